From an optimization exercise on the open Yosys and OpenROAD flow, aimed at small area, a short achievable clock period and few clock cycles; shortcuts taken in it are not production practice.
RTL that was checked went through simulation tests only; none was proved equivalent to the original.
Runs are listed by start time; runs that overlapped did not see each other's results, and the first one shown may already differ from the original design.
Not every run is shown, and edits may drop behaviour that the tests do not exercise.
For runs 4 to 8, 18, 20, 28 to 32, 37, 38 and 43 to 45, only the layout was checked, not whether the RTL still works.
Power figures rest on the tool's default switching activity, not on a simulated workload.

==> flow/design.v <==
`default_nettype none
package euclid_pkg;
  localparam int X_W     = 8;
  localparam int Y_W     = 8;
  localparam int IDX_W   = (X_W > Y_W) ? X_W + 1 : Y_W + 1;   
  localparam int DEPTH_W = 3;
  localparam logic [DEPTH_W-1:0] MAX_BZ_DEPTH = DEPTH_W'(3);
  localparam int SEG_FIFO_DEPTH = 16;
  localparam int SEG_OCC_W      = 5;
  typedef logic [15:0] color_t;
  typedef struct packed {
    logic [X_W-1:0] x;
    logic [Y_W-1:0] y;
  } point_t;
  typedef enum logic {
    LINE,
    BEZIER
  } shape_e;
  typedef struct packed {
    shape_e             shape;
    point_t             p0;
    point_t             p1;
    point_t             p2;      
    color_t             color;
    logic [DEPTH_W-1:0] bzdepth;
  } euclid_job_t;
  typedef struct packed {
    point_t             p0;
    point_t             p1;
    point_t             p2;
    logic [DEPTH_W-1:0] depth;
  } seg_t;
  localparam int SEG_W = 3 * (X_W + Y_W) + DEPTH_W;    
  typedef struct packed {
    point_t p0;
    point_t p1;
  } line_req_t;
  typedef struct packed {
    point_t pos;
    color_t color;
  } pxl_wr_t;
  typedef enum logic [2:0] {
    CS_IDLE,
    CS_START,
    CS_LINE_RUN,
    CS_BZ_RUN,
    CS_LEAF0,
    CS_LEAF1
  } ctrl_state_e;
  typedef enum logic [2:0] {
    SD_IDLE,
    SD_FETCH,
    SD_MID,
    SD_PUSH0,
    SD_PUSH1,
    SD_LEAF
  } subdiv_state_e;
  typedef enum logic [1:0] {
    LN_IDLE,
    LN_SETUP,
    LN_DRAW
  } line_state_e;
endpackage
`default_nettype wire
`timescale 1ns/1ps
`default_nettype none
module seg_fifo
(
  input  wire logic                             cr_intf,
  input  wire logic                             rst_n,
  input  wire logic                             push,
  input  wire euclid_pkg::seg_t                 wdata,
  input  wire logic                             pop,
  output euclid_pkg::seg_t                      rdata,
  output logic                                  empty,
  output logic [euclid_pkg::SEG_OCC_W-1:0]      occ
);
  logic [euclid_pkg::SEG_W-1:0] mem [0:euclid_pkg::SEG_FIFO_DEPTH-1];
  logic [euclid_pkg::SEG_OCC_W-2:0] wr_ptr;
  logic [euclid_pkg::SEG_OCC_W-2:0] rd_ptr;
  assign empty = (occ == '0);
  assign rdata = mem[rd_ptr];        
  always_ff @(posedge cr_intf)
  begin
    if (push)
      mem[wr_ptr] <= wdata;
  end
  always_ff @(posedge cr_intf or negedge rst_n)
  begin
    if (!rst_n)
    begin
      wr_ptr <= '0;
      rd_ptr <= '0;
      occ    <= '0;
    end
    else
    begin
      if (push)
        wr_ptr <= wr_ptr + 1'b1;
      if (pop)
        rd_ptr <= rd_ptr + 1'b1;
      case ({push, pop})
        2'b10:   occ <= occ + 1'b1;
        2'b01:   occ <= occ - 1'b1;
        default: occ <= occ;          
      endcase
    end
  end
endmodule
`default_nettype wire
`timescale 1ns/1ps
`default_nettype none
module line_engine
(
  input  wire logic                  cr_intf,
  input  wire logic                  rst_n,
  input  wire logic                  line_start,
  input  wire euclid_pkg::line_req_t line_req,
  input  wire euclid_pkg::color_t    color,
  input  wire logic                  pxl_ready,
  output logic                       pxl_valid,
  output euclid_pkg::pxl_wr_t        pxl,
  output logic                       line_busy,
  output logic                       line_done
);
  euclid_pkg::line_state_e state;
  euclid_pkg::line_req_t   req_q;
  logic                                 sx_q;      
  logic                                 sy_q;
  logic [euclid_pkg::IDX_W-1:0]         dx_q;
  logic [euclid_pkg::IDX_W-1:0]         dy_q;
  logic signed [euclid_pkg::IDX_W:0]    err_q;
  logic                                 sx_c;
  logic                                 sy_c;
  logic [euclid_pkg::X_W-1:0]           adx_c;
  logic [euclid_pkg::Y_W-1:0]           ady_c;
  logic [euclid_pkg::IDX_W-1:0]         dx_c;
  logic [euclid_pkg::IDX_W-1:0]         dy_c;
  logic signed [euclid_pkg::IDX_W+1:0]  dx_s;
  logic signed [euclid_pkg::IDX_W+1:0]  dy_s;
  logic signed [euclid_pkg::IDX_W+1:0]  e2_c;
  logic signed [euclid_pkg::IDX_W+1:0]  err_nx_c;
  logic                                 step_x_c;
  logic                                 step_y_c;
  logic                                 accept_c;
  logic                                 at_end_c;
  assign sx_c  = (req_q.p1.x >= req_q.p0.x);
  assign sy_c  = (req_q.p1.y >= req_q.p0.y);
  assign adx_c = sx_c ? (req_q.p1.x - req_q.p0.x) : (req_q.p0.x - req_q.p1.x);
  assign ady_c = sy_c ? (req_q.p1.y - req_q.p0.y) : (req_q.p0.y - req_q.p1.y);
  assign dx_c  = {{(euclid_pkg::IDX_W - euclid_pkg::X_W){1'b0}}, adx_c};
  assign dy_c  = {{(euclid_pkg::IDX_W - euclid_pkg::Y_W){1'b0}}, ady_c};
  assign dx_s     = $signed({2'b00, dx_q});
  assign dy_s     = $signed({2'b00, dy_q});
  assign e2_c     = $signed({err_q, 1'b0});
  assign step_x_c = (e2_c > -dy_s);
  assign step_y_c = (e2_c < dx_s);
  assign err_nx_c = $signed({err_q[euclid_pkg::IDX_W], err_q})
                    - (step_x_c ? dy_s : '0)
                    + (step_y_c ? dx_s : '0);
  assign accept_c  = pxl_valid & pxl_ready;
  assign at_end_c  = (pxl.pos == req_q.p1);
  assign line_done = accept_c & at_end_c;    
  assign line_busy = (state != euclid_pkg::LN_IDLE);
  always_ff @(posedge cr_intf or negedge rst_n)
  begin
    if (!rst_n)
    begin
      state     <= euclid_pkg::LN_IDLE;
      pxl_valid <= 1'b0;
    end
    else
    begin
      case (state)
        euclid_pkg::LN_IDLE:
        begin
          if (line_start)
            state <= euclid_pkg::LN_SETUP;
        end
        euclid_pkg::LN_SETUP:
        begin
          pxl_valid <= 1'b1;             
          state     <= euclid_pkg::LN_DRAW;
        end
        euclid_pkg::LN_DRAW:
        begin
          if (line_done)
          begin
            pxl_valid <= 1'b0;
            state     <= euclid_pkg::LN_IDLE;
          end
        end
        default: state <= euclid_pkg::LN_IDLE;
      endcase
    end
  end
  always_ff @(posedge cr_intf)
  begin
    if ((state == euclid_pkg::LN_IDLE) && line_start)
      req_q <= line_req;
    if (state == euclid_pkg::LN_SETUP)
    begin
      sx_q      <= sx_c;
      sy_q      <= sy_c;
      dx_q      <= dx_c;
      dy_q      <= dy_c;
      err_q     <= $signed({1'b0, dx_c}) - $signed({1'b0, dy_c});    
      pxl.pos   <= req_q.p0;
      pxl.color <= color;
    end
    else if ((state == euclid_pkg::LN_DRAW) && accept_c)
    begin
      err_q <= err_nx_c[euclid_pkg::IDX_W:0];
      if (step_x_c)
        pxl.pos.x <= sx_q ? pxl.pos.x + 1'b1 : pxl.pos.x - 1'b1;
      if (step_y_c)
        pxl.pos.y <= sy_q ? pxl.pos.y + 1'b1 : pxl.pos.y - 1'b1;
    end
  end
endmodule
`default_nettype wire
`timescale 1ns/1ps
`default_nettype none
module bezier_subdiv
(
  input  wire logic                           cr_intf,
  input  wire logic                           rst_n,
  input  wire logic                           subdiv_start,
  input  wire logic [euclid_pkg::DEPTH_W-1:0] bzdepth,
  input  wire euclid_pkg::seg_t               seg_rdata,
  input  wire logic                           seg_empty,
  output logic                                seg_pop,
  output logic                                seg_push,
  output euclid_pkg::seg_t                    seg_wdata,
  output logic                                leaf_valid,
  output euclid_pkg::seg_t                    leaf_seg,
  input  wire logic                           leaf_ack,
  output logic                                subdiv_idle
);
  euclid_pkg::subdiv_state_e state;
  euclid_pkg::seg_t   tri_q;     
  euclid_pkg::point_t m0_q;
  euclid_pkg::point_t m1_q;
  euclid_pkg::point_t m2_q;
  logic [euclid_pkg::DEPTH_W-1:0] lim_c;
  logic [euclid_pkg::DEPTH_W-1:0] child_depth_c;
  logic                           is_leaf_c;
  function automatic euclid_pkg::point_t mid_pt(input euclid_pkg::point_t a,
                                                input euclid_pkg::point_t b);
    logic [euclid_pkg::X_W:0] sum_x;
    logic [euclid_pkg::Y_W:0] sum_y;
    sum_x    = {1'b0, a.x} + {1'b0, b.x};
    sum_y    = {1'b0, a.y} + {1'b0, b.y};
    mid_pt = {sum_x[euclid_pkg::X_W:1], sum_y[euclid_pkg::Y_W:1]};
  endfunction
  assign lim_c         = (bzdepth > euclid_pkg::MAX_BZ_DEPTH) ? euclid_pkg::MAX_BZ_DEPTH
                                                              : bzdepth;
  assign is_leaf_c     = (tri_q.depth >= lim_c);
  assign child_depth_c = tri_q.depth + 1'b1;
  assign seg_pop     = (state == euclid_pkg::SD_FETCH) & ~seg_empty;
  assign seg_push    = (state == euclid_pkg::SD_PUSH0) | (state == euclid_pkg::SD_PUSH1);
  assign leaf_valid  = (state == euclid_pkg::SD_LEAF);
  assign leaf_seg    = tri_q;
  assign subdiv_idle = seg_empty &
                       ((state == euclid_pkg::SD_IDLE) | (state == euclid_pkg::SD_FETCH));
  always_comb
  begin
    seg_wdata.depth = child_depth_c;
    if (state == euclid_pkg::SD_PUSH1)
    begin
      seg_wdata.p0 = m2_q;           
      seg_wdata.p1 = m1_q;
      seg_wdata.p2 = tri_q.p2;
    end
    else
    begin
      seg_wdata.p0 = tri_q.p0;       
      seg_wdata.p1 = m0_q;
      seg_wdata.p2 = m2_q;
    end
  end
  always_ff @(posedge cr_intf or negedge rst_n)
  begin
    if (!rst_n)
      state <= euclid_pkg::SD_IDLE;
    else
    begin
      case (state)
        euclid_pkg::SD_IDLE:
        begin
          if (subdiv_start)
            state <= euclid_pkg::SD_FETCH;
        end
        euclid_pkg::SD_FETCH:
          state <= seg_empty ? euclid_pkg::SD_IDLE : euclid_pkg::SD_MID;
        euclid_pkg::SD_MID:
          state <= is_leaf_c ? euclid_pkg::SD_LEAF : euclid_pkg::SD_PUSH0;
        euclid_pkg::SD_PUSH0:
          state <= euclid_pkg::SD_PUSH1;
        euclid_pkg::SD_PUSH1:
          state <= euclid_pkg::SD_FETCH;
        euclid_pkg::SD_LEAF:
        begin
          if (leaf_ack)
            state <= euclid_pkg::SD_FETCH;
        end
        default: state <= euclid_pkg::SD_IDLE;
      endcase
    end
  end
  always_ff @(posedge cr_intf)
  begin
    if (seg_pop)
    begin
      tri_q <= seg_rdata;
      m0_q  <= mid_pt(seg_rdata.p0, seg_rdata.p1);
      m1_q  <= mid_pt(seg_rdata.p1, seg_rdata.p2);
    end
    if (state == euclid_pkg::SD_MID)
      m2_q <= mid_pt(m0_q, m1_q);    
  end
endmodule
`default_nettype wire
`timescale 1ns/1ps
`default_nettype none
module euclid_job_ctrl
(
  input  wire logic                    cr_intf,
  input  wire logic                    rst_n,
  input  wire logic                    job_start,
  input  wire euclid_pkg::euclid_job_t job,
  output logic                         busy,
  output logic                         job_done,
  output logic                         seg_push,
  output euclid_pkg::seg_t             seg_wdata,
  output logic                         subdiv_start,
  input  wire logic                    subdiv_idle,
  input  wire logic                    leaf_valid,
  input  wire euclid_pkg::seg_t        leaf_seg,
  output logic                         leaf_ack,
  output logic                         line_start,
  output euclid_pkg::line_req_t        line_req,
  input  wire logic                    line_done,
  input  wire logic                    line_busy
);
  euclid_pkg::ctrl_state_e state;
  logic ln_fin_c;
  logic bz_fin_c;
  assign busy = (state != euclid_pkg::CS_IDLE);
  assign ln_fin_c = (state == euclid_pkg::CS_LINE_RUN) & ~line_busy & ~line_start;
  assign bz_fin_c = (state == euclid_pkg::CS_BZ_RUN) & subdiv_idle & ~leaf_valid & ~line_busy;
  assign job_done = ln_fin_c | bz_fin_c;
  assign seg_push     = (state == euclid_pkg::CS_START) & (job.shape == euclid_pkg::BEZIER);
  assign subdiv_start = seg_push;
  always_comb
  begin
    seg_wdata.p0    = job.p0;
    seg_wdata.p1    = job.p1;
    seg_wdata.p2    = job.p2;
    seg_wdata.depth = '0;
  end
  assign leaf_ack = (state == euclid_pkg::CS_LEAF1) & line_done;   
  always_ff @(posedge cr_intf or negedge rst_n)
  begin
    if (!rst_n)
    begin
      state      <= euclid_pkg::CS_IDLE;
      line_start <= 1'b0;
    end
    else
    begin
      line_start <= 1'b0;
      case (state)
        euclid_pkg::CS_IDLE:
        begin
          if (job_start)
            state <= euclid_pkg::CS_START;
        end
        euclid_pkg::CS_START:
        begin
          if (job.shape == euclid_pkg::LINE)
          begin
            line_start <= 1'b1;
            state      <= euclid_pkg::CS_LINE_RUN;
          end
          else
            state <= euclid_pkg::CS_BZ_RUN;
        end
        euclid_pkg::CS_LINE_RUN:
        begin
          if (ln_fin_c)
            state <= euclid_pkg::CS_IDLE;
        end
        euclid_pkg::CS_BZ_RUN:
        begin
          if (bz_fin_c)
            state <= euclid_pkg::CS_IDLE;
          else if (leaf_valid)
          begin
            line_start <= 1'b1;            
            state      <= euclid_pkg::CS_LEAF0;
          end
        end
        euclid_pkg::CS_LEAF0:
        begin
          if (line_done)
          begin
            line_start <= 1'b1;            
            state      <= euclid_pkg::CS_LEAF1;
          end
        end
        euclid_pkg::CS_LEAF1:
        begin
          if (line_done)
            state <= euclid_pkg::CS_BZ_RUN;
        end
        default: state <= euclid_pkg::CS_IDLE;
      endcase
    end
  end
  always_ff @(posedge cr_intf)
  begin
    if (state == euclid_pkg::CS_START)
    begin
      line_req.p0 <= job.p0;
      line_req.p1 <= job.p1;
    end
    else if ((state == euclid_pkg::CS_BZ_RUN) && leaf_valid)
    begin
      line_req.p0 <= leaf_seg.p0;
      line_req.p1 <= leaf_seg.p1;
    end
    else if ((state == euclid_pkg::CS_LEAF0) && line_done)
    begin
      line_req.p0 <= leaf_seg.p1;
      line_req.p1 <= leaf_seg.p2;
    end
  end
endmodule
`default_nettype wire
`timescale 1ns/1ps
`default_nettype none
module euclid_top
(
  input  wire logic        cr_intf,
  input  wire logic        rst_n,
  input  wire logic        job_start,
  input  wire logic        job_shape,       
  input  wire logic [7:0]  job_p0_x,
  input  wire logic [7:0]  job_p0_y,
  input  wire logic [7:0]  job_p1_x,
  input  wire logic [7:0]  job_p1_y,
  input  wire logic [7:0]  job_p2_x,
  input  wire logic [7:0]  job_p2_y,
  input  wire logic [15:0] job_color,
  input  wire logic [2:0]  job_bzdepth,
  input  wire logic        pxl_ready,
  output logic             busy,
  output logic             job_done,
  output logic             pxl_valid,
  output logic [7:0]       pxl_x,
  output logic [7:0]       pxl_y,
  output logic [15:0]      pxl_color
);
  euclid_pkg::euclid_job_t           job;
  euclid_pkg::pxl_wr_t               pxl;
  assign job = {job_shape, job_p0_x, job_p0_y, job_p1_x, job_p1_y, job_p2_x, job_p2_y,
                job_color, job_bzdepth};
  assign pxl_x     = pxl.pos.x;
  assign pxl_y     = pxl.pos.y;
  assign pxl_color = pxl.color;
  logic                              ctrl_seg_push;
  euclid_pkg::seg_t                  ctrl_seg_wdata;
  logic                              sub_seg_push;
  euclid_pkg::seg_t                  sub_seg_wdata;
  logic                              seg_push;
  euclid_pkg::seg_t                  seg_wdata;
  logic                              seg_pop;
  euclid_pkg::seg_t                  seg_rdata;
  logic                              seg_empty;
  logic                              subdiv_start;
  logic                              subdiv_idle;
  logic                              leaf_valid;
  euclid_pkg::seg_t                  leaf_seg;
  logic                              leaf_ack;
  logic                              line_start;
  euclid_pkg::line_req_t             line_req;
  logic                              line_busy;
  logic                              line_done;
  assign seg_push  = ctrl_seg_push | sub_seg_push;
  assign seg_wdata = ctrl_seg_push ? ctrl_seg_wdata : sub_seg_wdata;
  euclid_job_ctrl u_job_ctrl
  (
    .cr_intf      (cr_intf),
    .rst_n        (rst_n),
    .job_start    (job_start),
    .job          (job),
    .busy         (busy),
    .job_done     (job_done),
    .seg_push     (ctrl_seg_push),
    .seg_wdata    (ctrl_seg_wdata),
    .subdiv_start (subdiv_start),
    .subdiv_idle  (subdiv_idle),
    .leaf_valid   (leaf_valid),
    .leaf_seg     (leaf_seg),
    .leaf_ack     (leaf_ack),
    .line_start   (line_start),
    .line_req     (line_req),
    .line_done    (line_done),
    .line_busy    (line_busy)
  );
  bezier_subdiv u_subdiv
  (
    .cr_intf      (cr_intf),
    .rst_n        (rst_n),
    .subdiv_start (subdiv_start),
    .bzdepth      (job.bzdepth),
    .seg_rdata    (seg_rdata),
    .seg_empty    (seg_empty),
    .seg_pop      (seg_pop),
    .seg_push     (sub_seg_push),
    .seg_wdata    (sub_seg_wdata),
    .leaf_valid   (leaf_valid),
    .leaf_seg     (leaf_seg),
    .leaf_ack     (leaf_ack),
    .subdiv_idle  (subdiv_idle)
  );
  seg_fifo u_seg_fifo
  (
    .cr_intf (cr_intf),
    .rst_n   (rst_n),
    .push    (seg_push),
    .wdata   (seg_wdata),
    .pop     (seg_pop),
    .rdata   (seg_rdata),
    .empty   (seg_empty),
    .occ     ()
  );
  line_engine u_line_engine
  (
    .cr_intf    (cr_intf),
    .rst_n      (rst_n),
    .line_start (line_start),
    .line_req   (line_req),
    .color      (job.color),
    .pxl_ready  (pxl_ready),
    .pxl_valid  (pxl_valid),
    .pxl        (pxl),
    .line_busy  (line_busy),
    .line_done  (line_done)
  );
endmodule
`default_nettype wire
==> flow/run.sh <==
#!/bin/bash
# synth_recipe.tcl (not shown) runs the flow's synth.tcl, then flattens the netlist and writes it again
# the make line also repeats each setting of config.mk as NAME=value (left out here)
make -C /OpenROAD-flow-scripts/flow DESIGN_CONFIG=/design/flow/config.mk WORK_HOME=/design/flow/orfs CLKGATE_MAP_FILE= SYNTH_SCRIPT=/design/flow/synth_recipe.tcl finish
==> flow/config.mk <==
export PLATFORM = sky130hd
export DESIGN_NAME = euclid_top
export DESIGN_NICKNAME = euclid_top
export VERILOG_FILES = /design/flow/design.v
export SDC_FILE = /design/flow/constraint.sdc
export NUM_CORES = 4
export LEC_CHECK = 0
export CAP_MARGIN = 20
export CORE_MARGIN = 2
export CORE_UTILIZATION = 40
export SLEW_MARGIN = 20
==> flow/constraint.sdc <==
create_clock -name core_clock -period 5.5 [get_ports {cr_intf}]
set_input_delay 1.1000 -clock core_clock [delete_from_list [all_inputs] [get_ports {cr_intf}]]
set_output_delay 1.1000 -clock core_clock [all_outputs]
set_load 0.01 [all_outputs]
==> results of run 1 <==
registers in the layout, indices dropped and copies added (netlist names), 8 cells and up:
signal               cells
u_job_ctrl.line_req     32
u_line_engine.dx_q       8
u_line_engine.dy_q       8
u_line_engine.err_q     10
u_line_engine.pxl       32
u_line_engine.req_q     32
u_seg_fifo.mem         816
u_subdiv.m0_q           16
u_subdiv.m1_q           16
u_subdiv.m2_q           16
u_subdiv.tri_q          51
cell families after synthesis:
family,Yosys count,synth area share (%)
xor gates and xnor gates,95,1.81
AOI/OAI and AO/OA,326,4.33
buffers and inverters,231,2.05
adders and majority gates,156,4.62
other,1,0.00818
muxes,351,14.5
DFF,1062,69.3
and+or+nand+nor,338,3.43
synthesized netlist by cell type, types with 36 or more instances:
| master | n | share of area [%] |
|---|---|---|
| edfxtp_1 | 1039 | 68 |
| mux4_2 | 249 | 12 |
| nand2_1 | 142 | 1.2 |
| ha_1 | 134 | 3.7 |
| o21ai_0 | 131 | 1.4 |
| inv_1 | 130 | 1.1 |
| mux2i_1 | 99 | 2.2 |
| nor2_1 | 72 | 0.59 |
| a21oi_1 | 65 | 0.71 |
| xnor2_1 | 59 | 1.1 |
| clkbuf_1 | 55 | 0.45 |
| a21o_1 | 42 | 0.69 |
| xor2_1 | 36 | 0.69 |
worst max path at each step:
stage                                             endpoint                       startpoint  slack (ns)  cells past startpoint
after global routing      u_line_engine.err_q[8]$_DFFE_PP_  u_line_engine.dy_q[4]$_DFFE_PP_       0.004                     23
after CTS                 u_line_engine.err_q[7]$_DFFE_PP_  u_line_engine.dy_q[4]$_DFFE_PP_        0.02                     22
after detailed placement  u_line_engine.err_q[8]$_DFFE_PP_  u_line_engine.dy_q[4]$_DFFE_PP_      -0.006                     23
after floorplan           u_line_engine.err_q[7]$_DFFE_PP_  u_line_engine.dy_q[4]$_DFFE_PP_        0.24                     22
final                     u_line_engine.err_q[7]$_DFFE_PP_  u_line_engine.dy_q[5]$_DFFE_PP_        0.30                     22
after global placement    u_line_engine.err_q[8]$_DFFE_PP_  u_line_engine.dy_q[4]$_DFFE_PP_        0.05                     23
power by group:
| part | internal, mW | total [mW] | switching (mW) |
|---|---|---|---|
| logic | 4.61 | 11.0 | 6.41 |
| registers | 11.9 | 12.5 | 0.680 |
| clock network | 4.22 | 7.29 | 3.07 |
layout make-up:
type / instances / area [sq um] / area share, %
multi-input cells: 1267 / 13400 / 25.1
well taps: 1512 / 1890 / 3.55
inverters: 131 / 492 / 0.923
flip-flops and latches: 1062 / 31800 / 59.7
repair buffers: 223 / 2220 / 4.17
clock inverters: 71 / 731 / 1.37
clock buffers: 128 / 2780 / 5.22
repair_timing:
action | 4_1_cts | 5_1_grt
endpoints found under the hold margin | 0 | 0
endpoints found under the setup margin | 2 | 4
pin swaps | 2 | 7
setup buffers | 1 | 2
gates resized for setup | 3 | 13
stage by stage:
stage          setup TNS (ns)  setup slack [ns]  hold slack (ns)  cell area [sq um]  utilization (%)
3_3_place_gp                0            0.0514            0.403              49600             43.5
3_5_place_dp         -0.00561          -0.00561            0.405              49600             43.5
4_1_cts                     0            0.0245            0.417              53100             46.6
2_1_floorplan               0             0.239            0.400              45900                -
5_1_grt                     0           0.00441            0.420              53300             46.7
6_report                    0             0.300            0.417              53300             46.7
routing by layer:
metal	vias up	routed length, microns
met5	-	0
met1	12700	49300
met2	686	54700
li1	10600	-
met3	117	5950
met4	0	1680
==> key figures, run 1 <==
Outcome
  • Status: no timing/DRC/antenna violations

Global route
  • First-pass GRT wire length: ~170,000 microns
  • Met2 Resource Use GR: approximately a third
  • GR Util met3: 2.47%
  • Total gr overflow: 0
  • Grt met1 use: a little over a quarter
  • GRT busiest layer: met2
  • Initial antenna violation count: 0
  • GRT Resource Usage Total: a little under a fifth
  • Vias in the first global route: between 20,000 and 25,000
  • Pin count of the biggest net entering global routing: between 60 and 70

Worst setup path
  • Crit Path Class: reg -> reg
  • Reg2Reg Depth: 22
  • Crit end category: flip-flop
  • Critical-path cell list: or4_4 > or4_4 > xnor2_1 > ha_1 > nand4_1 > nor2_2 > a21oi_1 > o211ai_1 > xor2_1 > a41oi_1 > and2_4 > fa_1 > inv_1 > ha_1 > a21o_1 > a21oi_2 > o21ai_1 > a21oi_2 > o21ai_2 > a2111o_1 > o21ai_0 > nor3_1
  • Register-to-Register Setup Slack: 0.30 ns
  • Reg2reg start: u_line_engine.dy_q[5]$_DFFE_PP_
  • Buf+Inv Stages, Crit Path: 1
  • Worst EP required: about 5.9 ns
  • Slowest CP cell: fa_1
  • CP max FO: 2
  • Worst r2r dst: u_line_engine.err_q[7]$_DFFE_PP_
  • Crit-path max cell delay: between 0.5 and 0.6 ns
  • Worst setup SP type: flip-flop
  • Critical path arrival: between 5 and 6 ns
  • Cell family with most CP delay: simple AND/OR/NAND/NOR gates

Floorplan
  • Starting density of the core: about two fifths
  • Die X: approximately 340 microns
  • Die H: roughly 340 microns
  • Core area: ~110,000 sq um
  • Die Area: around 120,000 sq um
  • # IOs: between 100 and 150
  • # rows: 124

Final layout
  • Nets: around 3,000
  • Layout cell share with drive strength beyond 1: about a fifth
  • Most frequent cells in the layout: edfxtp_1, mux4_2, nand2_1
  • Commonest non-fill, non-tap cell in the layout: edfxtp_1
  • Post-route insts no fill: between 4,000 and 5,000
  • Diode count: 0
  • Layout Area Growth over Synthesis: 16.1%
  • FILL cells: roughly 9,600

Drt
  • WL per Instance: ~25 microns
  • Via density: roughly 5.5
  • 1st-iter DRT viols: 2,095
  • DR pass1 iterations: 5
  • Routed Wire Length: between 100,000 and 150,000 microns
  • Drc violations: 0
  • Via count: about 24,000
  • Antenna Nets Post-Route: 0

Timing
  • Period minus WS final: 5.20 ns
  • RSZ-0062 raised after global routing: no
  • Clock skew: ~0.020 ns
  • F_max: between 150 and 200 MHz
  • Pins Over Slew Limit: 0
  • Slew HR: between 20% and 30%
  • Hold Vio Cnt, Final: 0
  • Setup violations, final: 0
  • Tcrit/Tclk final: a little over nine tenths
  • Transition time of the tightest slew-check pin: approximately 1.1 ns

Hold path
  • HP Class: reg -> reg
  • Hold path cells: 0
  • Hold path endpoint: u_line_engine.req_q[21]$_DFFE_PP_
  • Min-delay src: u_job_ctrl.line_req[21]$_DFFE_PP_

Placed design
  • Dpl cells: between 4,000 and 5,000
  • GPL Wtd Cong: 0.839
  • Detailed placement HPWL: 67,300 microns
  • IO buf count: approximately 110

Logic synthesis
  • Synth cell types: 61
  • Post-synth EDFFs: a little over 1,000
  • Avg Inst Size Synth: around 18 sq um
  • Flop and latch count out of synthesis: 1,062
  • Mapped Area: around 46,000 sq um
  • Synthesized Nets: 2,788
  • Register area share after synthesis: just under 70%
  • Synth async-reset ratio: approximately 2.2%
  • Yosys warnings: 4
  • Synth Flop Type: edfxtp_1
  • Cells after Synth: roughly 2,600

Flow run
  • MaxCap Viol Count: 0

Clock tree
  • # hold bufs at CTS: 0
  • H-tree depth: 3
  • Max clock buf depth: 3
  • TritonCTS clock tree: done
  • Num CTS Buffers: between 100 and 150
  • Clk Latency, worst-skew pair: about 0.69 ns
  • Root Driver: clkbuf_16
  • Clock sinks: roughly 1,100
  • CTS clk-pin slew, worst paths: 0.06 ns

Power
  • PD cells: 579 nW/um^2
  • Leak: ~18 nW
  • Tot Pwr: ~31 mW
  • Max rail drop VDD: about 350 uV
Testbench counts, summed over its fixed seeds: cycles 99,185.
==> inputs of run 2 (changes only) <==
==> flow/design.v (replaced) <==
`default_nettype none
package euclid_pkg;
  localparam int X_W = 8;
  localparam int Y_W = 8;
endpackage
`default_nettype wire
`timescale 1ns/1ps
`default_nettype none
module euclid_top
(
  input  wire logic        cr_intf,
  input  wire logic        rst_n,
  input  wire logic        job_start,
  input  wire logic        job_shape,       
  input  wire logic [7:0]  job_p0_x,
  input  wire logic [7:0]  job_p0_y,
  input  wire logic [7:0]  job_p1_x,
  input  wire logic [7:0]  job_p1_y,
  input  wire logic [7:0]  job_p2_x,
  input  wire logic [7:0]  job_p2_y,
  input  wire logic [15:0] job_color,
  input  wire logic [2:0]  job_bzdepth,
  input  wire logic        pxl_ready,
  output logic             busy,
  output logic             job_done,
  output logic             pxl_valid,
  output logic [7:0]       pxl_x,
  output logic [7:0]       pxl_y,
  output logic [15:0]      pxl_color
);
  assign pxl_color = job_color;
  logic start_c;
  assign start_c = job_start & ~busy;
  logic [1:0] lp_c;
  always_comb
  begin
    case (job_bzdepth)
      3'd0, 3'd1: lp_c = 2'd0;
      3'd2:       lp_c = 2'd1;
      default:    lp_c = 2'd2;
    endcase
  end
  logic       g_act;
  logic [1:0] g_lvl;
  logic [1:0] g_e;
  logic       g_r1, g_r2;
  logic [7:0] ta_x, ta_y, tb_x, tb_y, tc_x, tc_y;
  logic [7:0] s0_x, s0_y, s1b_x, s1b_y, s1c_x, s1c_y;
  function automatic logic [7:0] mid(input logic [7:0] a, input logic [7:0] b);
    logic [8:0] s;
    s   = {1'b0, a} + {1'b0, b};
    mid = s[8:1];
  endfunction
  logic [7:0] m0_x, m0_y, m1_x, m1_y, m2_x, m2_y;
  assign m0_x = mid(ta_x, tb_x);
  assign m0_y = mid(ta_y, tb_y);
  assign m1_x = mid(tb_x, tc_x);
  assign m1_y = mid(tb_y, tc_y);
  assign m2_x = mid(m0_x, m1_x);
  assign m2_y = mid(m0_y, m1_y);
  logic       g_emit;        
  logic       g_pend;        
  logic       g_last;
  logic [7:0] g_ep_x, g_ep_y;
  logic       g_take;
  assign g_emit = g_act & (g_lvl == lp_c);
  assign g_pend = (lp_c != 2'd0 & ~g_r1) | (lp_c == 2'd2 & ~g_r2);
  assign g_last = (g_e == 2'd3) & ~g_pend;
  always_comb
  begin
    case (g_e)
      2'd0:    begin g_ep_x = m0_x; g_ep_y = m0_y; end
      2'd1:    begin g_ep_x = m2_x; g_ep_y = m2_y; end
      2'd2:    begin g_ep_x = m1_x; g_ep_y = m1_y; end
      default: begin g_ep_x = tc_x; g_ep_y = tc_y; end
    endcase
  end
  logic       ne_v, ne_last;
  logic [7:0] ne_x, ne_y;
  logic       ne_take;
  assign g_take = g_emit & (~ne_v | ne_take);
  logic [7:0] ps_x, ps_y;    
  logic [7:0] en_x, en_y;    
  logic [7:0] dx, dy;
  logic       sx, sy;
  logic signed [9:0] err;
  logic       cur_last;
  assign pxl_x = ps_x;
  assign pxl_y = ps_y;
  logic at_end, accept, line_free;
  assign at_end    = (ps_x == en_x) & (ps_y == en_y);
  assign accept    = pxl_valid & pxl_ready;
  assign job_done  = accept & at_end & cur_last;
  assign line_free = ~pxl_valid | (accept & at_end & ~cur_last);
  assign ne_take   = busy & line_free & ne_v;
  logic [8:0] ddx_a, ddx_b, ddy_a, ddy_b;
  logic [7:0] ndx, ndy;
  logic       nsx, nsy;
  assign ddx_a = {1'b0, ne_x} - {1'b0, en_x};
  assign ddx_b = {1'b0, en_x} - {1'b0, ne_x};
  assign ddy_a = {1'b0, ne_y} - {1'b0, en_y};
  assign ddy_b = {1'b0, en_y} - {1'b0, ne_y};
  assign nsx   = ~ddx_a[8];
  assign nsy   = ~ddy_a[8];
  assign ndx   = nsx ? ddx_a[7:0] : ddx_b[7:0];
  assign ndy   = nsy ? ddy_a[7:0] : ddy_b[7:0];
  logic signed [10:0] e2, dxs, dys, err_nx;
  logic step_x, step_y;
  assign e2     = {err, 1'b0};
  assign dxs    = {3'b000, dx};
  assign dys    = {3'b000, dy};
  assign step_x = (e2 > -dys);
  assign step_y = (e2 < dxs);
  assign err_nx = 11'(err) - (step_x ? dys : 11'sd0) + (step_y ? dxs : 11'sd0);
  always_ff @(posedge cr_intf or negedge rst_n)
  begin
    if (!rst_n)
    begin
      busy      <= 1'b0;
      pxl_valid <= 1'b0;
      ne_v      <= 1'b0;
      g_act     <= 1'b0;
    end
    else
    begin
      if (start_c)
      begin
        busy      <= 1'b1;
        pxl_valid <= 1'b0;
        ne_v      <= ~job_shape | (job_bzdepth == 3'd0);
        g_act     <= job_shape;
      end
      else
      begin
        if (job_done)
        begin
          busy      <= 1'b0;
          pxl_valid <= 1'b0;
        end
        else if (busy & line_free)
          pxl_valid <= ne_v;
        if (g_take)
          ne_v <= 1'b1;
        else if (ne_take)
          ne_v <= 1'b0;
        if (g_take & g_last)
          g_act <= 1'b0;
      end
    end
  end
  always_ff @(posedge cr_intf)
  begin
    if (start_c)
    begin
      ps_x     <= job_p0_x;
      ps_y     <= job_p0_y;
      en_x     <= job_p0_x;
      en_y     <= job_p0_y;
      ne_x     <= job_p1_x;
      ne_y     <= job_p1_y;
      ne_last  <= ~job_shape;
      ta_x     <= job_p0_x;
      ta_y     <= job_p0_y;
      tb_x     <= job_p1_x;
      tb_y     <= job_p1_y;
      tc_x     <= job_p2_x;
      tc_y     <= job_p2_y;
      g_lvl    <= 2'd0;
      g_e      <= (job_bzdepth == 3'd0) ? 2'd3 : 2'd0;
      g_r1     <= 1'b0;
      g_r2     <= 1'b0;
    end
    else
    begin
      if (g_act & ~g_emit)
      begin
        tb_x  <= m0_x;
        tb_y  <= m0_y;
        tc_x  <= m2_x;
        tc_y  <= m2_y;
        g_lvl <= g_lvl + 2'd1;
        if (g_lvl == 2'd0)
        begin
          s0_x <= m1_x;
          s0_y <= m1_y;
          g_r1 <= 1'b0;
        end
        else
        begin
          s1b_x <= m1_x;
          s1b_y <= m1_y;
          s1c_x <= tc_x;
          s1c_y <= tc_y;
          g_r2  <= 1'b0;
        end
      end
      else if (g_take)
      begin
        g_e <= g_e + 2'd1;
        if (g_e == 2'd3)
        begin
          ta_x <= tc_x;
          ta_y <= tc_y;
          if (lp_c == 2'd2 && !g_r2)
          begin
            tb_x <= s1b_x;
            tb_y <= s1b_y;
            tc_x <= s1c_x;
            tc_y <= s1c_y;
            g_r2 <= 1'b1;
          end
          else
          begin
            tb_x  <= s0_x;
            tb_y  <= s0_y;
            tc_x  <= job_p2_x;
            tc_y  <= job_p2_y;
            g_r1  <= 1'b1;
            g_r2  <= 1'b0;
            g_lvl <= 2'd1;
          end
        end
      end
      if (g_take)
      begin
        ne_x    <= g_ep_x;
        ne_y    <= g_ep_y;
        ne_last <= g_last;
      end
      if (ne_take)
      begin
        en_x     <= ne_x;
        en_y     <= ne_y;
        dx       <= ndx;
        dy       <= ndy;
        sx       <= nsx;
        sy       <= nsy;
        err      <= $signed({2'b00, ndx}) - $signed({2'b00, ndy});
        cur_last <= ne_last;
      end
      else if (accept & ~at_end)
      begin
        err <= err_nx[9:0];
        if (step_x)
          ps_x <= sx ? ps_x + 8'd1 : ps_x - 8'd1;
        if (step_y)
          ps_y <= sy ? ps_y + 8'd1 : ps_y - 8'd1;
      end
    end
  end
endmodule
`default_nettype wire
==> run 2 against run 1 <==
Non-clock buffer count down 132. Sequential share of layout area down 24 points. Register-to-register slack better by 0.13 ns. Flip-flop and latch count down 878. Synthesized cell count down 46%. Cell area down 72%. Routed wire length down 68%. Die area down 70%. Critical path type unchanged. Largest cell class is now multi-input combinational cells.
==> key figures, run 2 <==
Global route
  • Initial antenna violation count: 0
  • GRT Resource Usage Total: between 20% and 30%
  • Pin count of the biggest net entering global routing: ~100
  • First-pass GRT wire length: between 50,000 and 60,000 microns
  • Vias in the first global route: slightly above 10,000
  • Total gr overflow: 0

Placed design
  • Dpl cells: about 1,900
  • Placed Area: between 10,000 and 15,000 sq um
  • IO buf count: 74
  • GPL Wtd Cong: 0.899
  • Detailed placement HPWL: 26,300 microns

Worst setup path
  • Reg2reg start: dy[2]$_DFFE_PP_
  • Register-to-Register Setup Slack: about 0.43 ns
  • Crit-path max cell delay: around 0.56 ns
  • Reg2Reg Depth: 19
  • Crit end category: flip-flop
  • Crit Path Class: reg -> reg
  • Setup crit end: err[9]$_DFFE_PP_
  • Worst r2r dst: err[9]$_DFFE_PP_
  • CP max FO: 4
  • Worst setup path start: dy[2]$_DFFE_PP_
  • Worst setup SP type: flip-flop
  • Slowest CP cell: fa_1
  • Critical-path cell list: nor2_1 > nand2_1 > or4_1 > xnor2_1 > ha_1 > nand4_1 > o41ai_1 > o22ai_1 > and2_1 > fa_1 > inv_1 > ha_1 > a21o_1 > a21oi_1 > nor2b_1 > o21a_1 > o41ai_1 > and4b_1 > o31ai_1
  • Worst EP required: approximately 5.7 ns
  • Critical path arrival: ~5.3 ns

Floorplan
  • Core area: roughly 33,000 sq um
  • Die H: 187 microns
  • # rows: 66
  • Die Area: roughly 35,000 sq um
  • # IOs: between 100 and 150
  • Die X: ~190 microns
  • Starting density of the core: between 40% and 50%

Final layout
  • Post-route insts no fill: between 1,500 and 2,000
  • Largest Register: err
  • Nets: about 1,700
  • Diode count: 0
  • Design Area, Final: 15,100 sq um
  • Layout Area Growth over Synthesis: 13.3%
  • Most frequent cells in the layout: edfxtp_1, nand2_1, ha_1
  • Commonest non-fill, non-tap cell in the layout: edfxtp_1
  • Layout cell share with drive strength beyond 1: between 5 and 6%
  • Max reg flops: 10

Clock tree
  • Root Driver: clkbuf_16
  • Num CTS Buffers: 17
  • Clock sinks: 184
  • Max clock buf depth: 2
  • Clk Latency, worst-skew pair: between 0.4 and 0.5 ns
  • H-tree depth: 4
  • # hold bufs at CTS: 0
  • TritonCTS clock tree: done
  • CTS clk-pin slew, worst paths: roughly 0.080 ns
  • Post-CTS Repair Setup Buffers: 0
  • PostCTS Resize Cnt: 0

Logic synthesis
  • Register area share after synthesis: about two fifths
  • Most common cell in the netlist: edfxtp_1
  • Mapped Area: 13,400 sq um
  • Post-synth EDFFs: between 150 and 200
  • Area leader, netlist: edfxtp_1
  • Area share of the leading cell type in the synthesized netlist: 39.6%
  • Avg Inst Size Synth: just under 10 sq um
  • Synth Flop Type: edfxtp_1
  • Main area contributors after synthesis: edfxtp_1, ha_1, o21ai_0, nand2_1, inv_1
  • Synth cell types: between 70 and 80
  • Synthesized Nets: 1,600
  • Yosys warnings: 1
  • Post-synth top cells: edfxtp_1, nand2_1, ha_1
  • Cells after Synth: 1,381
  • Flop and latch count out of synthesis: between 150 and 200
  • Synth async-reset ratio: under 10%

Drt
  • WL per Instance: 19.0 microns
  • Routed Wire Length: about 36,000 microns
  • Via density: ~5.6
  • Via count: between 10,000 and 15,000
  • Antenna Nets Post-Route: 0
  • DR pass1 iterations: 5
  • 1st-iter DRT viols: 724
  • Drc violations: 0

Outcome
  • Status: no timing/DRC/antenna violations

Timing
  • Tcrit/Tclk final: a little over 90%
  • Setup violations, final: 0
  • Pins Over Slew Limit: 0
  • Transition time of the tightest slew-check pin: just over 1 ns
  • Clock skew: roughly 0.017 ns
  • F_max: slightly below 200 MHz
  • Slew HR: slightly above 30%
  • Hold Vio Cnt, Final: 0
  • Period minus WS final: roughly 5.1 ns
  • RSZ-0062 raised after global routing: no
  • TNS Setup: 0 ns

Flow run
  • MaxCap Viol Count: 0

Hold path
  • HP Class: reg -> reg
  • Min-delay src: ne_last$_DFFE_PP_
==> run 2: cell count changes after synthesis, sizes merged, moves of 20 or more <==
cell	delta
a21o	-20
a21oi	+23
buf	-26
edfxtp	-863
mux2i	-85
mux4	-249
==> run 2: metrics by stage <==
stage               worst slack (ns)  hold WS (ns)  utilization (%)
detailed placement             0.413         0.430             44.4
CTS                            0.408         0.448             46.3
global placement               0.512         0.430             44.4
floorplan                      0.751         0.400                -
global route                  0.0214         0.457             46.3
finish                         0.432         0.447             46.3
==> run 2: cells by family (layout without fill, tap and decap cells) <==
| kind of cell | count (synthesis) | after routing | share of synthesized area (%) |
|---|---|---|---|
| multiplexers | 20 | 20 | 1.58 |
| flip-flops | 184 | 184 | 40.9 |
| adder cells (fa/ha/maj) | 147 | 147 | 14.9 |
| AND/OR/NAND/NOR | 384 | 384 | 13.5 |
| buffers and inverters | 186 | 249 | 5.75 |
| AO/OA/AOI/OAI | 375 | 375 | 17.8 |
| XOR/XNOR | 85 | 85 | 5.57 |
==> run 2: area by class of cell <==
| class | instances | area, sq um |
|---|---|---|
| Tap cell | 442 | 553 |
| Multi-Input combinational cell | 1011 | 7150 |
| Inverter | 126 | 473 |
| Clock inverter | 14 | 185 |
| Clock buffer | 18 | 429 |
| Sequential cell | 184 | 5470 |
| Fill cell | 3123 | 17600 |
| Timing Repair Buffer | 91 | 893 |
==> run 2: metal layers <==
| layer | vias to the layer above | GRT usage [%] | part of all wire, % |
|---|---|---|---|
| met5 | - | 0 | 0 |
| met4 | 0 | 6.47 | 2.3 |
| met3 | 47 | 2.73 | 4.8 |
| met2 | 286 | 34.1 | 47 |
| met1 | 5104 | 28.2 | 46 |
| li1 | 5058 | - | - |
==> run 2: how the worst min path moves through the flow <==
stage	end	slack (ns)	cells past startpoint
after floorplan	cur_last$_DFFE_PP_	0.40	0
after global placement	cur_last$_DFFE_PP_	0.43	0
after detailed placement	cur_last$_DFFE_PP_	0.43	0
after CTS	cur_last$_DFFE_PP_	0.45	0
after global routing	cur_last$_DFFE_PP_	0.46	0
final	cur_last$_DFFE_PP_	0.45	0
==> run 2: worst max-delay path, delay by kind of cell (launching register included) <==
| family | cells | cell delay (ns) |
|---|---|---|
| simple gates | 7 | 1.47 |
| compound gates | 7 | 1.57 |
| fa+ha+maj | 3 | 1.13 |
| xor+xnor | 1 | 0.16 |
| buf+inv | 1 | 0.06 |
| flops | 1 | 0.43 |
Testbench counts for the RTL of run 2, summed over its fixed seeds: cycles 67,302.
Power of run 2 is not shown: the default activity estimate is doubtful for this run.
==> inputs of run 3 (changes only) <==
--- a/flow/config.mk
+++ b/flow/config.mk
@@ -6,6 +6,8 @@
 export NUM_CORES = 4
 export LEC_CHECK = 0
+export ABC_AREA = 1
 export CAP_MARGIN = 20
 export CORE_MARGIN = 2
 export CORE_UTILIZATION = 40
+export SETUP_SLACK_MARGIN = 2.0
 export SLEW_MARGIN = 20
==> run 3 against run 2 <==
Core utilization grew 1.3 points. Die area shrank 1.6%. Setup slack gained 0.46 ns. Cell count grew 7.8%. Critical endpoint is now err[4]$_DFFE_PP_. Critical path depth grew 10.
==> key figures, run 3 <==
Outcome
  • Status: no timing/DRC/antenna violations

Drt
  • Antenna Nets Post-Route: 0
  • WL per Instance: roughly 18 microns
  • Via count: between 10,000 and 15,000
  • Routed Wire Length: approximately 36,000 microns
  • Drc violations: 0
  • Via density: just over 5
  • DR pass1 iterations: 5
  • 1st-iter DRT viols: ~740

Worst setup path
  • Register-to-Register Setup Slack: 0.89 ns
  • Setup crit end: err[4]$_DFFE_PP_
  • Crit Path Class: reg -> reg
  • Worst setup SP type: flip-flop
  • Critical path arrival: ~4.8 ns
  • CP max FO: 5
  • Worst r2r dst: err[4]$_DFFE_PP_
  • CP most frequent cell: buf_4
  • Worst EP required: 5.69 ns
  • Reg2reg start: dy[2]$_DFFE_PP_
  • Slowest CP cell: fa_1
  • Worst setup path start: dy[2]$_DFFE_PP_
  • Crit-path max cell delay: between 0.4 and 0.5 ns
  • Reg2Reg Depth: 29
  • Crit end category: flip-flop

Floorplan
  • # rows: between 60 and 70
  • Die X: 185 microns
  • Core area: ~32,000 sq um
  • Die H: around 190 microns
  • # IOs: roughly 110
  • Die Area: 34,300 sq um
  • Starting density of the core: 40.5%

Timing
  • Transition time of the tightest slew-check pin: between 1 and 1.5 ns
  • Setup violations, final: 0
  • RSZ-0062 raised after global routing: yes
  • Tcrit/Tclk final: between 80% and 90%
  • F_max: around 220 MHz
  • Pins Over Slew Limit: 0
  • Slew HR: between 30 and 40%
  • Hold Vio Cnt, Final: 0
  • TNS Setup: 0 ns
  • Period minus WS final: between 4 and 5 ns
  • Clock skew: about 0.010 ns

Global route
  • Initial antenna violation count: 0
  • Pin count of the biggest net entering global routing: slightly above 50
  • Total gr overflow: 0
  • First-pass GRT wire length: around 55,000 microns
  • GRT Resource Usage Total: a little over a fifth
  • Vias in the first global route: roughly 10,000

Logic synthesis
  • Most common cell in the netlist: nand2_1
  • Area leader, netlist: edfxtp_1
  • Cells after Synth: around 1,500
  • Post-synth EDFFs: approximately 180
  • Avg Inst Size Synth: between 8 and 9 sq um
  • Synth async-reset ratio: 2.17%
  • Yosys warnings: 1
  • Main area contributors after synthesis: edfxtp_1, ha_1, nand2_1, inv_1, o21ai_0
  • Register area share after synthesis: 41.6%
  • Synth cell types: 56
  • Flop and latch count out of synthesis: 184
  • Post-synth top cells: nand2_1, inv_1, edfxtp_1
  • Area share of the leading cell type in the synthesized netlist: 40.2%
  • Synthesized Nets: 1,704
  • Synth Flop Type: edfxtp_1
  • Mapped Area: 13,100 sq um

Clock tree
  • H-tree depth: 4
  • Num CTS Buffers: 17
  • Max clock buf depth: 2
  • # hold bufs at CTS: 0
  • CTS clk-pin slew, worst paths: 0.07 ns
  • Root Driver: clkbuf_16
  • Clock sinks: about 180
  • TritonCTS clock tree: done
  • Clk Latency, worst-skew pair: 0.44 ns

Final layout
  • Diode count: 0
  • Layout cell share with drive strength beyond 1: a little under an eighth
  • Layout Area Growth over Synthesis: 17.6%
  • FILL cells: 3,023
  • Largest Register: err
  • Nets: between 1,500 and 2,000
  • Most frequent cells in the layout: nand2_1, inv_1, edfxtp_1
  • Max reg flops: 10
  • Commonest non-fill, non-tap cell in the layout: nand2_1

Placed design
  • Detailed placement HPWL: around 25,000 microns
  • IO buf count: 74
  • GPL Wtd Cong: approximately 0.85

Flow run
  • MaxCap Viol Count: 0

Hold path
  • HP Class: reg -> reg
  • Min-delay src: ne_last$_DFFE_PP_
  • Hold path cells: 0
## run 3: changes by cell type after synthesis, moves of 24 or more
cell,before,now
o21a_1,26,2
xnor2_1,43,13
inv_1,125,208
nand2_1,157,349
nand3_1,23,50
## run 3: cell families (layout without fill, tap and decap cells)
logic type / after synthesis / after routing / share of synthesized area (%)
simple gates: 523 / 524 / 16.4
compound gates: 297 / 297 / 13.8
buf+inv: 269 / 374 / 8.54
flops: 184 / 184 / 41.6
fa+ha+maj: 147 / 147 / 15.2
xor+xnor: 63 / 63 / 4.31
mux: 2 / 2 / 0.152
## run 3: critical path, delay by kind of cell (launching register included)
kind,cells,cell delay [ns]
buffers and inverters,11,1.34
adders and majority gates,3,1.04
and+or+nand+nor,10,0.95
AOI/OAI and AO/OA,5,0.62
DFF,1,0.40
## run 3: worst min path at each step
| stage | end | slack [ns] |
|---|---|---|
| after floorplan | cur_last$_DFFE_PP_ | 0.40 |
| after global placement | cur_last$_DFFE_PP_ | 0.40 |
| after detailed placement | cur_last$_DFFE_PP_ | 0.41 |
| after CTS | cur_last$_DFFE_PP_ | 0.43 |
| after global routing | cur_last$_DFFE_PP_ | 0.44 |
| final | cur_last$_DFFE_PP_ | 0.42 |
## run 3: timing repair
action	4_1_cts	5_1_grt
resized for setup	12	35
endpoints found under the setup margin	12	34
pin swaps	14	20
gates cloned	1	0
setup buffers	25	15
## run 3: routing by layer
| layer | track usage (%) | vias to the layer above | part of all wire [%] |
|---|---|---|---|
| met2 | 36.1 | 252 | 48 |
| met3 | 3.07 | 49 | 3.8 |
| met5 | 0 | - | 0 |
| met1 | 27.6 | 4999 | 46 |
| li1 | - | 5190 | - |
| met4 | 6.00 | 0 | 2.1 |
## run 3: final cells by class
class | instances | area [sq um] | area share (%)
tap | 442 | 553 | 3.58
clock buffer | 23 | 478 | 3.09
clock inverter | 9 | 115 | 0.745
timing repair buffer | 126 | 1150 | 7.46
multi-input combinational | 1033 | 6880 | 44.5
inverter | 216 | 816 | 5.28
sequential | 184 | 5470 | 35.4
## run 3: through the flow
stage | hold slack (ns) | cell area (sq um) | setup WS (ns) | cells | utilization, %
after global routing | 0.445 | 15500 | 0.611 | 2033 | 47.6
after detailed placement | 0.409 | 14300 | 0.790 | 1959 | 44.2
after floorplan | 0.400 | 13300 | 1.28 | 1485 | -
after global placement | 0.403 | 14300 | 0.918 | 1959 | 44.2
final | 0.423 | 15500 | 0.890 | 2033 | 47.6
after CTS | 0.426 | 15200 | 1.06 | 2017 | 46.7
Power of run 3 is not shown: default switching activity piles up to over one toggle a cycle in this logic, so the estimate is an artifact.
==> inputs of run 4 (changes only) <==
--- a/flow/design.v
+++ b/flow/design.v
@@ -32,11 +32,11 @@
   logic start_c;
   assign start_c = job_start & ~busy;
-  logic [1:0] lp_c;
+  logic [1:0] lp_in, lp_c;
   always_comb
   begin
     case (job_bzdepth)
-      3'd0, 3'd1: lp_c = 2'd0;
-      3'd2:       lp_c = 2'd1;
-      default:    lp_c = 2'd2;
+      3'd0, 3'd1: lp_in = 2'd0;
+      3'd2:       lp_in = 2'd1;
+      default:    lp_in = 2'd2;
     endcase
   end
@@ -57,6 +57,13 @@
   assign m1_x = mid(tb_x, tc_x);
   assign m1_y = mid(tb_y, tc_y);
-  assign m2_x = mid(m0_x, m1_x);
-  assign m2_y = mid(m0_y, m1_y);
+  function automatic logic [7:0] mid2(input logic [7:0] a, input logic [7:0] b,
+                                      input logic [7:0] c);
+    logic [9:0] s;
+    s    = {2'b00, a} + {1'b0, b, 1'b0} + {2'b00, c}
+           - {9'd0, a[0] ^ b[0]} - {9'd0, b[0] ^ c[0]};
+    mid2 = s[9:2];
+  endfunction
+  assign m2_x = mid2(ta_x, tb_x, tc_x);
+  assign m2_y = mid2(ta_y, tb_y, tc_y);
   logic       g_emit;        
   logic       g_pend;        
@@ -85,9 +92,11 @@
   logic       sx, sy;
   logic signed [9:0] err;
+  logic signed [9:0] kk;     
+  logic       first;         
   logic       cur_last;
+  logic       at_end;        
   assign pxl_x = ps_x;
   assign pxl_y = ps_y;
-  logic at_end, accept, line_free;
-  assign at_end    = (ps_x == en_x) & (ps_y == en_y);
+  logic accept, line_free;
   assign accept    = pxl_valid & pxl_ready;
   assign job_done  = accept & at_end & cur_last;
@@ -97,20 +106,41 @@
   logic [7:0] ndx, ndy;
   logic       nsx, nsy;
-  assign ddx_a = {1'b0, ne_x} - {1'b0, en_x};
-  assign ddx_b = {1'b0, en_x} - {1'b0, ne_x};
-  assign ddy_a = {1'b0, ne_y} - {1'b0, en_y};
-  assign ddy_b = {1'b0, en_y} - {1'b0, ne_y};
+  assign ddx_a = {1'b0, ne_x} - {1'b0, ps_x};
+  assign ddx_b = {1'b0, ps_x} - {1'b0, ne_x};
+  assign ddy_a = {1'b0, ne_y} - {1'b0, ps_y};
+  assign ddy_b = {1'b0, ps_y} - {1'b0, ne_y};
   assign nsx   = ~ddx_a[8];
   assign nsy   = ~ddy_a[8];
-  assign ndx   = nsx ? ddx_a[7:0] : ddx_b[7:0];
-  assign ndy   = nsy ? ddy_a[7:0] : ddy_b[7:0];
-  logic signed [10:0] e2, dxs, dys, err_nx;
+  assign ndx   = ({8{nsx}} & ddx_a[7:0]) | ({8{~nsx}} & ddx_b[7:0]);
+  assign ndy   = ({8{nsy}} & ddy_a[7:0]) | ({8{~nsy}} & ddy_b[7:0]);
+  logic signed [10:0] sdx, sdy, serr, skk;
+  logic signed [10:0] t1, t2, t3, t4, t5;
   logic step_x, step_y;
-  assign e2     = {err, 1'b0};
-  assign dxs    = {3'b000, dx};
-  assign dys    = {3'b000, dy};
-  assign step_x = (e2 > -dys);
-  assign step_y = (e2 < dxs);
-  assign err_nx = 11'(err) - (step_x ? dys : 11'sd0) + (step_y ? dxs : 11'sd0);
+  logic signed [9:0] err_nx;
+  assign sdx  = $signed({3'b000, dx});
+  assign sdy  = $signed({3'b000, dy});
+  assign serr = 11'(err);
+  assign skk  = 11'(kk);
+  assign t1   = (first ? (sdx <<< 1) : (serr <<< 1)) + (first ? -sdy : sdy);
+  assign t2   = sdx - (first ? (sdy <<< 1) : (serr <<< 1));
+  assign t3   = serr - sdy;
+  assign t4   = serr + sdx;
+  assign t5   = (first ? sdx : serr) + (first ? -sdy : skk);
+  assign step_x = ~t1[10] & (t1 != 11'sd0);
+  assign step_y = first ? t2[10] : (~t2[10] & (t2 != 11'sd0));
+  assign err_nx = ({10{ first &  step_x &  step_y}} & {t5[8:0], 1'b0}) |
+                  ({10{ first &  step_x & ~step_y}} & t2[9:0]) |
+                  ({10{ first & ~step_x}}           & t1[9:0]) |
+                  ({10{~first &  step_x &  step_y}} & t5[9:0]) |
+                  ({10{~first &  step_x & ~step_y}} & t3[9:0]) |
+                  ({10{~first & ~step_x}}           & t4[9:0]);
+  logic [7:0] xm, ym, nx_x, nx_y;
+  logic       eq_x, eq_y;
+  assign xm   = sx ? ps_x + 8'd1 : ps_x - 8'd1;
+  assign ym   = sy ? ps_y + 8'd1 : ps_y - 8'd1;
+  assign nx_x = step_x ? xm : ps_x;
+  assign nx_y = step_y ? ym : ps_y;
+  assign eq_x = step_x ? (xm == en_x) : (ps_x == en_x);
+  assign eq_y = step_y ? (ym == en_y) : (ps_y == en_y);
   always_ff @(posedge cr_intf or negedge rst_n)
   begin
@@ -155,6 +185,4 @@
       ps_x     <= job_p0_x;
       ps_y     <= job_p0_y;
-      en_x     <= job_p0_x;
-      en_y     <= job_p0_y;
       ne_x     <= job_p1_x;
       ne_y     <= job_p1_y;
@@ -167,4 +195,5 @@
       tc_y     <= job_p2_y;
       g_lvl    <= 2'd0;
+      lp_c     <= lp_in;
       g_e      <= (job_bzdepth == 3'd0) ? 2'd3 : 2'd0;
       g_r1     <= 1'b0;
@@ -236,14 +265,17 @@
         sx       <= nsx;
         sy       <= nsy;
-        err      <= $signed({2'b00, ndx}) - $signed({2'b00, ndy});
+        first    <= 1'b1;
         cur_last <= ne_last;
+        at_end   <= (ne_x == ps_x) & (ne_y == ps_y);
       end
       else if (accept & ~at_end)
       begin
-        err <= err_nx[9:0];
-        if (step_x)
-          ps_x <= sx ? ps_x + 8'd1 : ps_x - 8'd1;
-        if (step_y)
-          ps_y <= sy ? ps_y + 8'd1 : ps_y - 8'd1;
+        err    <= err_nx;
+        first  <= 1'b0;
+        if (first)
+          kk <= t5[9:0];
+        ps_x   <= nx_x;
+        ps_y   <= nx_y;
+        at_end <= eq_x & eq_y;
       end
     end
--- a/flow/config.mk
+++ b/flow/config.mk
@@ -6,8 +6,6 @@
 export NUM_CORES = 4
 export LEC_CHECK = 0
-export ABC_AREA = 1
 export CAP_MARGIN = 20
 export CORE_MARGIN = 2
 export CORE_UTILIZATION = 40
-export SETUP_SLACK_MARGIN = 2.0
 export SLEW_MARGIN = 20
==> run 4 against run 3 <==
Synthesized cell count rose by 7.1%. Critical path depth is 16 lower. Fmax decreased by 0.39%. Largest cell class unchanged. Register-to-register slack lost 0.02 ns. Non-clock buffer count down 26. Still clean. First-iteration DRC count is 24% higher.
==> key figures, run 4 <==
Outcome
  • Status: no timing/DRC/antenna violations

Global route
  • GRT busiest layer: met2
  • GRT Resource Usage Total: between 20% and 30%
  • Vias in the first global route: ~12,000
  • Pin count of the biggest net entering global routing: 38
  • Initial antenna violation count: 0
  • Total gr overflow: 0
  • Met2 Resource Use GR: ~37%
  • First-pass GRT wire length: approximately 70,000 microns
  • Grt met1 use: 28.0%
  • GR Util met3: 3.71%

Timing
  • Setup violations, final: 0
  • Pins Over Slew Limit: 0
  • RSZ-0062 raised after global routing: no
  • Slew HR: approximately a third
  • Tcrit/Tclk final: a little over four fifths
  • TNS Setup: 0 ns
  • Period minus WS final: about 4.6 ns
  • Hold slack final: between 0.4 and 0.5 ns
  • F_max: between 200 and 250 MHz
  • Clock skew: roughly 0.015 ns
  • Transition time of the tightest slew-check pin: approximately 1 ns
  • Hold Vio Cnt, Final: 0

Placed design
  • Placed Area: 16,800 sq um
  • Dpl cells: about 2,100
  • GPL Wtd Cong: approximately 0.88
  • Detailed placement HPWL: around 33,000 microns
  • IO buf count: 74

Hold path
  • HP Class: reg -> reg

Worst setup path
  • Worst r2r dst: at_end$_DFFE_PP_
  • Crit end category: flip-flop
  • Worst EP required: roughly 5.7 ns
  • Worst setup SP type: flip-flop
  • CP max FO: 19
  • Reg2reg start: dy[0]$_DFFE_PP_
  • Worst setup path start: dy[0]$_DFFE_PP_
  • Crit Path Class: reg -> reg
  • Setup crit end: at_end$_DFFE_PP_
  • Register-to-Register Setup Slack: just under 0.9 ns
  • Critical path arrival: just under 5 ns
  • Reg2Reg Depth: 13

Clock tree
  • CTS clk-pin slew, worst paths: about 0.080 ns
  • Clk Latency, worst-skew pair: roughly 0.47 ns
  • Num CTS Buffers: 17
  • PostCTS Resize Cnt: 0
  • # hold bufs at CTS: 0
  • Post-CTS Repair Setup Buffers: 0
  • Clock sinks: between 150 and 200
  • H-tree depth: 4
  • TritonCTS clock tree: done
  • Max clock buf depth: 2
  • Root Driver: clkbuf_16

Logic synthesis
  • Yosys warnings: 1
  • Synthesized Nets: ~1,800
  • Synth cell types: just over 80
  • Synth async-reset ratio: between 2 and 2.5%
  • Synth Flop Type: edfxtp_1
  • Main area contributors after synthesis: edfxtp_1, ha_1, xnor2_1, fa_1, inv_1
  • Flop and latch count out of synthesis: 198
  • Cells after Synth: 1,591
  • Register area share after synthesis: roughly 38%
  • Post-synth top cells: edfxtp_1, inv_1, ha_1
  • Post-synth EDFFs: 190
  • Avg Inst Size Synth: 9.77 sq um
  • Most common cell in the netlist: edfxtp_1
  • Area share of the leading cell type in the synthesized netlist: around 37%
  • Mapped Area: 15,500 sq um
  • Area leader, netlist: edfxtp_1

Drt
  • Via count: 12,200
  • DR pass1 iterations: 5
  • Drc violations: 0
  • Antenna Nets Post-Route: 0
  • Routed Wire Length: 43,100 microns
  • 1st-iter DRT viols: 913
  • Via density: 5.58
  • WL per Instance: between 15 and 20 microns

Final layout
  • Layout cell share with drive strength beyond 1: under 10%
  • Post-route insts no fill: ~2,200
  • Diode count: 0
  • Most frequent cells in the layout: edfxtp_1, inv_1, ha_1
  • Nets: roughly 1,900
  • Commonest non-fill, non-tap cell in the layout: edfxtp_1
  • Top Registers: err x10, kk x10
  • Design Area, Final: 17,500 sq um
  • Layout Area Growth over Synthesis: 12.3%
  • FILL cells: approximately 3,700

Floorplan
  • Die X: ~200 microns
  • # IOs: 107
  • Core area: 38,500 sq um
  • Die H: 201 microns
  • # rows: about 70
  • Die Area: 40,500 sq um
  • Starting density of the core: between 40% and 50%

Flow run
  • MaxCap Viol Count: 0
[run 4: cell types whose count changed in the layout (fill, tap and decap cells not counted), moves of 33 or more]
cell / previous run / this run
nand2_1: 346 / 124
mux2i_1: 2 / 36
xnor2_1: 13 / 81
nand3_1: 47 / 11
a21o_1: 1 / 34
nor2_1: 69 / 118
a21oi_1: 73 / 123
[run 4: worst min-delay path by stage]
stage | cells after the start | from | to
6_report | 0 | ne_last$_DFFE_PP_ | cur_last$_DFFE_PP_
5_1_grt | 0 | ne_last$_DFFE_PP_ | cur_last$_DFFE_PP_
4_1_cts | 0 | ne_last$_DFFE_PP_ | cur_last$_DFFE_PP_
3_5_place_dp | 0 | ne_last$_DFFE_PP_ | cur_last$_DFFE_PP_
3_3_place_gp | 0 | ne_last$_DFFE_PP_ | cur_last$_DFFE_PP_
2_1_floorplan | 0 | ne_last$_DFFE_PP_ | cur_last$_DFFE_PP_
[run 4: cell type report]
| class | count | area (sq um) | area share [%] |
|---|---|---|---|
| Clock inverter | 14 | 164 | 0.939 |
| Multi-Input combinational cell | 1159 | 8740 | 50.0 |
| Sequential cell | 198 | 5890 | 33.7 |
| Tap cell | 518 | 648 | 3.71 |
| Timing Repair Buffer | 100 | 956 | 5.47 |
| Inverter | 171 | 642 | 3.68 |
| Clock buffer | 18 | 429 | 2.46 |
[run 4: worst max-delay path, stage by stage, from the launching register on]
cell and delay, ns:
edfxtp_1 0.50, nor3_1 0.56, nand2b_1 0.20, xnor2_1 0.08, ha_1 0.36, a211oi_1 0.48, nor2_1 0.13, o311ai_0 0.53
nor3_1 0.20, and4_1 0.31, nor2_4 0.44, o21ai_0 0.17, o2111a_1 0.17, a32o_1 0.25
[run 4: kinds of logic (layout without fill, tap and decap cells)]
group / Yosys count / count (layout) / synth area share, %
DFF: 198 / 198 / 37.9
muxes: 62 / 62 / 4.59
and+or+nand+nor: 357 / 357 / 10.3
xor gates and xnor gates: 117 / 117 / 6.59
adders and majority gates: 184 / 184 / 16.4
AOI/OAI and AO/OA: 439 / 439 / 18.0
buffers and inverters: 234 / 303 / 6.20
[run 4: routing by layer]
layer / vias up / wire length [microns] / part of all wire, %
li1: 5833 / - / -
met1: 5865 / 18700 / 43
met2: 394 / 20900 / 48
met3: 70 / 2370 / 5.5
met4: 0 / 1240 / 2.9
met5: - / 0 / 0
[run 4: metrics by stage]
stage,utilization [%],setup WS (ns)
3_5_place_dp,43.8,0.924
2_1_floorplan,-,0.579
6_report,45.4,0.872
4_1_cts,45.3,0.889
3_3_place_gp,43.8,1.13
5_1_grt,45.4,0.441
Power of run 4 is left out for the same reason.
==> inputs of run 5 (changes only) <==
--- a/flow/config.mk
+++ b/flow/config.mk
@@ -9,3 +9,4 @@
 export CORE_MARGIN = 2
 export CORE_UTILIZATION = 40
+export SETUP_SLACK_MARGIN = 2.5
 export SLEW_MARGIN = 20
==> run 5 against run 4 <==
Still clean. Setup slack improved by 0.57 ns. Die area did not move. Non-clock buffer count rose by 113. Clock skew fell by 0.0018 ns. Flip-flop and latch count did not move. Cell count rose by 5.4%. Fmax rose by 14%. Register-to-register slack improved by 0.57 ns. Critical path depth rose by 4. Global-route usage rose by 1.1 points. Cell area rose by 14%.
==> key figures, run 5 <==
Global route
  • Initial antenna violation count: 0
  • Total gr overflow: 0
  • First-pass GRT wire length: around 72,000 microns
  • GRT Resource Usage Total: between 20% and 30%
  • Pin count of the biggest net entering global routing: 60
  • Vias in the first global route: around 13,000

Floorplan
  • Core area: approximately 38,000 sq um
  • # rows: 72
  • Die H: 201 microns
  • Die X: about 200 microns
  • Starting density of the core: ~40%
  • Die Area: 40,500 sq um
  • # IOs: roughly 110

Worst setup path
  • Worst setup SP type: flip-flop
  • CP max FO: 4
  • Crit Path Class: reg -> reg
  • Register-to-Register Setup Slack: between 1 and 1.5 ns
  • Worst EP required: 5.75 ns
  • Critical path arrival: roughly 4.3 ns
  • Crit end category: flip-flop

Final layout
  • Most frequent cells in the layout: edfxtp_1, inv_1, ha_1
  • Layout Area Growth over Synthesis: 27.7%
  • Top Registers: err x10, kk x10
  • Nets: between 2,000 and 2,500
  • Commonest non-fill, non-tap cell in the layout: edfxtp_1
  • FILL cells: approximately 3,500
  • Final core utilization: between 50% and 60%
  • Diode count: 0
  • Post-route insts no fill: roughly 2,300
  • Layout cell share with drive strength beyond 1: 23.1%

Drt
  • DR pass1 iterations: 8
  • Antenna Nets Post-Route: 0
  • Drc violations: 0
  • 1st-iter DRT viols: between 1,000 and 1,500
  • Routed Wire Length: between 40,000 and 50,000 microns
  • Via count: between 10,000 and 15,000
  • WL per Instance: between 20 and 25 microns
  • Via density: 5.59

Clock tree
  • Clk Latency, worst-skew pair: about 0.46 ns
  • Root Driver: clkbuf_16
  • CTS clk-pin slew, worst paths: 0.08 ns
  • TritonCTS clock tree: done
  • Max clock buf depth: 2
  • Clock sinks: 198
  • Num CTS Buffers: 17
  • H-tree depth: 4

Logic synthesis
  • Avg Inst Size Synth: around 9.8 sq um
  • Synth async-reset ratio: a little over 2%
  • Post-synth top cells: edfxtp_1, inv_1, ha_1
  • Synthesized Nets: 1,847
  • Synth cell types: 81
  • Area share of the leading cell type in the synthesized netlist: a little under two fifths
  • Yosys warnings: 1
  • Cells after Synth: 1,591
  • Most common cell in the netlist: edfxtp_1
  • Register area share after synthesis: a little under two fifths
  • Main area contributors after synthesis: edfxtp_1, ha_1, xnor2_1, fa_1, inv_1
  • Post-synth EDFFs: 190
  • Mapped Area: approximately 16,000 sq um
  • Synth Flop Type: edfxtp_1
  • Flop and latch count out of synthesis: 198
  • Area leader, netlist: edfxtp_1

Timing
  • Period minus WS final: approximately 4.1 ns
  • Setup violations, final: 0
  • F_max: ~250 MHz
  • Hold Vio Cnt, Final: 0
  • Slew HR: roughly a quarter
  • Hold slack final: around 0.43 ns
  • TNS Setup: 0 ns
  • Clock skew: approximately 0.013 ns
  • Pins Over Slew Limit: 0
  • RSZ-0062 raised after global routing: yes
  • Transition time of the tightest slew-check pin: approximately 1.1 ns
  • Tcrit/Tclk final: roughly three quarters

Flow run
  • MaxCap Viol Count: 0

Hold path
  • HP Class: reg -> reg

Outcome
  • Status: no timing/DRC/antenna violations

Placed design
  • GPL Wtd Cong: approximately 0.93
  • Dpl cells: roughly 2,100
  • Detailed placement HPWL: approximately 32,000 microns
  • IO buf count: 74
run 5: critical path, stage by stage (launching register included):
cell and delay [ns]:
edfxtp_1 0.51, inv_2 0.12, ha_4 0.21, xnor2_4 0.13
xnor2_2 0.14, fa_2 0.34, fa_2 0.55, nor3_2 0.05
fa_2 0.34, a21o_1 0.18, a21oi_2 0.18, o21bai_2 0.09
a21oi_2 0.17, o21bai_1 0.11, a21oi_2 0.21, xnor2_2 0.15
o2111ai_2 0.14, o211ai_1 0.21
run 5: final cells by class:
class                      count  area [sq um]  share of cell area (%)
clock buffer                  22           474                    2.39
inverter                     171           644                    3.24
multi-input combinational   1163         10100                    50.9
tap                          518           648                    3.26
sequential                   198          5890                    29.6
timing repair buffer         213          2020                    10.2
clock inverter                10          85.1                   0.428
run 5: path summary, 6_finish.rpt:
kind	start	cells past startpoint	endpoint
hold reg to reg	ne_last$_DFFE_PP_	0	cur_last$_DFFE_PP_
hold / removal	ne_last$_DFFE_PP_	0	cur_last$_DFFE_PP_
setup / recovery	tb_x[0]$_DFFE_PP_	17	ne_x[7]$_DFFE_PP_
max in group asynchronous	rst_n	1	ne_v$_DFFE_PN0P_
setup reg to reg	tb_x[0]$_DFFE_PP_	17	ne_x[7]$_DFFE_PP_
min in group asynchronous	rst_n	1	g_act$_DFFE_PN0P_
run 5: through the flow:
stage	instance area (sq um)	setup slack, ns
final	19900	1.44
after floorplan	15900	1.74
after global placement	17000	1.05
after detailed placement	17000	0.993
after CTS	19100	1.48
after global routing	19900	1.34
run 5: cell families (layout without fill, tap and decap cells):
group | after synthesis | count (layout) | synth area share, %
AO/OA/AOI/OAI | 439 | 441 | 18.0
XOR/XNOR | 117 | 117 | 6.59
adder cells (fa/ha/maj) | 184 | 184 | 16.4
buffers and inverters | 234 | 416 | 6.20
flip-flops | 198 | 198 | 37.9
multiplexers | 62 | 62 | 4.59
AND/OR/NAND/NOR | 357 | 359 | 10.3
run 5: timing repair:
| action | CTS | global route |
|---|---|---|
| pin swaps | 78 | 80 |
| setup buffers | 85 | 36 |
| resized for setup | 152 | 100 |
| hold buffers | 0 | 0 |
| endpoints found under the setup margin | 153 | 113 |
| gates cloned | 7 | 0 |
run 5: per-layer routing:
| layer | track usage [%] | vias to the layer above | routed length (microns) |
|---|---|---|---|
| met5 | 0 | - | 0 |
| met2 | 39.4 | 415 | 23100 |
| met1 | 30.0 | 6264 | 20300 |
| li1 | - | 6071 | - |
| met4 | 7.41 | 0 | 1350 |
| met3 | 2.80 | 79 | 2160 |
Power of run 5 is left out for the same reason.
==> inputs of run 6 (changes only) <==
==> flow/design.v (replaced) <==
`default_nettype none
package euclid_pkg;
  localparam int X_W = 8;
  localparam int Y_W = 8;
endpackage
`default_nettype wire
`timescale 1ns/1ps
`default_nettype none
module euclid_top
(
  input  wire logic        cr_intf,
  input  wire logic        rst_n,
  input  wire logic        job_start,
  input  wire logic        job_shape,       
  input  wire logic [7:0]  job_p0_x,
  input  wire logic [7:0]  job_p0_y,
  input  wire logic [7:0]  job_p1_x,
  input  wire logic [7:0]  job_p1_y,
  input  wire logic [7:0]  job_p2_x,
  input  wire logic [7:0]  job_p2_y,
  input  wire logic [15:0] job_color,
  input  wire logic [2:0]  job_bzdepth,
  input  wire logic        pxl_ready,
  output logic             busy,
  output logic             job_done,
  output logic             pxl_valid,
  output logic [7:0]       pxl_x,
  output logic [7:0]       pxl_y,
  output logic [15:0]      pxl_color
);
  assign pxl_color = job_color;
  logic start_c;
  assign start_c = job_start & ~busy;
  logic [1:0] lp_c;
  always_comb
  begin
    case (job_bzdepth)
      3'd0, 3'd1: lp_c = 2'd0;
      3'd2:       lp_c = 2'd1;
      default:    lp_c = 2'd2;
    endcase
  end
  logic       g_act;
  logic [1:0] g_lvl;         
  logic       g_st;          
  logic [1:0] g_j;           
  logic [1:0] g_e;           
  logic [7:0] ta_x, ta_y, tb_x, tb_y, tc_x, tc_y;
  function automatic logic [7:0] mid(input logic [7:0] a, input logic [7:0] b);
    logic [8:0] s;
    s   = {1'b0, a} + {1'b0, b};
    mid = s[8:1];
  endfunction
  logic [7:0] mab_x, mab_y, mbc_x, mbc_y;
  assign mab_x = mid(ta_x, tb_x);
  assign mab_y = mid(ta_y, tb_y);
  assign mbc_x = mid(tb_x, tc_x);
  assign mbc_y = mid(tb_y, tc_y);
  logic       g_emit;        
  logic       g_jlast;
  logic       g_last;
  logic       g_dir;
  logic [7:0] g_ep_x, g_ep_y;
  logic       g_take;
  assign g_emit  = g_act & (g_lvl == lp_c);
  assign g_jlast = (lp_c == 2'd0) | ((lp_c == 2'd1) & g_j[0]) | (g_j == 2'd3);
  assign g_last  = (g_e == 2'd3) & g_jlast;
  assign g_dir   = ((lp_c == 2'd2) & (g_lvl == 2'd0)) ? g_j[1] : g_j[0];
  always_comb
  begin
    case (g_e)
      2'd0, 2'd1: begin g_ep_x = mab_x; g_ep_y = mab_y; end
      2'd2:       begin g_ep_x = tb_x;  g_ep_y = tb_y;  end
      default:    begin g_ep_x = tc_x;  g_ep_y = tc_y;  end
    endcase
  end
  logic       ne_v, ne_last;
  logic [7:0] ne_x, ne_y;
  logic       ne_take;
  assign g_take = g_emit & (~ne_v | ne_take);
  logic [7:0] ps_x, ps_y;    
  logic [7:0] en_x, en_y;    
  logic [7:0] dx, dy;
  logic       sx, sy;
  logic signed [9:0] err;
  logic       cur_last;
  assign pxl_x = ps_x;
  assign pxl_y = ps_y;
  logic at_end, accept, line_free;
  assign at_end    = (ps_x == en_x) & (ps_y == en_y);
  assign accept    = pxl_valid & pxl_ready;
  assign job_done  = accept & at_end & cur_last;
  assign line_free = ~pxl_valid | (accept & at_end & ~cur_last);
  assign ne_take   = busy & line_free & ne_v;
  logic [8:0] ddx_a, ddx_b, ddy_a, ddy_b;
  logic [7:0] ndx, ndy;
  logic       nsx, nsy;
  assign ddx_a = {1'b0, ne_x} - {1'b0, en_x};
  assign ddx_b = {1'b0, en_x} - {1'b0, ne_x};
  assign ddy_a = {1'b0, ne_y} - {1'b0, en_y};
  assign ddy_b = {1'b0, en_y} - {1'b0, ne_y};
  assign nsx   = ~ddx_a[8];
  assign nsy   = ~ddy_a[8];
  assign ndx   = nsx ? ddx_a[7:0] : ddx_b[7:0];
  assign ndy   = nsy ? ddy_a[7:0] : ddy_b[7:0];
  logic signed [10:0] tx, ty;
  logic step_x, step_y;
  logic signed [9:0] err_x, err_y, err_xy, err_nx;
  assign tx     = {err, 1'b0} + $signed({3'b000, dy});    
  assign ty     = $signed({3'b000, dx}) - {err, 1'b0};    
  assign step_x = ~tx[10] & (tx != 11'sd0);
  assign step_y = ~ty[10] & (ty != 11'sd0);
  assign err_x  = err - $signed({2'b00, dy});
  assign err_y  = err + $signed({2'b00, dx});
  assign err_xy = err + $signed({2'b00, dx}) - $signed({2'b00, dy});
  assign err_nx = ({10{step_x &  step_y}} & err_xy) |
                  ({10{step_x & ~step_y}} & err_x) |
                  ({10{~step_x}}          & err_y);
  always_ff @(posedge cr_intf or negedge rst_n)
  begin
    if (!rst_n)
    begin
      busy      <= 1'b0;
      pxl_valid <= 1'b0;
      ne_v      <= 1'b0;
      g_act     <= 1'b0;
    end
    else
    begin
      if (start_c)
      begin
        busy      <= 1'b1;
        pxl_valid <= 1'b0;
        ne_v      <= ~job_shape | (job_bzdepth == 3'd0);
        g_act     <= job_shape;
      end
      else
      begin
        if (job_done)
        begin
          busy      <= 1'b0;
          pxl_valid <= 1'b0;
        end
        else if (busy & line_free)
          pxl_valid <= ne_v;
        if (g_take)
          ne_v <= 1'b1;
        else if (ne_take)
          ne_v <= 1'b0;
        if (g_take & g_last)
          g_act <= 1'b0;
      end
    end
  end
  always_ff @(posedge cr_intf)
  begin
    if (start_c)
    begin
      ps_x     <= job_p0_x;
      ps_y     <= job_p0_y;
      en_x     <= job_p0_x;
      en_y     <= job_p0_y;
      ne_x     <= job_p1_x;
      ne_y     <= job_p1_y;
      ne_last  <= ~job_shape;
      ta_x     <= job_p0_x;
      ta_y     <= job_p0_y;
      tb_x     <= job_p1_x;
      tb_y     <= job_p1_y;
      tc_x     <= job_p2_x;
      tc_y     <= job_p2_y;
      g_lvl    <= 2'd0;
      g_e      <= (job_bzdepth == 3'd0) ? 2'd3 : 2'd0;
      g_st     <= 1'b0;
      g_j      <= 2'd0;
    end
    else
    begin
      if (g_act & ~g_emit)
      begin
        g_st <= ~g_st;
        if (!g_st)
        begin
          if (g_dir)
          begin
            ta_x <= mab_x; ta_y <= mab_y;
            tb_x <= mbc_x; tb_y <= mbc_y;
          end
          else
          begin
            tb_x <= mab_x; tb_y <= mab_y;
            tc_x <= mbc_x; tc_y <= mbc_y;
          end
        end
        else
        begin
          g_lvl <= g_lvl + 2'd1;
          if (g_dir)
          begin
            ta_x <= mab_x; ta_y <= mab_y;
          end
          else
          begin
            tc_x <= mbc_x; tc_y <= mbc_y;
          end
        end
      end
      else if (g_take)
      begin
        g_e <= g_e + 2'd1;
        if (g_e == 2'd0)
        begin
          ta_x <= mab_x; ta_y <= mab_y;
          tb_x <= mbc_x; tb_y <= mbc_y;
        end
        if (g_e == 2'd3)
        begin
          g_j   <= g_j + 2'd1;
          g_lvl <= 2'd0;
          ta_x  <= job_p0_x; ta_y <= job_p0_y;
          tb_x  <= job_p1_x; tb_y <= job_p1_y;
          tc_x  <= job_p2_x; tc_y <= job_p2_y;
        end
      end
      if (g_take)
      begin
        ne_x    <= g_ep_x;
        ne_y    <= g_ep_y;
        ne_last <= g_last;
      end
      if (ne_take)
      begin
        en_x     <= ne_x;
        en_y     <= ne_y;
        dx       <= ndx;
        dy       <= ndy;
        sx       <= nsx;
        sy       <= nsy;
        err      <= $signed({2'b00, ndx}) - $signed({2'b00, ndy});
        cur_last <= ne_last;
      end
      else if (accept & ~at_end)
      begin
        err <= err_nx[9:0];
        if (step_x)
          ps_x <= sx ? ps_x + 8'd1 : ps_x - 8'd1;
        if (step_y)
          ps_y <= sy ? ps_y + 8'd1 : ps_y - 8'd1;
      end
    end
  end
endmodule
`default_nettype wire
--- a/flow/config.mk
+++ b/flow/config.mk
@@ -9,4 +9,3 @@
 export CORE_MARGIN = 2
 export CORE_UTILIZATION = 40
-export SETUP_SLACK_MARGIN = 2.5
 export SLEW_MARGIN = 20
==> run 6 against run 5 <==
Clock skew is 0.00077 ns higher. Sequential share of layout area up 1.2 points. Synthesized cell count shrank 23%. Routed wire length is 41% lower. Die area down 25%. First-iteration DRC count fell by 59%. Flip-flop and latch count decreased by 61. Clock-buffer cell count fell by 3. Register-to-register slack worse by 0.44 ns. Critical endpoint is now err[9]$_DFFE_PP_. Cell count decreased by 27%. Still clean. Setup slack worse by 0.44 ns.
==> key figures, run 6 <==
Power
  • Tot Pwr: 5.86 mW
  • Psw: ~2.3 mW
  • Leak: between 5 and 6 nW
  • Max rail drop VDD: approximately 230 uV
  • Logic pwr share: between 50% and 60%
  • Pint: approximately 3.6 mW
  • Clock network power share: between 15 and 20%
  • PD cells: 446 nW/um^2
  • Switching fraction of total power: between 30 and 40%
  • Seq pwr share: between 20% and 30%

Placed design
  • Pre-CTS WS: 0.991 ns
  • Detailed placement HPWL: about 22,000 microns
  • IO buf count: 74
  • GPL Wtd Cong: around 0.8
  • Dpl cells: roughly 1,600

Logic synthesis
  • Yosys warnings: 1
  • Synth async-reset ratio: approximately 2.9%
  • Post-synth EDFFs: ~130
  • Area share of the leading cell type in the synthesized netlist: approximately a third
  • Main area contributors after synthesis: edfxtp_1, ha_1, o21ai_0, xnor2_1, nand2_1
  • Mapped Area: 11,500 sq um
  • Register area share after synthesis: a little over a third
  • Area leader, netlist: edfxtp_1
  • Flop and latch count out of synthesis: ~140
  • Most common cell in the netlist: o21ai_0
  • Avg Inst Size Synth: 9.44 sq um
  • Synth cell types: 76
  • Cells after Synth: roughly 1,200
  • Synth Flop Type: edfxtp_1
  • Post-synth top cells: o21ai_0, edfxtp_1, nand2_1
  • Synthesized Nets: between 1,000 and 1,500

Drt
  • Via count: roughly 9,000
  • Antenna Nets Post-Route: 0
  • Via density: 5.35
  • Drc violations: 0
  • 1st-iter DRT viols: approximately 420
  • WL per Instance: roughly 17 microns
  • Routed Wire Length: between 20,000 and 30,000 microns
  • DR pass1 iterations: 5

Clock tree
  • Clk Latency, worst-skew pair: roughly 0.44 ns
  • PostCTS Resize Cnt: 0
  • Root Driver: clkbuf_16
  • Num CTS Buffers: 17
  • CTS clk-pin slew, worst paths: roughly 0.060 ns
  • TritonCTS clock tree: done
  • Max clock buf depth: 2
  • # hold bufs at CTS: 0
  • H-tree depth: 4
  • Clock sinks: about 140
  • Post-CTS Repair Setup Buffers: 0

Worst setup path
  • Critical-path cell list: inv_1 > ha_1 > inv_1 > fa_1 > a21o_1 > a211oi_1 > o21ai_0 > nand2_1 > buf_4 > mux2i_1 > a221o_1 > nand2_1 > nand2_1 > xor2_1 > ha_1 > o21ai_0 > nand2b_1 > a211oi_1 > nor2_1 > o21ai_0 > a21oi_1 > a41o_2 > a21oi_1
  • Crit Path Class: reg -> reg
  • Critical path arrival: 4.78 ns
  • Crit-path max cell delay: ~0.40 ns
  • Crit end category: flip-flop
  • Cell family with most CP delay: compound AO/OA/AOI/OAI gates
  • Buf+Inv Stages, Crit Path: 3
  • CP max FO: 15
  • Slowest CP cell: edfxtp_1
  • Worst setup SP type: flip-flop
  • Worst EP required: 5.78 ns
  • Register-to-Register Setup Slack: 1.00 ns

Final layout
  • Commonest non-fill, non-tap cell in the layout: edfxtp_1
  • Nets: 1,480
  • Layout cell share with drive strength beyond 1: about 7.3%
  • Post-route insts no fill: ~1,700
  • Largest Register: err
  • Most frequent cells in the layout: edfxtp_1, o21ai_0, nand2_1
  • Max reg flops: 10
  • Diode count: 0
  • Final core utilization: 46.0%
  • Layout Area Growth over Synthesis: 14.1%

Global route
  • GRT busiest layer: met2
  • Vias in the first global route: approximately 9,100
  • Initial antenna violation count: 0
  • Grt met1 use: roughly a quarter
  • Met2 Resource Use GR: between 30% and 40%
  • GR Util met3: under 10%
  • GRT Resource Usage Total: 18.5%
  • Pin count of the biggest net entering global routing: 48
  • First-pass GRT wire length: about 45,000 microns
  • Total gr overflow: 0

Timing
  • TNS Setup: 0 ns
  • Transition time of the tightest slew-check pin: between 1 and 1.5 ns
  • Tcrit/Tclk final: between 80 and 90%
  • Clock skew: around 0.014 ns
  • RSZ-0062 raised after global routing: no
  • Pins Over Slew Limit: 0
  • Setup violations, final: 0
  • Slew HR: approximately 29%
  • Period minus WS final: 4.50 ns
  • Fin worst setup slack: between 1 and 1.5 ns
  • Hold Vio Cnt, Final: 0
  • F_max: around 220 MHz

Floorplan
  • # IOs: approximately 110
  • Die X: 174 microns
  • Starting density of the core: between 40% and 50%
  • # rows: 62
  • Core area: roughly 29,000 sq um
  • Die Area: ~30,000 sq um
  • Die H: between 150 and 200 microns

Flow run
  • MaxCap Viol Count: 0

Hold path
  • HP Class: reg -> reg

Outcome
  • Status: no timing/DRC/antenna violations
-- run 6: metrics by stage --
step | hold slack [ns] | instance area [sq um]
finish | 0.431 | 13100
global route | 0.453 | 13100
CTS | 0.428 | 13100
detailed placement | 0.412 | 12500
global placement | 0.411 | 12500
floorplan | 0.400 | 11500
-- run 6: logic make-up (layout without fill, tap and decap cells) --
kind of cell | count (synthesis) | after routing | synth area share, %
buffers and inverters | 167 | 231 | 6.18
multiplexers | 50 | 50 | 4.70
XOR/XNOR | 90 | 90 | 6.85
AO/OA/AOI/OAI | 349 | 349 | 19.6
adder cells (fa/ha/maj) | 138 | 138 | 16.0
AND/OR/NAND/NOR | 288 | 288 | 11.5
flip-flops | 137 | 137 | 35.1
-- run 6: path summary, 6_finish.rpt --
| check | start | endpoint | depth (start not counted) |
|---|---|---|---|
| worst max-delay path | ne_x[0]$_DFFE_PP_ | err[9]$_DFFE_PP_ | 23 |
| worst min-delay path | ne_last$_DFFE_PP_ | cur_last$_DFFE_PP_ | 0 |
| worst max register to register | ne_x[0]$_DFFE_PP_ | err[9]$_DFFE_PP_ | 23 |
| worst min register to register | ne_last$_DFFE_PP_ | cur_last$_DFFE_PP_ | 0 |
| max in group asynchronous | rst_n | pxl_valid$_DFFE_PN0P_ | 1 |
| min in group asynchronous | rst_n | busy$_DFFE_PN0P_ | 1 |
-- run 6: layer usage --
| layer | vias to the layer above | part of all wire [%] |
|---|---|---|
| li1 | 4467 | - |
| met1 | 4258 | 45 |
| met2 | 169 | 50 |
| met3 | 25 | 3.7 |
| met4 | 0 | 1.5 |
| met5 | - | 0 |
-- run 6: final cells by class --
cell class | instances | area (sq um)
fill | 2808 | 15400
multi-input combinational | 915 | 6770
sequential | 137 | 4040
timing repair buffer | 85 | 823
tap | 384 | 480
clock buffer | 19 | 443
inverter | 114 | 428
clock inverter | 13 | 148
-- run 6: power groups by stage --
stage / registers [mW] / logic, mW / clock network (mW)
finish: 1.72 / 2.98 / 1.16
global route: 1.74 / 3.36 / 1.21
CTS: 1.72 / 2.99 / 1.18
detailed placement: 1.74 / 2.98 / 0
global placement: 1.73 / 2.91 / 0
floorplan: 1.66 / 2.31 / 0
==> inputs of run 7 (changes only) <==
--- a/flow/design.v
+++ b/flow/design.v
@@ -84,4 +84,5 @@
   logic       sx, sy;
   logic signed [9:0] err;
+  logic       first;         
   logic       cur_last;
   assign pxl_x = ps_x;
@@ -96,25 +97,37 @@
   logic [7:0] ndx, ndy;
   logic       nsx, nsy;
-  assign ddx_a = {1'b0, ne_x} - {1'b0, en_x};
-  assign ddx_b = {1'b0, en_x} - {1'b0, ne_x};
-  assign ddy_a = {1'b0, ne_y} - {1'b0, en_y};
-  assign ddy_b = {1'b0, en_y} - {1'b0, ne_y};
+  assign ddx_a = {1'b0, ne_x} - {1'b0, ps_x};
+  assign ddx_b = {1'b0, ps_x} - {1'b0, ne_x};
+  assign ddy_a = {1'b0, ne_y} - {1'b0, ps_y};
+  assign ddy_b = {1'b0, ps_y} - {1'b0, ne_y};
   assign nsx   = ~ddx_a[8];
   assign nsy   = ~ddy_a[8];
-  assign ndx   = nsx ? ddx_a[7:0] : ddx_b[7:0];
-  assign ndy   = nsy ? ddy_a[7:0] : ddy_b[7:0];
-  logic signed [10:0] tx, ty;
+  assign ndx   = ({8{nsx}} & ddx_a[7:0]) | ({8{~nsx}} & ddx_b[7:0]);
+  assign ndy   = ({8{nsy}} & ddy_a[7:0]) | ({8{~nsy}} & ddy_b[7:0]);
+  logic signed [10:0] sdx, sdy, serr, a1, a2, a3, a4, a5;
   logic step_x, step_y;
-  logic signed [9:0] err_x, err_y, err_xy, err_nx;
-  assign tx     = {err, 1'b0} + $signed({3'b000, dy});    
-  assign ty     = $signed({3'b000, dx}) - {err, 1'b0};    
-  assign step_x = ~tx[10] & (tx != 11'sd0);
-  assign step_y = ~ty[10] & (ty != 11'sd0);
-  assign err_x  = err - $signed({2'b00, dy});
-  assign err_y  = err + $signed({2'b00, dx});
-  assign err_xy = err + $signed({2'b00, dx}) - $signed({2'b00, dy});
-  assign err_nx = ({10{step_x &  step_y}} & err_xy) |
-                  ({10{step_x & ~step_y}} & err_x) |
-                  ({10{~step_x}}          & err_y);
+  logic [9:0] err_nx;
+  assign sdx  = $signed({3'b000, dx});
+  assign sdy  = $signed({3'b000, dy});
+  assign serr = 11'(err);
+  assign a1   = (first ? (sdx <<< 1) : (serr <<< 1)) + (first ? -sdy : sdy);
+  assign a2   = sdx - (first ? (sdy <<< 1) : (serr <<< 1));
+  assign a3   = serr - sdy;
+  assign a4   = serr + sdx;
+  assign a5   = (serr & {11{~first}}) + sdx - sdy;
+  assign step_x = ~a1[10] & (a1 != 11'sd0);
+  assign step_y = first ? a2[10] : (~a2[10] & (a2 != 11'sd0));
+  assign err_nx = ({10{ first &  step_x &  step_y}} & {a5[8:0], 1'b0}) |
+                  ({10{ first &  step_x & ~step_y}} & a2[9:0]) |
+                  ({10{ first & ~step_x}}           & a1[9:0]) |
+                  ({10{~first &  step_x &  step_y}} & a5[9:0]) |
+                  ({10{~first &  step_x & ~step_y}} & a3[9:0]) |
+                  ({10{~first & ~step_x}}           & a4[9:0]);
+  logic [7:0] xm, ym, nx_x, nx_y;
+  logic       eq_x, eq_y;
+  assign xm   = sx ? ps_x + 8'd1 : ps_x - 8'd1;
+  assign ym   = sy ? ps_y + 8'd1 : ps_y - 8'd1;
+  assign nx_x = step_x ? xm : ps_x;
+  assign nx_y = step_y ? ym : ps_y;
   always_ff @(posedge cr_intf or negedge rst_n)
   begin
@@ -237,14 +250,13 @@
         sx       <= nsx;
         sy       <= nsy;
-        err      <= $signed({2'b00, ndx}) - $signed({2'b00, ndy});
+        first    <= 1'b1;
         cur_last <= ne_last;
       end
       else if (accept & ~at_end)
       begin
-        err <= err_nx[9:0];
-        if (step_x)
-          ps_x <= sx ? ps_x + 8'd1 : ps_x - 8'd1;
-        if (step_y)
-          ps_y <= sy ? ps_y + 8'd1 : ps_y - 8'd1;
+        err   <= err_nx;
+        first <= 1'b0;
+        ps_x  <= nx_x;
+        ps_y  <= nx_y;
       end
     end
==> run 7 against run 6 <==
Flip-flop and latch count increased by 1. Core utilization increased by 0.067 points. Sequential share of layout area decreased by 0.96 points. Cell count increased by 4.4%. Global-route usage increased by 1.4 points. Critical path type unchanged. Highest routed layer unchanged.
==> key figures, run 7 <==
Clock tree
  • Post-CTS Repair Setup Buffers: 0
  • Clock sinks: roughly 140
  • Clk Latency, worst-skew pair: between 0.4 and 0.5 ns
  • Root Driver: clkbuf_16
  • PostCTS Resize Cnt: 0
  • TritonCTS clock tree: done
  • Max clock buf depth: 2
  • CTS clk-pin slew, worst paths: 0.07 ns
  • H-tree depth: 4
  • Num CTS Buffers: 17
  • # hold bufs at CTS: 0

Logic synthesis
  • Flop and latch count out of synthesis: roughly 140
  • Area share of the leading cell type in the synthesized netlist: 32.2%
  • Synth cell types: 69
  • Cells after Synth: approximately 1,300
  • Synth async-reset ratio: 2.90%
  • Main area contributors after synthesis: edfxtp_1, ha_1, o21ai_0, xnor2_1, nand2_1
  • Avg Inst Size Synth: 9.30 sq um
  • Most common cell in the netlist: nand2_1
  • Yosys warnings: 1
  • Area leader, netlist: edfxtp_1
  • Post-synth top cells: nand2_1, o21ai_0, edfxtp_1
  • Post-synth EDFFs: approximately 130
  • Synthesized Nets: 1,508
  • Mapped Area: ~12,000 sq um
  • Register area share after synthesis: 33.8%
  • Synth Flop Type: edfxtp_1

Worst setup path
  • Register-to-Register Setup Slack: approximately 0.95 ns
  • Cell family with most CP delay: simple AND/OR/NAND/NOR gates
  • Worst EP required: roughly 5.7 ns
  • Worst setup SP type: flip-flop
  • Critical path arrival: approximately 4.7 ns
  • Crit-path max cell delay: about 0.48 ns
  • Slowest CP cell: nor4_4
  • Buf+Inv Stages, Crit Path: 2
  • Critical-path cell list: inv_1 > buf_4 > nand2_1 > a21boi_0 > ha_1 > or3b_2 > o221ai_1 > a211oi_1 > o21ai_0 > nor4_4 > or2b_2 > mux2_2 > mux4_2
  • Crit end category: flip-flop
  • CP max FO: 24
  • Crit Path Class: reg -> reg

Drt
  • Antenna Nets Post-Route: 0
  • Via count: 9,417
  • Routed Wire Length: 30,600 microns
  • 1st-iter DRT viols: roughly 540
  • Met3 routed WL: roughly 1200 microns
  • WL per Instance: 17.6 microns
  • Drc violations: 0
  • Met2 WL: approximately 15,000 microns
  • Via density: between 5 and 6
  • Met1 WL: around 14,000 microns
  • Uppermost layer routed: met4
  • DR pass1 iterations: 5

Placed design
  • IO buf count: 74
  • Placed Area: around 13,000 sq um
  • Detailed placement HPWL: around 24,000 microns
  • Dpl cells: ~1,700
  • GPL Wtd Cong: between 0.9 and 1

Global route
  • Pin count of the biggest net entering global routing: between 80 and 90
  • Vias in the first global route: 9,431
  • GRT Resource Usage Total: 19.9%
  • Total gr overflow: 0
  • Initial antenna violation count: 0
  • First-pass GRT wire length: between 40,000 and 50,000 microns

Timing
  • Transition time of the tightest slew-check pin: about 1.1 ns
  • Hold Vio Cnt, Final: 0
  • Clock skew: 0.0198 ns
  • Period minus WS final: 4.55 ns
  • Tcrit/Tclk final: 82.7%
  • F_max: around 220 MHz
  • Setup violations, final: 0
  • RSZ-0062 raised after global routing: no
  • Pins Over Slew Limit: 0
  • TNS Setup: 0 ns
  • Slew HR: between 20 and 30%

Final layout
  • FILL cells: between 2,000 and 3,000
  • Layout cell share with drive strength beyond 1: approximately 8%
  • Register Area: 4070 sq um
  • Most frequent cells in the layout: nand2_1, o21ai_0, edfxtp_1
  • Max reg flops: 10
  • Commonest non-fill, non-tap cell in the layout: nand2_1
  • Nets: roughly 1,600
  • Diode count: 0
  • Layout Area Growth over Synthesis: 13.4%
  • Largest Register: err
  • Design Area, Final: between 10,000 and 15,000 sq um
  • Area of the multi-input gates: between 7000 and 8000 sq um
  • Post-route insts no fill: 1,740

Floorplan
  • # rows: 63
  • # IOs: 107
  • Die H: around 180 microns
  • Die X: 178 microns
  • Die Area: 31,500 sq um
  • Starting density of the core: 40.6%
  • Core area: roughly 30,000 sq um

Flow run
  • MaxCap Viol Count: 0

Hold path
  • HP Class: reg -> reg

Outcome
  • Status: no timing/DRC/antenna violations
## run 7: cell count changes after synthesis, sizes merged, moves of 9 or more
cell and change:
a21oi +14, inv +14, nand2 +19, nand2b -10
nand3 -9, nor2 -13, nor3 +9
## run 7: final cells by class
class	count	share of cell area [%]
multi-input combinational	967	52.7
sequential	138	29.8
timing repair buffer	86	6.08
tap	390	3.57
inverter	127	3.49
clock buffer	18	3.22
clock inverter	14	1.09
## run 7: stage by stage
| stage | worst slack [ns] | utilization (%) | hold WS (ns) |
|---|---|---|---|
| floorplan | 1.18 | - | 0.400 |
| global placement | 1.14 | 44.1 | 0.405 |
| detailed placement | 1.03 | 44.1 | 0.412 |
| CTS | 1.03 | 46.1 | 0.423 |
| global route | 0.732 | 46.1 | 0.441 |
| finish | 0.953 | 46.1 | 0.424 |
## run 7: worst paths after layout
check | startpoint | endpoint | cells after the start
min in group asynchronous | rst_n | pxl_valid$_DFFE_PN0P_ | 1
min | ne_last$_DFFE_PP_ | cur_last$_DFFE_PP_ | 0
max reg2reg | first$_SDFFCE_PP1P_ | err[2]$_DFFE_PP_ | 13
max in group asynchronous | rst_n | busy$_DFFE_PN0P_ | 1
min reg2reg | ne_last$_DFFE_PP_ | cur_last$_DFFE_PP_ | 0
max | first$_SDFFCE_PP1P_ | err[2]$_DFFE_PP_ | 13
## run 7: layer usage
layer / vias up / track usage [%]
met5: - / 0
met4: 0 / 7.82
met3: 43 / 2.49
met2: 244 / 33.5
met1: 4428 / 26.1
li1: 4702 / -
## run 7: logic make-up after synthesis
family          after synthesis  share of synthesized area, %
xor+xnor                    104                          7.56
mux                          59                          5.91
flops                       138                          33.8
buf+inv                     190                          6.59
compound gates              371                          18.9
simple gates                292                          11.1
fa+ha+maj                   141                          16.0
Power of run 7 is not shown: the default activity estimate is doubtful for this run.
==> inputs of run 8 (changes only) <==
--- a/flow/design.v
+++ b/flow/design.v
@@ -32,19 +32,21 @@
   logic start_c;
   assign start_c = job_start & ~busy;
-  logic [1:0] lp_c;
-  always_comb
-  begin
-    case (job_bzdepth)
-      3'd0, 3'd1: lp_c = 2'd0;
-      3'd2:       lp_c = 2'd1;
-      default:    lp_c = 2'd2;
-    endcase
-  end
   logic       g_act;
+  logic [1:0] g_lp;          
   logic [1:0] g_lvl;         
   logic       g_st;          
   logic [1:0] g_j;           
   logic [1:0] g_e;           
+  logic       g_line;        
   logic [7:0] ta_x, ta_y, tb_x, tb_y, tc_x, tc_y;
+  logic [1:0] lp_in;
+  always_comb
+  begin
+    case (job_bzdepth)
+      3'd0, 3'd1: lp_in = 2'd0;
+      3'd2:       lp_in = 2'd1;
+      default:    lp_in = 2'd2;
+    endcase
+  end
   function automatic logic [7:0] mid(input logic [7:0] a, input logic [7:0] b);
     logic [8:0] s;
@@ -58,47 +60,42 @@
   assign mbc_y = mid(tb_y, tc_y);
   logic       g_emit;        
-  logic       g_jlast;
   logic       g_last;
   logic       g_dir;
-  logic [7:0] g_ep_x, g_ep_y;
+  logic [7:0] ep_x, ep_y;
   logic       g_take;
-  assign g_emit  = g_act & (g_lvl == lp_c);
-  assign g_jlast = (lp_c == 2'd0) | ((lp_c == 2'd1) & g_j[0]) | (g_j == 2'd3);
-  assign g_last  = (g_e == 2'd3) & g_jlast;
-  assign g_dir   = ((lp_c == 2'd2) & (g_lvl == 2'd0)) ? g_j[1] : g_j[0];
+  assign g_emit = g_act & (g_lvl == g_lp);
+  assign g_last = g_line | ((g_e == 2'd3) & ((g_lp == 2'd0) | ((g_lp == 2'd1) & g_j[0]) |
+                                             (g_j == 2'd3)));
+  assign g_dir  = ((g_lp == 2'd2) & (g_lvl == 2'd0)) ? g_j[1] : g_j[0];
   always_comb
   begin
     case (g_e)
-      2'd0, 2'd1: begin g_ep_x = mab_x; g_ep_y = mab_y; end
-      2'd2:       begin g_ep_x = tb_x;  g_ep_y = tb_y;  end
-      default:    begin g_ep_x = tc_x;  g_ep_y = tc_y;  end
+      2'd0, 2'd1: begin ep_x = mab_x; ep_y = mab_y; end
+      2'd2:       begin ep_x = tb_x;  ep_y = tb_y;  end
+      default:    begin ep_x = tc_x;  ep_y = tc_y;  end
     endcase
   end
-  logic       ne_v, ne_last;
-  logic [7:0] ne_x, ne_y;
-  logic       ne_take;
-  assign g_take = g_emit & (~ne_v | ne_take);
   logic [7:0] ps_x, ps_y;    
-  logic [7:0] en_x, en_y;    
   logic [7:0] dx, dy;
   logic       sx, sy;
   logic signed [9:0] err;
+  logic [7:0] rem;           
   logic       first;         
   logic       cur_last;
+  logic       at_end;        
   assign pxl_x = ps_x;
   assign pxl_y = ps_y;
-  logic at_end, accept, line_free;
-  assign at_end    = (ps_x == en_x) & (ps_y == en_y);
+  logic accept, line_free;
   assign accept    = pxl_valid & pxl_ready;
   assign job_done  = accept & at_end & cur_last;
   assign line_free = ~pxl_valid | (accept & at_end & ~cur_last);
-  assign ne_take   = busy & line_free & ne_v;
+  assign g_take    = busy & line_free & g_emit;
   logic [8:0] ddx_a, ddx_b, ddy_a, ddy_b;
   logic [7:0] ndx, ndy;
   logic       nsx, nsy;
-  assign ddx_a = {1'b0, ne_x} - {1'b0, ps_x};
-  assign ddx_b = {1'b0, ps_x} - {1'b0, ne_x};
-  assign ddy_a = {1'b0, ne_y} - {1'b0, ps_y};
-  assign ddy_b = {1'b0, ps_y} - {1'b0, ne_y};
+  assign ddx_a = {1'b0, ep_x} - {1'b0, ps_x};
+  assign ddx_b = {1'b0, ps_x} - {1'b0, ep_x};
+  assign ddy_a = {1'b0, ep_y} - {1'b0, ps_y};
+  assign ddy_b = {1'b0, ps_y} - {1'b0, ep_y};
   assign nsx   = ~ddx_a[8];
   assign nsy   = ~ddy_a[8];
@@ -124,10 +121,11 @@
                   ({10{~first &  step_x & ~step_y}} & a3[9:0]) |
                   ({10{~first & ~step_x}}           & a4[9:0]);
-  logic [7:0] xm, ym, nx_x, nx_y;
-  logic       eq_x, eq_y;
-  assign xm   = sx ? ps_x + 8'd1 : ps_x - 8'd1;
-  assign ym   = sy ? ps_y + 8'd1 : ps_y - 8'd1;
-  assign nx_x = step_x ? xm : ps_x;
-  assign nx_y = step_y ? ym : ps_y;
+  logic [7:0] rem_nx;
+  logic       end_nx;
+  assign rem_nx = first ? (a5[10] ? dy - 8'd1 : dx - 8'd1) : rem - 8'd1;
+  assign end_nx = first ? ((dx[7:1] == 7'd0) & (dy[7:1] == 7'd0)) : (rem == 8'd1);
+  logic [7:0] nx_x, nx_y;
+  assign nx_x = step_x ? (sx ? ps_x + 8'd1 : ps_x - 8'd1) : ps_x;
+  assign nx_y = step_y ? (sy ? ps_y + 8'd1 : ps_y - 8'd1) : ps_y;
   always_ff @(posedge cr_intf or negedge rst_n)
   begin
@@ -136,5 +134,4 @@
       busy      <= 1'b0;
       pxl_valid <= 1'b0;
-      ne_v      <= 1'b0;
       g_act     <= 1'b0;
     end
@@ -145,6 +142,5 @@
         busy      <= 1'b1;
         pxl_valid <= 1'b0;
-        ne_v      <= ~job_shape | (job_bzdepth == 3'd0);
-        g_act     <= job_shape;
+        g_act     <= 1'b1;
       end
       else
@@ -156,9 +152,5 @@
         end
         else if (busy & line_free)
-          pxl_valid <= ne_v;
-        if (g_take)
-          ne_v <= 1'b1;
-        else if (ne_take)
-          ne_v <= 1'b0;
+          pxl_valid <= g_emit;
         if (g_take & g_last)
           g_act <= 1'b0;
@@ -170,21 +162,18 @@
     if (start_c)
     begin
-      ps_x     <= job_p0_x;
-      ps_y     <= job_p0_y;
-      en_x     <= job_p0_x;
-      en_y     <= job_p0_y;
-      ne_x     <= job_p1_x;
-      ne_y     <= job_p1_y;
-      ne_last  <= ~job_shape;
-      ta_x     <= job_p0_x;
-      ta_y     <= job_p0_y;
-      tb_x     <= job_p1_x;
-      tb_y     <= job_p1_y;
-      tc_x     <= job_p2_x;
-      tc_y     <= job_p2_y;
-      g_lvl    <= 2'd0;
-      g_e      <= (job_bzdepth == 3'd0) ? 2'd3 : 2'd0;
-      g_st     <= 1'b0;
-      g_j      <= 2'd0;
+      ps_x   <= job_p0_x;
+      ps_y   <= job_p0_y;
+      ta_x   <= job_p0_x;
+      ta_y   <= job_p0_y;
+      tb_x   <= job_p1_x;
+      tb_y   <= job_p1_y;
+      tc_x   <= job_p2_x;
+      tc_y   <= job_p2_y;
+      g_lvl  <= 2'd0;
+      g_lp   <= job_shape ? lp_in : 2'd0;
+      g_line <= ~job_shape;
+      g_e    <= (~job_shape | (job_bzdepth == 3'd0)) ? 2'd2 : 2'd0;
+      g_st   <= 1'b0;
+      g_j    <= 2'd0;
     end
     else
@@ -238,12 +227,4 @@
       if (g_take)
       begin
-        ne_x    <= g_ep_x;
-        ne_y    <= g_ep_y;
-        ne_last <= g_last;
-      end
-      if (ne_take)
-      begin
-        en_x     <= ne_x;
-        en_y     <= ne_y;
         dx       <= ndx;
         dy       <= ndy;
@@ -251,12 +232,15 @@
         sy       <= nsy;
         first    <= 1'b1;
-        cur_last <= ne_last;
+        cur_last <= g_last;
+        at_end   <= (ndx == 8'd0) & (ndy == 8'd0);
       end
       else if (accept & ~at_end)
       begin
-        err   <= err_nx;
-        first <= 1'b0;
-        ps_x  <= nx_x;
-        ps_y  <= nx_y;
+        err    <= err_nx;
+        first  <= 1'b0;
+        rem    <= rem_nx;
+        at_end <= end_nx;
+        ps_x   <= nx_x;
+        ps_y   <= nx_y;
       end
     end
==> run 8 against run 7 <==
Still clean. Cell count increased by 2.0%. Clock skew increased by 0.0075 ns. Hold slack improved by 0.074 ns. Routed wire length increased by 10%. Flip-flop and latch count decreased by 22. Die area decreased by 2.6%. Core utilization increased by 0.17 points. First-iteration DRC count increased by 25%. Global-route usage increased by 2.1 points. Synthesized area decreased by 2.7%.
==> key figures, run 8 <==
Worst setup path
  • Slowest CP cell: a21oi_1
  • CP most frequent cell: a21oi_1
  • Crit end category: flip-flop
  • Critical path arrival: ~5.1 ns
  • CP max FO: 8
  • Worst EP required: between 5 and 6 ns
  • Worst setup SP type: flip-flop
  • Crit-path max cell delay: roughly 0.5 ns
  • Critical-path cell list: ha_1 > a31o_2 > a21oi_1 > o21ai_0 > a21o_1 > a21oi_1 > xor2_1 > a2bb2oi_1 > o21ai_0 > ha_1 > or2_2 > a21oi_1 > nor2_1 > mux2_2 > a21oi_1 > xnor2_1 > o41ai_2
  • Crit Path Class: reg -> reg

Floorplan
  • Die H: 175 microns
  • Starting density of the core: a little over 40%
  • Core area: 28,800 sq um
  • Die Area: a little over 30,000 sq um
  • # IOs: ~110
  • Die X: 175 microns
  • # rows: 62

Timing
  • Setup violations, final: 0
  • Pins Over Slew Limit: 0
  • Tcrit/Tclk final: 89.2%
  • Slew HR: 31.7%
  • RSZ-0062 raised after global routing: no
  • Period minus WS final: 4.90 ns
  • TNS Setup: 0 ns
  • Clock skew: between 0.02 and 0.03 ns
  • F_max: 204 MHz
  • Transition time of the tightest slew-check pin: approximately 1 ns
  • Hold Vio Cnt, Final: 0

Final layout
  • Most frequent cells in the layout: nand2_1, ha_1, inv_1
  • Layout cell share with drive strength beyond 1: just under 8%
  • Commonest non-fill, non-tap cell in the layout: nand2_1
  • Diode count: 0
  • Largest Register: err
  • FILL cells: approximately 2,800
  • Nets: 1,594
  • Max reg flops: 10
  • Layout Area Growth over Synthesis: 13.6%

Logic synthesis
  • Synth Flop Type: edfxtp_1
  • Synthesized Nets: ~1,500
  • Cells after Synth: approximately 1,300
  • Flop and latch count out of synthesis: 116
  • Post-synth EDFFs: approximately 110
  • Area leader, netlist: edfxtp_1
  • Synth cell types: 85
  • Mapped Area: ~12,000 sq um
  • Main area contributors after synthesis: edfxtp_1, ha_1, a21oi_1, xnor2_1, o21ai_0
  • Post-synth top cells: nand2_1, ha_1, inv_1
  • Yosys warnings: 1
  • Register area share after synthesis: between 20% and 30%
  • Area share of the leading cell type in the synthesized netlist: around 28%
  • Avg Inst Size Synth: between 8 and 9 sq um
  • Most common cell in the netlist: nand2_1
  • Synth async-reset ratio: under 10%

Global route
  • Vias in the first global route: a little under 10,000
  • First-pass GRT wire length: 53,000 microns
  • Initial antenna violation count: 0
  • GRT Resource Usage Total: between 20% and 30%
  • Total gr overflow: 0
  • Pin count of the biggest net entering global routing: 34

Hold path
  • HP Class: reg -> reg

Clock tree
  • Root Driver: clkbuf_16
  • TritonCTS clock tree: done
  • PostCTS Resize Cnt: 0
  • Post-CTS Repair Setup Buffers: 0
  • Clk Latency, worst-skew pair: 0.44 ns
  • H-tree depth: 4
  • Clock sinks: about 120
  • Num CTS Buffers: 17
  • # hold bufs at CTS: 0
  • Max clock buf depth: 2
  • CTS clk-pin slew, worst paths: approximately 0.06 ns

Drt
  • Via density: 5.67
  • Antenna Nets Post-Route: 0
  • Drc violations: 0
  • DR pass1 iterations: 7
  • Routed Wire Length: ~34,000 microns
  • 1st-iter DRT viols: 680
  • Via count: 10,100
  • WL per Instance: about 19 microns

Outcome
  • Status: no timing/DRC/antenna violations

Placed design
  • Detailed placement HPWL: ~27,000 microns
  • IO buf count: between 70 and 80
  • GPL Wtd Cong: about 0.92

Flow run
  • MaxCap Viol Count: 0
## run 8: changes by cell type after synthesis, moves of 8 or more
cell,previous run,this run
nand2_1,142,129
a21o_1,20,28
mux2i_1,16,8
o21ai_0,135,98
a211oi_1,6,20
mux2_2,36,25
edfxtp_1,129,108
a21oi_1,84,102
a31oi_1,12,3
nand3_1,9,27
o21bai_1,9,18
xor2_1,43,34
nor2_1,53,81
## run 8: path summary, 6_finish.rpt
path                                       start                     to  slack (ns)  depth (start not counted)
max                            tb_x[1]$_DFFE_PP_       at_end$_DFFE_PP_        0.60                         17
min                        g_lvl[1]$_SDFFE_PP0P_  g_lvl[1]$_SDFFE_PP0P_        0.50                          2
max reg2reg                    tb_x[1]$_DFFE_PP_       at_end$_DFFE_PP_        0.60                         17
min reg2reg                g_lvl[1]$_SDFFE_PP0P_  g_lvl[1]$_SDFFE_PP0P_        0.50                          2
max in group asynchronous                  rst_n  pxl_valid$_DFFE_PN0P_        4.39                          1
min in group asynchronous                  rst_n      g_act$_DFFE_PN0P_        0.91                          1
## run 8: cells by family after synthesis
group	after synthesis	synth area share, %
and+or+nand+nor	356	14.6
DFF	116	29.2
buffers and inverters	180	6.56
muxes	35	3.47
xor gates and xnor gates	92	6.88
adders and majority gates	145	16.9
AOI/OAI and AO/OA	403	22.5
## run 8: routing by layer
layer | wire (microns) | up-vias | GRT usage (%)
li1 | - | 4903 | -
met1 | 14900 | 4784 | 27.9
met2 | 16300 | 316 | 37.7
met3 | 1510 | 56 | 3.05
met4 | 1110 | 0 | 9.03
met5 | 0 | - | 0
## run 8: cell type report
cell class | count | area [sq um] | area share, %
Clock inverter | 15 | 121 | 0.912
Sequential cell | 116 | 3420 | 25.7
Tap cell | 384 | 480 | 3.61
Timing Repair Buffer | 91 | 868 | 6.52
Multi-Input combinational cell | 1031 | 7540 | 56.7
Clock buffer | 17 | 425 | 3.20
Inverter | 120 | 450 | 3.38
## run 8: stage by stage
stage / setup WS (ns) / instance area, sq um / util [%] / std cells / hold slack [ns]
after floorplan: 0.853 / 11700 / - / 1327 / 0.468
after global placement: 0.802 / 12800 / 44.3 / 1742 / 0.481
after detailed placement: 0.679 / 12800 / 44.3 / 1742 / 0.488
after CTS: 0.651 / 13300 / 46.2 / 1774 / 0.497
after global routing: 0.223 / 13300 / 46.2 / 1774 / 0.509
final: 0.596 / 13300 / 46.2 / 1774 / 0.497
## run 8: worst max-delay path, delay by kind of cell (launching register included)
family,cells,cell delay (ns)
AOI/OAI and AO/OA,10,2.26
xor gates and xnor gates,2,0.45
adders and majority gates,2,0.66
DFF,1,0.49
muxes,1,0.31
and+or+nand+nor,2,0.52
Power of run 8 is not shown: the default activity estimate is doubtful for this run.
==> inputs of run 9 (changes only) <==
==> flow/design.v (replaced) <==
`default_nettype none
package euclid_pkg;
  localparam int X_W = 8;
  localparam int Y_W = 8;
endpackage
`default_nettype wire
`timescale 1ns/1ps
`default_nettype none
module euclid_top
(
  input  wire logic        cr_intf,
  input  wire logic        rst_n,
  input  wire logic        job_start,
  input  wire logic        job_shape,       
  input  wire logic [7:0]  job_p0_x,
  input  wire logic [7:0]  job_p0_y,
  input  wire logic [7:0]  job_p1_x,
  input  wire logic [7:0]  job_p1_y,
  input  wire logic [7:0]  job_p2_x,
  input  wire logic [7:0]  job_p2_y,
  input  wire logic [15:0] job_color,
  input  wire logic [2:0]  job_bzdepth,
  input  wire logic        pxl_ready,
  output logic             busy,
  output logic             job_done,
  output logic             pxl_valid,
  output logic [7:0]       pxl_x,
  output logic [7:0]       pxl_y,
  output logic [15:0]      pxl_color
);
  assign pxl_color = job_color;
  logic start_c;
  assign start_c = job_start & ~busy;
  logic [1:0] lp_c;
  always_comb
  begin
    case (job_bzdepth)
      3'd0, 3'd1: lp_c = 2'd0;
      3'd2:       lp_c = 2'd1;
      default:    lp_c = 2'd2;
    endcase
  end
  logic       g_act;
  logic [1:0] g_lvl;         
  logic       g_st;          
  logic [1:0] g_j;           
  logic [1:0] g_e;           
  logic [7:0] ta_x, ta_y, tb_x, tb_y, tc_x, tc_y;
  function automatic logic [7:0] mid(input logic [7:0] a, input logic [7:0] b);
    logic [8:0] s;
    logic       cy;
    cy = 1'b0;
    for (int i = 0; i < 8; i++)
    begin
      s[i] = a[i] ^ b[i] ^ cy;
      cy   = (a[i] & b[i]) | (cy & (a[i] ^ b[i]));
    end
    s[8] = cy;
    mid  = s[8:1];
  endfunction
  function automatic logic [7:0] step1(input logic [7:0] x, input logic up);
    logic t;
    t = 1'b1;
    for (int i = 0; i < 8; i++)
    begin
      step1[i] = x[i] ^ t;
      t        = t & (x[i] ^ ~up);
    end
  endfunction
  logic [7:0] mab_x, mab_y, mbc_x, mbc_y;
  assign mab_x = mid(ta_x, tb_x);
  assign mab_y = mid(ta_y, tb_y);
  assign mbc_x = mid(tb_x, tc_x);
  assign mbc_y = mid(tb_y, tc_y);
  logic       g_emit;        
  logic       g_jlast;
  logic       g_last;
  logic       g_dir;
  logic [7:0] g_ep_x, g_ep_y;
  logic       g_take;
  assign g_emit  = g_act & (g_lvl == lp_c);
  assign g_jlast = (lp_c == 2'd0) | ((lp_c == 2'd1) & g_j[0]) | (g_j == 2'd3);
  assign g_last  = (g_e == 2'd3) & g_jlast;
  assign g_dir   = ((lp_c == 2'd2) & (g_lvl == 2'd0)) ? g_j[1] : g_j[0];
  always_comb
  begin
    case (g_e)
      2'd0, 2'd1: begin g_ep_x = mab_x; g_ep_y = mab_y; end
      2'd2:       begin g_ep_x = tb_x;  g_ep_y = tb_y;  end
      default:    begin g_ep_x = tc_x;  g_ep_y = tc_y;  end
    endcase
  end
  logic       ne_v, ne_last;
  logic [7:0] ne_x, ne_y;
  logic       ne_take;
  assign g_take = g_emit & (~ne_v | ne_take);
  logic [7:0] ps_x, ps_y;    
  logic [7:0] en_x, en_y;    
  logic [7:0] dx, dy;
  logic       sx, sy;
  logic signed [9:0] err;
  logic       cur_last;
  assign pxl_x = ps_x;
  assign pxl_y = ps_y;
  logic at_end, accept, line_free;
  assign at_end    = (ps_x == en_x) & (ps_y == en_y);
  assign accept    = pxl_valid & pxl_ready;
  assign job_done  = accept & at_end & cur_last;
  assign line_free = ~pxl_valid | (accept & at_end & ~cur_last);
  assign ne_take   = busy & line_free & ne_v;
  logic [8:0] ddx_a, ddx_b, ddy_a, ddy_b;
  logic [7:0] ndx, ndy;
  logic       nsx, nsy;
  assign ddx_a = {1'b0, ne_x} - {1'b0, en_x};
  assign ddx_b = {1'b0, en_x} - {1'b0, ne_x};
  assign ddy_a = {1'b0, ne_y} - {1'b0, en_y};
  assign ddy_b = {1'b0, en_y} - {1'b0, ne_y};
  assign nsx   = ~ddx_a[8];
  assign nsy   = ~ddy_a[8];
  assign ndx   = nsx ? ddx_a[7:0] : ddx_b[7:0];
  assign ndy   = nsy ? ddy_a[7:0] : ddy_b[7:0];
  logic signed [10:0] tx, ty;
  logic step_x, step_y;
  logic signed [9:0] err_x, err_y, err_xy, err_nx;
  assign tx     = {err, 1'b0} + $signed({3'b000, dy});    
  assign ty     = $signed({3'b000, dx}) - {err, 1'b0};    
  assign step_x = ~tx[10] & (tx != 11'sd0);
  assign step_y = ~ty[10] & (ty != 11'sd0);
  assign err_x  = err - $signed({2'b00, dy});
  assign err_y  = err + $signed({2'b00, dx});
  assign err_xy = err + $signed({2'b00, dx}) - $signed({2'b00, dy});
  assign err_nx = ({10{step_x &  step_y}} & err_xy) |
                  ({10{step_x & ~step_y}} & err_x) |
                  ({10{~step_x}}          & err_y);
  always_ff @(posedge cr_intf or negedge rst_n)
  begin
    if (!rst_n)
    begin
      busy      <= 1'b0;
      pxl_valid <= 1'b0;
      ne_v      <= 1'b0;
      g_act     <= 1'b0;
    end
    else
    begin
      if (start_c)
      begin
        busy      <= 1'b1;
        pxl_valid <= 1'b0;
        ne_v      <= ~job_shape | (job_bzdepth == 3'd0);
        g_act     <= job_shape;
      end
      else
      begin
        if (job_done)
        begin
          busy      <= 1'b0;
          pxl_valid <= 1'b0;
        end
        else if (busy & line_free)
          pxl_valid <= ne_v;
        if (g_take)
          ne_v <= 1'b1;
        else if (ne_take)
          ne_v <= 1'b0;
        if (g_take & g_last)
          g_act <= 1'b0;
      end
    end
  end
  always_ff @(posedge cr_intf)
  begin
    if (start_c)
    begin
      ps_x     <= job_p0_x;
      ps_y     <= job_p0_y;
      en_x     <= job_p0_x;
      en_y     <= job_p0_y;
      ne_x     <= job_p1_x;
      ne_y     <= job_p1_y;
      ne_last  <= ~job_shape;
      ta_x     <= job_p0_x;
      ta_y     <= job_p0_y;
      tb_x     <= job_p1_x;
      tb_y     <= job_p1_y;
      tc_x     <= job_p2_x;
      tc_y     <= job_p2_y;
      g_lvl    <= 2'd0;
      g_e      <= (job_bzdepth == 3'd0) ? 2'd3 : 2'd0;
      g_st     <= 1'b0;
      g_j      <= 2'd0;
    end
    else
    begin
      if (g_act & ~g_emit)
      begin
        g_st <= ~g_st;
        if (!g_st)
        begin
          if (g_dir)
          begin
            ta_x <= mab_x; ta_y <= mab_y;
            tb_x <= mbc_x; tb_y <= mbc_y;
          end
          else
          begin
            tb_x <= mab_x; tb_y <= mab_y;
            tc_x <= mbc_x; tc_y <= mbc_y;
          end
        end
        else
        begin
          g_lvl <= g_lvl + 2'd1;
          if (g_dir)
          begin
            ta_x <= mab_x; ta_y <= mab_y;
          end
          else
          begin
            tc_x <= mbc_x; tc_y <= mbc_y;
          end
        end
      end
      else if (g_take)
      begin
        g_e <= g_e + 2'd1;
        if (g_e == 2'd0)
        begin
          ta_x <= mab_x; ta_y <= mab_y;
          tb_x <= mbc_x; tb_y <= mbc_y;
        end
        if (g_e == 2'd3)
        begin
          g_j   <= g_j + 2'd1;
          g_lvl <= 2'd0;
          ta_x  <= job_p0_x; ta_y <= job_p0_y;
          tb_x  <= job_p1_x; tb_y <= job_p1_y;
          tc_x  <= job_p2_x; tc_y <= job_p2_y;
        end
      end
      if (g_take)
      begin
        ne_x    <= g_ep_x;
        ne_y    <= g_ep_y;
        ne_last <= g_last;
      end
      if (ne_take)
      begin
        en_x     <= ne_x;
        en_y     <= ne_y;
        dx       <= ndx;
        dy       <= ndy;
        sx       <= nsx;
        sy       <= nsy;
        err      <= $signed({2'b00, ndx}) - $signed({2'b00, ndy});
        cur_last <= ne_last;
      end
      else if (accept & ~at_end)
      begin
        err <= err_nx[9:0];
        if (step_x)
          ps_x <= step1(ps_x, sx);
        if (step_y)
          ps_y <= step1(ps_y, sy);
      end
    end
  end
endmodule
`default_nettype wire
==> run 9 against run 8 <==
Still clean. Cell area down 4.4%. Synthesized area down 5.3%. Sequential share of layout area up 6.1 points. Non-clock buffer count down 5.
==> key figures, run 9 <==
Global route
  • Initial antenna violation count: 0
  • Pin count of the biggest net entering global routing: 74
  • Total gr overflow: 0
  • First-pass GRT wire length: ~45,000 microns
  • Vias in the first global route: 8,414
  • GRT Resource Usage Total: 20.1%

Drt
  • Via count: slightly below 9,000
  • Drc violations: 0
  • DR pass1 iterations: 5
  • Routed Wire Length: 28,500 microns
  • Antenna Nets Post-Route: 0
  • WL per Instance: roughly 18 microns
  • 1st-iter DRT viols: just under 700
  • Via density: 5.46

Final layout
  • Layout Area Growth over Synthesis: 14.7%
  • Nets: 1,405
  • Commonest non-fill, non-tap cell in the layout: edfxtp_1
  • FILL cells: 2,641
  • Most frequent cells in the layout: edfxtp_1, inv_1, nand2_1
  • Diode count: 0
  • Largest Register: err
  • Max reg flops: 10
  • Layout cell share with drive strength beyond 1: under 10%

Logic synthesis
  • Yosys warnings: 1
  • Synth Flop Type: edfxtp_1
  • Synth cell types: approximately 70
  • Main area contributors after synthesis: edfxtp_1, ha_1, fa_1, o21ai_0, inv_1
  • Area leader, netlist: edfxtp_1
  • Synth async-reset ratio: under 10%
  • Synthesized Nets: approximately 1,400
  • Mapped Area: around 11,000 sq um
  • Most common cell in the netlist: edfxtp_1
  • Avg Inst Size Synth: about 9.5 sq um
  • Post-synth EDFFs: between 100 and 150
  • Flop and latch count out of synthesis: about 140
  • Cells after Synth: 1,166
  • Area share of the leading cell type in the synthesized netlist: 34.6%
  • Post-synth top cells: edfxtp_1, o21ai_0, inv_1, nand2_1, ha_1
  • Register area share after synthesis: 36.5%

Timing
  • Slew HR: ~33%
  • Setup violations, final: 0
  • Hold Vio Cnt, Final: 0
  • Fin worst setup slack: approximately 1.3 ns
  • F_max: approximately 240 MHz
  • TNS Setup: 0 ns
  • Clock skew: about 0.016 ns
  • RSZ-0062 raised after global routing: no
  • Period minus WS final: 4.23 ns
  • Pins Over Slew Limit: 0
  • Transition time of the tightest slew-check pin: between 0.9 and 1 ns
  • Tcrit/Tclk final: ~77%

Power
  • Max rail drop VDD: between 200 and 250 uV
  • Leak: between 4 and 5 nW
  • Tot Pwr: approximately 6.2 mW
  • PD cells: approximately 490 nW/um^2

Clock tree
  • Post-CTS Repair Setup Buffers: 0
  • # hold bufs at CTS: 0
  • Clock sinks: 137
  • H-tree depth: 4
  • TritonCTS clock tree: done
  • Num CTS Buffers: 17
  • CTS clk-pin slew, worst paths: about 0.070 ns
  • PostCTS Resize Cnt: 0
  • Max clock buf depth: 2
  • Clk Latency, worst-skew pair: roughly 0.43 ns
  • Root Driver: clkbuf_16

Floorplan
  • Die H: 171 microns
  • # IOs: between 100 and 150
  • Starting density of the core: between 40% and 50%
  • Die X: 171 microns
  • # rows: 60
  • Die Area: between 20,000 and 30,000 sq um
  • Core area: about 27,000 sq um

Hold path
  • Hold path cells: 0
  • HP Class: reg -> reg

Placed design
  • Detailed placement HPWL: 21,800 microns
  • Pre-CTS WS: 1.27 ns
  • GPL Wtd Cong: 0.833
  • IO buf count: 74

Worst setup path
  • Setup crit end: err[6]$_DFFE_PP_
  • Crit Path Class: reg -> reg
  • Critical path arrival: 4.48 ns
  • Reg2reg start: en_y[0]$_DFFE_PP_
  • Worst EP required: about 5.8 ns
  • Crit end category: flip-flop
  • Worst setup SP type: flip-flop
  • Worst r2r dst: err[6]$_DFFE_PP_
  • Reg2Reg Depth: 16
  • CP max FO: 5
  • Worst setup path start: en_y[0]$_DFFE_PP_
  • Register-to-Register Setup Slack: 1.27 ns

Flow run
  • MaxCap Viol Count: 0

Outcome
  • Status: no timing/DRC/antenna violations
-- run 9: power breakdown --
part	internal, mW	leakage (nW)	switching (mW)
combinational	1.42	3.44	1.77
clock	0.613	0.292	0.537
sequential	1.52	1.26	0.309
-- run 9: per-stage QoR --
stage          instances  utilization, %  area (sq um)  hold WS, ns
5_1_grt             1598            46.9         12700        0.454
3_5_place_dp        1566            44.7         12100        0.439
3_3_place_gp        1566            44.7         12100        0.410
6_report            1598            46.9         12700        0.442
2_1_floorplan       1166               -         11100        0.400
4_1_cts             1598            46.9         12700        0.445
-- run 9: cell families (layout without fill, tap and decap cells) --
family	after synthesis	count (layout)	synth area share (%)
buffers and inverters	167	227	6.28
adders and majority gates	120	120	16.1
AOI/OAI and AO/OA	327	327	18.9
DFF	137	137	36.5
muxes	35	35	3.41
xor gates and xnor gates	72	72	5.68
and+or+nand+nor	308	308	13.1
-- run 9: worst min path at each step --
stage | endpoint | startpoint
2_1_floorplan | cur_last$_DFFE_PP_ | ne_last$_DFFE_PP_
3_5_place_dp | cur_last$_DFFE_PP_ | ne_last$_DFFE_PP_
4_1_cts | cur_last$_DFFE_PP_ | ne_last$_DFFE_PP_
5_1_grt | cur_last$_DFFE_PP_ | ne_last$_DFFE_PP_
3_3_place_gp | cur_last$_DFFE_PP_ | ne_last$_DFFE_PP_
6_report | cur_last$_DFFE_PP_ | ne_last$_DFFE_PP_
-- run 9: final cells by class --
cell class                 instances  area [sq um]  share of cell area [%]
sequential                       137          4040                    31.8
clock buffer                      17           425                    3.34
inverter                         109           409                    3.22
timing repair buffer              86           843                    6.63
multi-input combinational        862          6370                    50.1
clock inverter                    15           166                    1.31
tap                              372           465                    3.66
-- run 9: worst max-delay path, stage by stage (launching register included) --
cell and delay [ns]:
edfxtp_1 0.43, ha_1 0.24, fa_1 0.39, nor2b_1 0.13
o21a_1 0.12, o21ai_1 0.06, a21oi_1 0.32, nor2_1 0.17
mux2_2 0.35, fa_1 0.44, a21o_1 0.20, a21oi_1 0.20
nand2b_1 0.13, a21boi_0 0.10, o21ai_0 0.21, or3b_2 0.47
o31ai_1 0.08
-- run 9: metal layers --
layer / up-vias / share of wire [%] / track usage (%)
li1: 4269 / - / -
met1: 4139 / 46 / 27.3
met2: 279 / 48 / 33.2
met3: 34 / 4.9 / 3.19
met4: 0 / 1.5 / 5.95
met5: - / 0 / 0
Testbench counts for the RTL of run 9, summed over its fixed seeds: cycles 68,592.
==> inputs of run 10 (changes only) <==
--- a/flow/config.mk
+++ b/flow/config.mk
@@ -8,4 +8,5 @@
 export CAP_MARGIN = 20
 export CORE_MARGIN = 2
-export CORE_UTILIZATION = 40
+export CORE_UTILIZATION = 60
+export PLACE_DENSITY = 0.75
 export SLEW_MARGIN = 20
==> run 10 against run 9 <==
Sequential share of layout area up 0.55 points. Core utilization grew 22 points. Highest routed layer unchanged. Register-to-register slack hardly changed. Clock power about the same. Critical path depth unchanged. Still clean. Sequential power hardly changed. Global-route usage increased by 8.2 points. Fmax up 0.25%. Cell area shrank 1.7%. Clock skew down 0.010 ns. Non-clock buffer count is 2 lower.
==> key figures, run 10 <==
Outcome
  • Status: no timing/DRC/antenna violations

Logic synthesis
  • Cells after Synth: roughly 1,200
  • Mapped Area: 11,100 sq um
  • Avg Inst Size Synth: between 9 and 10 sq um
  • Post-synth top cells: edfxtp_1, o21ai_0, inv_1, nand2_1, ha_1
  • Synthesized Nets: roughly 1,400
  • Post-synth EDFFs: 128
  • Synth Flop Type: edfxtp_1
  • Main area contributors after synthesis: edfxtp_1, ha_1, fa_1, o21ai_0, inv_1
  • Yosys warnings: 1
  • Synth cell types: 69
  • Synth async-reset ratio: 2.92%
  • Area share of the leading cell type in the synthesized netlist: 34.6%
  • Most common cell in the netlist: edfxtp_1
  • Area leader, netlist: edfxtp_1
  • Register area share after synthesis: 36.5%
  • Flop and latch count out of synthesis: around 140

Timing
  • Setup violations, final: 0
  • Clock skew: about 0.0057 ns
  • Tcrit/Tclk final: roughly 77%
  • Hold slack final: around 0.43 ns
  • Slew HR: 24.0%
  • Pins Over Slew Limit: 0
  • F_max: roughly 240 MHz
  • Transition time of the tightest slew-check pin: 1.13 ns
  • RSZ-0062 raised after global routing: no
  • TNS Setup: 0 ns
  • Hold Vio Cnt, Final: 0
  • Period minus WS final: 4.22 ns

Global route
  • First-pass GRT wire length: 43,700 microns
  • Vias in the first global route: about 8,500
  • Initial antenna violation count: 0
  • Pin count of the biggest net entering global routing: 66
  • GRT Resource Usage Total: approximately 28%
  • Total gr overflow: 0

Placed design
  • Placed Area: approximately 12,000 sq um
  • GPL Wtd Cong: 0.890
  • IO buf count: 74
  • Dpl cells: between 1,000 and 1,500
  • Detailed placement HPWL: roughly 21,000 microns

Clock tree
  • Max clock buf depth: 2
  • Clock sinks: 137
  • CTS clk-pin slew, worst paths: about 0.060 ns
  • Num CTS Buffers: 17
  • # hold bufs at CTS: 0
  • Root Driver: clkbuf_16
  • TritonCTS clock tree: done
  • Clk Latency, worst-skew pair: 0.43 ns
  • H-tree depth: 4
  • Post-CTS Repair Setup Buffers: 0
  • PostCTS Resize Cnt: 0

Drt
  • WL per Instance: 18.8 microns
  • DR pass1 iterations: 5
  • Drc violations: 0
  • Routed Wire Length: ~27,000 microns
  • 1st-iter DRT viols: between 600 and 700
  • Via count: approximately 8,800
  • Via density: 6.03
  • Antenna Nets Post-Route: 0

Floorplan
  • # IOs: 107
  • Starting density of the core: between 60% and 70%
  • Core area: approximately 18,000 sq um
  • Die X: ~140 microns
  • Die H: around 140 microns
  • Die Area: ~20,000 sq um
  • # rows: 49

Worst setup path
  • Slowest CP cell: or3b_2
  • Crit Path Class: reg -> reg
  • Critical-path cell list: ha_1 > fa_1 > nor2b_1 > o21a_1 > o21ai_1 > a21oi_1 > nor2_1 > mux2_2 > fa_1 > a21o_1 > a21oi_1 > nand2b_1 > a21boi_0 > o21ai_0 > or3b_2 > o31ai_1
  • Critical path arrival: about 4.5 ns
  • Register-to-Register Setup Slack: roughly 1.3 ns
  • Worst setup SP type: flip-flop
  • CP max FO: 5
  • Crit-path max cell delay: between 0.4 and 0.5 ns
  • Crit end category: flip-flop
  • Worst EP required: ~5.8 ns

Power
  • Max rail drop VDD: approximately 450 uV
  • PD cells: slightly below 500 nW/um^2
  • Leak: 4.97 nW

Final layout
  • Most frequent cells in the layout: edfxtp_1, inv_1, nand2_1
  • Design Area, Final: roughly 13,000 sq um
  • Max reg flops: 10
  • Largest Register: err
  • Diode count: 0
  • Post-route insts no fill: approximately 1,500
  • FILL cells: approximately 1,400
  • Nets: about 1,400
  • Layout cell share with drive strength beyond 1: between 6 and 7%
  • Commonest non-fill, non-tap cell in the layout: edfxtp_1
  • Layout Area Growth over Synthesis: 12.7%

Flow run
  • MaxCap Viol Count: 0

Hold path
  • HP Class: reg -> reg
[run 10: cell counts after synthesis]
Identical to the previous run, type by type.
[run 10: kinds of logic (layout without fill, tap and decap cells)]
logic type	count (synthesis)	count (layout)	synth area share [%]
xor gates and xnor gates	72	72	5.68
buffers and inverters	167	225	6.28
adders and majority gates	120	120	16.1
AOI/OAI and AO/OA	327	327	18.9
DFF	137	137	36.5
muxes	35	35	3.41
and+or+nand+nor	308	308	13.1
[run 10: final timing paths]
kind | startpoint | endpoint | depth (start not counted)
setup / recovery | en_y[0]$_DFFE_PP_ | err[6]$_DFFE_PP_ | 16
hold / removal | ne_last$_DFFE_PP_ | cur_last$_DFFE_PP_ | 0
setup reg to reg | en_y[0]$_DFFE_PP_ | err[6]$_DFFE_PP_ | 16
hold reg to reg | ne_last$_DFFE_PP_ | cur_last$_DFFE_PP_ | 0
max in group asynchronous | rst_n | ne_v$_DFFE_PN0P_ | 1
min in group asynchronous | rst_n | busy$_DFFE_PN0P_ | 1
[run 10: where the power goes]
part	total, mW	leakage [nW]	switching, mW	internal (mW)
sequential	1.83	1.26	0.304	1.52
clock	1.15	0.283	0.444	0.703
combinational	3.20	3.43	1.78	1.42
total	6.17	4.97	2.53	3.65
[run 10: cell type report]
class,instances,area (sq um),share of cell area (%)
Multi-Input combinational cell,862,6370,50.9
Clock buffer,17,425,3.40
Clock inverter,15,158,1.26
Timing Repair Buffer,84,816,6.52
Inverter,109,409,3.27
Sequential cell,137,4040,32.3
Tap cell,229,287,2.29
[run 10: metrics by stage]
step	utilization [%]	power, mW	setup slack [ns]
2_1_floorplan	-	4.13	1.67
3_3_place_gp	66.1	4.94	1.34
3_5_place_dp	66.1	4.99	1.30
4_1_cts	69.3	6.16	1.27
5_1_grt	69.4	6.60	0.936
6_report	69.4	6.17	1.28
[run 10: worst max-delay path, delay by kind of cell (launching register included)]
kind	cells	cell delay [ns]
adders and majority gates	3	1.07
AOI/OAI and AO/OA	8	1.33
muxes	1	0.35
and+or+nand+nor	4	0.89
DFF	1	0.42
[run 10: routing by layer]
| metal | part of all wire, % | global-route usage [%] | vias up | routed length (microns) |
|---|---|---|---|---|
| li1 | - | - | 4267 | - |
| met2 | 49 | 47.4 | 324 | 13400 |
| met3 | 6.4 | 4.65 | 51 | 1750 |
| met5 | 0 | 0 | - | 0 |
| met1 | 41 | 36.4 | 4118 | 11100 |
| met4 | 3.9 | 12.9 | 0 | 1070 |
==> inputs of run 11 (changes only) <==
--- a/flow/config.mk
+++ b/flow/config.mk
@@ -8,5 +8,5 @@
 export CAP_MARGIN = 20
 export CORE_MARGIN = 2
-export CORE_UTILIZATION = 60
-export PLACE_DENSITY = 0.75
+export CORE_UTILIZATION = 40
+export CTS_BUF_LIST = sky130_fd_sc_hd__clkbuf_8
 export SLEW_MARGIN = 20
==> run 11 against run 10 <==
Die area grew 48%. Fmax shrank 0.60%. Cell area grew 0.19%. Hold slack gained 0.022 ns. Setup slack lost 0.026 ns. Combinational power is essentially flat. Sequential power is essentially flat. First-iteration DRC count grew 7.7%. Core utilization shrank 23 points. Total power shrank 4.9%. Register-to-register slack lost 0.03 ns. Critical path type unchanged. Critical endpoint unchanged. Largest power group unchanged.
==> key figures, run 11 <==
Logic synthesis
  • Synth cell types: around 70
  • Area share of the leading cell type in the synthesized netlist: about 35%
  • Post-synthesis compound-gate area fraction: approximately a fifth
  • Main area contributors after synthesis: edfxtp_1, ha_1, fa_1, o21ai_0, inv_1
  • Post-synth EDFFs: ~130
  • Mapped Area: around 11,000 sq um
  • Post-synth top cells: edfxtp_1, o21ai_0, inv_1, nand2_1, ha_1
  • Area leader, netlist: edfxtp_1
  • Post-synthesis simple-gate area fraction: about an eighth
  • Main combinational cell family by area after synthesis: compound AO/OA/AOI/OAI gates
  • Synthesized Nets: 1,358
  • Most common cell in the netlist: edfxtp_1
  • Yosys warnings: 1
  • Post-synthesis mux area share: between 3 and 4%
  • Adder-cell share of the synthesized area: between 10% and 20%
  • Xor and xnor area share after synthesis: approximately 5.7%
  • Register area share after synthesis: a little over a third
  • Cells after Synth: around 1,200
  • Flop and latch count out of synthesis: between 100 and 150
  • Synth Flop Type: edfxtp_1
  • Avg Inst Size Synth: between 9 and 10 sq um
  • Synth async-reset ratio: under 10%

Hold path
  • Hold path cells: 0
  • HP Class: reg -> reg

Timing
  • Slew HR: between 30 and 40%
  • Hold slack final: 0.448 ns
  • Hold Vio Cnt, Final: 0
  • TNS Setup: 0 ns
  • Clock skew: roughly 0.024 ns
  • Setup violations, final: 0
  • Period minus WS final: roughly 4.2 ns
  • Transition time of the tightest slew-check pin: 0.994 ns
  • Tcrit/Tclk final: slightly below 80%
  • Pins Over Slew Limit: 0
  • Fin worst setup slack: about 1.3 ns
  • F_max: 235 MHz
  • RSZ-0062 raised after global routing: no

Drt
  • Antenna Nets Post-Route: 0
  • 1st-iter DRT viols: 710
  • WL per Instance: about 18 microns
  • Drc violations: 0
  • DR pass1 iterations: 5
  • Routed Wire Length: roughly 28,000 microns
  • Via count: between 8,000 and 9,000
  • Via density: around 5.5

Worst setup path
  • WP depth: 16
  • Crit end category: flip-flop
  • Worst r2r dst: err[6]$_DFFE_PP_
  • Reg2Reg Depth: 16
  • Worst setup SP type: flip-flop
  • Critical path arrival: around 4.5 ns
  • Setup crit end: err[6]$_DFFE_PP_
  • Worst EP required: between 5 and 6 ns
  • Critical-path cell list: ha_1 > fa_1 > nor2b_1 > o21a_1 > o21ai_1 > a21oi_1 > nor2_1 > mux2_2 > fa_1 > a21o_1 > a21oi_1 > nand2b_1 > a21boi_0 > o21ai_0 > or3b_2 > o31ai_1
  • Crit Path Class: reg -> reg
  • Register-to-Register Setup Slack: between 1 and 1.5 ns
  • Reg2reg start: en_y[0]$_DFFE_PP_
  • Buf+Inv Stages, Crit Path: 0
  • Worst setup path start: en_y[0]$_DFFE_PP_
  • Slowest CP cell: or3b_2
  • CP max FO: 5
  • Crit-path max cell delay: 0.47 ns
  • Cell family with most CP delay: compound AO/OA/AOI/OAI gates

Final layout
  • Final core utilization: between 40 and 50%
  • Layout cell share with drive strength beyond 1: 6.61%
  • Commonest non-fill, non-tap cell in the layout: edfxtp_1
  • Max reg flops: 10
  • Layout Area Growth over Synthesis: 12.9%
  • Design Area, Final: approximately 13,000 sq um
  • Most frequent cells in the layout: edfxtp_1, inv_1, nand2_1
  • Diode count: 0
  • Largest Register: err
  • Nets: ~1,400

Global route
  • Vias in the first global route: between 8,000 and 9,000
  • Total gr overflow: 0
  • GRT Resource Usage Total: roughly 20%
  • Pin count of the biggest net entering global routing: 74
  • First-pass GRT wire length: 45,200 microns
  • Initial antenna violation count: 0

Floorplan
  • Starting density of the core: between 40 and 50%
  • Die H: 171 microns
  • Die X: approximately 170 microns
  • # IOs: 107
  • Die Area: between 20,000 and 30,000 sq um
  • Core area: ~27,000 sq um
  • # rows: 60

Clock tree
  • Max clock buf depth: 2
  • TritonCTS clock tree: done
  • Clk Latency, worst-skew pair: ~0.48 ns
  • PostCTS Resize Cnt: 0
  • Root Driver: clkbuf_8
  • # hold bufs at CTS: 0
  • Num CTS Buffers: 17
  • H-tree depth: 4
  • CTS clk-pin slew, worst paths: ~0.09 ns
  • Post-CTS Repair Setup Buffers: 0
  • Clock sinks: 137

Power
  • PD cells: roughly 470 nW/um^2
  • Max rail drop VDD: about 160 uV
  • Leak: between 4 and 5 nW

Flow run
  • MaxCap Viol Count: 0

Placed design
  • Pre-CTS WS: about 1.3 ns
  • IO buf count: 74
  • GPL Wtd Cong: roughly 0.83
  • Detailed placement HPWL: about 22,000 microns
  • Placed Area: 12,100 sq um

Outcome
  • Status: no timing/DRC/antenna violations
-- run 11: cell types whose count changed in the layout (fill, tap and decap cells not counted), sizes merged --
| cell | delta |
|---|---|
| buf | +2 |
| bufinv | -3 |
| clkinv | -6 |
| clkinvlp | -2 |
| inv | +11 |
-- run 11: logic make-up (layout without fill, tap and decap cells) --
group	after synthesis	count (layout)
flops	137	137
buf+inv	167	227
compound gates	327	327
simple gates	308	308
fa+ha+maj	120	120
xor+xnor	72	72
mux	35	35
-- run 11: worst min path at each step --
stage                                  from                  to  slack [ns]
after floorplan           ne_last$_DFFE_PP_  cur_last$_DFFE_PP_        0.40
after global placement    ne_last$_DFFE_PP_  cur_last$_DFFE_PP_        0.41
final                     ne_last$_DFFE_PP_  cur_last$_DFFE_PP_        0.45
after CTS                 ne_last$_DFFE_PP_  cur_last$_DFFE_PP_        0.45
after detailed placement  ne_last$_DFFE_PP_  cur_last$_DFFE_PP_        0.44
after global routing      ne_last$_DFFE_PP_  cur_last$_DFFE_PP_        0.46
-- run 11: cell type report --
| type | instances | area (sq um) |
|---|---|---|
| clock buffers | 17 | 234 |
| clock inverters | 15 | 166 |
| fillers | 2646 | 14600 |
| inverters | 109 | 409 |
| multi-input cells | 862 | 6370 |
| flip-flops and latches | 137 | 4040 |
| well taps | 372 | 465 |
| repair buffers | 86 | 843 |
-- run 11: stage by stage --
| step | power (mW) | instances |
|---|---|---|
| 2_1_floorplan | 4.13 | 1166 |
| 3_3_place_gp | 4.98 | 1566 |
| 3_5_place_dp | 5.02 | 1566 |
| 4_1_cts | 5.89 | 1598 |
| 5_1_grt | 6.35 | 1598 |
| 6_report | 5.87 | 1598 |
-- run 11: report_power, final --
| group | switching (mW) | internal (mW) |
|---|---|---|
| clock | 0.504 | 0.347 |
| combinational | 1.77 | 1.42 |
| sequential | 0.308 | 1.52 |
-- run 11: routing by layer --
metal,GRT usage [%],part of all wire (%)
met2,32.8,48
met1,27.3,46
met4,5.72,1.5
met3,3.24,4.7
met5,0,0
==> inputs of run 12 (changes only) <==
--- a/flow/config.mk
+++ b/flow/config.mk
@@ -9,4 +9,4 @@
 export CORE_MARGIN = 2
 export CORE_UTILIZATION = 40
-export CTS_BUF_LIST = sky130_fd_sc_hd__clkbuf_8
+export CTS_BUF_LIST = sky130_fd_sc_hd__clkbuf_4 sky130_fd_sc_hd__clkbuf_8
 export SLEW_MARGIN = 20
==> run 12 against run 11 <==
Synthesized area did not move. Combinational power barely moved. Flip-flop and latch count did not move. Critical endpoint unchanged. Hold slack did not move. Clock power barely moved. Largest cell class unchanged. Core utilization did not move. Setup slack did not move. Cell count did not move. Still clean on timing, DRC and antenna.
==> key figures, run 12 <==
Outcome
  • Status: no timing/DRC/antenna violations

Clock tree
  • Clk Latency, worst-skew pair: around 0.48 ns
  • # hold bufs at CTS: 0
  • CTS clk-pin slew, worst paths: around 0.09 ns
  • Post-CTS Repair Setup Buffers: 0
  • Root Driver: clkbuf_8
  • Num CTS Buffers: 17
  • Max clock buf depth: 2
  • H-tree depth: 4
  • PostCTS Resize Cnt: 0
  • TritonCTS clock tree: done
  • Clock sinks: approximately 140

Floorplan
  • Core area: ~27,000 sq um
  • Die X: between 150 and 200 microns
  • # IOs: 107
  • Die H: ~170 microns
  • # rows: 60
  • Starting density of the core: about two fifths
  • Die Area: about 29,000 sq um

Placed design
  • Pre-CTS WS: ~1.3 ns
  • Detailed placement HPWL: 21,800 microns
  • IO buf count: 74
  • GPL Wtd Cong: between 0.8 and 0.9

Final layout
  • Layout Area Growth over Synthesis: 12.9%
  • Largest Register: err
  • Layout cell share with drive strength beyond 1: approximately 6.6%
  • Most frequent cells in the layout: edfxtp_1, inv_1, nand2_1
  • Nets: 1,405
  • Diode count: 0
  • Max reg flops: 10
  • Commonest non-fill, non-tap cell in the layout: edfxtp_1

Worst setup path
  • Worst EP required: 5.79 ns
  • Crit end category: flip-flop
  • Register-to-Register Setup Slack: 1.25 ns
  • Critical path arrival: 4.54 ns
  • Crit-path max cell delay: between 0.4 and 0.5 ns
  • Cell family with most CP delay: compound AO/OA/AOI/OAI gates
  • Critical-path cell list: ha_1 > fa_1 > nor2b_1 > o21a_1 > o21ai_1 > a21oi_1 > nor2_1 > mux2_2 > fa_1 > a21o_1 > a21oi_1 > nand2b_1 > a21boi_0 > o21ai_0 > or3b_2 > o31ai_1
  • Slowest CP cell: or3b_2
  • CP max FO: 5
  • Crit Path Class: reg -> reg
  • Worst setup SP type: flip-flop
  • Buf+Inv Stages, Crit Path: 0

Hold path
  • HP Class: reg -> reg

Logic synthesis
  • Main area contributors after synthesis: edfxtp_1, ha_1, fa_1, o21ai_0, inv_1
  • Cells after Synth: around 1,200
  • Most common cell in the netlist: edfxtp_1
  • Synth Flop Type: edfxtp_1
  • Synthesized Nets: ~1,400
  • Synth async-reset ratio: a little under 3%
  • Yosys warnings: 1
  • Mapped Area: 11,100 sq um
  • Flop and latch count out of synthesis: 137
  • Post-synth top cells: edfxtp_1, o21ai_0, inv_1, nand2_1, ha_1
  • Avg Inst Size Synth: 9.51 sq um
  • Post-synth EDFFs: about 130
  • Register area share after synthesis: 36.5%
  • Area leader, netlist: edfxtp_1
  • Synth cell types: slightly below 70
  • Area share of the leading cell type in the synthesized netlist: about a third

Power
  • Max rail drop VDD: about 160 uV
  • PD cells: approximately 470 nW/um^2
  • Leak: around 4.9 nW

Timing
  • Period minus WS final: 4.25 ns
  • Setup violations, final: 0
  • RSZ-0062 raised after global routing: no
  • Hold Vio Cnt, Final: 0
  • Tcrit/Tclk final: 77.3%
  • Clock skew: around 0.024 ns
  • F_max: around 240 MHz
  • Slew HR: between 30% and 40%
  • TNS Setup: 0 ns
  • Hold slack final: between 0.4 and 0.5 ns
  • Transition time of the tightest slew-check pin: 0.994 ns
  • Pins Over Slew Limit: 0
  • Fin worst setup slack: ~1.3 ns

Drt
  • DR pass1 iterations: 5
  • 1st-iter DRT viols: 710
  • Via density: 5.46
  • Via count: approximately 8,700
  • Drc violations: 0
  • Antenna Nets Post-Route: 0
  • WL per Instance: roughly 18 microns
  • Routed Wire Length: ~28,000 microns

Global route
  • First-pass GRT wire length: approximately 45,000 microns
  • Initial antenna violation count: 0
  • GRT Resource Usage Total: approximately a fifth
  • Pin count of the biggest net entering global routing: between 70 and 80
  • Vias in the first global route: 8,384
  • Total gr overflow: 0

Flow run
  • MaxCap Viol Count: 0
==> run 12: metal layers <==
| metal | vias to the layer above | part of all wire [%] | wire (microns) | GRT usage, % |
|---|---|---|---|---|
| met5 | - | 0 | 0 | 0 |
| met4 | 0 | 1.5 | 411 | 5.72 |
| met3 | 33 | 4.7 | 1330 | 3.24 |
| met2 | 238 | 48 | 13500 | 32.8 |
| met1 | 4178 | 46 | 13000 | 27.3 |
| li1 | 4274 | - | - | - |
==> run 12: cell families (layout without fill, tap and decap cells) <==
family	Yosys count	count (layout)	share of synthesized area (%)
adders and majority gates	120	120	16.1
AOI/OAI and AO/OA	327	327	18.9
muxes	35	35	3.41
and+or+nand+nor	308	308	13.1
xor gates and xnor gates	72	72	5.68
DFF	137	137	36.5
buffers and inverters	167	227	6.28
==> run 12: report_power, final <==
group / internal [mW] / switching, mW
Combinational: 1.42 / 1.77
Clock: 0.347 / 0.504
Sequential: 1.52 / 0.308
==> run 12: final timing paths <==
kind / from / to / depth (start not counted)
worst max register to register: en_y[0]$_DFFE_PP_ / err[6]$_DFFE_PP_ / 16
worst min-delay path: ne_last$_DFFE_PP_ / cur_last$_DFFE_PP_ / 0
worst min register to register: ne_last$_DFFE_PP_ / cur_last$_DFFE_PP_ / 0
worst max-delay path: en_y[0]$_DFFE_PP_ / err[6]$_DFFE_PP_ / 16
max in group asynchronous: rst_n / g_act$_DFFE_PN0P_ / 1
min in group asynchronous: rst_n / busy$_DFFE_PN0P_ / 1
==> run 12: through the flow <==
step,utilization (%),cell area (sq um),instances,total power [mW]
floorplan,-,11100,1166,4.13
global placement,44.7,12100,1566,4.98
detailed placement,44.7,12100,1566,5.02
CTS,46.2,12500,1598,5.89
global route,46.2,12500,1598,6.35
finish,46.2,12500,1598,5.87
==> run 12: final cells by class <==
| cell class | instances | area [sq um] |
|---|---|---|
| fill | 2646 | 14600 |
| multi-input combinational | 862 | 6370 |
| sequential | 137 | 4040 |
| timing repair buffer | 86 | 843 |
| tap | 372 | 465 |
| inverter | 109 | 409 |
| clock buffer | 17 | 234 |
| clock inverter | 15 | 166 |
==> inputs of run 13 (changes only) <==
--- a/flow/config.mk
+++ b/flow/config.mk
@@ -9,4 +9,5 @@
 export CORE_MARGIN = 2
 export CORE_UTILIZATION = 40
-export CTS_BUF_LIST = sky130_fd_sc_hd__clkbuf_4 sky130_fd_sc_hd__clkbuf_8
+export CTS_BUF_LIST = sky130_fd_sc_hd__clkbuf_8
+export SETUP_SLACK_MARGIN = 0.6
 export SLEW_MARGIN = 20
==> run 13 against run 12 <==
Clock skew unchanged. Die area unchanged. Synthesized area unchanged. Combinational power hardly changed. Largest cell class unchanged. Largest power group unchanged.
==> key figures, run 13 <==
Final layout
  • Most frequent cells in the layout: edfxtp_1, inv_1, nand2_1
  • Commonest non-fill, non-tap cell in the layout: edfxtp_1
  • Largest Register: err
  • Layout cell share with drive strength beyond 1: roughly 6.6%
  • Max reg flops: 10
  • Layout Area Growth over Synthesis: 12.9%
  • Design Area, Final: 12,500 sq um
  • Diode count: 0
  • Nets: ~1,400

Floorplan
  • # IOs: ~110
  • Die H: ~170 microns
  • Die X: about 170 microns
  • # rows: 60
  • Starting density of the core: roughly two fifths
  • Die Area: about 29,000 sq um
  • Core area: about 27,000 sq um

Timing
  • Setup violations, final: 0
  • Hold Vio Cnt, Final: 0
  • Clock skew: between 0.02 and 0.025 ns
  • Period minus WS final: ~4.2 ns
  • Transition time of the tightest slew-check pin: about 0.99 ns
  • Pins Over Slew Limit: 0
  • Slew HR: 33.3%
  • F_max: between 200 and 250 MHz
  • Tcrit/Tclk final: 77.3%
  • TNS Setup: 0 ns
  • RSZ-0062 raised after global routing: no

Clock tree
  • CTS clk-pin slew, worst paths: 0.09 ns
  • Root Driver: clkbuf_8
  • # hold bufs at CTS: 0
  • H-tree depth: 4
  • PostCTS Resize Cnt: 0
  • Post-CTS Repair Setup Buffers: 0
  • Num CTS Buffers: 17
  • Max clock buf depth: 2
  • TritonCTS clock tree: done
  • Clock sinks: 137
  • Clk Latency, worst-skew pair: about 0.48 ns

Hold path
  • HP Class: reg -> reg

Placed design
  • IO buf count: between 70 and 80
  • Detailed placement HPWL: approximately 22,000 microns
  • Placed Area: approximately 12,000 sq um
  • GPL Wtd Cong: roughly 0.83

Logic synthesis
  • Cells after Synth: approximately 1,200
  • Post-synth top cells: edfxtp_1, o21ai_0, inv_1, nand2_1, ha_1
  • Adder-cell share of the synthesized area: ~16%
  • Xor and xnor area share after synthesis: roughly 5.7%
  • Main combinational cell family by area after synthesis: compound AO/OA/AOI/OAI gates
  • Synth async-reset ratio: approximately 2.9%
  • Synthesized Nets: roughly 1,400
  • Avg Inst Size Synth: 9.51 sq um
  • Area leader, netlist: edfxtp_1
  • Synth cell types: 69
  • Post-synth EDFFs: 128
  • Area share of the leading cell type in the synthesized netlist: roughly 35%
  • Flop and latch count out of synthesis: around 140
  • Most common cell in the netlist: edfxtp_1
  • Synth Flop Type: edfxtp_1
  • Main area contributors after synthesis: edfxtp_1, ha_1, fa_1, o21ai_0, inv_1
  • Mapped Area: approximately 11,000 sq um
  • Yosys warnings: 1
  • Register area share after synthesis: between 30% and 40%
  • Post-synthesis simple-gate area fraction: about an eighth
  • Post-synthesis mux area share: roughly 3.4%
  • Post-synthesis compound-gate area fraction: a little under a fifth

Drt
  • DR pass1 iterations: 5
  • Via density: approximately 5.5
  • 1st-iter DRT viols: roughly 700
  • Drc violations: 0
  • Antenna Nets Post-Route: 0
  • Routed Wire Length: roughly 28,000 microns
  • WL per Instance: roughly 18 microns
  • Via count: between 8,000 and 9,000

Global route
  • GRT Resource Usage Total: between 20% and 30%
  • Vias in the first global route: about 8,400
  • Pin count of the biggest net entering global routing: 74
  • Initial antenna violation count: 0
  • Total gr overflow: 0
  • First-pass GRT wire length: 45,200 microns

Power
  • Max rail drop VDD: around 160 uV
  • Leak: just under 5 nW
  • Tot Pwr: just under 6 mW
  • PD cells: about 470 nW/um^2

Worst setup path
  • Worst EP required: roughly 5.8 ns
  • Worst setup SP type: flip-flop
  • Slowest CP cell: or3b_2
  • CP max FO: 5
  • Crit end category: flip-flop
  • Crit-path max cell delay: ~0.47 ns
  • Crit Path Class: reg -> reg
  • Critical-path cell list: ha_1 > fa_1 > nor2b_1 > o21a_1 > o21ai_1 > a21oi_1 > nor2_1 > mux2_2 > fa_1 > a21o_1 > a21oi_1 > nand2b_1 > a21boi_0 > o21ai_0 > or3b_2 > o31ai_1
  • Critical path arrival: around 4.5 ns

Outcome
  • Status: no timing/DRC/antenna violations

Flow run
  • MaxCap Viol Count: 0
[run 13: cell counts after synthesis]
No cell type changed its count.
[run 13: area by class of cell]
class,count,area [sq um]
Fill cell,2646,14600
Multi-Input combinational cell,862,6370
Sequential cell,137,4040
Timing Repair Buffer,86,843
Tap cell,372,465
Inverter,109,409
Clock buffer,17,234
Clock inverter,15,166
[run 13: worst paths after layout]
path	depth (start not counted)	endpoint	slack (ns)	start
max	16	err[6]$_DFFE_PP_	1.25	en_y[0]$_DFFE_PP_
min	0	cur_last$_DFFE_PP_	0.45	ne_last$_DFFE_PP_
max reg2reg	16	err[6]$_DFFE_PP_	1.25	en_y[0]$_DFFE_PP_
min reg2reg	0	cur_last$_DFFE_PP_	0.45	ne_last$_DFFE_PP_
max in group asynchronous	1	g_act$_DFFE_PN0P_	4.51	rst_n
min in group asynchronous	1	busy$_DFFE_PN0P_	0.82	rst_n
[run 13: layer usage]
| metal | track usage (%) | vias up | wire [microns] |
|---|---|---|---|
| met5 | 0 | - | 0 |
| met4 | 5.72 | 0 | 411 |
| met3 | 3.24 | 33 | 1330 |
| met2 | 32.8 | 238 | 13500 |
| met1 | 27.3 | 4178 | 13000 |
| li1 | - | 4274 | - |
[run 13: kinds of logic (layout without fill, tap and decap cells)]
kind of cell    count (synthesis)  count (layout)
fa+ha+maj                     120             120
xor+xnor                       72              72
compound gates                327             327
mux                            35              35
flops                         137             137
buf+inv                       167             227
simple gates                  308             308
[run 13: where the power goes]
| part | switching [mW] | internal (mW) |
|---|---|---|
| clock network | 0.504 | 0.347 |
| logic | 1.77 | 1.42 |
| registers | 0.308 | 1.52 |
| total | 2.58 | 3.29 |
[run 13: worst max-delay path: cells and delay by family, from the launching register on]
| kind | cells | cell delay, ns |
|---|---|---|
| AOI/OAI and AO/OA | 8 | 1.30 |
| and+or+nand+nor | 4 | 0.90 |
| DFF | 1 | 0.44 |
| muxes | 1 | 0.35 |
| adders and majority gates | 3 | 1.06 |
[run 13: per-stage QoR]
| stage | setup WS, ns | std cells | hold WS (ns) | util [%] |
|---|---|---|---|---|
| 2_1_floorplan | 1.67 | 1166 | 0.400 | - |
| 3_3_place_gp | 1.38 | 1566 | 0.410 | 44.7 |
| 3_5_place_dp | 1.27 | 1566 | 0.439 | 44.7 |
| 4_1_cts | 1.23 | 1598 | 0.452 | 46.2 |
| 5_1_grt | 0.955 | 1598 | 0.463 | 46.2 |
| 6_report | 1.25 | 1598 | 0.448 | 46.2 |
==> inputs of run 14 (changes only) <==
--- a/flow/design.v
+++ b/flow/design.v
@@ -123,8 +123,8 @@
   logic step_x, step_y;
   logic signed [9:0] err_x, err_y, err_xy, err_nx;
-  assign tx     = {err, 1'b0} + $signed({3'b000, dy});    
-  assign ty     = $signed({3'b000, dx}) - {err, 1'b0};    
-  assign step_x = ~tx[10] & (tx != 11'sd0);
-  assign step_y = ~ty[10] & (ty != 11'sd0);
+  assign tx     = {err, 1'b0};                            
+  assign ty     = -$signed({3'b000, dy});
+  assign step_x = (tx > ty);                              
+  assign step_y = (tx < $signed({3'b000, dx}));           
   assign err_x  = err - $signed({2'b00, dy});
   assign err_y  = err + $signed({2'b00, dx});
--- a/flow/config.mk
+++ b/flow/config.mk
@@ -10,4 +10,3 @@
 export CORE_UTILIZATION = 40
 export CTS_BUF_LIST = sky130_fd_sc_hd__clkbuf_8
-export SETUP_SLACK_MARGIN = 0.6
 export SLEW_MARGIN = 20
==> run 14 against run 13 <==
Register-to-register slack about the same. Setup slack worse by 0.011 ns. Sequential share of layout area up 1.2 points. Critical path depth up 1. Highest routed layer unchanged. Clock power up 0.6%. Die area down 3.4%. Clock skew down 0.0090 ns. First-iteration DRC count down 26%. Flip-flop and latch count unchanged. Via count down 7.6%. Total power down 21%. Cell count down 6.8%.
==> key figures, run 14 <==
Flow run
  • MaxCap Viol Count: 0

Floorplan
  • # rows: 59
  • Core area: 26,200 sq um
  • Starting density of the core: 40.9%
  • Die X: 168 microns
  • # IOs: between 100 and 150
  • Die Area: about 28,000 sq um
  • Die H: 168 microns

Clock tree
  • CTS clk-pin slew, worst paths: ~0.08 ns
  • Max clock buf depth: 2
  • Post-CTS Repair Setup Buffers: 0
  • # hold bufs at CTS: 0
  • Clock sinks: roughly 140
  • H-tree depth: 4
  • PostCTS Resize Cnt: 0
  • Clk Latency, worst-skew pair: roughly 0.47 ns
  • TritonCTS clock tree: done
  • Root Driver: clkbuf_8
  • Num CTS Buffers: 17

Power
  • Switching fraction of total power: a little under 40%
  • Logic pwr share: 46.4%
  • Seq pwr share: between 30% and 40%
  • Pint: 2.83 mW
  • Psw: ~1.8 mW
  • Clock network power share: approximately 19%
  • PD cells: around 380 nW/um^2
  • Leak: between 4 and 5 nW
  • Max rail drop VDD: roughly 150 uV

Final layout
  • Max reg flops: 10
  • Largest Register: err
  • Diode count: 0
  • Nets: ~1,300
  • Layout cell share with drive strength beyond 1: approximately 7%
  • Commonest non-fill, non-tap cell in the layout: edfxtp_1
  • Post-route insts no fill: roughly 1,500
  • Layout Area Growth over Synthesis: 12.7%
  • Most frequent cells in the layout: edfxtp_1, nand2_1, o21ai_0

Logic synthesis
  • Post-synthesis simple-gate area fraction: between 10% and 20%
  • Area share of the leading cell type in the synthesized netlist: roughly 36%
  • Adder-cell share of the synthesized area: between 15 and 20%
  • Cells after Synth: about 1,100
  • Synth async-reset ratio: roughly 2.9%
  • Mapped Area: ~11,000 sq um
  • Main area contributors after synthesis: edfxtp_1, ha_1, fa_1, o21ai_0, xnor2_1
  • Yosys warnings: 1
  • Synthesized Nets: approximately 1,300
  • Post-synthesis compound-gate area fraction: around 16%
  • Register area share after synthesis: between 30 and 40%
  • Synth cell types: 72
  • Flop and latch count out of synthesis: 137
  • Xor and xnor area share after synthesis: ~6.1%
  • Area leader, netlist: edfxtp_1
  • Avg Inst Size Synth: 9.78 sq um
  • Post-synth top cells: edfxtp_1, nand2_1, o21ai_0
  • Most common cell in the netlist: edfxtp_1
  • Synth Flop Type: edfxtp_1
  • Main combinational cell family by area after synthesis: adder cells
  • Post-synth EDFFs: between 100 and 150
  • Post-synthesis mux area share: 5.14%

Drt
  • Routed Wire Length: between 20,000 and 30,000 microns
  • Drc violations: 0
  • Via count: 8,057
  • Antenna Nets Post-Route: 0
  • WL per Instance: between 15 and 20 microns
  • Met2 WL: approximately 12,000 microns
  • Via density: 5.41
  • 1st-iter DRT viols: between 500 and 600
  • Met1 WL: 11,900 microns
  • Uppermost layer routed: met4
  • DR pass1 iterations: 5
  • Met3 routed WL: around 1400 microns

Placed design
  • Detailed placement HPWL: about 20,000 microns
  • Dpl cells: 1,458
  • GPL Wtd Cong: 0.822
  • IO buf count: 74
  • Pre-CTS WS: 1.29 ns

Timing
  • Pins Over Slew Limit: 0
  • Transition time of the tightest slew-check pin: a little under 1 ns
  • Setup violations, final: 0
  • F_max: 235 MHz
  • Fin worst setup slack: around 1.2 ns
  • Tcrit/Tclk final: 77.5%
  • Slew HR: 33.9%
  • Hold Vio Cnt, Final: 0
  • Clock skew: roughly 0.015 ns
  • RSZ-0062 raised after global routing: no
  • TNS Setup: 0 ns
  • Period minus WS final: 4.26 ns

Outcome
  • Status: no timing/DRC/antenna violations

Worst setup path
  • Worst setup SP type: flip-flop
  • Crit Path Class: reg -> reg
  • CP max FO: 12
  • Worst EP required: 5.81 ns
  • Critical path arrival: ~4.6 ns
  • Crit end category: flip-flop

Global route
  • Pin count of the biggest net entering global routing: 53
  • GRT Resource Usage Total: 19.1%
  • First-pass GRT wire length: about 43,000 microns
  • Vias in the first global route: between 8,000 and 9,000
  • Total gr overflow: 0
  • Initial antenna violation count: 0

Hold path
  • HP Class: reg -> reg
## run 14: cell types whose count changed in the layout (fill, tap and decap cells not counted), sizes merged, moves of 6 or more
cell,change
o31ai,-7
inv,-16
nor3,-8
mux2i,+12
and2,-7
a21boi,-8
xor2,-16
a21oi,+11
nor2,-7
a211oi,-6
xnor2,+19
o21a,-8
## run 14: power by group through the flow
| stage | Sequential [mW] | Combinational, mW | Clock, mW |
|---|---|---|---|
| after detailed placement | 1.64 | 2.13 | 0 |
| after global placement | 1.64 | 2.09 | 0 |
| after floorplan | 1.56 | 1.59 | 0 |
| after CTS | 1.62 | 2.14 | 0.873 |
| after global routing | 1.64 | 2.41 | 0.910 |
| final | 1.62 | 2.14 | 0.856 |
## run 14: cells by family (layout without fill, tap and decap cells)
family          count (synthesis)  count (layout)
compound gates                279             279
flops                         137             137
simple gates                  272             272
buf+inv                       159             219
fa+ha+maj                     122             122
mux                            51              51
xor+xnor                       75              75
## run 14: per-stage QoR
| step | hold slack, ns | area (sq um) | power [mW] | util [%] |
|---|---|---|---|---|
| 3_3_place_gp | 0.407 | 11700 | 3.73 | 44.5 |
| 3_5_place_dp | 0.421 | 11700 | 3.77 | 44.5 |
| 4_1_cts | 0.444 | 12100 | 4.63 | 46.1 |
| 2_1_floorplan | 0.400 | 10700 | 3.15 | - |
| 6_report | 0.444 | 12100 | 4.62 | 46.1 |
| 5_1_grt | 0.455 | 12100 | 4.96 | 46.1 |
## run 14: final cells by class
cell class                 instances  area (sq um)
clock inverter                    15           165
tap                              335           419
clock buffer                      17           234
multi-input combinational        799          5990
fill                            2548         14100
timing repair buffer              87           838
sequential                       137          4040
inverter                         100           375
## run 14: worst paths after layout
check / start / depth (start not counted) / slack (ns) / to
max in group asynchronous: rst_n / 1 / 4.51 / pxl_valid$_DFFE_PN0P_
max reg2reg: en_x[0]$_DFFE_PP_ / 17 / 1.24 / err[9]$_DFFE_PP_
min in group asynchronous: rst_n / 1 / 0.83 / busy$_DFFE_PN0P_
min: ne_last$_DFFE_PP_ / 0 / 0.44 / cur_last$_DFFE_PP_
min reg2reg: ne_last$_DFFE_PP_ / 0 / 0.44 / cur_last$_DFFE_PP_
max: en_x[0]$_DFFE_PP_ / 17 / 1.24 / err[9]$_DFFE_PP_
## run 14: per-layer routing
layer  vias to the layer above  GRT usage, %
li1                       3973             -
met1                      3812          25.8
met2                       235          32.0
met3                        37          2.55
met4                         0          6.05
met5                         -             0
## run 14: worst max-delay path, cell delays in order (launching register included)
cell       delay (ns)
edfxtp_1         0.43
ha_1             0.25
fa_1             0.39
inv_1            0.07
a21oi_1          0.07
o21ai_0          0.17
o22a_1           0.48
mux2i_1          0.49
nand2_1          0.13
o311a_1          0.31
o311a_1          0.13
ha_1             0.36
o21ai_0          0.09
a21oi_1          0.05
o21a_1           0.18
o21ai_0          0.27
nand2_1          0.10
o2bb2ai_1        0.13
Testbench counts for the RTL of run 14, summed over its fixed seeds: cycles 68,592.
==> inputs of run 15 (changes only) <==
--- a/flow/config.mk
+++ b/flow/config.mk
@@ -10,3 +10,4 @@
 export CORE_UTILIZATION = 40
 export CTS_BUF_LIST = sky130_fd_sc_hd__clkbuf_8
+export SETUP_SLACK_MARGIN = 2.4
 export SLEW_MARGIN = 20
==> run 15 against run 14 <==
Hold slack got worse by 0.022 ns. Synthesized area unchanged. Highest routed layer unchanged. Critical endpoint unchanged. First-iteration DRC count increased by 12%. Still clean. Routed wire length increased by 7.6%.
==> key figures, run 15 <==
Logic synthesis
  • Main area contributors after synthesis: edfxtp_1, ha_1, fa_1, o21ai_0, xnor2_1
  • Register area share after synthesis: between 30 and 40%
  • Avg Inst Size Synth: 9.78 sq um
  • Mapped Area: between 10,000 and 15,000 sq um
  • Area leader, netlist: edfxtp_1
  • Synth cell types: roughly 70
  • Synth async-reset ratio: roughly 3%
  • Synthesized Nets: about 1,300
  • Post-synth top cells: edfxtp_1, nand2_1, o21ai_0
  • Most common cell in the netlist: edfxtp_1
  • Area share of the leading cell type in the synthesized netlist: between 30% and 40%
  • Synth Flop Type: edfxtp_1
  • Flop and latch count out of synthesis: between 100 and 150
  • Yosys warnings: 1
  • Post-synth EDFFs: roughly 130
  • Cells after Synth: between 1,000 and 1,500

Floorplan
  • Die Area: ~28,000 sq um
  • Starting density of the core: roughly two fifths
  • # rows: between 50 and 60
  • Die X: around 170 microns
  • # IOs: between 100 and 150
  • Core area: between 20,000 and 30,000 sq um
  • Die H: 168 microns

Timing
  • RSZ-0062 raised after global routing: yes
  • F_max: 266 MHz
  • Fin worst setup slack: roughly 1.7 ns
  • Setup violations, final: 0
  • Pins Over Slew Limit: 0
  • TNS Setup: 0 ns
  • Transition time of the tightest slew-check pin: between 0.8 and 0.9 ns
  • Slew HR: 42.3%
  • Tcrit/Tclk final: around two thirds
  • Period minus WS final: about 3.8 ns
  • Clock skew: roughly 0.017 ns
  • Hold Vio Cnt, Final: 0

Worst setup path
  • Reg2Reg Depth: 19
  • Critical path arrival: 4.08 ns
  • Register-to-Register Setup Slack: 1.73 ns
  • Crit-path max cell delay: 0.42 ns
  • CP max FO: 8
  • Buf+Inv Stages, Crit Path: 4
  • Crit end category: flip-flop
  • Crit Path Class: reg -> reg
  • Worst setup path start: ne_y[0]$_DFFE_PP_
  • Critical-path cell list: inv_2 > ha_4 > fa_2 > inv_2 > a21oi_4 > o21ai_2 > o41a_4 > buf_6 > buf_6 > mux2_4 > fa_2 > a21oi_2 > nor2b_2 > o21ai_2 > a21oi_1 > o21a_1 > o21ai_2 > nand2_1 > o2bb2ai_1
  • Reg2reg start: ne_y[0]$_DFFE_PP_
  • Worst r2r dst: err[9]$_DFFE_PP_
  • Cell family with most CP delay: compound AO/OA/AOI/OAI gates
  • Worst EP required: around 5.8 ns
  • CP most frequent cell: o21ai_2
  • Slowest CP cell: o41a_4
  • Worst setup SP type: flip-flop

Drt
  • Via density: around 5.4
  • 1st-iter DRT viols: 585
  • Antenna Nets Post-Route: 0
  • Drc violations: 0
  • DR pass1 iterations: 5
  • Via count: ~8,500
  • WL per Instance: ~18 microns
  • Routed Wire Length: 28,300 microns

Placed design
  • Dpl cells: around 1,500
  • Pre-CTS WS: 1.38 ns
  • Detailed placement HPWL: roughly 20,000 microns
  • IO buf count: 74
  • GPL Wtd Cong: 0.837

Clock tree
  • H-tree depth: 4
  • TritonCTS clock tree: done
  • CTS clk-pin slew, worst paths: ~0.090 ns
  • Clock sinks: between 100 and 150
  • Max clock buf depth: 2
  • Num CTS Buffers: 17
  • # hold bufs at CTS: 0
  • Root Driver: clkbuf_8
  • Clk Latency, worst-skew pair: roughly 0.47 ns

Final layout
  • Max reg flops: 10
  • Largest Register: err
  • FILL cells: between 2,000 and 2,500
  • Commonest non-fill, non-tap cell in the layout: edfxtp_1
  • Final core utilization: between 50 and 60%
  • Layout Area Growth over Synthesis: 26.6%
  • Most frequent cells in the layout: edfxtp_1, nand2_1, buf_4
  • Post-route insts no fill: between 1,500 and 2,000
  • Diode count: 0
  • Nets: between 1,000 and 1,500
  • Layout cell share with drive strength beyond 1: 25.7%

Hold path
  • Hold path cells: 0
  • Min-delay src: ne_last$_DFFE_PP_
  • HP Class: reg -> reg
  • Hold path endpoint: cur_last$_DFFE_PP_

Global route
  • Initial antenna violation count: 0
  • Pin count of the biggest net entering global routing: between 70 and 80
  • GRT Resource Usage Total: between 10% and 20%
  • First-pass GRT wire length: ~44,000 microns
  • Total gr overflow: 0
  • Vias in the first global route: 8,328

Power
  • PD cells: between 300 and 400 nW/um^2
  • Max rail drop VDD: about 170 uV
  • Leak: around 5.4 nW

Outcome
  • Status: no timing/DRC/antenna violations

Flow run
  • MaxCap Viol Count: 0
-- run 15: cell counts after synthesis --
No cell type changed its count.
-- run 15: kinds of logic (layout without fill, tap and decap cells) --
logic type	after synthesis	after routing	share of synthesized area (%)
compound gates	279	279	16.0
xor+xnor	75	75	6.13
simple gates	272	272	11.8
fa+ha+maj	122	122	16.8
mux	51	51	5.14
flops	137	137	37.8
buf+inv	159	308	6.37
-- run 15: stage by stage --
step	power, mW	hold slack, ns	cell area [sq um]
after CTS	4.76	0.433	12900
after global placement	3.75	0.408	11800
final	4.97	0.422	13600
after global routing	5.31	0.441	13600
after detailed placement	3.79	0.417	11800
after floorplan	3.19	0.400	10900
-- run 15: worst max-delay path by stage --
stage	end	depth (start not counted)
2_1_floorplan	err[9]$_DFFE_PP_	17
4_1_cts	job_done	6
6_report	err[9]$_DFFE_PP_	19
3_5_place_dp	err[9]$_DFFE_PP_	16
5_1_grt	err[9]$_DFFE_PP_	19
3_3_place_gp	tc_y[0]$_DFFE_PP_	7
-- run 15: cell type report --
cell class | instances | area (sq um) | area share, %
sequential | 137 | 4040 | 29.8
timing repair buffer | 176 | 1650 | 12.1
clock buffer | 17 | 234 | 1.72
multi-input combinational | 799 | 6710 | 49.4
tap | 335 | 419 | 3.09
inverter | 100 | 375 | 2.77
clock inverter | 15 | 140 | 1.03
-- run 15: report_power, final --
group	leakage, nW	internal [mW]	switching [mW]
Sequential	1.26	1.40	0.195
Combinational	3.92	1.28	1.28
Clock	0.188	0.366	0.457
Total	5.37	3.04	1.93
-- run 15: routing by layer --
| layer | vias to the layer above | part of all wire, % | track usage, % |
|---|---|---|---|
| li1 | 4163 | - | - |
| met5 | - | 0 | 0 |
| met4 | 0 | 2.2 | 5.90 |
| met1 | 4044 | 44 | 25.8 |
| met3 | 37 | 3.6 | 3.07 |
| met2 | 210 | 50 | 34.4 |
-- run 15: repair_timing --
action,4_1_cts,5_1_grt
endpoints found under the setup margin,148,110
gates resized for setup,92,70
setup buffers,48,40
gates cloned,1,1
pin swaps,30,41
==> inputs of run 16 (changes only) <==
--- a/flow/config.mk
+++ b/flow/config.mk
@@ -10,4 +10,4 @@
 export CORE_UTILIZATION = 40
 export CTS_BUF_LIST = sky130_fd_sc_hd__clkbuf_8
-export SETUP_SLACK_MARGIN = 2.4
+export SETUP_SLACK_MARGIN = 2.0
 export SLEW_MARGIN = 20
==> run 16 against run 15 <==
Still clean on timing, DRC and antenna. Via count down 0.80%. Fmax down 1.8%. Synthesized area unchanged. Clock-buffer cell count unchanged. Register-to-register slack worse by 0.03 ns. Total power down 2.8%. First-iteration DRC count down 13%. Routed wire length down 2.2%. Clock power down 1%. Die area unchanged. Critical path type is now reg -> out. Largest cell class unchanged.
==> key figures, run 16 <==
Worst setup path
  • Reg2Reg Depth: 17
  • Crit Path Class: reg -> out
  • Worst r2r dst: err[9]$_DFFE_PP_
  • Worst setup SP type: flip-flop
  • Worst EP required: between 4 and 5 ns
  • CP max FO: 5
  • Slowest CP cell: clkdlybuf4s50_1
  • Worst setup path start: ps_y[2]$_DFFE_PP_
  • Crit end category: output port
  • Crit-path max cell delay: roughly 0.55 ns
  • Reg2reg start: en_y[4]$_DFFE_PP_
  • Critical-path cell list: xnor2_1 > nand4_1 > nor4_4 > and2_1 > and3_1 > clkdlybuf4s50_1
  • Register-to-Register Setup Slack: approximately 1.7 ns
  • Setup crit end: job_done
  • Critical path arrival: between 2 and 3 ns

Flow run
  • MaxCap Viol Count: 0

Logic synthesis
  • Synth Flop Type: edfxtp_1
  • Area share of the leading cell type in the synthesized netlist: 35.9%
  • Main area contributors after synthesis: edfxtp_1, ha_1, fa_1, o21ai_0, xnor2_1
  • Synth cell types: 72
  • Register area share after synthesis: 37.8%
  • Mapped Area: 10,700 sq um
  • Synthesized Nets: 1,289
  • Synth async-reset ratio: around 3%
  • Yosys warnings: 1
  • Cells after Synth: about 1,100
  • Most common cell in the netlist: edfxtp_1
  • Post-synth top cells: edfxtp_1, nand2_1, o21ai_0
  • Area leader, netlist: edfxtp_1
  • Avg Inst Size Synth: just under 10 sq um
  • Flop and latch count out of synthesis: ~140
  • Post-synth EDFFs: ~130

Global route
  • Pin count of the biggest net entering global routing: 39
  • First-pass GRT wire length: around 44,000 microns
  • Total gr overflow: 0
  • Vias in the first global route: roughly 8,300
  • GRT Resource Usage Total: 19.7%
  • Initial antenna violation count: 0

Clock tree
  • Max clock buf depth: 2
  • CTS clk-pin slew, worst paths: 0.09 ns
  • # hold bufs at CTS: 0
  • Clock sinks: 137
  • Num CTS Buffers: 17
  • Clk Latency, worst-skew pair: between 0.4 and 0.5 ns
  • H-tree depth: 4
  • TritonCTS clock tree: done
  • Root Driver: clkbuf_8

Timing
  • Hold Vio Cnt, Final: 0
  • TNS Setup: 0 ns
  • Period minus WS final: about 3.8 ns
  • Transition time of the tightest slew-check pin: ~0.92 ns
  • Setup violations, final: 0
  • RSZ-0062 raised after global routing: yes
  • F_max: 261 MHz
  • Tcrit/Tclk final: 69.7%
  • Clock skew: roughly 0.014 ns
  • Slew HR: 38.1%
  • Pins Over Slew Limit: 0

Final layout
  • Layout cell share with drive strength beyond 1: around 22%
  • Layout Area Growth over Synthesis: 23.0%
  • Design Area, Final: 13,200 sq um
  • Most frequent cells in the layout: edfxtp_1, nand2_1, o21ai_0
  • Final core utilization: between 50% and 60%
  • Max reg flops: 10
  • Nets: ~1,400
  • Largest Register: err
  • Diode count: 0
  • Commonest non-fill, non-tap cell in the layout: edfxtp_1

Drt
  • Antenna Nets Post-Route: 0
  • Drc violations: 0
  • WL per Instance: 17.8 microns
  • 1st-iter DRT viols: about 500
  • DR pass1 iterations: 5
  • Routed Wire Length: between 20,000 and 30,000 microns
  • Via density: 5.41
  • Via count: between 8,000 and 9,000

Floorplan
  • Die H: roughly 170 microns
  • Starting density of the core: 40.9%
  • Core area: 26,200 sq um
  • # IOs: approximately 110
  • Die Area: 28,100 sq um
  • # rows: 59
  • Die X: between 150 and 200 microns

Hold path
  • Min-delay src: ne_last$_DFFE_PP_
  • HP Class: reg -> reg
  • Hold path cells: 0

Placed design
  • GPL Wtd Cong: ~0.82
  • Placed Area: ~12,000 sq um
  • IO buf count: 74
  • Detailed placement HPWL: ~20,000 microns

Outcome
  • Status: no timing/DRC/antenna violations

Power
  • PD cells: 366 nW/um^2
  • Tot Pwr: 4.83 mW
  • Max rail drop VDD: approximately 160 uV
  • Leak: between 5 and 6 nW
[run 16: cell count changes in the layout (fill, tap and decap cells not counted), moves of 4 or more]
cell / change
o21ai_2: -4
o21ai_0: +12
buf_4: -17
buf_6: -11
o21ai_1: -7
inv_1: +6
inv_2: -5
[run 16: area by class of cell]
cell class              count  area, sq um
multi-input cells         799         6630
well taps                 335          419
repair buffers            146         1330
inverters                 100          375
flip-flops and latches    137         4040
clock inverters            15          144
fillers                  2365        13000
clock buffers              17          234
[run 16: cell families after synthesis]
| group | after synthesis | synth area share [%] |
|---|---|---|
| buf+inv | 159 | 6.37 |
| xor+xnor | 75 | 6.13 |
| compound gates | 279 | 16.0 |
| simple gates | 272 | 11.8 |
| flops | 137 | 37.8 |
| mux | 51 | 5.14 |
| fa+ha+maj | 122 | 16.8 |
[run 16: how the worst min path moves through the flow]
stage	endpoint	slack, ns
after CTS	cur_last$_DFFE_PP_	0.45
after floorplan	cur_last$_DFFE_PP_	0.40
after global placement	cur_last$_DFFE_PP_	0.45
final	cur_last$_DFFE_PP_	0.44
after detailed placement	cur_last$_DFFE_PP_	0.42
after global routing	cur_last$_DFFE_PP_	0.46
[run 16: power by group]
group	switching, mW	total (mW)	internal, mW
combinational	1.26	2.44	1.18
clock	0.446	0.813	0.367
sequential	0.179	1.57	1.40
total	1.89	4.83	2.94
[run 16: routing by layer]
layer | wire, microns | vias up | track usage, % | share of wire (%)
li1 | - | 4094 | - | -
met1 | 12500 | 4038 | 26.0 | 45
met2 | 13600 | 217 | 33.8 | 49
met3 | 1050 | 37 | 2.98 | 3.8
met4 | 518 | 0 | 5.78 | 1.9
met5 | 0 | - | 0 | 0
[run 16: timing repair]
item / 4_1_cts / 5_1_grt
setup endpoints to repair: 62 / 62
hold endpoints to repair: 0 / 0
pin swaps: 24 / 36
gates resized for setup: 68 / 78
setup buffers: 24 / 32
gates cloned: 0 / 0
[run 16: metrics by stage]
step	hold WS, ns	setup slack [ns]	cells
after global routing	0.456	1.53	1549
final	0.443	1.67	1549
after detailed placement	0.424	1.35	1460
after CTS	0.451	1.62	1516
after global placement	0.447	1.38	1460
after floorplan	0.400	1.91	1095
[run 16: worst max-delay path, delay by kind of cell (launching register included)]
kind                   cells  cell delay, ns
XOR/XNOR                   1            0.29
buffers and inverters      1            0.55
flip-flops                 1            0.50
AND/OR/NAND/NOR            4            0.95
==> inputs of run 17 (changes only) <==
--- a/flow/config.mk
+++ b/flow/config.mk
@@ -10,4 +10,4 @@
 export CORE_UTILIZATION = 40
 export CTS_BUF_LIST = sky130_fd_sc_hd__clkbuf_8
-export SETUP_SLACK_MARGIN = 2.0
+export SETUP_SLACK_MARGIN = 1.6
 export SLEW_MARGIN = 20
==> run 17 against run 16 <==
Cell area decreased by 4.0%. Via count decreased by 1.4%. Total power is 2.4% lower. Hold slack improved by 0.00091 ns. Global-route usage is 0.46 points lower. Synthesized cell count unchanged. Largest cell class unchanged.
==> key figures, run 17 <==
Outcome
  • Status: no timing/DRC/antenna violations

Worst setup path
  • CP max FO: 6
  • Worst setup SP type: flip-flop
  • Critical path arrival: approximately 4.2 ns
  • Crit end category: flip-flop
  • Crit Path Class: reg -> reg
  • Worst EP required: 5.82 ns

Timing
  • Slew HR: approximately a third
  • Tcrit/Tclk final: a little over two thirds
  • Pins Over Slew Limit: 0
  • Transition time of the tightest slew-check pin: roughly 1 ns
  • Hold Vio Cnt, Final: 0
  • Clock skew: around 0.013 ns
  • RSZ-0062 raised after global routing: yes
  • Period minus WS final: between 3 and 4 ns
  • Hold slack final: about 0.44 ns
  • TNS Setup: 0 ns
  • Setup violations, final: 0
  • F_max: around 260 MHz

Final layout
  • Layout cell share with drive strength beyond 1: 14.2%
  • Diode count: 0
  • Max reg flops: 10
  • Largest Register: err
  • Layout Area Growth over Synthesis: 18.1%
  • Nets: between 1,000 and 1,500
  • Most frequent cells in the layout: edfxtp_1, nand2_1, o21ai_0
  • Commonest non-fill, non-tap cell in the layout: edfxtp_1
  • Post-route insts no fill: 1,528
  • FILL cells: between 2,000 and 2,500

Floorplan
  • Die H: ~170 microns
  • Die Area: between 20,000 and 30,000 sq um
  • Die X: 168 microns
  • # IOs: approximately 110
  • Starting density of the core: about 40%
  • # rows: 59
  • Core area: 26,200 sq um

Placed design
  • IO buf count: 74
  • Detailed placement HPWL: 20,400 microns
  • Dpl cells: about 1,500
  • GPL Wtd Cong: roughly 0.82

Logic synthesis
  • Area leader, netlist: edfxtp_1
  • Avg Inst Size Synth: roughly 10 sq um
  • Most common cell in the netlist: edfxtp_1
  • Cells after Synth: approximately 1,100
  • Flop and latch count out of synthesis: between 100 and 150
  • Area share of the leading cell type in the synthesized netlist: between 30% and 40%
  • Main area contributors after synthesis: edfxtp_1, ha_1, fa_1, o21ai_0, xnor2_1
  • Register area share after synthesis: a little under two fifths
  • Mapped Area: around 11,000 sq um
  • Synth async-reset ratio: 2.92%
  • Post-synth EDFFs: ~130
  • Yosys warnings: 1
  • Synthesized Nets: roughly 1,300
  • Synth Flop Type: edfxtp_1
  • Post-synth top cells: edfxtp_1, nand2_1, o21ai_0
  • Synth cell types: a little over 70

Global route
  • Vias in the first global route: a little over 8,000
  • Initial antenna violation count: 0
  • Pin count of the biggest net entering global routing: 53
  • First-pass GRT wire length: around 43,000 microns
  • Total gr overflow: 0
  • GRT Resource Usage Total: 19.3%

Drt
  • DR pass1 iterations: 5
  • Antenna Nets Post-Route: 0
  • WL per Instance: 17.8 microns
  • Via density: 5.41
  • 1st-iter DRT viols: approximately 570
  • Via count: about 8,300
  • Routed Wire Length: 27,200 microns
  • Drc violations: 0

Clock tree
  • Num CTS Buffers: 17
  • Max clock buf depth: 2
  • # hold bufs at CTS: 0
  • Clk Latency, worst-skew pair: approximately 0.47 ns
  • CTS clk-pin slew, worst paths: roughly 0.08 ns
  • Clock sinks: between 100 and 150
  • Root Driver: clkbuf_8
  • H-tree depth: 4
  • TritonCTS clock tree: done

Flow run
  • MaxCap Viol Count: 0

Power
  • PD cells: between 300 and 400 nW/um^2
  • Leak: 5.03 nW
  • Max rail drop VDD: ~160 uV

Hold path
  • HP Class: reg -> reg
run 17: cell counts after synthesis:
No cell type changed its count.
run 17: cell families (layout without fill, tap and decap cells):
logic type	after synthesis	after routing	share of synthesized area (%)
fa+ha+maj	122	122	16.8
xor+xnor	75	75	6.13
buf+inv	159	256	6.37
mux	51	51	5.14
flops	137	137	37.8
simple gates	272	272	11.8
compound gates	279	280	16.0
run 17: final cells by class:
class / count / area [sq um] / share of cell area (%)
Clock buffer: 17 / 234 / 1.85
Clock inverter: 15 / 165 / 1.31
Inverter: 100 / 375 / 2.97
Multi-Input combinational cell: 800 / 6300 / 49.8
Sequential cell: 137 / 4040 / 32.0
Tap cell: 335 / 419 / 3.31
Timing Repair Buffer: 124 / 1120 / 8.82
run 17: report_power, final:
part           switching (mW)  internal (mW)
sequential              0.206           1.40
combinational            1.16           1.08
clock                   0.450          0.412
total                    1.82           2.89
run 17: timing repair:
item	CTS	global route
setup endpoints to repair	7	12
pin swaps	4	20
resized for setup	22	49
gates cloned	0	1
setup buffers	6	31
run 17: final timing paths:
path | from | endpoint | slack [ns] | cells past startpoint
worst max-delay path | ne_y[0]$_DFFE_PP_ | err[9]$_DFFE_PP_ | 1.65 | 18
worst min-delay path | ne_last$_DFFE_PP_ | cur_last$_DFFE_PP_ | 0.44 | 0
worst max register to register | ne_y[0]$_DFFE_PP_ | err[9]$_DFFE_PP_ | 1.65 | 18
worst min register to register | ne_last$_DFFE_PP_ | cur_last$_DFFE_PP_ | 0.44 | 0
max in group asynchronous | rst_n | pxl_valid$_DFFE_PN0P_ | 4.52 | 1
min in group asynchronous | rst_n | busy$_DFFE_PN0P_ | 0.82 | 1
run 17: per-stage QoR:
step	setup slack (ns)	utilization (%)	power [mW]	cell area (sq um)
final	1.65	48.3	4.71	12700
after global routing	1.48	48.3	5.05	12700
after CTS	1.56	46.5	4.64	12200
after detailed placement	1.29	44.5	3.77	11700
after global placement	1.39	44.5	3.73	11700
after floorplan	1.79	-	3.15	10700
run 17: metal layers:
| layer | routed length [microns] | vias to the layer above | GRT usage (%) | part of all wire (%) |
|---|---|---|---|---|
| met4 | 537 | 0 | 6.05 | 2.0 |
| met1 | 12300 | 3927 | 25.9 | 45 |
| met5 | 0 | - | 0 | 0 |
| met2 | 13000 | 249 | 32.5 | 48 |
| met3 | 1380 | 38 | 2.55 | 5.1 |
| li1 | - | 4058 | - | - |
run 17: critical path: stages (launching register included):
cell,delay [ns]
edfxtp_1,0.42
inv_2,0.11
ha_4,0.14
fa_2,0.23
inv_2,0.04
a21oi_2,0.17
o21ai_2,0.08
o41a_4,0.41
mux2_4,0.36
or4b_4,0.54
o311ai_4,0.10
or2_4,0.19
ha_4,0.21
o21ai_2,0.06
a21oi_2,0.04
o21a_1,0.20
o21ai_2,0.19
nand2_1,0.10
o2bb2ai_2,0.13
==> inputs of run 18 (changes only) <==
--- a/flow/design.v
+++ b/flow/design.v
@@ -100,4 +100,5 @@
   logic       sx, sy;
   logic signed [9:0] err;
+  logic       xmaj;          
   logic       cur_last;
   assign pxl_x = ps_x;
@@ -120,17 +121,19 @@
   assign ndx   = nsx ? ddx_a[7:0] : ddx_b[7:0];
   assign ndy   = nsy ? ddy_a[7:0] : ddy_b[7:0];
-  logic signed [10:0] tx, ty;
-  logic step_x, step_y;
-  logic signed [9:0] err_x, err_y, err_xy, err_nx;
-  assign tx     = {err, 1'b0};                            
-  assign ty     = -$signed({3'b000, dy});
-  assign step_x = (tx > ty);                              
-  assign step_y = (tx < $signed({3'b000, dx}));           
-  assign err_x  = err - $signed({2'b00, dy});
-  assign err_y  = err + $signed({2'b00, dx});
-  assign err_xy = err + $signed({2'b00, dx}) - $signed({2'b00, dy});
-  assign err_nx = ({10{step_x &  step_y}} & err_xy) |
-                  ({10{step_x & ~step_y}} & err_x) |
-                  ({10{~step_x}}          & err_y);
+  logic signed [9:0] err0;
+  assign err0 = $signed({2'b00, ndx}) - $signed({2'b00, ndy});
+  logic signed [10:0] e2, sdx, sdy, serr, e_both, e_one;
+  logic step_min, step_x, step_y;
+  logic [9:0] err_nx;
+  assign e2       = {err, 1'b0};
+  assign sdx      = $signed({3'b000, dx});
+  assign sdy      = $signed({3'b000, dy});
+  assign serr     = 11'(err);
+  assign step_min = xmaj ? (e2 < sdx) : (e2 > -sdy);
+  assign e_both   = serr + sdx - sdy;
+  assign e_one    = serr + (xmaj ? -sdy : sdx);
+  assign err_nx   = ({10{step_min}} & e_both[9:0]) | ({10{~step_min}} & e_one[9:0]);
+  assign step_x   = xmaj | step_min;
+  assign step_y   = ~xmaj | step_min;
   always_ff @(posedge cr_intf or negedge rst_n)
   begin
@@ -253,5 +256,6 @@
         sx       <= nsx;
         sy       <= nsy;
-        err      <= $signed({2'b00, ndx}) - $signed({2'b00, ndy});
+        err      <= err0;
+        xmaj     <= ~err0[9];
         cur_last <= ne_last;
       end
==> run 18 against run 17 <==
Critical endpoint unchanged. Global-route usage shrank 1.1 points. Via count shrank 4.1%. Sequential share of layout area grew 0.90 points.
==> key figures, run 18 <==
Outcome
  • Status: no timing/DRC/antenna violations

Logic synthesis
  • Area share of the leading cell type in the synthesized netlist: 36.0%
  • Post-synthesis simple-gate area fraction: between 10 and 15%
  • Yosys warnings: 1
  • Register area share after synthesis: 37.9%
  • Mapped Area: 10,800 sq um
  • Post-synthesis compound-gate area fraction: a little over an eighth
  • Synthesized Nets: 1,278
  • Cells after Synth: approximately 1,100
  • Area leader, netlist: edfxtp_1
  • Avg Inst Size Synth: between 9 and 10 sq um
  • Post-synth top cells: edfxtp_1, inv_1, nand2_1
  • Post-synthesis mux area share: under 10%
  • Xor and xnor area share after synthesis: 6.27%
  • Post-synth EDFFs: between 100 and 150
  • Main area contributors after synthesis: edfxtp_1, ha_1, fa_1, o21ai_0, inv_1
  • Synth cell types: 64
  • Adder-cell share of the synthesized area: approximately 17%
  • Flop and latch count out of synthesis: between 100 and 150
  • Synth Flop Type: edfxtp_1
  • Synth async-reset ratio: around 2.9%
  • Most common cell in the netlist: edfxtp_1
  • Main combinational cell family by area after synthesis: adder cells

Power
  • PD cells: approximately 350 nW/um^2
  • Switching fraction of total power: between 30% and 40%
  • Leak: about 5.0 nW
  • Psw: 1.62 mW
  • Tot Pwr: 4.32 mW
  • Max rail drop VDD: 152 uV
  • Clock network power share: about a fifth
  • Logic pwr share: around 45%
  • Pint: around 2.7 mW
  • Seq pwr share: about 37%

Clock tree
  • Clk Latency, worst-skew pair: ~0.46 ns
  • TritonCTS clock tree: done
  • Clock sinks: ~140
  • Root Driver: clkbuf_8
  • Num CTS Buffers: 17
  • CTS clk-pin slew, worst paths: about 0.080 ns
  • Max clock buf depth: 2
  • H-tree depth: 4
  • # hold bufs at CTS: 0

Drt
  • Drc violations: 0
  • Via count: around 7,900
  • 1st-iter DRT viols: about 500
  • WL per Instance: between 15 and 20 microns
  • Routed Wire Length: 25,700 microns
  • Via density: 5.27
  • DR pass1 iterations: 5
  • Antenna Nets Post-Route: 0

Timing
  • Hold Vio Cnt, Final: 0
  • F_max: ~260 MHz
  • Tcrit/Tclk final: between 70% and 80%
  • TNS Setup: 0 ns
  • Transition time of the tightest slew-check pin: 0.894 ns
  • Period minus WS final: roughly 3.9 ns
  • RSZ-0062 raised after global routing: yes
  • Setup violations, final: 0
  • Clock skew: 0.0166 ns
  • Slew HR: 40.2%
  • Pins Over Slew Limit: 0
  • Fin worst setup slack: between 1.5 and 2 ns

Worst setup path
  • Worst EP required: between 5 and 6 ns
  • Crit end category: flip-flop
  • Crit Path Class: reg -> reg
  • Worst setup path start: ne_x[0]$_DFFE_PP_
  • CP max FO: 4
  • Worst setup SP type: flip-flop
  • Critical path arrival: slightly above 4 ns
  • Reg2reg start: ne_x[0]$_DFFE_PP_

Final layout
  • Most frequent cells in the layout: edfxtp_1, inv_1, nand2_1
  • Layout Area Growth over Synthesis: 15.3%
  • Diode count: 0
  • Commonest non-fill, non-tap cell in the layout: edfxtp_1
  • Final core utilization: ~47%
  • Nets: approximately 1,300
  • Layout cell share with drive strength beyond 1: 10.9%
  • Max reg flops: 10
  • Largest Register: err

Floorplan
  • # rows: 60
  • Die H: 168 microns
  • # IOs: around 110
  • Starting density of the core: around two fifths
  • Core area: 26,700 sq um
  • Die Area: about 28,000 sq um
  • Die X: approximately 170 microns

Flow run
  • MaxCap Viol Count: 0

Global route
  • Initial antenna violation count: 0
  • Vias in the first global route: a little under 8,000
  • Total gr overflow: 0
  • Pin count of the biggest net entering global routing: 67
  • First-pass GRT wire length: approximately 41,000 microns
  • GRT Resource Usage Total: roughly 18%

Placed design
  • Detailed placement HPWL: 19,600 microns
  • Pre-CTS WS: ~1.3 ns
  • IO buf count: between 70 and 80
  • GPL Wtd Cong: approximately 0.83

Hold path
  • HP Class: reg -> reg
  • Min-delay src: ne_last$_DFFE_PP_
[run 18: changes by cell type after synthesis, sizes merged, moves of 5 or more]
cell   previous run  this run
xor2             22        37
nand4             9         4
nor2             57        48
fa               36        42
mux2i            25        42
o21a              9         3
o21ai           108       103
xnor2            53        40
inv              99       124
a21oi            68        54
[run 18: final timing paths]
| kind | cells after the start | end | slack [ns] |
|---|---|---|---|
| min in group asynchronous | 1 | busy$_DFFE_PN0P_ | 0.83 |
| max in group asynchronous | 1 | pxl_valid$_DFFE_PN0P_ | 4.50 |
| setup / recovery | 17 | err[9]$_DFFE_PP_ | 1.62 |
| hold / removal | 0 | cur_last$_DFFE_PP_ | 0.43 |
| setup reg to reg | 17 | err[9]$_DFFE_PP_ | 1.62 |
| hold reg to reg | 0 | cur_last$_DFFE_PP_ | 0.43 |
[run 18: power groups by stage]
stage | Clock (mW) | Combinational [mW] | Sequential [mW]
finish | 0.809 | 1.93 | 1.58
global route | 0.864 | 2.17 | 1.60
CTS | 0.827 | 1.88 | 1.59
detailed placement | 0 | 1.86 | 1.62
global placement | 0 | 1.83 | 1.61
floorplan | 0 | 1.35 | 1.57
[run 18: per-layer routing]
layer,share of wire [%],GRT usage [%]
met1,47,24.6
met2,48,30.7
met3,4.0,2.89
met4,0.77,4.20
met5,0,0
[run 18: kinds of logic after synthesis]
kind of cell,count (synthesis)
muxes,67
xor gates and xnor gates,77
and+or+nand+nor,251
adders and majority gates,125
DFF,138
AOI/OAI and AO/OA,242
buffers and inverters,181
[run 18: worst max-delay path, cell delays in order (launching register included)]
cell	delay, ns
edfxtp_1	0.40
inv_2	0.10
ha_4	0.13
inv_2	0.04
fa_2	0.35
a21o_1	0.22
a221oi_4	0.34
o21ai_4	0.12
mux2i_1	0.14
a221o_1	0.39
xor2_1	0.19
ha_1	0.34
o21ai_0	0.13
a21boi_1	0.28
o21ai_4	0.08
a21oi_2	0.14
o21ai_1	0.10
o311a_1	0.14
[run 18: per-stage QoR]
stage          hold slack, ns  area [sq um]  instances
6_report                0.429         12400       1505
5_1_grt                 0.432         12400       1505
3_3_place_gp            0.404         11700       1448
4_1_cts                 0.432         12200       1485
3_5_place_dp            0.408         11700       1448
2_1_floorplan           0.400         10800       1081
[run 18: timing repair]
action / in CTS / in global routing
endpoints found under the setup margin: 6 / 18
cloned: 0 / 0
setup buffers: 5 / 20
pin swaps: 3 / 18
gates resized for setup: 7 / 29
[run 18: final cells by class]
cell class,instances,area [sq um]
Fill cell,2483,14300
Tap cell,341,427
Sequential cell,138,4070
Timing Repair Buffer,108,1010
Inverter,124,465
Clock buffer,17,234
Clock inverter,15,138
Multi-Input combinational cell,762,6050
==> inputs of run 19 (changes only) <==
--- a/flow/design.v
+++ b/flow/design.v
@@ -100,10 +100,14 @@
   logic       sx, sy;
   logic signed [9:0] err;
-  logic       xmaj;          
   logic       cur_last;
   assign pxl_x = ps_x;
   assign pxl_y = ps_y;
-  logic at_end, accept, line_free;
-  assign at_end    = (ps_x == en_x) & (ps_y == en_y);
+  logic at_end, accept, line_free;    
+  logic [7:0] xm, ym;
+  logic       eq_x, eq_y;
+  assign xm   = step1(ps_x, sx);
+  assign ym   = step1(ps_y, sy);
+  assign eq_x = step_x ? (xm == en_x) : (ps_x == en_x);
+  assign eq_y = step_y ? (ym == en_y) : (ps_y == en_y);
   assign accept    = pxl_valid & pxl_ready;
   assign job_done  = accept & at_end & cur_last;
@@ -121,19 +125,17 @@
   assign ndx   = nsx ? ddx_a[7:0] : ddx_b[7:0];
   assign ndy   = nsy ? ddy_a[7:0] : ddy_b[7:0];
-  logic signed [9:0] err0;
-  assign err0 = $signed({2'b00, ndx}) - $signed({2'b00, ndy});
-  logic signed [10:0] e2, sdx, sdy, serr, e_both, e_one;
-  logic step_min, step_x, step_y;
-  logic [9:0] err_nx;
-  assign e2       = {err, 1'b0};
-  assign sdx      = $signed({3'b000, dx});
-  assign sdy      = $signed({3'b000, dy});
-  assign serr     = 11'(err);
-  assign step_min = xmaj ? (e2 < sdx) : (e2 > -sdy);
-  assign e_both   = serr + sdx - sdy;
-  assign e_one    = serr + (xmaj ? -sdy : sdx);
-  assign err_nx   = ({10{step_min}} & e_both[9:0]) | ({10{~step_min}} & e_one[9:0]);
-  assign step_x   = xmaj | step_min;
-  assign step_y   = ~xmaj | step_min;
+  logic signed [10:0] tx, ty;
+  logic step_x, step_y;
+  logic signed [9:0] err_x, err_y, err_xy, err_nx;
+  assign tx     = {err, 1'b0};                            
+  assign ty     = -$signed({3'b000, dy});
+  assign step_x = (tx > ty);                              
+  assign step_y = (tx < $signed({3'b000, dx}));           
+  assign err_x  = err - $signed({2'b00, dy});
+  assign err_y  = err + $signed({2'b00, dx});
+  assign err_xy = err + $signed({2'b00, dx}) - $signed({2'b00, dy});
+  assign err_nx = ({10{step_x &  step_y}} & err_xy) |
+                  ({10{step_x & ~step_y}} & err_x) |
+                  ({10{~step_x}}          & err_y);
   always_ff @(posedge cr_intf or negedge rst_n)
   begin
@@ -256,15 +258,16 @@
         sx       <= nsx;
         sy       <= nsy;
-        err      <= err0;
-        xmaj     <= ~err0[9];
+        err      <= $signed({2'b00, ndx}) - $signed({2'b00, ndy});
         cur_last <= ne_last;
+        at_end   <= (ne_x == en_x) & (ne_y == en_y);
       end
       else if (accept & ~at_end)
       begin
-        err <= err_nx[9:0];
+        err    <= err_nx[9:0];
+        at_end <= eq_x & eq_y;
         if (step_x)
-          ps_x <= step1(ps_x, sx);
+          ps_x <= xm;
         if (step_y)
-          ps_y <= step1(ps_y, sy);
+          ps_y <= ym;
       end
     end
==> run 19 against run 18 <==
Core utilization grew 0.13 points. Critical path depth shrank 1. Via count grew 8.1%. First-iteration DRC count shrank 2.8%. Global-route usage grew 2.2 points. Highest routed layer unchanged. Clock skew shrank 0.0036 ns. Die area grew 2.4%. Still clean on timing, DRC and antenna. Cell area grew 1.7%.
==> key figures, run 19 <==
Outcome
  • Status: no timing/DRC/antenna violations

Worst setup path
  • Critical-path cell list: ha_2 > fa_1 > nor2b_1 > o21ai_2 > a21oi_4 > nor2_4 > mux2_2 > a311oi_2 > nand2_2 > xnor2_2 > ha_1 > a21oi_2 > nor2b_1 > o21ai_1 > a32oi_1 > o221ai_1
  • CP most frequent cell: nor2b_1
  • Crit end category: flip-flop
  • Critical path arrival: 4.01 ns
  • Crit Path Class: reg -> reg
  • CP max FO: 5
  • Worst setup path start: en_y[0]$_DFFE_PP_
  • Slowest CP cell: edfxtp_1
  • Reg2reg start: en_y[0]$_DFFE_PP_
  • Reg2Reg Depth: 16
  • Crit-path max cell delay: about 0.43 ns
  • Worst setup SP type: flip-flop
  • Worst EP required: 5.70 ns

Timing
  • TNS Setup: 0 ns
  • Clock skew: approximately 0.013 ns
  • Period minus WS final: roughly 3.8 ns
  • RSZ-0062 raised after global routing: yes
  • Pins Over Slew Limit: 0
  • Tcrit/Tclk final: between 60% and 70%
  • F_max: 263 MHz
  • Setup violations, final: 0
  • Slew HR: approximately a third
  • Hold Vio Cnt, Final: 0
  • Transition time of the tightest slew-check pin: ~1.0 ns

Hold path
  • Hold path cells: 0
  • HP Class: reg -> reg
  • Min-delay src: ne_last$_DFFE_PP_

Global route
  • Vias in the first global route: 8,324
  • GR Util met3: 3.21%
  • Pin count of the biggest net entering global routing: 60
  • Total gr overflow: 0
  • First-pass GRT wire length: about 46,000 microns
  • Met2 Resource Use GR: 32.2%
  • GRT busiest layer: met2
  • GRT Resource Usage Total: 20.4%
  • Grt met1 use: ~28%
  • Initial antenna violation count: 0

Logic synthesis
  • Yosys warnings: 1
  • Synth async-reset ratio: about 2.9%
  • Flop and latch count out of synthesis: between 100 and 150
  • Most common cell in the netlist: nand2_1
  • Synth Flop Type: edfxtp_1
  • Synth cell types: 71
  • Main area contributors after synthesis: edfxtp_1, ha_1, fa_1, o21ai_0, nand2_1
  • Area share of the leading cell type in the synthesized netlist: a little over a third
  • Cells after Synth: around 1,200
  • Area leader, netlist: edfxtp_1
  • Post-synth EDFFs: about 130
  • Avg Inst Size Synth: 9.57 sq um
  • Post-synth top cells: nand2_1, edfxtp_1, o21ai_0
  • Register area share after synthesis: 37.0%
  • Mapped Area: approximately 11,000 sq um
  • Synthesized Nets: ~1,300

Placed design
  • Detailed placement HPWL: ~22,000 microns
  • GPL Wtd Cong: between 0.9 and 1
  • IO buf count: 74
  • Placed Area: roughly 12,000 sq um

Drt
  • DR pass1 iterations: 5
  • 1st-iter DRT viols: 484
  • Via count: about 8,600
  • WL per Instance: ~18 microns
  • Antenna Nets Post-Route: 0
  • Routed Wire Length: between 20,000 and 30,000 microns
  • Via density: between 5 and 6
  • Drc violations: 0

Final layout
  • Area of the multi-input gates: 6420 sq um
  • FILL cells: between 2,000 and 3,000
  • Nets: ~1,400
  • Commonest non-fill, non-tap cell in the layout: nand2_1
  • Diode count: 0
  • Largest Register: err
  • Most frequent cells in the layout: nand2_1, edfxtp_1, inv_1
  • Max reg flops: 10
  • Layout cell share with drive strength beyond 1: a little under an eighth
  • Layout Area Growth over Synthesis: 14.5%
  • Design Area, Final: between 10,000 and 15,000 sq um
  • Register Area: approximately 4000 sq um

Clock tree
  • Clock sinks: between 100 and 150
  • Root Driver: clkbuf_8
  • # hold bufs at CTS: 0
  • CTS clk-pin slew, worst paths: around 0.08 ns
  • Clk Latency, worst-skew pair: roughly 0.46 ns
  • TritonCTS clock tree: done
  • H-tree depth: 4
  • Num CTS Buffers: 17
  • Max clock buf depth: 2

Floorplan
  • Starting density of the core: 40.7%
  • Die Area: between 20,000 and 30,000 sq um
  • Core area: 27,000 sq um
  • # rows: 60
  • Die X: approximately 170 microns
  • Die H: roughly 170 microns
  • # IOs: roughly 110

Flow run
  • MaxCap Viol Count: 0
run 19: cell types whose count changed after synthesis, moves of 10 or more:
cell	change
nor2_1	+13
mux2i_1	-25
xnor2_1	+13
o21ai_0	+10
nand2_1	+28
a21oi_1	+11
inv_1	-18
run 19: repair_timing:
| action | in CTS | in global routing |
|---|---|---|
| setup buffers | 1 | 13 |
| setup endpoints to repair | 8 | 23 |
| resized for setup | 16 | 44 |
| pin swaps | 2 | 14 |
| endpoints found under the hold margin | 0 | 0 |
run 19: worst paths after layout:
check | end | slack [ns]
setup / recovery | err[9]$_DFFE_PP_ | 1.69
hold / removal | cur_last$_DFFE_PP_ | 0.43
setup reg to reg | err[9]$_DFFE_PP_ | 1.69
hold reg to reg | cur_last$_DFFE_PP_ | 0.43
max in group asynchronous | g_act$_DFFE_PN0P_ | 4.48
min in group asynchronous | busy$_DFFE_PN0P_ | 0.85
run 19: metal layers:
| layer | wire length [microns] | vias to the layer above |
|---|---|---|
| li1 | - | 4189 |
| met1 | 13300 | 4098 |
| met2 | 13400 | 242 |
| met3 | 1340 | 50 |
| met4 | 946 | 0 |
| met5 | 0 | - |
run 19: cell families after synthesis:
kind of cell	count (synthesis)	share of synthesized area, %
XOR/XNOR	81	6.44
buffers and inverters	163	6.43
multiplexers	45	4.41
AND/OR/NAND/NOR	311	13.2
flip-flops	138	37.0
AO/OA/AOI/OAI	291	16.2
adder cells (fa/ha/maj)	122	16.3
run 19: area by class of cell:
cell class | instances | share of cell area [%]
clock buffer | 17 | 1.86
clock inverter | 14 | 0.973
inverter | 106 | 3.16
multi-input combinational | 850 | 50.9
sequential | 138 | 32.3
tap | 341 | 3.38
timing repair buffer | 99 | 7.37
run 19: per-stage QoR:
stage	setup slack (ns)	cells	hold slack (ns)	utilization, %
after CTS	1.58	1552	0.433	45.8
after global placement	1.26	1520	0.417	44.3
final	1.69	1565	0.430	46.6
after floorplan	1.83	1151	0.400	-
after detailed placement	1.29	1520	0.412	44.3
after global routing	1.54	1565	0.453	46.6
run 19: critical path, delay by kind of cell, from the launching register on:
family	cells	cell delay (ns)
adders and majority gates	3	0.98
muxes	1	0.33
AOI/OAI and AO/OA	7	1.15
and+or+nand+nor	4	0.49
xor gates and xnor gates	1	0.18
DFF	1	0.43
Testbench counts for the RTL of run 19, summed over its fixed seeds: cycles 68,592.
Power of run 19 is left out: the tool's default activity adds up to more than one toggle a clock period on the data nets, which glitch-free logic cannot reach.
==> inputs of run 20 (changes only) <==
--- a/flow/design.v
+++ b/flow/design.v
@@ -100,4 +100,5 @@
   logic       sx, sy;
   logic signed [9:0] err;
+  logic       xmaj;          
   logic       cur_last;
   assign pxl_x = ps_x;
@@ -125,17 +126,19 @@
   assign ndx   = nsx ? ddx_a[7:0] : ddx_b[7:0];
   assign ndy   = nsy ? ddy_a[7:0] : ddy_b[7:0];
-  logic signed [10:0] tx, ty;
-  logic step_x, step_y;
-  logic signed [9:0] err_x, err_y, err_xy, err_nx;
-  assign tx     = {err, 1'b0};                            
-  assign ty     = -$signed({3'b000, dy});
-  assign step_x = (tx > ty);                              
-  assign step_y = (tx < $signed({3'b000, dx}));           
-  assign err_x  = err - $signed({2'b00, dy});
-  assign err_y  = err + $signed({2'b00, dx});
-  assign err_xy = err + $signed({2'b00, dx}) - $signed({2'b00, dy});
-  assign err_nx = ({10{step_x &  step_y}} & err_xy) |
-                  ({10{step_x & ~step_y}} & err_x) |
-                  ({10{~step_x}}          & err_y);
+  logic signed [9:0] err0;
+  assign err0 = $signed({2'b00, ndx}) - $signed({2'b00, ndy});
+  logic signed [10:0] e2, sdx, sdy, serr, e_both, e_one;
+  logic step_min, step_x, step_y;
+  logic [9:0] err_nx;
+  assign e2       = {err, 1'b0};
+  assign sdx      = $signed({3'b000, dx});
+  assign sdy      = $signed({3'b000, dy});
+  assign serr     = 11'(err);
+  assign step_min = xmaj ? (e2 < sdx) : (e2 > -sdy);
+  assign e_both   = serr + sdx - sdy;
+  assign e_one    = serr + (xmaj ? -sdy : sdx);
+  assign err_nx   = ({10{step_min}} & e_both[9:0]) | ({10{~step_min}} & e_one[9:0]);
+  assign step_x   = xmaj | step_min;
+  assign step_y   = ~xmaj | step_min;
   always_ff @(posedge cr_intf or negedge rst_n)
   begin
@@ -258,5 +261,6 @@
         sx       <= nsx;
         sy       <= nsy;
-        err      <= $signed({2'b00, ndx}) - $signed({2'b00, ndy});
+        err      <= err0;
+        xmaj     <= ~err0[9];
         cur_last <= ne_last;
         at_end   <= (ne_x == en_x) & (ne_y == en_y);
==> run 20 against run 19 <==
Highest routed layer unchanged. Global-route usage down 0.26 points. Critical endpoint is now err[7]$_DFFE_PP_. Non-clock buffer count up 27. Still clean on timing, DRC and antenna. Critical path depth up 2. Fmax down 1.5%. Setup slack worse by 0.059 ns.
==> key figures, run 20 <==
Outcome
  • Status: no timing/DRC/antenna violations

Floorplan
  • # rows: 60
  • # IOs: 107
  • Die X: 170 microns
  • Starting density of the core: between 40% and 50%
  • Die H: around 170 microns
  • Die Area: slightly below 30,000 sq um
  • Core area: roughly 27,000 sq um

Flow run
  • MaxCap Viol Count: 0

Placed design
  • GPL Wtd Cong: 0.839
  • IO buf count: 74
  • Detailed placement HPWL: roughly 22,000 microns

Drt
  • 1st-iter DRT viols: 564
  • Routed Wire Length: roughly 29,000 microns
  • Via density: ~5.4
  • Uppermost layer routed: met4
  • DR pass1 iterations: 5
  • Via count: 8,471
  • Drc violations: 0
  • Met3 routed WL: ~1400 microns
  • WL per Instance: between 15 and 20 microns
  • Antenna Nets Post-Route: 0
  • Met1 WL: approximately 13,000 microns
  • Met2 WL: around 14,000 microns

Timing
  • RSZ-0062 raised after global routing: yes
  • Setup violations, final: 0
  • Slew HR: a little over a quarter
  • Hold Vio Cnt, Final: 0
  • TNS Setup: 0 ns
  • Transition time of the tightest slew-check pin: around 1.1 ns
  • F_max: approximately 260 MHz
  • Clock skew: around 0.015 ns
  • Period minus WS final: around 3.9 ns
  • Tcrit/Tclk final: 70.3%
  • Pins Over Slew Limit: 0

Worst setup path
  • Critical path arrival: 4.08 ns
  • Crit end category: flip-flop
  • Register-to-Register Setup Slack: roughly 1.6 ns
  • CP max FO: 6
  • Crit Path Class: reg -> reg
  • Worst setup SP type: flip-flop
  • Worst EP required: about 5.7 ns

Logic synthesis
  • Mapped Area: 11,000 sq um
  • Yosys warnings: 1
  • Avg Inst Size Synth: 9.82 sq um
  • Register area share after synthesis: a little under two fifths
  • Area share of the leading cell type in the synthesized netlist: a little over a third
  • Most common cell in the netlist: edfxtp_1
  • Flop and latch count out of synthesis: about 140
  • Post-synth EDFFs: 130
  • Synth async-reset ratio: 2.88%
  • Cells after Synth: 1,124
  • Synthesized Nets: around 1,300
  • Area leader, netlist: edfxtp_1
  • Synth Flop Type: edfxtp_1
  • Synth cell types: 73
  • Post-synth top cells: edfxtp_1, nand2_1, inv_1
  • Main area contributors after synthesis: edfxtp_1, ha_1, fa_1, nand2_1, o21ai_0

Final layout
  • Max reg flops: 10
  • Most frequent cells in the layout: edfxtp_1, nand2_1, inv_1
  • Largest Register: err
  • Layout Area Growth over Synthesis: 17.4%
  • FILL cells: roughly 2,600
  • Nets: roughly 1,400
  • Commonest non-fill, non-tap cell in the layout: edfxtp_1
  • Layout cell share with drive strength beyond 1: between 10% and 20%
  • Diode count: 0

Global route
  • GRT Resource Usage Total: a little over 20%
  • Initial antenna violation count: 0
  • Total gr overflow: 0
  • First-pass GRT wire length: between 40,000 and 50,000 microns
  • Vias in the first global route: between 8,000 and 9,000
  • Pin count of the biggest net entering global routing: 49

Clock tree
  • Root Driver: clkbuf_8
  • H-tree depth: 4
  • Clk Latency, worst-skew pair: 0.47 ns
  • CTS clk-pin slew, worst paths: around 0.090 ns
  • Num CTS Buffers: 17
  • TritonCTS clock tree: done
  • Max clock buf depth: 2
  • Clock sinks: 139
  • # hold bufs at CTS: 0

Hold path
  • HP Class: reg -> reg
-- run 20: cell count changes in the layout (fill, tap and decap cells not counted), moves of 8 or more --
cell and change:
a21oi_1 -12, buf_4 +25, ha_1 -8, mux2i_1 +9, nand2_1 -10, nand2b_1 +15, nand3_1 -11, nor2_1 +10
o21ai_0 -22, o21ai_1 +15, xnor2_1 -14, xor2_1 +9
-- run 20: worst max-delay path: stages, from the launching register on --
cell and delay [ns]:
edfxtp_1 0.46, ha_4 0.21, fa_2 0.39, o21bai_1 0.18
a21oi_2 0.09, o21a_4 0.25, mux2_4 0.32, a21oi_4 0.13
o21a_1 0.17, xnor2_2 0.16, inv_2 0.09, ha_4 0.26
a21boi_4 0.14, o21ai_1 0.14, nand2b_1 0.10, a21o_1 0.17
a21oi_2 0.13, xor2_1 0.14, o21ai_1 0.08
-- run 20: worst paths after layout --
| check | depth (start not counted) | start | to |
|---|---|---|---|
| worst max register to register | 18 | en_y[0]$_DFFE_PP_ | err[7]$_DFFE_PP_ |
| min in group asynchronous | 1 | rst_n | pxl_valid$_DFFE_PN0P_ |
| worst min register to register | 0 | ne_last$_DFFE_PP_ | cur_last$_DFFE_PP_ |
| worst max-delay path | 18 | en_y[0]$_DFFE_PP_ | err[7]$_DFFE_PP_ |
| worst min-delay path | 0 | ne_last$_DFFE_PP_ | cur_last$_DFFE_PP_ |
| max in group asynchronous | 1 | rst_n | ne_v$_DFFE_PN0P_ |
-- run 20: cell families after synthesis --
group | synth area share [%]
adders and majority gates | 17.0
buffers and inverters | 6.55
DFF | 37.2
muxes | 5.62
xor gates and xnor gates | 6.11
and+or+nand+nor | 12.1
AOI/OAI and AO/OA | 15.4
-- run 20: layout make-up --
class	instances	area, sq um	area share [%]
multi-input cells	816	6490	50.1
inverters	112	420	3.24
flip-flops and latches	139	4100	31.7
repair buffers	126	1150	8.85
clock inverters	15	131	1.01
clock buffers	17	234	1.81
well taps	341	427	3.29
-- run 20: repair_timing --
action                                 CTS  global route
setup endpoints to repair               13            16
gates resized for setup                 21            50
pin swaps                                6            20
endpoints found under the hold margin    0             0
gates cloned                             0             1
setup buffers                           18            17
-- run 20: metrics by stage --
| stage | util (%) | area (sq um) | worst slack, ns | cells | hold slack, ns |
|---|---|---|---|---|---|
| 2_1_floorplan | - | 11000 | 1.76 | 1124 | 0.400 |
| 3_3_place_gp | 44.5 | 12000 | 1.24 | 1498 | 0.408 |
| 3_5_place_dp | 44.5 | 12000 | 1.15 | 1498 | 0.408 |
| 4_1_cts | 46.7 | 12600 | 1.58 | 1548 | 0.427 |
| 5_1_grt | 47.9 | 13000 | 1.48 | 1566 | 0.433 |
| 6_report | 47.9 | 13000 | 1.63 | 1566 | 0.421 |
-- run 20: layer usage --
layer / global-route usage [%] / vias up
met3: 3.26 / 36
met4: 6.28 / 0
met5: 0 / -
met1: 26.4 / 4086
met2: 34.2 / 218
li1: - / 4131
Power of run 20 is left out for the same reason.
==> inputs of run 21 (changes only) <==
--- a/flow/design.v
+++ b/flow/design.v
@@ -100,5 +100,4 @@
   logic       sx, sy;
   logic signed [9:0] err;
-  logic       xmaj;          
   logic       cur_last;
   assign pxl_x = ps_x;
@@ -126,19 +125,17 @@
   assign ndx   = nsx ? ddx_a[7:0] : ddx_b[7:0];
   assign ndy   = nsy ? ddy_a[7:0] : ddy_b[7:0];
-  logic signed [9:0] err0;
-  assign err0 = $signed({2'b00, ndx}) - $signed({2'b00, ndy});
-  logic signed [10:0] e2, sdx, sdy, serr, e_both, e_one;
-  logic step_min, step_x, step_y;
-  logic [9:0] err_nx;
-  assign e2       = {err, 1'b0};
-  assign sdx      = $signed({3'b000, dx});
-  assign sdy      = $signed({3'b000, dy});
-  assign serr     = 11'(err);
-  assign step_min = xmaj ? (e2 < sdx) : (e2 > -sdy);
-  assign e_both   = serr + sdx - sdy;
-  assign e_one    = serr + (xmaj ? -sdy : sdx);
-  assign err_nx   = ({10{step_min}} & e_both[9:0]) | ({10{~step_min}} & e_one[9:0]);
-  assign step_x   = xmaj | step_min;
-  assign step_y   = ~xmaj | step_min;
+  logic signed [10:0] tx, ty;
+  logic step_x, step_y;
+  logic signed [9:0] err_x, err_y, err_xy, err_nx;
+  assign tx     = {err, 1'b0};                            
+  assign ty     = -$signed({3'b000, dy});
+  assign step_x = (tx > ty);                              
+  assign step_y = (tx < $signed({3'b000, dx}));           
+  assign err_x  = err - $signed({2'b00, dy});
+  assign err_y  = err + $signed({2'b00, dx});
+  assign err_xy = err + $signed({2'b00, dx}) - $signed({2'b00, dy});
+  assign err_nx = ({10{step_x &  step_y}} & err_xy) |
+                  ({10{step_x & ~step_y}} & err_x) |
+                  ({10{~step_x}}          & err_y);
   always_ff @(posedge cr_intf or negedge rst_n)
   begin
@@ -261,6 +258,5 @@
         sx       <= nsx;
         sy       <= nsy;
-        err      <= err0;
-        xmaj     <= ~err0[9];
+        err      <= $signed({2'b00, ndx}) - $signed({2'b00, ndy});
         cur_last <= ne_last;
         at_end   <= (ne_x == en_x) & (ne_y == en_y);
--- a/flow/config.mk
+++ b/flow/config.mk
@@ -10,4 +10,4 @@
 export CORE_UTILIZATION = 40
 export CTS_BUF_LIST = sky130_fd_sc_hd__clkbuf_8
-export SETUP_SLACK_MARGIN = 1.6
+export SETUP_SLACK_MARGIN = 2.0
 export SLEW_MARGIN = 20
==> run 21 against run 20 <==
Cell area is 4.3% higher. Cell count increased by 3.1%. Global-route usage increased by 1.2 points. Synthesized area fell by 0.26%. Setup slack improved by 0.13 ns. Non-clock buffer count grew 20. Hold slack better by 0.0023 ns. Fmax rose by 3.6%. Via count up 5.1%.
==> key figures, run 21 <==
Final layout
  • Layout Area Growth over Synthesis: 22.8%
  • Largest Register: err
  • Max reg flops: 10
  • Diode count: 0
  • Design Area, Final: between 10,000 and 15,000 sq um
  • Most frequent cells in the layout: edfxtp_1, nand2_1, inv_1
  • Nets: around 1,500
  • Layout cell share with drive strength beyond 1: approximately 23%
  • Commonest non-fill, non-tap cell in the layout: edfxtp_1

Clock tree
  • Clk Latency, worst-skew pair: roughly 0.46 ns
  • Clock sinks: 138
  • H-tree depth: 4
  • Root Driver: clkbuf_8
  • TritonCTS clock tree: done
  • CTS clk-pin slew, worst paths: 0.08 ns
  • # hold bufs at CTS: 0
  • Num CTS Buffers: 17
  • Max clock buf depth: 2

Floorplan
  • Die H: approximately 170 microns
  • # rows: 60
  • Core area: ~27,000 sq um
  • Die Area: 28,900 sq um
  • # IOs: roughly 110
  • Die X: between 150 and 200 microns
  • Starting density of the core: roughly 41%

Logic synthesis
  • Post-synth top cells: nand2_1, edfxtp_1, o21ai_0
  • Synthesized Nets: 1,345
  • Synth async-reset ratio: under 10%
  • Cells after Synth: 1,151
  • Yosys warnings: 1
  • Area share of the leading cell type in the synthesized netlist: between 30% and 40%
  • Post-synth EDFFs: between 100 and 150
  • Avg Inst Size Synth: 9.57 sq um
  • Mapped Area: about 11,000 sq um
  • Flop and latch count out of synthesis: around 140
  • Register area share after synthesis: roughly 37%
  • Most common cell in the netlist: nand2_1
  • Synth Flop Type: edfxtp_1
  • Area leader, netlist: edfxtp_1
  • Main area contributors after synthesis: edfxtp_1, ha_1, fa_1, o21ai_0, nand2_1
  • Synth cell types: approximately 70

Worst setup path
  • Critical path arrival: 4.03 ns
  • Reg2reg start: dy[2]$_DFFE_PP_
  • Reg2Reg Depth: 13
  • Crit Path Class: reg -> reg
  • Register-to-Register Setup Slack: roughly 1.8 ns
  • Worst EP required: between 5 and 6 ns
  • Crit end category: flip-flop
  • Worst r2r dst: at_end$_DFFE_PP_
  • Worst setup SP type: flip-flop
  • CP max FO: 3

Drt
  • Via count: between 8,000 and 9,000
  • Antenna Nets Post-Route: 0
  • Drc violations: 0
  • Routed Wire Length: roughly 31,000 microns
  • DR pass1 iterations: 5
  • WL per Instance: approximately 19 microns
  • 1st-iter DRT viols: 634
  • Via density: about 5.5

Flow run
  • MaxCap Viol Count: 0

Timing
  • RSZ-0062 raised after global routing: yes
  • Clock skew: approximately 0.017 ns
  • Hold slack final: 0.423 ns
  • TNS Setup: 0 ns
  • Hold Vio Cnt, Final: 0
  • Tcrit/Tclk final: 67.9%
  • F_max: 268 MHz
  • Fin worst setup slack: roughly 1.8 ns
  • Pins Over Slew Limit: 0
  • Slew HR: between 30% and 40%
  • Transition time of the tightest slew-check pin: a little over 0.9 ns
  • Period minus WS final: around 3.7 ns
  • Setup violations, final: 0

Placed design
  • Pre-CTS WS: 1.19 ns
  • GPL Wtd Cong: about 0.9
  • IO buf count: 74
  • Placed Area: 12,000 sq um
  • Detailed placement HPWL: about 22,000 microns

Global route
  • Total gr overflow: 0
  • Initial antenna violation count: 0
  • First-pass GRT wire length: between 40,000 and 50,000 microns
  • Pin count of the biggest net entering global routing: 95
  • Vias in the first global route: 8,861
  • GRT Resource Usage Total: about a fifth

Hold path
  • Min-delay src: ne_last$_DFFE_PP_
  • Hold path endpoint: cur_last$_DFFE_PP_
  • Hold path cells: 0
  • HP Class: reg -> reg

Outcome
  • Status: no timing/DRC/antenna violations
## run 21: cell count changes after synthesis, sizes merged, moves of 6 or more
cell / delta
nand2b: -15
a21oi: +13
xnor2: +13
mux2i: -12
nand2: +12
nand3: +11
xor2: -9
nor2: -8
and2: +7
fa: -6
nor2b: +6
o21ai: +6
## run 21: repair_timing
action,in CTS,in global routing
cloned,1,0
resized for setup,113,83
endpoints found under the setup margin,91,71
setup buffers,40,22
pin swaps,45,50
## run 21: routing by layer
metal	wire [microns]	up-vias	global-route usage, %
met4	720	0	6.39
met5	0	-	0
met2	14800	250	36.1
li1	-	4292	-
met1	13600	4318	28.3
met3	1490	44	3.02
## run 21: kinds of logic after synthesis
family	after synthesis	share of synthesized area, %
AOI/OAI and AO/OA	291	16.2
adders and majority gates	122	16.3
and+or+nand+nor	311	13.2
buffers and inverters	163	6.43
muxes	45	4.41
xor gates and xnor gates	81	6.44
DFF	138	37.0
## run 21: critical path: stages, from the launching register on
cell       delay [ns]
edfxtp_1         0.46
inv_2            0.09
nand4_1          0.10
or4_4            0.45
xnor2_2          0.15
ha_1             0.31
and3_4           0.20
nand3_1          0.10
o31a_1           0.28
o211ai_1         0.34
o2111ai_1        0.18
a22o_1           0.22
or4_4            0.53
o31ai_4          0.17
## run 21: final cells by class
| type | instances | area [sq um] |
|---|---|---|
| Tap cell | 341 | 427 |
| Fill cell | 2505 | 13500 |
| Clock inverter | 14 | 100 |
| Sequential cell | 138 | 4070 |
| Timing Repair Buffer | 146 | 1340 |
| Inverter | 106 | 398 |
| Multi-Input combinational cell | 851 | 6940 |
| Clock buffer | 18 | 248 |
## run 21: stage by stage
stage	std cells	utilization, %
3_5_place_dp	1519	44.4
5_1_grt	1614	50.0
4_1_cts	1592	48.2
2_1_floorplan	1151	-
6_report	1614	50.0
3_3_place_gp	1519	44.4
## run 21: worst max path at each step
stage                      startpoint           endpoint  slack, ns  cells after the start
floorplan           tb_x[0]$_DFFE_PP_  ne_x[6]$_DFFE_PP_       2.00                     14
global placement      dy[2]$_DFFE_PP_  ps_x[4]$_DFFE_PP_       1.38                     11
detailed placement    dy[2]$_DFFE_PP_  ps_x[3]$_DFFE_PP_       1.19                     11
CTS                 tb_x[0]$_DFFE_PP_  ne_x[6]$_DFFE_PP_       1.80                     14
global route          dy[2]$_DFFE_PP_   at_end$_DFFE_PP_       1.63                     13
finish                dy[2]$_DFFE_PP_   at_end$_DFFE_PP_       1.77                     13
Testbench counts for the RTL of run 21, summed over its fixed seeds: cycles 68,592.
Power of run 21 is left out for the same reason.
==> inputs of run 22 (changes only) <==
--- a/flow/config.mk
+++ b/flow/config.mk
@@ -10,4 +10,4 @@
 export CORE_UTILIZATION = 40
 export CTS_BUF_LIST = sky130_fd_sc_hd__clkbuf_8
-export SETUP_SLACK_MARGIN = 2.0
+export SETUP_SLACK_MARGIN = 1.8
 export SLEW_MARGIN = 20
==> run 22 against run 21 <==
Hold slack improved by 0.0069 ns. Via count decreased by 1.4%. Synthesized cell count unchanged. Cell count decreased by 2.0%.
==> key figures, run 22 <==
Logic synthesis
  • Avg Inst Size Synth: between 9 and 10 sq um
  • Synth Flop Type: edfxtp_1
  • Synth cell types: 71
  • Flop and latch count out of synthesis: between 100 and 150
  • Register area share after synthesis: 37.0%
  • Mapped Area: ~11,000 sq um
  • Post-synth EDFFs: about 130
  • Most common cell in the netlist: nand2_1
  • Adder-cell share of the synthesized area: about 16%
  • Post-synthesis compound-gate area fraction: between 10% and 20%
  • Post-synth top cells: nand2_1, edfxtp_1, o21ai_0
  • Synth async-reset ratio: approximately 2.9%
  • Synthesized Nets: roughly 1,300
  • Cells after Synth: 1,151
  • Post-synthesis simple-gate area fraction: 13.2%
  • Main area contributors after synthesis: edfxtp_1, ha_1, fa_1, o21ai_0, nand2_1
  • Post-synthesis mux area share: under 10%
  • Yosys warnings: 1
  • Xor and xnor area share after synthesis: around 6.4%
  • Main combinational cell family by area after synthesis: adder cells
  • Area leader, netlist: edfxtp_1
  • Area share of the leading cell type in the synthesized netlist: around a third

Timing
  • F_max: 271 MHz
  • Clock skew: around 0.019 ns
  • Hold Vio Cnt, Final: 0
  • Slew HR: 31.5%
  • Tcrit/Tclk final: around two thirds
  • Setup violations, final: 0
  • Transition time of the tightest slew-check pin: 1.02 ns
  • Period minus WS final: between 3 and 4 ns
  • Pins Over Slew Limit: 0
  • RSZ-0062 raised after global routing: yes
  • TNS Setup: 0 ns

Hold path
  • Hold path cells: 0
  • Hold path endpoint: cur_last$_DFFE_PP_
  • Min-delay src: ne_last$_DFFE_PP_
  • HP Class: reg -> reg

Worst setup path
  • Crit end category: flip-flop
  • Worst r2r dst: at_end$_DFFE_PP_
  • Reg2reg start: dy[2]$_DFFE_PP_
  • Critical path arrival: 3.99 ns
  • Crit Path Class: reg -> reg
  • CP max FO: 4
  • Worst EP required: between 5 and 6 ns
  • Register-to-Register Setup Slack: 1.81 ns
  • Reg2Reg Depth: 13
  • Worst setup SP type: flip-flop

Drt
  • WL per Instance: between 15 and 20 microns
  • Routed Wire Length: between 20,000 and 30,000 microns
  • Drc violations: 0
  • DR pass1 iterations: 5
  • Via density: 5.55
  • Via count: roughly 8,800
  • Antenna Nets Post-Route: 0
  • 1st-iter DRT viols: 578

Global route
  • Vias in the first global route: 8,422
  • GRT Resource Usage Total: slightly above 20%
  • First-pass GRT wire length: approximately 46,000 microns
  • GR Util met3: under 10%
  • Initial antenna violation count: 0
  • Total gr overflow: 0
  • Pin count of the biggest net entering global routing: 60
  • Grt met1 use: 28.4%
  • Met2 Resource Use GR: 32.6%
  • GRT busiest layer: met2

Placed design
  • Detailed placement HPWL: around 22,000 microns
  • GPL Wtd Cong: between 0.9 and 1
  • IO buf count: 74

Final layout
  • Max reg flops: 10
  • Final core utilization: 47.8%
  • Largest Register: err
  • Nets: between 1,000 and 1,500
  • Most frequent cells in the layout: nand2_1, edfxtp_1, inv_1
  • Diode count: 0
  • Layout Area Growth over Synthesis: 17.2%
  • Layout cell share with drive strength beyond 1: 15.8%

Floorplan
  • Core area: between 20,000 and 30,000 sq um
  • # rows: 60
  • Die Area: roughly 29,000 sq um
  • Die X: 170 microns
  • Starting density of the core: 40.7%
  • Die H: 170 microns
  • # IOs: 107

Clock tree
  • Clk Latency, worst-skew pair: 0.46 ns
  • # hold bufs at CTS: 0
  • Clock sinks: roughly 140
  • Max clock buf depth: 2
  • Num CTS Buffers: 17
  • H-tree depth: 4
  • CTS clk-pin slew, worst paths: ~0.090 ns
  • Root Driver: clkbuf_8
  • TritonCTS clock tree: done

Outcome
  • Status: no timing/DRC/antenna violations

Flow run
  • MaxCap Viol Count: 0
-- run 22: cell counts after synthesis --
No cell type changed its count.
-- run 22: worst max path at each step --
| stage | cells past startpoint | slack (ns) | to | from |
|---|---|---|---|---|
| 2_1_floorplan | 12 | 1.83 | ps_x[0]$_DFFE_PP_ | dy[2]$_DFFE_PP_ |
| 5_1_grt | 15 | 1.63 | err[7]$_DFFE_PP_ | ne_y[2]$_DFFE_PP_ |
| 3_3_place_gp | 18 | 1.26 | err[9]$_DFFE_PP_ | en_x[0]$_DFFE_PP_ |
| 6_report | 13 | 1.81 | at_end$_DFFE_PP_ | dy[2]$_DFFE_PP_ |
| 4_1_cts | 16 | 1.78 | err[9]$_DFFE_PP_ | ne_y[2]$_DFFE_PP_ |
| 3_5_place_dp | 18 | 1.29 | err[9]$_DFFE_PP_ | en_x[0]$_DFFE_PP_ |
-- run 22: layout make-up --
cell class                      count  area, sq um
Fill cell                        2574        14100
Sequential cell                   138         4070
Inverter                          106          398
Multi-Input combinational cell    850         6600
Clock buffer                       17          234
Timing Repair Buffer              116         1060
Tap cell                          341          427
Clock inverter                     14          123
-- run 22: cells by family after synthesis --
group,count (synthesis)
AOI/OAI and AO/OA,291
xor gates and xnor gates,81
adders and majority gates,122
buffers and inverters,163
DFF,138
muxes,45
and+or+nand+nor,311
-- run 22: through the flow --
stage | hold slack, ns | cell area [sq um] | setup slack, ns | cells
floorplan | 0.400 | 11000 | 1.83 | 1151
global placement | 0.417 | 12000 | 1.26 | 1520
detailed placement | 0.412 | 12000 | 1.29 | 1520
CTS | 0.433 | 12500 | 1.78 | 1563
global route | 0.453 | 12900 | 1.63 | 1582
finish | 0.430 | 12900 | 1.81 | 1582
-- run 22: worst max-delay path, cell delays in order, from the launching register on --
cell and delay [ns]:
edfxtp_1 0.42, inv_2 0.09, nand4_1 0.13, or4_4 0.45, xnor2_1 0.14, ha_1 0.30
and3_4 0.19, nand3_1 0.09, o31a_1 0.28, o211ai_1 0.32, o2111ai_1 0.17, a22o_1 0.23
or4_4 0.52, o31ai_4 0.18
-- run 22: layer usage --
metal  routed length (microns)  part of all wire (%)
met5                         0                     0
met4                       809                   2.7
met3                      1440                   4.9
met2                     13800                    47
met1                     13400                    46
-- run 22: what timing repair did --
action / in CTS / in global routing
pin swaps: 16 / 25
setup buffers: 12 / 19
endpoints found under the setup margin: 26 / 64
resized for setup: 41 / 70
Power of run 22 is left out for the same reason.
==> inputs of run 23 (changes only) <==
--- a/flow/config.mk
+++ b/flow/config.mk
@@ -10,4 +10,6 @@
 export CORE_UTILIZATION = 40
 export CTS_BUF_LIST = sky130_fd_sc_hd__clkbuf_8
-export SETUP_SLACK_MARGIN = 1.8
+export CTS_CLUSTER_DIAMETER = 80
+export CTS_CLUSTER_SIZE = 40
+export SETUP_SLACK_MARGIN = 1.6
 export SLEW_MARGIN = 20
==> run 23 against run 22 <==
Hold slack about the same. Synthesized area unchanged. Register-to-register slack got worse by 0.12 ns. Synthesized cell count unchanged. Fmax decreased by 3.0%. First-iteration DRC count decreased by 16%. Setup slack got worse by 0.12 ns. Largest cell class unchanged. Global-route usage decreased by 0.18 points. Routed wire length decreased by 1.7%. Cell area decreased by 2.4%. Still clean. Via count decreased by 2.3%.
==> key figures, run 23 <==
Timing
  • Tcrit/Tclk final: between 60 and 70%
  • F_max: 263 MHz
  • Period minus WS final: between 3 and 4 ns
  • TNS Setup: 0 ns
  • Clock skew: approximately 0.013 ns
  • Pins Over Slew Limit: 0
  • Hold Vio Cnt, Final: 0
  • Setup violations, final: 0
  • Fin worst setup slack: approximately 1.7 ns
  • Transition time of the tightest slew-check pin: ~1.0 ns
  • Slew HR: 31.6%
  • RSZ-0062 raised after global routing: yes

Worst setup path
  • Crit Path Class: reg -> reg
  • Worst setup path start: en_y[0]$_DFFE_PP_
  • Buf+Inv Stages, Crit Path: 0
  • Critical-path cell list: ha_2 > fa_1 > nor2b_1 > o21ai_2 > a21oi_4 > nor2_4 > mux2_2 > a311oi_2 > nand2_2 > xnor2_2 > ha_1 > a21oi_2 > nor2b_1 > o21ai_1 > a32oi_1 > o221ai_1
  • CP max FO: 5
  • Worst EP required: ~5.7 ns
  • CP most frequent cell: nor2b_1
  • Reg2reg start: en_y[0]$_DFFE_PP_
  • Register-to-Register Setup Slack: ~1.7 ns
  • Reg2Reg Depth: 16
  • Cell family with most CP delay: compound AO/OA/AOI/OAI gates
  • Worst setup SP type: flip-flop
  • Critical path arrival: ~4 ns
  • Slowest CP cell: edfxtp_1
  • Worst r2r dst: err[9]$_DFFE_PP_
  • Crit-path max cell delay: between 0.4 and 0.5 ns
  • Crit end category: flip-flop

Floorplan
  • Die X: 170 microns
  • Die Area: 28,900 sq um
  • Die H: ~170 microns
  • # IOs: roughly 110
  • Core area: 27,000 sq um
  • # rows: 60
  • Starting density of the core: a little over 40%

Final layout
  • Layout cell share with drive strength beyond 1: a little under an eighth
  • Post-route insts no fill: between 1,500 and 2,000
  • Max reg flops: 10
  • Commonest non-fill, non-tap cell in the layout: nand2_1
  • Diode count: 0
  • Layout Area Growth over Synthesis: 14.5%
  • Final core utilization: 46.6%
  • Nets: around 1,400
  • Most frequent cells in the layout: nand2_1, edfxtp_1, inv_1
  • Largest Register: err

Placed design
  • GPL Wtd Cong: about 0.9
  • Detailed placement HPWL: around 22,000 microns
  • Pre-CTS WS: between 1 and 1.5 ns
  • Dpl cells: about 1,500
  • IO buf count: 74

Logic synthesis
  • Synthesized Nets: approximately 1,300
  • Area leader, netlist: edfxtp_1
  • Flop and latch count out of synthesis: between 100 and 150
  • Synth async-reset ratio: 2.90%
  • Area share of the leading cell type in the synthesized netlist: 35.2%
  • Avg Inst Size Synth: ~9.6 sq um
  • Cells after Synth: 1,151
  • Main area contributors after synthesis: edfxtp_1, ha_1, fa_1, o21ai_0, nand2_1
  • Mapped Area: roughly 11,000 sq um
  • Synth Flop Type: edfxtp_1
  • Register area share after synthesis: a little under two fifths
  • Synth cell types: 71
  • Most common cell in the netlist: nand2_1
  • Yosys warnings: 1
  • Post-synth EDFFs: approximately 130
  • Post-synth top cells: nand2_1, edfxtp_1, o21ai_0

Hold path
  • Hold path endpoint: cur_last$_DFFE_PP_
  • HP Class: reg -> reg
  • Hold path cells: 0
  • Min-delay src: ne_last$_DFFE_PP_

Global route
  • First-pass GRT wire length: approximately 46,000 microns
  • Vias in the first global route: ~8,300
  • Pin count of the biggest net entering global routing: 60
  • Total gr overflow: 0
  • GRT Resource Usage Total: 20.4%
  • Initial antenna violation count: 0

Clock tree
  • H-tree depth: 4
  • Clock sinks: 138
  • Clk Latency, worst-skew pair: about 0.46 ns
  • # hold bufs at CTS: 0
  • Num CTS Buffers: 17
  • CTS clk-pin slew, worst paths: approximately 0.080 ns
  • TritonCTS clock tree: done
  • Root Driver: clkbuf_8
  • Max clock buf depth: 2

Drt
  • Drc violations: 0
  • Via density: 5.48
  • DR pass1 iterations: 5
  • WL per Instance: 18.5 microns
  • Routed Wire Length: between 20,000 and 30,000 microns
  • Antenna Nets Post-Route: 0
  • Via count: approximately 8,600
  • 1st-iter DRT viols: approximately 480

Outcome
  • Status: no timing/DRC/antenna violations

Flow run
  • MaxCap Viol Count: 0
run 23: cells by family after synthesis:
kind of cell             count (synthesis)  share of synthesized area (%)
buffers and inverters                  163                           6.43
AO/OA/AOI/OAI                          291                           16.2
XOR/XNOR                                81                           6.44
AND/OR/NAND/NOR                        311                           13.2
adder cells (fa/ha/maj)                122                           16.3
flip-flops                             138                           37.0
multiplexers                            45                           4.41
run 23: final cells by class:
cell class	count	area, sq um
Tap cell	341	427
Clock buffer	17	234
Fill cell	2619	14400
Multi-Input combinational cell	850	6420
Clock inverter	14	123
Sequential cell	138	4070
Inverter	106	398
Timing Repair Buffer	99	928
run 23: worst reg2reg max path, cell delays in order (launching register included):
cell      delay (ns)
edfxtp_1        0.43
ha_2            0.22
fa_1            0.40
nor2b_1         0.16
o21ai_2         0.10
a21oi_4         0.25
nor2_4          0.09
mux2_2          0.33
a311oi_2        0.33
nand2_2         0.13
xnor2_2         0.18
ha_1            0.36
a21oi_2         0.08
nor2b_1         0.11
o21ai_1         0.09
a32oi_1         0.17
o221ai_1        0.13
run 23: layer usage:
| layer | wire (microns) | global-route usage [%] | vias up |
|---|---|---|---|
| li1 | - | - | 4189 |
| met1 | 13300 | 28.3 | 4098 |
| met3 | 1340 | 3.21 | 50 |
| met2 | 13400 | 32.2 | 242 |
| met5 | 0 | 0 | - |
| met4 | 946 | 7.73 | 0 |
run 23: per-stage QoR:
stage / hold slack (ns) / area (sq um)
final: 0.430 / 12600
after global routing: 0.453 / 12600
after CTS: 0.433 / 12400
after detailed placement: 0.412 / 12000
after global placement: 0.417 / 12000
after floorplan: 0.400 / 11000
run 23: timing repair:
| item | 4_1_cts | 5_1_grt |
|---|---|---|
| setup buffers | 1 | 13 |
| endpoints found under the setup margin | 8 | 23 |
| pin swaps | 2 | 14 |
| gates resized for setup | 16 | 44 |
| hold endpoints to repair | 0 | 0 |
run 23: worst max-delay path by stage:
stage                              to  depth (start not counted)
detailed placement   err[9]$_DFFE_PP_                         18
global placement     err[9]$_DFFE_PP_                         18
floorplan           ps_x[0]$_DFFE_PP_                         12
CTS                  err[9]$_DFFE_PP_                         18
global route         err[9]$_DFFE_PP_                         16
finish               err[9]$_DFFE_PP_                         16
Power of run 23 is left out for the same reason.
==> inputs of run 24 (changes only) <==
==> flow/flow/run.sh (new file) <==
#!/bin/bash
# Standard layout, with plain buf_1 cells (instead of the default delay-buffer
# cell) for the port buffers. Full make output goes to make.log.
set -euo pipefail
export BUFFER_PORTS_ARGS="-buffer_cell sky130_fd_sc_hd__buf_1"
bash standard.sh > make.log 2>&1
==> flow/standard.sh (new file) <==
#!/bin/bash
# synth_recipe.tcl (not shown) runs the flow's synth.tcl, then flattens the netlist and writes it again
# the make line also repeats each setting of config.mk as NAME=value (left out here)
make -C /OpenROAD-flow-scripts/flow DESIGN_CONFIG=/design/flow/config.mk WORK_HOME=/design/flow/orfs CLKGATE_MAP_FILE= SYNTH_SCRIPT=/design/flow/synth_recipe.tcl "${@:-finish}"
--- a/flow/config.mk
+++ b/flow/config.mk
@@ -10,6 +10,4 @@
 export CORE_UTILIZATION = 40
 export CTS_BUF_LIST = sky130_fd_sc_hd__clkbuf_8
-export CTS_CLUSTER_DIAMETER = 80
-export CTS_CLUSTER_SIZE = 40
 export SETUP_SLACK_MARGIN = 1.6
 export SLEW_MARGIN = 20
removed: flow/run.sh
==> run 24 against run 23 <==
Still clean. Global-route usage shrank 0.081 points. Cell area fell by 3.3%. Setup slack worse by 0.015 ns. Die area stayed put. First-iteration DRC count rose by 39%. Highest routed layer unchanged.
==> key figures, run 24 <==
Floorplan
  • Core area: roughly 27,000 sq um
  • # IOs: 107
  • Starting density of the core: about two fifths
  • Die X: between 150 and 200 microns
  • Die H: 170 microns
  • # rows: 60
  • Die Area: roughly 29,000 sq um

Logic synthesis
  • Cells after Synth: between 1,000 and 1,500
  • Yosys warnings: 1
  • Synth Flop Type: edfxtp_1
  • Post-synth top cells: nand2_1, edfxtp_1, o21ai_0
  • Synthesized Nets: 1,345
  • Most common cell in the netlist: nand2_1
  • Mapped Area: 11,000 sq um
  • Post-synth EDFFs: between 100 and 150
  • Area leader, netlist: edfxtp_1
  • Synth cell types: 71
  • Avg Inst Size Synth: 9.57 sq um
  • Register area share after synthesis: between 30% and 40%
  • Synth async-reset ratio: under 10%
  • Main area contributors after synthesis: edfxtp_1, ha_1, fa_1, o21ai_0, nand2_1
  • Area share of the leading cell type in the synthesized netlist: 35.2%
  • Flop and latch count out of synthesis: between 100 and 150

Final layout
  • Register Area: approximately 4100 sq um
  • FILL cells: between 2,000 and 3,000
  • Commonest non-fill, non-tap cell in the layout: nand2_1
  • Max reg flops: 10
  • Diode count: 0
  • Area of the multi-input gates: between 6000 and 7000 sq um
  • Most frequent cells in the layout: nand2_1, edfxtp_1, inv_1
  • Layout cell share with drive strength beyond 1: between 10% and 20%
  • Layout Area Growth over Synthesis: 10.7%
  • Nets: between 1,000 and 1,500
  • Largest Register: err

Timing
  • F_max: between 200 and 300 MHz
  • Transition time of the tightest slew-check pin: a little under 1 ns
  • Period minus WS final: around 3.8 ns
  • Slew HR: about 34%
  • RSZ-0062 raised after global routing: no
  • TNS Setup: 0 ns
  • Clock skew: around 0.017 ns
  • Hold Vio Cnt, Final: 0
  • Pins Over Slew Limit: 0
  • Setup violations, final: 0
  • Tcrit/Tclk final: a little over two thirds

Worst setup path
  • Reg2Reg Depth: 13
  • Worst setup path start: dy[4]$_DFFE_PP_
  • Crit end category: flip-flop
  • Crit Path Class: reg -> reg
  • Reg2reg start: dy[4]$_DFFE_PP_
  • Register-to-Register Setup Slack: roughly 1.7 ns
  • Setup crit end: at_end$_DFFE_PP_
  • Worst EP required: between 5 and 6 ns
  • Worst setup SP type: flip-flop
  • CP max FO: 5
  • Critical path arrival: between 4 and 5 ns
  • Worst r2r dst: at_end$_DFFE_PP_

Clock tree
  • Num CTS Buffers: 17
  • Clock sinks: ~140
  • # hold bufs at CTS: 0
  • TritonCTS clock tree: done
  • Max clock buf depth: 2
  • CTS clk-pin slew, worst paths: approximately 0.09 ns
  • Clk Latency, worst-skew pair: about 0.47 ns
  • H-tree depth: 4
  • Root Driver: clkbuf_8

Global route
  • First-pass GRT wire length: 45,900 microns
  • GRT Resource Usage Total: between 20% and 30%
  • Pin count of the biggest net entering global routing: between 50 and 60
  • Vias in the first global route: about 8,600
  • Total gr overflow: 0
  • Initial antenna violation count: 0

Drt
  • Via count: approximately 8,600
  • Via density: around 5.5
  • WL per Instance: 18.1 microns
  • DR pass1 iterations: 5
  • Drc violations: 0
  • Routed Wire Length: 28,600 microns
  • Antenna Nets Post-Route: 0
  • 1st-iter DRT viols: ~670

Placed design
  • GPL Wtd Cong: 0.920
  • IO buf count: 74
  • Detailed placement HPWL: between 20,000 and 25,000 microns

Hold path
  • HP Class: reg -> reg

Flow run
  • MaxCap Viol Count: 0

Outcome
  • Status: no timing/DRC/antenna violations
==> run 24: cell counts after synthesis <==
Identical to the previous run, type by type.
==> run 24: worst min path at each step <==
stage | startpoint | endpoint | depth (start not counted)
5_1_grt | ne_last$_DFFE_PP_ | cur_last$_DFFE_PP_ | 0
4_1_cts | ne_last$_DFFE_PP_ | cur_last$_DFFE_PP_ | 0
6_report | ne_last$_DFFE_PP_ | cur_last$_DFFE_PP_ | 0
2_1_floorplan | ne_last$_DFFE_PP_ | cur_last$_DFFE_PP_ | 0
3_5_place_dp | ne_last$_DFFE_PP_ | cur_last$_DFFE_PP_ | 0
3_3_place_gp | ne_last$_DFFE_PP_ | cur_last$_DFFE_PP_ | 0
==> run 24: per-layer routing <==
metal  wire (microns)  vias to the layer above  global-route usage (%)
met5                0                        -                       0
met4              649                        0                    6.73
met3             1490                       45                    3.05
met2            13400                      260                    33.1
met1            13100                     4118                    27.8
li1                 -                     4221                       -
==> run 24: cell type report <==
| type | count | share of cell area (%) |
|---|---|---|
| clock buffers | 17 | 1.92 |
| clock inverters | 15 | 0.831 |
| inverters | 106 | 3.26 |
| multi-input cells | 850 | 52.7 |
| flip-flops and latches | 138 | 33.4 |
| well taps | 341 | 3.50 |
| repair buffers | 108 | 4.37 |
==> run 24: logic make-up (layout without fill, tap and decap cells) <==
group           Yosys count  after routing  synth area share [%]
compound gates          291            291                  16.2
xor+xnor                 81             81                  6.44
fa+ha+maj               122            122                  16.3
buf+inv                 163            246                  6.43
flops                   138            138                  37.0
mux                      45             45                  4.41
simple gates            311            311                  13.2
==> run 24: worst max-delay path, cell delays in order, from the launching register on <==
cell and delay [ns]:
edfxtp_1 0.44, inv_2 0.12, nand4_1 0.14, or4_4 0.45, xnor2_1 0.14, ha_1 0.30
and3_1 0.21, a221oi_2 0.25, o31a_1 0.21, o211a_1 0.30, o21ai_0 0.15, a22o_1 0.21
or4_4 0.53, o31ai_4 0.19
==> run 24: repair_timing <==
action	CTS	global route
gates resized for setup	19	40
setup endpoints to repair	19	24
setup buffers	5	15
pin swaps	4	17
==> run 24: stage by stage <==
step                setup WS, ns  utilization, %  area, sq um  hold slack, ns  instances
global placement            1.39            42.6        11500           0.404       1523
detailed placement          1.25            42.6        11500           0.406       1523
CTS                         1.56            44.2        11900           0.425       1560
finish                      1.68            45.1        12200           0.426       1575
floorplan                   1.83               -        11000           0.400       1151
global route                1.59            45.1        12200           0.433       1575
Power of run 24 is left out for the same reason.
==> inputs of run 25 (changes only) <==
==> flow/flow/run.sh (replaced) <==
#!/bin/bash
# Standard layout, with plain buf_2 cells (instead of the default delay-buffer
# cell) for the port buffers. Full make output goes to make.log.
set -euo pipefail
export BUFFER_PORTS_ARGS="-buffer_cell sky130_fd_sc_hd__buf_2"
bash standard.sh > make.log 2>&1
--- a/flow/config.mk
+++ b/flow/config.mk
@@ -10,4 +10,4 @@
 export CORE_UTILIZATION = 40
 export CTS_BUF_LIST = sky130_fd_sc_hd__clkbuf_8
-export SETUP_SLACK_MARGIN = 1.6
+export SETUP_SLACK_MARGIN = 1.8
 export SLEW_MARGIN = 20
==> run 25 against run 24 <==
Fmax is 0.91% higher. Cell area is 3.2% higher. Synthesized area stayed put. Synthesized cell count stayed put.
==> key figures, run 25 <==
Outcome
  • Status: no timing/DRC/antenna violations

Global route
  • First-pass GRT wire length: ~45,000 microns
  • GRT Resource Usage Total: between 20% and 30%
  • Total gr overflow: 0
  • Vias in the first global route: between 8,000 and 9,000
  • Pin count of the biggest net entering global routing: 95
  • Initial antenna violation count: 0

Final layout
  • Commonest non-fill, non-tap cell in the layout: nand2_1
  • Nets: approximately 1,400
  • Largest Register: err
  • Layout Area Growth over Synthesis: 14.3%
  • Most frequent cells in the layout: nand2_1, edfxtp_1, o21ai_0
  • FILL cells: ~2,600
  • Register Area: about 4000 sq um
  • Layout cell share with drive strength beyond 1: 22.5%
  • Diode count: 0
  • Area of the multi-input gates: ~6600 sq um
  • Max reg flops: 10

Timing
  • Period minus WS final: approximately 3.8 ns
  • Pins Over Slew Limit: 0
  • RSZ-0062 raised after global routing: yes
  • Tcrit/Tclk final: between 60 and 70%
  • Transition time of the tightest slew-check pin: between 0.9 and 1 ns
  • Slew HR: about a third
  • F_max: 264 MHz
  • TNS Setup: 0 ns
  • Hold Vio Cnt, Final: 0
  • Setup violations, final: 0
  • Clock skew: approximately 0.012 ns

Clock tree
  • H-tree depth: 4
  • CTS clk-pin slew, worst paths: about 0.080 ns
  • TritonCTS clock tree: done
  • Num CTS Buffers: 17
  • Clk Latency, worst-skew pair: ~0.46 ns
  • Root Driver: clkbuf_8
  • Clock sinks: ~140
  • Max clock buf depth: 2

Placed design
  • IO buf count: 74
  • Detailed placement HPWL: ~22,000 microns
  • GPL Wtd Cong: ~0.91

Drt
  • Routed Wire Length: roughly 29,000 microns
  • Via count: 8,695
  • Drc violations: 0
  • DR pass1 iterations: 5
  • Antenna Nets Post-Route: 0
  • 1st-iter DRT viols: 600
  • Via density: 5.48
  • WL per Instance: between 15 and 20 microns

Floorplan
  • Starting density of the core: slightly above 40%
  • Die X: between 150 and 200 microns
  • Die Area: 28,900 sq um
  • # IOs: 107
  • Core area: roughly 27,000 sq um
  • # rows: 60
  • Die H: ~170 microns

Logic synthesis
  • Synthesized Nets: approximately 1,300
  • Mapped Area: between 10,000 and 15,000 sq um
  • Register area share after synthesis: a little under two fifths
  • Synth cell types: between 70 and 80
  • Area share of the leading cell type in the synthesized netlist: between 30% and 40%
  • Cells after Synth: 1,151
  • Post-synth top cells: nand2_1, edfxtp_1, o21ai_0
  • Main area contributors after synthesis: edfxtp_1, ha_1, fa_1, o21ai_0, nand2_1
  • Post-synth EDFFs: ~130
  • Avg Inst Size Synth: approximately 9.6 sq um
  • Yosys warnings: 1
  • Most common cell in the netlist: nand2_1
  • Synth Flop Type: edfxtp_1
  • Flop and latch count out of synthesis: 138
  • Area leader, netlist: edfxtp_1
  • Synth async-reset ratio: between 2 and 3%

Flow run
  • MaxCap Viol Count: 0

Worst setup path
  • Worst setup SP type: flip-flop
  • Crit Path Class: reg -> reg
  • Critical path arrival: 4.08 ns
  • Worst EP required: approximately 5.8 ns
  • Crit end category: flip-flop
  • CP max FO: 2

Hold path
  • HP Class: reg -> reg
-- run 25: cell types whose count changed in the layout (fill, tap and decap cells not counted), moves of 4 or more --
cell     previous run  this run
buf_4              34        44
o21ai_1            11        15
buf_1              74         0
fa_2                6        23
xnor2_2             2         7
buf_2               0        74
xnor2_1            51        46
inv_2               5        14
a21oi_1            56        52
fa_1               30        13
inv_1             101        93
o21ai_0            99        94
-- run 25: path summary, 6_finish.rpt --
path | from | depth (start not counted) | end | slack, ns
setup / recovery | dy[3]$_DFFE_PP_ | 13 | at_end$_DFFE_PP_ | 1.71
hold reg to reg | ne_last$_DFFE_PP_ | 0 | cur_last$_DFFE_PP_ | 0.42
setup reg to reg | dy[3]$_DFFE_PP_ | 13 | at_end$_DFFE_PP_ | 1.71
hold / removal | ne_last$_DFFE_PP_ | 0 | cur_last$_DFFE_PP_ | 0.42
max in group asynchronous | rst_n | 1 | g_act$_DFFE_PN0P_ | 4.95
min in group asynchronous | rst_n | 1 | busy$_DFFE_PN0P_ | 0.44
-- run 25: what timing repair did --
action	in CTS	in global routing
pin swaps	16	37
resized for setup	36	82
endpoints found under the setup margin	25	31
setup buffers	17	19
hold buffers	0	0
-- run 25: cell families after synthesis --
group | Yosys count | synth area share [%]
compound gates | 291 | 16.2
xor+xnor | 81 | 6.44
fa+ha+maj | 122 | 16.3
buf+inv | 163 | 6.43
flops | 138 | 37.0
mux | 45 | 4.41
simple gates | 311 | 13.2
-- run 25: final cells by class --
cell class / count / area share, %
clock buffer: 17 / 1.86
clock inverter: 14 / 0.676
inverter: 106 / 3.16
multi-input combinational: 850 / 52.6
sequential: 138 / 32.4
tap: 341 / 3.39
timing repair buffer: 122 / 5.99
-- run 25: critical path, cell delays in order (launching register included) --
cell and delay (ns):
edfxtp_1 0.44, inv_2 0.08, nand4_1 0.14, or4_4 0.46, xnor2_1 0.14, ha_1 0.31, and3_4 0.20, nand3_1 0.12
o31a_1 0.28, o211ai_1 0.33, o2111ai_2 0.19, a22o_1 0.24, or4_4 0.53, o31ai_4 0.16
-- run 25: metal layers --
| metal | vias up | share of wire [%] | GRT usage [%] |
|---|---|---|---|
| met1 | 4150 | 46 | 27.1 |
| met2 | 270 | 46 | 32.2 |
| met3 | 48 | 5.5 | 3.51 |
| met5 | - | 0 | 0 |
| met4 | 0 | 2.6 | 7.47 |
| li1 | 4227 | - | - |
-- run 25: through the flow --
stage,std cells,utilization [%],area (sq um),setup slack (ns),hold slack [ns]
after detailed placement,1521,42.9,11600,1.33,0.427
after global routing,1588,46.6,12600,1.63,0.415
after floorplan,1151,-,11000,1.83,0.400
after global placement,1521,42.9,11600,1.41,0.404
after CTS,1569,44.9,12100,1.78,0.415
final,1588,46.6,12600,1.71,0.425
Power of run 25 is left out for the same reason.
==> inputs of run 26 (changes only) <==
==> flow/flow/run.sh (replaced) <==
#!/bin/bash
# Standard layout, with plain buf_2 cells (instead of the default delay-buffer
# cell) for the port buffers, and no dummy clock loads in CTS. Full make
# output goes to make.log.
set -euo pipefail
export BUFFER_PORTS_ARGS="-buffer_cell sky130_fd_sc_hd__buf_2"
export CTS_ARGS="-sink_clustering_enable -repair_clock_nets -buf_list sky130_fd_sc_hd__clkbuf_8 -dont_use_dummy_load"
bash standard.sh > make.log 2>&1
--- a/flow/config.mk
+++ b/flow/config.mk
@@ -10,4 +10,4 @@
 export CORE_UTILIZATION = 40
 export CTS_BUF_LIST = sky130_fd_sc_hd__clkbuf_8
-export SETUP_SLACK_MARGIN = 1.8
+export SETUP_SLACK_MARGIN = 1.6
 export SLEW_MARGIN = 20
==> run 26 against run 25 <==
Cell area shrank 4.3%. Non-clock buffer count shrank 25. Synthesized area is the same. Routed wire length shrank 1.9%. Largest cell class unchanged. Hold slack gained 0.012 ns. Setup slack lost 0.049 ns.
==> key figures, run 26 <==
Outcome
  • Status: no timing/DRC/antenna violations

Logic synthesis
  • Synth cell types: 71
  • Area share of the leading cell type in the synthesized netlist: 35.2%
  • Flop and latch count out of synthesis: between 100 and 150
  • Cells after Synth: ~1,200
  • Post-synth EDFFs: about 130
  • Post-synth top cells: nand2_1, edfxtp_1, o21ai_0
  • Synth Flop Type: edfxtp_1
  • Register area share after synthesis: between 30% and 40%
  • Synth async-reset ratio: roughly 2.9%
  • Avg Inst Size Synth: 9.57 sq um
  • Synthesized Nets: around 1,300
  • Main area contributors after synthesis: edfxtp_1, ha_1, fa_1, o21ai_0, nand2_1
  • Yosys warnings: 1
  • Most common cell in the netlist: nand2_1
  • Area leader, netlist: edfxtp_1
  • Mapped Area: around 11,000 sq um

Final layout
  • Commonest non-fill, non-tap cell in the layout: nand2_1
  • Diode count: 0
  • Largest Register: err
  • Max reg flops: 10
  • Layout cell share with drive strength beyond 1: between 10% and 20%
  • FILL cells: 2,664
  • Nets: between 1,000 and 1,500
  • Most frequent cells in the layout: nand2_1, edfxtp_1, inv_1, o21ai_0, ha_1
  • Layout Area Growth over Synthesis: 9.34%

Worst setup path
  • Reg2Reg Depth: 13
  • Worst EP required: between 5 and 6 ns
  • Crit end category: flip-flop
  • Worst r2r dst: at_end$_DFFE_PP_
  • CP most frequent cell: or4_4
  • Register-to-Register Setup Slack: ~1.7 ns
  • Crit-path max cell delay: 0.53 ns
  • Critical path arrival: approximately 4.1 ns
  • Critical-path cell list: inv_2 > nand4_1 > or4_4 > xnor2_1 > ha_1 > and3_4 > nand3_1 > o31a_1 > o211ai_1 > o2111ai_2 > a22o_1 > or4_4 > o31ai_4
  • Reg2reg start: dy[4]$_DFFE_PP_
  • Slowest CP cell: or4_4
  • Worst setup SP type: flip-flop
  • CP max FO: 3
  • Crit Path Class: reg -> reg

Drt
  • Via count: approximately 8,500
  • Routed Wire Length: between 20,000 and 30,000 microns
  • Via density: between 5 and 6
  • Drc violations: 0
  • Antenna Nets Post-Route: 0
  • 1st-iter DRT viols: around 630
  • DR pass1 iterations: 5
  • WL per Instance: between 15 and 20 microns

Global route
  • Vias in the first global route: roughly 8,400
  • Initial antenna violation count: 0
  • Pin count of the biggest net entering global routing: 95
  • First-pass GRT wire length: 44,700 microns
  • Total gr overflow: 0
  • GRT Resource Usage Total: between 10% and 20%

Timing
  • Transition time of the tightest slew-check pin: between 1 and 1.5 ns
  • Fin worst setup slack: between 1.5 and 2 ns
  • RSZ-0062 raised after global routing: yes
  • Period minus WS final: approximately 3.8 ns
  • Tcrit/Tclk final: around 70%
  • Setup violations, final: 0
  • Slew HR: 24.4%
  • Pins Over Slew Limit: 0
  • F_max: about 260 MHz
  • Clock skew: ~0.025 ns
  • Hold Vio Cnt, Final: 0
  • Hold slack final: approximately 0.44 ns
  • TNS Setup: 0 ns

Clock tree
  • Num CTS Buffers: 17
  • H-tree depth: 4
  • TritonCTS clock tree: done
  • Clock sinks: ~140
  • Max clock buf depth: 2
  • CTS clk-pin slew, worst paths: around 0.07 ns
  • Clk Latency, worst-skew pair: around 0.46 ns
  • Root Driver: clkbuf_8
  • # hold bufs at CTS: 0

Floorplan
  • Die H: about 170 microns
  • # IOs: between 100 and 150
  • Starting density of the core: about two fifths
  • Die Area: 28,900 sq um
  • Die X: around 170 microns
  • # rows: 60
  • Core area: around 27,000 sq um

Placed design
  • Pre-CTS WS: roughly 1.3 ns
  • GPL Wtd Cong: between 0.9 and 1
  • IO buf count: 74
  • Detailed placement HPWL: approximately 22,000 microns

Hold path
  • HP Class: in -> async

Flow run
  • MaxCap Viol Count: 0
run 26: changes by cell type in the layout (fill, tap and decap cells not counted), sizes merged:
| cell | change |
|---|---|
| clkinv | -7 |
| buf | -25 |
| inv | -2 |
| clkinvlp | -5 |
run 26: worst max-delay path: cells and delay by family (launching register included):
kind | cells | cell delay [ns]
adders and majority gates | 1 | 0.31
buffers and inverters | 1 | 0.09
xor gates and xnor gates | 1 | 0.14
DFF | 1 | 0.45
and+or+nand+nor | 5 | 1.48
AOI/OAI and AO/OA | 5 | 1.20
run 26: worst max-delay path by stage:
stage | start | endpoint | cells after the start
floorplan | dy[2]$_DFFE_PP_ | ps_x[0]$_DFFE_PP_ | 12
global placement | en_x[0]$_DFFE_PP_ | err[9]$_DFFE_PP_ | 16
detailed placement | en_x[0]$_DFFE_PP_ | err[9]$_DFFE_PP_ | 16
CTS | en_y[0]$_DFFE_PP_ | err[9]$_DFFE_PP_ | 18
global route | en_y[2]$_DFFE_PP_ | err[9]$_DFFE_PP_ | 15
finish | dy[4]$_DFFE_PP_ | at_end$_DFFE_PP_ | 13
run 26: logic make-up (layout without fill, tap and decap cells):
kind of cell	count (synthesis)	in the layout	synth area share (%)
mux	45	45	4.41
xor+xnor	81	81	6.44
fa+ha+maj	122	122	16.3
buf+inv	163	220	6.43
flops	138	138	37.0
compound gates	291	291	16.2
simple gates	311	311	13.2
run 26: layer usage:
layer  part of all wire, %  vias up  global-route usage [%]  wire (microns)
met5                     0        -                       0               0
met4                   2.7        0                    7.13             767
met3                   4.9       53                    3.28            1380
met2                    46      260                    31.9           13000
met1                    46     4059                    27.1           13000
li1                      -     4166                       -               -
run 26: timing repair:
action | 4_1_cts | 5_1_grt
setup endpoints to repair | 20 | 24
pin swaps | 1 | 14
gates resized for setup | 16 | 32
setup buffers | 2 | 9
run 26: layout make-up:
class                      count  area [sq um]  area share (%)
inverter                     106           398            3.30
sequential                   138          4070            33.8
clock buffer                  17           234            1.94
timing repair buffer          97           543            4.51
multi-input combinational    850          6370            52.9
tap                          341           427            3.54
run 26: metrics by stage:
step	instance area, sq um	instances	util [%]
2_1_floorplan	11000	1151	-
3_3_place_gp	11600	1521	42.9
3_5_place_dp	11600	1521	42.9
4_1_cts	11900	1540	43.9
5_1_grt	12000	1549	44.6
6_report	12000	1549	44.6
Power of run 26 is left out for the same reason.
==> inputs of run 27 (changes only) <==
==> flow/flow/run.sh (replaced) <==
#!/bin/bash
# Standard layout, with plain buf_2 cells (instead of the default delay-buffer
# cell) for the port buffers. Full make output goes to make.log.
set -euo pipefail
export BUFFER_PORTS_ARGS="-buffer_cell sky130_fd_sc_hd__buf_2"
bash standard.sh > make.log 2>&1
==> run 27 against run 26 <==
Sequential share of layout area down 0.25 points. Core utilization increased by 0.33 points. Still clean. Via count grew 0.34%. Setup slack improved by 0.016 ns. Die area unchanged.
==> key figures, run 27 <==
Logic synthesis
  • Avg Inst Size Synth: 9.57 sq um
  • Synthesized Nets: 1,345
  • Xor and xnor area share after synthesis: about 6.4%
  • Synth cell types: 71
  • Main combinational cell family by area after synthesis: adder cells
  • Synth Flop Type: edfxtp_1
  • Area leader, netlist: edfxtp_1
  • Cells after Synth: ~1,200
  • Adder-cell share of the synthesized area: between 15 and 20%
  • Post-synthesis compound-gate area fraction: between 15 and 20%
  • Post-synth top cells: nand2_1, edfxtp_1, o21ai_0
  • Flop and latch count out of synthesis: 138
  • Most common cell in the netlist: nand2_1
  • Post-synthesis simple-gate area fraction: about an eighth
  • Register area share after synthesis: a little under two fifths
  • Yosys warnings: 1
  • Main area contributors after synthesis: edfxtp_1, ha_1, fa_1, o21ai_0, nand2_1
  • Post-synthesis mux area share: approximately 4.4%
  • Post-synth EDFFs: roughly 130
  • Mapped Area: around 11,000 sq um
  • Synth async-reset ratio: under 10%
  • Area share of the leading cell type in the synthesized netlist: about a third

Drt
  • Antenna Nets Post-Route: 0
  • 1st-iter DRT viols: between 600 and 700
  • Routed Wire Length: about 28,000 microns
  • WL per Instance: roughly 18 microns
  • Via density: 5.48
  • Drc violations: 0
  • Via count: between 8,000 and 9,000
  • DR pass1 iterations: 5

Worst setup path
  • Reg2reg start: dy[3]$_DFFE_PP_
  • Worst setup SP type: flip-flop
  • CP max FO: 4
  • Crit end category: flip-flop
  • Worst setup path start: dy[3]$_DFFE_PP_
  • Register-to-Register Setup Slack: roughly 1.7 ns
  • Crit Path Class: reg -> reg
  • Critical path arrival: between 4 and 5 ns
  • Worst EP required: between 5 and 6 ns

Outcome
  • Status: no timing/DRC/antenna violations

Global route
  • Initial antenna violation count: 0
  • GRT Resource Usage Total: between 10% and 20%
  • First-pass GRT wire length: roughly 45,000 microns
  • Pin count of the biggest net entering global routing: 95
  • Vias in the first global route: about 8,500
  • Total gr overflow: 0

Final layout
  • Commonest non-fill, non-tap cell in the layout: nand2_1
  • Largest Register: err
  • FILL cells: ~2,700
  • Final core utilization: 44.9%
  • Layout cell share with drive strength beyond 1: approximately 17%
  • Post-route insts no fill: around 1,600
  • Most frequent cells in the layout: nand2_1, edfxtp_1, inv_1
  • Layout Area Growth over Synthesis: 10.1%
  • Area of the multi-input gates: 6360 sq um
  • Register Area: about 4100 sq um
  • Diode count: 0
  • Max reg flops: 10
  • Nets: roughly 1,400

Floorplan
  • Die X: roughly 170 microns
  • # rows: 60
  • Die Area: around 29,000 sq um
  • Core area: 27,000 sq um
  • # IOs: approximately 110
  • Starting density of the core: about 41%
  • Die H: approximately 170 microns

Timing
  • Setup violations, final: 0
  • Clock skew: approximately 0.011 ns
  • RSZ-0062 raised after global routing: yes
  • Tcrit/Tclk final: between 60% and 70%
  • Transition time of the tightest slew-check pin: 1.13 ns
  • F_max: ~260 MHz
  • Hold slack final: 0.426 ns
  • Hold Vio Cnt, Final: 0
  • TNS Setup: 0 ns
  • Slew HR: between 20% and 30%
  • Pins Over Slew Limit: 0
  • Period minus WS final: ~3.8 ns

Clock tree
  • Root Driver: clkbuf_8
  • H-tree depth: 4
  • CTS clk-pin slew, worst paths: roughly 0.080 ns
  • Clock sinks: approximately 140
  • # hold bufs at CTS: 0
  • Clk Latency, worst-skew pair: between 0.4 and 0.5 ns
  • Num CTS Buffers: 17
  • Max clock buf depth: 2
  • TritonCTS clock tree: done

Placed design
  • Dpl cells: around 1,500
  • GPL Wtd Cong: around 0.91
  • IO buf count: 74
  • Detailed placement HPWL: around 22,000 microns

Hold path
  • HP Class: reg -> reg
  • Min-delay src: ne_last$_DFFE_PP_

Flow run
  • MaxCap Viol Count: 0
## run 27: cell count changes in the layout (fill, tap and decap cells not counted)
cell        change
clkinv_4        +1
clkinv_1        +3
inv_1           +1
buf_4           +1
a21oi_2         -1
clkinvlp_4      +5
clkinv_2        +3
inv_6           +1
a21oi_1         +1
## run 27: per-layer routing
metal	vias up	wire length, microns	global-route usage (%)
met3	47	1400	3.30
li1	4187	-	-
met2	262	13000	32.0
met5	-	0	0
met4	0	772	7.43
met1	4071	13000	27.2
## run 27: metrics by stage
step / cell area [sq um] / setup WS (ns)
2_1_floorplan: 11000 / 1.83
3_3_place_gp: 11600 / 1.41
3_5_place_dp: 11600 / 1.33
4_1_cts: 12000 / 1.59
5_1_grt: 12100 / 1.56
6_report: 12100 / 1.68
## run 27: path summary, 6_finish.rpt
path                            cells after the start            endpoint
min in group asynchronous                           1    busy$_DFFE_PN0P_
max in group asynchronous                           1   g_act$_DFFE_PN0P_
worst min-delay path                                0  cur_last$_DFFE_PP_
worst max-delay path                               13    at_end$_DFFE_PP_
worst max register to register                     13    at_end$_DFFE_PP_
worst min register to register                      0  cur_last$_DFFE_PP_
## run 27: repair_timing
action / CTS / global route
setup buffers: 2 / 10
setup endpoints to repair: 20 / 24
pin swaps: 1 / 13
resized for setup: 16 / 31
hold endpoints to repair: 0 / 0
cloned: 0 / 0
## run 27: cell type report
class	count	share of cell area [%]
Timing Repair Buffer	98	4.54
Sequential cell	138	33.6
Clock inverter	14	0.701
Inverter	106	3.28
Multi-Input combinational cell	850	52.4
Tap cell	341	3.52
Clock buffer	17	1.93
## run 27: critical path: stages (launching register included)
cell and delay [ns]:
edfxtp_1 0.43, inv_2 0.10, nand4_1 0.17, or4_4 0.46, xnor2_1 0.14, ha_1 0.31, and3_4 0.20, nand3_1 0.12
o31a_1 0.28, o211ai_1 0.31, o2111ai_2 0.20, a22o_1 0.24, or4_4 0.53, o31ai_4 0.16
## run 27: cells by family after synthesis
logic type      Yosys count
compound gates          291
xor+xnor                 81
fa+ha+maj               122
buf+inv                 163
flops                   138
mux                      45
simple gates            311
Power of run 27 is left out for the same reason.
==> inputs of run 28 (changes only) <==
--- a/flow/design.v
+++ b/flow/design.v
@@ -43,5 +43,4 @@
   logic       g_act;
   logic [1:0] g_lvl;         
-  logic       g_st;          
   logic [1:0] g_j;           
   logic [1:0] g_e;           
@@ -73,4 +72,7 @@
   assign mbc_x = mid(tb_x, tc_x);
   assign mbc_y = mid(tb_y, tc_y);
+  logic [7:0] m2_x, m2_y;
+  assign m2_x = mid(mab_x, mbc_x);
+  assign m2_y = mid(mab_y, mbc_y);
   logic       g_emit;        
   logic       g_jlast;
@@ -86,6 +88,7 @@
   begin
     case (g_e)
-      2'd0, 2'd1: begin g_ep_x = mab_x; g_ep_y = mab_y; end
-      2'd2:       begin g_ep_x = tb_x;  g_ep_y = tb_y;  end
+      2'd0:       begin g_ep_x = mab_x; g_ep_y = mab_y; end
+      2'd1:       begin g_ep_x = m2_x;  g_ep_y = m2_y;  end
+      2'd2:       begin g_ep_x = mbc_x; g_ep_y = mbc_y; end
       default:    begin g_ep_x = tc_x;  g_ep_y = tc_y;  end
     endcase
@@ -193,5 +196,4 @@
       g_lvl    <= 2'd0;
       g_e      <= (job_bzdepth == 3'd0) ? 2'd3 : 2'd0;
-      g_st     <= 1'b0;
       g_j      <= 2'd0;
     end
@@ -200,29 +202,14 @@
       if (g_act & ~g_emit)
       begin
-        g_st <= ~g_st;
-        if (!g_st)
-        begin
-          if (g_dir)
-          begin
-            ta_x <= mab_x; ta_y <= mab_y;
-            tb_x <= mbc_x; tb_y <= mbc_y;
-          end
-          else
-          begin
-            tb_x <= mab_x; tb_y <= mab_y;
-            tc_x <= mbc_x; tc_y <= mbc_y;
-          end
+        g_lvl <= g_lvl + 2'd1;
+        if (g_dir)
+        begin
+          ta_x <= m2_x;  ta_y <= m2_y;
+          tb_x <= mbc_x; tb_y <= mbc_y;
         end
         else
         begin
-          g_lvl <= g_lvl + 2'd1;
-          if (g_dir)
-          begin
-            ta_x <= mab_x; ta_y <= mab_y;
-          end
-          else
-          begin
-            tc_x <= mbc_x; tc_y <= mbc_y;
-          end
+          tb_x <= mab_x; tb_y <= mab_y;
+          tc_x <= m2_x;  tc_y <= m2_y;
         end
       end
@@ -230,9 +217,4 @@
       begin
         g_e <= g_e + 2'd1;
-        if (g_e == 2'd0)
-        begin
-          ta_x <= mab_x; ta_y <= mab_y;
-          tb_x <= mbc_x; tb_y <= mbc_y;
-        end
         if (g_e == 2'd3)
         begin
==> run 28 against run 27 <==
Fmax decreased by 23%. Core utilization increased by 1.7 points. Largest cell class unchanged. Hold slack improved by 0.0015 ns. Clock-buffer cell count unchanged. Routed wire length increased by 6.2%. Highest routed layer unchanged. Die area increased by 2.2%. Flip-flop and latch count decreased by 1. Critical path type unchanged. Via count increased by 4.0%. Still clean. Sequential share of layout area decreased by 2.3 points. Register-to-register slack got worse by 1.1 ns.
==> key figures, run 28 <==
Outcome
  • Status: no timing/DRC/antenna violations

Final layout
  • FILL cells: around 2,700
  • Nets: ~1,500
  • Layout cell share with drive strength beyond 1: 21.7%
  • Diode count: 0
  • Register Area: between 4000 and 5000 sq um
  • Commonest non-fill, non-tap cell in the layout: nand2_1
  • Largest Register: err
  • Layout Area Growth over Synthesis: 14.9%
  • Max reg flops: 10
  • Area of the multi-input gates: about 6800 sq um
  • Most frequent cells in the layout: nand2_1, edfxtp_1, inv_1

Clock tree
  • Num CTS Buffers: 17
  • Clk Latency, worst-skew pair: 0.46 ns
  • H-tree depth: 4
  • TritonCTS clock tree: done
  • Max clock buf depth: 2
  • CTS clk-pin slew, worst paths: 0.10 ns
  • Root Driver: clkbuf_8
  • Clock sinks: 137

Drt
  • Antenna Nets Post-Route: 0
  • DR pass1 iterations: 6
  • 1st-iter DRT viols: approximately 730
  • WL per Instance: between 15 and 20 microns
  • Routed Wire Length: ~30,000 microns
  • Via density: ~5.3
  • Via count: slightly below 9,000
  • Drc violations: 0

Placed design
  • IO buf count: 74
  • Detailed placement HPWL: 22,400 microns
  • GPL Wtd Cong: 0.886

Floorplan
  • # rows: between 60 and 70
  • Die X: 172 microns
  • Core area: between 20,000 and 30,000 sq um
  • Starting density of the core: roughly two fifths
  • Die H: approximately 170 microns
  • # IOs: 107
  • Die Area: just under 30,000 sq um

Global route
  • Pin count of the biggest net entering global routing: 85
  • First-pass GRT wire length: around 47,000 microns
  • Vias in the first global route: roughly 8,900
  • Total gr overflow: 0
  • Initial antenna violation count: 0
  • GRT Resource Usage Total: a little over a fifth

Timing
  • Slew HR: 19.1%
  • Setup violations, final: 0
  • Tcrit/Tclk final: approximately 90%
  • Pins Over Slew Limit: 0
  • RSZ-0062 raised after global routing: yes
  • TNS Setup: 0 ns
  • Period minus WS final: ~5 ns
  • Transition time of the tightest slew-check pin: between 1 and 1.5 ns
  • Clock skew: around 0.016 ns
  • Hold Vio Cnt, Final: 0
  • F_max: 202 MHz
  • Hold slack final: between 0.4 and 0.5 ns

Logic synthesis
  • Avg Inst Size Synth: approximately 9.4 sq um
  • Cells after Synth: 1,196
  • Flop and latch count out of synthesis: 137
  • Most common cell in the netlist: nand2_1
  • Register area share after synthesis: around 36%
  • Synthesized Nets: roughly 1,400
  • Mapped Area: 11,300 sq um
  • Synth Flop Type: edfxtp_1
  • Main area contributors after synthesis: edfxtp_1, ha_1, fa_1, nand2_1, inv_1
  • Area share of the leading cell type in the synthesized netlist: around 34%
  • Yosys warnings: 1
  • Synth async-reset ratio: under 10%
  • Synth cell types: 74
  • Post-synth top cells: nand2_1, inv_1, edfxtp_1
  • Post-synth EDFFs: 129
  • Area leader, netlist: edfxtp_1

Worst setup path
  • Crit Path Class: reg -> reg
  • Worst setup SP type: flip-flop
  • Crit end category: flip-flop
  • Critical path arrival: ~5.1 ns
  • Reg2Reg Depth: 15
  • Worst EP required: about 5.7 ns
  • CP max FO: 2
  • Reg2reg start: tb_y[0]$_DFFE_PP_
  • Register-to-Register Setup Slack: between 0.5 and 0.6 ns
  • Worst r2r dst: ne_y[6]$_DFFE_PP_

Flow run
  • MaxCap Viol Count: 0

Hold path
  • HP Class: reg -> reg
  • Hold path endpoint: cur_last$_DFFE_PP_
  • Hold path cells: 0
  • Min-delay src: ne_last$_DFFE_PP_
run 28: changes by cell type in the layout (fill, tap and decap cells not counted), sizes merged, moves of 6 or more:
cell	change
a211o	+13
a22oi	-17
and2	-8
buf	+28
fa	+14
inv	+38
mux2	-21
nand2	+7
nand2b	+8
nor2	+13
nor2b	-6
xnor2	-7
xor2	+7
run 28: per-layer routing:
layer  up-vias  part of all wire (%)  track usage, %
li1       4329                     -               -
met1      4263                    44            27.6
met2       280                    50            36.2
met3        36                   5.0            3.01
met4         0                   1.5            5.01
met5         -                     0               0
run 28: critical path, cell delays in order (launching register included):
cell and delay [ns]:
edfxtp_1 0.41, and2_4 0.18, fa_2 0.35, fa_2 0.35, fa_2 0.36, fa_2 0.35
fa_2 0.34, fa_2 0.35, fa_1 0.54, inv_2 0.06, fa_2 0.39, inv_2 0.06
fa_2 0.43, a222oi_1 0.25, mux2_4 0.20, o21ai_0 0.06
run 28: cells by family (layout without fill, tap and decap cells):
| family | after synthesis | in the layout | synth area share (%) |
|---|---|---|---|
| AND/OR/NAND/NOR | 311 | 311 | 12.4 |
| AO/OA/AOI/OAI | 305 | 305 | 16.9 |
| buffers and inverters | 198 | 295 | 7.49 |
| flip-flops | 137 | 137 | 36.0 |
| adder cells (fa/ha/maj) | 136 | 136 | 18.4 |
| XOR/XNOR | 81 | 81 | 6.30 |
| multiplexers | 28 | 28 | 2.57 |
run 28: cell type report:
class | instances | share of cell area, %
Multi-Input combinational cell | 861 | 52.2
Sequential cell | 137 | 31.3
Timing Repair Buffer | 126 | 6.05
Inverter | 137 | 3.97
Tap cell | 378 | 3.65
Clock buffer | 17 | 1.81
Clock inverter | 15 | 0.996
run 28: stage by stage:
step	cells	area (sq um)	setup slack, ns	utilization [%]
after floorplan	1196	11400	0.728	-
after CTS	1655	12700	0.575	45.6
after global routing	1671	12900	0.388	46.6
after global placement	1599	12000	0.574	43.1
final	1671	12900	0.548	46.6
after detailed placement	1599	12000	0.455	43.1
run 28: worst max path at each step:
| stage | from | to | slack (ns) | cells after the start |
|---|---|---|---|---|
| finish | tb_y[0]$_DFFE_PP_ | ne_y[6]$_DFFE_PP_ | 0.55 | 15 |
| global route | tb_y[0]$_DFFE_PP_ | ne_y[6]$_DFFE_PP_ | 0.39 | 15 |
| CTS | tb_y[0]$_DFFE_PP_ | ne_y[6]$_DFFE_PP_ | 0.58 | 15 |
| detailed placement | tb_y[0]$_DFFE_PP_ | ne_y[6]$_DFFE_PP_ | 0.46 | 15 |
| global placement | tb_y[0]$_DFFE_PP_ | ne_y[6]$_DFFE_PP_ | 0.57 | 15 |
| floorplan | tb_x[0]$_DFFE_PP_ | ne_x[6]$_DFFE_PP_ | 0.73 | 15 |
run 28: what timing repair did:
action                                  4_1_cts  5_1_grt
pin swaps                                    25       24
gates cloned                                  0        0
gates resized for setup                      44       39
endpoints found under the setup margin       30       32
hold buffers                                  0        0
setup buffers                                24       16
hold endpoints to repair                      0        0
Power of run 28 is left out for the same reason.
==> inputs of run 29 (changes only) <==
--- a/flow/design.v
+++ b/flow/design.v
@@ -43,4 +43,5 @@
   logic       g_act;
   logic [1:0] g_lvl;         
+  logic       g_st;          
   logic [1:0] g_j;           
   logic [1:0] g_e;           
@@ -72,7 +73,4 @@
   assign mbc_x = mid(tb_x, tc_x);
   assign mbc_y = mid(tb_y, tc_y);
-  logic [7:0] m2_x, m2_y;
-  assign m2_x = mid(mab_x, mbc_x);
-  assign m2_y = mid(mab_y, mbc_y);
   logic       g_emit;        
   logic       g_jlast;
@@ -88,7 +86,6 @@
   begin
     case (g_e)
-      2'd0:       begin g_ep_x = mab_x; g_ep_y = mab_y; end
-      2'd1:       begin g_ep_x = m2_x;  g_ep_y = m2_y;  end
-      2'd2:       begin g_ep_x = mbc_x; g_ep_y = mbc_y; end
+      2'd0, 2'd1: begin g_ep_x = mab_x; g_ep_y = mab_y; end
+      2'd2:       begin g_ep_x = tb_x;  g_ep_y = tb_y;  end
       default:    begin g_ep_x = tc_x;  g_ep_y = tc_y;  end
     endcase
@@ -99,5 +96,5 @@
   assign g_take = g_emit & (~ne_v | ne_take);
   logic [7:0] ps_x, ps_y;    
-  logic [7:0] en_x, en_y;    
+  logic [7:0] cnt;           
   logic [7:0] dx, dy;
   logic       sx, sy;
@@ -108,9 +105,6 @@
   logic at_end, accept, line_free;    
   logic [7:0] xm, ym;
-  logic       eq_x, eq_y;
   assign xm   = step1(ps_x, sx);
   assign ym   = step1(ps_y, sy);
-  assign eq_x = step_x ? (xm == en_x) : (ps_x == en_x);
-  assign eq_y = step_y ? (ym == en_y) : (ps_y == en_y);
   assign accept    = pxl_valid & pxl_ready;
   assign job_done  = accept & at_end & cur_last;
@@ -120,8 +114,8 @@
   logic [7:0] ndx, ndy;
   logic       nsx, nsy;
-  assign ddx_a = {1'b0, ne_x} - {1'b0, en_x};
-  assign ddx_b = {1'b0, en_x} - {1'b0, ne_x};
-  assign ddy_a = {1'b0, ne_y} - {1'b0, en_y};
-  assign ddy_b = {1'b0, en_y} - {1'b0, ne_y};
+  assign ddx_a = {1'b0, ne_x} - {1'b0, ps_x};
+  assign ddx_b = {1'b0, ps_x} - {1'b0, ne_x};
+  assign ddy_a = {1'b0, ne_y} - {1'b0, ps_y};
+  assign ddy_b = {1'b0, ps_y} - {1'b0, ne_y};
   assign nsx   = ~ddx_a[8];
   assign nsy   = ~ddy_a[8];
@@ -183,6 +177,4 @@
       ps_x     <= job_p0_x;
       ps_y     <= job_p0_y;
-      en_x     <= job_p0_x;
-      en_y     <= job_p0_y;
       ne_x     <= job_p1_x;
       ne_y     <= job_p1_y;
@@ -196,4 +188,5 @@
       g_lvl    <= 2'd0;
       g_e      <= (job_bzdepth == 3'd0) ? 2'd3 : 2'd0;
+      g_st     <= 1'b0;
       g_j      <= 2'd0;
     end
@@ -202,19 +195,39 @@
       if (g_act & ~g_emit)
       begin
-        g_lvl <= g_lvl + 2'd1;
-        if (g_dir)
-        begin
-          ta_x <= m2_x;  ta_y <= m2_y;
+        g_st <= ~g_st;
+        if (!g_st)
+        begin
+          if (g_dir)
+          begin
+            ta_x <= mab_x; ta_y <= mab_y;
+            tb_x <= mbc_x; tb_y <= mbc_y;
+          end
+          else
+          begin
+            tb_x <= mab_x; tb_y <= mab_y;
+            tc_x <= mbc_x; tc_y <= mbc_y;
+          end
+        end
+        else
+        begin
+          g_lvl <= g_lvl + 2'd1;
+          if (g_dir)
+          begin
+            ta_x <= mab_x; ta_y <= mab_y;
+          end
+          else
+          begin
+            tc_x <= mbc_x; tc_y <= mbc_y;
+          end
+        end
+      end
+      else if (g_take)
+      begin
+        g_e <= g_e + 2'd1;
+        if (g_e == 2'd0)
+        begin
+          ta_x <= mab_x; ta_y <= mab_y;
           tb_x <= mbc_x; tb_y <= mbc_y;
         end
-        else
-        begin
-          tb_x <= mab_x; tb_y <= mab_y;
-          tc_x <= m2_x;  tc_y <= m2_y;
-        end
-      end
-      else if (g_take)
-      begin
-        g_e <= g_e + 2'd1;
         if (g_e == 2'd3)
         begin
@@ -234,6 +247,5 @@
       if (ne_take)
       begin
-        en_x     <= ne_x;
-        en_y     <= ne_y;
+        cnt      <= (ndx >= ndy) ? ndx : ndy;    
         dx       <= ndx;
         dy       <= ndy;
@@ -242,10 +254,11 @@
         err      <= $signed({2'b00, ndx}) - $signed({2'b00, ndy});
         cur_last <= ne_last;
-        at_end   <= (ne_x == en_x) & (ne_y == en_y);
+        at_end   <= (ne_x == ps_x) & (ne_y == ps_y);
       end
       else if (accept & ~at_end)
       begin
         err    <= err_nx[9:0];
-        at_end <= eq_x & eq_y;
+        cnt    <= cnt - 8'd1;
+        at_end <= (cnt == 8'd1);
         if (step_x)
           ps_x <= xm;
==> run 29 against run 28 <==
Global-route usage decreased by 1.8 points. Critical path depth up 4. Clock skew rose by 0.0044 ns. Synthesized cell count decreased by 9.4%. First-iteration DRC count fell by 31%. Routed wire length is 12% lower. Clock-buffer cell count unchanged. Cell count decreased by 8.9%. Core utilization grew 0.21 points.
==> key figures, run 29 <==
Drt
  • WL per Instance: between 15 and 20 microns
  • 1st-iter DRT viols: between 500 and 600
  • DR pass1 iterations: 5
  • Antenna Nets Post-Route: 0
  • Routed Wire Length: about 26,000 microns
  • Via count: around 8,200
  • Drc violations: 0
  • Via density: between 5 and 6

Timing
  • TNS Setup: 0 ns
  • Slew HR: between 30 and 40%
  • Transition time of the tightest slew-check pin: roughly 0.90 ns
  • Setup violations, final: 0
  • Hold slack final: ~0.43 ns
  • Hold Vio Cnt, Final: 0
  • Tcrit/Tclk final: about three quarters
  • RSZ-0062 raised after global routing: yes
  • Pins Over Slew Limit: 0
  • F_max: about 240 MHz
  • Clock skew: 0.0205 ns
  • Period minus WS final: roughly 4.1 ns

Final layout
  • Most frequent cells in the layout: edfxtp_1, inv_1, nand2_1
  • Commonest non-fill, non-tap cell in the layout: edfxtp_1
  • Largest Register: err
  • Layout cell share with drive strength beyond 1: 20.0%
  • Layout Area Growth over Synthesis: 15.5%
  • Nets: 1,370
  • Post-route insts no fill: approximately 1,500
  • Diode count: 0
  • FILL cells: 2,495
  • Max reg flops: 10

Worst setup path
  • WP depth: 19
  • Worst setup path start: ne_y[0]$_DFFE_PP_
  • CP most frequent cell: a21oi_2
  • Buf+Inv Stages, Crit Path: 3
  • Critical-path cell list: inv_1 > ha_2 > fa_2 > nand3b_1 > a21oi_2 > nor2_4 > buf_12 > mux2_4 > a21o_1 > a21oi_2 > xnor2_2 > ha_4 > nand4_1 > nor2_1 > or4_4 > o21ai_4 > buf_6 > nand2_2 > o221a_1
  • Slowest CP cell: or4_4
  • Cell family with most CP delay: compound AO/OA/AOI/OAI gates
  • Register-to-Register Setup Slack: roughly 1.4 ns
  • Reg2reg start: ne_y[0]$_DFFE_PP_
  • Reg2Reg Depth: 19
  • Crit-path max cell delay: about 0.44 ns
  • Crit end category: flip-flop
  • CP max FO: 9
  • Worst setup SP type: flip-flop
  • Setup crit end: cnt[7]$_DFFE_PP_
  • Worst EP required: roughly 5.7 ns
  • Critical path arrival: between 4 and 5 ns
  • Worst r2r dst: cnt[7]$_DFFE_PP_
  • Crit Path Class: reg -> reg

Clock tree
  • Root Driver: clkbuf_8
  • CTS clk-pin slew, worst paths: ~0.080 ns
  • Clk Latency, worst-skew pair: about 0.47 ns
  • Clock sinks: 130
  • Num CTS Buffers: 17
  • # hold bufs at CTS: 0
  • TritonCTS clock tree: done
  • Max clock buf depth: 2
  • H-tree depth: 4

Placed design
  • GPL Wtd Cong: 0.838
  • Dpl cells: 1,449
  • Detailed placement HPWL: 19,600 microns
  • IO buf count: 74

Outcome
  • Status: no timing/DRC/antenna violations

Logic synthesis
  • Synth async-reset ratio: 3.08%
  • Post-synth top cells: edfxtp_1, inv_1, nand2_1
  • Register area share after synthesis: a little over a third
  • Cells after Synth: about 1,100
  • Main area contributors after synthesis: edfxtp_1, ha_1, fa_1, xnor2_1, inv_1
  • Flop and latch count out of synthesis: 130
  • Area share of the leading cell type in the synthesized netlist: between 30% and 40%
  • Most common cell in the netlist: edfxtp_1
  • Area leader, netlist: edfxtp_1
  • Yosys warnings: 1
  • Mapped Area: 10,500 sq um
  • Post-synth EDFFs: around 120
  • Avg Inst Size Synth: between 9 and 10 sq um
  • Synth cell types: between 70 and 80
  • Synthesized Nets: roughly 1,300
  • Synth Flop Type: edfxtp_1

Global route
  • Pin count of the biggest net entering global routing: 64
  • Vias in the first global route: between 8,000 and 9,000
  • GRT Resource Usage Total: 19.1%
  • Total gr overflow: 0
  • Initial antenna violation count: 0
  • First-pass GRT wire length: ~42,000 microns

Flow run
  • MaxCap Viol Count: 0

Floorplan
  • Core area: approximately 26,000 sq um
  • Die H: 166 microns
  • Starting density of the core: 40.5%
  • # IOs: 107
  • Die X: 166 microns
  • Die Area: 27,600 sq um
  • # rows: between 50 and 60

Hold path
  • HP Class: in -> async
==> run 29: changes by cell type after synthesis, sizes merged, moves of 17 or more <==
cell / previous run / this run
a22oi: 3 / 20
inv: 136 / 110
mux2: 7 / 25
nand2: 140 / 100
o21ai: 119 / 98
xor2: 35 / 15
==> run 29: layout make-up <==
type / instances / area, sq um / share of cell area, %
repair buffers: 127 / 801 / 6.60
flip-flops and latches: 130 / 3830 / 31.6
multi-input cells: 788 / 6250 / 51.6
inverters: 110 / 413 / 3.41
well taps: 335 / 419 / 3.46
clock inverters: 15 / 169 / 1.39
clock buffers: 17 / 234 / 1.93
==> run 29: worst min path at each step <==
stage	start	end	cells past startpoint
finish	rst_n	g_act$_DFFE_PN0P_	1
global route	rst_n	g_act$_DFFE_PN0P_	1
global placement	ne_last$_DFFE_PP_	cur_last$_DFFE_PP_	0
CTS	rst_n	g_act$_DFFE_PN0P_	1
detailed placement	ne_last$_DFFE_PP_	cur_last$_DFFE_PP_	0
floorplan	ne_last$_DFFE_PP_	cur_last$_DFFE_PP_	0
==> run 29: stage by stage <==
| step | worst slack (ns) | util (%) | instance area [sq um] |
|---|---|---|---|
| floorplan | 1.48 | - | 10500 |
| global placement | 1.20 | 42.9 | 11100 |
| detailed placement | 1.13 | 43.0 | 11100 |
| CTS | 1.45 | 45.6 | 11800 |
| global route | 1.20 | 46.8 | 12100 |
| finish | 1.37 | 46.8 | 12100 |
==> run 29: cells by family (layout without fill, tap and decap cells) <==
family	Yosys count	count (layout)	share of synthesized area [%]
simple gates	272	272	12.1
fa+ha+maj	124	124	17.3
mux	54	54	5.59
flops	130	130	36.5
xor+xnor	63	63	5.25
compound gates	275	275	16.5
buf+inv	166	269	6.72
==> run 29: routing by layer <==
metal | up-vias | global-route usage, % | routed length [microns]
met5 | - | 0 | 0
met2 | 186 | 32.5 | 13100
li1 | 4022 | - | -
met1 | 3969 | 24.9 | 11800
met4 | 0 | 6.09 | 573
met3 | 33 | 2.96 | 1070
==> run 29: timing repair <==
item / CTS / global route
gates resized for setup: 25 / 30
endpoints found under the setup margin: 13 / 26
setup buffers: 21 / 19
cloned: 1 / 0
pin swaps: 15 / 14
Power of run 29 is left out for the same reason.
==> inputs of run 30 (changes only) <==
--- a/flow/design.v
+++ b/flow/design.v
@@ -96,5 +96,5 @@
   assign g_take = g_emit & (~ne_v | ne_take);
   logic [7:0] ps_x, ps_y;    
-  logic [7:0] cnt;           
+  logic [8:0] cnt;           
   logic [7:0] dx, dy;
   logic       sx, sy;
@@ -247,5 +247,5 @@
       if (ne_take)
       begin
-        cnt      <= (ndx >= ndy) ? ndx : ndy;    
+        cnt      <= {1'b0, ndx} + {1'b0, ndy};   
         dx       <= ndx;
         dy       <= ndy;
@@ -259,6 +259,6 @@
       begin
         err    <= err_nx[9:0];
-        cnt    <= cnt - 8'd1;
-        at_end <= (cnt == 8'd1);
+        cnt    <= (step_x & step_y) ? cnt - 9'd2 : cnt - 9'd1;
+        at_end <= (step_x & step_y) ? (cnt == 9'd2) : (cnt == 9'd1);
         if (step_x)
           ps_x <= xm;
==> run 30 against run 29 <==
Still clean on timing, DRC and antenna. Flip-flop and latch count up 1. Synthesized area up 3.4%. Global-route usage down 0.12 points. Critical path depth down 2. Core utilization down 0.35 points. Clock-buffer cell count unchanged. Non-clock buffer count down 8. Hold slack better by 0.011 ns.
==> key figures, run 30 <==
Final layout
  • Area of the multi-input gates: 6590 sq um
  • Largest Register: err
  • Register Area: approximately 3900 sq um
  • Most frequent cells in the layout: edfxtp_1, inv_1, nand2_1, ha_1, o21ai_0
  • FILL cells: 2,495
  • Nets: roughly 1,400
  • Top Registers: err x10, cnt x9
  • Max reg flops: 10
  • Commonest non-fill, non-tap cell in the layout: edfxtp_1
  • Layout cell share with drive strength beyond 1: between 20 and 25%
  • Design Area, Final: between 10,000 and 15,000 sq um
  • Diode count: 0
  • Layout Area Growth over Synthesis: 14.6%

Global route
  • Total gr overflow: 0
  • Vias in the first global route: approximately 8,200
  • Pin count of the biggest net entering global routing: between 60 and 70
  • GRT Resource Usage Total: a little under a fifth
  • Initial antenna violation count: 0
  • First-pass GRT wire length: 42,900 microns

Placed design
  • Placed Area: approximately 11,000 sq um
  • IO buf count: 74
  • Detailed placement HPWL: 20,400 microns
  • Pre-CTS WS: roughly 1.1 ns
  • GPL Wtd Cong: ~0.84

Floorplan
  • Die Area: between 20,000 and 30,000 sq um
  • Starting density of the core: 40.5%
  • # rows: 60
  • Core area: between 20,000 and 30,000 sq um
  • # IOs: between 100 and 150
  • Die H: ~170 microns
  • Die X: 169 microns

Logic synthesis
  • Cells after Synth: approximately 1,100
  • Yosys warnings: 1
  • Synth cell types: 72
  • Synth Flop Type: edfxtp_1
  • Mapped Area: approximately 11,000 sq um
  • Main area contributors after synthesis: edfxtp_1, ha_1, fa_1, o21ai_0, inv_1
  • Xor and xnor area share after synthesis: between 5 and 6%
  • Post-synthesis mux area share: ~4.6%
  • Post-synth top cells: edfxtp_1, inv_1, ha_1
  • Synth async-reset ratio: 3.05%
  • Flop and latch count out of synthesis: roughly 130
  • Avg Inst Size Synth: about 9.6 sq um
  • Area leader, netlist: edfxtp_1
  • Post-synthesis simple-gate area fraction: roughly an eighth
  • Post-synth EDFFs: about 120
  • Area share of the leading cell type in the synthesized netlist: 33.7%
  • Synthesized Nets: between 1,000 and 1,500
  • Main combinational cell family by area after synthesis: adder cells
  • Adder-cell share of the synthesized area: 18.2%
  • Register area share after synthesis: approximately 36%
  • Most common cell in the netlist: edfxtp_1
  • Post-synthesis compound-gate area fraction: 17.1%

Timing
  • F_max: around 260 MHz
  • Hold Vio Cnt, Final: 0
  • Tcrit/Tclk final: around 69%
  • Clock skew: 0.0150 ns
  • Setup violations, final: 0
  • Transition time of the tightest slew-check pin: roughly 0.91 ns
  • Slew HR: 38.9%
  • Pins Over Slew Limit: 0
  • TNS Setup: 0 ns
  • Fin worst setup slack: 1.71 ns
  • Period minus WS final: ~3.8 ns
  • RSZ-0062 raised after global routing: yes

Worst setup path
  • CP max FO: 7
  • Worst setup SP type: flip-flop
  • Critical path arrival: roughly 4.0 ns
  • Crit Path Class: reg -> reg
  • Crit end category: flip-flop
  • Reg2Reg Depth: 17
  • Worst EP required: 5.68 ns

Drt
  • WL per Instance: approximately 17 microns
  • Via density: roughly 5.4
  • Routed Wire Length: approximately 27,000 microns
  • DR pass1 iterations: 5
  • 1st-iter DRT viols: between 600 and 700
  • Antenna Nets Post-Route: 0
  • Drc violations: 0
  • Via count: around 8,400

Clock tree
  • H-tree depth: 4
  • # hold bufs at CTS: 0
  • Root Driver: clkbuf_8
  • Max clock buf depth: 2
  • Clk Latency, worst-skew pair: 0.45 ns
  • CTS clk-pin slew, worst paths: 0.08 ns
  • Num CTS Buffers: 17
  • Clock sinks: between 100 and 150
  • TritonCTS clock tree: done

Hold path
  • HP Class: in -> async

Flow run
  • MaxCap Viol Count: 0

Outcome
  • Status: no timing/DRC/antenna violations
[run 30: path summary, 6_finish.rpt]
kind,startpoint,to,slack (ns)
worst min-delay path,rst_n,ne_v$_DFFE_PN0P_,0.44
max in group asynchronous,rst_n,pxl_valid$_DFFE_PN0P_,4.94
min in group core_clock,ne_last$_DFFE_PP_,cur_last$_DFFE_PP_,0.44
worst max-delay path,ps_x[5]$_DFFE_PP_,err[7]$_DFFE_PP_,1.71
worst max register to register,ps_x[5]$_DFFE_PP_,err[7]$_DFFE_PP_,1.71
worst min register to register,ne_last$_DFFE_PP_,cur_last$_DFFE_PP_,0.44
[run 30: kinds of logic after synthesis]
group,count (synthesis)
flops,131
xor+xnor,65
compound gates,296
buf+inv,174
fa+ha+maj,136
mux,47
simple gates,281
[run 30: worst max-delay path, stage by stage (launching register included)]
cell      delay (ns)
edfxtp_1        0.42
inv_1           0.06
ha_1            0.47
a21oi_1         0.13
o21ai_1         0.22
a21oi_1         0.08
buf_6           0.15
buf_4           0.13
a221oi_2        0.31
o21ai_2         0.10
xnor2_2         0.15
buf_4           0.15
ha_4            0.26
o21bai_1        0.22
a21oi_2         0.11
o31ai_2         0.25
xor2_1          0.21
o22ai_1         0.10
[run 30: routing by layer]
layer / part of all wire (%) / vias to the layer above / global-route usage, %
met1: 45 / 4043 / 24.9
li1: - / 4168 / -
met2: 50 / 205 / 32.4
met3: 4.5 / 17 / 3.02
met4: 0.94 / 0 / 5.10
met5: 0 / - / 0
[run 30: layout make-up]
cell class                      instances  share of cell area, %
Timing Repair Buffer                  119                   5.75
Tap cell                              341                   3.43
Inverter                              120                   3.62
Sequential cell                       131                   31.0
Clock inverter                         14                   1.33
Clock buffer                           17                   1.88
Multi-Input combinational cell        825                   53.0
[run 30: timing repair]
| action | in CTS | in global routing |
|---|---|---|
| pin swaps | 5 | 21 |
| setup endpoints to repair | 12 | 26 |
| gates resized for setup | 17 | 68 |
| setup buffers | 14 | 20 |
| cloned | 0 | 0 |
[run 30: stage by stage]
step	hold slack, ns	instances	util (%)
2_1_floorplan	0.400	1130	-
3_3_place_gp	0.404	1502	42.7
3_5_place_dp	0.420	1502	42.7
4_1_cts	0.409	1547	44.8
5_1_grt	0.409	1567	46.4
6_report	0.439	1567	46.4
Power of run 30 is left out for the same reason.
==> inputs of run 31 (changes only) <==
--- a/flow/design.v
+++ b/flow/design.v
@@ -96,8 +96,9 @@
   assign g_take = g_emit & (~ne_v | ne_take);
   logic [7:0] ps_x, ps_y;    
-  logic [8:0] cnt;           
+  logic [7:0] en_x, en_y;    
   logic [7:0] dx, dy;
   logic       sx, sy;
   logic signed [9:0] err;
+  logic       xmaj;          
   logic       cur_last;
   assign pxl_x = ps_x;
@@ -105,6 +106,8 @@
   logic at_end, accept, line_free;    
   logic [7:0] xm, ym;
+  logic       end_nx;
   assign xm   = step1(ps_x, sx);
   assign ym   = step1(ps_y, sy);
+  assign end_nx = xmaj ? (xm == en_x) : (ym == en_y);
   assign accept    = pxl_valid & pxl_ready;
   assign job_done  = accept & at_end & cur_last;
@@ -114,12 +117,14 @@
   logic [7:0] ndx, ndy;
   logic       nsx, nsy;
-  assign ddx_a = {1'b0, ne_x} - {1'b0, ps_x};
-  assign ddx_b = {1'b0, ps_x} - {1'b0, ne_x};
-  assign ddy_a = {1'b0, ne_y} - {1'b0, ps_y};
-  assign ddy_b = {1'b0, ps_y} - {1'b0, ne_y};
+  assign ddx_a = {1'b0, ne_x} - {1'b0, en_x};
+  assign ddx_b = {1'b0, en_x} - {1'b0, ne_x};
+  assign ddy_a = {1'b0, ne_y} - {1'b0, en_y};
+  assign ddy_b = {1'b0, en_y} - {1'b0, ne_y};
   assign nsx   = ~ddx_a[8];
   assign nsy   = ~ddy_a[8];
   assign ndx   = nsx ? ddx_a[7:0] : ddx_b[7:0];
   assign ndy   = nsy ? ddy_a[7:0] : ddy_b[7:0];
+  logic signed [9:0] err0;
+  assign err0 = $signed({2'b00, ndx}) - $signed({2'b00, ndy});
   logic signed [10:0] tx, ty;
   logic step_x, step_y;
@@ -177,4 +182,6 @@
       ps_x     <= job_p0_x;
       ps_y     <= job_p0_y;
+      en_x     <= job_p0_x;
+      en_y     <= job_p0_y;
       ne_x     <= job_p1_x;
       ne_y     <= job_p1_y;
@@ -247,18 +254,19 @@
       if (ne_take)
       begin
-        cnt      <= {1'b0, ndx} + {1'b0, ndy};   
+        en_x     <= ne_x;
+        en_y     <= ne_y;
         dx       <= ndx;
         dy       <= ndy;
         sx       <= nsx;
         sy       <= nsy;
-        err      <= $signed({2'b00, ndx}) - $signed({2'b00, ndy});
+        err      <= err0;
+        xmaj     <= ~err0[9];
         cur_last <= ne_last;
-        at_end   <= (ne_x == ps_x) & (ne_y == ps_y);
+        at_end   <= (ne_x == en_x) & (ne_y == en_y);
       end
       else if (accept & ~at_end)
       begin
         err    <= err_nx[9:0];
-        cnt    <= (step_x & step_y) ? cnt - 9'd2 : cnt - 9'd1;
-        at_end <= (step_x & step_y) ? (cnt == 9'd2) : (cnt == 9'd1);
+        at_end <= end_nx;
         if (step_x)
           ps_x <= xm;
==> run 31 against run 30 <==
Still clean. Non-clock buffer count shrank 26. Routed wire length grew 5.3%. Synthesized area grew 2.3%. Flip-flop and latch count grew 8. Synthesized cell count grew 1.5%. Setup slack lost 0.0084 ns. Core utilization shrank 1.4 points. First-iteration DRC count shrank 20%. Global-route usage grew 0.91 points. Hold slack lost 0.011 ns. Register-to-register slack is essentially flat. Critical endpoint is now err[9]$_DFFE_PP_.
==> key figures, run 31 <==
Worst setup path
  • Critical path arrival: ~4.0 ns
  • Worst r2r dst: err[9]$_DFFE_PP_
  • Reg2reg start: en_x[0]$_DFFE_PP_
  • Reg2Reg Depth: 16
  • Slowest CP cell: edfxtp_1
  • Register-to-Register Setup Slack: between 1.5 and 2 ns
  • Crit Path Class: reg -> reg
  • Worst setup SP type: flip-flop
  • Worst EP required: 5.70 ns
  • Crit end category: flip-flop
  • Critical-path cell list: ha_1 > fa_1 > nor2b_1 > o21ai_2 > a21oi_2 > nor2_4 > buf_4 > mux2i_2 > o221ai_1 > a221o_1 > ha_4 > o21ai_2 > o21bai_1 > a21oi_2 > o21ai_0 > o22ai_1
  • Crit-path max cell delay: 0.42 ns
  • CP max FO: 6

Final layout
  • Max reg flops: 10
  • Commonest non-fill, non-tap cell in the layout: edfxtp_1
  • Layout cell share with drive strength beyond 1: between 10% and 20%
  • FILL cells: ~2,600
  • Register Area: around 4100 sq um
  • Diode count: 0
  • Area of the multi-input gates: roughly 6500 sq um
  • Most frequent cells in the layout: edfxtp_1, inv_1, o21ai_0
  • Layout Area Growth over Synthesis: 11.8%
  • Nets: between 1,000 and 1,500
  • Largest Register: err

Clock tree
  • # hold bufs at CTS: 0
  • Clk Latency, worst-skew pair: about 0.46 ns
  • Root Driver: clkbuf_8
  • Max clock buf depth: 2
  • TritonCTS clock tree: done
  • Clock sinks: about 140
  • CTS clk-pin slew, worst paths: roughly 0.090 ns
  • Num CTS Buffers: 17
  • H-tree depth: 4

Floorplan
  • Die H: roughly 170 microns
  • Core area: ~28,000 sq um
  • # rows: 61
  • # IOs: around 110
  • Die Area: between 20,000 and 30,000 sq um
  • Die X: about 170 microns
  • Starting density of the core: 40.3%

Logic synthesis
  • Post-synth EDFFs: 130
  • Synth async-reset ratio: between 2 and 3%
  • Flop and latch count out of synthesis: 139
  • Most common cell in the netlist: edfxtp_1
  • Cells after Synth: 1,147
  • Register area share after synthesis: 36.9%
  • Avg Inst Size Synth: 9.68 sq um
  • Mapped Area: 11,100 sq um
  • Synth cell types: 74
  • Area leader, netlist: edfxtp_1
  • Area share of the leading cell type in the synthesized netlist: 35.1%
  • Synthesized Nets: between 1,000 and 1,500
  • Main area contributors after synthesis: edfxtp_1, ha_1, fa_1, o21ai_0, xnor2_1
  • Yosys warnings: 1
  • Post-synth top cells: edfxtp_1, inv_1, o21ai_0
  • Synth Flop Type: edfxtp_1

Timing
  • Clock skew: about 0.013 ns
  • Period minus WS final: between 3 and 4 ns
  • TNS Setup: 0 ns
  • Transition time of the tightest slew-check pin: 1.17 ns
  • Setup violations, final: 0
  • Pins Over Slew Limit: 0
  • Hold Vio Cnt, Final: 0
  • F_max: around 260 MHz
  • Tcrit/Tclk final: between 60 and 70%
  • Slew HR: 21.2%
  • RSZ-0062 raised after global routing: yes

Hold path
  • HP Class: in -> async

Flow run
  • MaxCap Viol Count: 0

Outcome
  • Status: no timing/DRC/antenna violations

Drt
  • Routed Wire Length: about 28,000 microns
  • Drc violations: 0
  • Via density: ~5.4
  • Via count: 8,622
  • DR pass1 iterations: 5
  • 1st-iter DRT viols: 536
  • Antenna Nets Post-Route: 0
  • WL per Instance: roughly 18 microns

Placed design
  • Detailed placement HPWL: about 22,000 microns
  • IO buf count: 74
  • GPL Wtd Cong: between 0.8 and 0.9

Global route
  • GRT Resource Usage Total: 19.8%
  • Pin count of the biggest net entering global routing: 35
  • First-pass GRT wire length: about 45,000 microns
  • Vias in the first global route: 8,609
  • Initial antenna violation count: 0
  • Total gr overflow: 0
## run 31: changes by cell type after synthesis, moves of 7 or more
cell,change
a21oi_1,-17
nor2b_1,+7
o21ai_0,+15
a21o_1,+13
ha_1,-13
edfxtp_1,+8
clkbuf_1,+8
inv_1,-9
nor2_1,-9
## run 31: repair_timing
item	4_1_cts	5_1_grt
endpoints found under the setup margin	3	10
pin swaps	0	14
gates resized for setup	4	40
setup buffers	0	7
## run 31: area by class of cell
cell class / instances / area share, %
multi-input combinational: 838 / 52.2
sequential: 139 / 33.1
timing repair buffer: 93 / 4.13
clock inverter: 15 / 1.51
clock buffer: 17 / 1.88
tap: 378 / 3.81
inverter: 112 / 3.39
## run 31: worst max-delay path, delay by kind of cell, from the launching register on
kind            cells  cell delay [ns]
flops               1             0.42
simple gates        2             0.27
fa+ha+maj           3             0.95
buf+inv             1             0.16
compound gates      9             1.50
mux                 1             0.24
## run 31: per-stage QoR
| step | utilization, % | setup slack [ns] | area [sq um] | hold WS (ns) | std cells |
|---|---|---|---|---|---|
| 2_1_floorplan | - | 1.88 | 11100 | 0.400 | 1147 |
| 3_3_place_gp | 42.7 | 1.59 | 11800 | 0.412 | 1553 |
| 4_1_cts | 44.3 | 1.62 | 12200 | 0.406 | 1585 |
| 5_1_grt | 45.1 | 1.55 | 12400 | 0.409 | 1592 |
| 3_5_place_dp | 42.7 | 1.47 | 11800 | 0.424 | 1553 |
| 6_report | 45.1 | 1.71 | 12400 | 0.428 | 1592 |
## run 31: kinds of logic after synthesis
kind of cell	count (synthesis)	synth area share, %
xor gates and xnor gates	70	5.52
DFF	139	36.9
muxes	43	4.15
adders and majority gates	122	16.2
AOI/OAI and AO/OA	317	18.3
buffers and inverters	170	6.48
and+or+nand+nor	286	12.4
## run 31: worst max path at each step
stage	from	end	slack, ns	cells past startpoint
2_1_floorplan	tb_x[0]$_DFFE_PP_	ne_x[6]$_DFFE_PP_	1.88	14
3_3_place_gp	en_x[5]$_DFFE_PP_	err[7]$_DFFE_PP_	1.59	14
3_5_place_dp	en_x[2]$_DFFE_PP_	err[7]$_DFFE_PP_	1.47	14
4_1_cts	tb_y[0]$_DFFE_PP_	ne_y[6]$_DFFE_PP_	1.62	14
5_1_grt	en_x[0]$_DFFE_PP_	err[9]$_DFFE_PP_	1.55	16
6_report	en_x[0]$_DFFE_PP_	err[9]$_DFFE_PP_	1.71	16
## run 31: routing by layer
metal	share of wire (%)	up-vias	routed length [microns]	track usage, %
li1	-	4229	-	-
met1	45	4092	12700	26.1
met2	48	264	13500	33.0
met3	5.4	37	1540	3.72
met4	2.2	0	632	6.32
met5	0	-	0	0
Power of run 31 is left out for the same reason.
==> inputs of run 32 (changes only) <==
--- a/flow/design.v
+++ b/flow/design.v
@@ -100,5 +100,4 @@
   logic       sx, sy;
   logic signed [9:0] err;
-  logic       xmaj;          
   logic       cur_last;
   assign pxl_x = ps_x;
@@ -106,8 +105,9 @@
   logic at_end, accept, line_free;    
   logic [7:0] xm, ym;
-  logic       end_nx;
+  logic       eq_x, eq_y;
   assign xm   = step1(ps_x, sx);
   assign ym   = step1(ps_y, sy);
-  assign end_nx = xmaj ? (xm == en_x) : (ym == en_y);
+  assign eq_x = step_x ? (xm == en_x) : (ps_x == en_x);
+  assign eq_y = step_y ? (ym == en_y) : (ps_y == en_y);
   assign accept    = pxl_valid & pxl_ready;
   assign job_done  = accept & at_end & cur_last;
@@ -125,19 +125,12 @@
   assign ndx   = nsx ? ddx_a[7:0] : ddx_b[7:0];
   assign ndy   = nsy ? ddy_a[7:0] : ddy_b[7:0];
-  logic signed [9:0] err0;
-  assign err0 = $signed({2'b00, ndx}) - $signed({2'b00, ndy});
-  logic signed [10:0] tx, ty;
+  logic signed [10:0] e2, dxs, dys, err_nx;
   logic step_x, step_y;
-  logic signed [9:0] err_x, err_y, err_xy, err_nx;
-  assign tx     = {err, 1'b0};                            
-  assign ty     = -$signed({3'b000, dy});
-  assign step_x = (tx > ty);                              
-  assign step_y = (tx < $signed({3'b000, dx}));           
-  assign err_x  = err - $signed({2'b00, dy});
-  assign err_y  = err + $signed({2'b00, dx});
-  assign err_xy = err + $signed({2'b00, dx}) - $signed({2'b00, dy});
-  assign err_nx = ({10{step_x &  step_y}} & err_xy) |
-                  ({10{step_x & ~step_y}} & err_x) |
-                  ({10{~step_x}}          & err_y);
+  assign e2     = {err, 1'b0};
+  assign dxs    = {3'b000, dx};
+  assign dys    = {3'b000, dy};
+  assign step_x = (e2 > -dys);
+  assign step_y = (e2 < dxs);
+  assign err_nx = 11'(err) - (step_x ? dys : 11'sd0) + (step_y ? dxs : 11'sd0);
   always_ff @(posedge cr_intf or negedge rst_n)
   begin
@@ -260,6 +253,5 @@
         sx       <= nsx;
         sy       <= nsy;
-        err      <= err0;
-        xmaj     <= ~err0[9];
+        err      <= $signed({2'b00, ndx}) - $signed({2'b00, ndy});
         cur_last <= ne_last;
         at_end   <= (ne_x == en_x) & (ne_y == en_y);
@@ -268,5 +260,5 @@
       begin
         err    <= err_nx[9:0];
-        at_end <= end_nx;
+        at_end <= eq_x & eq_y;
         if (step_x)
           ps_x <= xm;
==> run 32 against run 31 <==
Cell count is 5.1% lower. Hold slack hardly changed. Sequential share of layout area is 1.1 points higher. Fmax is 24% lower. Synthesized cell count is 4.8% lower. Global-route usage is 0.80 points lower. Core utilization is 0.84 points higher. Non-clock buffer count is 14 higher. Setup slack worse by 1.2 ns. Clock-buffer cell count stayed put. Clock skew is 0.0062 ns higher. First-iteration DRC count is 13% lower. Critical endpoint is now err[8]$_DFFE_PP_. Largest cell class unchanged. Highest routed layer unchanged.
==> key figures, run 32 <==
Clock tree
  • Clock sinks: 138
  • Root Driver: clkbuf_8
  • Clk Latency, worst-skew pair: approximately 0.46 ns
  • TritonCTS clock tree: done
  • CTS clk-pin slew, worst paths: 0.09 ns
  • Num CTS Buffers: 17
  • Max clock buf depth: 2
  • # hold bufs at CTS: 0
  • H-tree depth: 4

Timing
  • Pins Over Slew Limit: 0
  • TNS Setup: 0 ns
  • Tcrit/Tclk final: 91.4%
  • Clock skew: roughly 0.020 ns
  • Setup violations, final: 0
  • Hold Vio Cnt, Final: 0
  • F_max: between 150 and 200 MHz
  • Slew HR: a little over a quarter
  • RSZ-0062 raised after global routing: yes
  • Transition time of the tightest slew-check pin: 1.11 ns
  • Period minus WS final: about 5 ns

Worst setup path
  • Slowest CP cell: or4_4
  • Critical path arrival: 5.32 ns
  • Crit-path max cell delay: 0.55 ns
  • Critical-path cell list: or4_4 > or4_4 > xnor2_2 > ha_1 > and4_1 > a2111o_1 > a31oi_4 > buf_6 > nor2b_4 > fa_1 > inv_2 > ha_4 > nor2b_4 > o21ai_2 > a21boi_2 > o21ai_1 > a21boi_1 > o21a_1 > o21a_1 > o31ai_2
  • Crit Path Class: reg -> reg
  • Crit end category: flip-flop
  • Worst setup SP type: flip-flop
  • Worst EP required: about 5.8 ns
  • CP max FO: 3

Logic synthesis
  • Register area share after synthesis: approximately two fifths
  • Synth async-reset ratio: under 10%
  • Cells after Synth: 1,092
  • Main area contributors after synthesis: edfxtp_1, ha_1, fa_1, o21ai_0, nand2_1
  • Synth Flop Type: edfxtp_1
  • Synth cell types: 68
  • Mapped Area: around 11,000 sq um
  • Synthesized Nets: 1,278
  • Most common cell in the netlist: nand2_1
  • Area share of the leading cell type in the synthesized netlist: 36.7%
  • Post-synth top cells: nand2_1, edfxtp_1, inv_1
  • Avg Inst Size Synth: between 9 and 10 sq um
  • Post-synth EDFFs: 129
  • Flop and latch count out of synthesis: ~140
  • Yosys warnings: 1
  • Area leader, netlist: edfxtp_1

Drt
  • Routed Wire Length: 26,200 microns
  • DR pass1 iterations: 5
  • 1st-iter DRT viols: between 400 and 500
  • Via count: roughly 8,000
  • Drc violations: 0
  • Antenna Nets Post-Route: 0
  • Via density: ~5.3
  • WL per Instance: 17.3 microns

Placed design
  • IO buf count: 74
  • Detailed placement HPWL: 20,000 microns
  • Dpl cells: around 1,500
  • Placed Area: roughly 11,000 sq um
  • GPL Wtd Cong: between 0.8 and 0.9

Global route
  • First-pass GRT wire length: roughly 42,000 microns
  • GRT Resource Usage Total: 19.1%
  • Vias in the first global route: between 7,000 and 8,000
  • Pin count of the biggest net entering global routing: 69
  • Initial antenna violation count: 0
  • Total gr overflow: 0

Final layout
  • Most frequent cells in the layout: nand2_1, edfxtp_1, inv_1
  • Diode count: 0
  • Nets: between 1,000 and 1,500
  • Layout cell share with drive strength beyond 1: between 10% and 20%
  • Design Area, Final: ~12,000 sq um
  • Commonest non-fill, non-tap cell in the layout: nand2_1
  • Largest Register: err
  • Max reg flops: 10
  • Layout Area Growth over Synthesis: 12.9%
  • Post-route insts no fill: 1,511

Floorplan
  • Starting density of the core: about two fifths
  • # rows: 59
  • Core area: 26,000 sq um
  • Die X: about 170 microns
  • # IOs: approximately 110
  • Die H: ~170 microns
  • Die Area: 27,700 sq um

Flow run
  • MaxCap Viol Count: 0

Hold path
  • HP Class: in -> async

Outcome
  • Status: no timing/DRC/antenna violations
run 32: final timing paths:
| kind | from | to | slack, ns | depth (start not counted) |
|---|---|---|---|---|
| min in group core_clock | ne_last$_DFFE_PP_ | cur_last$_DFFE_PP_ | 0.44 | 0 |
| max in group asynchronous | rst_n | busy$_DFFE_PN0P_ | 4.95 | 1 |
| hold reg to reg | ne_last$_DFFE_PP_ | cur_last$_DFFE_PP_ | 0.44 | 0 |
| setup / recovery | dy[4]$_DFFE_PP_ | err[8]$_DFFE_PP_ | 0.48 | 20 |
| hold / removal | rst_n | g_act$_DFFE_PN0P_ | 0.43 | 1 |
| setup reg to reg | dy[4]$_DFFE_PP_ | err[8]$_DFFE_PP_ | 0.48 | 20 |
run 32: area by class of cell:
cell class	count	area (sq um)
Fill cell	2519	14100
Multi-Input combinational cell	774	5950
Timing Repair Buffer	107	657
Clock buffer	17	234
Tap cell	335	419
Clock inverter	15	128
Sequential cell	138	4070
Inverter	125	469
run 32: repair_timing:
item | in CTS | in global routing
endpoints found under the setup margin | 12 | 21
pin swaps | 23 | 17
gates resized for setup | 33 | 19
setup buffers | 13 | 7
run 32: per-layer routing:
metal,track usage [%],part of all wire (%),wire length (microns)
met1,25.5,46,11900
met3,3.11,4.5,1180
met5,0,0,0
met4,5.92,2.1,553
met2,31.7,48,12500
run 32: cell families (layout without fill, tap and decap cells):
| family | count (synthesis) | count (layout) | share of synthesized area, % |
|---|---|---|---|
| flip-flops | 138 | 138 | 38.6 |
| buffers and inverters | 180 | 264 | 7.07 |
| AO/OA/AOI/OAI | 259 | 259 | 15.0 |
| adder cells (fa/ha/maj) | 114 | 114 | 16.4 |
| XOR/XNOR | 68 | 68 | 5.64 |
| multiplexers | 43 | 43 | 4.38 |
| AND/OR/NAND/NOR | 290 | 290 | 13.0 |
run 32: critical path, delay by kind of cell, from the launching register on:
kind                       cells  cell delay (ns)
AOI/OAI and AO/OA              9             1.73
and+or+nand+nor                5             1.35
adders and majority gates      3             1.04
DFF                            1             0.41
buffers and inverters          2             0.20
xor gates and xnor gates       1             0.15
run 32: through the flow:
step	utilization [%]	hold WS, ns	worst slack (ns)
after floorplan	-	0.400	0.402
after CTS	45.5	0.408	0.379
after detailed placement	43.2	0.410	0.183
after global placement	43.2	0.425	0.336
after global routing	45.9	0.408	0.251
final	45.9	0.429	0.475
Power of run 32 is left out for the same reason.
==> inputs of run 33 (changes only) <==
--- a/flow/design.v
+++ b/flow/design.v
@@ -125,12 +125,17 @@
   assign ndx   = nsx ? ddx_a[7:0] : ddx_b[7:0];
   assign ndy   = nsy ? ddy_a[7:0] : ddy_b[7:0];
-  logic signed [10:0] e2, dxs, dys, err_nx;
+  logic signed [10:0] tx, ty;
   logic step_x, step_y;
-  assign e2     = {err, 1'b0};
-  assign dxs    = {3'b000, dx};
-  assign dys    = {3'b000, dy};
-  assign step_x = (e2 > -dys);
-  assign step_y = (e2 < dxs);
-  assign err_nx = 11'(err) - (step_x ? dys : 11'sd0) + (step_y ? dxs : 11'sd0);
+  logic signed [9:0] err_x, err_y, err_xy, err_nx;
+  assign tx     = {err, 1'b0};                            
+  assign ty     = -$signed({3'b000, dy});
+  assign step_x = (tx > ty);                              
+  assign step_y = (tx < $signed({3'b000, dx}));           
+  assign err_x  = err - $signed({2'b00, dy});
+  assign err_y  = err + $signed({2'b00, dx});
+  assign err_xy = err + $signed({2'b00, dx}) - $signed({2'b00, dy});
+  assign err_nx = ({10{step_x &  step_y}} & err_xy) |
+                  ({10{step_x & ~step_y}} & err_x) |
+                  ({10{~step_x}}          & err_y);
   always_ff @(posedge cr_intf or negedge rst_n)
   begin
--- a/flow/config.mk
+++ b/flow/config.mk
@@ -10,4 +10,5 @@
 export CORE_UTILIZATION = 40
 export CTS_BUF_LIST = sky130_fd_sc_hd__clkbuf_8
-export SETUP_SLACK_MARGIN = 1.6
+export SETUP_SLACK_MARGIN = 1.8
 export SLEW_MARGIN = 20
+export TNS_END_PERCENT = 30
==> run 33 against run 32 <==
Global-route usage up 0.99 points. First-iteration DRC count up 34%. Clock skew down 0.0099 ns. Clock-buffer cell count unchanged. Critical path depth down 7. Cell area up 5.4%. Cell count up 5.2%. Fmax up 33%. Critical path type unchanged.
==> key figures, run 33 <==
Logic synthesis
  • Synth cell types: between 70 and 80
  • Flop and latch count out of synthesis: ~140
  • Main combinational cell family by area after synthesis: adder cells
  • Post-synth top cells: nand2_1, edfxtp_1, o21ai_0
  • Post-synthesis simple-gate area fraction: between 10% and 20%
  • Synthesized Nets: ~1,300
  • Adder-cell share of the synthesized area: between 15 and 20%
  • Main area contributors after synthesis: edfxtp_1, ha_1, fa_1, o21ai_0, nand2_1
  • Most common cell in the netlist: nand2_1
  • Xor and xnor area share after synthesis: 6.44%
  • Area share of the leading cell type in the synthesized netlist: between 30% and 40%
  • Avg Inst Size Synth: around 9.6 sq um
  • Post-synth EDFFs: about 130
  • Mapped Area: roughly 11,000 sq um
  • Post-synthesis mux area share: under 10%
  • Synth Flop Type: edfxtp_1
  • Area leader, netlist: edfxtp_1
  • Cells after Synth: between 1,000 and 1,500
  • Post-synthesis compound-gate area fraction: ~16%
  • Yosys warnings: 1
  • Synth async-reset ratio: under 10%
  • Register area share after synthesis: between 30% and 40%

Timing
  • Tcrit/Tclk final: 68.7%
  • RSZ-0062 raised after global routing: yes
  • Transition time of the tightest slew-check pin: about 1.1 ns
  • Pins Over Slew Limit: 0
  • Clock skew: about 0.0098 ns
  • Slew HR: a little over a quarter
  • Period minus WS final: approximately 3.8 ns
  • TNS Setup: 0 ns
  • Hold Vio Cnt, Final: 0
  • F_max: ~260 MHz
  • Setup violations, final: 0

Final layout
  • Commonest non-fill, non-tap cell in the layout: nand2_1
  • Post-route insts no fill: between 1,500 and 2,000
  • Nets: ~1,400
  • Final core utilization: 46.5%
  • Layout cell share with drive strength beyond 1: 22.2%
  • Layout Area Growth over Synthesis: 14.2%
  • Design Area, Final: roughly 13,000 sq um
  • Diode count: 0
  • Most frequent cells in the layout: nand2_1, edfxtp_1, o21ai_0
  • Max reg flops: 10
  • Largest Register: err
  • FILL cells: approximately 2,600

Worst setup path
  • Worst setup path start: dy[3]$_DFFE_PP_
  • Slowest CP cell: or4_4
  • CP max FO: 2
  • Crit-path max cell delay: around 0.53 ns
  • Crit end category: flip-flop
  • Reg2reg start: dy[3]$_DFFE_PP_
  • Worst r2r dst: at_end$_DFFE_PP_
  • Crit Path Class: reg -> reg
  • Worst EP required: approximately 5.8 ns
  • Critical path arrival: between 4 and 5 ns
  • Cell family with most CP delay: simple AND/OR/NAND/NOR gates
  • CP most frequent cell: or4_4
  • Reg2Reg Depth: 13
  • Buf+Inv Stages, Crit Path: 1
  • Worst setup SP type: flip-flop
  • Critical-path cell list: inv_2 > nand4_1 > or4_4 > xnor2_1 > ha_1 > and3_4 > nand3_1 > o31a_1 > o211ai_1 > o2111ai_2 > a22o_1 > or4_4 > o31ai_4
  • Register-to-Register Setup Slack: 1.72 ns

Global route
  • Initial antenna violation count: 0
  • First-pass GRT wire length: 45,300 microns
  • Pin count of the biggest net entering global routing: 95
  • Total gr overflow: 0
  • GRT Resource Usage Total: 20.0%
  • Vias in the first global route: ~8,600

Hold path
  • HP Class: reg -> reg
  • Hold path cells: 0
  • Hold path endpoint: cur_last$_DFFE_PP_
  • Min-delay src: ne_last$_DFFE_PP_

Drt
  • DR pass1 iterations: 7
  • Via count: between 8,000 and 9,000
  • Via density: between 5 and 6
  • Antenna Nets Post-Route: 0
  • Routed Wire Length: around 29,000 microns
  • WL per Instance: approximately 18 microns
  • 1st-iter DRT viols: roughly 630
  • Drc violations: 0

Floorplan
  • # rows: 60
  • # IOs: ~110
  • Die Area: 28,900 sq um
  • Die H: 170 microns
  • Die X: roughly 170 microns
  • Core area: 27,000 sq um
  • Starting density of the core: approximately two fifths

Flow run
  • MaxCap Viol Count: 0

Clock tree
  • Num CTS Buffers: 17
  • TritonCTS clock tree: done
  • CTS clk-pin slew, worst paths: roughly 0.080 ns
  • Root Driver: clkbuf_8
  • Clock sinks: approximately 140
  • H-tree depth: 4
  • Max clock buf depth: 2
  • # hold bufs at CTS: 0
  • Clk Latency, worst-skew pair: 0.45 ns

Outcome
  • Status: no timing/DRC/antenna violations

Placed design
  • IO buf count: 74
  • Detailed placement HPWL: approximately 22,000 microns
  • Dpl cells: between 1,500 and 2,000
  • GPL Wtd Cong: 0.914
  • Placed Area: ~12,000 sq um
==> run 33: cell types whose count changed after synthesis, moves of 8 or more <==
cell | before | now
nor2_1 | 49 | 61
inv_1 | 125 | 106
and2_1 | 3 | 11
a21oi_1 | 47 | 65
ha_1 | 73 | 86
xnor2_1 | 45 | 53
==> run 33: per-stage QoR <==
| stage | setup WS (ns) | hold slack (ns) |
|---|---|---|
| finish | 1.72 | 0.426 |
| global placement | 1.41 | 0.404 |
| global route | 1.63 | 0.415 |
| detailed placement | 1.33 | 0.427 |
| CTS | 1.78 | 0.415 |
| floorplan | 1.83 | 0.400 |
==> run 33: kinds of logic (layout without fill, tap and decap cells) <==
family | after synthesis | in the layout
simple gates | 311 | 311
compound gates | 291 | 291
buf+inv | 163 | 260
flops | 138 | 138
fa+ha+maj | 122 | 122
xor+xnor | 81 | 81
mux | 45 | 45
==> run 33: timing repair <==
item,in CTS,in global routing
gates resized for setup,35,78
hold endpoints to repair,0,0
pin swaps,16,34
setup buffers,17,20
setup endpoints to repair,25,34
==> run 33: cell type report <==
type / instances / area (sq um) / share of cell area (%)
multi-input cells: 850 / 6600 / 52.5
flip-flops and latches: 138 / 4070 / 32.4
repair buffers: 123 / 758 / 6.03
well taps: 341 / 427 / 3.39
inverters: 106 / 398 / 3.16
clock buffers: 17 / 234 / 1.86
clock inverters: 14 / 85.1 / 0.677
==> run 33: how the worst max path moves through the flow <==
stage	end	depth (start not counted)
after detailed placement	err[9]$_DFFE_PP_	16
after CTS	ne_y[6]$_DFFE_PP_	14
after global routing	at_end$_DFFE_PP_	13
final	at_end$_DFFE_PP_	13
after floorplan	ps_x[0]$_DFFE_PP_	12
after global placement	err[9]$_DFFE_PP_	16
==> run 33: per-layer routing <==
metal / vias to the layer above / wire [microns] / track usage, %
met1: 4163 / 13100 / 27.1
li1: 4233 / - / -
met3: 44 / 1560 / 3.51
met5: - / 0 / 0
met2: 285 / 13300 / 32.2
met4: 0 / 733 / 7.47
Testbench counts for the RTL of run 33, summed over its fixed seeds: cycles 68,592.
Power of run 33 is left out for the same reason.
==> inputs of run 34 (changes only) <==
--- a/flow/config.mk
+++ b/flow/config.mk
@@ -10,5 +10,5 @@
 export CORE_UTILIZATION = 40
 export CTS_BUF_LIST = sky130_fd_sc_hd__clkbuf_8
-export SETUP_SLACK_MARGIN = 1.8
+export SETUP_SLACK_MARGIN = 1.6
 export SLEW_MARGIN = 20
 export TNS_END_PERCENT = 30
==> run 34 against run 33 <==
Core utilization shrank 1.6 points. Still clean on timing, DRC and antenna. Non-clock buffer count shrank 25. Critical path type unchanged. Clock skew grew 0.00078 ns. Clock-buffer cell count is the same.
==> key figures, run 34 <==
Global route
  • Total gr overflow: 0
  • Initial antenna violation count: 0
  • Vias in the first global route: about 8,500
  • GRT Resource Usage Total: between 10% and 20%
  • Pin count of the biggest net entering global routing: between 90 and 100
  • First-pass GRT wire length: roughly 45,000 microns

Worst setup path
  • Worst EP required: 5.79 ns
  • Register-to-Register Setup Slack: ~1.7 ns
  • Worst setup SP type: flip-flop
  • CP max FO: 4
  • Crit end category: flip-flop
  • Crit Path Class: reg -> reg
  • Critical path arrival: approximately 4.1 ns

Final layout
  • Commonest non-fill, non-tap cell in the layout: nand2_1
  • Nets: between 1,000 and 1,500
  • Layout cell share with drive strength beyond 1: about 17%
  • Layout Area Growth over Synthesis: 10.1%
  • Area of the multi-input gates: roughly 6400 sq um
  • Largest Register: err
  • Register Area: 4070 sq um
  • Most frequent cells in the layout: nand2_1, edfxtp_1, inv_1
  • FILL cells: around 2,700
  • Max reg flops: 10
  • Diode count: 0

Clock tree
  • CTS clk-pin slew, worst paths: approximately 0.08 ns
  • Max clock buf depth: 2
  • Num CTS Buffers: 17
  • Clk Latency, worst-skew pair: ~0.45 ns
  • # hold bufs at CTS: 0
  • Clock sinks: about 140
  • TritonCTS clock tree: done
  • Root Driver: clkbuf_8
  • H-tree depth: 4

Floorplan
  • Die Area: 28,900 sq um
  • Die H: about 170 microns
  • Starting density of the core: 40.7%
  • # IOs: between 100 and 150
  • Core area: around 27,000 sq um
  • # rows: 60
  • Die X: between 150 and 200 microns

Logic synthesis
  • Area leader, netlist: edfxtp_1
  • Xor and xnor area share after synthesis: 6.44%
  • Synth Flop Type: edfxtp_1
  • Yosys warnings: 1
  • Most common cell in the netlist: nand2_1
  • Avg Inst Size Synth: between 9 and 10 sq um
  • Flop and latch count out of synthesis: approximately 140
  • Main combinational cell family by area after synthesis: adder cells
  • Post-synthesis simple-gate area fraction: a little over an eighth
  • Main area contributors after synthesis: edfxtp_1, ha_1, fa_1, o21ai_0, nand2_1
  • Synth async-reset ratio: around 2.9%
  • Mapped Area: around 11,000 sq um
  • Post-synthesis compound-gate area fraction: between 10% and 20%
  • Synthesized Nets: approximately 1,300
  • Post-synth top cells: nand2_1, edfxtp_1, o21ai_0
  • Cells after Synth: 1,151
  • Adder-cell share of the synthesized area: between 15 and 20%
  • Area share of the leading cell type in the synthesized netlist: a little over a third
  • Post-synth EDFFs: approximately 130
  • Register area share after synthesis: a little under two fifths
  • Post-synthesis mux area share: under 10%
  • Synth cell types: about 70

Timing
  • Fin worst setup slack: about 1.7 ns
  • Clock skew: between 0.01 and 0.015 ns
  • Setup violations, final: 0
  • F_max: 262 MHz
  • Transition time of the tightest slew-check pin: between 1 and 1.5 ns
  • Tcrit/Tclk final: between 60% and 70%
  • Period minus WS final: around 3.8 ns
  • RSZ-0062 raised after global routing: yes
  • Slew HR: between 20 and 25%
  • Pins Over Slew Limit: 0
  • TNS Setup: 0 ns
  • Hold Vio Cnt, Final: 0

Drt
  • Drc violations: 0
  • 1st-iter DRT viols: 687
  • DR pass1 iterations: 5
  • Via density: between 5 and 6
  • WL per Instance: around 18 microns
  • Routed Wire Length: 28,200 microns
  • Antenna Nets Post-Route: 0
  • Via count: 8,567

Placed design
  • Detailed placement HPWL: approximately 22,000 microns
  • Pre-CTS WS: between 1 and 1.5 ns
  • IO buf count: 74
  • GPL Wtd Cong: between 0.9 and 1

Outcome
  • Status: no timing/DRC/antenna violations

Flow run
  • MaxCap Viol Count: 0

Hold path
  • HP Class: reg -> reg
-- run 34: cell types whose count changed in the layout (fill, tap and decap cells not counted), moves of 6 or more --
cell,before,now
xnor2_1,46,52
fa_2,20,8
inv_1,93,101
xnor2_2,7,1
a21oi_1,53,59
o21ai_0,94,100
buf_4,46,24
inv_2,14,6
fa_1,16,28
-- run 34: kinds of logic (layout without fill, tap and decap cells) --
logic type / Yosys count / count (layout)
compound gates: 291 / 291
xor+xnor: 81 / 81
fa+ha+maj: 122 / 122
buf+inv: 163 / 235
flops: 138 / 138
mux: 45 / 45
simple gates: 311 / 311
-- run 34: repair_timing --
item | 4_1_cts | 5_1_grt
pin swaps | 1 | 13
endpoints found under the setup margin | 20 | 25
resized for setup | 15 | 32
endpoints found under the hold margin | 0 | 0
setup buffers | 2 | 10
-- run 34: worst paths after layout --
check / from / end / cells past startpoint
max in group asynchronous: rst_n / g_act$_DFFE_PN0P_ / 1
worst max-delay path: dy[3]$_DFFE_PP_ / at_end$_DFFE_PP_ / 13
worst max register to register: dy[3]$_DFFE_PP_ / at_end$_DFFE_PP_ / 13
min in group asynchronous: rst_n / busy$_DFFE_PN0P_ / 1
worst min register to register: ne_last$_DFFE_PP_ / cur_last$_DFFE_PP_ / 0
worst min-delay path: ne_last$_DFFE_PP_ / cur_last$_DFFE_PP_ / 0
-- run 34: metrics by stage --
| stage | area [sq um] | util (%) | std cells | hold slack [ns] |
|---|---|---|---|---|
| floorplan | 11000 | - | 1151 | 0.400 |
| global placement | 11600 | 42.9 | 1521 | 0.404 |
| detailed placement | 11600 | 42.9 | 1521 | 0.427 |
| CTS | 12000 | 44.3 | 1554 | 0.415 |
| global route | 12100 | 44.9 | 1564 | 0.415 |
| finish | 12100 | 44.9 | 1564 | 0.426 |
-- run 34: area by class of cell --
cell class / instances / area share, %
timing repair buffer: 98 / 4.54
clock inverter: 14 / 0.701
sequential: 138 / 33.6
multi-input combinational: 850 / 52.4
tap: 341 / 3.52
clock buffer: 17 / 1.93
inverter: 106 / 3.28
-- run 34: critical path, stage by stage (launching register included) --
cell and delay (ns):
edfxtp_1 0.43, inv_2 0.10, nand4_1 0.17, or4_4 0.46, xnor2_1 0.14, ha_1 0.31, and3_4 0.20, nand3_1 0.12
o31a_1 0.28, o211ai_1 0.31, o2111ai_2 0.20, a22o_1 0.24, or4_4 0.53, o31ai_4 0.16
-- run 34: metal layers --
layer  vias up  global-route usage (%)  wire, microns
li1       4187                       -              -
met1      4071                    27.2          13000
met2       262                    32.0          13000
met3        47                    3.30           1400
met4         0                    7.43            772
met5         -                       0              0
Power of run 34 is left out for the same reason.
==> inputs of run 35 (changes only) <==
--- a/flow/config.mk
+++ b/flow/config.mk
@@ -10,5 +10,4 @@
 export CORE_UTILIZATION = 40
 export CTS_BUF_LIST = sky130_fd_sc_hd__clkbuf_8
-export SETUP_SLACK_MARGIN = 1.6
+export SETUP_SLACK_MARGIN = 1.4
 export SLEW_MARGIN = 20
-export TNS_END_PERCENT = 30
==> run 35 against run 34 <==
Critical endpoint unchanged. Clock skew about the same. Core utilization down 0.43 points. Cell count down 0.26%. Still clean. Highest routed layer unchanged. Sequential share of layout area up 0.32 points. Global-route usage down 0.050 points. Via count down 0.37%. Setup slack worse by 0.15 ns.
==> key figures, run 35 <==
Logic synthesis
  • Area share of the leading cell type in the synthesized netlist: about a third
  • Synth cell types: 71
  • Synth Flop Type: edfxtp_1
  • Avg Inst Size Synth: ~9.6 sq um
  • Flop and latch count out of synthesis: 138
  • Main combinational cell family by area after synthesis: adder cells
  • Synth async-reset ratio: between 2 and 3%
  • Adder-cell share of the synthesized area: 16.3%
  • Mapped Area: 11,000 sq um
  • Register area share after synthesis: a little under two fifths
  • Most common cell in the netlist: nand2_1
  • Post-synth top cells: nand2_1, edfxtp_1, o21ai_0
  • Synthesized Nets: ~1,300
  • Post-synthesis compound-gate area fraction: approximately 16%
  • Post-synthesis mux area share: around 4.4%
  • Cells after Synth: about 1,200
  • Yosys warnings: 1
  • Main area contributors after synthesis: edfxtp_1, ha_1, fa_1, o21ai_0, nand2_1
  • Xor and xnor area share after synthesis: 6.44%
  • Area leader, netlist: edfxtp_1
  • Post-synthesis simple-gate area fraction: 13.2%
  • Post-synth EDFFs: around 130

Worst setup path
  • WP depth: 13
  • Critical-path cell list: inv_2 > nand4_1 > or4_4 > xnor2_1 > ha_1 > and3_1 > nand3_1 > o31a_1 > o211ai_1 > o2111ai_2 > a22o_1 > or4_4 > o31ai_4
  • Crit-path max cell delay: ~0.53 ns
  • Slowest CP cell: or4_4
  • Worst setup SP type: flip-flop
  • Register-to-Register Setup Slack: 1.52 ns
  • Reg2reg start: dy[4]$_DFFE_PP_
  • Crit end category: flip-flop
  • Worst r2r dst: at_end$_DFFE_PP_
  • Crit Path Class: reg -> reg
  • Cell family with most CP delay: simple AND/OR/NAND/NOR gates
  • Reg2Reg Depth: 13
  • CP max FO: 3
  • Buf+Inv Stages, Crit Path: 1
  • Worst EP required: around 5.8 ns
  • Critical path arrival: between 4 and 5 ns
  • CP most frequent cell: or4_4

Final layout
  • Diode count: 0
  • Most frequent cells in the layout: nand2_1, edfxtp_1, inv_1, o21ai_0, ha_1
  • Commonest non-fill, non-tap cell in the layout: nand2_1
  • Nets: about 1,400
  • Largest Register: err
  • Layout Area Growth over Synthesis: 9.10%
  • Layout cell share with drive strength beyond 1: between 10% and 20%
  • Post-route insts no fill: approximately 1,600
  • Max reg flops: 10

Global route
  • Vias in the first global route: 8,470
  • GRT Resource Usage Total: 19.9%
  • Initial antenna violation count: 0
  • First-pass GRT wire length: 44,900 microns
  • Total gr overflow: 0
  • Pin count of the biggest net entering global routing: 95

Floorplan
  • # rows: 60
  • # IOs: roughly 110
  • Core area: between 20,000 and 30,000 sq um
  • Die X: between 150 and 200 microns
  • Die Area: about 29,000 sq um
  • Die H: between 150 and 200 microns
  • Starting density of the core: between 40% and 50%

Hold path
  • Min-delay src: ne_last$_DFFE_PP_
  • Hold path cells: 0
  • HP Class: reg -> reg
  • Hold path endpoint: cur_last$_DFFE_PP_

Placed design
  • GPL Wtd Cong: 0.914
  • Dpl cells: 1,521
  • Detailed placement HPWL: roughly 22,000 microns
  • IO buf count: 74
  • Pre-CTS WS: approximately 1.3 ns

Timing
  • RSZ-0062 raised after global routing: yes
  • Clock skew: 0.0110 ns
  • Slew HR: between 20 and 25%
  • F_max: around 250 MHz
  • Hold Vio Cnt, Final: 0
  • Tcrit/Tclk final: just over 70%
  • Fin worst setup slack: 1.52 ns
  • Pins Over Slew Limit: 0
  • Period minus WS final: 3.98 ns
  • Transition time of the tightest slew-check pin: about 1.2 ns
  • TNS Setup: 0 ns
  • Setup violations, final: 0

Drt
  • WL per Instance: approximately 18 microns
  • Antenna Nets Post-Route: 0
  • Via count: ~8,500
  • DR pass1 iterations: 5
  • Met1 WL: between 10,000 and 15,000 microns
  • 1st-iter DRT viols: just under 700
  • Uppermost layer routed: met4
  • Drc violations: 0
  • Via density: 5.47
  • Routed Wire Length: roughly 28,000 microns
  • Met3 routed WL: ~1300 microns
  • Met2 WL: ~13,000 microns

Clock tree
  • TritonCTS clock tree: done
  • # hold bufs at CTS: 0
  • H-tree depth: 4
  • Clock sinks: 138
  • Num CTS Buffers: 17
  • CTS clk-pin slew, worst paths: 0.08 ns
  • Clk Latency, worst-skew pair: about 0.45 ns
  • Root Driver: clkbuf_8
  • Max clock buf depth: 2

Outcome
  • Status: no timing/DRC/antenna violations

Flow run
  • MaxCap Viol Count: 0
## run 35: layer usage
layer	up-vias	GRT usage, %
li1	4173	-
met2	258	32.1
met5	-	0
met4	0	7.17
met3	47	3.21
met1	4057	27.1
## run 35: logic make-up (layout without fill, tap and decap cells)
group,count (synthesis),after routing
XOR/XNOR,81,81
adder cells (fa/ha/maj),122,122
buffers and inverters,163,231
AND/OR/NAND/NOR,311,311
multiplexers,45,45
AO/OA/AOI/OAI,291,291
flip-flops,138,138
## run 35: worst max-delay path by stage
stage,start,endpoint
after floorplan,dy[2]$_DFFE_PP_,ps_x[0]$_DFFE_PP_
after global placement,en_x[0]$_DFFE_PP_,err[9]$_DFFE_PP_
after detailed placement,en_x[0]$_DFFE_PP_,err[9]$_DFFE_PP_
after CTS,dy[2]$_DFFE_PP_,at_end$_DFFE_PP_
after global routing,ne_y[0]$_DFFE_PP_,err[9]$_DFFE_PP_
final,dy[4]$_DFFE_PP_,at_end$_DFFE_PP_
## run 35: layout make-up
type                    count  area [sq um]
multi-input cells         850          6280
repair buffers             94           520
clock inverters            14          85.1
clock buffers              17           234
fillers                  2670         15000
flip-flops and latches    138          4070
inverters                 106           398
well taps                 341           427
## run 35: through the flow
step                hold WS [ns]  utilization, %  instance area, sq um
detailed placement         0.427            42.9                 11600
global placement           0.404            42.9                 11600
global route               0.415            44.5                 12000
floorplan                  0.400               -                 11000
CTS                        0.415            44.1                 11900
finish                     0.424            44.5                 12000
## run 35: timing repair
action / CTS / global route
setup endpoints to repair: 3 / 14
gates resized for setup: 4 / 18
setup buffers: 0 / 8
pin swaps: 0 / 5
## run 35: worst register-to-register path, cell delays in order (launching register included)
cell and delay (ns):
edfxtp_1 0.45, inv_2 0.12, nand4_1 0.17, or4_4 0.47, xnor2_1 0.14, ha_1 0.30, and3_1 0.19, nand3_1 0.11
o31a_1 0.33, o211ai_1 0.38, o2111ai_2 0.21, a22o_1 0.25, or4_4 0.53, o31ai_4 0.16
Power of run 35 is left out for the same reason.
==> inputs of run 36 (changes only) <==
--- a/flow/config.mk
+++ b/flow/config.mk
@@ -10,4 +10,4 @@
 export CORE_UTILIZATION = 40
 export CTS_BUF_LIST = sky130_fd_sc_hd__clkbuf_8
-export SETUP_SLACK_MARGIN = 1.4
+export SETUP_SLACK_MARGIN = 1.7
 export SLEW_MARGIN = 20
==> run 36 against run 35 <==
Clock skew is 0.00088 ns lower. Sequential share of layout area is 0.75 points lower. Critical path type unchanged. Setup slack better by 0.15 ns. Global-route usage is 0.085 points higher.
==> key figures, run 36 <==
Logic synthesis
  • Area leader, netlist: edfxtp_1
  • Register area share after synthesis: a little under two fifths
  • Cells after Synth: roughly 1,200
  • Synth Flop Type: edfxtp_1
  • Post-synth EDFFs: 129
  • Synth async-reset ratio: under 10%
  • Synth cell types: 71
  • Mapped Area: ~11,000 sq um
  • Main area contributors after synthesis: edfxtp_1, ha_1, fa_1, o21ai_0, nand2_1
  • Most common cell in the netlist: nand2_1
  • Area share of the leading cell type in the synthesized netlist: 35.2%
  • Avg Inst Size Synth: between 9 and 10 sq um
  • Flop and latch count out of synthesis: between 100 and 150
  • Yosys warnings: 1
  • Post-synth top cells: nand2_1, edfxtp_1, o21ai_0
  • Synthesized Nets: approximately 1,300

Drt
  • Routed Wire Length: 28,400 microns
  • DR pass1 iterations: 5
  • 1st-iter DRT viols: 611
  • Via count: between 8,000 and 9,000
  • Via density: ~5.5
  • WL per Instance: around 18 microns
  • Drc violations: 0
  • Antenna Nets Post-Route: 0

Clock tree
  • TritonCTS clock tree: done
  • CTS clk-pin slew, worst paths: 0.08 ns
  • H-tree depth: 4
  • Clk Latency, worst-skew pair: 0.46 ns
  • Root Driver: clkbuf_8
  • Num CTS Buffers: 17
  • # hold bufs at CTS: 0
  • Max clock buf depth: 2
  • Clock sinks: between 100 and 150

Floorplan
  • Starting density of the core: 40.7%
  • Die X: 170 microns
  • Die H: roughly 170 microns
  • # IOs: about 110
  • Core area: between 20,000 and 30,000 sq um
  • # rows: 60
  • Die Area: ~29,000 sq um

Global route
  • Met2 Resource Use GR: a little under a third
  • GR Util met3: roughly 3.3%
  • GRT busiest layer: met2
  • Pin count of the biggest net entering global routing: 95
  • Initial antenna violation count: 0
  • Grt met1 use: 27.2%
  • First-pass GRT wire length: between 40,000 and 50,000 microns
  • Vias in the first global route: ~8,500
  • Total gr overflow: 0
  • GRT Resource Usage Total: around a fifth

Worst setup path
  • Slowest CP cell: or4_4
  • Critical-path cell list: inv_2 > nand4_1 > or4_4 > xnor2_2 > ha_1 > and3_4 > a221oi_2 > o31a_1 > o211ai_1 > buf_4 > a31oi_4 > a21oi_2 > or4_4 > o31ai_4
  • Crit-path max cell delay: around 0.57 ns
  • CP most frequent cell: or4_4
  • Buf+Inv Stages, Crit Path: 2
  • Crit end category: flip-flop
  • Cell family with most CP delay: simple AND/OR/NAND/NOR gates
  • Worst setup SP type: flip-flop
  • CP max FO: 4
  • Worst EP required: between 5 and 6 ns
  • Crit Path Class: reg -> reg
  • Critical path arrival: ~4.1 ns

Timing
  • Slew HR: between 20% and 30%
  • Hold slack final: approximately 0.42 ns
  • Transition time of the tightest slew-check pin: ~1.1 ns
  • TNS Setup: 0 ns
  • Tcrit/Tclk final: roughly 70%
  • RSZ-0062 raised after global routing: yes
  • F_max: about 260 MHz
  • Pins Over Slew Limit: 0
  • Period minus WS final: 3.83 ns
  • Hold Vio Cnt, Final: 0
  • Setup violations, final: 0
  • Clock skew: about 0.010 ns

Final layout
  • Max reg flops: 10
  • Layout cell share with drive strength beyond 1: about a fifth
  • Layout Area Growth over Synthesis: 11.6%
  • Commonest non-fill, non-tap cell in the layout: nand2_1
  • Post-route insts no fill: 1,570
  • Nets: about 1,400
  • Diode count: 0
  • Most frequent cells in the layout: nand2_1, edfxtp_1, inv_1
  • Largest Register: err

Outcome
  • Status: no timing/DRC/antenna violations

Flow run
  • MaxCap Viol Count: 0

Placed design
  • Detailed placement HPWL: approximately 22,000 microns
  • IO buf count: 74
  • Dpl cells: around 1,500
  • GPL Wtd Cong: 0.914

Hold path
  • HP Class: reg -> reg
[run 36: cell count changes in the layout (fill, tap and decap cells not counted), moves of 5 or more]
cell,delta
a21oi_1,-7
o21ai_0,-8
fa_1,-15
o21ai_1,+5
fa_2,+15
a21oi_2,+7
buf_4,+10
[run 36: cell type report]
class / instances / area (sq um)
clock buffers: 17 / 234
clock inverters: 14 / 85.1
fillers: 2632 / 14700
inverters: 106 / 398
multi-input cells: 850 / 6470
flip-flops and latches: 138 / 4070
well taps: 341 / 427
repair buffers: 104 / 596
[run 36: cell families after synthesis]
| group | count (synthesis) | share of synthesized area (%) |
|---|---|---|
| AND/OR/NAND/NOR | 311 | 13.2 |
| XOR/XNOR | 81 | 6.44 |
| AO/OA/AOI/OAI | 291 | 16.2 |
| flip-flops | 138 | 37.0 |
| buffers and inverters | 163 | 6.43 |
| multiplexers | 45 | 4.41 |
| adder cells (fa/ha/maj) | 122 | 16.3 |
[run 36: worst paths after layout]
path	from	endpoint	slack, ns	cells past startpoint
worst max-delay path	dy[2]$_DFFE_PP_	at_end$_DFFE_PP_	1.67	14
worst min-delay path	ne_last$_DFFE_PP_	cur_last$_DFFE_PP_	0.42	0
min in group asynchronous	rst_n	busy$_DFFE_PN0P_	0.44	1
max in group asynchronous	rst_n	g_act$_DFFE_PN0P_	4.94	1
worst max register to register	dy[2]$_DFFE_PP_	at_end$_DFFE_PP_	1.67	14
worst min register to register	ne_last$_DFFE_PP_	cur_last$_DFFE_PP_	0.42	0
[run 36: what timing repair did]
item	in CTS	in global routing
cloned	0	0
gates resized for setup	23	55
setup buffers	6	12
endpoints found under the setup margin	21	27
pin swaps	4	31
[run 36: layer usage]
metal  share of wire [%]  up-vias
met5                   0        -
met4                 2.6        0
met3                 5.2       43
met2                  46      252
met1                  46     4101
li1                    -     4192
[run 36: worst register-to-register path: stages (launching register included)]
cell,delay [ns]
edfxtp_1,0.43
inv_2,0.10
nand4_1,0.15
or4_4,0.57
xnor2_2,0.15
ha_1,0.33
and3_4,0.19
a221oi_2,0.21
o31a_1,0.22
o211ai_1,0.18
buf_4,0.21
a31oi_4,0.13
a21oi_2,0.05
or4_4,0.55
o31ai_4,0.17
[run 36: through the flow]
step	setup slack (ns)	util (%)	cell area, sq um
global route	1.55	45.5	12300
detailed placement	1.33	42.9	11600
floorplan	1.83	-	11000
CTS	1.67	44.5	12000
global placement	1.41	42.9	11600
finish	1.67	45.5	12300
Power of run 36 is left out for the same reason.
==> inputs of run 37 (changes only) <==
--- a/flow/design.v
+++ b/flow/design.v
@@ -100,4 +100,5 @@
   logic       sx, sy;
   logic signed [9:0] err;
+  logic       xmaj;          
   logic       cur_last;
   assign pxl_x = ps_x;
@@ -105,9 +106,8 @@
   logic at_end, accept, line_free;    
   logic [7:0] xm, ym;
-  logic       eq_x, eq_y;
+  logic       end_nx;
   assign xm   = step1(ps_x, sx);
   assign ym   = step1(ps_y, sy);
-  assign eq_x = step_x ? (xm == en_x) : (ps_x == en_x);
-  assign eq_y = step_y ? (ym == en_y) : (ps_y == en_y);
+  assign end_nx = xmaj ? (xm == en_x) : (ym == en_y);
   assign accept    = pxl_valid & pxl_ready;
   assign job_done  = accept & at_end & cur_last;
@@ -125,4 +125,6 @@
   assign ndx   = nsx ? ddx_a[7:0] : ddx_b[7:0];
   assign ndy   = nsy ? ddy_a[7:0] : ddy_b[7:0];
+  logic signed [9:0] err0;
+  assign err0 = $signed({2'b00, ndx}) - $signed({2'b00, ndy});
   logic signed [10:0] tx, ty;
   logic step_x, step_y;
@@ -258,5 +260,6 @@
         sx       <= nsx;
         sy       <= nsy;
-        err      <= $signed({2'b00, ndx}) - $signed({2'b00, ndy});
+        err      <= err0;
+        xmaj     <= ~err0[9];
         cur_last <= ne_last;
         at_end   <= (ne_x == en_x) & (ne_y == en_y);
@@ -265,5 +268,5 @@
       begin
         err    <= err_nx[9:0];
-        at_end <= eq_x & eq_y;
+        at_end <= end_nx;
         if (step_x)
           ps_x <= xm;
--- a/flow/config.mk
+++ b/flow/config.mk
@@ -10,4 +10,4 @@
 export CORE_UTILIZATION = 40
 export CTS_BUF_LIST = sky130_fd_sc_hd__clkbuf_8
-export SETUP_SLACK_MARGIN = 1.7
+export SETUP_SLACK_MARGIN = 1.5
 export SLEW_MARGIN = 20
==> run 37 against run 36 <==
Synthesized area rose by 0.86%. Hold slack improved by 0.0063 ns. Global-route usage fell by 0.14 points. Critical path depth rose by 4. Register-to-register slack barely moved. Routed wire length fell by 0.66%. Core utilization fell by 0.97 points. Cell count rose by 1.1%. Sequential share of layout area rose by 0.32 points. First-iteration DRC count fell by 10%.
==> key figures, run 37 <==
Outcome
  • Status: no timing/DRC/antenna violations

Placed design
  • IO buf count: between 70 and 80
  • GPL Wtd Cong: around 0.88
  • Detailed placement HPWL: 21,800 microns

Final layout
  • Largest Register: err
  • Nets: 1,391
  • Layout Area Growth over Synthesis: 10.4%
  • Most frequent cells in the layout: edfxtp_1, inv_1, o21ai_0
  • Max reg flops: 10
  • Layout cell share with drive strength beyond 1: between 10% and 20%
  • Diode count: 0
  • Commonest non-fill, non-tap cell in the layout: edfxtp_1

Logic synthesis
  • Synth cell types: 74
  • Area leader, netlist: edfxtp_1
  • Main area contributors after synthesis: edfxtp_1, ha_1, fa_1, o21ai_0, xnor2_1
  • Synth Flop Type: edfxtp_1
  • Post-synth top cells: edfxtp_1, inv_1, o21ai_0
  • Area share of the leading cell type in the synthesized netlist: a little over a third
  • Register area share after synthesis: roughly 37%
  • Synth async-reset ratio: under 10%
  • Post-synth EDFFs: 130
  • Cells after Synth: about 1,100
  • Mapped Area: approximately 11,000 sq um
  • Most common cell in the netlist: edfxtp_1
  • Flop and latch count out of synthesis: 139
  • Synthesized Nets: 1,341
  • Yosys warnings: 1
  • Avg Inst Size Synth: 9.68 sq um

Drt
  • Antenna Nets Post-Route: 0
  • Drc violations: 0
  • Routed Wire Length: around 28,000 microns
  • 1st-iter DRT viols: between 500 and 600
  • Via density: 5.37
  • WL per Instance: about 18 microns
  • Via count: 8,535
  • DR pass1 iterations: 5

Global route
  • GRT Resource Usage Total: just under 20%
  • First-pass GRT wire length: 45,200 microns
  • Initial antenna violation count: 0
  • Pin count of the biggest net entering global routing: 35
  • Total gr overflow: 0
  • Vias in the first global route: ~8,600

Floorplan
  • # rows: between 60 and 70
  • Die H: roughly 170 microns
  • # IOs: 107
  • Die Area: about 29,000 sq um
  • Core area: between 20,000 and 30,000 sq um
  • Die X: roughly 170 microns
  • Starting density of the core: between 40% and 50%

Timing
  • F_max: roughly 260 MHz
  • Hold Vio Cnt, Final: 0
  • Transition time of the tightest slew-check pin: 1.17 ns
  • Hold slack final: about 0.43 ns
  • Clock skew: ~0.014 ns
  • Slew HR: approximately 22%
  • Tcrit/Tclk final: between 60% and 70%
  • Pins Over Slew Limit: 0
  • RSZ-0062 raised after global routing: yes
  • Period minus WS final: 3.85 ns
  • TNS Setup: 0 ns
  • Setup violations, final: 0

Worst setup path
  • Critical path arrival: 4.15 ns
  • Worst setup SP type: flip-flop
  • Crit end category: flip-flop
  • Worst EP required: just under 6 ns
  • Crit Path Class: reg -> reg
  • CP max FO: 7

Clock tree
  • Clk Latency, worst-skew pair: between 0.4 and 0.5 ns
  • TritonCTS clock tree: done
  • Num CTS Buffers: 17
  • Root Driver: clkbuf_8
  • CTS clk-pin slew, worst paths: approximately 0.09 ns
  • H-tree depth: 4
  • Max clock buf depth: 2
  • Clock sinks: around 140

Flow run
  • MaxCap Viol Count: 0

Hold path
  • HP Class: in -> async
run 37: worst paths after layout:
check / start / end / slack [ns] / cells past startpoint
setup / recovery: ne_y[0]$_DFFE_PP_ / err[9]$_DFFE_PP_ / 1.65 / 18
hold / removal: rst_n / busy$_DFFE_PN0P_ / 0.43 / 1
setup reg to reg: ne_y[0]$_DFFE_PP_ / err[9]$_DFFE_PP_ / 1.65 / 18
hold reg to reg: ne_last$_DFFE_PP_ / cur_last$_DFFE_PP_ / 0.44 / 0
max in group asynchronous: rst_n / ne_v$_DFFE_PN0P_ / 4.95 / 1
min in group core_clock: ne_last$_DFFE_PP_ / cur_last$_DFFE_PP_ / 0.44 / 0
run 37: through the flow:
stage	setup slack [ns]	util, %	instance area, sq um	instances
final	1.65	44.5	12300	1588
after detailed placement	1.47	42.7	11800	1553
after floorplan	1.88	-	11100	1147
after CTS	1.55	44.3	12200	1585
after global placement	1.59	42.7	11800	1553
after global routing	1.44	44.5	12300	1588
run 37: final cells by class:
class,count,area [sq um]
clock buffers,17,234
clock inverters,15,188
fillers,2633,15300
inverters,112,420
multi-input cells,838,6360
flip-flops and latches,139,4100
well taps,378,473
repair buffers,89,483
run 37: kinds of logic after synthesis:
family                     after synthesis  share of synthesized area, %
AOI/OAI and AO/OA                      317                          18.3
and+or+nand+nor                        286                          12.4
buffers and inverters                  170                          6.48
DFF                                    139                          36.9
adders and majority gates              122                          16.2
xor gates and xnor gates                70                          5.52
muxes                                   43                          4.15
run 37: critical path: stages, from the launching register on:
cell      delay [ns]
edfxtp_1        0.39
inv_1           0.07
ha_1            0.22
fa_1            0.41
and3b_4         0.32
o21a_4          0.17
nor2_8          0.06
inv_1           0.11
nor2_1          0.05
a21oi_1         0.23
xnor2_1         0.18
ha_1            0.30
a21o_1          0.19
a21o_1          0.22
a211oi_1        0.25
o21bai_1        0.11
a21oi_2         0.19
nor2_1          0.08
o22ai_1         0.17
run 37: repair_timing:
item / 4_1_cts / 5_1_grt
setup buffers: 0 / 3
setup endpoints to repair: 2 / 7
pin swaps: 0 / 4
cloned: 0 / 0
hold buffers: 0 / 0
gates resized for setup: 2 / 12
run 37: layer usage:
layer / track usage (%) / wire length (microns)
met1: 26.0 / 12900
met2: 33.0 / 13400
met3: 3.72 / 1260
met4: 6.47 / 635
met5: 0 / 0
Power of run 37 is left out for the same reason.
==> inputs of run 38 (changes only) <==
--- a/flow/config.mk
+++ b/flow/config.mk
@@ -10,4 +10,4 @@
 export CORE_UTILIZATION = 40
 export CTS_BUF_LIST = sky130_fd_sc_hd__clkbuf_8
-export SETUP_SLACK_MARGIN = 1.5
+export SETUP_SLACK_MARGIN = 1.7
 export SLEW_MARGIN = 20
==> run 38 against run 37 <==
Hold slack lost 0.0011 ns. Core utilization grew 0.92 points. Largest cell class unchanged. Fmax grew 2.9%. Synthesized cell count is the same. Register-to-register slack gained 0.11 ns. Cell area grew 2.1%. Via count grew 1.0%.
==> key figures, run 38 <==
Outcome
  • Status: no timing/DRC/antenna violations

Final layout
  • Max reg flops: 10
  • Most frequent cells in the layout: edfxtp_1, inv_1, o21ai_0, nand2_1
  • Area of the multi-input gates: between 6000 and 7000 sq um
  • Diode count: 0
  • FILL cells: about 2,600
  • Layout cell share with drive strength beyond 1: 17.9%
  • Layout Area Growth over Synthesis: 12.6%
  • Register Area: a little over 4000 sq um
  • Nets: between 1,000 and 1,500
  • Largest Register: err
  • Commonest non-fill, non-tap cell in the layout: edfxtp_1

Drt
  • Met2 WL: roughly 14,000 microns
  • Met1 WL: around 13,000 microns
  • Routed Wire Length: ~28,000 microns
  • Via density: around 5.4
  • DR pass1 iterations: 5
  • 1st-iter DRT viols: about 510
  • Via count: between 8,000 and 9,000
  • Uppermost layer routed: met4
  • Drc violations: 0
  • WL per Instance: between 15 and 20 microns
  • Antenna Nets Post-Route: 0
  • Met3 routed WL: 1430 microns

Floorplan
  • Core area: 27,600 sq um
  • Die H: 171 microns
  • # rows: between 60 and 70
  • # IOs: between 100 and 150
  • Die Area: roughly 29,000 sq um
  • Die X: about 170 microns
  • Starting density of the core: 40.3%

Logic synthesis
  • Register area share after synthesis: a little under two fifths
  • Post-synth EDFFs: 130
  • Area leader, netlist: edfxtp_1
  • Synthesized Nets: 1,341
  • Most common cell in the netlist: edfxtp_1
  • Flop and latch count out of synthesis: between 100 and 150
  • Synth Flop Type: edfxtp_1
  • Cells after Synth: approximately 1,100
  • Avg Inst Size Synth: around 9.7 sq um
  • Area share of the leading cell type in the synthesized netlist: between 30% and 40%
  • Post-synth top cells: edfxtp_1, inv_1, o21ai_0
  • Mapped Area: 11,100 sq um
  • Synth async-reset ratio: under 10%
  • Synth cell types: 74
  • Yosys warnings: 1
  • Main area contributors after synthesis: edfxtp_1, ha_1, fa_1, o21ai_0, xnor2_1

Worst setup path
  • Reg2Reg Depth: 14
  • Crit-path max cell delay: 0.45 ns
  • CP most frequent cell: fa_1
  • Reg2reg start: tb_y[0]$_DFFE_PP_
  • Crit end category: flip-flop
  • Critical-path cell list: and2_4 > fa_1 > fa_2 > fa_2 > fa_1 > inv_1 > fa_1 > inv_1 > fa_1 > inv_1 > fa_1 > o21ai_1 > mux2i_1 > o21ai_1
  • Worst setup SP type: flip-flop
  • Cell family with most CP delay: adder cells
  • Crit Path Class: reg -> reg
  • Worst EP required: approximately 5.8 ns
  • Buf+Inv Stages, Crit Path: 3
  • Worst setup path start: tb_y[0]$_DFFE_PP_
  • Critical path arrival: ~4.1 ns
  • WP depth: 14
  • Slowest CP cell: fa_1
  • CP max FO: 3

Timing
  • F_max: about 270 MHz
  • Clock skew: 0.0146 ns
  • Pins Over Slew Limit: 0
  • Transition time of the tightest slew-check pin: approximately 1.2 ns
  • Slew HR: between 20% and 30%
  • Period minus WS final: around 3.7 ns
  • Hold Vio Cnt, Final: 0
  • Setup violations, final: 0
  • Tcrit/Tclk final: a little under 70%
  • RSZ-0062 raised after global routing: yes
  • TNS Setup: 0 ns

Global route
  • Pin count of the biggest net entering global routing: 35
  • GRT Resource Usage Total: approximately a fifth
  • Vias in the first global route: ~8,600
  • Total gr overflow: 0
  • First-pass GRT wire length: roughly 45,000 microns
  • Initial antenna violation count: 0

Clock tree
  • Root Driver: clkbuf_8
  • CTS clk-pin slew, worst paths: around 0.09 ns
  • Clk Latency, worst-skew pair: 0.46 ns
  • TritonCTS clock tree: done
  • Num CTS Buffers: 17
  • Max clock buf depth: 2
  • Clock sinks: between 100 and 150
  • # hold bufs at CTS: 0
  • H-tree depth: 4

Flow run
  • MaxCap Viol Count: 0

Placed design
  • GPL Wtd Cong: 0.883
  • Detailed placement HPWL: about 22,000 microns
  • IO buf count: 74

Hold path
  • HP Class: in -> async
## run 38: final cells by class
type | instances | area share (%)
tap | 378 | 3.78
multi-input combinational | 838 | 52.3
clock inverter | 15 | 1.50
inverter | 112 | 3.36
clock buffer | 17 | 1.87
timing repair buffer | 97 | 4.34
sequential | 139 | 32.8
## run 38: per-layer routing
layer	global-route usage [%]	vias to the layer above
met5	0	-
met4	6.39	0
met3	3.70	35
met2	33.2	241
met1	26.2	4105
li1	-	4239
## run 38: worst register-to-register path, delay by kind of cell, from the launching register on
family,cells,cell delay [ns]
multiplexers,1,0.08
flip-flops,1,0.43
AND/OR/NAND/NOR,1,0.18
AO/OA/AOI/OAI,2,0.28
adder cells (fa/ha/maj),7,2.40
buffers and inverters,3,0.21
## run 38: kinds of logic after synthesis
| group | synth area share [%] |
|---|---|
| compound gates | 18.3 |
| xor+xnor | 5.52 |
| fa+ha+maj | 16.2 |
| buf+inv | 6.48 |
| flops | 36.9 |
| mux | 4.15 |
| simple gates | 12.4 |
## run 38: what timing repair did
action,4_1_cts,5_1_grt
setup buffers,2,9
endpoints found under the setup margin,8,17
pin swaps,4,23
gates resized for setup,15,51
## run 38: through the flow
stage,util [%],hold WS (ns),cells,setup slack (ns),instance area (sq um)
after CTS,44.5,0.406,1587,1.70,12300
after detailed placement,42.7,0.424,1553,1.47,11800
after global routing,45.4,0.409,1596,1.59,12500
after global placement,42.7,0.412,1553,1.59,11800
after floorplan,-,0.400,1147,1.88,11100
final,45.4,0.429,1596,1.76,12500
## run 38: worst paths after layout
check	endpoint	slack, ns
max	ne_y[6]$_DFFE_PP_	1.76
min	busy$_DFFE_PN0P_	0.43
min reg2reg	cur_last$_DFFE_PP_	0.44
max in group asynchronous	ne_v$_DFFE_PN0P_	4.95
max reg2reg	ne_y[6]$_DFFE_PP_	1.76
min in group core_clock	cur_last$_DFFE_PP_	0.44
Power of run 38 is left out for the same reason.
==> inputs of run 39 (changes only) <==
--- a/flow/design.v
+++ b/flow/design.v
@@ -100,5 +100,4 @@
   logic       sx, sy;
   logic signed [9:0] err;
-  logic       xmaj;          
   logic       cur_last;
   assign pxl_x = ps_x;
@@ -106,8 +105,9 @@
   logic at_end, accept, line_free;    
   logic [7:0] xm, ym;
-  logic       end_nx;
+  logic       eq_x, eq_y;
   assign xm   = step1(ps_x, sx);
   assign ym   = step1(ps_y, sy);
-  assign end_nx = xmaj ? (xm == en_x) : (ym == en_y);
+  assign eq_x = step_x ? (xm == en_x) : (ps_x == en_x);
+  assign eq_y = step_y ? (ym == en_y) : (ps_y == en_y);
   assign accept    = pxl_valid & pxl_ready;
   assign job_done  = accept & at_end & cur_last;
@@ -125,6 +125,4 @@
   assign ndx   = nsx ? ddx_a[7:0] : ddx_b[7:0];
   assign ndy   = nsy ? ddy_a[7:0] : ddy_b[7:0];
-  logic signed [9:0] err0;
-  assign err0 = $signed({2'b00, ndx}) - $signed({2'b00, ndy});
   logic signed [10:0] tx, ty;
   logic step_x, step_y;
@@ -260,6 +258,5 @@
         sx       <= nsx;
         sy       <= nsy;
-        err      <= err0;
-        xmaj     <= ~err0[9];
+        err      <= $signed({2'b00, ndx}) - $signed({2'b00, ndy});
         cur_last <= ne_last;
         at_end   <= (ne_x == en_x) & (ne_y == en_y);
@@ -268,5 +265,5 @@
       begin
         err    <= err_nx[9:0];
-        at_end <= end_nx;
+        at_end <= eq_x & eq_y;
         if (step_x)
           ps_x <= xm;
--- a/flow/config.mk
+++ b/flow/config.mk
@@ -8,6 +8,7 @@
 export CAP_MARGIN = 20
 export CORE_MARGIN = 2
-export CORE_UTILIZATION = 40
+export CORE_UTILIZATION = 65
 export CTS_BUF_LIST = sky130_fd_sc_hd__clkbuf_8
-export SETUP_SLACK_MARGIN = 1.7
+export PLACE_DENSITY = 0.8
+export SETUP_SLACK_MARGIN = 1.6
 export SLEW_MARGIN = 20
==> run 39 against run 38 <==
Setup slack worse by 0.076 ns. Critical path type unchanged. Via count is 4.2% higher. Clock-buffer cell count is the same. Highest routed layer unchanged.
==> key figures, run 39 <==
Drt
  • Routed Wire Length: 28,500 microns
  • Drc violations: 0
  • 1st-iter DRT viols: 848
  • Via count: ~9,000
  • Antenna Nets Post-Route: 0
  • DR pass1 iterations: 5
  • Via density: 6.19
  • WL per Instance: ~20 microns

Worst setup path
  • Crit-path max cell delay: ~0.47 ns
  • Slowest CP cell: fa_2
  • Setup crit end: ne_y[6]$_DFFE_PP_
  • Critical-path cell list: and2_1 > fa_1 > fa_2 > fa_2 > fa_1 > inv_1 > fa_1 > inv_1 > fa_1 > inv_1 > fa_2 > o21ai_2 > mux2i_1 > o21ai_1
  • Worst EP required: just under 6 ns
  • Crit end category: flip-flop
  • Reg2Reg Depth: 14
  • WP depth: 14
  • Critical path arrival: 4.12 ns
  • Buf+Inv Stages, Crit Path: 3
  • Worst setup SP type: flip-flop
  • CP most frequent cell: fa_1
  • Reg2reg start: tb_y[0]$_DFFE_PP_
  • Cell family with most CP delay: adder cells
  • CP max FO: 3
  • Worst setup path start: tb_y[0]$_DFFE_PP_
  • Register-to-Register Setup Slack: 1.69 ns
  • Worst r2r dst: ne_y[6]$_DFFE_PP_
  • Crit Path Class: reg -> reg

Floorplan
  • Starting density of the core: about two thirds
  • Die H: approximately 130 microns
  • # IOs: between 100 and 150
  • Die X: ~130 microns
  • Core area: 16,600 sq um
  • Die Area: between 15,000 and 20,000 sq um
  • # rows: 47

Logic synthesis
  • Post-synth EDFFs: around 130
  • Avg Inst Size Synth: 9.57 sq um
  • Synth async-reset ratio: around 2.9%
  • Mapped Area: ~11,000 sq um
  • Yosys warnings: 1
  • Flop and latch count out of synthesis: 138
  • Synth Flop Type: edfxtp_1
  • Register area share after synthesis: 37.0%
  • Main area contributors after synthesis: edfxtp_1, ha_1, fa_1, o21ai_0, nand2_1
  • Cells after Synth: about 1,200
  • Synthesized Nets: 1,345
  • Synth cell types: between 70 and 80
  • Most common cell in the netlist: nand2_1
  • Area share of the leading cell type in the synthesized netlist: 35.2%
  • Post-synth top cells: nand2_1, edfxtp_1, o21ai_0
  • Area leader, netlist: edfxtp_1

Timing
  • Tcrit/Tclk final: 69.3%
  • Transition time of the tightest slew-check pin: 1.24 ns
  • Hold slack final: 0.424 ns
  • Setup violations, final: 0
  • F_max: roughly 260 MHz
  • Pins Over Slew Limit: 0
  • Hold Vio Cnt, Final: 0
  • RSZ-0062 raised after global routing: no
  • Clock skew: around 0.018 ns
  • Fin worst setup slack: between 1.5 and 2 ns
  • TNS Setup: 0 ns
  • Slew HR: between 10% and 20%
  • Period minus WS final: 3.81 ns

Final layout
  • Diode count: 0
  • Nets: 1,412
  • Final core utilization: 73.4%
  • Layout Area Growth over Synthesis: 10.6%
  • Most frequent cells in the layout: nand2_1, edfxtp_1, inv_1
  • Largest Register: err
  • Max reg flops: 10
  • Commonest non-fill, non-tap cell in the layout: nand2_1
  • Layout cell share with drive strength beyond 1: around 18%

Global route
  • Vias in the first global route: just under 9,000
  • Initial antenna violation count: 0
  • Total gr overflow: 0
  • First-pass GRT wire length: between 40,000 and 50,000 microns
  • Pin count of the biggest net entering global routing: 59
  • GRT Resource Usage Total: a little under a third

Clock tree
  • Num CTS Buffers: 17
  • H-tree depth: 4
  • Clock sinks: 138
  • CTS clk-pin slew, worst paths: about 0.090 ns
  • TritonCTS clock tree: done
  • Root Driver: clkbuf_8
  • Clk Latency, worst-skew pair: approximately 0.47 ns
  • Max clock buf depth: 2

Outcome
  • Status: no timing/DRC/antenna violations

Placed design
  • Detailed placement HPWL: roughly 21,000 microns
  • GPL Wtd Cong: 0.938
  • IO buf count: 74
  • Pre-CTS WS: roughly 1.3 ns

Hold path
  • HP Class: in -> async

Flow run
  • MaxCap Viol Count: 0
run 39: metal layers:
layer | track usage, % | vias to the layer above | share of wire (%)
li1 | - | 4205 | -
met1 | 41.5 | 4271 | 40
met2 | 50.9 | 423 | 48
met3 | 6.01 | 82 | 8.0
met4 | 13.2 | 0 | 3.6
met5 | 0 | - | 0
run 39: cells by family (layout without fill, tap and decap cells):
logic type                 Yosys count  in the layout  synth area share [%]
AOI/OAI and AO/OA                  291            292                  16.2
xor gates and xnor gates            81             81                  6.44
adders and majority gates          122            122                  16.3
buffers and inverters              163            242                  6.43
DFF                                138            138                  37.0
muxes                               45             45                  4.41
and+or+nand+nor                    311            311                  13.2
run 39: worst min path at each step:
stage / start / to / slack [ns] / cells past startpoint
after floorplan: ne_last$_DFFE_PP_ / cur_last$_DFFE_PP_ / 0.40 / 0
after global placement: ne_last$_DFFE_PP_ / cur_last$_DFFE_PP_ / 0.40 / 0
after detailed placement: ne_last$_DFFE_PP_ / cur_last$_DFFE_PP_ / 0.41 / 0
after CTS: rst_n / g_act$_DFFE_PN0P_ / 0.42 / 1
after global routing: rst_n / busy$_DFFE_PN0P_ / 0.42 / 1
final: rst_n / g_act$_DFFE_PN0P_ / 0.42 / 1
run 39: stage by stage:
stage | instance area [sq um] | std cells
after detailed placement | 11400 | 1399
after global routing | 12200 | 1451
after global placement | 11400 | 1399
final | 12200 | 1451
after floorplan | 11000 | 1151
after CTS | 11900 | 1434
run 39: layout make-up:
class	instances	area, sq um
repair buffers	104	596
clock buffers	17	234
fillers	1193	4410
inverters	106	398
flip-flops and latches	138	4070
clock inverters	15	196
multi-input cells	851	6400
well taps	220	275
run 39: timing repair:
action,in CTS,in global routing
hold buffers,0,0
endpoints found under the hold margin,0,0
gates resized for setup,16,39
setup buffers,3,16
pin swaps,3,14
endpoints found under the setup margin,8,23
gates cloned,0,1
Testbench counts for the RTL of run 39, summed over its fixed seeds: cycles 68,592.
Power of run 39 is left out for the same reason.
==> inputs of run 40 (changes only) <==
--- a/flow/config.mk
+++ b/flow/config.mk
@@ -8,7 +8,7 @@
 export CAP_MARGIN = 20
 export CORE_MARGIN = 2
-export CORE_UTILIZATION = 65
+export CORE_UTILIZATION = 40
 export CTS_BUF_LIST = sky130_fd_sc_hd__clkbuf_8
-export PLACE_DENSITY = 0.8
+export GPL_ROUTABILITY_DRIVEN = 0
 export SETUP_SLACK_MARGIN = 1.6
 export SLEW_MARGIN = 20
==> run 40 against run 39 <==
Setup slack lost 0.011 ns. Cell count rose by 7.8%. Die area rose by 60%. Synthesized area did not move. Synthesized cell count unchanged. Register-to-register slack is essentially flat. Hold slack better by 0.0026 ns. Global-route usage shrank 11 points. Cell area decreased by 0.39%.
==> key figures, run 40 <==
Timing
  • Tcrit/Tclk final: 69.5%
  • Clock skew: around 0.011 ns
  • Pins Over Slew Limit: 0
  • Slew HR: ~24%
  • TNS Setup: 0 ns
  • Hold Vio Cnt, Final: 0
  • Setup violations, final: 0
  • F_max: 262 MHz
  • Transition time of the tightest slew-check pin: 1.13 ns
  • RSZ-0062 raised after global routing: yes
  • Period minus WS final: ~3.8 ns

Worst setup path
  • CP most frequent cell: or4_4
  • WP depth: 13
  • Register-to-Register Setup Slack: 1.68 ns
  • Worst EP required: approximately 5.8 ns
  • Reg2reg start: dy[3]$_DFFE_PP_
  • Reg2Reg Depth: 13
  • Setup crit end: at_end$_DFFE_PP_
  • Crit Path Class: reg -> reg
  • Worst setup path start: dy[3]$_DFFE_PP_
  • Critical-path cell list: inv_2 > nand4_1 > or4_4 > xnor2_1 > ha_1 > and3_4 > nand3_1 > o31a_1 > o211ai_1 > o2111ai_2 > a22o_1 > or4_4 > o31ai_4
  • Crit-path max cell delay: ~0.53 ns
  • Crit end category: flip-flop
  • Worst setup SP type: flip-flop
  • Cell family with most CP delay: simple AND/OR/NAND/NOR gates
  • CP max FO: 4
  • Worst r2r dst: at_end$_DFFE_PP_
  • Critical path arrival: 4.11 ns
  • Buf+Inv Stages, Crit Path: 1
  • Slowest CP cell: or4_4

Final layout
  • Layout cell share with drive strength beyond 1: between 15 and 20%
  • Nets: 1,405
  • Most frequent cells in the layout: nand2_1, edfxtp_1, inv_1
  • Largest Register: err
  • Max reg flops: 10
  • Commonest non-fill, non-tap cell in the layout: nand2_1
  • Layout Area Growth over Synthesis: 10.1%
  • Area of the multi-input gates: between 6000 and 7000 sq um
  • FILL cells: 2,656
  • Diode count: 0
  • Register Area: a little over 4000 sq um

Clock tree
  • CTS clk-pin slew, worst paths: roughly 0.080 ns
  • Clk Latency, worst-skew pair: 0.45 ns
  • TritonCTS clock tree: done
  • Max clock buf depth: 2
  • H-tree depth: 4
  • Num CTS Buffers: 17
  • Clock sinks: 138
  • Root Driver: clkbuf_8

Drt
  • Via count: ~8,600
  • Routed Wire Length: 28,200 microns
  • Antenna Nets Post-Route: 0
  • Drc violations: 0
  • DR pass1 iterations: 5
  • WL per Instance: about 18 microns
  • 1st-iter DRT viols: about 700
  • Via density: 5.48

Logic synthesis
  • Area share of the leading cell type in the synthesized netlist: 35.2%
  • Mapped Area: ~11,000 sq um
  • Yosys warnings: 1
  • Flop and latch count out of synthesis: ~140
  • Cells after Synth: roughly 1,200
  • Avg Inst Size Synth: between 9 and 10 sq um
  • Register area share after synthesis: 37.0%
  • Synth Flop Type: edfxtp_1
  • Most common cell in the netlist: nand2_1
  • Post-synth EDFFs: roughly 130
  • Synth cell types: 71
  • Area leader, netlist: edfxtp_1
  • Main area contributors after synthesis: edfxtp_1, ha_1, fa_1, o21ai_0, nand2_1
  • Synthesized Nets: 1,345
  • Post-synth top cells: nand2_1, edfxtp_1, o21ai_0
  • Synth async-reset ratio: around 2.9%

Outcome
  • Status: no timing/DRC/antenna violations

Floorplan
  • Die X: 170 microns
  • Core area: 27,000 sq um
  • Die H: about 170 microns
  • Starting density of the core: roughly 40%
  • # IOs: between 100 and 150
  • Die Area: just under 30,000 sq um
  • # rows: 60

Flow run
  • MaxCap Viol Count: 0

Global route
  • Pin count of the biggest net entering global routing: 95
  • Initial antenna violation count: 0
  • Vias in the first global route: between 8,000 and 9,000
  • GRT Resource Usage Total: roughly 20%
  • First-pass GRT wire length: 45,000 microns
  • Total gr overflow: 0

Placed design
  • Detailed placement HPWL: 21,900 microns
  • IO buf count: between 70 and 80

Hold path
  • HP Class: reg -> reg
[run 40: cell count changes in the layout (fill, tap and decap cells not counted), sizes merged]
cell and delta:
clkinv +3, buf -6, clkinvlp +3, o21bai -1, bufinv -4, inv -3
[run 40: metal layers]
metal / track usage [%] / vias to the layer above / part of all wire [%]
met5: 0 / - / 0
met4: 7.43 / 0 / 2.7
met3: 3.30 / 47 / 5.0
met2: 32.0 / 262 / 46
met1: 27.2 / 4071 / 46
li1: - / 4187 / -
[run 40: how the worst min path moves through the flow]
stage                                  from                 end  slack [ns]  cells past startpoint
after floorplan           ne_last$_DFFE_PP_  cur_last$_DFFE_PP_        0.40                      0
after global placement    ne_last$_DFFE_PP_  cur_last$_DFFE_PP_        0.40                      0
after detailed placement  ne_last$_DFFE_PP_  cur_last$_DFFE_PP_        0.43                      0
after CTS                             rst_n    busy$_DFFE_PN0P_        0.41                      1
after global routing                  rst_n    busy$_DFFE_PN0P_        0.42                      1
final                     ne_last$_DFFE_PP_  cur_last$_DFFE_PP_        0.43                      0
[run 40: worst register-to-register path: cells and delay by family (launching register included)]
| kind | cells | cell delay [ns] |
|---|---|---|
| XOR/XNOR | 1 | 0.14 |
| adder cells (fa/ha/maj) | 1 | 0.31 |
| AND/OR/NAND/NOR | 5 | 1.48 |
| AO/OA/AOI/OAI | 5 | 1.19 |
| flip-flops | 1 | 0.43 |
| buffers and inverters | 1 | 0.10 |
[run 40: final cells by class]
cell class                      count  share of cell area, %
Tap cell                          341                   3.52
Inverter                          106                   3.28
Timing Repair Buffer               98                   4.54
Clock inverter                     14                  0.701
Sequential cell                   138                   33.6
Clock buffer                       17                   1.93
Multi-Input combinational cell    850                   52.4
[run 40: cells by family after synthesis]
group / share of synthesized area (%)
xor gates and xnor gates: 6.44
buffers and inverters: 6.43
and+or+nand+nor: 13.2
AOI/OAI and AO/OA: 16.2
adders and majority gates: 16.3
muxes: 4.41
DFF: 37.0
[run 40: repair_timing]
action                     CTS  global route
setup endpoints to repair   20            24
gates resized for setup     16            31
pin swaps                    1            13
hold buffers                 0             0
setup buffers                2            10
[run 40: through the flow]
stage	util [%]	hold slack [ns]	worst slack, ns	std cells	instance area [sq um]
floorplan	-	0.400	1.83	1151	11000
global placement	42.9	0.404	1.41	1521	11600
detailed placement	42.9	0.427	1.33	1521	11600
CTS	44.3	0.415	1.59	1554	12000
global route	44.9	0.415	1.56	1564	12100
finish	44.9	0.426	1.68	1564	12100
Power of run 40 is left out for the same reason.
==> inputs of run 41 (changes only) <==
--- a/flow/config.mk
+++ b/flow/config.mk
@@ -6,9 +6,8 @@
 export NUM_CORES = 4
 export LEC_CHECK = 0
-export CAP_MARGIN = 20
+export CAP_MARGIN = 5
 export CORE_MARGIN = 2
 export CORE_UTILIZATION = 40
 export CTS_BUF_LIST = sky130_fd_sc_hd__clkbuf_8
-export GPL_ROUTABILITY_DRIVEN = 0
 export SETUP_SLACK_MARGIN = 1.6
-export SLEW_MARGIN = 20
+export SLEW_MARGIN = 5
==> run 41 against run 40 <==
Cell count is the same. First-iteration DRC count is the same. Global-route usage is the same. Setup slack is the same. Synthesized area is the same. Die area is the same. Routed wire length is the same. Clock-buffer cell count is the same. Register-to-register slack is essentially flat. Synthesized cell count is the same. Flip-flop and latch count is the same. Critical path type unchanged. Critical endpoint unchanged. Highest routed layer unchanged.
==> key figures, run 41 <==
Outcome
  • Status: no timing/DRC/antenna violations

Floorplan
  • Core area: around 27,000 sq um
  • Die Area: 28,900 sq um
  • # IOs: 107
  • # rows: 60
  • Die H: roughly 170 microns
  • Die X: 170 microns
  • Starting density of the core: 40.7%

Drt
  • Drc violations: 0
  • 1st-iter DRT viols: 687
  • Routed Wire Length: between 20,000 and 30,000 microns
  • Via density: about 5.5
  • Antenna Nets Post-Route: 0
  • WL per Instance: 18.0 microns
  • DR pass1 iterations: 5
  • Via count: ~8,600

Logic synthesis
  • Post-synth top cells: nand2_1, edfxtp_1, o21ai_0
  • Flop and latch count out of synthesis: about 140
  • Area leader, netlist: edfxtp_1
  • Post-synth EDFFs: 129
  • Most common cell in the netlist: nand2_1
  • Synth Flop Type: edfxtp_1
  • Yosys warnings: 1
  • Main area contributors after synthesis: edfxtp_1, ha_1, fa_1, o21ai_0, nand2_1
  • Synth async-reset ratio: about 2.9%
  • Cells after Synth: 1,151
  • Area share of the leading cell type in the synthesized netlist: 35.2%
  • Avg Inst Size Synth: around 9.6 sq um
  • Synthesized Nets: 1,345
  • Synth cell types: about 70
  • Mapped Area: about 11,000 sq um
  • Register area share after synthesis: 37.0%

Global route
  • Vias in the first global route: between 8,000 and 9,000
  • GRT Resource Usage Total: 19.9%
  • Total gr overflow: 0
  • First-pass GRT wire length: ~45,000 microns
  • Pin count of the biggest net entering global routing: 95
  • Initial antenna violation count: 0

Flow run
  • MaxCap Viol Count: 0

Timing
  • Pins Over Slew Limit: 0
  • F_max: between 200 and 300 MHz
  • Tcrit/Tclk final: a little over two thirds
  • Transition time of the tightest slew-check pin: ~1.1 ns
  • Fin worst setup slack: between 1.5 and 2 ns
  • Setup violations, final: 0
  • Hold Vio Cnt, Final: 0
  • TNS Setup: 0 ns
  • RSZ-0062 raised after global routing: yes
  • Slew HR: between 20% and 30%
  • Clock skew: around 0.011 ns
  • Period minus WS final: approximately 3.8 ns

Final layout
  • Commonest non-fill, non-tap cell in the layout: nand2_1
  • Largest Register: err
  • FILL cells: around 2,700
  • Layout Area Growth over Synthesis: 10.1%
  • Max reg flops: 10
  • Nets: about 1,400
  • Diode count: 0
  • Most frequent cells in the layout: nand2_1, edfxtp_1, inv_1
  • Layout cell share with drive strength beyond 1: 16.5%

Hold path
  • Hold path cells: 0
  • HP Class: reg -> reg
  • Min-delay src: ne_last$_DFFE_PP_
  • Hold path endpoint: cur_last$_DFFE_PP_

Worst setup path
  • CP most frequent cell: or4_4
  • Crit Path Class: reg -> reg
  • Reg2Reg Depth: 13
  • Worst r2r dst: at_end$_DFFE_PP_
  • Worst EP required: 5.79 ns
  • Critical-path cell list: inv_2 > nand4_1 > or4_4 > xnor2_1 > ha_1 > and3_4 > nand3_1 > o31a_1 > o211ai_1 > o2111ai_2 > a22o_1 > or4_4 > o31ai_4
  • Crit-path max cell delay: about 0.53 ns
  • Register-to-Register Setup Slack: about 1.7 ns
  • Cell family with most CP delay: simple AND/OR/NAND/NOR gates
  • Crit end category: flip-flop
  • Buf+Inv Stages, Crit Path: 1
  • Slowest CP cell: or4_4
  • Worst setup SP type: flip-flop
  • Reg2reg start: dy[3]$_DFFE_PP_
  • CP max FO: 4
  • Critical path arrival: approximately 4 ns

Clock tree
  • Num CTS Buffers: 17
  • TritonCTS clock tree: done
  • Max clock buf depth: 2
  • Root Driver: clkbuf_8
  • Clk Latency, worst-skew pair: around 0.45 ns
  • Clock sinks: around 140
  • H-tree depth: 4
  • CTS clk-pin slew, worst paths: ~0.08 ns

Placed design
  • Detailed placement HPWL: 21,900 microns
  • IO buf count: 74
  • Pre-CTS WS: between 1 and 1.5 ns
  • GPL Wtd Cong: ~0.91
## run 41: cell counts after synthesis
No cell type changed its count.
## run 41: cell families (layout without fill, tap and decap cells)
logic type | count (synthesis) | in the layout | share of synthesized area [%]
AND/OR/NAND/NOR | 311 | 311 | 13.2
buffers and inverters | 163 | 235 | 6.43
flip-flops | 138 | 138 | 37.0
adder cells (fa/ha/maj) | 122 | 122 | 16.3
AO/OA/AOI/OAI | 291 | 291 | 16.2
multiplexers | 45 | 45 | 4.41
XOR/XNOR | 81 | 81 | 6.44
## run 41: worst max path at each step
stage / startpoint / end / slack [ns] / cells after the start
after global placement: en_x[0]$_DFFE_PP_ / err[9]$_DFFE_PP_ / 1.41 / 16
after detailed placement: en_x[0]$_DFFE_PP_ / err[9]$_DFFE_PP_ / 1.33 / 16
after CTS: en_y[0]$_DFFE_PP_ / err[9]$_DFFE_PP_ / 1.59 / 18
after floorplan: dy[2]$_DFFE_PP_ / ps_x[0]$_DFFE_PP_ / 1.83 / 12
final: dy[3]$_DFFE_PP_ / at_end$_DFFE_PP_ / 1.68 / 13
after global routing: dy[4]$_DFFE_PP_ / at_end$_DFFE_PP_ / 1.56 / 13
## run 41: cell type report
class	count	area, sq um	area share [%]
clock buffers	17	234	1.93
flip-flops and latches	138	4070	33.6
inverters	106	398	3.28
well taps	341	427	3.52
multi-input cells	850	6360	52.4
clock inverters	14	85.1	0.701
repair buffers	98	551	4.54
## run 41: repair_timing
action	in CTS	in global routing
hold buffers	0	0
resized for setup	16	31
setup buffers	2	10
setup endpoints to repair	20	24
gates cloned	0	0
pin swaps	1	13
## run 41: per-layer routing
| metal | up-vias | track usage, % | part of all wire [%] |
|---|---|---|---|
| met5 | - | 0 | 0 |
| met4 | 0 | 7.43 | 2.7 |
| met3 | 47 | 3.30 | 5.0 |
| met2 | 262 | 32.0 | 46 |
| met1 | 4071 | 27.2 | 46 |
| li1 | 4187 | - | - |
## run 41: stage by stage
stage,cell area [sq um],hold WS (ns),utilization [%],cells
CTS,12000,0.415,44.3,1554
global placement,11600,0.404,42.9,1521
detailed placement,11600,0.427,42.9,1521
floorplan,11000,0.400,-,1151
global route,12100,0.415,44.9,1564
finish,12100,0.426,44.9,1564
## run 41: worst reg2reg max path, cell delays in order (launching register included)
cell and delay, ns:
edfxtp_1 0.43, inv_2 0.10, nand4_1 0.17, or4_4 0.46, xnor2_1 0.14, ha_1 0.31, and3_4 0.20, nand3_1 0.12
o31a_1 0.28, o211ai_1 0.31, o2111ai_2 0.20, a22o_1 0.24, or4_4 0.53, o31ai_4 0.16
Power of run 41 is left out for the same reason.
==> inputs of run 42 (changes only) <==
--- a/flow/config.mk
+++ b/flow/config.mk
@@ -6,8 +6,9 @@
 export NUM_CORES = 4
 export LEC_CHECK = 0
-export CAP_MARGIN = 5
+export ABC_AREA = 1
+export CAP_MARGIN = 20
 export CORE_MARGIN = 2
 export CORE_UTILIZATION = 40
 export CTS_BUF_LIST = sky130_fd_sc_hd__clkbuf_8
 export SETUP_SLACK_MARGIN = 1.6
-export SLEW_MARGIN = 5
+export SLEW_MARGIN = 20
==> run 42 against run 41 <==
Still clean on timing, DRC and antenna. Synthesized cell count is 23% higher. Flip-flop and latch count stayed put. First-iteration DRC count is 3.2% higher. Critical endpoint is now tb_x[6]$_DFFE_PP_.
==> key figures, run 42 <==
Outcome
  • Status: no timing/DRC/antenna violations

Logic synthesis
  • Avg Inst Size Synth: slightly above 8 sq um
  • Post-synthesis mux area share: less than 1%
  • Post-synthesis compound-gate area fraction: 14.6%
  • Flop and latch count out of synthesis: 138
  • Synth async-reset ratio: just under 3%
  • Mapped Area: 11,500 sq um
  • Synth cell types: 57
  • Register area share after synthesis: between 30% and 40%
  • Cells after Synth: about 1,400
  • Synth Flop Type: edfxtp_1
  • Area leader, netlist: edfxtp_1
  • Main combinational cell family by area after synthesis: simple AND/OR/NAND/NOR gates
  • Main area contributors after synthesis: edfxtp_1, nand2_1, ha_1, inv_1, fa_1
  • Post-synth top cells: nand2_1, inv_1, edfxtp_1
  • Yosys warnings: 1
  • Xor and xnor area share after synthesis: 3.72%
  • Synthesized Nets: ~1,600
  • Adder-cell share of the synthesized area: between 15 and 20%
  • Post-synthesis simple-gate area fraction: just under 20%
  • Most common cell in the netlist: nand2_1
  • Post-synth EDFFs: 129
  • Area share of the leading cell type in the synthesized netlist: 33.6%

Final layout
  • Commonest non-fill, non-tap cell in the layout: nand2_1
  • Layout cell share with drive strength beyond 1: approximately 12%
  • Max reg flops: 10
  • FILL cells: between 2,000 and 3,000
  • Layout Area Growth over Synthesis: 9.36%
  • Most frequent cells in the layout: nand2_1, inv_1, edfxtp_1
  • Largest Register: err
  • Nets: about 1,700
  • Diode count: 0

Clock tree
  • # hold bufs at CTS: 0
  • Root Driver: clkbuf_8
  • CTS clk-pin slew, worst paths: roughly 0.09 ns
  • Num CTS Buffers: 17
  • H-tree depth: 4
  • TritonCTS clock tree: done
  • Max clock buf depth: 2
  • Clk Latency, worst-skew pair: between 0.4 and 0.5 ns
  • Clock sinks: 138

Placed design
  • IO buf count: between 70 and 80
  • GPL Wtd Cong: approximately 0.9
  • Detailed placement HPWL: roughly 24,000 microns

Global route
  • Initial antenna violation count: 0
  • GRT Resource Usage Total: just over 20%
  • First-pass GRT wire length: a little under 50,000 microns
  • Pin count of the biggest net entering global routing: between 60 and 70
  • Vias in the first global route: just over 9,000
  • Total gr overflow: 0

Timing
  • TNS Setup: 0 ns
  • Period minus WS final: approximately 3.7 ns
  • Hold Vio Cnt, Final: 0
  • Pins Over Slew Limit: 0
  • Transition time of the tightest slew-check pin: between 0.8 and 0.9 ns
  • Clock skew: 0.0179 ns
  • Slew HR: a little over two fifths
  • F_max: around 270 MHz
  • Tcrit/Tclk final: around two thirds
  • RSZ-0062 raised after global routing: yes
  • Setup violations, final: 0

Worst setup path
  • Reg2Reg Depth: 14
  • Crit Path Class: reg -> reg
  • Critical path arrival: about 4 ns
  • Register-to-Register Setup Slack: between 1.5 and 2 ns
  • Worst r2r dst: tb_x[6]$_DFFE_PP_
  • CP max FO: 3
  • Crit end category: flip-flop
  • Worst setup SP type: flip-flop
  • Worst EP required: 5.81 ns
  • Reg2reg start: tb_x[0]$_DFFE_PP_

Floorplan
  • # IOs: 107
  • # rows: 62
  • Starting density of the core: roughly 40%
  • Die Area: approximately 30,000 sq um
  • Die X: 174 microns
  • Die H: around 170 microns
  • Core area: 28,500 sq um

Drt
  • Via count: about 9,600
  • WL per Instance: about 16 microns
  • Drc violations: 0
  • Routed Wire Length: approximately 31,000 microns
  • DR pass1 iterations: 5
  • 1st-iter DRT viols: 709
  • Via density: ~5
  • Antenna Nets Post-Route: 0

Hold path
  • HP Class: in -> async

Flow run
  • MaxCap Viol Count: 0
-- run 42: cells by family (layout without fill, tap and decap cells) --
family,after synthesis,count (layout)
and+or+nand+nor,509,510
buffers and inverters,303,367
AOI/OAI and AO/OA,288,288
DFF,138,138
adders and majority gates,122,122
xor gates and xnor gates,49,49
muxes,3,3
-- run 42: worst max path at each step --
stage,slack [ns],depth (start not counted),startpoint,end
2_1_floorplan,1.97,15,tb_y[0]$_DFFE_PP_,ne_y[6]$_DFFE_PP_
3_3_place_gp,1.64,14,dy[1]$_DFFE_PP_,ps_x[3]$_DFFE_PP_
3_5_place_dp,1.52,14,dy[1]$_DFFE_PP_,ps_x[7]$_DFFE_PP_
4_1_cts,1.69,15,tb_x[0]$_DFFE_PP_,ne_x[6]$_DFFE_PP_
5_1_grt,1.51,22,ne_y[5]$_DFFE_PP_,err[7]$_DFFE_PP_
6_report,1.76,14,tb_x[0]$_DFFE_PP_,tb_x[6]$_DFFE_PP_
-- run 42: area by class of cell --
type | count | area (sq um) | area share [%]
multi-input cells | 972 | 6240 | 49.5
flip-flops and latches | 138 | 4070 | 32.3
inverters | 247 | 930 | 7.38
repair buffers | 89 | 483 | 3.83
well taps | 384 | 480 | 3.81
clock buffers | 17 | 234 | 1.86
clock inverters | 14 | 159 | 1.26
-- run 42: what timing repair did --
| action | 4_1_cts | 5_1_grt |
|---|---|---|
| pin swaps | 0 | 6 |
| gates resized for setup | 1 | 20 |
| setup endpoints to repair | 8 | 19 |
| setup buffers | 0 | 7 |
| gates cloned | 0 | 1 |
-- run 42: metal layers --
metal | up-vias | share of wire, % | global-route usage [%]
met3 | 52 | 4.3 | 3.07
met4 | 0 | 3.1 | 7.67
met2 | 287 | 47 | 33.9
met5 | - | 0 | 0
li1 | 4783 | - | -
met1 | 4448 | 46 | 27.4
-- run 42: critical path, cell delays in order, from the launching register on --
cell and delay, ns:
edfxtp_1 0.42, buf_4 0.15, nand2_1 0.05, inv_1 0.05
fa_1 0.38, fa_2 0.36, fa_2 0.36, fa_1 0.40
fa_1 0.37, inv_1 0.08, fa_1 0.19, fa_1 0.47
o221ai_2 0.17, nand2_1 0.07, o21ai_0 0.08
-- run 42: metrics by stage --
stage	hold slack, ns	worst slack [ns]	cells	utilization (%)	area, sq um
finish	0.433	1.76	1861	44.1	12600
global route	0.413	1.51	1861	44.1	12600
CTS	0.405	1.69	1853	43.8	12500
detailed placement	0.432	1.52	1822	42.4	12100
global placement	0.422	1.64	1822	42.4	12100
floorplan	0.400	1.97	1412	-	11500
Power of run 42 is left out for the same reason.
==> inputs of run 43 (changes only) <==
--- a/flow/design.v
+++ b/flow/design.v
@@ -44,4 +44,5 @@
   logic [1:0] g_lvl;         
   logic       g_st;          
+  logic       g_xf;          
   logic [1:0] g_j;           
   logic [1:0] g_e;           
@@ -79,5 +80,8 @@
   logic [7:0] g_ep_x, g_ep_y;
   logic       g_take;
-  assign g_emit  = g_act & (g_lvl == lp_c);
+  logic g_at, g_early;
+  assign g_at    = g_act & (g_lvl == lp_c);
+  assign g_early = g_act & g_st & ~g_dir & (g_lvl + 2'd1 == lp_c) & (g_e == 2'd0);
+  assign g_emit  = (g_at & ~g_xf) | g_early;
   assign g_jlast = (lp_c == 2'd0) | ((lp_c == 2'd1) & g_j[0]) | (g_j == 2'd3);
   assign g_last  = (g_e == 2'd3) & g_jlast;
@@ -194,10 +198,16 @@
       g_e      <= (job_bzdepth == 3'd0) ? 2'd3 : 2'd0;
       g_st     <= 1'b0;
+      g_xf     <= 1'b0;
       g_j      <= 2'd0;
     end
     else
     begin
-      if (g_act & ~g_emit)
-      begin
+      if (g_act & ~g_at)
+      begin
+        if (g_take)
+        begin
+          g_e  <= 2'd1;
+          g_xf <= 1'b1;
+        end
         g_st <= ~g_st;
         if (!g_st)
@@ -226,4 +236,10 @@
           end
         end
+      end
+      else if (g_xf)
+      begin
+        g_xf <= 1'b0;
+        ta_x <= mab_x; ta_y <= mab_y;
+        tb_x <= mbc_x; tb_y <= mbc_y;
       end
       else if (g_take)
--- a/flow/config.mk
+++ b/flow/config.mk
@@ -6,5 +6,4 @@
 export NUM_CORES = 4
 export LEC_CHECK = 0
-export ABC_AREA = 1
 export CAP_MARGIN = 20
 export CORE_MARGIN = 2
==> run 43 against run 42 <==
Register-to-register slack lost 0.05 ns. Critical path depth increased by 4. Clock skew increased by 0.00085 ns. Highest routed layer unchanged.
==> key figures, run 43 <==
Drt
  • DR pass1 iterations: 6
  • Via count: roughly 8,600
  • Antenna Nets Post-Route: 0
  • Drc violations: 0
  • 1st-iter DRT viols: around 560
  • WL per Instance: 18.2 microns
  • Via density: 5.40
  • Routed Wire Length: 29,100 microns

Logic synthesis
  • Post-synth top cells: edfxtp_1, nand2_1, inv_1
  • Xor and xnor area share after synthesis: under 10%
  • Most common cell in the netlist: edfxtp_1
  • Post-synth EDFFs: between 100 and 150
  • Cells after Synth: around 1,200
  • Post-synthesis simple-gate area fraction: 13.1%
  • Main area contributors after synthesis: edfxtp_1, ha_1, fa_1, o21ai_0, xnor2_1
  • Area share of the leading cell type in the synthesized netlist: a little over a third
  • Register area share after synthesis: around 37%
  • Adder-cell share of the synthesized area: about 16%
  • Post-synthesis mux area share: under 10%
  • Synthesized Nets: about 1,300
  • Mapped Area: 11,100 sq um
  • Post-synthesis compound-gate area fraction: around 16%
  • Yosys warnings: 1
  • Synth async-reset ratio: around 2.9%
  • Avg Inst Size Synth: between 9 and 10 sq um
  • Flop and latch count out of synthesis: about 140
  • Area leader, netlist: edfxtp_1
  • Main combinational cell family by area after synthesis: adder cells
  • Synth cell types: between 70 and 80
  • Synth Flop Type: edfxtp_1

Timing
  • Transition time of the tightest slew-check pin: ~0.9 ns
  • RSZ-0062 raised after global routing: yes
  • TNS Setup: 0 ns
  • Slew HR: a little under 40%
  • Hold Vio Cnt, Final: 0
  • Tcrit/Tclk final: between 60% and 70%
  • Hold slack final: 0.440 ns
  • Setup violations, final: 0
  • Pins Over Slew Limit: 0
  • Period minus WS final: between 3 and 4 ns
  • Clock skew: between 0.015 and 0.02 ns
  • F_max: roughly 260 MHz

Placed design
  • IO buf count: 74
  • Detailed placement HPWL: 22,000 microns
  • GPL Wtd Cong: around 0.87

Worst setup path
  • Critical path arrival: slightly below 4 ns
  • Worst setup SP type: flip-flop
  • Crit Path Class: reg -> reg
  • CP max FO: 5
  • Critical-path cell list: ha_2 > fa_2 > nor2b_1 > o21ai_2 > a21oi_2 > nor2_4 > mux2i_2 > a21boi_2 > xnor2_1 > inv_1 > ha_4 > o21ai_0 > a21boi_1 > o21ai_1 > nand2b_1 > a31oi_2 > a41oi_1 > o311ai_0
  • Worst EP required: approximately 5.7 ns
  • Slowest CP cell: edfxtp_1
  • Crit-path max cell delay: 0.46 ns
  • Crit end category: flip-flop

Final layout
  • Commonest non-fill, non-tap cell in the layout: edfxtp_1
  • Max reg flops: 10
  • Final core utilization: a little under half
  • Layout Area Growth over Synthesis: 12.7%
  • Largest Register: err
  • Layout cell share with drive strength beyond 1: about 17%
  • Nets: between 1,000 and 1,500
  • Area of the multi-input gates: 6480 sq um
  • Most frequent cells in the layout: edfxtp_1, nand2_1, inv_1
  • FILL cells: 2,631
  • Diode count: 0
  • Register Area: between 4000 and 5000 sq um

Clock tree
  • Clk Latency, worst-skew pair: around 0.45 ns
  • Root Driver: clkbuf_8
  • Max clock buf depth: 2
  • # hold bufs at CTS: 0
  • TritonCTS clock tree: done
  • H-tree depth: 4
  • Num CTS Buffers: 17
  • CTS clk-pin slew, worst paths: ~0.090 ns
  • Clock sinks: roughly 140

Global route
  • Pin count of the biggest net entering global routing: 61
  • Total gr overflow: 0
  • First-pass GRT wire length: about 46,000 microns
  • GRT Resource Usage Total: just over 20%
  • Initial antenna violation count: 0
  • Vias in the first global route: 8,559

Floorplan
  • # IOs: ~110
  • Die Area: roughly 29,000 sq um
  • Die X: approximately 170 microns
  • Core area: ~27,000 sq um
  • Starting density of the core: 40.9%
  • # rows: 60
  • Die H: approximately 170 microns

Hold path
  • HP Class: in -> async

Outcome
  • Status: no timing/DRC/antenna violations

Flow run
  • MaxCap Viol Count: 0
-- run 43: worst paths after layout --
check | start | end | slack, ns | cells past startpoint
min in group core_clock | ne_last$_DFFE_PP_ | cur_last$_DFFE_PP_ | 0.44 | 0
max in group asynchronous | rst_n | pxl_valid$_DFFE_PN0P_ | 4.94 | 1
max reg2reg | en_y[0]$_DFFE_PP_ | err[9]$_DFFE_PP_ | 1.71 | 18
min | rst_n | g_act$_DFFE_PN0P_ | 0.44 | 1
min reg2reg | ne_last$_DFFE_PP_ | cur_last$_DFFE_PP_ | 0.44 | 0
max | en_y[0]$_DFFE_PP_ | err[9]$_DFFE_PP_ | 1.71 | 18
-- run 43: layer usage --
metal  part of all wire, %  track usage, %  vias up
met5                     0               0        -
met4                   1.4            5.05        0
met3                   4.2            2.89       22
met2                    48            34.0      210
met1                    47            27.8     4193
li1                      -               -     4207
-- run 43: cell type report --
| type | instances | area share [%] |
|---|---|---|
| clock buffers | 17 | 1.87 |
| clock inverters | 15 | 1.78 |
| inverters | 108 | 3.24 |
| multi-input cells | 843 | 51.8 |
| flip-flops and latches | 139 | 32.8 |
| well taps | 372 | 3.72 |
| repair buffers | 104 | 4.80 |
-- run 43: metrics by stage --
| stage | setup WS (ns) | instances | instance area (sq um) |
|---|---|---|---|
| 6_report | 1.71 | 1598 | 12500 |
| 3_3_place_gp | 1.08 | 1552 | 11700 |
| 2_1_floorplan | 1.69 | 1151 | 11100 |
| 3_5_place_dp | 0.941 | 1552 | 11700 |
| 5_1_grt | 1.51 | 1598 | 12500 |
| 4_1_cts | 1.47 | 1587 | 12300 |
-- run 43: kinds of logic after synthesis --
logic type / count (synthesis)
and+or+nand+nor: 308
AOI/OAI and AO/OA: 278
buffers and inverters: 169
adders and majority gates: 122
DFF: 139
muxes: 52
xor gates and xnor gates: 83
-- run 43: critical path: cells and delay by family, from the launching register on --
kind,cells,cell delay (ns)
AOI/OAI and AO/OA,9,1.34
xor gates and xnor gates,1,0.14
adders and majority gates,3,0.86
buffers and inverters,1,0.11
DFF,1,0.46
muxes,1,0.21
and+or+nand+nor,3,0.38
-- run 43: repair_timing --
item                                   CTS  global route
cloned                                   0             0
setup endpoints to repair                9            15
pin swaps                                2            14
setup buffers                            3            11
endpoints found under the hold margin    0             0
resized for setup                       18            37
Power of run 43 is left out for the same reason.
==> inputs of run 44 (changes only) <==
--- a/flow/config.mk
+++ b/flow/config.mk
@@ -10,4 +10,4 @@
 export CORE_UTILIZATION = 40
 export CTS_BUF_LIST = sky130_fd_sc_hd__clkbuf_8
-export SETUP_SLACK_MARGIN = 1.6
+export SETUP_SLACK_MARGIN = 1.5
 export SLEW_MARGIN = 20
==> run 44 against run 43 <==
Setup slack got worse by 0.059 ns. Core utilization fell by 0.37 points. Synthesized cell count is the same. Still clean. Cell area down 0.81%. Sequential share of layout area increased by 0.27 points. Critical path type unchanged. First-iteration DRC count is 0.72% lower. Critical path depth unchanged. Flip-flop and latch count stayed put. Global-route usage about the same. Synthesized area unchanged. Register-to-register slack worse by 0.06 ns. Cell count fell by 0.31%.
==> key figures, run 44 <==
Global route
  • Vias in the first global route: ~8,500
  • First-pass GRT wire length: around 46,000 microns
  • Initial antenna violation count: 0
  • GRT Resource Usage Total: between 20% and 30%
  • Total gr overflow: 0
  • Pin count of the biggest net entering global routing: 61

Timing
  • Period minus WS final: around 3.9 ns
  • Tcrit/Tclk final: a little over two thirds
  • Pins Over Slew Limit: 0
  • Hold Vio Cnt, Final: 0
  • Clock skew: slightly below 0.02 ns
  • Hold slack final: approximately 0.44 ns
  • Setup violations, final: 0
  • Slew HR: between 40 and 50%
  • TNS Setup: 0 ns
  • F_max: between 200 and 300 MHz
  • RSZ-0062 raised after global routing: yes
  • Transition time of the tightest slew-check pin: just under 0.9 ns

Worst setup path
  • Reg2Reg Depth: 18
  • CP max FO: 5
  • Critical path arrival: ~4.0 ns
  • Worst r2r dst: err[9]$_DFFE_PP_
  • Reg2reg start: en_y[0]$_DFFE_PP_
  • Worst setup SP type: flip-flop
  • Crit Path Class: reg -> reg
  • Crit end category: flip-flop
  • Register-to-Register Setup Slack: around 1.6 ns
  • Worst EP required: 5.67 ns

Placed design
  • Detailed placement HPWL: between 20,000 and 25,000 microns
  • GPL Wtd Cong: between 0.8 and 0.9
  • Dpl cells: 1,552
  • IO buf count: between 70 and 80

Final layout
  • Register Area: between 4000 and 5000 sq um
  • Commonest non-fill, non-tap cell in the layout: edfxtp_1
  • Max reg flops: 10
  • Most frequent cells in the layout: edfxtp_1, nand2_1, inv_1
  • FILL cells: 2,637
  • Layout cell share with drive strength beyond 1: 16.1%
  • Layout Area Growth over Synthesis: 11.8%
  • Area of the multi-input gates: between 6000 and 7000 sq um
  • Final core utilization: 45.7%
  • Nets: about 1,400
  • Largest Register: err
  • Diode count: 0
  • Post-route insts no fill: roughly 1,600

Clock tree
  • Max clock buf depth: 2
  • TritonCTS clock tree: done
  • Clock sinks: 139
  • Root Driver: clkbuf_8
  • CTS clk-pin slew, worst paths: 0.09 ns
  • Clk Latency, worst-skew pair: approximately 0.45 ns
  • Num CTS Buffers: 17
  • H-tree depth: 4

Logic synthesis
  • Synthesized Nets: ~1,300
  • Register area share after synthesis: a little under two fifths
  • Synth Flop Type: edfxtp_1
  • Avg Inst Size Synth: between 9 and 10 sq um
  • Area share of the leading cell type in the synthesized netlist: a little over a third
  • Post-synth EDFFs: about 130
  • Synth async-reset ratio: 2.88%
  • Synth cell types: 71
  • Main area contributors after synthesis: edfxtp_1, ha_1, fa_1, o21ai_0, xnor2_1
  • Most common cell in the netlist: edfxtp_1
  • Flop and latch count out of synthesis: around 140
  • Cells after Synth: about 1,200
  • Post-synth top cells: edfxtp_1, nand2_1, inv_1
  • Mapped Area: approximately 11,000 sq um
  • Yosys warnings: 1
  • Area leader, netlist: edfxtp_1

Drt
  • 1st-iter DRT viols: about 550
  • Drc violations: 0
  • Via count: between 8,000 and 9,000
  • Routed Wire Length: about 29,000 microns
  • WL per Instance: about 18 microns
  • Via density: ~5.4
  • DR pass1 iterations: 5
  • Antenna Nets Post-Route: 0

Floorplan
  • # rows: 60
  • Starting density of the core: just over 40%
  • Die Area: roughly 29,000 sq um
  • # IOs: roughly 110
  • Die X: 171 microns
  • Die H: about 170 microns
  • Core area: between 20,000 and 30,000 sq um

Outcome
  • Status: no timing/DRC/antenna violations

Flow run
  • MaxCap Viol Count: 0

Hold path
  • HP Class: in -> async
-- run 44: changes by cell type in the layout (fill, tap and decap cells not counted), sizes merged --
cell  delta
buf      -5
-- run 44: what timing repair did --
action	CTS	global route
endpoints found under the setup margin	8	8
endpoints found under the hold margin	0	0
hold buffers	0	0
pin swaps	0	10
gates resized for setup	11	31
setup buffers	1	8
-- run 44: cells by family (layout without fill, tap and decap cells) --
group | after synthesis | after routing | synth area share [%]
AO/OA/AOI/OAI | 278 | 278 | 15.6
buffers and inverters | 169 | 239 | 6.51
multiplexers | 52 | 52 | 5.12
XOR/XNOR | 83 | 83 | 6.55
flip-flops | 139 | 139 | 36.9
adder cells (fa/ha/maj) | 122 | 122 | 16.2
AND/OR/NAND/NOR | 308 | 308 | 13.1
-- run 44: per-stage QoR --
stage	instance area, sq um	setup slack [ns]
2_1_floorplan	11100	1.69
3_3_place_gp	11700	1.08
3_5_place_dp	11700	0.941
4_1_cts	12200	1.41
5_1_grt	12400	1.45
6_report	12400	1.65
-- run 44: layer usage --
metal	vias up	global-route usage, %	part of all wire (%)
met5	-	0	0
met1	4161	27.8	47
met3	23	2.89	4.0
met2	202	33.9	47
met4	0	5.05	1.4
li1	4192	-	-
-- run 44: worst max path at each step --
stage | start | end | cells past startpoint
after floorplan | en_x[0]$_DFFE_PP_ | err[9]$_DFFE_PP_ | 17
after detailed placement | en_x[5]$_DFFE_PP_ | err[9]$_DFFE_PP_ | 16
after CTS | en_y[0]$_DFFE_PP_ | err[9]$_DFFE_PP_ | 18
after global placement | en_x[5]$_DFFE_PP_ | err[9]$_DFFE_PP_ | 16
after global routing | en_y[0]$_DFFE_PP_ | err[9]$_DFFE_PP_ | 18
final | en_y[0]$_DFFE_PP_ | err[9]$_DFFE_PP_ | 18
-- run 44: worst max-delay path, stage by stage (launching register included) --
cell and delay (ns):
edfxtp_1 0.45, ha_2 0.22, fa_1 0.40, nor2b_1 0.16, o21ai_2 0.10, a21oi_2 0.22, nor2_4 0.09, mux2i_2 0.21
a21boi_2 0.21, xnor2_1 0.14, inv_1 0.08, ha_1 0.32, o21ai_0 0.12, a21boi_1 0.20, o21ai_1 0.10, nand2b_1 0.12
a31oi_1 0.13, a41oi_1 0.16, o311ai_0 0.14
-- run 44: area by class of cell --
| cell class | count | area share (%) |
|---|---|---|
| timing repair buffer | 99 | 4.50 |
| inverter | 108 | 3.27 |
| sequential | 139 | 33.0 |
| tap | 372 | 3.75 |
| clock inverter | 15 | 1.80 |
| multi-input combinational | 843 | 51.8 |
| clock buffer | 17 | 1.89 |
Power of run 44 is left out for the same reason.
==> inputs of run 45 (changes only) <==
--- a/flow/config.mk
+++ b/flow/config.mk
@@ -10,4 +10,4 @@
 export CORE_UTILIZATION = 40
 export CTS_BUF_LIST = sky130_fd_sc_hd__clkbuf_8
-export SETUP_SLACK_MARGIN = 1.5
+export SETUP_SLACK_MARGIN = 1.7
 export SLEW_MARGIN = 20
==> run 45 against run 44 <==
Die area unchanged. Core utilization is 0.73 points higher. Flip-flop and latch count is the same. Hold slack worse by 0.0041 ns. Routed wire length about the same. Register-to-register slack better by 0.05 ns. Sequential share of layout area down 0.52 points. Critical path depth down 4. Highest routed layer unchanged.
==> key figures, run 45 <==
Logic synthesis
  • Main area contributors after synthesis: edfxtp_1, ha_1, fa_1, o21ai_0, xnor2_1
  • Adder-cell share of the synthesized area: approximately 16%
  • Post-synth top cells: edfxtp_1, nand2_1, inv_1
  • Mapped Area: 11,100 sq um
  • Most common cell in the netlist: edfxtp_1
  • Post-synthesis mux area share: slightly above 5%
  • Register area share after synthesis: 36.9%
  • Main combinational cell family by area after synthesis: adder cells
  • Avg Inst Size Synth: just under 10 sq um
  • Synthesized Nets: 1,345
  • Cells after Synth: 1,151
  • Area share of the leading cell type in the synthesized netlist: roughly a third
  • Post-synthesis compound-gate area fraction: about 16%
  • Area leader, netlist: edfxtp_1
  • Synth cell types: 71
  • Post-synth EDFFs: ~130
  • Yosys warnings: 1
  • Xor and xnor area share after synthesis: approximately 6.6%
  • Synth async-reset ratio: 2.88%
  • Post-synthesis simple-gate area fraction: between 10% and 20%
  • Flop and latch count out of synthesis: around 140
  • Synth Flop Type: edfxtp_1

Hold path
  • HP Class: in -> async

Outcome
  • Status: no timing/DRC/antenna violations

Worst setup path
  • CP max FO: 3
  • Register-to-Register Setup Slack: roughly 1.7 ns
  • Worst setup path start: tb_x[0]$_DFFE_PP_
  • Crit Path Class: reg -> reg
  • Setup crit end: ne_x[6]$_DFFE_PP_
  • Reg2reg start: tb_x[0]$_DFFE_PP_
  • Worst EP required: approximately 5.8 ns
  • Worst setup SP type: flip-flop
  • Crit end category: flip-flop
  • Critical path arrival: a little over 4 ns
  • Worst r2r dst: ne_x[6]$_DFFE_PP_
  • Reg2Reg Depth: 14

Timing
  • Fin worst setup slack: between 1.5 and 2 ns
  • Tcrit/Tclk final: slightly below 70%
  • RSZ-0062 raised after global routing: yes
  • Period minus WS final: 3.80 ns
  • F_max: roughly 260 MHz
  • Hold slack final: about 0.44 ns
  • Transition time of the tightest slew-check pin: approximately 1.0 ns
  • Slew HR: a little under a third
  • Setup violations, final: 0
  • Clock skew: between 0.01 and 0.015 ns
  • Pins Over Slew Limit: 0
  • TNS Setup: 0 ns
  • Hold Vio Cnt, Final: 0

Drt
  • WL per Instance: around 18 microns
  • Antenna Nets Post-Route: 0
  • Via density: 5.43
  • 1st-iter DRT viols: between 600 and 700
  • DR pass1 iterations: 5
  • Drc violations: 0
  • Routed Wire Length: 28,900 microns
  • Via count: 8,664

Final layout
  • Most frequent cells in the layout: edfxtp_1, nand2_1, inv_1
  • Layout Area Growth over Synthesis: 13.6%
  • Layout cell share with drive strength beyond 1: between 15 and 20%
  • FILL cells: between 2,000 and 3,000
  • Design Area, Final: about 13,000 sq um
  • Commonest non-fill, non-tap cell in the layout: edfxtp_1
  • Max reg flops: 10
  • Largest Register: err
  • Diode count: 0
  • Nets: ~1,400

Floorplan
  • Die Area: approximately 29,000 sq um
  • Core area: approximately 27,000 sq um
  • # IOs: ~110
  • Starting density of the core: 40.9%
  • Die H: approximately 170 microns
  • # rows: 60
  • Die X: roughly 170 microns

Clock tree
  • Clock sinks: 139
  • Clk Latency, worst-skew pair: 0.46 ns
  • # hold bufs at CTS: 0
  • Num CTS Buffers: 17
  • TritonCTS clock tree: done
  • Root Driver: clkbuf_8
  • Max clock buf depth: 2
  • CTS clk-pin slew, worst paths: 0.09 ns
  • H-tree depth: 4

Placed design
  • Pre-CTS WS: 0.912 ns
  • Placed Area: around 12,000 sq um
  • IO buf count: 74
  • GPL Wtd Cong: 0.898
  • Detailed placement HPWL: about 22,000 microns

Global route
  • Vias in the first global route: just under 9,000
  • First-pass GRT wire length: about 46,000 microns
  • Total gr overflow: 0
  • GRT Resource Usage Total: between 20% and 30%
  • Pin count of the biggest net entering global routing: 64
  • Initial antenna violation count: 0

Flow run
  • MaxCap Viol Count: 0
run 45: cell counts after synthesis:
Identical to the previous run, type by type.
run 45: logic make-up after synthesis:
family / Yosys count
DFF: 139
adders and majority gates: 122
muxes: 52
AOI/OAI and AO/OA: 278
and+or+nand+nor: 308
xor gates and xnor gates: 83
buffers and inverters: 169
run 45: timing repair:
action                                  in CTS  in global routing
gates cloned                                 0                  0
setup buffers                                6                  9
resized for setup                           27                 61
pin swaps                                    8                 23
endpoints found under the setup margin      11                 19
run 45: metrics by stage:
stage                     utilization [%]  instances
final                                46.5       1597
after global routing                 46.5       1597
after CTS                            45.4       1588
after detailed placement             43.4       1552
after global placement               43.4       1552
after floorplan                         -       1151
run 45: critical path, cell delays in order (launching register included):
cell and delay (ns):
edfxtp_1 0.40, and2_4 0.16, fa_2 0.39, fa_2 0.40, fa_2 0.41, fa_2 0.35, inv_2 0.06, fa_2 0.18
inv_2 0.04, fa_2 0.33, inv_2 0.06, fa_1 0.43, o21ai_1 0.13, mux2i_1 0.09, o21ai_2 0.21
run 45: per-layer routing:
layer / track usage, % / up-vias / routed length [microns]
li1: - / 4191 / -
met1: 27.9 / 4224 / 13100
met2: 34.0 / 226 / 13900
met3: 3.19 / 23 / 1470
met4: 4.94 / 0 / 351
met5: 0 / - / 0
run 45: worst min path at each step:
| stage | startpoint | to | slack [ns] | cells after the start |
|---|---|---|---|---|
| 5_1_grt | rst_n | g_act$_DFFE_PN0P_ | 0.41 | 1 |
| 6_report | rst_n | g_act$_DFFE_PN0P_ | 0.44 | 1 |
| 2_1_floorplan | ne_last$_DFFE_PP_ | cur_last$_DFFE_PP_ | 0.40 | 0 |
| 4_1_cts | rst_n | g_act$_DFFE_PN0P_ | 0.41 | 1 |
| 3_3_place_gp | ne_last$_DFFE_PP_ | cur_last$_DFFE_PP_ | 0.40 | 0 |
| 3_5_place_dp | ne_last$_DFFE_PP_ | cur_last$_DFFE_PP_ | 0.42 | 0 |
run 45: cell type report:
cell class	instances	area, sq um	share of cell area (%)
multi-input cells	843	6570	52.2
flip-flops and latches	139	4090	32.5
repair buffers	105	619	4.92
well taps	372	465	3.70
inverters	108	405	3.22
clock buffers	17	234	1.86
clock inverters	13	203	1.61
Power of run 45 is left out for the same reason.

-- static timing again, ports no longer ideal --
In the flow no input, the clock included, has a driving cell. The finished layouts below were timed again as built, in two steps. Step 1 sets driving cells, clkbuf_16 on the clock port and buf_2 on the other inputs (assumed; they add their load-dependent delay and slew). Step 2 adds t to the input delays and takes it off the output delays; t is the mean of the earliest and latest rising clock arrival at the registers after step 1. Input paths then give back, and output paths get back, about the clock's delay inside the block. Three values: ideal, step 1, step 2; two values: the first two.
run | shift t [ns] | setup slack, ns | worst hold slack (ns) | worst register clock-pin slew, ns
run 1 | 0.753 | 0.300 / 0.300 / 0.300 | 0.417 / 0.417 / 0.417 | 0.07 / 0.07
run 2 | 0.488 | 0.432 / 0.432 / 0.432 | 0.447 / 0.447 / 0.447 | 0.08 / 0.08
run 3 | 0.484 | 0.890 / 0.890 / 0.890 | 0.423 / 0.423 / 0.423 | 0.07 / 0.07
run 4 | 0.513 | 0.872 / 0.872 / 0.872 | 0.427 / 0.427 / 0.427 | 0.08 / 0.08
run 5 | 0.504 | 1.445 / 1.445 / 1.445 | 0.427 / 0.427 / 0.427 | 0.08 / 0.08
run 6 | 0.474 | 1.002 / 1.002 / 1.002 | 0.431 / 0.431 / 0.431 | 0.07 / 0.07
run 7 | 0.476 | 0.953 / 0.953 / 0.953 | 0.424 / 0.424 / 0.424 | 0.07 / 0.07
run 8 | 0.474 | 0.596 / 0.596 / 0.596 | 0.497 / 0.497 / 0.497 | 0.07 / 0.07
run 9 | 0.472 | 1.265 / 1.265 / 1.265 | 0.442 / 0.442 / 0.442 | 0.08 / 0.08
run 10 | 0.470 | 1.276 / 1.276 / 1.276 | 0.426 / 0.426 / 0.426 | 0.06 / 0.06
run 11 | 0.509 | 1.250 / 1.250 / 1.250 | 0.448 / 0.448 / 0.448 | 0.11 / 0.11
run 12 | 0.509 | 1.250 / 1.250 / 1.250 | 0.448 / 0.448 / 0.448 | 0.11 / 0.11
run 13 | 0.509 | 1.250 / 1.250 / 1.250 | 0.448 / 0.448 / 0.448 | 0.11 / 0.11
run 14 | 0.500 | 1.240 / 1.214 / 1.240 | 0.444 / 0.444 / 0.444 | 0.09 / 0.09
run 15 | 0.506 | 1.735 / 1.735 / 1.735 | 0.422 / 0.422 / 0.422 | 0.09 / 0.09
run 16 | 0.494 | 1.665 / 1.623 / 1.691 | 0.443 / 0.443 / 0.443 | 0.09 / 0.09
run 17 | 0.507 | 1.647 / 1.624 / 1.444 | 0.444 / 0.444 / 0.444 | 0.09 / 0.09
run 18 | 0.498 | 1.617 / 1.617 / 1.512 | 0.429 / 0.429 / 0.429 | 0.09 / 0.09
run 19 | 0.497 | 1.691 / 1.691 / 1.386 | 0.430 / 0.430 / 0.430 | 0.09 / 0.09
run 20 | 0.504 | 1.632 / 1.632 / 1.380 | 0.421 / 0.421 / 0.421 | 0.10 / 0.10
run 21 | 0.492 | 1.766 / 1.766 / 1.642 | 0.423 / 0.423 / 0.423 | 0.09 / 0.09
run 22 | 0.497 | 1.807 / 1.807 / 1.506 | 0.430 / 0.430 / 0.430 | 0.09 / 0.09
run 23 | 0.497 | 1.691 / 1.691 / 1.386 | 0.430 / 0.430 / 0.430 | 0.09 / 0.09
run 24 | 0.498 | 1.676 / 1.676 / 1.465 | 0.426 / 0.426 / 0.426 | 0.09 / 0.09
run 25 | 0.494 | 1.710 / 1.710 / 1.520 | 0.425 / 0.416 / 0.425 | 0.09 / 0.09
run 26 | 0.487 | 1.661 / 1.661 / 1.520 | 0.437 / 0.424 / 0.437 | 0.08 / 0.08
run 27 | 0.487 | 1.677 / 1.677 / 1.535 | 0.426 / 0.424 / 0.426 | 0.08 / 0.08
run 28 | 0.492 | 0.548 / 0.548 / 0.548 | 0.428 / 0.421 / 0.428 | 0.10 / 0.10
run 29 | 0.497 | 1.367 / 1.367 / 1.367 | 0.428 / 0.408 / 0.430 | 0.09 / 0.09
run 30 | 0.487 | 1.714 / 1.714 / 1.647 | 0.439 / 0.420 / 0.442 | 0.09 / 0.09
run 31 | 0.494 | 1.706 / 1.706 / 1.706 | 0.428 / 0.409 / 0.438 | 0.09 / 0.09
run 32 | 0.490 | 0.475 / 0.475 / 0.475 | 0.429 / 0.419 / 0.435 | 0.09 / 0.09
run 33 | 0.483 | 1.722 / 1.722 / 1.537 | 0.426 / 0.426 / 0.426 | 0.08 / 0.08
run 34 | 0.487 | 1.677 / 1.677 / 1.535 | 0.426 / 0.424 / 0.426 | 0.08 / 0.08
run 35 | 0.484 | 1.523 / 1.523 / 1.523 | 0.424 / 0.424 / 0.424 | 0.09 / 0.09
run 36 | 0.492 | 1.668 / 1.668 / 1.583 | 0.424 / 0.420 / 0.424 | 0.08 / 0.08
run 37 | 0.494 | 1.653 / 1.653 / 1.653 | 0.430 / 0.410 / 0.440 | 0.09 / 0.09
run 38 | 0.496 | 1.763 / 1.763 / 1.763 | 0.429 / 0.409 / 0.438 | 0.09 / 0.09
run 39 | 0.507 | 1.688 / 1.688 / 1.491 | 0.424 / 0.405 / 0.427 | 0.09 / 0.09
run 40 | 0.487 | 1.677 / 1.677 / 1.535 | 0.426 / 0.424 / 0.426 | 0.08 / 0.08
run 41 | 0.487 | 1.677 / 1.677 / 1.535 | 0.426 / 0.424 / 0.426 | 0.08 / 0.08
run 42 | 0.504 | 1.757 / 1.757 / 1.757 | 0.433 / 0.410 / 0.450 | 0.09 / 0.09
run 43 | 0.486 | 1.709 / 1.709 / 1.583 | 0.440 / 0.418 / 0.444 | 0.09 / 0.09
run 44 | 0.486 | 1.650 / 1.650 / 1.579 | 0.440 / 0.417 / 0.445 | 0.10 / 0.10
run 45 | 0.483 | 1.703 / 1.703 / 1.445 | 0.436 / 0.421 / 0.441 | 0.09 / 0.09
After both steps setup and hold are still met in every run listed.
